This is an optimization exercise on Yosys and OpenROAD, whose aim is small area, a short achievable clock period and few clock cycles per item, not a production implementation. Function was checked by simulation only, so behaviour that the tests miss may differ from the original. The runs stand in the order in which they began. Some may have run side by side, so a run need not build on the results above it, and the first need not be the original design. The series may have gaps, and a smaller design here may also do less where the tests do not look.

File: flow/config.mk
export PLATFORM = sky130hd
export DESIGN_NAME = gauss_jordan_top
export DESIGN_NICKNAME = gauss_jordan_top
export VERILOG_FILES = /design/flow/design.v
export SDC_FILE = /design/flow/constraint.sdc
export NUM_CORES = 4
export LEC_CHECK = 0
export CAP_MARGIN = 20
export CORE_MARGIN = 2
export CORE_UTILIZATION = 40
export SLEW_MARGIN = 20
File: flow/constraint.sdc
create_clock -name core_clock -period 9.0 [get_ports {clk}]
set_input_delay 1.8000 -clock core_clock [delete_from_list [all_inputs] [get_ports {clk}]]
set_output_delay 1.8000 -clock core_clock [all_outputs]
set_load 0.01 [all_outputs]
File: flow/design.v
`default_nettype none
package inv_pkg;
	localparam int dim = 5;
	localparam int elem_width = 8;
	localparam int aug_cols = 2 * dim;
	localparam int step_count = dim * (dim - 1) / 2;
	localparam int row_bits = dim * elem_width;
	localparam int aug_row_bits = 2 * row_bits;
	localparam int matrix_bits = dim * row_bits;
	localparam int result_bits = row_bits + matrix_bits;
	typedef logic [elem_width-1:0] elem_t;
	typedef elem_t [dim-1:0] row_t;
	typedef row_t [dim-1:0] matrix_t;
	typedef struct packed {
		row_t left;
		row_t right;
	} aug_row_t;
	typedef logic [$clog2(dim)-1:0] idx_t;
	typedef enum logic {
		forward,
		backward
	} phase_t;
	typedef struct packed {
		row_t diagonal;
		matrix_t transform;
	} result_t;
endpackage
`default_nettype wire
`timescale 1ns/1ns
`default_nettype none
module elim_fsm
(
	input wire logic clk,
	input wire logic reset,
	input wire logic in_valid,
	output logic in_ready,
	input wire logic out_ready,
	output logic out_valid,
	input wire logic phase_last,
	output logic load,
	output logic step_en,
	output inv_pkg::phase_t phase
);
	typedef enum logic [1:0] {
		idle,
		forward,
		backward,
		done
	} state_t;
	state_t state;
	state_t next_state;
	always_ff @(posedge clk)
	begin
		if (reset)
			state <= idle;
		else
			state <= next_state;
	end
	always_comb
	begin
		next_state = state;
		case (state)
			idle:
				if (load)
					next_state = forward;
			forward:
				if (phase_last)
					next_state = backward;
			backward:
				if (phase_last)
					next_state = done;
			done:
				if (out_ready)
					next_state = idle;
			default:
				next_state = idle;
		endcase
	end
	assign in_ready = (state == idle);
	assign out_valid = (state == done);
	assign load = in_valid && in_ready;
	assign step_en = (state == forward) || (state == backward);
	assign phase = (state == backward) ? inv_pkg::backward : inv_pkg::forward;
endmodule
`default_nettype wire
`timescale 1ns/1ns
`default_nettype none
module step_counter
(
	input wire logic clk,
	input wire logic reset,
	input wire logic load,
	input wire logic step_en,
	input wire inv_pkg::phase_t phase,
	output inv_pkg::idx_t pivot_idx,
	output inv_pkg::idx_t row_idx,
	output logic phase_last
);
	localparam int step_width = $clog2(inv_pkg::step_count);
	logic [step_width-1:0] step_num;
	always_ff @(posedge clk)
	begin
		if (reset || load)
		begin
			pivot_idx <= '0;
			row_idx <= inv_pkg::idx_t'(1);
			step_num <= '0;
		end
		else if (step_en)
		begin
			if (phase_last)
			begin
				pivot_idx <= inv_pkg::idx_t'(inv_pkg::dim - 1);
				row_idx <= '0;
				step_num <= '0;
			end
			else
			begin
				step_num <= step_num + 1'b1;
				if (phase == inv_pkg::forward)
				begin
					if (row_idx == inv_pkg::idx_t'(inv_pkg::dim - 1))
					begin
						pivot_idx <= pivot_idx + inv_pkg::idx_t'(1);
						row_idx <= pivot_idx + inv_pkg::idx_t'(2);
					end
					else
						row_idx <= row_idx + inv_pkg::idx_t'(1);
				end
				else
				begin
					if (row_idx == pivot_idx - inv_pkg::idx_t'(1))
					begin
						pivot_idx <= pivot_idx - inv_pkg::idx_t'(1);
						row_idx <= '0;
					end
					else
						row_idx <= row_idx + inv_pkg::idx_t'(1);
				end
			end
		end
	end
	assign phase_last = (step_num == step_width'(inv_pkg::step_count - 1));
endmodule
`default_nettype wire
`timescale 1ns/1ns
`default_nettype none
module aug_matrix_regs
(
	input wire logic clk,
	input wire logic load,
	input wire logic [inv_pkg::matrix_bits-1:0] in_matrix,
	input wire logic step_en,
	input wire inv_pkg::idx_t pivot_idx,
	input wire inv_pkg::idx_t row_idx,
	input wire logic [inv_pkg::aug_row_bits-1:0] new_row,
	output logic [inv_pkg::aug_row_bits-1:0] pivot_row,
	output logic [inv_pkg::aug_row_bits-1:0] target_row,
	output logic [inv_pkg::result_bits-1:0] result
);
	localparam int row_bits = inv_pkg::row_bits;
	localparam int ew = inv_pkg::elem_width;
	logic [inv_pkg::aug_row_bits-1:0] rows [inv_pkg::dim];
	always_ff @(posedge clk)
	begin
		if (load)
		begin
			for (int r = 0; r < inv_pkg::dim; r++)
			begin
				rows[r][inv_pkg::aug_row_bits-1:row_bits] <= in_matrix[r*row_bits +: row_bits];
				for (int c = 0; c < inv_pkg::dim; c++)
					rows[r][c*ew +: ew] <= (r == c) ? ew'(1) : '0;
			end
		end
		else if (step_en)
			rows[row_idx] <= new_row;
	end
	assign pivot_row = rows[pivot_idx];
	assign target_row = rows[row_idx];
	always_comb
	begin
		for (int r = 0; r < inv_pkg::dim; r++)
		begin
			result[inv_pkg::matrix_bits + r*ew +: ew] = rows[r][row_bits + r*ew +: ew];
			result[r*row_bits +: row_bits] = rows[r][row_bits-1:0];
		end
	end
endmodule
`default_nettype wire
`timescale 1ns/1ns
`default_nettype none
module row_update
(
	input wire logic [inv_pkg::aug_row_bits-1:0] pivot_row,
	input wire logic [inv_pkg::aug_row_bits-1:0] target_row,
	input wire inv_pkg::idx_t pivot_idx,
	output logic [inv_pkg::aug_row_bits-1:0] new_row
);
	localparam int ew = inv_pkg::elem_width;
	inv_pkg::elem_t pivot_val;
	inv_pkg::elem_t factor;
	assign pivot_val = pivot_row[inv_pkg::row_bits + pivot_idx*ew +: ew];
	assign factor = target_row[inv_pkg::row_bits + pivot_idx*ew +: ew];
	always_comb
	begin
		for (int i = 0; i < inv_pkg::aug_cols; i++)
			new_row[i*ew +: ew] = target_row[i*ew +: ew] * pivot_val - pivot_row[i*ew +: ew] * factor;
	end
endmodule
`default_nettype wire
`timescale 1ns/1ns
`default_nettype none
module gauss_jordan_top
(
	input wire logic clk,
	input wire logic reset,
	input wire logic in_valid,
	output logic in_ready,
	input wire logic [199:0] in_matrix,
	output logic out_valid,
	input wire logic out_ready,
	output logic [239:0] result
);
	logic load;
	logic step_en;
	inv_pkg::phase_t phase;
	inv_pkg::idx_t pivot_idx;
	inv_pkg::idx_t row_idx;
	logic phase_last;
	elim_fsm u_elim_fsm
	(
		.clk(clk),
		.reset(reset),
		.in_valid(in_valid),
		.in_ready(in_ready),
		.out_ready(out_ready),
		.out_valid(out_valid),
		.phase_last(phase_last),
		.load(load),
		.step_en(step_en),
		.phase(phase)
	);
	step_counter u_step_counter
	(
		.clk(clk),
		.reset(reset),
		.load(load),
		.step_en(step_en),
		.phase(phase),
		.pivot_idx(pivot_idx),
		.row_idx(row_idx),
		.phase_last(phase_last)
	);
	logic [inv_pkg::aug_row_bits-1:0] pivot_row;
	logic [inv_pkg::aug_row_bits-1:0] target_row;
	logic [inv_pkg::aug_row_bits-1:0] new_row;
	aug_matrix_regs u_aug_matrix_regs
	(
		.clk(clk),
		.load(load),
		.in_matrix(in_matrix),
		.step_en(step_en),
		.pivot_idx(pivot_idx),
		.row_idx(row_idx),
		.new_row(new_row),
		.pivot_row(pivot_row),
		.target_row(target_row),
		.result(result)
	);
	row_update u_row_update
	(
		.pivot_row(pivot_row),
		.target_row(target_row),
		.pivot_idx(pivot_idx),
		.new_row(new_row)
	);
endmodule
`default_nettype wire
File: flow/run.sh
#!/bin/bash
# synth_recipe.tcl (not shown) runs the flow's synth.tcl, then flattens the netlist and writes it again
# the make line also repeats each setting of config.mk as NAME=value (left out here)
make -C /OpenROAD-flow-scripts/flow DESIGN_CONFIG=/design/flow/config.mk WORK_HOME=/design/flow/orfs CLKGATE_MAP_FILE= SYNTH_SCRIPT=/design/flow/synth_recipe.tcl finish
==> run_results.csv, run 1 <==
group,metric,value,unit
layout,area.growth.synth_to_final,14.5,%
place,gp_congestion,0.985,
place,io_buffer_count,445,
global_routing,grt_max_degree,83,
clocking,clock_insertion_delay_worst_skew,700,ps
timing,setup_tns,0,ps
timing,timing.final.setup_violations,0,
drt,drt-total-wl,194000,um
worst_setup_path,worstReg2RegEnd,"u_aug_matrix_regs.rows[3][63]$_DFFE_PP_",
clocking,h-tree-depth,3,
drt,vias,39700,
yosys,synthAdderAreaFrac,19.9,%
yosys,synthesis.area_per_instance,11.3,um2
floorplanning,start_util,40.2,%
drt,residual_drc,0,
worst_setup_path,max_stage_delay_on_crit_path,600,ps
clocking,tritoncts.num_buffers,76,
global_routing,grt_first_pass_wirelength,281000,um
run_status,result_of_the_run,"complete, no violations",
worst_setup_path,timing.critical_path.from_type,"flip-flop",
global_routing,track_usage,27.2,%
floorplanning,placeableCoreArea,139000,um2
worst_setup_path,setup.worst_path.end_class,"flip-flop",
drt,drtAntennaViolNets,0,
timing,period_needed,8690,ps
worst_setup_path,slowest_stage,"sky130_fd_sc_hd__xnor3_1",
global_routing,first_global_vias,41100,
floorplanning,ioPinCount,446,
yosys,synth_ff_type,"sky130_fd_sc_hd__edfxtp_1",
floorplanning,dieHeight,378,um
yosys,synth_seq_cells,658,
timing,max_slew.worst_pin.slew,1090,ps
worst_setup_path,worstPathRequired,9420,ps
yosys,synth_mux_area_share,16.7,%
worst_setup_path,cell_seen_most_often_among_critical_path_stages,"sky130_fd_sc_hd__inv_1",
clocking,cts.reportedPaths.clkPinSlew,60,ps
yosys,edff_count_synth,640,
timing,maxClockFrequency,0.115,GHz
yosys,synth_compound_area_share,3.57,%
floorplanning,fp.dieArea,143000,um2
clocking,numClockSinks,658,
place,place_worst_setup_slack,372,ps
place,placement.cell_area,61300,um2
clocking,tritoncts,"built",
place,hpwl_after_detailed_placement,142000,um
floorplanning,floorplan.die.width,378,um
timing,timing_hold_violations_final,0,
timing,period_share,96.5,%
timing,grt_setup_unrepaired,"false",
drt,route.detailed.wl_per_inst,27.4,um
yosys,yosysWarningCount,4,
worst_setup_path,arrival,9110,ps
hold_path,hp-class,"flip-flop to flip-flop",
yosys,mappedNetlistNets,5828,
clocking,hold_buffer_count_at_cts,0,
layout,fin_area,63900,um2
global_routing,grt_overflow,0,
clocking,clk_root_buffer_cell,"sky130_fd_sc_hd__clkbuf_16",
floorplanning,placement_rows,137,
yosys,synth-xor-area-share,5.62,%
layout,drive_above_1_share,15.0,%
yosys,synth_comb_area_leader,"adder cells",
yosys,synth-seq-area-share,35.1,%
layout,final_nets,6035,
worst_setup_path,reg2reg_depth,29,
drt,firstDrtPassIters,5,
timing,hold_slack,515,ps
clocking,max-clock-path-buffers,3,
worst_setup_path,critical_path.endpoint,"u_aug_matrix_regs.rows[3][63]$_DFFE_PP_",
global_routing,grt_antenna_before_repair,11,
yosys,yosys.area_share.simple,9.69,%
flow_run,cap_violations,0,
drt,detailedRoute.firstIterationViolations,4173,
worst_setup_path,r2r_setup_slack,310,ps
yosys,post_synthesis_instance_area,55800,um2
timing,final-max-slew-violation-count,0,
timing,slew_headroom,27.3,%
yosys,synthArstFlopShare,0,%
timing,fin_skew,32.2,ps
yosys,gate_count_post_synth,4936,
drt,vias_per_cell,5.60,
worst_setup_path,worst-setup-path-type,"flip-flop to flip-flop",
timing,final_critical_path_setup_slack,314,ps
yosys,number_of_different_library_cells_in_the_post_synthesis_netlist,64,
worst_setup_path,critical_path.max_fanout,26,
[kinds of logic after synthesis]
kind of cell | Yosys count
AO/OA/AOI/OAI | 328
flip-flops | 658
AND/OR/NAND/NOR | 1298
multiplexers | 569
adder cells (fa/ha/maj) | 688
buffers and inverters | 1095
XOR/XNOR | 300
[how the worst min path moves through the flow]
stage,startpoint,cells after the start,endpoint
floorplan,u_step_counter.step_num[3]$_SDFFE_PP0N_,2,u_step_counter.step_num[3]$_SDFFE_PP0N_
global placement,u_step_counter.step_num[3]$_SDFFE_PP0N_,2,u_step_counter.step_num[3]$_SDFFE_PP0N_
detailed placement,u_step_counter.step_num[3]$_SDFFE_PP0N_,2,u_step_counter.step_num[3]$_SDFFE_PP0N_
CTS,u_step_counter.step_num[3]$_SDFFE_PP0N_,2,u_step_counter.step_num[3]$_SDFFE_PP0N_
global route,u_step_counter.step_num[3]$_SDFFE_PP0N_,2,u_step_counter.step_num[3]$_SDFFE_PP0N_
finish,u_step_counter.step_num[3]$_SDFFE_PP0N_,2,u_step_counter.step_num[3]$_SDFFE_PP0N_
[synthesized netlist by cell type, drive strengths merged (138+ instances only)]
| master | number | area share (%) |
|---|---|---|
| edfxtp | 640 | 34 |
| xnor2 | 223 | 3.5 |
| buf | 358 | 4.5 |
| fa | 330 | 12 |
| ha | 358 | 8.0 |
| nor2 | 450 | 3.0 |
| mux2 | 138 | 2.8 |
| o21ai | 175 | 1.6 |
| inv | 611 | 4.1 |
| nand2 | 620 | 4.2 |
| mux4 | 276 | 11 |
| mux2i | 155 | 2.8 |
[final cells by class]
cell class,count,area (um2)
Tap cell,1876,2350
Multi-Input combinational cell,3184,31200
Antenna cell,1,2.50
Inverter,612,2300
Sequential cell,658,19600
Clock buffer,91,1960
Timing Repair Buffer,611,5900
Fill cell,12800,75100
Clock inverter,50,593
[worst max-delay path, delay by kind of cell, from the launching register on]
kind | cells | cell delay (ps)
muxes | 1 | 340
AOI/OAI and AO/OA | 4 | 820
adders and majority gates | 7 | 2830
DFF | 1 | 590
buffers and inverters | 8 | 1180
xor gates and xnor gates | 5 | 1340
and+or+nand+nor | 4 | 1270
[metrics by stage]
stage | utilization, % | cells
after floorplan | - | 4936
after global placement | 44.1 | 6939
after detailed placement | 44.1 | 6939
after CTS | 45.9 | 7080
after global routing | 46.0 | 7083
final | 46.0 | 7083
[flip-flops by register name, summed over array words and instances, names as in the netlist, named ones only]
signal / cells
u_step_counter.row_idx: 3
u_step_counter.step_num: 4
u_step_counter.pivot_idx: 3
u_elim_fsm.state: 2
u_aug_matrix_regs.rows: 640
[layer usage]
layer  part of all wire (%)  vias up  routed length, um  track usage (%)
met5                  0.051        -                 99                0
met4                    3.6       14               6960             9.64
met3                    9.3      339              18000             5.78
met2                     47     1991              90600             43.5
met1                     40    20400              78600             36.6
li1                       -    16900                  -                -
[cells in the final DEF (no fill, tap or decap), types with 41 or more instances in the layout]
master                            instances
sky130_fd_sc_hd__nor2_1                 443
sky130_fd_sc_hd__mux4_2                 276
sky130_fd_sc_hd__ha_1                   358
sky130_fd_sc_hd__or2_2                   41
sky130_fd_sc_hd__clkdlybuf4s50_1        445
sky130_fd_sc_hd__o21ai_0                170
sky130_fd_sc_hd__inv_1                  609
sky130_fd_sc_hd__clkbuf_16               76
sky130_fd_sc_hd__buf_4                  151
sky130_fd_sc_hd__a21oi_1                 42
sky130_fd_sc_hd__mux2_2                 138
sky130_fd_sc_hd__and2_1                  60
sky130_fd_sc_hd__nand2_1                608
sky130_fd_sc_hd__mux2i_1                154
sky130_fd_sc_hd__xnor2_1                223
sky130_fd_sc_hd__edfxtp_1               640
sky130_fd_sc_hd__fa_1                   330
[repair_timing]
item,CTS,global route
setup endpoints to repair,0,12
gates resized for setup,0,2
setup buffers,0,1
Testbench counts, summed over its fixed seeds: cycles 4,224, items 192.
Power of run 1 is not shown: default switching activity piles up to over one toggle a cycle in this logic, so the estimate is an artifact.
==> run 2: changes to the inputs <==
==> flow/design.v (replaced) <==
`default_nettype none
package inv_pkg;
	localparam int dim = 5;
	localparam int elem_width = 8;
	localparam int aug_cols = 2 * dim;
	localparam int step_count = dim * (dim - 1) / 2;
	localparam int row_bits = dim * elem_width;
	localparam int aug_row_bits = 2 * row_bits;
	localparam int matrix_bits = dim * row_bits;
	localparam int result_bits = row_bits + matrix_bits;
	typedef logic [elem_width-1:0] elem_t;
	typedef elem_t [dim-1:0] row_t;
	typedef row_t [dim-1:0] matrix_t;
	typedef struct packed {
		row_t left;
		row_t right;
	} aug_row_t;
	typedef logic [$clog2(dim)-1:0] idx_t;
	typedef enum logic {
		forward,
		backward
	} phase_t;
	typedef struct packed {
		row_t diagonal;
		matrix_t transform;
	} result_t;
endpackage
`default_nettype wire
`timescale 1ns/1ns
`default_nettype none
module gauss_jordan_top
(
	input wire logic clk,
	input wire logic reset,
	input wire logic in_valid,
	output logic in_ready,
	input wire logic [199:0] in_matrix,
	output logic out_valid,
	input wire logic out_ready,
	output logic [239:0] result
);
	logic adv;
	logic [8:0] vld;
	assign adv = !vld[8] || out_ready;
	assign in_ready = adv;
	assign out_valid = vld[8];
	always_ff @(posedge clk)
	begin
		if (reset)
			vld <= '0;
		else if (adv)
			vld <= {vld[7:0], in_valid};
	end
	logic [7:0] s0_a44;
	logic [7:0] s0_a00;
	logic [7:0] s1_a00;
	logic [7:0] s2_a00;
	logic [7:0] s3_a00;
	logic [7:0] s4_a00;
	logic [7:0] s0_a04;
	logic [7:0] s1_a04;
	logic [7:0] s2_a04;
	logic [7:0] s3_a04;
	logic [7:0] s4_a04;
	logic [7:0] s0_a40;
	logic [7:0] s1_a40;
	logic [7:0] s1_n40;
	logic [7:0] s0_a11;
	logic [7:0] s0_a01;
	logic [7:0] s1_a01;
	logic [7:0] s2_a01;
	logic [7:0] s3_a01;
	logic [7:0] s4_a01;
	logic [7:0] s0_a10;
	logic [7:0] s1_a10;
	logic [7:0] s2_a10;
	logic [7:0] s3_a10;
	logic [7:0] s4_a10;
	logic [7:0] s1_n25;
	logic [7:0] s2_n25;
	logic [7:0] s3_n25;
	logic [7:0] s4_n25;
	logic [7:0] s0_a14;
	logic [7:0] s1_n28;
	logic [7:0] s2_n28;
	logic [7:0] s3_n28;
	logic [7:0] s4_n28;
	logic [7:0] s0_a41;
	logic [7:0] s1_n37;
	logic [7:0] s2_n54;
	logic [7:0] s0_a22;
	logic [7:0] s0_a02;
	logic [7:0] s1_a02;
	logic [7:0] s2_a02;
	logic [7:0] s3_a02;
	logic [7:0] s4_a02;
	logic [7:0] s0_a20;
	logic [7:0] s1_a20;
	logic [7:0] s1_n30;
	logic [7:0] s0_a12;
	logic [7:0] s1_n26;
	logic [7:0] s2_n26;
	logic [7:0] s3_n26;
	logic [7:0] s4_n26;
	logic [7:0] s0_a21;
	logic [7:0] s1_n29;
	logic [7:0] s2_n41;
	logic [7:0] s3_n41;
	logic [7:0] s4_n41;
	logic [7:0] s0_a24;
	logic [7:0] s1_n32;
	logic [7:0] s2_n43;
	logic [7:0] s3_n43;
	logic [7:0] s4_n43;
	logic [7:0] s0_a42;
	logic [7:0] s1_n38;
	logic [7:0] s2_n52;
	logic [7:0] s3_n64;
	logic [7:0] s0_a33;
	logic [7:0] s0_a03;
	logic [7:0] s1_a03;
	logic [7:0] s2_a03;
	logic [7:0] s3_a03;
	logic [7:0] s4_a03;
	logic [7:0] s0_a30;
	logic [7:0] s1_a30;
	logic [7:0] s1_n35;
	logic [7:0] s0_a13;
	logic [7:0] s1_n27;
	logic [7:0] s2_n27;
	logic [7:0] s3_n27;
	logic [7:0] s4_n27;
	logic [7:0] s0_a31;
	logic [7:0] s1_n33;
	logic [7:0] s2_n48;
	logic [7:0] s0_a23;
	logic [7:0] s1_n31;
	logic [7:0] s2_n42;
	logic [7:0] s3_n42;
	logic [7:0] s4_n42;
	logic [7:0] s0_a32;
	logic [7:0] s1_n34;
	logic [7:0] s2_n47;
	logic [7:0] s3_n57;
	logic [7:0] s4_n57;
	logic [7:0] s0_a34;
	logic [7:0] s1_n36;
	logic [7:0] s2_n49;
	logic [7:0] s3_n58;
	logic [7:0] s4_n58;
	logic [7:0] s0_a43;
	logic [7:0] s1_n39;
	logic [7:0] s2_n53;
	logic [7:0] s3_n63;
	logic [7:0] s4_n68;
	logic [7:0] s5_n68;
	logic [7:0] s6_n68;
	logic [7:0] s7_n68;
	logic [7:0] s8_n68;
	logic [7:0] s2_n55;
	logic [7:0] s2_n44;
	logic [7:0] s3_n44;
	logic [7:0] s4_n44;
	logic [7:0] s3_n65;
	logic [7:0] s2_n50;
	logic [7:0] s3_n59;
	logic [7:0] s4_n59;
	logic [7:0] s4_n69;
	logic [7:0] s5_n69;
	logic [7:0] s6_n69;
	logic [7:0] s7_n69;
	logic [7:0] s8_n69;
	logic [7:0] s5_n78;
	logic [7:0] s5_n98;
	logic [7:0] s6_n98;
	logic [7:0] s7_n98;
	logic [7:0] s8_n98;
	logic [7:0] s5_n99;
	logic [7:0] s6_n99;
	logic [7:0] s7_n99;
	logic [7:0] s8_n99;
	logic [7:0] s5_n77;
	logic [7:0] s6_n107;
	logic [7:0] s5_n91;
	logic [7:0] s6_n119;
	logic [7:0] s7_n119;
	logic [7:0] s8_n119;
	logic [7:0] s5_n93;
	logic [7:0] s5_n92;
	logic [7:0] s6_n120;
	logic [7:0] s7_n120;
	logic [7:0] s8_n120;
	logic [7:0] s5_n76;
	logic [7:0] s6_n106;
	logic [7:0] s7_n127;
	logic [7:0] s5_n83;
	logic [7:0] s6_n112;
	logic [7:0] s7_n132;
	logic [7:0] s8_n132;
	logic [7:0] s5_n86;
	logic [7:0] s5_n85;
	logic [7:0] s6_n114;
	logic [7:0] s5_n84;
	logic [7:0] s6_n113;
	logic [7:0] s7_n133;
	logic [7:0] s8_n133;
	logic [7:0] s5_n75;
	logic [7:0] s6_n105;
	logic [7:0] s7_n126;
	logic [7:0] s8_n139;
	logic [7:0] s2_n56;
	logic [7:0] s2_n45;
	logic [7:0] s3_n45;
	logic [7:0] s4_n45;
	logic [7:0] s3_n66;
	logic [7:0] s2_n51;
	logic [7:0] s3_n60;
	logic [7:0] s4_n60;
	logic [7:0] s4_n70;
	logic [7:0] s5_n70;
	logic [7:0] s6_n70;
	logic [7:0] s7_n70;
	logic [7:0] s8_n70;
	logic [7:0] s5_n79;
	logic [7:0] s5_n100;
	logic [7:0] s6_n100;
	logic [7:0] s7_n100;
	logic [7:0] s8_n100;
	logic [7:0] s6_n108;
	logic [7:0] s5_n94;
	logic [7:0] s6_n121;
	logic [7:0] s7_n121;
	logic [7:0] s8_n121;
	logic [7:0] s7_n128;
	logic [7:0] s5_n87;
	logic [7:0] s6_n115;
	logic [7:0] s7_n134;
	logic [7:0] s8_n134;
	logic [7:0] s8_n140;
	logic [7:0] s2_n46;
	logic [7:0] s3_n46;
	logic [7:0] s4_n46;
	logic [7:0] s3_n67;
	logic [7:0] s3_n61;
	logic [7:0] s4_n61;
	logic [7:0] s4_n71;
	logic [7:0] s5_n71;
	logic [7:0] s6_n71;
	logic [7:0] s7_n71;
	logic [7:0] s8_n71;
	logic [7:0] s5_n80;
	logic [7:0] s5_n101;
	logic [7:0] s6_n101;
	logic [7:0] s7_n101;
	logic [7:0] s8_n101;
	logic [7:0] s6_n109;
	logic [7:0] s5_n95;
	logic [7:0] s6_n122;
	logic [7:0] s7_n122;
	logic [7:0] s8_n122;
	logic [7:0] s7_n129;
	logic [7:0] s5_n88;
	logic [7:0] s6_n116;
	logic [7:0] s7_n135;
	logic [7:0] s8_n135;
	logic [7:0] s8_n141;
	logic [7:0] s3_n62;
	logic [7:0] s4_n62;
	logic [7:0] s4_n72;
	logic [7:0] s5_n72;
	logic [7:0] s6_n72;
	logic [7:0] s7_n72;
	logic [7:0] s8_n72;
	logic [7:0] s5_n81;
	logic [7:0] s5_n102;
	logic [7:0] s6_n102;
	logic [7:0] s7_n102;
	logic [7:0] s8_n102;
	logic [7:0] s6_n110;
	logic [7:0] s5_n96;
	logic [7:0] s6_n123;
	logic [7:0] s7_n123;
	logic [7:0] s8_n123;
	logic [7:0] s7_n130;
	logic [7:0] s5_n89;
	logic [7:0] s6_n117;
	logic [7:0] s7_n136;
	logic [7:0] s8_n136;
	logic [7:0] s8_n142;
	logic [7:0] s4_n73;
	logic [7:0] s5_n73;
	logic [7:0] s6_n73;
	logic [7:0] s7_n73;
	logic [7:0] s8_n73;
	logic [7:0] s5_n82;
	logic [7:0] s5_n103;
	logic [7:0] s6_n103;
	logic [7:0] s7_n103;
	logic [7:0] s8_n103;
	logic [7:0] s6_n111;
	logic [7:0] s5_n97;
	logic [7:0] s6_n124;
	logic [7:0] s7_n124;
	logic [7:0] s8_n124;
	logic [7:0] s7_n131;
	logic [7:0] s5_n90;
	logic [7:0] s6_n118;
	logic [7:0] s7_n137;
	logic [7:0] s8_n137;
	logic [7:0] s8_n143;
	logic [7:0] s5_n74;
	logic [7:0] s6_n104;
	logic [7:0] s7_n125;
	logic [7:0] s8_n138;
	always_ff @(posedge clk)
	begin
		if (adv)
		begin
			s0_a44 <= in_matrix[192 +: 8];
			s0_a00 <= in_matrix[0 +: 8];
			s0_a04 <= in_matrix[32 +: 8];
			s0_a40 <= in_matrix[160 +: 8];
			s0_a11 <= in_matrix[48 +: 8];
			s0_a01 <= in_matrix[8 +: 8];
			s0_a10 <= in_matrix[40 +: 8];
			s0_a14 <= in_matrix[72 +: 8];
			s0_a41 <= in_matrix[168 +: 8];
			s0_a22 <= in_matrix[96 +: 8];
			s0_a02 <= in_matrix[16 +: 8];
			s0_a20 <= in_matrix[80 +: 8];
			s0_a12 <= in_matrix[56 +: 8];
			s0_a21 <= in_matrix[88 +: 8];
			s0_a24 <= in_matrix[112 +: 8];
			s0_a42 <= in_matrix[176 +: 8];
			s0_a33 <= in_matrix[144 +: 8];
			s0_a03 <= in_matrix[24 +: 8];
			s0_a30 <= in_matrix[120 +: 8];
			s0_a13 <= in_matrix[64 +: 8];
			s0_a31 <= in_matrix[128 +: 8];
			s0_a23 <= in_matrix[104 +: 8];
			s0_a32 <= in_matrix[136 +: 8];
			s0_a34 <= in_matrix[152 +: 8];
			s0_a43 <= in_matrix[184 +: 8];
		end
	end
	always_ff @(posedge clk)
	begin
		if (adv)
		begin
			s1_a00 <= s0_a00;
			s1_a04 <= s0_a04;
			s1_a40 <= s0_a40;
			s1_n40 <= s0_a44*s0_a00 - s0_a04*s0_a40;
			s1_a01 <= s0_a01;
			s1_a10 <= s0_a10;
			s1_n25 <= -s0_a11*s0_a00 + s0_a01*s0_a10;
			s1_n28 <= -s0_a14*s0_a00 + s0_a04*s0_a10;
			s1_n37 <= -s0_a41*s0_a00 + s0_a01*s0_a40;
			s1_a02 <= s0_a02;
			s1_a20 <= s0_a20;
			s1_n30 <= -s0_a22*s0_a00 + s0_a02*s0_a20;
			s1_n26 <= -s0_a12*s0_a00 + s0_a02*s0_a10;
			s1_n29 <= -s0_a21*s0_a00 + s0_a01*s0_a20;
			s1_n32 <= s0_a24*s0_a00 - s0_a04*s0_a20;
			s1_n38 <= s0_a42*s0_a00 - s0_a02*s0_a40;
			s1_a03 <= s0_a03;
			s1_a30 <= s0_a30;
			s1_n35 <= -s0_a33*s0_a00 + s0_a03*s0_a30;
			s1_n27 <= -s0_a13*s0_a00 + s0_a03*s0_a10;
			s1_n33 <= s0_a31*s0_a00 - s0_a01*s0_a30;
			s1_n31 <= s0_a23*s0_a00 - s0_a03*s0_a20;
			s1_n34 <= s0_a32*s0_a00 - s0_a02*s0_a30;
			s1_n36 <= -s0_a34*s0_a00 + s0_a04*s0_a30;
			s1_n39 <= s0_a43*s0_a00 - s0_a03*s0_a40;
		end
	end
	always_ff @(posedge clk)
	begin
		if (adv)
		begin
			s2_a00 <= s1_a00;
			s2_a04 <= s1_a04;
			s2_a01 <= s1_a01;
			s2_a10 <= s1_a10;
			s2_n25 <= s1_n25;
			s2_n28 <= s1_n28;
			s2_n54 <= s1_n40*s1_n25 + s1_n28*s1_n37;
			s2_a02 <= s1_a02;
			s2_n26 <= s1_n26;
			s2_n41 <= s1_n30*s1_n25 - s1_n26*s1_n29;
			s2_n43 <= s1_n32*s1_n25 + s1_n28*s1_n29;
			s2_n52 <= s1_n38*s1_n25 + s1_n26*s1_n37;
			s2_a03 <= s1_a03;
			s2_n27 <= s1_n27;
			s2_n48 <= s1_n35*s1_n25 + s1_n27*s1_n33;
			s2_n42 <= s1_n31*s1_n25 + s1_n27*s1_n29;
			s2_n47 <= s1_n34*s1_n25 - s1_n26*s1_n33;
			s2_n49 <= s1_n36*s1_n25 + s1_n28*s1_n33;
			s2_n53 <= s1_n39*s1_n25 + s1_n27*s1_n37;
			s2_n55 <= s1_a40*s1_n25 - s1_a10*s1_n37;
			s2_n44 <= s1_a20*s1_n25 - s1_a10*s1_n29;
			s2_n50 <= s1_a30*s1_n25 + s1_a10*s1_n33;
			s2_n56 <= s1_a00*s1_n37;
			s2_n45 <= s1_a00*s1_n29;
			s2_n51 <= s1_a00*s1_n33;
			s2_n46 <= -s1_a00*s1_n25;
		end
	end
	always_ff @(posedge clk)
	begin
		if (adv)
		begin
			s3_a00 <= s2_a00;
			s3_a04 <= s2_a04;
			s3_a01 <= s2_a01;
			s3_a10 <= s2_a10;
			s3_n25 <= s2_n25;
			s3_n28 <= s2_n28;
			s3_a02 <= s2_a02;
			s3_n26 <= s2_n26;
			s3_n41 <= s2_n41;
			s3_n43 <= s2_n43;
			s3_n64 <= s2_n54*s2_n41 + s2_n43*s2_n52;
			s3_a03 <= s2_a03;
			s3_n27 <= s2_n27;
			s3_n42 <= s2_n42;
			s3_n57 <= s2_n48*s2_n41 - s2_n42*s2_n47;
			s3_n58 <= -s2_n49*s2_n41 + s2_n43*s2_n47;
			s3_n63 <= s2_n53*s2_n41 + s2_n42*s2_n52;
			s3_n44 <= s2_n44;
			s3_n65 <= s2_n55*s2_n41 + s2_n44*s2_n52;
			s3_n59 <= s2_n50*s2_n41 + s2_n44*s2_n47;
			s3_n45 <= s2_n45;
			s3_n66 <= s2_n56*s2_n41 + s2_n45*s2_n52;
			s3_n60 <= -s2_n51*s2_n41 + s2_n45*s2_n47;
			s3_n46 <= s2_n46;
			s3_n67 <= s2_n46*s2_n52;
			s3_n61 <= s2_n46*s2_n47;
			s3_n62 <= s2_n46*s2_n41;
		end
	end
	always_ff @(posedge clk)
	begin
		if (adv)
		begin
			s4_a00 <= s3_a00;
			s4_a04 <= s3_a04;
			s4_a01 <= s3_a01;
			s4_a10 <= s3_a10;
			s4_n25 <= s3_n25;
			s4_n28 <= s3_n28;
			s4_a02 <= s3_a02;
			s4_n26 <= s3_n26;
			s4_n41 <= s3_n41;
			s4_n43 <= s3_n43;
			s4_a03 <= s3_a03;
			s4_n27 <= s3_n27;
			s4_n42 <= s3_n42;
			s4_n57 <= s3_n57;
			s4_n58 <= s3_n58;
			s4_n68 <= -s3_n64*s3_n57 - s3_n58*s3_n63;
			s4_n44 <= s3_n44;
			s4_n59 <= s3_n59;
			s4_n69 <= s3_n65*s3_n57 + s3_n59*s3_n63;
			s4_n45 <= s3_n45;
			s4_n60 <= s3_n60;
			s4_n70 <= s3_n66*s3_n57 + s3_n60*s3_n63;
			s4_n46 <= s3_n46;
			s4_n61 <= s3_n61;
			s4_n71 <= s3_n67*s3_n57 + s3_n61*s3_n63;
			s4_n62 <= s3_n62;
			s4_n72 <= s3_n62*s3_n63;
			s4_n73 <= s3_n62*s3_n57;
		end
	end
	always_ff @(posedge clk)
	begin
		if (adv)
		begin
			s5_n68 <= s4_n68;
			s5_n69 <= s4_n69;
			s5_n78 <= s4_n68 - s4_n69*s4_a04;
			s5_n98 <= s4_n57*s4_n68;
			s5_n99 <= s4_n59*s4_n68 + s4_n69*s4_n58;
			s5_n77 <= -s4_a03*s4_n68;
			s5_n91 <= s4_n41*s4_n68;
			s5_n93 <= s4_n44*s4_n68 + s4_n69*s4_n43;
			s5_n92 <= s4_n42*s4_n68;
			s5_n76 <= s4_a02*s4_n68;
			s5_n83 <= -s4_n25*s4_n68;
			s5_n86 <= -s4_a10*s4_n68 + s4_n69*s4_n28;
			s5_n85 <= s4_n27*s4_n68;
			s5_n84 <= s4_n26*s4_n68;
			s5_n75 <= -s4_a01*s4_n68;
			s5_n70 <= s4_n70;
			s5_n79 <= -s4_n70*s4_a04;
			s5_n100 <= s4_n60*s4_n68 + s4_n70*s4_n58;
			s5_n94 <= s4_n45*s4_n68 + s4_n70*s4_n43;
			s5_n87 <= s4_a00*s4_n68 + s4_n70*s4_n28;
			s5_n71 <= s4_n71;
			s5_n80 <= s4_n71*s4_a04;
			s5_n101 <= s4_n61*s4_n68 + s4_n71*s4_n58;
			s5_n95 <= s4_n46*s4_n68 + s4_n71*s4_n43;
			s5_n88 <= s4_n71*s4_n28;
			s5_n72 <= s4_n72;
			s5_n81 <= s4_n72*s4_a04;
			s5_n102 <= s4_n62*s4_n68 + s4_n72*s4_n58;
			s5_n96 <= s4_n72*s4_n43;
			s5_n89 <= s4_n72*s4_n28;
			s5_n73 <= s4_n73;
			s5_n82 <= s4_n73*s4_a04;
			s5_n103 <= s4_n73*s4_n58;
			s5_n97 <= s4_n73*s4_n43;
			s5_n90 <= s4_n73*s4_n28;
			s5_n74 <= s4_a00*s4_n68;
		end
	end
	always_ff @(posedge clk)
	begin
		if (adv)
		begin
			s6_n68 <= s5_n68;
			s6_n69 <= s5_n69;
			s6_n98 <= s5_n98;
			s6_n99 <= s5_n99;
			s6_n107 <= s5_n78*s5_n98 + s5_n99*s5_n77;
			s6_n119 <= s5_n91*s5_n98;
			s6_n120 <= s5_n93*s5_n98 + s5_n99*s5_n92;
			s6_n106 <= -s5_n76*s5_n98;
			s6_n112 <= s5_n83*s5_n98;
			s6_n114 <= s5_n86*s5_n98 + s5_n99*s5_n85;
			s6_n113 <= s5_n84*s5_n98;
			s6_n105 <= s5_n75*s5_n98;
			s6_n70 <= s5_n70;
			s6_n100 <= s5_n100;
			s6_n108 <= s5_n79*s5_n98 + s5_n100*s5_n77;
			s6_n121 <= s5_n94*s5_n98 + s5_n100*s5_n92;
			s6_n115 <= s5_n87*s5_n98 + s5_n100*s5_n85;
			s6_n71 <= s5_n71;
			s6_n101 <= s5_n101;
			s6_n109 <= -s5_n80*s5_n98 + s5_n101*s5_n77;
			s6_n122 <= s5_n95*s5_n98 + s5_n101*s5_n92;
			s6_n116 <= s5_n88*s5_n98 + s5_n101*s5_n85;
			s6_n72 <= s5_n72;
			s6_n102 <= s5_n102;
			s6_n110 <= -s5_n81*s5_n98 + s5_n102*s5_n77;
			s6_n123 <= s5_n96*s5_n98 + s5_n102*s5_n92;
			s6_n117 <= s5_n89*s5_n98 + s5_n102*s5_n85;
			s6_n73 <= s5_n73;
			s6_n103 <= s5_n103;
			s6_n111 <= -s5_n82*s5_n98 + s5_n103*s5_n77;
			s6_n124 <= s5_n97*s5_n98 + s5_n103*s5_n92;
			s6_n118 <= s5_n90*s5_n98 + s5_n103*s5_n85;
			s6_n104 <= s5_n74*s5_n98;
		end
	end
	always_ff @(posedge clk)
	begin
		if (adv)
		begin
			s7_n68 <= s6_n68;
			s7_n69 <= s6_n69;
			s7_n98 <= s6_n98;
			s7_n99 <= s6_n99;
			s7_n119 <= s6_n119;
			s7_n120 <= s6_n120;
			s7_n127 <= s6_n107*s6_n119 + s6_n120*s6_n106;
			s7_n132 <= s6_n112*s6_n119;
			s7_n133 <= s6_n114*s6_n119 + s6_n120*s6_n113;
			s7_n126 <= s6_n105*s6_n119;
			s7_n70 <= s6_n70;
			s7_n100 <= s6_n100;
			s7_n121 <= s6_n121;
			s7_n128 <= s6_n108*s6_n119 + s6_n121*s6_n106;
			s7_n134 <= s6_n115*s6_n119 + s6_n121*s6_n113;
			s7_n71 <= s6_n71;
			s7_n101 <= s6_n101;
			s7_n122 <= s6_n122;
			s7_n129 <= s6_n109*s6_n119 + s6_n122*s6_n106;
			s7_n135 <= s6_n116*s6_n119 + s6_n122*s6_n113;
			s7_n72 <= s6_n72;
			s7_n102 <= s6_n102;
			s7_n123 <= s6_n123;
			s7_n130 <= s6_n110*s6_n119 + s6_n123*s6_n106;
			s7_n136 <= s6_n117*s6_n119 + s6_n123*s6_n113;
			s7_n73 <= s6_n73;
			s7_n103 <= s6_n103;
			s7_n124 <= s6_n124;
			s7_n131 <= s6_n111*s6_n119 + s6_n124*s6_n106;
			s7_n137 <= s6_n118*s6_n119 + s6_n124*s6_n113;
			s7_n125 <= s6_n104*s6_n119;
		end
	end
	always_ff @(posedge clk)
	begin
		if (adv)
		begin
			s8_n68 <= s7_n68;
			s8_n69 <= s7_n69;
			s8_n98 <= s7_n98;
			s8_n99 <= s7_n99;
			s8_n119 <= s7_n119;
			s8_n120 <= s7_n120;
			s8_n132 <= s7_n132;
			s8_n133 <= s7_n133;
			s8_n139 <= s7_n127*s7_n132 + s7_n133*s7_n126;
			s8_n70 <= s7_n70;
			s8_n100 <= s7_n100;
			s8_n121 <= s7_n121;
			s8_n134 <= s7_n134;
			s8_n140 <= s7_n128*s7_n132 + s7_n134*s7_n126;
			s8_n71 <= s7_n71;
			s8_n101 <= s7_n101;
			s8_n122 <= s7_n122;
			s8_n135 <= s7_n135;
			s8_n141 <= s7_n129*s7_n132 + s7_n135*s7_n126;
			s8_n72 <= s7_n72;
			s8_n102 <= s7_n102;
			s8_n123 <= s7_n123;
			s8_n136 <= s7_n136;
			s8_n142 <= s7_n130*s7_n132 + s7_n136*s7_n126;
			s8_n73 <= s7_n73;
			s8_n103 <= s7_n103;
			s8_n124 <= s7_n124;
			s8_n137 <= s7_n137;
			s8_n143 <= s7_n131*s7_n132 + s7_n137*s7_n126;
			s8_n138 <= s7_n125*s7_n132;
		end
	end
	assign result = {s8_n68, s8_n98, s8_n119, s8_n132, s8_n138, s8_n73, s8_n72, s8_n71, s8_n70, s8_n69, s8_n103, s8_n102, s8_n101, s8_n100, s8_n99, s8_n124, s8_n123, s8_n122, s8_n121, s8_n120, s8_n137, s8_n136, s8_n135, s8_n134, s8_n133, s8_n143, s8_n142, s8_n141, s8_n140, s8_n139};
endmodule
`default_nettype wire
==> run 2 against run 1 <==
Final cell count rose to 4.7 times the previous value. Flip-flop and latch count rose by 1439. Highest routed layer unchanged. Core utilization fell by 2.1 points. Critical path type unchanged. Clock skew grew 38 ps. Synthesized cell count grew to 5.0 times the previous value. Die area rose to 4.5 times the previous value. Global-route usage shrank 4.8 points. Fmax up 26%. Critical path depth fell by 10.
==> run_results.csv, run 2 <==
group,metric,value,unit
worst_setup_path,slowest_stage,"sky130_fd_sc_hd__edfxtp_1",
worst_setup_path,cp_top_family,"adder cells",
timing,slew_headroom,16.1,%
worst_setup_path,timing.critical_path.from_type,"flip-flop",
clocking,post_cts_resize_count,0,
drt,residual_drc,0,
floorplanning,floorplan.die.width,804,um
worst_setup_path,setup.worst_path.end_class,"flip-flop",
flow_run,cap_violations,0,
timing,period_share,76.7,%
timing,maxClockFrequency,0.145,GHz
run_status,result_of_the_run,"complete, no violations",
floorplanning,ioPinCount,446,
floorplanning,dieHeight,804,um
timing,timing_hold_violations_final,0,
drt,drt-total-wl,720000,um
worst_setup_path,worstPathRequired,9710,ps
worst_setup_path,worstSetupPathDepth,19,
clocking,cts.reportedPaths.clkPinSlew,60,ps
floorplanning,fp.dieArea,646000,um2
hold_path,hp-class,"flip-flop to flip-flop",
yosys,yosys.area.top_type,"sky130_fd_sc_hd__edfxtp_1",
floorplanning,placement_rows,293,
clocking,clk_root_buffer_cell,"sky130_fd_sc_hd__clkbuf_16",
timing,hold_slack,404,ps
timing,fin_skew,69.9,ps
global_routing,grt_max_degree,152,
yosys,yosysMostFrequentCell,"sky130_fd_sc_hd__and2_1",
yosys,number_of_different_library_cells_in_the_post_synthesis_netlist,35,
yosys,synth_top_area_share,24.5,%
worst_setup_path,critical_path.cell_chain,"nand2_1 -> fa_1 -> fa_1 -> inv_1 -> fa_1 -> fa_1 -> ha_1 -> xnor2_1 -> inv_1 -> fa_1 -> fa_1 -> inv_1 -> fa_1 -> fa_1 -> ha_1 -> a21oi_1 -> xnor2_1 -> xnor2_1 -> xnor2_1",
timing,period_needed,6900,ps
global_routing,first_global_vias,178000,
layout,drive_above_1_share,3.13,%
worst_setup_path,wp_buf_inv,3,
worst_setup_path,worst-setup-path-type,"flip-flop to flip-flop",
layout,area.growth.synth_to_final,9.28,%
layout,regMostFlops,"vld",
drt,route.detailed.wl_per_inst,21.5,um
worst_setup_path,arrival,7610,ps
yosys,gate_count_post_synth,24700,
timing,final-max-slew-violation-count,0,
clocking,max-clock-path-buffers,4,
clocking,clock_insertion_delay_worst_skew,1020,ps
drt,vias,166000,
yosys,edff_count_synth,2088,
yosys,yosysWarningCount,1,
floorplanning,start_util,40.2,%
clocking,h-tree-depth,5,
global_routing,grt_first_pass_wirelength,1110000,um
drt,detailedRoute.firstIterationViolations,10100,
worst_setup_path,reg2reg_depth,19,
yosys,synth.cells.most_frequent,"sky130_fd_sc_hd__and2_1 (4442), sky130_fd_sc_hd__inv_1 (4012), sky130_fd_sc_hd__ha_1 (3415)",
layout,layout_commonest_cell,"sky130_fd_sc_hd__and2_1",
place,gp_congestion,0.871,
clocking,tritoncts,"built",
timing,max_slew.worst_pin.slew,1260,ps
timing,timing.final.setup_violations,0,
yosys,synth_ff_type,"sky130_fd_sc_hd__edfxtp_1",
yosys,synth-seq-area-share,24.6,%
drt,firstDrtPassIters,6,
global_routing,track_usage,22.4,%
worst_setup_path,max_stage_delay_on_crit_path,990,ps
drt,drtAntennaViolNets,0,
place,hpwl_after_detailed_placement,533000,um
layout,final_nets,31400,
yosys,synth_seq_cells,2097,
worst_setup_path,cell_seen_most_often_among_critical_path_stages,"sky130_fd_sc_hd__fa_1",
clocking,tritoncts.num_buffers,277,
hold_path,min_path_cells,0,
global_routing,grt_overflow,0,
drt,vias_per_cell,4.95,
clocking,cts_post_setup_buffers_inserted,0,
yosys,synthesis.area_per_instance,10.3,um2
worst_setup_path,critical_path.max_fanout,29,
layout,layout_common_cells,"sky130_fd_sc_hd__and2_1 (4442), sky130_fd_sc_hd__inv_1 (4012), sky130_fd_sc_hd__ha_1 (3415), sky130_fd_sc_hd__fa_1 (2948), sky130_fd_sc_hd__xnor2_1 (2728)",
timing,setup_tns,0,ps
layout,largest_register_ffs,9,
yosys,cell_types_occupying_the_most_area_after_synthesis,"sky130_fd_sc_hd__edfxtp_1 (25%), sky130_fd_sc_hd__fa_1 (23%), sky130_fd_sc_hd__ha_1 (17%)",
yosys,post_synthesis_instance_area,256000,um2
clocking,hold_buffer_count_at_cts,0,
place,io_buffer_count,445,
floorplanning,placeableCoreArea,637000,um2
global_routing,grt_antenna_before_repair,57,
yosys,synthArstFlopShare,0,%
yosys,mappedNetlistNets,31300,
clocking,numClockSinks,2097,
timing,grt_setup_unrepaired,"false",
==> run 2: kinds of logic (layout without fill, tap and decap cells) <==
logic type	after synthesis	in the layout	synth area share, %
and+or+nand+nor	7337	7337	15.2
adders and majority gates	6363	6363	39.8
buffers and inverters	4970	5311	7.30
xor gates and xnor gates	3347	3347	11.6
DFF	2097	2097	24.6
AOI/OAI and AO/OA	631	631	1.52
other	0	68	0
==> run 2: path summary, 6_finish.rpt <==
path	from	end	slack, ps
max	s4_n68[4]$_DFFE_PP_	s5_n87[7]$_DFFE_PP_	2100
min	s6_n68[6]$_DFFE_PP_	s7_n68[6]$_DFFE_PP_	400
max reg2reg	s4_n68[4]$_DFFE_PP_	s5_n87[7]$_DFFE_PP_	2100
min reg2reg	s6_n68[6]$_DFFE_PP_	s7_n68[6]$_DFFE_PP_	400
==> run 2: cell type report <==
type                       instances  area [um2]
clock inverter                   178        1900
timing repair buffer             801        7520
clock buffer                     319        7200
antenna                           68         170
sequential                      2097       62900
fill                           60400      357000
multi-input combinational      17700      174000
inverter                        4013       15100
tap                             8407       10500
==> run 2: routing by layer <==
metal / share of wire (%) / track usage [%]
met5: 0.0065 / 0
met1: 42 / 29.1
met2: 47 / 37.9
met4: 5.3 / 9.84
met3: 5.2 / 2.44
==> run 2: per-stage QoR <==
step	worst slack, ps	std cells	instance area, um2	util [%]
2_1_floorplan	1480	24700	256000	-
3_3_place_gp	1900	33000	270000	42.4
3_5_place_dp	2020	33000	270000	42.4
4_1_cts	2040	33500	279000	43.8
5_1_grt	1800	33500	279000	43.9
6_report	2100	33600	279000	43.9
Testbench counts for the RTL of run 2, summed over its fixed seeds: cycles 264, items 192.
Power of run 2 is not shown: the default activity estimate is doubtful for this run.
==> run 3: changes to the inputs <==
--- a/flow/design.v
+++ b/flow/design.v
@@ -28,6 +28,1191 @@
 `default_nettype wire
 `timescale 1ns/1ns
 `default_nettype none
+module gj_n2 (input wire logic [7:0] x0, input wire logic [7:0] a0, output logic [7:0] o);
+	logic s1;
+	logic c2;
+	logic s3;
+	logic c4;
+	logic s5;
+	logic c6;
+	logic s7;
+	logic c8;
+	logic s9;
+	logic c10;
+	logic s11;
+	logic c12;
+	logic s13;
+	logic c14;
+	logic s15;
+	logic c16;
+	logic s17;
+	logic c18;
+	logic s19;
+	logic c20;
+	logic s21;
+	logic c22;
+	logic s23;
+	logic c24;
+	logic s25;
+	logic c26;
+	logic s27;
+	logic c28;
+	logic s29;
+	logic c30;
+	logic s31;
+	logic c32;
+	logic s33;
+	logic c34;
+	logic s35;
+	logic c36;
+	logic s37;
+	logic c38;
+	logic s39;
+	logic c40;
+	logic s41;
+	logic c42;
+	logic s43;
+	logic c44;
+	logic s45;
+	logic c46;
+	logic s47;
+	logic c48;
+	logic s49;
+	logic c50;
+	logic s51;
+	logic c52;
+	logic s53;
+	logic c54;
+	logic s55;
+	logic c56;
+	logic [7:0] ra, rb;
+	assign s1 = 1'b1 ^ ~(x0[0] & a0[1]) ^ ~(x0[1] & a0[0]);
+	assign c2 = (1'b1 & ~(x0[0] & a0[1])) | (1'b1 & ~(x0[1] & a0[0])) | (~(x0[0] & a0[1]) & ~(x0[1] & a0[0]));
+	assign s3 = 1'b1 ^ ~(x0[0] & a0[2]) ^ ~(x0[1] & a0[1]);
+	assign c4 = (1'b1 & ~(x0[0] & a0[2])) | (1'b1 & ~(x0[1] & a0[1])) | (~(x0[0] & a0[2]) & ~(x0[1] & a0[1]));
+	assign s5 = ~(x0[2] & a0[0]) ^ c2 ^ s3;
+	assign c6 = (~(x0[2] & a0[0]) & c2) | (~(x0[2] & a0[0]) & s3) | (c2 & s3);
+	assign s7 = 1'b1 ^ ~(x0[0] & a0[3]) ^ ~(x0[1] & a0[2]);
+	assign c8 = (1'b1 & ~(x0[0] & a0[3])) | (1'b1 & ~(x0[1] & a0[2])) | (~(x0[0] & a0[3]) & ~(x0[1] & a0[2]));
+	assign s9 = ~(x0[2] & a0[1]) ^ ~(x0[3] & a0[0]) ^ c4;
+	assign c10 = (~(x0[2] & a0[1]) & ~(x0[3] & a0[0])) | (~(x0[2] & a0[1]) & c4) | (~(x0[3] & a0[0]) & c4);
+	assign s11 = s7 ^ s9 ^ c6;
+	assign c12 = (s7 & s9) | (s7 & c6) | (s9 & c6);
+	assign s13 = 1'b1 ^ ~(x0[0] & a0[4]) ^ ~(x0[1] & a0[3]);
+	assign c14 = (1'b1 & ~(x0[0] & a0[4])) | (1'b1 & ~(x0[1] & a0[3])) | (~(x0[0] & a0[4]) & ~(x0[1] & a0[3]));
+	assign s15 = ~(x0[2] & a0[2]) ^ ~(x0[3] & a0[1]) ^ ~(x0[4] & a0[0]);
+	assign c16 = (~(x0[2] & a0[2]) & ~(x0[3] & a0[1])) | (~(x0[2] & a0[2]) & ~(x0[4] & a0[0])) | (~(x0[3] & a0[1]) & ~(x0[4] & a0[0]));
+	assign s17 = c8 ^ s13 ^ s15;
+	assign c18 = (c8 & s13) | (c8 & s15) | (s13 & s15);
+	assign s19 = c10 ^ s17 ^ c12;
+	assign c20 = (c10 & s17) | (c10 & c12) | (s17 & c12);
+	assign s21 = 1'b1 ^ ~(x0[0] & a0[5]) ^ ~(x0[1] & a0[4]);
+	assign c22 = (1'b1 & ~(x0[0] & a0[5])) | (1'b1 & ~(x0[1] & a0[4])) | (~(x0[0] & a0[5]) & ~(x0[1] & a0[4]));
+	assign s23 = ~(x0[2] & a0[3]) ^ ~(x0[3] & a0[2]) ^ ~(x0[4] & a0[1]);
+	assign c24 = (~(x0[2] & a0[3]) & ~(x0[3] & a0[2])) | (~(x0[2] & a0[3]) & ~(x0[4] & a0[1])) | (~(x0[3] & a0[2]) & ~(x0[4] & a0[1]));
+	assign s25 = ~(x0[5] & a0[0]) ^ c14 ^ c16;
+	assign c26 = (~(x0[5] & a0[0]) & c14) | (~(x0[5] & a0[0]) & c16) | (c14 & c16);
+	assign s27 = s21 ^ s23 ^ s25;
+	assign c28 = (s21 & s23) | (s21 & s25) | (s23 & s25);
+	assign s29 = c18 ^ s27 ^ c20;
+	assign c30 = (c18 & s27) | (c18 & c20) | (s27 & c20);
+	assign s31 = 1'b1 ^ ~(x0[0] & a0[6]) ^ ~(x0[1] & a0[5]);
+	assign c32 = (1'b1 & ~(x0[0] & a0[6])) | (1'b1 & ~(x0[1] & a0[5])) | (~(x0[0] & a0[6]) & ~(x0[1] & a0[5]));
+	assign s33 = ~(x0[2] & a0[4]) ^ ~(x0[3] & a0[3]) ^ ~(x0[4] & a0[2]);
+	assign c34 = (~(x0[2] & a0[4]) & ~(x0[3] & a0[3])) | (~(x0[2] & a0[4]) & ~(x0[4] & a0[2])) | (~(x0[3] & a0[3]) & ~(x0[4] & a0[2]));
+	assign s35 = ~(x0[5] & a0[1]) ^ ~(x0[6] & a0[0]) ^ c22;
+	assign c36 = (~(x0[5] & a0[1]) & ~(x0[6] & a0[0])) | (~(x0[5] & a0[1]) & c22) | (~(x0[6] & a0[0]) & c22);
+	assign s37 = c24 ^ s31 ^ s33;
+	assign c38 = (c24 & s31) | (c24 & s33) | (s31 & s33);
+	assign s39 = c26 ^ s35 ^ s37;
+	assign c40 = (c26 & s35) | (c26 & s37) | (s35 & s37);
+	assign s41 = c28 ^ s39 ^ c30;
+	assign c42 = (c28 & s39) | (c28 & c30) | (s39 & c30);
+	assign s43 = 1'b1 ^ ~(x0[0] & a0[7]) ^ ~(x0[1] & a0[6]);
+	assign s45 = ~(x0[2] & a0[5]) ^ ~(x0[3] & a0[4]) ^ ~(x0[4] & a0[3]);
+	assign s47 = ~(x0[5] & a0[2]) ^ ~(x0[6] & a0[1]) ^ ~(x0[7] & a0[0]);
+	assign s49 = c32 ^ c34 ^ s43;
+	assign s51 = s45 ^ s47 ^ c36;
+	assign s53 = c38 ^ s49 ^ s51;
+	assign s55 = c40 ^ s53 ^ c42;
+	assign ra = {s55, s41, s29, s19, s11, s5, s1, ~(x0[0] & a0[0])};
+	assign rb = {1'b0, 1'b0, 1'b0, 1'b0, 1'b0, 1'b0, 1'b0, 1'b1};
+	assign o = ra + rb;
+endmodule
+module gj_n2_n2 (input wire logic [7:0] x0, input wire logic [7:0] a0, input wire logic [7:0] x1, input wire logic [7:0] a1, output logic [7:0] o);
+	logic s1;
+	logic c2;
+	logic s3;
+	logic c4;
+	logic s5;
+	logic c6;
+	logic s7;
+	logic c8;
+	logic s9;
+	logic c10;
+	logic s11;
+	logic c12;
+	logic s13;
+	logic c14;
+	logic s15;
+	logic c16;
+	logic s17;
+	logic c18;
+	logic s19;
+	logic c20;
+	logic s21;
+	logic c22;
+	logic s23;
+	logic c24;
+	logic s25;
+	logic c26;
+	logic s27;
+	logic c28;
+	logic s29;
+	logic c30;
+	logic s31;
+	logic c32;
+	logic s33;
+	logic c34;
+	logic s35;
+	logic c36;
+	logic s37;
+	logic c38;
+	logic s39;
+	logic c40;
+	logic s41;
+	logic c42;
+	logic s43;
+	logic c44;
+	logic s45;
+	logic c46;
+	logic s47;
+	logic c48;
+	logic s49;
+	logic c50;
+	logic s51;
+	logic c52;
+	logic s53;
+	logic c54;
+	logic s55;
+	logic c56;
+	logic s57;
+	logic c58;
+	logic s59;
+	logic c60;
+	logic s61;
+	logic c62;
+	logic s63;
+	logic c64;
+	logic s65;
+	logic c66;
+	logic s67;
+	logic c68;
+	logic s69;
+	logic c70;
+	logic s71;
+	logic c72;
+	logic s73;
+	logic c74;
+	logic s75;
+	logic c76;
+	logic s77;
+	logic c78;
+	logic s79;
+	logic c80;
+	logic s81;
+	logic c82;
+	logic s83;
+	logic c84;
+	logic s85;
+	logic c86;
+	logic s87;
+	logic c88;
+	logic s89;
+	logic c90;
+	logic s91;
+	logic c92;
+	logic s93;
+	logic c94;
+	logic s95;
+	logic c96;
+	logic s97;
+	logic c98;
+	logic s99;
+	logic c100;
+	logic s101;
+	logic c102;
+	logic s103;
+	logic c104;
+	logic s105;
+	logic c106;
+	logic s107;
+	logic c108;
+	logic s109;
+	logic c110;
+	logic s111;
+	logic c112;
+	logic [7:0] ra, rb;
+	assign s1 = 1'b1 ^ ~(x0[0] & a0[1]) ^ ~(x0[1] & a0[0]);
+	assign c2 = (1'b1 & ~(x0[0] & a0[1])) | (1'b1 & ~(x0[1] & a0[0])) | (~(x0[0] & a0[1]) & ~(x0[1] & a0[0]));
+	assign s3 = ~(x1[0] & a1[1]) ^ ~(x1[1] & a1[0]) ^ s1;
+	assign c4 = (~(x1[0] & a1[1]) & ~(x1[1] & a1[0])) | (~(x1[0] & a1[1]) & s1) | (~(x1[1] & a1[0]) & s1);
+	assign s5 = 1'b1 ^ ~(x0[0] & a0[2]) ^ ~(x0[1] & a0[1]);
+	assign c6 = (1'b1 & ~(x0[0] & a0[2])) | (1'b1 & ~(x0[1] & a0[1])) | (~(x0[0] & a0[2]) & ~(x0[1] & a0[1]));
+	assign s7 = ~(x0[2] & a0[0]) ^ ~(x1[0] & a1[2]) ^ ~(x1[1] & a1[1]);
+	assign c8 = (~(x0[2] & a0[0]) & ~(x1[0] & a1[2])) | (~(x0[2] & a0[0]) & ~(x1[1] & a1[1])) | (~(x1[0] & a1[2]) & ~(x1[1] & a1[1]));
+	assign s9 = ~(x1[2] & a1[0]) ^ c2 ^ s5;
+	assign c10 = (~(x1[2] & a1[0]) & c2) | (~(x1[2] & a1[0]) & s5) | (c2 & s5);
+	assign s11 = s7 ^ c4 ^ s9;
+	assign c12 = (s7 & c4) | (s7 & s9) | (c4 & s9);
+	assign s13 = 1'b1 ^ ~(x0[0] & a0[3]) ^ ~(x0[1] & a0[2]);
+	assign c14 = (1'b1 & ~(x0[0] & a0[3])) | (1'b1 & ~(x0[1] & a0[2])) | (~(x0[0] & a0[3]) & ~(x0[1] & a0[2]));
+	assign s15 = ~(x0[2] & a0[1]) ^ ~(x0[3] & a0[0]) ^ ~(x1[0] & a1[3]);
+	assign c16 = (~(x0[2] & a0[1]) & ~(x0[3] & a0[0])) | (~(x0[2] & a0[1]) & ~(x1[0] & a1[3])) | (~(x0[3] & a0[0]) & ~(x1[0] & a1[3]));
+	assign s17 = ~(x1[1] & a1[2]) ^ ~(x1[2] & a1[1]) ^ ~(x1[3] & a1[0]);
+	assign c18 = (~(x1[1] & a1[2]) & ~(x1[2] & a1[1])) | (~(x1[1] & a1[2]) & ~(x1[3] & a1[0])) | (~(x1[2] & a1[1]) & ~(x1[3] & a1[0]));
+	assign s19 = c6 ^ c8 ^ s13;
+	assign c20 = (c6 & c8) | (c6 & s13) | (c8 & s13);
+	assign s21 = s15 ^ s17 ^ c10;
+	assign c22 = (s15 & s17) | (s15 & c10) | (s17 & c10);
+	assign s23 = s19 ^ c12 ^ s21;
+	assign c24 = (s19 & c12) | (s19 & s21) | (c12 & s21);
+	assign s25 = 1'b1 ^ ~(x0[0] & a0[4]) ^ ~(x0[1] & a0[3]);
+	assign c26 = (1'b1 & ~(x0[0] & a0[4])) | (1'b1 & ~(x0[1] & a0[3])) | (~(x0[0] & a0[4]) & ~(x0[1] & a0[3]));
+	assign s27 = ~(x0[2] & a0[2]) ^ ~(x0[3] & a0[1]) ^ ~(x0[4] & a0[0]);
+	assign c28 = (~(x0[2] & a0[2]) & ~(x0[3] & a0[1])) | (~(x0[2] & a0[2]) & ~(x0[4] & a0[0])) | (~(x0[3] & a0[1]) & ~(x0[4] & a0[0]));
+	assign s29 = ~(x1[0] & a1[4]) ^ ~(x1[1] & a1[3]) ^ ~(x1[2] & a1[2]);
+	assign c30 = (~(x1[0] & a1[4]) & ~(x1[1] & a1[3])) | (~(x1[0] & a1[4]) & ~(x1[2] & a1[2])) | (~(x1[1] & a1[3]) & ~(x1[2] & a1[2]));
+	assign s31 = ~(x1[3] & a1[1]) ^ ~(x1[4] & a1[0]) ^ c14;
+	assign c32 = (~(x1[3] & a1[1]) & ~(x1[4] & a1[0])) | (~(x1[3] & a1[1]) & c14) | (~(x1[4] & a1[0]) & c14);
+	assign s33 = c16 ^ c18 ^ s25;
+	assign c34 = (c16 & c18) | (c16 & s25) | (c18 & s25);
+	assign s35 = s27 ^ s29 ^ s31;
+	assign c36 = (s27 & s29) | (s27 & s31) | (s29 & s31);
+	assign s37 = c20 ^ s33 ^ c22;
+	assign c38 = (c20 & s33) | (c20 & c22) | (s33 & c22);
+	assign s39 = s35 ^ s37 ^ c24;
+	assign c40 = (s35 & s37) | (s35 & c24) | (s37 & c24);
+	assign s41 = 1'b1 ^ ~(x0[0] & a0[5]) ^ ~(x0[1] & a0[4]);
+	assign c42 = (1'b1 & ~(x0[0] & a0[5])) | (1'b1 & ~(x0[1] & a0[4])) | (~(x0[0] & a0[5]) & ~(x0[1] & a0[4]));
+	assign s43 = ~(x0[2] & a0[3]) ^ ~(x0[3] & a0[2]) ^ ~(x0[4] & a0[1]);
+	assign c44 = (~(x0[2] & a0[3]) & ~(x0[3] & a0[2])) | (~(x0[2] & a0[3]) & ~(x0[4] & a0[1])) | (~(x0[3] & a0[2]) & ~(x0[4] & a0[1]));
+	assign s45 = ~(x0[5] & a0[0]) ^ ~(x1[0] & a1[5]) ^ ~(x1[1] & a1[4]);
+	assign c46 = (~(x0[5] & a0[0]) & ~(x1[0] & a1[5])) | (~(x0[5] & a0[0]) & ~(x1[1] & a1[4])) | (~(x1[0] & a1[5]) & ~(x1[1] & a1[4]));
+	assign s47 = ~(x1[2] & a1[3]) ^ ~(x1[3] & a1[2]) ^ ~(x1[4] & a1[1]);
+	assign c48 = (~(x1[2] & a1[3]) & ~(x1[3] & a1[2])) | (~(x1[2] & a1[3]) & ~(x1[4] & a1[1])) | (~(x1[3] & a1[2]) & ~(x1[4] & a1[1]));
+	assign s49 = ~(x1[5] & a1[0]) ^ c26 ^ c28;
+	assign c50 = (~(x1[5] & a1[0]) & c26) | (~(x1[5] & a1[0]) & c28) | (c26 & c28);
+	assign s51 = c30 ^ s41 ^ s43;
+	assign c52 = (c30 & s41) | (c30 & s43) | (s41 & s43);
+	assign s53 = s45 ^ s47 ^ c32;
+	assign c54 = (s45 & s47) | (s45 & c32) | (s47 & c32);
+	assign s55 = s49 ^ c34 ^ s51;
+	assign c56 = (s49 & c34) | (s49 & s51) | (c34 & s51);
+	assign s57 = c36 ^ s53 ^ s55;
+	assign c58 = (c36 & s53) | (c36 & s55) | (s53 & s55);
+	assign s59 = c38 ^ s57 ^ c40;
+	assign c60 = (c38 & s57) | (c38 & c40) | (s57 & c40);
+	assign s61 = 1'b1 ^ ~(x0[0] & a0[6]) ^ ~(x0[1] & a0[5]);
+	assign c62 = (1'b1 & ~(x0[0] & a0[6])) | (1'b1 & ~(x0[1] & a0[5])) | (~(x0[0] & a0[6]) & ~(x0[1] & a0[5]));
+	assign s63 = ~(x0[2] & a0[4]) ^ ~(x0[3] & a0[3]) ^ ~(x0[4] & a0[2]);
+	assign c64 = (~(x0[2] & a0[4]) & ~(x0[3] & a0[3])) | (~(x0[2] & a0[4]) & ~(x0[4] & a0[2])) | (~(x0[3] & a0[3]) & ~(x0[4] & a0[2]));
+	assign s65 = ~(x0[5] & a0[1]) ^ ~(x0[6] & a0[0]) ^ ~(x1[0] & a1[6]);
+	assign c66 = (~(x0[5] & a0[1]) & ~(x0[6] & a0[0])) | (~(x0[5] & a0[1]) & ~(x1[0] & a1[6])) | (~(x0[6] & a0[0]) & ~(x1[0] & a1[6]));
+	assign s67 = ~(x1[1] & a1[5]) ^ ~(x1[2] & a1[4]) ^ ~(x1[3] & a1[3]);
+	assign c68 = (~(x1[1] & a1[5]) & ~(x1[2] & a1[4])) | (~(x1[1] & a1[5]) & ~(x1[3] & a1[3])) | (~(x1[2] & a1[4]) & ~(x1[3] & a1[3]));
+	assign s69 = ~(x1[4] & a1[2]) ^ ~(x1[5] & a1[1]) ^ ~(x1[6] & a1[0]);
+	assign c70 = (~(x1[4] & a1[2]) & ~(x1[5] & a1[1])) | (~(x1[4] & a1[2]) & ~(x1[6] & a1[0])) | (~(x1[5] & a1[1]) & ~(x1[6] & a1[0]));
+	assign s71 = c42 ^ c44 ^ c46;
+	assign c72 = (c42 & c44) | (c42 & c46) | (c44 & c46);
+	assign s73 = c48 ^ s61 ^ s63;
+	assign c74 = (c48 & s61) | (c48 & s63) | (s61 & s63);
+	assign s75 = s65 ^ s67 ^ s69;
+	assign c76 = (s65 & s67) | (s65 & s69) | (s67 & s69);
+	assign s77 = c50 ^ s71 ^ c52;
+	assign c78 = (c50 & s71) | (c50 & c52) | (s71 & c52);
+	assign s79 = s73 ^ s75 ^ c54;
+	assign c80 = (s73 & s75) | (s73 & c54) | (s75 & c54);
+	assign s81 = c56 ^ s77 ^ s79;
+	assign c82 = (c56 & s77) | (c56 & s79) | (s77 & s79);
+	assign s83 = c58 ^ s81 ^ c60;
+	assign c84 = (c58 & s81) | (c58 & c60) | (s81 & c60);
+	assign s85 = 1'b1 ^ ~(x0[0] & a0[7]) ^ ~(x0[1] & a0[6]);
+	assign s87 = ~(x0[2] & a0[5]) ^ ~(x0[3] & a0[4]) ^ ~(x0[4] & a0[3]);
+	assign s89 = ~(x0[5] & a0[2]) ^ ~(x0[6] & a0[1]) ^ ~(x0[7] & a0[0]);
+	assign s91 = ~(x1[0] & a1[7]) ^ ~(x1[1] & a1[6]) ^ ~(x1[2] & a1[5]);
+	assign s93 = ~(x1[3] & a1[4]) ^ ~(x1[4] & a1[3]) ^ ~(x1[5] & a1[2]);
+	assign s95 = ~(x1[6] & a1[1]) ^ ~(x1[7] & a1[0]) ^ c62;
+	assign s97 = c64 ^ c66 ^ c68;
+	assign s99 = c70 ^ s85 ^ s87;
+	assign s101 = s89 ^ s91 ^ s93;
+	assign s103 = c72 ^ s95 ^ s97;
+	assign s105 = c74 ^ c76 ^ s99;
+	assign s107 = s101 ^ c78 ^ s103;
+	assign s109 = s105 ^ c80 ^ s107;
+	assign s111 = c82 ^ s109 ^ c84;
+	assign ra = {s111, s83, s59, s39, s23, s11, s3, ~(x0[0] & a0[0])};
+	assign rb = {1'b0, 1'b0, 1'b0, 1'b0, 1'b0, 1'b0, 1'b0, ~(x1[0] & a1[0])};
+	assign o = ra + rb;
+endmodule
+module gj_n2_p2 (input wire logic [7:0] x0, input wire logic [7:0] a0, input wire logic [7:0] x1, input wire logic [7:0] a1, output logic [7:0] o);
+	logic s1;
+	logic c2;
+	logic s3;
+	logic c4;
+	logic s5;
+	logic c6;
+	logic s7;
+	logic c8;
+	logic s9;
+	logic c10;
+	logic s11;
+	logic c12;
+	logic s13;
+	logic c14;
+	logic s15;
+	logic c16;
+	logic s17;
+	logic c18;
+	logic s19;
+	logic c20;
+	logic s21;
+	logic c22;
+	logic s23;
+	logic c24;
+	logic s25;
+	logic c26;
+	logic s27;
+	logic c28;
+	logic s29;
+	logic c30;
+	logic s31;
+	logic c32;
+	logic s33;
+	logic c34;
+	logic s35;
+	logic c36;
+	logic s37;
+	logic c38;
+	logic s39;
+	logic c40;
+	logic s41;
+	logic c42;
+	logic s43;
+	logic c44;
+	logic s45;
+	logic c46;
+	logic s47;
+	logic c48;
+	logic s49;
+	logic c50;
+	logic s51;
+	logic c52;
+	logic s53;
+	logic c54;
+	logic s55;
+	logic c56;
+	logic s57;
+	logic c58;
+	logic s59;
+	logic c60;
+	logic s61;
+	logic c62;
+	logic s63;
+	logic c64;
+	logic s65;
+	logic c66;
+	logic s67;
+	logic c68;
+	logic s69;
+	logic c70;
+	logic s71;
+	logic c72;
+	logic s73;
+	logic c74;
+	logic s75;
+	logic c76;
+	logic s77;
+	logic c78;
+	logic s79;
+	logic c80;
+	logic s81;
+	logic c82;
+	logic s83;
+	logic c84;
+	logic s85;
+	logic c86;
+	logic s87;
+	logic c88;
+	logic s89;
+	logic c90;
+	logic s91;
+	logic c92;
+	logic s93;
+	logic c94;
+	logic s95;
+	logic c96;
+	logic s97;
+	logic c98;
+	logic s99;
+	logic c100;
+	logic s101;
+	logic c102;
+	logic s103;
+	logic c104;
+	logic s105;
+	logic c106;
+	logic s107;
+	logic c108;
+	logic s109;
+	logic c110;
+	logic s111;
+	logic c112;
+	logic s113;
+	logic c114;
+	logic [7:0] ra, rb;
+	assign s1 = 1'b1 ^ ~(x0[0] & a0[0]) ^ (x1[0] & a1[0]);
+	assign c2 = (1'b1 & ~(x0[0] & a0[0])) | (1'b1 & (x1[0] & a1[0])) | (~(x0[0] & a0[0]) & (x1[0] & a1[0]));
+	assign s3 = 1'b1 ^ ~(x0[0] & a0[1]) ^ ~(x0[1] & a0[0]);
+	assign c4 = (1'b1 & ~(x0[0] & a0[1])) | (1'b1 & ~(x0[1] & a0[0])) | (~(x0[0] & a0[1]) & ~(x0[1] & a0[0]));
+	assign s5 = (x1[0] & a1[1]) ^ (x1[1] & a1[0]) ^ c2;
+	assign c6 = ((x1[0] & a1[1]) & (x1[1] & a1[0])) | ((x1[0] & a1[1]) & c2) | ((x1[1] & a1[0]) & c2);
+	assign s7 = 1'b1 ^ ~(x0[0] & a0[2]) ^ ~(x0[1] & a0[1]);
+	assign c8 = (1'b1 & ~(x0[0] & a0[2])) | (1'b1 & ~(x0[1] & a0[1])) | (~(x0[0] & a0[2]) & ~(x0[1] & a0[1]));
+	assign s9 = ~(x0[2] & a0[0]) ^ (x1[0] & a1[2]) ^ (x1[1] & a1[1]);
+	assign c10 = (~(x0[2] & a0[0]) & (x1[0] & a1[2])) | (~(x0[2] & a0[0]) & (x1[1] & a1[1])) | ((x1[0] & a1[2]) & (x1[1] & a1[1]));
+	assign s11 = (x1[2] & a1[0]) ^ c4 ^ s7;
+	assign c12 = ((x1[2] & a1[0]) & c4) | ((x1[2] & a1[0]) & s7) | (c4 & s7);
+	assign s13 = s9 ^ c6 ^ s11;
+	assign c14 = (s9 & c6) | (s9 & s11) | (c6 & s11);
+	assign s15 = 1'b1 ^ ~(x0[0] & a0[3]) ^ ~(x0[1] & a0[2]);
+	assign c16 = (1'b1 & ~(x0[0] & a0[3])) | (1'b1 & ~(x0[1] & a0[2])) | (~(x0[0] & a0[3]) & ~(x0[1] & a0[2]));
+	assign s17 = ~(x0[2] & a0[1]) ^ ~(x0[3] & a0[0]) ^ (x1[0] & a1[3]);
+	assign c18 = (~(x0[2] & a0[1]) & ~(x0[3] & a0[0])) | (~(x0[2] & a0[1]) & (x1[0] & a1[3])) | (~(x0[3] & a0[0]) & (x1[0] & a1[3]));
+	assign s19 = (x1[1] & a1[2]) ^ (x1[2] & a1[1]) ^ (x1[3] & a1[0]);
+	assign c20 = ((x1[1] & a1[2]) & (x1[2] & a1[1])) | ((x1[1] & a1[2]) & (x1[3] & a1[0])) | ((x1[2] & a1[1]) & (x1[3] & a1[0]));
+	assign s21 = c8 ^ c10 ^ s15;
+	assign c22 = (c8 & c10) | (c8 & s15) | (c10 & s15);
+	assign s23 = s17 ^ s19 ^ c12;
+	assign c24 = (s17 & s19) | (s17 & c12) | (s19 & c12);
+	assign s25 = s21 ^ c14 ^ s23;
+	assign c26 = (s21 & c14) | (s21 & s23) | (c14 & s23);
+	assign s27 = 1'b1 ^ ~(x0[0] & a0[4]) ^ ~(x0[1] & a0[3]);
+	assign c28 = (1'b1 & ~(x0[0] & a0[4])) | (1'b1 & ~(x0[1] & a0[3])) | (~(x0[0] & a0[4]) & ~(x0[1] & a0[3]));
+	assign s29 = ~(x0[2] & a0[2]) ^ ~(x0[3] & a0[1]) ^ ~(x0[4] & a0[0]);
+	assign c30 = (~(x0[2] & a0[2]) & ~(x0[3] & a0[1])) | (~(x0[2] & a0[2]) & ~(x0[4] & a0[0])) | (~(x0[3] & a0[1]) & ~(x0[4] & a0[0]));
+	assign s31 = (x1[0] & a1[4]) ^ (x1[1] & a1[3]) ^ (x1[2] & a1[2]);
+	assign c32 = ((x1[0] & a1[4]) & (x1[1] & a1[3])) | ((x1[0] & a1[4]) & (x1[2] & a1[2])) | ((x1[1] & a1[3]) & (x1[2] & a1[2]));
+	assign s33 = (x1[3] & a1[1]) ^ (x1[4] & a1[0]) ^ c16;
+	assign c34 = ((x1[3] & a1[1]) & (x1[4] & a1[0])) | ((x1[3] & a1[1]) & c16) | ((x1[4] & a1[0]) & c16);
+	assign s35 = c18 ^ c20 ^ s27;
+	assign c36 = (c18 & c20) | (c18 & s27) | (c20 & s27);
+	assign s37 = s29 ^ s31 ^ s33;
+	assign c38 = (s29 & s31) | (s29 & s33) | (s31 & s33);
+	assign s39 = c22 ^ s35 ^ c24;
+	assign c40 = (c22 & s35) | (c22 & c24) | (s35 & c24);
+	assign s41 = s37 ^ s39 ^ c26;
+	assign c42 = (s37 & s39) | (s37 & c26) | (s39 & c26);
+	assign s43 = 1'b1 ^ ~(x0[0] & a0[5]) ^ ~(x0[1] & a0[4]);
+	assign c44 = (1'b1 & ~(x0[0] & a0[5])) | (1'b1 & ~(x0[1] & a0[4])) | (~(x0[0] & a0[5]) & ~(x0[1] & a0[4]));
+	assign s45 = ~(x0[2] & a0[3]) ^ ~(x0[3] & a0[2]) ^ ~(x0[4] & a0[1]);
+	assign c46 = (~(x0[2] & a0[3]) & ~(x0[3] & a0[2])) | (~(x0[2] & a0[3]) & ~(x0[4] & a0[1])) | (~(x0[3] & a0[2]) & ~(x0[4] & a0[1]));
+	assign s47 = ~(x0[5] & a0[0]) ^ (x1[0] & a1[5]) ^ (x1[1] & a1[4]);
+	assign c48 = (~(x0[5] & a0[0]) & (x1[0] & a1[5])) | (~(x0[5] & a0[0]) & (x1[1] & a1[4])) | ((x1[0] & a1[5]) & (x1[1] & a1[4]));
+	assign s49 = (x1[2] & a1[3]) ^ (x1[3] & a1[2]) ^ (x1[4] & a1[1]);
+	assign c50 = ((x1[2] & a1[3]) & (x1[3] & a1[2])) | ((x1[2] & a1[3]) & (x1[4] & a1[1])) | ((x1[3] & a1[2]) & (x1[4] & a1[1]));
+	assign s51 = (x1[5] & a1[0]) ^ c28 ^ c30;
+	assign c52 = ((x1[5] & a1[0]) & c28) | ((x1[5] & a1[0]) & c30) | (c28 & c30);
+	assign s53 = c32 ^ s43 ^ s45;
+	assign c54 = (c32 & s43) | (c32 & s45) | (s43 & s45);
+	assign s55 = s47 ^ s49 ^ c34;
+	assign c56 = (s47 & s49) | (s47 & c34) | (s49 & c34);
+	assign s57 = s51 ^ c36 ^ s53;
+	assign c58 = (s51 & c36) | (s51 & s53) | (c36 & s53);
+	assign s59 = c38 ^ s55 ^ s57;
+	assign c60 = (c38 & s55) | (c38 & s57) | (s55 & s57);
+	assign s61 = c40 ^ s59 ^ c42;
+	assign c62 = (c40 & s59) | (c40 & c42) | (s59 & c42);
+	assign s63 = 1'b1 ^ ~(x0[0] & a0[6]) ^ ~(x0[1] & a0[5]);
+	assign c64 = (1'b1 & ~(x0[0] & a0[6])) | (1'b1 & ~(x0[1] & a0[5])) | (~(x0[0] & a0[6]) & ~(x0[1] & a0[5]));
+	assign s65 = ~(x0[2] & a0[4]) ^ ~(x0[3] & a0[3]) ^ ~(x0[4] & a0[2]);
+	assign c66 = (~(x0[2] & a0[4]) & ~(x0[3] & a0[3])) | (~(x0[2] & a0[4]) & ~(x0[4] & a0[2])) | (~(x0[3] & a0[3]) & ~(x0[4] & a0[2]));
+	assign s67 = ~(x0[5] & a0[1]) ^ ~(x0[6] & a0[0]) ^ (x1[0] & a1[6]);
+	assign c68 = (~(x0[5] & a0[1]) & ~(x0[6] & a0[0])) | (~(x0[5] & a0[1]) & (x1[0] & a1[6])) | (~(x0[6] & a0[0]) & (x1[0] & a1[6]));
+	assign s69 = (x1[1] & a1[5]) ^ (x1[2] & a1[4]) ^ (x1[3] & a1[3]);
+	assign c70 = ((x1[1] & a1[5]) & (x1[2] & a1[4])) | ((x1[1] & a1[5]) & (x1[3] & a1[3])) | ((x1[2] & a1[4]) & (x1[3] & a1[3]));
+	assign s71 = (x1[4] & a1[2]) ^ (x1[5] & a1[1]) ^ (x1[6] & a1[0]);
+	assign c72 = ((x1[4] & a1[2]) & (x1[5] & a1[1])) | ((x1[4] & a1[2]) & (x1[6] & a1[0])) | ((x1[5] & a1[1]) & (x1[6] & a1[0]));
+	assign s73 = c44 ^ c46 ^ c48;
+	assign c74 = (c44 & c46) | (c44 & c48) | (c46 & c48);
+	assign s75 = c50 ^ s63 ^ s65;
+	assign c76 = (c50 & s63) | (c50 & s65) | (s63 & s65);
+	assign s77 = s67 ^ s69 ^ s71;
+	assign c78 = (s67 & s69) | (s67 & s71) | (s69 & s71);
+	assign s79 = c52 ^ s73 ^ c54;
+	assign c80 = (c52 & s73) | (c52 & c54) | (s73 & c54);
+	assign s81 = s75 ^ s77 ^ c56;
+	assign c82 = (s75 & s77) | (s75 & c56) | (s77 & c56);
+	assign s83 = c58 ^ s79 ^ s81;
+	assign c84 = (c58 & s79) | (c58 & s81) | (s79 & s81);
+	assign s85 = c60 ^ s83 ^ c62;
+	assign c86 = (c60 & s83) | (c60 & c62) | (s83 & c62);
+	assign s87 = 1'b1 ^ ~(x0[0] & a0[7]) ^ ~(x0[1] & a0[6]);
+	assign s89 = ~(x0[2] & a0[5]) ^ ~(x0[3] & a0[4]) ^ ~(x0[4] & a0[3]);
+	assign s91 = ~(x0[5] & a0[2]) ^ ~(x0[6] & a0[1]) ^ ~(x0[7] & a0[0]);
+	assign s93 = (x1[0] & a1[7]) ^ (x1[1] & a1[6]) ^ (x1[2] & a1[5]);
+	assign s95 = (x1[3] & a1[4]) ^ (x1[4] & a1[3]) ^ (x1[5] & a1[2]);
+	assign s97 = (x1[6] & a1[1]) ^ (x1[7] & a1[0]) ^ c64;
+	assign s99 = c66 ^ c68 ^ c70;
+	assign s101 = c72 ^ s87 ^ s89;
+	assign s103 = s91 ^ s93 ^ s95;
+	assign s105 = c74 ^ s97 ^ s99;
+	assign s107 = c76 ^ c78 ^ s101;
+	assign s109 = s103 ^ c80 ^ s105;
+	assign s111 = s107 ^ c82 ^ s109;
+	assign s113 = c84 ^ s111 ^ c86;
+	assign ra = {s113, s85, s61, s41, s25, s13, s3, s1};
+	assign rb = {1'b0, 1'b0, 1'b0, 1'b0, 1'b0, 1'b0, s5, 1'b0};
+	assign o = ra + rb;
+endmodule
+module gj_p1_n2 (input wire logic [7:0] x0, input wire logic [7:0] x1, input wire logic [7:0] a1, output logic [7:0] o);
+	logic s1;
+	logic c2;
+	logic s3;
+	logic c4;
+	logic s5;
+	logic c6;
+	logic s7;
+	logic c8;
+	logic s9;
+	logic c10;
+	logic s11;
+	logic c12;
+	logic s13;
+	logic c14;
+	logic s15;
+	logic c16;
+	logic s17;
+	logic c18;
+	logic s19;
+	logic c20;
+	logic s21;
+	logic c22;
+	logic s23;
+	logic c24;
+	logic s25;
+	logic c26;
+	logic s27;
+	logic c28;
+	logic s29;
+	logic c30;
+	logic s31;
+	logic c32;
+	logic s33;
+	logic c34;
+	logic s35;
+	logic c36;
+	logic s37;
+	logic c38;
+	logic s39;
+	logic c40;
+	logic s41;
+	logic c42;
+	logic s43;
+	logic c44;
+	logic s45;
+	logic c46;
+	logic s47;
+	logic c48;
+	logic s49;
+	logic c50;
+	logic s51;
+	logic c52;
+	logic s53;
+	logic c54;
+	logic s55;
+	logic c56;
+	logic s57;
+	logic c58;
+	logic s59;
+	logic c60;
+	logic s61;
+	logic c62;
+	logic s63;
+	logic c64;
+	logic s65;
+	logic c66;
+	logic s67;
+	logic c68;
+	logic s69;
+	logic c70;
+	logic s71;
+	logic c72;
+	logic [7:0] ra, rb;
+	assign s1 = x0[0] ^ 1'b1 ^ ~(x1[0] & a1[0]);
+	assign c2 = (x0[0] & 1'b1) | (x0[0] & ~(x1[0] & a1[0])) | (1'b1 & ~(x1[0] & a1[0]));
+	assign s3 = x0[1] ^ 1'b1 ^ ~(x1[0] & a1[1]);
+	assign c4 = (x0[1] & 1'b1) | (x0[1] & ~(x1[0] & a1[1])) | (1'b1 & ~(x1[0] & a1[1]));
+	assign s5 = ~(x1[1] & a1[0]) ^ c2 ^ s3;
+	assign c6 = (~(x1[1] & a1[0]) & c2) | (~(x1[1] & a1[0]) & s3) | (c2 & s3);
+	assign s7 = x0[2] ^ 1'b1 ^ ~(x1[0] & a1[2]);
+	assign c8 = (x0[2] & 1'b1) | (x0[2] & ~(x1[0] & a1[2])) | (1'b1 & ~(x1[0] & a1[2]));
+	assign s9 = ~(x1[1] & a1[1]) ^ ~(x1[2] & a1[0]) ^ c4;
+	assign c10 = (~(x1[1] & a1[1]) & ~(x1[2] & a1[0])) | (~(x1[1] & a1[1]) & c4) | (~(x1[2] & a1[0]) & c4);
+	assign s11 = s7 ^ s9 ^ c6;
+	assign c12 = (s7 & s9) | (s7 & c6) | (s9 & c6);
+	assign s13 = x0[3] ^ 1'b1 ^ ~(x1[0] & a1[3]);
+	assign c14 = (x0[3] & 1'b1) | (x0[3] & ~(x1[0] & a1[3])) | (1'b1 & ~(x1[0] & a1[3]));
+	assign s15 = ~(x1[1] & a1[2]) ^ ~(x1[2] & a1[1]) ^ ~(x1[3] & a1[0]);
+	assign c16 = (~(x1[1] & a1[2]) & ~(x1[2] & a1[1])) | (~(x1[1] & a1[2]) & ~(x1[3] & a1[0])) | (~(x1[2] & a1[1]) & ~(x1[3] & a1[0]));
+	assign s17 = c8 ^ s13 ^ s15;
+	assign c18 = (c8 & s13) | (c8 & s15) | (s13 & s15);
+	assign s19 = c10 ^ s17 ^ c12;
+	assign c20 = (c10 & s17) | (c10 & c12) | (s17 & c12);
+	assign s21 = x0[4] ^ 1'b1 ^ ~(x1[0] & a1[4]);
+	assign c22 = (x0[4] & 1'b1) | (x0[4] & ~(x1[0] & a1[4])) | (1'b1 & ~(x1[0] & a1[4]));
+	assign s23 = ~(x1[1] & a1[3]) ^ ~(x1[2] & a1[2]) ^ ~(x1[3] & a1[1]);
+	assign c24 = (~(x1[1] & a1[3]) & ~(x1[2] & a1[2])) | (~(x1[1] & a1[3]) & ~(x1[3] & a1[1])) | (~(x1[2] & a1[2]) & ~(x1[3] & a1[1]));
+	assign s25 = ~(x1[4] & a1[0]) ^ c14 ^ c16;
+	assign c26 = (~(x1[4] & a1[0]) & c14) | (~(x1[4] & a1[0]) & c16) | (c14 & c16);
+	assign s27 = s21 ^ s23 ^ s25;
+	assign c28 = (s21 & s23) | (s21 & s25) | (s23 & s25);
+	assign s29 = c18 ^ s27 ^ c20;
+	assign c30 = (c18 & s27) | (c18 & c20) | (s27 & c20);
+	assign s31 = x0[5] ^ 1'b1 ^ ~(x1[0] & a1[5]);
+	assign c32 = (x0[5] & 1'b1) | (x0[5] & ~(x1[0] & a1[5])) | (1'b1 & ~(x1[0] & a1[5]));
+	assign s33 = ~(x1[1] & a1[4]) ^ ~(x1[2] & a1[3]) ^ ~(x1[3] & a1[2]);
+	assign c34 = (~(x1[1] & a1[4]) & ~(x1[2] & a1[3])) | (~(x1[1] & a1[4]) & ~(x1[3] & a1[2])) | (~(x1[2] & a1[3]) & ~(x1[3] & a1[2]));
+	assign s35 = ~(x1[4] & a1[1]) ^ ~(x1[5] & a1[0]) ^ c22;
+	assign c36 = (~(x1[4] & a1[1]) & ~(x1[5] & a1[0])) | (~(x1[4] & a1[1]) & c22) | (~(x1[5] & a1[0]) & c22);
+	assign s37 = c24 ^ s31 ^ s33;
+	assign c38 = (c24 & s31) | (c24 & s33) | (s31 & s33);
+	assign s39 = c26 ^ s35 ^ s37;
+	assign c40 = (c26 & s35) | (c26 & s37) | (s35 & s37);
+	assign s41 = c28 ^ s39 ^ c30;
+	assign c42 = (c28 & s39) | (c28 & c30) | (s39 & c30);
+	assign s43 = x0[6] ^ 1'b1 ^ ~(x1[0] & a1[6]);
+	assign c44 = (x0[6] & 1'b1) | (x0[6] & ~(x1[0] & a1[6])) | (1'b1 & ~(x1[0] & a1[6]));
+	assign s45 = ~(x1[1] & a1[5]) ^ ~(x1[2] & a1[4]) ^ ~(x1[3] & a1[3]);
+	assign c46 = (~(x1[1] & a1[5]) & ~(x1[2] & a1[4])) | (~(x1[1] & a1[5]) & ~(x1[3] & a1[3])) | (~(x1[2] & a1[4]) & ~(x1[3] & a1[3]));
+	assign s47 = ~(x1[4] & a1[2]) ^ ~(x1[5] & a1[1]) ^ ~(x1[6] & a1[0]);
+	assign c48 = (~(x1[4] & a1[2]) & ~(x1[5] & a1[1])) | (~(x1[4] & a1[2]) & ~(x1[6] & a1[0])) | (~(x1[5] & a1[1]) & ~(x1[6] & a1[0]));
+	assign s49 = c32 ^ c34 ^ s43;
+	assign c50 = (c32 & c34) | (c32 & s43) | (c34 & s43);
+	assign s51 = s45 ^ s47 ^ c36;
+	assign c52 = (s45 & s47) | (s45 & c36) | (s47 & c36);
+	assign s53 = c38 ^ s49 ^ s51;
+	assign c54 = (c38 & s49) | (c38 & s51) | (s49 & s51);
+	assign s55 = c40 ^ s53 ^ c42;
+	assign c56 = (c40 & s53) | (c40 & c42) | (s53 & c42);
+	assign s57 = x0[7] ^ 1'b1 ^ ~(x1[0] & a1[7]);
+	assign s59 = ~(x1[1] & a1[6]) ^ ~(x1[2] & a1[5]) ^ ~(x1[3] & a1[4]);
+	assign s61 = ~(x1[4] & a1[3]) ^ ~(x1[5] & a1[2]) ^ ~(x1[6] & a1[1]);
+	assign s63 = ~(x1[7] & a1[0]) ^ c44 ^ c46;
+	assign s65 = c48 ^ s57 ^ s59;
+	assign s67 = s61 ^ s63 ^ c50;
+	assign s69 = s65 ^ c52 ^ s67;
+	assign s71 = c54 ^ s69 ^ c56;
+	assign ra = {s71, s55, s41, s29, s19, s11, s5, s1};
+	assign rb = {1'b0, 1'b0, 1'b0, 1'b0, 1'b0, 1'b0, 1'b0, 1'b0};
+	assign o = ra + rb;
+endmodule
+module gj_p2 (input wire logic [7:0] x0, input wire logic [7:0] a0, output logic [7:0] o);
+	logic s1;
+	logic c2;
+	logic s3;
+	logic c4;
+	logic s5;
+	logic c6;
+	logic s7;
+	logic c8;
+	logic s9;
+	logic c10;
+	logic s11;
+	logic c12;
+	logic s13;
+	logic c14;
+	logic s15;
+	logic c16;
+	logic s17;
+	logic c18;
+	logic s19;
+	logic c20;
+	logic s21;
+	logic c22;
+	logic s23;
+	logic c24;
+	logic s25;
+	logic c26;
+	logic s27;
+	logic c28;
+	logic s29;
+	logic c30;
+	logic s31;
+	logic c32;
+	logic s33;
+	logic c34;
+	logic s35;
+	logic c36;
+	logic s37;
+	logic c38;
+	logic s39;
+	logic c40;
+	logic s41;
+	logic c42;
+	logic [7:0] ra, rb;
+	assign s1 = (x0[0] & a0[2]) ^ (x0[1] & a0[1]) ^ (x0[2] & a0[0]);
+	assign c2 = ((x0[0] & a0[2]) & (x0[1] & a0[1])) | ((x0[0] & a0[2]) & (x0[2] & a0[0])) | ((x0[1] & a0[1]) & (x0[2] & a0[0]));
+	assign s3 = (x0[0] & a0[3]) ^ (x0[1] & a0[2]) ^ (x0[2] & a0[1]);
+	assign c4 = ((x0[0] & a0[3]) & (x0[1] & a0[2])) | ((x0[0] & a0[3]) & (x0[2] & a0[1])) | ((x0[1] & a0[2]) & (x0[2] & a0[1]));
+	assign s5 = (x0[3] & a0[0]) ^ c2 ^ s3;
+	assign c6 = ((x0[3] & a0[0]) & c2) | ((x0[3] & a0[0]) & s3) | (c2 & s3);
+	assign s7 = (x0[0] & a0[4]) ^ (x0[1] & a0[3]) ^ (x0[2] & a0[2]);
+	assign c8 = ((x0[0] & a0[4]) & (x0[1] & a0[3])) | ((x0[0] & a0[4]) & (x0[2] & a0[2])) | ((x0[1] & a0[3]) & (x0[2] & a0[2]));
+	assign s9 = (x0[3] & a0[1]) ^ (x0[4] & a0[0]) ^ c4;
+	assign c10 = ((x0[3] & a0[1]) & (x0[4] & a0[0])) | ((x0[3] & a0[1]) & c4) | ((x0[4] & a0[0]) & c4);
+	assign s11 = s7 ^ s9 ^ c6;
+	assign c12 = (s7 & s9) | (s7 & c6) | (s9 & c6);
+	assign s13 = (x0[0] & a0[5]) ^ (x0[1] & a0[4]) ^ (x0[2] & a0[3]);
+	assign c14 = ((x0[0] & a0[5]) & (x0[1] & a0[4])) | ((x0[0] & a0[5]) & (x0[2] & a0[3])) | ((x0[1] & a0[4]) & (x0[2] & a0[3]));
+	assign s15 = (x0[3] & a0[2]) ^ (x0[4] & a0[1]) ^ (x0[5] & a0[0]);
+	assign c16 = ((x0[3] & a0[2]) & (x0[4] & a0[1])) | ((x0[3] & a0[2]) & (x0[5] & a0[0])) | ((x0[4] & a0[1]) & (x0[5] & a0[0]));
+	assign s17 = c8 ^ s13 ^ s15;
+	assign c18 = (c8 & s13) | (c8 & s15) | (s13 & s15);
+	assign s19 = c10 ^ s17 ^ c12;
+	assign c20 = (c10 & s17) | (c10 & c12) | (s17 & c12);
+	assign s21 = (x0[0] & a0[6]) ^ (x0[1] & a0[5]) ^ (x0[2] & a0[4]);
+	assign c22 = ((x0[0] & a0[6]) & (x0[1] & a0[5])) | ((x0[0] & a0[6]) & (x0[2] & a0[4])) | ((x0[1] & a0[5]) & (x0[2] & a0[4]));
+	assign s23 = (x0[3] & a0[3]) ^ (x0[4] & a0[2]) ^ (x0[5] & a0[1]);
+	assign c24 = ((x0[3] & a0[3]) & (x0[4] & a0[2])) | ((x0[3] & a0[3]) & (x0[5] & a0[1])) | ((x0[4] & a0[2]) & (x0[5] & a0[1]));
+	assign s25 = (x0[6] & a0[0]) ^ c14 ^ c16;
+	assign c26 = ((x0[6] & a0[0]) & c14) | ((x0[6] & a0[0]) & c16) | (c14 & c16);
+	assign s27 = s21 ^ s23 ^ s25;
+	assign c28 = (s21 & s23) | (s21 & s25) | (s23 & s25);
+	assign s29 = c18 ^ s27 ^ c20;
+	assign c30 = (c18 & s27) | (c18 & c20) | (s27 & c20);
+	assign s31 = (x0[0] & a0[7]) ^ (x0[1] & a0[6]) ^ (x0[2] & a0[5]);
+	assign s33 = (x0[3] & a0[4]) ^ (x0[4] & a0[3]) ^ (x0[5] & a0[2]);
+	assign s35 = (x0[6] & a0[1]) ^ (x0[7] & a0[0]) ^ c22;
+	assign s37 = c24 ^ s31 ^ s33;
+	assign s39 = c26 ^ s35 ^ s37;
+	assign s41 = c28 ^ s39 ^ c30;
+	assign ra = {s41, s29, s19, s11, s5, s1, (x0[0] & a0[1]), (x0[0] & a0[0])};
+	assign rb = {1'b0, 1'b0, 1'b0, 1'b0, 1'b0, 1'b0, (x0[1] & a0[0]), 1'b0};
+	assign o = ra + rb;
+endmodule
+module gj_p2_n2 (input wire logic [7:0] x0, input wire logic [7:0] a0, input wire logic [7:0] x1, input wire logic [7:0] a1, output logic [7:0] o);
+	logic s1;
+	logic c2;
+	logic s3;
+	logic c4;
+	logic s5;
+	logic c6;
+	logic s7;
+	logic c8;
+	logic s9;
+	logic c10;
+	logic s11;
+	logic c12;
+	logic s13;
+	logic c14;
+	logic s15;
+	logic c16;
+	logic s17;
+	logic c18;
+	logic s19;
+	logic c20;
+	logic s21;
+	logic c22;
+	logic s23;
+	logic c24;
+	logic s25;
+	logic c26;
+	logic s27;
+	logic c28;
+	logic s29;
+	logic c30;
+	logic s31;
+	logic c32;
+	logic s33;
+	logic c34;
+	logic s35;
+	logic c36;
+	logic s37;
+	logic c38;
+	logic s39;
+	logic c40;
+	logic s41;
+	logic c42;
+	logic s43;
+	logic c44;
+	logic s45;
+	logic c46;
+	logic s47;
+	logic c48;
+	logic s49;
+	logic c50;
+	logic s51;
+	logic c52;
+	logic s53;
+	logic c54;
+	logic s55;
+	logic c56;
+	logic s57;
+	logic c58;
+	logic s59;
+	logic c60;
+	logic s61;
+	logic c62;
+	logic s63;
+	logic c64;
+	logic s65;
+	logic c66;
+	logic s67;
+	logic c68;
+	logic s69;
+	logic c70;
+	logic s71;
+	logic c72;
+	logic s73;
+	logic c74;
+	logic s75;
+	logic c76;
+	logic s77;
+	logic c78;
+	logic s79;
+	logic c80;
+	logic s81;
+	logic c82;
+	logic s83;
+	logic c84;
+	logic s85;
+	logic c86;
+	logic s87;
+	logic c88;
+	logic s89;
+	logic c90;
+	logic s91;
+	logic c92;
+	logic s93;
+	logic c94;
+	logic s95;
+	logic c96;
+	logic s97;
+	logic c98;
+	logic s99;
+	logic c100;
+	logic s101;
+	logic c102;
+	logic s103;
+	logic c104;
+	logic s105;
+	logic c106;
+	logic s107;
+	logic c108;
+	logic s109;
+	logic c110;
+	logic s111;
+	logic c112;
+	logic s113;
+	logic c114;
+	logic [7:0] ra, rb;
+	assign s1 = 1'b1 ^ (x0[0] & a0[0]) ^ ~(x1[0] & a1[0]);
+	assign c2 = (1'b1 & (x0[0] & a0[0])) | (1'b1 & ~(x1[0] & a1[0])) | ((x0[0] & a0[0]) & ~(x1[0] & a1[0]));
+	assign s3 = 1'b1 ^ (x0[0] & a0[1]) ^ (x0[1] & a0[0]);
+	assign c4 = (1'b1 & (x0[0] & a0[1])) | (1'b1 & (x0[1] & a0[0])) | ((x0[0] & a0[1]) & (x0[1] & a0[0]));
+	assign s5 = ~(x1[0] & a1[1]) ^ ~(x1[1] & a1[0]) ^ c2;
+	assign c6 = (~(x1[0] & a1[1]) & ~(x1[1] & a1[0])) | (~(x1[0] & a1[1]) & c2) | (~(x1[1] & a1[0]) & c2);
+	assign s7 = 1'b1 ^ (x0[0] & a0[2]) ^ (x0[1] & a0[1]);
+	assign c8 = (1'b1 & (x0[0] & a0[2])) | (1'b1 & (x0[1] & a0[1])) | ((x0[0] & a0[2]) & (x0[1] & a0[1]));
+	assign s9 = (x0[2] & a0[0]) ^ ~(x1[0] & a1[2]) ^ ~(x1[1] & a1[1]);
+	assign c10 = ((x0[2] & a0[0]) & ~(x1[0] & a1[2])) | ((x0[2] & a0[0]) & ~(x1[1] & a1[1])) | (~(x1[0] & a1[2]) & ~(x1[1] & a1[1]));
+	assign s11 = ~(x1[2] & a1[0]) ^ c4 ^ s7;
+	assign c12 = (~(x1[2] & a1[0]) & c4) | (~(x1[2] & a1[0]) & s7) | (c4 & s7);
+	assign s13 = s9 ^ c6 ^ s11;
+	assign c14 = (s9 & c6) | (s9 & s11) | (c6 & s11);
+	assign s15 = 1'b1 ^ (x0[0] & a0[3]) ^ (x0[1] & a0[2]);
+	assign c16 = (1'b1 & (x0[0] & a0[3])) | (1'b1 & (x0[1] & a0[2])) | ((x0[0] & a0[3]) & (x0[1] & a0[2]));
+	assign s17 = (x0[2] & a0[1]) ^ (x0[3] & a0[0]) ^ ~(x1[0] & a1[3]);
+	assign c18 = ((x0[2] & a0[1]) & (x0[3] & a0[0])) | ((x0[2] & a0[1]) & ~(x1[0] & a1[3])) | ((x0[3] & a0[0]) & ~(x1[0] & a1[3]));
+	assign s19 = ~(x1[1] & a1[2]) ^ ~(x1[2] & a1[1]) ^ ~(x1[3] & a1[0]);
+	assign c20 = (~(x1[1] & a1[2]) & ~(x1[2] & a1[1])) | (~(x1[1] & a1[2]) & ~(x1[3] & a1[0])) | (~(x1[2] & a1[1]) & ~(x1[3] & a1[0]));
+	assign s21 = c8 ^ c10 ^ s15;
+	assign c22 = (c8 & c10) | (c8 & s15) | (c10 & s15);
+	assign s23 = s17 ^ s19 ^ c12;
+	assign c24 = (s17 & s19) | (s17 & c12) | (s19 & c12);
+	assign s25 = s21 ^ c14 ^ s23;
+	assign c26 = (s21 & c14) | (s21 & s23) | (c14 & s23);
+	assign s27 = 1'b1 ^ (x0[0] & a0[4]) ^ (x0[1] & a0[3]);
+	assign c28 = (1'b1 & (x0[0] & a0[4])) | (1'b1 & (x0[1] & a0[3])) | ((x0[0] & a0[4]) & (x0[1] & a0[3]));
+	assign s29 = (x0[2] & a0[2]) ^ (x0[3] & a0[1]) ^ (x0[4] & a0[0]);
+	assign c30 = ((x0[2] & a0[2]) & (x0[3] & a0[1])) | ((x0[2] & a0[2]) & (x0[4] & a0[0])) | ((x0[3] & a0[1]) & (x0[4] & a0[0]));
+	assign s31 = ~(x1[0] & a1[4]) ^ ~(x1[1] & a1[3]) ^ ~(x1[2] & a1[2]);
+	assign c32 = (~(x1[0] & a1[4]) & ~(x1[1] & a1[3])) | (~(x1[0] & a1[4]) & ~(x1[2] & a1[2])) | (~(x1[1] & a1[3]) & ~(x1[2] & a1[2]));
+	assign s33 = ~(x1[3] & a1[1]) ^ ~(x1[4] & a1[0]) ^ c16;
+	assign c34 = (~(x1[3] & a1[1]) & ~(x1[4] & a1[0])) | (~(x1[3] & a1[1]) & c16) | (~(x1[4] & a1[0]) & c16);
+	assign s35 = c18 ^ c20 ^ s27;
+	assign c36 = (c18 & c20) | (c18 & s27) | (c20 & s27);
+	assign s37 = s29 ^ s31 ^ s33;
+	assign c38 = (s29 & s31) | (s29 & s33) | (s31 & s33);
+	assign s39 = c22 ^ s35 ^ c24;
+	assign c40 = (c22 & s35) | (c22 & c24) | (s35 & c24);
+	assign s41 = s37 ^ s39 ^ c26;
+	assign c42 = (s37 & s39) | (s37 & c26) | (s39 & c26);
+	assign s43 = 1'b1 ^ (x0[0] & a0[5]) ^ (x0[1] & a0[4]);
+	assign c44 = (1'b1 & (x0[0] & a0[5])) | (1'b1 & (x0[1] & a0[4])) | ((x0[0] & a0[5]) & (x0[1] & a0[4]));
+	assign s45 = (x0[2] & a0[3]) ^ (x0[3] & a0[2]) ^ (x0[4] & a0[1]);
+	assign c46 = ((x0[2] & a0[3]) & (x0[3] & a0[2])) | ((x0[2] & a0[3]) & (x0[4] & a0[1])) | ((x0[3] & a0[2]) & (x0[4] & a0[1]));
+	assign s47 = (x0[5] & a0[0]) ^ ~(x1[0] & a1[5]) ^ ~(x1[1] & a1[4]);
+	assign c48 = ((x0[5] & a0[0]) & ~(x1[0] & a1[5])) | ((x0[5] & a0[0]) & ~(x1[1] & a1[4])) | (~(x1[0] & a1[5]) & ~(x1[1] & a1[4]));
+	assign s49 = ~(x1[2] & a1[3]) ^ ~(x1[3] & a1[2]) ^ ~(x1[4] & a1[1]);
+	assign c50 = (~(x1[2] & a1[3]) & ~(x1[3] & a1[2])) | (~(x1[2] & a1[3]) & ~(x1[4] & a1[1])) | (~(x1[3] & a1[2]) & ~(x1[4] & a1[1]));
+	assign s51 = ~(x1[5] & a1[0]) ^ c28 ^ c30;
+	assign c52 = (~(x1[5] & a1[0]) & c28) | (~(x1[5] & a1[0]) & c30) | (c28 & c30);
+	assign s53 = c32 ^ s43 ^ s45;
+	assign c54 = (c32 & s43) | (c32 & s45) | (s43 & s45);
+	assign s55 = s47 ^ s49 ^ c34;
+	assign c56 = (s47 & s49) | (s47 & c34) | (s49 & c34);
+	assign s57 = s51 ^ c36 ^ s53;
+	assign c58 = (s51 & c36) | (s51 & s53) | (c36 & s53);
+	assign s59 = c38 ^ s55 ^ s57;
+	assign c60 = (c38 & s55) | (c38 & s57) | (s55 & s57);
+	assign s61 = c40 ^ s59 ^ c42;
+	assign c62 = (c40 & s59) | (c40 & c42) | (s59 & c42);
+	assign s63 = 1'b1 ^ (x0[0] & a0[6]) ^ (x0[1] & a0[5]);
+	assign c64 = (1'b1 & (x0[0] & a0[6])) | (1'b1 & (x0[1] & a0[5])) | ((x0[0] & a0[6]) & (x0[1] & a0[5]));
+	assign s65 = (x0[2] & a0[4]) ^ (x0[3] & a0[3]) ^ (x0[4] & a0[2]);
+	assign c66 = ((x0[2] & a0[4]) & (x0[3] & a0[3])) | ((x0[2] & a0[4]) & (x0[4] & a0[2])) | ((x0[3] & a0[3]) & (x0[4] & a0[2]));
+	assign s67 = (x0[5] & a0[1]) ^ (x0[6] & a0[0]) ^ ~(x1[0] & a1[6]);
+	assign c68 = ((x0[5] & a0[1]) & (x0[6] & a0[0])) | ((x0[5] & a0[1]) & ~(x1[0] & a1[6])) | ((x0[6] & a0[0]) & ~(x1[0] & a1[6]));
+	assign s69 = ~(x1[1] & a1[5]) ^ ~(x1[2] & a1[4]) ^ ~(x1[3] & a1[3]);
+	assign c70 = (~(x1[1] & a1[5]) & ~(x1[2] & a1[4])) | (~(x1[1] & a1[5]) & ~(x1[3] & a1[3])) | (~(x1[2] & a1[4]) & ~(x1[3] & a1[3]));
+	assign s71 = ~(x1[4] & a1[2]) ^ ~(x1[5] & a1[1]) ^ ~(x1[6] & a1[0]);
+	assign c72 = (~(x1[4] & a1[2]) & ~(x1[5] & a1[1])) | (~(x1[4] & a1[2]) & ~(x1[6] & a1[0])) | (~(x1[5] & a1[1]) & ~(x1[6] & a1[0]));
+	assign s73 = c44 ^ c46 ^ c48;
+	assign c74 = (c44 & c46) | (c44 & c48) | (c46 & c48);
+	assign s75 = c50 ^ s63 ^ s65;
+	assign c76 = (c50 & s63) | (c50 & s65) | (s63 & s65);
+	assign s77 = s67 ^ s69 ^ s71;
+	assign c78 = (s67 & s69) | (s67 & s71) | (s69 & s71);
+	assign s79 = c52 ^ s73 ^ c54;
+	assign c80 = (c52 & s73) | (c52 & c54) | (s73 & c54);
+	assign s81 = s75 ^ s77 ^ c56;
+	assign c82 = (s75 & s77) | (s75 & c56) | (s77 & c56);
+	assign s83 = c58 ^ s79 ^ s81;
+	assign c84 = (c58 & s79) | (c58 & s81) | (s79 & s81);
+	assign s85 = c60 ^ s83 ^ c62;
+	assign c86 = (c60 & s83) | (c60 & c62) | (s83 & c62);
+	assign s87 = 1'b1 ^ (x0[0] & a0[7]) ^ (x0[1] & a0[6]);
+	assign s89 = (x0[2] & a0[5]) ^ (x0[3] & a0[4]) ^ (x0[4] & a0[3]);
+	assign s91 = (x0[5] & a0[2]) ^ (x0[6] & a0[1]) ^ (x0[7] & a0[0]);
+	assign s93 = ~(x1[0] & a1[7]) ^ ~(x1[1] & a1[6]) ^ ~(x1[2] & a1[5]);
+	assign s95 = ~(x1[3] & a1[4]) ^ ~(x1[4] & a1[3]) ^ ~(x1[5] & a1[2]);
+	assign s97 = ~(x1[6] & a1[1]) ^ ~(x1[7] & a1[0]) ^ c64;
+	assign s99 = c66 ^ c68 ^ c70;
+	assign s101 = c72 ^ s87 ^ s89;
+	assign s103 = s91 ^ s93 ^ s95;
+	assign s105 = c74 ^ s97 ^ s99;
+	assign s107 = c76 ^ c78 ^ s101;
+	assign s109 = s103 ^ c80 ^ s105;
+	assign s111 = s107 ^ c82 ^ s109;
+	assign s113 = c84 ^ s111 ^ c86;
+	assign ra = {s113, s85, s61, s41, s25, s13, s3, s1};
+	assign rb = {1'b0, 1'b0, 1'b0, 1'b0, 1'b0, 1'b0, s5, 1'b0};
+	assign o = ra + rb;
+endmodule
+module gj_p2_p2 (input wire logic [7:0] x0, input wire logic [7:0] a0, input wire logic [7:0] x1, input wire logic [7:0] a1, output logic [7:0] o);
+	logic s1;
+	logic c2;
+	logic s3;
+	logic c4;
+	logic s5;
+	logic c6;
+	logic s7;
+	logic c8;
+	logic s9;
+	logic c10;
+	logic s11;
+	logic c12;
+	logic s13;
+	logic c14;
+	logic s15;
+	logic c16;
+	logic s17;
+	logic c18;
+	logic s19;
+	logic c20;
+	logic s21;
+	logic c22;
+	logic s23;
+	logic c24;
+	logic s25;
+	logic c26;
+	logic s27;
+	logic c28;
+	logic s29;
+	logic c30;
+	logic s31;
+	logic c32;
+	logic s33;
+	logic c34;
+	logic s35;
+	logic c36;
+	logic s37;
+	logic c38;
+	logic s39;
+	logic c40;
+	logic s41;
+	logic c42;
+	logic s43;
+	logic c44;
+	logic s45;
+	logic c46;
+	logic s47;
+	logic c48;
+	logic s49;
+	logic c50;
+	logic s51;
+	logic c52;
+	logic s53;
+	logic c54;
+	logic s55;
+	logic c56;
+	logic s57;
+	logic c58;
+	logic s59;
+	logic c60;
+	logic s61;
+	logic c62;
+	logic s63;
+	logic c64;
+	logic s65;
+	logic c66;
+	logic s67;
+	logic c68;
+	logic s69;
+	logic c70;
+	logic s71;
+	logic c72;
+	logic s73;
+	logic c74;
+	logic s75;
+	logic c76;
+	logic s77;
+	logic c78;
+	logic s79;
+	logic c80;
+	logic s81;
+	logic c82;
+	logic s83;
+	logic c84;
+	logic s85;
+	logic c86;
+	logic s87;
+	logic c88;
+	logic s89;
+	logic c90;
+	logic s91;
+	logic c92;
+	logic s93;
+	logic c94;
+	logic s95;
+	logic c96;
+	logic s97;
+	logic c98;
+	logic [7:0] ra, rb;
+	assign s1 = (x0[0] & a0[1]) ^ (x0[1] & a0[0]) ^ (x1[0] & a1[1]);
+	assign c2 = ((x0[0] & a0[1]) & (x0[1] & a0[0])) | ((x0[0] & a0[1]) & (x1[0] & a1[1])) | ((x0[1] & a0[0]) & (x1[0] & a1[1]));
+	assign s3 = (x0[0] & a0[2]) ^ (x0[1] & a0[1]) ^ (x0[2] & a0[0]);
+	assign c4 = ((x0[0] & a0[2]) & (x0[1] & a0[1])) | ((x0[0] & a0[2]) & (x0[2] & a0[0])) | ((x0[1] & a0[1]) & (x0[2] & a0[0]));
+	assign s5 = (x1[0] & a1[2]) ^ (x1[1] & a1[1]) ^ (x1[2] & a1[0]);
+	assign c6 = ((x1[0] & a1[2]) & (x1[1] & a1[1])) | ((x1[0] & a1[2]) & (x1[2] & a1[0])) | ((x1[1] & a1[1]) & (x1[2] & a1[0]));
+	assign s7 = c2 ^ s3 ^ s5;
+	assign c8 = (c2 & s3) | (c2 & s5) | (s3 & s5);
+	assign s9 = (x0[0] & a0[3]) ^ (x0[1] & a0[2]) ^ (x0[2] & a0[1]);
+	assign c10 = ((x0[0] & a0[3]) & (x0[1] & a0[2])) | ((x0[0] & a0[3]) & (x0[2] & a0[1])) | ((x0[1] & a0[2]) & (x0[2] & a0[1]));
+	assign s11 = (x0[3] & a0[0]) ^ (x1[0] & a1[3]) ^ (x1[1] & a1[2]);
+	assign c12 = ((x0[3] & a0[0]) & (x1[0] & a1[3])) | ((x0[3] & a0[0]) & (x1[1] & a1[2])) | ((x1[0] & a1[3]) & (x1[1] & a1[2]));
+	assign s13 = (x1[2] & a1[1]) ^ (x1[3] & a1[0]) ^ c4;
+	assign c14 = ((x1[2] & a1[1]) & (x1[3] & a1[0])) | ((x1[2] & a1[1]) & c4) | ((x1[3] & a1[0]) & c4);
+	assign s15 = c6 ^ s9 ^ s11;
+	assign c16 = (c6 & s9) | (c6 & s11) | (s9 & s11);
+	assign s17 = s13 ^ c8 ^ s15;
+	assign c18 = (s13 & c8) | (s13 & s15) | (c8 & s15);
+	assign s19 = (x0[0] & a0[4]) ^ (x0[1] & a0[3]) ^ (x0[2] & a0[2]);
+	assign c20 = ((x0[0] & a0[4]) & (x0[1] & a0[3])) | ((x0[0] & a0[4]) & (x0[2] & a0[2])) | ((x0[1] & a0[3]) & (x0[2] & a0[2]));
+	assign s21 = (x0[3] & a0[1]) ^ (x0[4] & a0[0]) ^ (x1[0] & a1[4]);
+	assign c22 = ((x0[3] & a0[1]) & (x0[4] & a0[0])) | ((x0[3] & a0[1]) & (x1[0] & a1[4])) | ((x0[4] & a0[0]) & (x1[0] & a1[4]));
+	assign s23 = (x1[1] & a1[3]) ^ (x1[2] & a1[2]) ^ (x1[3] & a1[1]);
+	assign c24 = ((x1[1] & a1[3]) & (x1[2] & a1[2])) | ((x1[1] & a1[3]) & (x1[3] & a1[1])) | ((x1[2] & a1[2]) & (x1[3] & a1[1]));
+	assign s25 = (x1[4] & a1[0]) ^ c10 ^ c12;
+	assign c26 = ((x1[4] & a1[0]) & c10) | ((x1[4] & a1[0]) & c12) | (c10 & c12);
+	assign s27 = s19 ^ s21 ^ s23;
+	assign c28 = (s19 & s21) | (s19 & s23) | (s21 & s23);
+	assign s29 = c14 ^ s25 ^ c16;
+	assign c30 = (c14 & s25) | (c14 & c16) | (s25 & c16);
+	assign s31 = s27 ^ c18 ^ s29;
+	assign c32 = (s27 & c18) | (s27 & s29) | (c18 & s29);
+	assign s33 = (x0[0] & a0[5]) ^ (x0[1] & a0[4]) ^ (x0[2] & a0[3]);
+	assign c34 = ((x0[0] & a0[5]) & (x0[1] & a0[4])) | ((x0[0] & a0[5]) & (x0[2] & a0[3])) | ((x0[1] & a0[4]) & (x0[2] & a0[3]));
+	assign s35 = (x0[3] & a0[2]) ^ (x0[4] & a0[1]) ^ (x0[5] & a0[0]);
+	assign c36 = ((x0[3] & a0[2]) & (x0[4] & a0[1])) | ((x0[3] & a0[2]) & (x0[5] & a0[0])) | ((x0[4] & a0[1]) & (x0[5] & a0[0]));
+	assign s37 = (x1[0] & a1[5]) ^ (x1[1] & a1[4]) ^ (x1[2] & a1[3]);
+	assign c38 = ((x1[0] & a1[5]) & (x1[1] & a1[4])) | ((x1[0] & a1[5]) & (x1[2] & a1[3])) | ((x1[1] & a1[4]) & (x1[2] & a1[3]));
+	assign s39 = (x1[3] & a1[2]) ^ (x1[4] & a1[1]) ^ (x1[5] & a1[0]);
+	assign c40 = ((x1[3] & a1[2]) & (x1[4] & a1[1])) | ((x1[3] & a1[2]) & (x1[5] & a1[0])) | ((x1[4] & a1[1]) & (x1[5] & a1[0]));
+	assign s41 = c20 ^ c22 ^ c24;
+	assign c42 = (c20 & c22) | (c20 & c24) | (c22 & c24);
+	assign s43 = s33 ^ s35 ^ s37;
+	assign c44 = (s33 & s35) | (s33 & s37) | (s35 & s37);
+	assign s45 = s39 ^ c26 ^ s41;
+	assign c46 = (s39 & c26) | (s39 & s41) | (c26 & s41);
+	assign s47 = c28 ^ s43 ^ c30;
+	assign c48 = (c28 & s43) | (c28 & c30) | (s43 & c30);
+	assign s49 = s45 ^ s47 ^ c32;
+	assign c50 = (s45 & s47) | (s45 & c32) | (s47 & c32);
+	assign s51 = (x0[0] & a0[6]) ^ (x0[1] & a0[5]) ^ (x0[2] & a0[4]);
+	assign c52 = ((x0[0] & a0[6]) & (x0[1] & a0[5])) | ((x0[0] & a0[6]) & (x0[2] & a0[4])) | ((x0[1] & a0[5]) & (x0[2] & a0[4]));
+	assign s53 = (x0[3] & a0[3]) ^ (x0[4] & a0[2]) ^ (x0[5] & a0[1]);
+	assign c54 = ((x0[3] & a0[3]) & (x0[4] & a0[2])) | ((x0[3] & a0[3]) & (x0[5] & a0[1])) | ((x0[4] & a0[2]) & (x0[5] & a0[1]));
+	assign s55 = (x0[6] & a0[0]) ^ (x1[0] & a1[6]) ^ (x1[1] & a1[5]);
+	assign c56 = ((x0[6] & a0[0]) & (x1[0] & a1[6])) | ((x0[6] & a0[0]) & (x1[1] & a1[5])) | ((x1[0] & a1[6]) & (x1[1] & a1[5]));
+	assign s57 = (x1[2] & a1[4]) ^ (x1[3] & a1[3]) ^ (x1[4] & a1[2]);
+	assign c58 = ((x1[2] & a1[4]) & (x1[3] & a1[3])) | ((x1[2] & a1[4]) & (x1[4] & a1[2])) | ((x1[3] & a1[3]) & (x1[4] & a1[2]));
+	assign s59 = (x1[5] & a1[1]) ^ (x1[6] & a1[0]) ^ c34;
+	assign c60 = ((x1[5] & a1[1]) & (x1[6] & a1[0])) | ((x1[5] & a1[1]) & c34) | ((x1[6] & a1[0]) & c34);
+	assign s61 = c36 ^ c38 ^ c40;
+	assign c62 = (c36 & c38) | (c36 & c40) | (c38 & c40);
+	assign s63 = s51 ^ s53 ^ s55;
+	assign c64 = (s51 & s53) | (s51 & s55) | (s53 & s55);
+	assign s65 = s57 ^ c42 ^ s59;
+	assign c66 = (s57 & c42) | (s57 & s59) | (c42 & s59);
+	assign s67 = s61 ^ c44 ^ s63;
+	assign c68 = (s61 & c44) | (s61 & s63) | (c44 & s63);
+	assign s69 = c46 ^ s65 ^ s67;
+	assign c70 = (c46 & s65) | (c46 & s67) | (s65 & s67);
+	assign s71 = c48 ^ s69 ^ c50;
+	assign c72 = (c48 & s69) | (c48 & c50) | (s69 & c50);
+	assign s73 = (x0[0] & a0[7]) ^ (x0[1] & a0[6]) ^ (x0[2] & a0[5]);
+	assign s75 = (x0[3] & a0[4]) ^ (x0[4] & a0[3]) ^ (x0[5] & a0[2]);
+	assign s77 = (x0[6] & a0[1]) ^ (x0[7] & a0[0]) ^ (x1[0] & a1[7]);
+	assign s79 = (x1[1] & a1[6]) ^ (x1[2] & a1[5]) ^ (x1[3] & a1[4]);
+	assign s81 = (x1[4] & a1[3]) ^ (x1[5] & a1[2]) ^ (x1[6] & a1[1]);
+	assign s83 = (x1[7] & a1[0]) ^ c52 ^ c54;
+	assign s85 = c56 ^ c58 ^ s73;
+	assign s87 = s75 ^ s77 ^ s79;
+	assign s89 = s81 ^ c60 ^ c62;
+	assign s91 = s83 ^ c64 ^ s85;
+	assign s93 = s87 ^ c66 ^ s89;
+	assign s95 = c68 ^ s91 ^ s93;
+	assign s97 = c70 ^ s95 ^ c72;
+	assign ra = {s97, s71, s49, s31, s17, s7, (x1[1] & a1[0]), (x0[0] & a0[0])};
+	assign rb = {1'b0, 1'b0, 1'b0, 1'b0, 1'b0, 1'b0, s1, (x1[0] & a1[0])};
+	assign o = ra + rb;
+endmodule
+`default_nettype wire
+`timescale 1ns/1ns
+`default_nettype none
 module gauss_jordan_top
 (
 	input wire logic clk,
@@ -312,6 +1497,244 @@
 	logic [7:0] s6_n104;
 	logic [7:0] s7_n125;
 	logic [7:0] s8_n138;
+	logic [7:0] w_n40;
+	gj_p2_n2 u_n40 (s0_a44, s0_a00, s0_a04, s0_a40, w_n40);
+	logic [7:0] w_n25;
+	gj_n2_p2 u_n25 (s0_a11, s0_a00, s0_a01, s0_a10, w_n25);
+	logic [7:0] w_n28;
+	gj_n2_p2 u_n28 (s0_a14, s0_a00, s0_a04, s0_a10, w_n28);
+	logic [7:0] w_n37;
+	gj_n2_p2 u_n37 (s0_a41, s0_a00, s0_a01, s0_a40, w_n37);
+	logic [7:0] w_n54;
+	gj_p2_p2 u_n54 (s1_n40, s1_n25, s1_n28, s1_n37, w_n54);
+	logic [7:0] w_n30;
+	gj_n2_p2 u_n30 (s0_a22, s0_a00, s0_a02, s0_a20, w_n30);
+	logic [7:0] w_n26;
+	gj_n2_p2 u_n26 (s0_a12, s0_a00, s0_a02, s0_a10, w_n26);
+	logic [7:0] w_n29;
+	gj_n2_p2 u_n29 (s0_a21, s0_a00, s0_a01, s0_a20, w_n29);
+	logic [7:0] w_n41;
+	gj_p2_n2 u_n41 (s1_n30, s1_n25, s1_n26, s1_n29, w_n41);
+	logic [7:0] w_n32;
+	gj_p2_n2 u_n32 (s0_a24, s0_a00, s0_a04, s0_a20, w_n32);
+	logic [7:0] w_n43;
+	gj_p2_p2 u_n43 (s1_n32, s1_n25, s1_n28, s1_n29, w_n43);
+	logic [7:0] w_n38;
+	gj_p2_n2 u_n38 (s0_a42, s0_a00, s0_a02, s0_a40, w_n38);
+	logic [7:0] w_n52;
+	gj_p2_p2 u_n52 (s1_n38, s1_n25, s1_n26, s1_n37, w_n52);
+	logic [7:0] w_n64;
+	gj_p2_p2 u_n64 (s2_n54, s2_n41, s2_n43, s2_n52, w_n64);
+	logic [7:0] w_n35;
+	gj_n2_p2 u_n35 (s0_a33, s0_a00, s0_a03, s0_a30, w_n35);
+	logic [7:0] w_n27;
+	gj_n2_p2 u_n27 (s0_a13, s0_a00, s0_a03, s0_a10, w_n27);
+	logic [7:0] w_n33;
+	gj_p2_n2 u_n33 (s0_a31, s0_a00, s0_a01, s0_a30, w_n33);
+	logic [7:0] w_n48;
+	gj_p2_p2 u_n48 (s1_n35, s1_n25, s1_n27, s1_n33, w_n48);
+	logic [7:0] w_n31;
+	gj_p2_n2 u_n31 (s0_a23, s0_a00, s0_a03, s0_a20, w_n31);
+	logic [7:0] w_n42;
+	gj_p2_p2 u_n42 (s1_n31, s1_n25, s1_n27, s1_n29, w_n42);
+	logic [7:0] w_n34;
+	gj_p2_n2 u_n34 (s0_a32, s0_a00, s0_a02, s0_a30, w_n34);
+	logic [7:0] w_n47;
+	gj_p2_n2 u_n47 (s1_n34, s1_n25, s1_n26, s1_n33, w_n47);
+	logic [7:0] w_n57;
+	gj_p2_n2 u_n57 (s2_n48, s2_n41, s2_n42, s2_n47, w_n57);
+	logic [7:0] w_n36;
+	gj_n2_p2 u_n36 (s0_a34, s0_a00, s0_a04, s0_a30, w_n36);
+	logic [7:0] w_n49;
+	gj_p2_p2 u_n49 (s1_n36, s1_n25, s1_n28, s1_n33, w_n49);
+	logic [7:0] w_n58;
+	gj_n2_p2 u_n58 (s2_n49, s2_n41, s2_n43, s2_n47, w_n58);
+	logic [7:0] w_n39;
+	gj_p2_n2 u_n39 (s0_a43, s0_a00, s0_a03, s0_a40, w_n39);
+	logic [7:0] w_n53;
+	gj_p2_p2 u_n53 (s1_n39, s1_n25, s1_n27, s1_n37, w_n53);
+	logic [7:0] w_n63;
+	gj_p2_p2 u_n63 (s2_n53, s2_n41, s2_n42, s2_n52, w_n63);
+	logic [7:0] w_n68;
+	gj_n2_n2 u_n68 (s3_n64, s3_n57, s3_n58, s3_n63, w_n68);
+	logic [7:0] w_n55;
+	gj_p2_n2 u_n55 (s1_a40, s1_n25, s1_a10, s1_n37, w_n55);
+	logic [7:0] w_n44;
+	gj_p2_n2 u_n44 (s1_a20, s1_n25, s1_a10, s1_n29, w_n44);
+	logic [7:0] w_n65;
+	gj_p2_p2 u_n65 (s2_n55, s2_n41, s2_n44, s2_n52, w_n65);
+	logic [7:0] w_n50;
+	gj_p2_p2 u_n50 (s1_a30, s1_n25, s1_a10, s1_n33, w_n50);
+	logic [7:0] w_n59;
+	gj_p2_p2 u_n59 (s2_n50, s2_n41, s2_n44, s2_n47, w_n59);
+	logic [7:0] w_n69;
+	gj_p2_p2 u_n69 (s3_n65, s3_n57, s3_n59, s3_n63, w_n69);
+	logic [7:0] w_n78;
+	gj_p1_n2 u_n78 (s4_n68, s4_n69, s4_a04, w_n78);
+	logic [7:0] w_n98;
+	gj_p2 u_n98 (s4_n57, s4_n68, w_n98);
+	logic [7:0] w_n99;
+	gj_p2_p2 u_n99 (s4_n59, s4_n68, s4_n69, s4_n58, w_n99);
+	logic [7:0] w_n77;
+	gj_n2 u_n77 (s4_a03, s4_n68, w_n77);
+	logic [7:0] w_n107;
+	gj_p2_p2 u_n107 (s5_n78, s5_n98, s5_n99, s5_n77, w_n107);
+	logic [7:0] w_n91;
+	gj_p2 u_n91 (s4_n41, s4_n68, w_n91);
+	logic [7:0] w_n119;
+	gj_p2 u_n119 (s5_n91, s5_n98, w_n119);
+	logic [7:0] w_n93;
+	gj_p2_p2 u_n93 (s4_n44, s4_n68, s4_n69, s4_n43, w_n93);
+	logic [7:0] w_n92;
+	gj_p2 u_n92 (s4_n42, s4_n68, w_n92);
+	logic [7:0] w_n120;
+	gj_p2_p2 u_n120 (s5_n93, s5_n98, s5_n99, s5_n92, w_n120);
+	logic [7:0] w_n76;
+	gj_p2 u_n76 (s4_a02, s4_n68, w_n76);
+	logic [7:0] w_n106;
+	gj_n2 u_n106 (s5_n76, s5_n98, w_n106);
+	logic [7:0] w_n127;
+	gj_p2_p2 u_n127 (s6_n107, s6_n119, s6_n120, s6_n106, w_n127);
+	logic [7:0] w_n83;
+	gj_n2 u_n83 (s4_n25, s4_n68, w_n83);
+	logic [7:0] w_n112;
+	gj_p2 u_n112 (s5_n83, s5_n98, w_n112);
+	logic [7:0] w_n132;
+	gj_p2 u_n132 (s6_n112, s6_n119, w_n132);
+	logic [7:0] w_n86;
+	gj_n2_p2 u_n86 (s4_a10, s4_n68, s4_n69, s4_n28, w_n86);
+	logic [7:0] w_n85;
+	gj_p2 u_n85 (s4_n27, s4_n68, w_n85);
+	logic [7:0] w_n114;
+	gj_p2_p2 u_n114 (s5_n86, s5_n98, s5_n99, s5_n85, w_n114);
+	logic [7:0] w_n84;
+	gj_p2 u_n84 (s4_n26, s4_n68, w_n84);
+	logic [7:0] w_n113;
+	gj_p2 u_n113 (s5_n84, s5_n98, w_n113);
+	logic [7:0] w_n133;
+	gj_p2_p2 u_n133 (s6_n114, s6_n119, s6_n120, s6_n113, w_n133);
+	logic [7:0] w_n75;
+	gj_n2 u_n75 (s4_a01, s4_n68, w_n75);
+	logic [7:0] w_n105;
+	gj_p2 u_n105 (s5_n75, s5_n98, w_n105);
+	logic [7:0] w_n126;
+	gj_p2 u_n126 (s6_n105, s6_n119, w_n126);
+	logic [7:0] w_n139;
+	gj_p2_p2 u_n139 (s7_n127, s7_n132, s7_n133, s7_n126, w_n139);
+	logic [7:0] w_n56;
+	gj_p2 u_n56 (s1_a00, s1_n37, w_n56);
+	logic [7:0] w_n45;
+	gj_p2 u_n45 (s1_a00, s1_n29, w_n45);
+	logic [7:0] w_n66;
+	gj_p2_p2 u_n66 (s2_n56, s2_n41, s2_n45, s2_n52, w_n66);
+	logic [7:0] w_n51;
+	gj_p2 u_n51 (s1_a00, s1_n33, w_n51);
+	logic [7:0] w_n60;
+	gj_n2_p2 u_n60 (s2_n51, s2_n41, s2_n45, s2_n47, w_n60);
+	logic [7:0] w_n70;
+	gj_p2_p2 u_n70 (s3_n66, s3_n57, s3_n60, s3_n63, w_n70);
+	logic [7:0] w_n79;
+	gj_n2 u_n79 (s4_n70, s4_a04, w_n79);
+	logic [7:0] w_n100;
+	gj_p2_p2 u_n100 (s4_n60, s4_n68, s4_n70, s4_n58, w_n100);
+	logic [7:0] w_n108;
+	gj_p2_p2 u_n108 (s5_n79, s5_n98, s5_n100, s5_n77, w_n108);
+	logic [7:0] w_n94;
+	gj_p2_p2 u_n94 (s4_n45, s4_n68, s4_n70, s4_n43, w_n94);
+	logic [7:0] w_n121;
+	gj_p2_p2 u_n121 (s5_n94, s5_n98, s5_n100, s5_n92, w_n121);
+	logic [7:0] w_n128;
+	gj_p2_p2 u_n128 (s6_n108, s6_n119, s6_n121, s6_n106, w_n128);
+	logic [7:0] w_n87;
+	gj_p2_p2 u_n87 (s4_a00, s4_n68, s4_n70, s4_n28, w_n87);
+	logic [7:0] w_n115;
+	gj_p2_p2 u_n115 (s5_n87, s5_n98, s5_n100, s5_n85, w_n115);
+	logic [7:0] w_n134;
+	gj_p2_p2 u_n134 (s6_n115, s6_n119, s6_n121, s6_n113, w_n134);
+	logic [7:0] w_n140;
+	gj_p2_p2 u_n140 (s7_n128, s7_n132, s7_n134, s7_n126, w_n140);
+	logic [7:0] w_n46;
+	gj_n2 u_n46 (s1_a00, s1_n25, w_n46);
+	logic [7:0] w_n67;
+	gj_p2 u_n67 (s2_n46, s2_n52, w_n67);
+	logic [7:0] w_n61;
+	gj_p2 u_n61 (s2_n46, s2_n47, w_n61);
+	logic [7:0] w_n71;
+	gj_p2_p2 u_n71 (s3_n67, s3_n57, s3_n61, s3_n63, w_n71);
+	logic [7:0] w_n80;
+	gj_p2 u_n80 (s4_n71, s4_a04, w_n80);
+	logic [7:0] w_n101;
+	gj_p2_p2 u_n101 (s4_n61, s4_n68, s4_n71, s4_n58, w_n101);
+	logic [7:0] w_n109;
+	gj_n2_p2 u_n109 (s5_n80, s5_n98, s5_n101, s5_n77, w_n109);
+	logic [7:0] w_n95;
+	gj_p2_p2 u_n95 (s4_n46, s4_n68, s4_n71, s4_n43, w_n95);
+	logic [7:0] w_n122;
+	gj_p2_p2 u_n122 (s5_n95, s5_n98, s5_n101, s5_n92, w_n122);
+	logic [7:0] w_n129;
+	gj_p2_p2 u_n129 (s6_n109, s6_n119, s6_n122, s6_n106, w_n129);
+	logic [7:0] w_n88;
+	gj_p2 u_n88 (s4_n71, s4_n28, w_n88);
+	logic [7:0] w_n116;
+	gj_p2_p2 u_n116 (s5_n88, s5_n98, s5_n101, s5_n85, w_n116);
+	logic [7:0] w_n135;
+	gj_p2_p2 u_n135 (s6_n116, s6_n119, s6_n122, s6_n113, w_n135);
+	logic [7:0] w_n141;
+	gj_p2_p2 u_n141 (s7_n129, s7_n132, s7_n135, s7_n126, w_n141);
+	logic [7:0] w_n62;
+	gj_p2 u_n62 (s2_n46, s2_n41, w_n62);
+	logic [7:0] w_n72;
+	gj_p2 u_n72 (s3_n62, s3_n63, w_n72);
+	logic [7:0] w_n81;
+	gj_p2 u_n81 (s4_n72, s4_a04, w_n81);
+	logic [7:0] w_n102;
+	gj_p2_p2 u_n102 (s4_n62, s4_n68, s4_n72, s4_n58, w_n102);
+	logic [7:0] w_n110;
+	gj_n2_p2 u_n110 (s5_n81, s5_n98, s5_n102, s5_n77, w_n110);
+	logic [7:0] w_n96;
+	gj_p2 u_n96 (s4_n72, s4_n43, w_n96);
+	logic [7:0] w_n123;
+	gj_p2_p2 u_n123 (s5_n96, s5_n98, s5_n102, s5_n92, w_n123);
+	logic [7:0] w_n130;
+	gj_p2_p2 u_n130 (s6_n110, s6_n119, s6_n123, s6_n106, w_n130);
+	logic [7:0] w_n89;
+	gj_p2 u_n89 (s4_n72, s4_n28, w_n89);
+	logic [7:0] w_n117;
+	gj_p2_p2 u_n117 (s5_n89, s5_n98, s5_n102, s5_n85, w_n117);
+	logic [7:0] w_n136;
+	gj_p2_p2 u_n136 (s6_n117, s6_n119, s6_n123, s6_n113, w_n136);
+	logic [7:0] w_n142;
+	gj_p2_p2 u_n142 (s7_n130, s7_n132, s7_n136, s7_n126, w_n142);
+	logic [7:0] w_n73;
+	gj_p2 u_n73 (s3_n62, s3_n57, w_n73);
+	logic [7:0] w_n82;
+	gj_p2 u_n82 (s4_n73, s4_a04, w_n82);
+	logic [7:0] w_n103;
+	gj_p2 u_n103 (s4_n73, s4_n58, w_n103);
+	logic [7:0] w_n111;
+	gj_n2_p2 u_n111 (s5_n82, s5_n98, s5_n103, s5_n77, w_n111);
+	logic [7:0] w_n97;
+	gj_p2 u_n97 (s4_n73, s4_n43, w_n97);
+	logic [7:0] w_n124;
+	gj_p2_p2 u_n124 (s5_n97, s5_n98, s5_n103, s5_n92, w_n124);
+	logic [7:0] w_n131;
+	gj_p2_p2 u_n131 (s6_n111, s6_n119, s6_n124, s6_n106, w_n131);
+	logic [7:0] w_n90;
+	gj_p2 u_n90 (s4_n73, s4_n28, w_n90);
+	logic [7:0] w_n118;
+	gj_p2_p2 u_n118 (s5_n90, s5_n98, s5_n103, s5_n85, w_n118);
+	logic [7:0] w_n137;
+	gj_p2_p2 u_n137 (s6_n118, s6_n119, s6_n124, s6_n113, w_n137);
+	logic [7:0] w_n143;
+	gj_p2_p2 u_n143 (s7_n131, s7_n132, s7_n137, s7_n126, w_n143);
+	logic [7:0] w_n74;
+	gj_p2 u_n74 (s4_a00, s4_n68, w_n74);
+	logic [7:0] w_n104;
+	gj_p2 u_n104 (s5_n74, s5_n98, w_n104);
+	logic [7:0] w_n125;
+	gj_p2 u_n125 (s6_n104, s6_n119, w_n125);
+	logic [7:0] w_n138;
+	gj_p2 u_n138 (s7_n125, s7_n132, w_n138);
 	always_ff @(posedge clk)
 	begin
 		if (adv)
@@ -350,28 +1773,28 @@
 			s1_a00 <= s0_a00;
 			s1_a04 <= s0_a04;
 			s1_a40 <= s0_a40;
-			s1_n40 <= s0_a44*s0_a00 - s0_a04*s0_a40;
+			s1_n40 <= w_n40;
 			s1_a01 <= s0_a01;
 			s1_a10 <= s0_a10;
-			s1_n25 <= -s0_a11*s0_a00 + s0_a01*s0_a10;
-			s1_n28 <= -s0_a14*s0_a00 + s0_a04*s0_a10;
-			s1_n37 <= -s0_a41*s0_a00 + s0_a01*s0_a40;
+			s1_n25 <= w_n25;
+			s1_n28 <= w_n28;
+			s1_n37 <= w_n37;
 			s1_a02 <= s0_a02;
 			s1_a20 <= s0_a20;
-			s1_n30 <= -s0_a22*s0_a00 + s0_a02*s0_a20;
-			s1_n26 <= -s0_a12*s0_a00 + s0_a02*s0_a10;
-			s1_n29 <= -s0_a21*s0_a00 + s0_a01*s0_a20;
-			s1_n32 <= s0_a24*s0_a00 - s0_a04*s0_a20;
-			s1_n38 <= s0_a42*s0_a00 - s0_a02*s0_a40;
+			s1_n30 <= w_n30;
+			s1_n26 <= w_n26;
+			s1_n29 <= w_n29;
+			s1_n32 <= w_n32;
+			s1_n38 <= w_n38;
 			s1_a03 <= s0_a03;
 			s1_a30 <= s0_a30;
-			s1_n35 <= -s0_a33*s0_a00 + s0_a03*s0_a30;
-			s1_n27 <= -s0_a13*s0_a00 + s0_a03*s0_a10;
-			s1_n33 <= s0_a31*s0_a00 - s0_a01*s0_a30;
-			s1_n31 <= s0_a23*s0_a00 - s0_a03*s0_a20;
-			s1_n34 <= s0_a32*s0_a00 - s0_a02*s0_a30;
-			s1_n36 <= -s0_a34*s0_a00 + s0_a04*s0_a30;
-			s1_n39 <= s0_a43*s0_a00 - s0_a03*s0_a40;
+			s1_n35 <= w_n35;
+			s1_n27 <= w_n27;
+			s1_n33 <= w_n33;
+			s1_n31 <= w_n31;
+			s1_n34 <= w_n34;
+			s1_n36 <= w_n36;
+			s1_n39 <= w_n39;
 		end
 	end
 	always_ff @(posedge clk)
@@ -384,26 +1807,26 @@
 			s2_a10 <= s1_a10;
 			s2_n25 <= s1_n25;
 			s2_n28 <= s1_n28;
-			s2_n54 <= s1_n40*s1_n25 + s1_n28*s1_n37;
+			s2_n54 <= w_n54;
 			s2_a02 <= s1_a02;
 			s2_n26 <= s1_n26;
-			s2_n41 <= s1_n30*s1_n25 - s1_n26*s1_n29;
-			s2_n43 <= s1_n32*s1_n25 + s1_n28*s1_n29;
-			s2_n52 <= s1_n38*s1_n25 + s1_n26*s1_n37;
+			s2_n41 <= w_n41;
+			s2_n43 <= w_n43;
+			s2_n52 <= w_n52;
 			s2_a03 <= s1_a03;
 			s2_n27 <= s1_n27;
-			s2_n48 <= s1_n35*s1_n25 + s1_n27*s1_n33;
-			s2_n42 <= s1_n31*s1_n25 + s1_n27*s1_n29;
-			s2_n47 <= s1_n34*s1_n25 - s1_n26*s1_n33;
-			s2_n49 <= s1_n36*s1_n25 + s1_n28*s1_n33;
-			s2_n53 <= s1_n39*s1_n25 + s1_n27*s1_n37;
-			s2_n55 <= s1_a40*s1_n25 - s1_a10*s1_n37;
-			s2_n44 <= s1_a20*s1_n25 - s1_a10*s1_n29;
-			s2_n50 <= s1_a30*s1_n25 + s1_a10*s1_n33;
-			s2_n56 <= s1_a00*s1_n37;
-			s2_n45 <= s1_a00*s1_n29;
-			s2_n51 <= s1_a00*s1_n33;
-			s2_n46 <= -s1_a00*s1_n25;
+			s2_n48 <= w_n48;
+			s2_n42 <= w_n42;
+			s2_n47 <= w_n47;
+			s2_n49 <= w_n49;
+			s2_n53 <= w_n53;
+			s2_n55 <= w_n55;
+			s2_n44 <= w_n44;
+			s2_n50 <= w_n50;
+			s2_n56 <= w_n56;
+			s2_n45 <= w_n45;
+			s2_n51 <= w_n51;
+			s2_n46 <= w_n46;
 		end
 	end
 	always_ff @(posedge clk)
@@ -420,23 +1843,23 @@
 			s3_n26 <= s2_n26;
 			s3_n41 <= s2_n41;
 			s3_n43 <= s2_n43;
-			s3_n64 <= s2_n54*s2_n41 + s2_n43*s2_n52;
+			s3_n64 <= w_n64;
 			s3_a03 <= s2_a03;
 			s3_n27 <= s2_n27;
 			s3_n42 <= s2_n42;
-			s3_n57 <= s2_n48*s2_n41 - s2_n42*s2_n47;
-			s3_n58 <= -s2_n49*s2_n41 + s2_n43*s2_n47;
-			s3_n63 <= s2_n53*s2_n41 + s2_n42*s2_n52;
+			s3_n57 <= w_n57;
+			s3_n58 <= w_n58;
+			s3_n63 <= w_n63;
 			s3_n44 <= s2_n44;
-			s3_n65 <= s2_n55*s2_n41 + s2_n44*s2_n52;
-			s3_n59 <= s2_n50*s2_n41 + s2_n44*s2_n47;
+			s3_n65 <= w_n65;
+			s3_n59 <= w_n59;
 			s3_n45 <= s2_n45;
-			s3_n66 <= s2_n56*s2_n41 + s2_n45*s2_n52;
-			s3_n60 <= -s2_n51*s2_n41 + s2_n45*s2_n47;
+			s3_n66 <= w_n66;
+			s3_n60 <= w_n60;
 			s3_n46 <= s2_n46;
-			s3_n67 <= s2_n46*s2_n52;
-			s3_n61 <= s2_n46*s2_n47;
-			s3_n62 <= s2_n46*s2_n41;
+			s3_n67 <= w_n67;
+			s3_n61 <= w_n61;
+			s3_n62 <= w_n62;
 		end
 	end
 	always_ff @(posedge clk)
@@ -458,19 +1881,19 @@
 			s4_n42 <= s3_n42;
 			s4_n57 <= s3_n57;
 			s4_n58 <= s3_n58;
-			s4_n68 <= -s3_n64*s3_n57 - s3_n58*s3_n63;
+			s4_n68 <= w_n68;
 			s4_n44 <= s3_n44;
 			s4_n59 <= s3_n59;
-			s4_n69 <= s3_n65*s3_n57 + s3_n59*s3_n63;
+			s4_n69 <= w_n69;
 			s4_n45 <= s3_n45;
 			s4_n60 <= s3_n60;
-			s4_n70 <= s3_n66*s3_n57 + s3_n60*s3_n63;
+			s4_n70 <= w_n70;
 			s4_n46 <= s3_n46;
 			s4_n61 <= s3_n61;
-			s4_n71 <= s3_n67*s3_n57 + s3_n61*s3_n63;
+			s4_n71 <= w_n71;
 			s4_n62 <= s3_n62;
-			s4_n72 <= s3_n62*s3_n63;
-			s4_n73 <= s3_n62*s3_n57;
+			s4_n72 <= w_n72;
+			s4_n73 <= w_n73;
 		end
 	end
 	always_ff @(posedge clk)
@@ -479,40 +1902,40 @@
 		begin
 			s5_n68 <= s4_n68;
 			s5_n69 <= s4_n69;
-			s5_n78 <= s4_n68 - s4_n69*s4_a04;
-			s5_n98 <= s4_n57*s4_n68;
-			s5_n99 <= s4_n59*s4_n68 + s4_n69*s4_n58;
-			s5_n77 <= -s4_a03*s4_n68;
-			s5_n91 <= s4_n41*s4_n68;
-			s5_n93 <= s4_n44*s4_n68 + s4_n69*s4_n43;
-			s5_n92 <= s4_n42*s4_n68;
-			s5_n76 <= s4_a02*s4_n68;
-			s5_n83 <= -s4_n25*s4_n68;
-			s5_n86 <= -s4_a10*s4_n68 + s4_n69*s4_n28;
-			s5_n85 <= s4_n27*s4_n68;
-			s5_n84 <= s4_n26*s4_n68;
-			s5_n75 <= -s4_a01*s4_n68;
+			s5_n78 <= w_n78;
+			s5_n98 <= w_n98;
+			s5_n99 <= w_n99;
+			s5_n77 <= w_n77;
+			s5_n91 <= w_n91;
+			s5_n93 <= w_n93;
+			s5_n92 <= w_n92;
+			s5_n76 <= w_n76;
+			s5_n83 <= w_n83;
+			s5_n86 <= w_n86;
+			s5_n85 <= w_n85;
+			s5_n84 <= w_n84;
+			s5_n75 <= w_n75;
 			s5_n70 <= s4_n70;
-			s5_n79 <= -s4_n70*s4_a04;
-			s5_n100 <= s4_n60*s4_n68 + s4_n70*s4_n58;
-			s5_n94 <= s4_n45*s4_n68 + s4_n70*s4_n43;
-			s5_n87 <= s4_a00*s4_n68 + s4_n70*s4_n28;
+			s5_n79 <= w_n79;
+			s5_n100 <= w_n100;
+			s5_n94 <= w_n94;
+			s5_n87 <= w_n87;
 			s5_n71 <= s4_n71;
-			s5_n80 <= s4_n71*s4_a04;
-			s5_n101 <= s4_n61*s4_n68 + s4_n71*s4_n58;
-			s5_n95 <= s4_n46*s4_n68 + s4_n71*s4_n43;
-			s5_n88 <= s4_n71*s4_n28;
+			s5_n80 <= w_n80;
+			s5_n101 <= w_n101;
+			s5_n95 <= w_n95;
+			s5_n88 <= w_n88;
 			s5_n72 <= s4_n72;
-			s5_n81 <= s4_n72*s4_a04;
-			s5_n102 <= s4_n62*s4_n68 + s4_n72*s4_n58;
-			s5_n96 <= s4_n72*s4_n43;
-			s5_n89 <= s4_n72*s4_n28;
+			s5_n81 <= w_n81;
+			s5_n102 <= w_n102;
+			s5_n96 <= w_n96;
+			s5_n89 <= w_n89;
 			s5_n73 <= s4_n73;
-			s5_n82 <= s4_n73*s4_a04;
-			s5_n103 <= s4_n73*s4_n58;
-			s5_n97 <= s4_n73*s4_n43;
-			s5_n90 <= s4_n73*s4_n28;
-			s5_n74 <= s4_a00*s4_n68;
+			s5_n82 <= w_n82;
+			s5_n103 <= w_n103;
+			s5_n97 <= w_n97;
+			s5_n90 <= w_n90;
+			s5_n74 <= w_n74;
 		end
 	end
 	always_ff @(posedge clk)
@@ -523,35 +1946,35 @@
 			s6_n69 <= s5_n69;
 			s6_n98 <= s5_n98;
 			s6_n99 <= s5_n99;
-			s6_n107 <= s5_n78*s5_n98 + s5_n99*s5_n77;
-			s6_n119 <= s5_n91*s5_n98;
-			s6_n120 <= s5_n93*s5_n98 + s5_n99*s5_n92;
-			s6_n106 <= -s5_n76*s5_n98;
-			s6_n112 <= s5_n83*s5_n98;
-			s6_n114 <= s5_n86*s5_n98 + s5_n99*s5_n85;
-			s6_n113 <= s5_n84*s5_n98;
-			s6_n105 <= s5_n75*s5_n98;
+			s6_n107 <= w_n107;
+			s6_n119 <= w_n119;
+			s6_n120 <= w_n120;
+			s6_n106 <= w_n106;
+			s6_n112 <= w_n112;
+			s6_n114 <= w_n114;
+			s6_n113 <= w_n113;
+			s6_n105 <= w_n105;
 			s6_n70 <= s5_n70;
 			s6_n100 <= s5_n100;
-			s6_n108 <= s5_n79*s5_n98 + s5_n100*s5_n77;
-			s6_n121 <= s5_n94*s5_n98 + s5_n100*s5_n92;
-			s6_n115 <= s5_n87*s5_n98 + s5_n100*s5_n85;
+			s6_n108 <= w_n108;
+			s6_n121 <= w_n121;
+			s6_n115 <= w_n115;
 			s6_n71 <= s5_n71;
 			s6_n101 <= s5_n101;
-			s6_n109 <= -s5_n80*s5_n98 + s5_n101*s5_n77;
-			s6_n122 <= s5_n95*s5_n98 + s5_n101*s5_n92;
-			s6_n116 <= s5_n88*s5_n98 + s5_n101*s5_n85;
+			s6_n109 <= w_n109;
+			s6_n122 <= w_n122;
+			s6_n116 <= w_n116;
 			s6_n72 <= s5_n72;
 			s6_n102 <= s5_n102;
-			s6_n110 <= -s5_n81*s5_n98 + s5_n102*s5_n77;
-			s6_n123 <= s5_n96*s5_n98 + s5_n102*s5_n92;
-			s6_n117 <= s5_n89*s5_n98 + s5_n102*s5_n85;
+			s6_n110 <= w_n110;
+			s6_n123 <= w_n123;
+			s6_n117 <= w_n117;
 			s6_n73 <= s5_n73;
 			s6_n103 <= s5_n103;
-			s6_n111 <= -s5_n82*s5_n98 + s5_n103*s5_n77;
-			s6_n124 <= s5_n97*s5_n98 + s5_n103*s5_n92;
-			s6_n118 <= s5_n90*s5_n98 + s5_n103*s5_n85;
-			s6_n104 <= s5_n74*s5_n98;
+			s6_n111 <= w_n111;
+			s6_n124 <= w_n124;
+			s6_n118 <= w_n118;
+			s6_n104 <= w_n104;
 		end
 	end
 	always_ff @(posedge clk)
@@ -564,31 +1987,31 @@
 			s7_n99 <= s6_n99;
 			s7_n119 <= s6_n119;
 			s7_n120 <= s6_n120;
-			s7_n127 <= s6_n107*s6_n119 + s6_n120*s6_n106;
-			s7_n132 <= s6_n112*s6_n119;
-			s7_n133 <= s6_n114*s6_n119 + s6_n120*s6_n113;
-			s7_n126 <= s6_n105*s6_n119;
+			s7_n127 <= w_n127;
+			s7_n132 <= w_n132;
+			s7_n133 <= w_n133;
+			s7_n126 <= w_n126;
 			s7_n70 <= s6_n70;
 			s7_n100 <= s6_n100;
 			s7_n121 <= s6_n121;
-			s7_n128 <= s6_n108*s6_n119 + s6_n121*s6_n106;
-			s7_n134 <= s6_n115*s6_n119 + s6_n121*s6_n113;
+			s7_n128 <= w_n128;
+			s7_n134 <= w_n134;
 			s7_n71 <= s6_n71;
 			s7_n101 <= s6_n101;
 			s7_n122 <= s6_n122;
-			s7_n129 <= s6_n109*s6_n119 + s6_n122*s6_n106;
-			s7_n135 <= s6_n116*s6_n119 + s6_n122*s6_n113;
+			s7_n129 <= w_n129;
+			s7_n135 <= w_n135;
 			s7_n72 <= s6_n72;
 			s7_n102 <= s6_n102;
 			s7_n123 <= s6_n123;
-			s7_n130 <= s6_n110*s6_n119 + s6_n123*s6_n106;
-			s7_n136 <= s6_n117*s6_n119 + s6_n123*s6_n113;
+			s7_n130 <= w_n130;
+			s7_n136 <= w_n136;
 			s7_n73 <= s6_n73;
 			s7_n103 <= s6_n103;
 			s7_n124 <= s6_n124;
-			s7_n131 <= s6_n111*s6_n119 + s6_n124*s6_n106;
-			s7_n137 <= s6_n118*s6_n119 + s6_n124*s6_n113;
-			s7_n125 <= s6_n104*s6_n119;
+			s7_n131 <= w_n131;
+			s7_n137 <= w_n137;
+			s7_n125 <= w_n125;
 		end
 	end
 	always_ff @(posedge clk)
@@ -603,28 +2026,28 @@
 			s8_n120 <= s7_n120;
 			s8_n132 <= s7_n132;
 			s8_n133 <= s7_n133;
-			s8_n139 <= s7_n127*s7_n132 + s7_n133*s7_n126;
+			s8_n139 <= w_n139;
 			s8_n70 <= s7_n70;
 			s8_n100 <= s7_n100;
 			s8_n121 <= s7_n121;
 			s8_n134 <= s7_n134;
-			s8_n140 <= s7_n128*s7_n132 + s7_n134*s7_n126;
+			s8_n140 <= w_n140;
 			s8_n71 <= s7_n71;
 			s8_n101 <= s7_n101;
 			s8_n122 <= s7_n122;
 			s8_n135 <= s7_n135;
-			s8_n141 <= s7_n129*s7_n132 + s7_n135*s7_n126;
+			s8_n141 <= w_n141;
 			s8_n72 <= s7_n72;
 			s8_n102 <= s7_n102;
 			s8_n123 <= s7_n123;
 			s8_n136 <= s7_n136;
-			s8_n142 <= s7_n130*s7_n132 + s7_n136*s7_n126;
+			s8_n142 <= w_n142;
 			s8_n73 <= s7_n73;
 			s8_n103 <= s7_n103;
 			s8_n124 <= s7_n124;
 			s8_n137 <= s7_n137;
-			s8_n143 <= s7_n131*s7_n132 + s7_n137*s7_n126;
-			s8_n138 <= s7_n125*s7_n132;
+			s8_n143 <= w_n143;
+			s8_n138 <= w_n138;
 		end
 	end
 	assign result = {s8_n68, s8_n98, s8_n119, s8_n132, s8_n138, s8_n73, s8_n72, s8_n71, s8_n70, s8_n69, s8_n103, s8_n102, s8_n101, s8_n100, s8_n99, s8_n124, s8_n123, s8_n122, s8_n121, s8_n120, s8_n137, s8_n136, s8_n135, s8_n134, s8_n133, s8_n143, s8_n142, s8_n141, s8_n140, s8_n139};
==> run 3 against run 2 <==
Count of clock-buffer cells in the layout down 20. Global-route usage up 0.74 points. First-iteration DRC count down 0.44%. Clock skew up 12 ps. Register-to-register slack better by 1300 ps. Hold slack worse by 18 ps. Fmax up 23%. Die area down 14%. Critical path depth down 6.
==> run_results.csv, run 3 <==
group,metric,value,unit
worst_setup_path,cp_top_family,"adder cells",
floorplanning,fp.dieArea,558000,um2
flow_run,cap_violations,0,
hold_path,hp-class,"flip-flop to flip-flop",
floorplanning,start_util,40.2,%
drt,detailedRoute.firstIterationViolations,10100,
clocking,clk_root_buffer_cell,"sky130_fd_sc_hd__clkbuf_16",
worst_setup_path,cell_seen_most_often_among_critical_path_stages,"sky130_fd_sc_hd__fa_1",
drt,vias,142000,
place,hpwl_after_detailed_placement,457000,um
timing,period_needed,5590,ps
yosys,synth_top_area_share,31.7,%
floorplanning,placement_rows,272,
global_routing,first_global_vias,154000,
layout,largest_register_ffs,9,
yosys,synth.cells.most_frequent,"sky130_fd_sc_hd__and2_1 (4180), sky130_fd_sc_hd__fa_1 (3494), sky130_fd_sc_hd__nand2_1 (3037)",
layout,area.growth.synth_to_final,9.77,%
hold_path,hold_path.startpoint,"s3_a04[2]$_DFFE_PP_",
drt,route.detailed.wl_per_inst,22.9,um
timing,grt_setup_unrepaired,"false",
yosys,edff_count_synth,2088,
timing,period_share,62.1,%
timing,final-max-slew-violation-count,0,
clocking,post_cts_resize_count,0,
timing,hold_slack,386,ps
clocking,tritoncts.num_buffers,264,
worst_setup_path,wp_buf_inv,2,
worst_setup_path,slowest_stage,"sky130_fd_sc_hd__edfxtp_1",
worst_setup_path,critical_path.cell_chain,"buf_4 -> and2_1 -> fa_1 -> fa_1 -> fa_1 -> fa_1 -> inv_1 -> fa_1 -> fa_1 -> nor4_1 -> xnor2_1 -> xnor2_1 -> xnor2_1",
worst_setup_path,arrival,6260,ps
yosys,synth_seq_cells,2097,
run_status,result_of_the_run,"complete, no violations",
worst_setup_path,worstPathRequired,9670,ps
timing,timing.final.setup_violations,0,
yosys,mappedNetlistNets,24600,
layout,final_core_utilization,44.1,%
floorplanning,ioPinCount,446,
clocking,tritoncts,"built",
yosys,number_of_different_library_cells_in_the_post_synthesis_netlist,34,
drt,drtAntennaViolNets,0,
floorplanning,placeableCoreArea,549000,um2
place,gp_congestion,0.853,
place,io_buffer_count,445,
timing,slew_headroom,18.0,%
clocking,clock_insertion_delay_worst_skew,980,ps
drt,residual_drc,0,
worst_setup_path,setup.worst_path.start,"s4_n68[0]$_DFFE_PP_",
yosys,yosys.area.top_type,"sky130_fd_sc_hd__fa_1",
global_routing,track_usage,23.2,%
layout,final_nets,24700,
worst_setup_path,rr_startpoint,"s4_n68[0]$_DFFE_PP_",
timing,maxClockFrequency,0.179,GHz
yosys,synthesis.area_per_instance,10.8,um2
layout,regMostFlops,"vld",
yosys,cell_types_occupying_the_most_area_after_synthesis,"sky130_fd_sc_hd__fa_1 (32%), sky130_fd_sc_hd__edfxtp_1 (28%), sky130_fd_sc_hd__and2_1 (12%)",
worst_setup_path,setup.worst_path.end_class,"flip-flop",
clocking,hold_buffer_count_at_cts,0,
worst_setup_path,worst-setup-path-type,"flip-flop to flip-flop",
global_routing,grt_max_degree,154,
worst_setup_path,timing.critical_path.from_type,"flip-flop",
clocking,cts_post_setup_buffers_inserted,0,
layout,layout_common_cells,"sky130_fd_sc_hd__and2_1 (4180), sky130_fd_sc_hd__fa_1 (3494), sky130_fd_sc_hd__nand2_1 (3037), sky130_fd_sc_hd__xnor2_1 (2453), sky130_fd_sc_hd__inv_1 (2375)",
timing,fin_skew,82.2,ps
timing,max_slew.worst_pin.slew,1230,ps
yosys,synth_ff_type,"sky130_fd_sc_hd__edfxtp_1",
clocking,h-tree-depth,5,
drt,drt-total-wl,643000,um
global_routing,grt_overflow,0,
yosys,synthArstFlopShare,0,%
global_routing,grt_antenna_before_repair,61,
worst_setup_path,critical_path.max_fanout,32,
yosys,gate_count_post_synth,20400,
clocking,numClockSinks,2097,
worst_setup_path,max_stage_delay_on_crit_path,940,ps
yosys,yosysWarningCount,1,
layout,layout_commonest_cell,"sky130_fd_sc_hd__and2_1",
yosys,post_synthesis_instance_area,221000,um2
floorplanning,dieHeight,747,um
timing,setup_tns,0,ps
yosys,synth-seq-area-share,28.5,%
global_routing,grt_first_pass_wirelength,981000,um
clocking,max-clock-path-buffers,4,
timing,timing_hold_violations_final,0,
clocking,cts.reportedPaths.clkPinSlew,60,ps
drt,vias_per_cell,5.06,
yosys,yosysMostFrequentCell,"sky130_fd_sc_hd__and2_1",
drt,firstDrtPassIters,6,
layout,drive_above_1_share,3.67,%
floorplanning,floorplan.die.width,747,um
-- run 3: kinds of logic after synthesis --
family / synth area share (%)
XOR/XNOR: 12.7
adder cells (fa/ha/maj): 34.3
buffers and inverters: 5.88
AO/OA/AOI/OAI: 0.154
flip-flops: 28.5
AND/OR/NAND/NOR: 18.5
-- run 3: path summary, 6_finish.rpt --
check / end / slack (ps) / cells after the start
worst max-delay path: s5_n102[7]$_DFFE_PP_ / 3410 / 13
worst min-delay path: s4_a04[2]$_DFFE_PP_ / 390 / 0
worst max register to register: s5_n102[7]$_DFFE_PP_ / 3410 / 13
worst min register to register: s4_a04[2]$_DFFE_PP_ / 390 / 0
-- run 3: worst reg2reg max path, stage by stage (launching register included) --
cell                       delay, ps
sky130_fd_sc_hd__edfxtp_1        940
sky130_fd_sc_hd__buf_4           490
sky130_fd_sc_hd__and2_1          240
sky130_fd_sc_hd__fa_1            460
sky130_fd_sc_hd__fa_1            460
sky130_fd_sc_hd__fa_1            460
sky130_fd_sc_hd__fa_1            540
sky130_fd_sc_hd__inv_1            50
sky130_fd_sc_hd__fa_1            410
sky130_fd_sc_hd__fa_1            530
sky130_fd_sc_hd__nor4_1          350
sky130_fd_sc_hd__xnor2_1         170
sky130_fd_sc_hd__xnor2_1         150
sky130_fd_sc_hd__xnor2_1          80
-- run 3: layer usage --
layer / vias to the layer above / global-route usage [%] / wire length [um]
li1: 61700 / - / -
met4: 8 / 9.31 / 29400
met1: 74100 / 29.7 / 259000
met3: 1207 / 2.66 / 38000
met2: 4798 / 40.1 / 317000
met5: - / 0 / 56
-- run 3: stage by stage --
stage               instance area, um2  std cells  setup slack (ps)
global route                    242000      28000              3200
CTS                             242000      28000              3420
floorplan                       221000      20400              1480
global placement                233000      27500              3510
finish                          242000      28000              3410
detailed placement              233000      27500              3430
-- run 3: area by class of cell --
type                    instances  area [um2]
fillers                     51700      307000
multi-input cells           15000      145000
flip-flops and latches       2097       62900
well taps                    7261        9080
inverters                    2376        8940
repair buffers                788        7360
clock buffers                 299        6870
clock inverters               181        2270
diodes                         24        60.1
Testbench counts for the RTL of run 3, summed over its fixed seeds: cycles 264, items 192.
Power of run 3 is not shown: the default activity estimate is doubtful for this run.
==> run 4: changes to the inputs <==
--- a/flow/config.mk
+++ b/flow/config.mk
@@ -8,4 +8,5 @@
 export CAP_MARGIN = 20
 export CORE_MARGIN = 2
 export CORE_UTILIZATION = 40
+export SETUP_SLACK_MARGIN = 4.5
 export SLEW_MARGIN = 20
==> run 4 against run 3 <==
Still clean. Clock skew down 4.8 ps. Count of clock-buffer cells in the layout up 11. Flip-flop and latch count unchanged. Setup slack better by 600 ps. Design area up 6.4%.
==> run_results.csv, run 4 <==
group,metric,value,unit
run_status,result_of_the_run,"complete, no violations",
yosys,yosysWarningCount,1,
timing,setup_tns,0,ps
clocking,numClockSinks,2097,
timing,period_needed,4990,ps
layout,regMostFlops,"vld",
worst_setup_path,critical_path.max_fanout,6,
layout,layout_commonest_cell,"sky130_fd_sc_hd__and2_1",
drt,route.detailed.wl_per_inst,25.4,um
clocking,h-tree-depth,5,
layout,fillerInstances,50000,
clocking,max-clock-path-buffers,4,
yosys,synth.cells.most_frequent,"sky130_fd_sc_hd__and2_1 (4180), sky130_fd_sc_hd__fa_1 (3494), sky130_fd_sc_hd__nand2_1 (3037)",
timing,timing.final.setup_violations,0,
yosys,synthesis.area_per_instance,10.8,um2
drt,drt-total-wl,734000,um
global_routing,grt_antenna_before_repair,92,
global_routing,first_global_vias,160000,
clocking,clk_root_buffer_cell,"sky130_fd_sc_hd__clkbuf_16",
yosys,synth_top_area_share,31.7,%
floorplanning,fp.dieArea,558000,um2
floorplanning,floorplan.die.width,747,um
drt,firstDrtPassIters,8,
layout,largest_register_ffs,9,
global_routing,grt_first_pass_wirelength,1080000,um
timing,maxClockFrequency,0.201,GHz
clocking,tritoncts.num_buffers,270,
yosys,yosysMostFrequentCell,"sky130_fd_sc_hd__and2_1",
drt,vias_per_cell,5.20,
drt,drtAntennaViolNets,0,
timing,final-max-slew-violation-count,0,
worst_setup_path,worst-setup-path-type,"flip-flop to flip-flop",
timing,grt_setup_unrepaired,"true",
floorplanning,placement_rows,272,
floorplanning,placeableCoreArea,549000,um2
yosys,synth_seq_cells,2097,
yosys,edff_count_synth,2088,
timing,slew_headroom,24.4,%
clocking,tritoncts,"built",
place,hpwl_after_detailed_placement,456000,um
yosys,synth_ff_type,"sky130_fd_sc_hd__edfxtp_1",
drt,detailedRoute.firstIterationViolations,13700,
hold_path,hp-class,"flip-flop to flip-flop",
yosys,number_of_different_library_cells_in_the_post_synthesis_netlist,34,
global_routing,grt_max_degree,180,
worst_setup_path,setup.worst_path.end_class,"flip-flop",
yosys,post_synthesis_instance_area,221000,um2
yosys,mappedNetlistNets,24600,
floorplanning,dieHeight,747,um
floorplanning,start_util,40.2,%
layout,final_nets,25500,
worst_setup_path,timing.critical_path.from_type,"flip-flop",
place,gp_congestion,0.870,
drt,vias,150000,
floorplanning,ioPinCount,446,
layout,area.growth.synth_to_final,16.8,%
global_routing,track_usage,26.0,%
timing,max_slew.worst_pin.slew,1130,ps
global_routing,grt_overflow,0,
layout,drive_above_1_share,12.3,%
flow_run,cap_violations,0,
place,number_of_placed_instances_with_taps_included,27500,
yosys,synthArstFlopShare,0,%
yosys,gate_count_post_synth,20400,
drt,residual_drc,0,
timing,period_share,55.4,%
worst_setup_path,worstPathRequired,9680,ps
timing,timing_hold_violations_final,0,
yosys,cell_types_occupying_the_most_area_after_synthesis,"sky130_fd_sc_hd__fa_1 (32%), sky130_fd_sc_hd__edfxtp_1 (28%), sky130_fd_sc_hd__and2_1 (12%)",
yosys,synth-seq-area-share,28.5,%
clocking,cts.reportedPaths.clkPinSlew,60,ps
layout,layout_common_cells,"sky130_fd_sc_hd__and2_1 (4025), sky130_fd_sc_hd__nand2_1 (3031), sky130_fd_sc_hd__fa_1 (2923), sky130_fd_sc_hd__xnor2_1 (2387), sky130_fd_sc_hd__inv_1 (2198)",
place,io_buffer_count,445,
clocking,clock_insertion_delay_worst_skew,1000,ps
yosys,yosys.area.top_type,"sky130_fd_sc_hd__fa_1",
timing,fin_skew,77.4,ps
layout,finalNonFillerCells,28900,
worst_setup_path,arrival,5670,ps
==> run 4: cell count changes in the layout (fill, tap and decap cells not counted), moves of 109 or more <==
| cell | previous run | this run |
|---|---|---|
| sky130_fd_sc_hd__fa_1 | 3494 | 2923 |
| sky130_fd_sc_hd__fa_2 | 0 | 571 |
| sky130_fd_sc_hd__buf_4 | 315 | 647 |
| sky130_fd_sc_hd__inv_1 | 2375 | 2198 |
| sky130_fd_sc_hd__inv_2 | 0 | 175 |
| sky130_fd_sc_hd__buf_6 | 2 | 171 |
| sky130_fd_sc_hd__and2_1 | 4180 | 4025 |
| sky130_fd_sc_hd__and2_4 | 0 | 155 |
| sky130_fd_sc_hd__buf_12 | 25 | 157 |
| sky130_fd_sc_hd__buf_16 | 0 | 109 |
==> run 4: kinds of logic after synthesis <==
group                    Yosys count  share of synthesized area, %
AO/OA/AOI/OAI                     59                         0.154
adder cells (fa/ha/maj)         3962                          34.3
buffers and inverters           3340                          5.88
AND/OR/NAND/NOR                 7756                          18.5
flip-flops                      2097                          28.5
XOR/XNOR                        3209                          12.7
==> run 4: through the flow <==
stage	hold WS [ps]	area, um2	setup WS (ps)	utilization (%)
2_1_floorplan	400	221000	2070	-
3_3_place_gp	400	233000	3110	42.5
3_5_place_dp	405	233000	3150	42.5
4_1_cts	377	254000	4050	46.3
5_1_grt	388	258000	3920	47.0
6_report	387	258000	4010	47.0
==> run 4: final timing paths <==
check                            from                   to  slack (ps)  cells after the start
hold / removal    s2_a01[0]$_DFFE_PP_  s3_a01[0]$_DFFE_PP_         390                      0
setup reg to reg  s0_a00[1]$_DFFE_PP_  s1_n35[7]$_DFFE_PP_        4010                     17
setup / recovery  s0_a00[1]$_DFFE_PP_  s1_n35[7]$_DFFE_PP_        4010                     17
hold reg to reg   s2_a01[0]$_DFFE_PP_  s3_a01[0]$_DFFE_PP_         390                      0
==> run 4: layout make-up <==
cell class                      count  area, um2  share of cell area (%)
Antenna cell                       58        145                  0.0562
Clock buffer                      310       6970                    2.70
Timing Repair inverter              2       32.5                  0.0126
Multi-Input combinational cell  15000     148000                    57.4
Timing Repair Buffer             1624      19600                    7.59
Inverter                         2376       8950                    3.47
Tap cell                         7261       9080                    3.52
Sequential cell                  2097      62900                    24.4
Clock inverter                    179       2180                   0.846
==> run 4: critical path, stage by stage, from the launching register on <==
cell	delay [ps]
sky130_fd_sc_hd__edfxtp_1	420
sky130_fd_sc_hd__buf_12	160
sky130_fd_sc_hd__buf_12	130
sky130_fd_sc_hd__buf_16	150
sky130_fd_sc_hd__buf_12	160
sky130_fd_sc_hd__and2_4	140
sky130_fd_sc_hd__fa_1	500
sky130_fd_sc_hd__fa_1	570
sky130_fd_sc_hd__fa_1	480
sky130_fd_sc_hd__fa_1	520
sky130_fd_sc_hd__inv_1	50
sky130_fd_sc_hd__fa_2	330
sky130_fd_sc_hd__inv_2	60
sky130_fd_sc_hd__fa_1	440
sky130_fd_sc_hd__nor3b_2	240
sky130_fd_sc_hd__xnor2_1	160
sky130_fd_sc_hd__xnor2_1	150
sky130_fd_sc_hd__xnor2_1	80
==> run 4: routing by layer <==
metal	vias to the layer above	track usage, %	wire (um)
met5	-	0	170
met4	26	13.7	47100
met3	1830	4.44	61300
met2	6965	43.2	347000
met1	78000	32.6	278000
li1	63500	-	-
==> run 4: timing repair <==
item,4_1_cts,5_1_grt
endpoints found under the setup margin,173,206
cloned,130,19
pin swaps,790,932
setup buffers,522,157
gates resized for setup,1017,637
endpoints found under the hold margin,0,0
hold buffers,0,0
Power of run 4 is not shown: the default activity estimate is doubtful for this run.
==> run 5: changes to the inputs <==
==> flow/design.v (replaced) <==
`default_nettype none
package inv_pkg;
	localparam int dim = 5;
	localparam int elem_width = 8;
	localparam int aug_cols = 2 * dim;
	localparam int step_count = dim * (dim - 1) / 2;
	localparam int row_bits = dim * elem_width;
	localparam int aug_row_bits = 2 * row_bits;
	localparam int matrix_bits = dim * row_bits;
	localparam int result_bits = row_bits + matrix_bits;
	typedef logic [elem_width-1:0] elem_t;
	typedef elem_t [dim-1:0] row_t;
	typedef row_t [dim-1:0] matrix_t;
	typedef struct packed {
		row_t left;
		row_t right;
	} aug_row_t;
	typedef logic [$clog2(dim)-1:0] idx_t;
	typedef enum logic {
		forward,
		backward
	} phase_t;
	typedef struct packed {
		row_t diagonal;
		matrix_t transform;
	} result_t;
endpackage
`default_nettype wire
`timescale 1ns/1ns
`default_nettype none
module gj_fa (input wire logic a, input wire logic b, input wire logic c, output logic s, output logic co);
	assign s = a ^ b ^ c;
	assign co = (a & b) | (a & c) | (b & c);
endmodule
module gj_n2 (input wire logic [7:0] x0, input wire logic [7:0] a0, output logic [7:0] o);
	logic p1;
	logic p2;
	logic p3;
	logic p4;
	logic p5;
	logic p6;
	logic p7;
	logic p8;
	logic p9;
	logic p10;
	logic p11;
	logic p12;
	logic p13;
	logic p14;
	logic p15;
	logic p16;
	logic p17;
	logic p18;
	logic p19;
	logic p20;
	logic p21;
	logic p22;
	logic p23;
	logic p24;
	logic p25;
	logic p26;
	logic p27;
	logic p28;
	logic p29;
	logic p30;
	logic p31;
	logic p32;
	logic p33;
	logic p34;
	logic p35;
	logic p36;
	logic s37;
	logic c38;
	logic s39;
	logic c40;
	logic s41;
	logic c42;
	logic s43;
	logic c44;
	logic s45;
	logic c46;
	logic s47;
	logic c48;
	logic s49;
	logic c50;
	logic s51;
	logic c52;
	logic s53;
	logic c54;
	logic s55;
	logic c56;
	logic s57;
	logic c58;
	logic s59;
	logic c60;
	logic s61;
	logic c62;
	logic s63;
	logic c64;
	logic s65;
	logic c66;
	logic s67;
	logic c68;
	logic s69;
	logic c70;
	logic s71;
	logic c72;
	logic s73;
	logic c74;
	logic s75;
	logic c76;
	logic s77;
	logic c78;
	logic s79;
	logic c80;
	logic s81;
	logic c82;
	logic s83;
	logic c84;
	logic s85;
	logic c86;
	logic s87;
	logic c88;
	logic s89;
	logic c90;
	logic s91;
	logic c92;
	logic [7:0] ra, rb;
	assign p1 = ~(x0[0] & a0[0]);
	assign p2 = ~(x0[0] & a0[1]);
	assign p3 = ~(x0[0] & a0[2]);
	assign p4 = ~(x0[0] & a0[3]);
	assign p5 = ~(x0[0] & a0[4]);
	assign p6 = ~(x0[0] & a0[5]);
	assign p7 = ~(x0[0] & a0[6]);
	assign p8 = ~(x0[0] & a0[7]);
	assign p9 = ~(x0[1] & a0[0]);
	assign p10 = ~(x0[1] & a0[1]);
	assign p11 = ~(x0[1] & a0[2]);
	assign p12 = ~(x0[1] & a0[3]);
	assign p13 = ~(x0[1] & a0[4]);
	assign p14 = ~(x0[1] & a0[5]);
	assign p15 = ~(x0[1] & a0[6]);
	assign p16 = ~(x0[2] & a0[0]);
	assign p17 = ~(x0[2] & a0[1]);
	assign p18 = ~(x0[2] & a0[2]);
	assign p19 = ~(x0[2] & a0[3]);
	assign p20 = ~(x0[2] & a0[4]);
	assign p21 = ~(x0[2] & a0[5]);
	assign p22 = ~(x0[3] & a0[0]);
	assign p23 = ~(x0[3] & a0[1]);
	assign p24 = ~(x0[3] & a0[2]);
	assign p25 = ~(x0[3] & a0[3]);
	assign p26 = ~(x0[3] & a0[4]);
	assign p27 = ~(x0[4] & a0[0]);
	assign p28 = ~(x0[4] & a0[1]);
	assign p29 = ~(x0[4] & a0[2]);
	assign p30 = ~(x0[4] & a0[3]);
	assign p31 = ~(x0[5] & a0[0]);
	assign p32 = ~(x0[5] & a0[1]);
	assign p33 = ~(x0[5] & a0[2]);
	assign p34 = ~(x0[6] & a0[0]);
	assign p35 = ~(x0[6] & a0[1]);
	assign p36 = ~(x0[7] & a0[0]);
	assign s37 = ~(p2 ^ p9);
	assign c38 = p2 | p9;
	assign s39 = ~(p3 ^ p10);
	assign c40 = p3 | p10;
	gj_fa u_s41 (p16, c38, s39, s41, c42);
	assign s43 = ~(p4 ^ p11);
	assign c44 = p4 | p11;
	gj_fa u_s45 (p17, p22, c40, s45, c46);
	gj_fa u_s47 (s43, s45, c42, s47, c48);
	assign s49 = ~(p5 ^ p12);
	assign c50 = p5 | p12;
	gj_fa u_s51 (p18, p23, p27, s51, c52);
	gj_fa u_s53 (c44, s49, s51, s53, c54);
	gj_fa u_s55 (c46, s53, c48, s55, c56);
	assign s57 = ~(p6 ^ p13);
	assign c58 = p6 | p13;
	gj_fa u_s59 (p19, p24, p28, s59, c60);
	gj_fa u_s61 (p31, c50, c52, s61, c62);
	gj_fa u_s63 (s57, s59, s61, s63, c64);
	gj_fa u_s65 (c54, s63, c56, s65, c66);
	assign s67 = ~(p7 ^ p14);
	assign c68 = p7 | p14;
	gj_fa u_s69 (p20, p25, p29, s69, c70);
	gj_fa u_s71 (p32, p34, c58, s71, c72);
	gj_fa u_s73 (c60, s67, s69, s73, c74);
	gj_fa u_s75 (c62, s71, s73, s75, c76);
	gj_fa u_s77 (c64, s75, c66, s77, c78);
	assign s79 = 1'b1 ^ p8 ^ p15;
	assign s81 = p21 ^ p26 ^ p30;
	assign s83 = p33 ^ p35 ^ p36;
	assign s85 = c68 ^ c70 ^ s79;
	assign s87 = s81 ^ s83 ^ c72;
	assign s89 = c74 ^ s85 ^ s87;
	assign s91 = c76 ^ s89 ^ c78;
	assign ra = {s91, s77, s65, s55, s47, s41, s37, p1};
	assign rb = {1'b0, 1'b0, 1'b0, 1'b0, 1'b0, 1'b0, 1'b0, 1'b1};
	assign o = ra + rb;
endmodule
module gj_n2_n2 (input wire logic [7:0] x0, input wire logic [7:0] a0, input wire logic [7:0] x1, input wire logic [7:0] a1, output logic [7:0] o);
	logic p1;
	logic p2;
	logic p3;
	logic p4;
	logic p5;
	logic p6;
	logic p7;
	logic p8;
	logic p9;
	logic p10;
	logic p11;
	logic p12;
	logic p13;
	logic p14;
	logic p15;
	logic p16;
	logic p17;
	logic p18;
	logic p19;
	logic p20;
	logic p21;
	logic p22;
	logic p23;
	logic p24;
	logic p25;
	logic p26;
	logic p27;
	logic p28;
	logic p29;
	logic p30;
	logic p31;
	logic p32;
	logic p33;
	logic p34;
	logic p35;
	logic p36;
	logic p37;
	logic p38;
	logic p39;
	logic p40;
	logic p41;
	logic p42;
	logic p43;
	logic p44;
	logic p45;
	logic p46;
	logic p47;
	logic p48;
	logic p49;
	logic p50;
	logic p51;
	logic p52;
	logic p53;
	logic p54;
	logic p55;
	logic p56;
	logic p57;
	logic p58;
	logic p59;
	logic p60;
	logic p61;
	logic p62;
	logic p63;
	logic p64;
	logic p65;
	logic p66;
	logic p67;
	logic p68;
	logic p69;
	logic p70;
	logic p71;
	logic p72;
	logic s73;
	logic c74;
	logic s75;
	logic c76;
	logic s77;
	logic c78;
	logic s79;
	logic c80;
	logic s81;
	logic c82;
	logic s83;
	logic c84;
	logic s85;
	logic c86;
	logic s87;
	logic c88;
	logic s89;
	logic c90;
	logic s91;
	logic c92;
	logic s93;
	logic c94;
	logic s95;
	logic c96;
	logic s97;
	logic c98;
	logic s99;
	logic c100;
	logic s101;
	logic c102;
	logic s103;
	logic c104;
	logic s105;
	logic c106;
	logic s107;
	logic c108;
	logic s109;
	logic c110;
	logic s111;
	logic c112;
	logic s113;
	logic c114;
	logic s115;
	logic c116;
	logic s117;
	logic c118;
	logic s119;
	logic c120;
	logic s121;
	logic c122;
	logic s123;
	logic c124;
	logic s125;
	logic c126;
	logic s127;
	logic c128;
	logic s129;
	logic c130;
	logic s131;
	logic c132;
	logic s133;
	logic c134;
	logic s135;
	logic c136;
	logic s137;
	logic c138;
	logic s139;
	logic c140;
	logic s141;
	logic c142;
	logic s143;
	logic c144;
	logic s145;
	logic c146;
	logic s147;
	logic c148;
	logic s149;
	logic c150;
	logic s151;
	logic c152;
	logic s153;
	logic c154;
	logic s155;
	logic c156;
	logic s157;
	logic c158;
	logic s159;
	logic c160;
	logic s161;
	logic c162;
	logic s163;
	logic c164;
	logic s165;
	logic c166;
	logic s167;
	logic c168;
	logic s169;
	logic c170;
	logic s171;
	logic c172;
	logic s173;
	logic c174;
	logic s175;
	logic c176;
	logic s177;
	logic c178;
	logic s179;
	logic c180;
	logic s181;
	logic c182;
	logic s183;
	logic c184;
	logic [7:0] ra, rb;
	assign p1 = ~(x0[0] & a0[0]);
	assign p2 = ~(x0[0] & a0[1]);
	assign p3 = ~(x0[0] & a0[2]);
	assign p4 = ~(x0[0] & a0[3]);
	assign p5 = ~(x0[0] & a0[4]);
	assign p6 = ~(x0[0] & a0[5]);
	assign p7 = ~(x0[0] & a0[6]);
	assign p8 = ~(x0[0] & a0[7]);
	assign p9 = ~(x0[1] & a0[0]);
	assign p10 = ~(x0[1] & a0[1]);
	assign p11 = ~(x0[1] & a0[2]);
	assign p12 = ~(x0[1] & a0[3]);
	assign p13 = ~(x0[1] & a0[4]);
	assign p14 = ~(x0[1] & a0[5]);
	assign p15 = ~(x0[1] & a0[6]);
	assign p16 = ~(x0[2] & a0[0]);
	assign p17 = ~(x0[2] & a0[1]);
	assign p18 = ~(x0[2] & a0[2]);
	assign p19 = ~(x0[2] & a0[3]);
	assign p20 = ~(x0[2] & a0[4]);
	assign p21 = ~(x0[2] & a0[5]);
	assign p22 = ~(x0[3] & a0[0]);
	assign p23 = ~(x0[3] & a0[1]);
	assign p24 = ~(x0[3] & a0[2]);
	assign p25 = ~(x0[3] & a0[3]);
	assign p26 = ~(x0[3] & a0[4]);
	assign p27 = ~(x0[4] & a0[0]);
	assign p28 = ~(x0[4] & a0[1]);
	assign p29 = ~(x0[4] & a0[2]);
	assign p30 = ~(x0[4] & a0[3]);
	assign p31 = ~(x0[5] & a0[0]);
	assign p32 = ~(x0[5] & a0[1]);
	assign p33 = ~(x0[5] & a0[2]);
	assign p34 = ~(x0[6] & a0[0]);
	assign p35 = ~(x0[6] & a0[1]);
	assign p36 = ~(x0[7] & a0[0]);
	assign p37 = ~(x1[0] & a1[0]);
	assign p38 = ~(x1[0] & a1[1]);
	assign p39 = ~(x1[0] & a1[2]);
	assign p40 = ~(x1[0] & a1[3]);
	assign p41 = ~(x1[0] & a1[4]);
	assign p42 = ~(x1[0] & a1[5]);
	assign p43 = ~(x1[0] & a1[6]);
	assign p44 = ~(x1[0] & a1[7]);
	assign p45 = ~(x1[1] & a1[0]);
	assign p46 = ~(x1[1] & a1[1]);
	assign p47 = ~(x1[1] & a1[2]);
	assign p48 = ~(x1[1] & a1[3]);
	assign p49 = ~(x1[1] & a1[4]);
	assign p50 = ~(x1[1] & a1[5]);
	assign p51 = ~(x1[1] & a1[6]);
	assign p52 = ~(x1[2] & a1[0]);
	assign p53 = ~(x1[2] & a1[1]);
	assign p54 = ~(x1[2] & a1[2]);
	assign p55 = ~(x1[2] & a1[3]);
	assign p56 = ~(x1[2] & a1[4]);
	assign p57 = ~(x1[2] & a1[5]);
	assign p58 = ~(x1[3] & a1[0]);
	assign p59 = ~(x1[3] & a1[1]);
	assign p60 = ~(x1[3] & a1[2]);
	assign p61 = ~(x1[3] & a1[3]);
	assign p62 = ~(x1[3] & a1[4]);
	assign p63 = ~(x1[4] & a1[0]);
	assign p64 = ~(x1[4] & a1[1]);
	assign p65 = ~(x1[4] & a1[2]);
	assign p66 = ~(x1[4] & a1[3]);
	assign p67 = ~(x1[5] & a1[0]);
	assign p68 = ~(x1[5] & a1[1]);
	assign p69 = ~(x1[5] & a1[2]);
	assign p70 = ~(x1[6] & a1[0]);
	assign p71 = ~(x1[6] & a1[1]);
	assign p72 = ~(x1[7] & a1[0]);
	assign s73 = ~(p2 ^ p9);
	assign c74 = p2 | p9;
	gj_fa u_s75 (p38, p45, s73, s75, c76);
	assign s77 = ~(p3 ^ p10);
	assign c78 = p3 | p10;
	gj_fa u_s79 (p16, p39, p46, s79, c80);
	gj_fa u_s81 (p52, c74, s77, s81, c82);
	gj_fa u_s83 (s79, c76, s81, s83, c84);
	assign s85 = ~(p4 ^ p11);
	assign c86 = p4 | p11;
	gj_fa u_s87 (p17, p22, p40, s87, c88);
	gj_fa u_s89 (p47, p53, p58, s89, c90);
	gj_fa u_s91 (c78, c80, s85, s91, c92);
	gj_fa u_s93 (s87, s89, c82, s93, c94);
	gj_fa u_s95 (s91, c84, s93, s95, c96);
	assign s97 = ~(p5 ^ p12);
	assign c98 = p5 | p12;
	gj_fa u_s99 (p18, p23, p27, s99, c100);
	gj_fa u_s101 (p41, p48, p54, s101, c102);
	gj_fa u_s103 (p59, p63, c86, s103, c104);
	gj_fa u_s105 (c88, c90, s97, s105, c106);
	gj_fa u_s107 (s99, s101, s103, s107, c108);
	gj_fa u_s109 (c92, s105, c94, s109, c110);
	gj_fa u_s111 (s107, s109, c96, s111, c112);
	assign s113 = ~(p6 ^ p13);
	assign c114 = p6 | p13;
	gj_fa u_s115 (p19, p24, p28, s115, c116);
	gj_fa u_s117 (p31, p42, p49, s117, c118);
	gj_fa u_s119 (p55, p60, p64, s119, c120);
	gj_fa u_s121 (p67, c98, c100, s121, c122);
	gj_fa u_s123 (c102, s113, s115, s123, c124);
	gj_fa u_s125 (s117, s119, c104, s125, c126);
	gj_fa u_s127 (s121, c106, s123, s127, c128);
	gj_fa u_s129 (c108, s125, s127, s129, c130);
	gj_fa u_s131 (c110, s129, c112, s131, c132);
	assign s133 = ~(p7 ^ p14);
	assign c134 = p7 | p14;
	gj_fa u_s135 (p20, p25, p29, s135, c136);
	gj_fa u_s137 (p32, p34, p43, s137, c138);
	gj_fa u_s139 (p50, p56, p61, s139, c140);
	gj_fa u_s141 (p65, p68, p70, s141, c142);
	gj_fa u_s143 (c114, c116, c118, s143, c144);
	gj_fa u_s145 (c120, s133, s135, s145, c146);
	gj_fa u_s147 (s137, s139, s141, s147, c148);
	gj_fa u_s149 (c122, s143, c124, s149, c150);
	gj_fa u_s151 (s145, s147, c126, s151, c152);
	gj_fa u_s153 (c128, s149, s151, s153, c154);
	gj_fa u_s155 (c130, s153, c132, s155, c156);
	assign s157 = 1'b1 ^ p8 ^ p15;
	assign s159 = p21 ^ p26 ^ p30;
	assign s161 = p33 ^ p35 ^ p36;
	assign s163 = p44 ^ p51 ^ p57;
	assign s165 = p62 ^ p66 ^ p69;
	assign s167 = p71 ^ p72 ^ c134;
	assign s169 = c136 ^ c138 ^ c140;
	assign s171 = c142 ^ s157 ^ s159;
	assign s173 = s161 ^ s163 ^ s165;
	assign s175 = c144 ^ s167 ^ s169;
	assign s177 = c146 ^ c148 ^ s171;
	assign s179 = s173 ^ c150 ^ s175;
	assign s181 = s177 ^ c152 ^ s179;
	assign s183 = c154 ^ s181 ^ c156;
	assign ra = {s183, s155, s131, s111, s95, s83, s75, p1};
	assign rb = {1'b0, 1'b0, 1'b0, 1'b0, 1'b0, 1'b0, 1'b0, p37};
	assign o = ra + rb;
endmodule
module gj_n2_p2 (input wire logic [7:0] x0, input wire logic [7:0] a0, input wire logic [7:0] x1, input wire logic [7:0] a1, output logic [7:0] o);
	logic p1;
	logic p2;
	logic p3;
	logic p4;
	logic p5;
	logic p6;
	logic p7;
	logic p8;
	logic p9;
	logic p10;
	logic p11;
	logic p12;
	logic p13;
	logic p14;
	logic p15;
	logic p16;
	logic p17;
	logic p18;
	logic p19;
	logic p20;
	logic p21;
	logic p22;
	logic p23;
	logic p24;
	logic p25;
	logic p26;
	logic p27;
	logic p28;
	logic p29;
	logic p30;
	logic p31;
	logic p32;
	logic p33;
	logic p34;
	logic p35;
	logic p36;
	logic p37;
	logic p38;
	logic p39;
	logic p40;
	logic p41;
	logic p42;
	logic p43;
	logic p44;
	logic p45;
	logic p46;
	logic p47;
	logic p48;
	logic p49;
	logic p50;
	logic p51;
	logic p52;
	logic p53;
	logic p54;
	logic p55;
	logic p56;
	logic p57;
	logic p58;
	logic p59;
	logic p60;
	logic p61;
	logic p62;
	logic p63;
	logic p64;
	logic p65;
	logic p66;
	logic p67;
	logic p68;
	logic p69;
	logic p70;
	logic p71;
	logic p72;
	logic s73;
	logic c74;
	logic s75;
	logic c76;
	logic s77;
	logic c78;
	logic s79;
	logic c80;
	logic s81;
	logic c82;
	logic s83;
	logic c84;
	logic s85;
	logic c86;
	logic s87;
	logic c88;
	logic s89;
	logic c90;
	logic s91;
	logic c92;
	logic s93;
	logic c94;
	logic s95;
	logic c96;
	logic s97;
	logic c98;
	logic s99;
	logic c100;
	logic s101;
	logic c102;
	logic s103;
	logic c104;
	logic s105;
	logic c106;
	logic s107;
	logic c108;
	logic s109;
	logic c110;
	logic s111;
	logic c112;
	logic s113;
	logic c114;
	logic s115;
	logic c116;
	logic s117;
	logic c118;
	logic s119;
	logic c120;
	logic s121;
	logic c122;
	logic s123;
	logic c124;
	logic s125;
	logic c126;
	logic s127;
	logic c128;
	logic s129;
	logic c130;
	logic s131;
	logic c132;
	logic s133;
	logic c134;
	logic s135;
	logic c136;
	logic s137;
	logic c138;
	logic s139;
	logic c140;
	logic s141;
	logic c142;
	logic s143;
	logic c144;
	logic s145;
	logic c146;
	logic s147;
	logic c148;
	logic s149;
	logic c150;
	logic s151;
	logic c152;
	logic s153;
	logic c154;
	logic s155;
	logic c156;
	logic s157;
	logic c158;
	logic s159;
	logic c160;
	logic s161;
	logic c162;
	logic s163;
	logic c164;
	logic s165;
	logic c166;
	logic s167;
	logic c168;
	logic s169;
	logic c170;
	logic s171;
	logic c172;
	logic s173;
	logic c174;
	logic s175;
	logic c176;
	logic s177;
	logic c178;
	logic s179;
	logic c180;
	logic s181;
	logic c182;
	logic s183;
	logic c184;
	logic s185;
	logic c186;
	logic [7:0] ra, rb;
	assign p1 = ~(x0[0] & a0[0]);
	assign p2 = ~(x0[0] & a0[1]);
	assign p3 = ~(x0[0] & a0[2]);
	assign p4 = ~(x0[0] & a0[3]);
	assign p5 = ~(x0[0] & a0[4]);
	assign p6 = ~(x0[0] & a0[5]);
	assign p7 = ~(x0[0] & a0[6]);
	assign p8 = ~(x0[0] & a0[7]);
	assign p9 = ~(x0[1] & a0[0]);
	assign p10 = ~(x0[1] & a0[1]);
	assign p11 = ~(x0[1] & a0[2]);
	assign p12 = ~(x0[1] & a0[3]);
	assign p13 = ~(x0[1] & a0[4]);
	assign p14 = ~(x0[1] & a0[5]);
	assign p15 = ~(x0[1] & a0[6]);
	assign p16 = ~(x0[2] & a0[0]);
	assign p17 = ~(x0[2] & a0[1]);
	assign p18 = ~(x0[2] & a0[2]);
	assign p19 = ~(x0[2] & a0[3]);
	assign p20 = ~(x0[2] & a0[4]);
	assign p21 = ~(x0[2] & a0[5]);
	assign p22 = ~(x0[3] & a0[0]);
	assign p23 = ~(x0[3] & a0[1]);
	assign p24 = ~(x0[3] & a0[2]);
	assign p25 = ~(x0[3] & a0[3]);
	assign p26 = ~(x0[3] & a0[4]);
	assign p27 = ~(x0[4] & a0[0]);
	assign p28 = ~(x0[4] & a0[1]);
	assign p29 = ~(x0[4] & a0[2]);
	assign p30 = ~(x0[4] & a0[3]);
	assign p31 = ~(x0[5] & a0[0]);
	assign p32 = ~(x0[5] & a0[1]);
	assign p33 = ~(x0[5] & a0[2]);
	assign p34 = ~(x0[6] & a0[0]);
	assign p35 = ~(x0[6] & a0[1]);
	assign p36 = ~(x0[7] & a0[0]);
	assign p37 = x1[0] & a1[0];
	assign p38 = x1[0] & a1[1];
	assign p39 = x1[0] & a1[2];
	assign p40 = x1[0] & a1[3];
	assign p41 = x1[0] & a1[4];
	assign p42 = x1[0] & a1[5];
	assign p43 = x1[0] & a1[6];
	assign p44 = x1[0] & a1[7];
	assign p45 = x1[1] & a1[0];
	assign p46 = x1[1] & a1[1];
	assign p47 = x1[1] & a1[2];
	assign p48 = x1[1] & a1[3];
	assign p49 = x1[1] & a1[4];
	assign p50 = x1[1] & a1[5];
	assign p51 = x1[1] & a1[6];
	assign p52 = x1[2] & a1[0];
	assign p53 = x1[2] & a1[1];
	assign p54 = x1[2] & a1[2];
	assign p55 = x1[2] & a1[3];
	assign p56 = x1[2] & a1[4];
	assign p57 = x1[2] & a1[5];
	assign p58 = x1[3] & a1[0];
	assign p59 = x1[3] & a1[1];
	assign p60 = x1[3] & a1[2];
	assign p61 = x1[3] & a1[3];
	assign p62 = x1[3] & a1[4];
	assign p63 = x1[4] & a1[0];
	assign p64 = x1[4] & a1[1];
	assign p65 = x1[4] & a1[2];
	assign p66 = x1[4] & a1[3];
	assign p67 = x1[5] & a1[0];
	assign p68 = x1[5] & a1[1];
	assign p69 = x1[5] & a1[2];
	assign p70 = x1[6] & a1[0];
	assign p71 = x1[6] & a1[1];
	assign p72 = x1[7] & a1[0];
	assign s73 = ~(p1 ^ p37);
	assign c74 = p1 | p37;
	assign s75 = ~(p2 ^ p9);
	assign c76 = p2 | p9;
	gj_fa u_s77 (p38, p45, c74, s77, c78);
	assign s79 = ~(p3 ^ p10);
	assign c80 = p3 | p10;
	gj_fa u_s81 (p16, p39, p46, s81, c82);
	gj_fa u_s83 (p52, c76, s79, s83, c84);
	gj_fa u_s85 (s81, c78, s83, s85, c86);
	assign s87 = ~(p4 ^ p11);
	assign c88 = p4 | p11;
	gj_fa u_s89 (p17, p22, p40, s89, c90);
	gj_fa u_s91 (p47, p53, p58, s91, c92);
	gj_fa u_s93 (c80, c82, s87, s93, c94);
	gj_fa u_s95 (s89, s91, c84, s95, c96);
	gj_fa u_s97 (s93, c86, s95, s97, c98);
	assign s99 = ~(p5 ^ p12);
	assign c100 = p5 | p12;
	gj_fa u_s101 (p18, p23, p27, s101, c102);
	gj_fa u_s103 (p41, p48, p54, s103, c104);
	gj_fa u_s105 (p59, p63, c88, s105, c106);
	gj_fa u_s107 (c90, c92, s99, s107, c108);
	gj_fa u_s109 (s101, s103, s105, s109, c110);
	gj_fa u_s111 (c94, s107, c96, s111, c112);
	gj_fa u_s113 (s109, s111, c98, s113, c114);
	assign s115 = ~(p6 ^ p13);
	assign c116 = p6 | p13;
	gj_fa u_s117 (p19, p24, p28, s117, c118);
	gj_fa u_s119 (p31, p42, p49, s119, c120);
	gj_fa u_s121 (p55, p60, p64, s121, c122);
	gj_fa u_s123 (p67, c100, c102, s123, c124);
	gj_fa u_s125 (c104, s115, s117, s125, c126);
	gj_fa u_s127 (s119, s121, c106, s127, c128);
	gj_fa u_s129 (s123, c108, s125, s129, c130);
	gj_fa u_s131 (c110, s127, s129, s131, c132);
	gj_fa u_s133 (c112, s131, c114, s133, c134);
	assign s135 = ~(p7 ^ p14);
	assign c136 = p7 | p14;
	gj_fa u_s137 (p20, p25, p29, s137, c138);
	gj_fa u_s139 (p32, p34, p43, s139, c140);
	gj_fa u_s141 (p50, p56, p61, s141, c142);
	gj_fa u_s143 (p65, p68, p70, s143, c144);
	gj_fa u_s145 (c116, c118, c120, s145, c146);
	gj_fa u_s147 (c122, s135, s137, s147, c148);
	gj_fa u_s149 (s139, s141, s143, s149, c150);
	gj_fa u_s151 (c124, s145, c126, s151, c152);
	gj_fa u_s153 (s147, s149, c128, s153, c154);
	gj_fa u_s155 (c130, s151, s153, s155, c156);
	gj_fa u_s157 (c132, s155, c134, s157, c158);
	assign s159 = 1'b1 ^ p8 ^ p15;
	assign s161 = p21 ^ p26 ^ p30;
	assign s163 = p33 ^ p35 ^ p36;
	assign s165 = p44 ^ p51 ^ p57;
	assign s167 = p62 ^ p66 ^ p69;
	assign s169 = p71 ^ p72 ^ c136;
	assign s171 = c138 ^ c140 ^ c142;
	assign s173 = c144 ^ s159 ^ s161;
	assign s175 = s163 ^ s165 ^ s167;
	assign s177 = c146 ^ s169 ^ s171;
	assign s179 = c148 ^ c150 ^ s173;
	assign s181 = s175 ^ c152 ^ s177;
	assign s183 = s179 ^ c154 ^ s181;
	assign s185 = c156 ^ s183 ^ c158;
	assign ra = {s185, s157, s133, s113, s97, s85, s75, s73};
	assign rb = {1'b0, 1'b0, 1'b0, 1'b0, 1'b0, 1'b0, s77, 1'b0};
	assign o = ra + rb;
endmodule
module gj_p1_n2 (input wire logic [7:0] x0, input wire logic [7:0] x1, input wire logic [7:0] a1, output logic [7:0] o);
	logic v1;
	logic v2;
	logic v3;
	logic v4;
	logic v5;
	logic v6;
	logic v7;
	logic v8;
	logic p9;
	logic p10;
	logic p11;
	logic p12;
	logic p13;
	logic p14;
	logic p15;
	logic p16;
	logic p17;
	logic p18;
	logic p19;
	logic p20;
	logic p21;
	logic p22;
	logic p23;
	logic p24;
	logic p25;
	logic p26;
	logic p27;
	logic p28;
	logic p29;
	logic p30;
	logic p31;
	logic p32;
	logic p33;
	logic p34;
	logic p35;
	logic p36;
	logic p37;
	logic p38;
	logic p39;
	logic p40;
	logic p41;
	logic p42;
	logic p43;
	logic p44;
	logic s45;
	logic c46;
	logic s47;
	logic c48;
	logic s49;
	logic c50;
	logic s51;
	logic c52;
	logic s53;
	logic c54;
	logic s55;
	logic c56;
	logic s57;
	logic c58;
	logic s59;
	logic c60;
	logic s61;
	logic c62;
	logic s63;
	logic c64;
	logic s65;
	logic c66;
	logic s67;
	logic c68;
	logic s69;
	logic c70;
	logic s71;
	logic c72;
	logic s73;
	logic c74;
	logic s75;
	logic c76;
	logic s77;
	logic c78;
	logic s79;
	logic c80;
	logic s81;
	logic c82;
	logic s83;
	logic c84;
	logic s85;
	logic c86;
	logic s87;
	logic c88;
	logic s89;
	logic c90;
	logic s91;
	logic c92;
	logic s93;
	logic c94;
	logic s95;
	logic c96;
	logic s97;
	logic c98;
	logic s99;
	logic c100;
	logic s101;
	logic c102;
	logic s103;
	logic c104;
	logic s105;
	logic c106;
	logic s107;
	logic c108;
	logic s109;
	logic c110;
	logic s111;
	logic c112;
	logic s113;
	logic c114;
	logic s115;
	logic c116;
	logic [7:0] ra, rb;
	assign v1 = x0[0];
	assign v2 = x0[1];
	assign v3 = x0[2];
	assign v4 = x0[3];
	assign v5 = x0[4];
	assign v6 = x0[5];
	assign v7 = x0[6];
	assign v8 = x0[7];
	assign p9 = ~(x1[0] & a1[0]);
	assign p10 = ~(x1[0] & a1[1]);
	assign p11 = ~(x1[0] & a1[2]);
	assign p12 = ~(x1[0] & a1[3]);
	assign p13 = ~(x1[0] & a1[4]);
	assign p14 = ~(x1[0] & a1[5]);
	assign p15 = ~(x1[0] & a1[6]);
	assign p16 = ~(x1[0] & a1[7]);
	assign p17 = ~(x1[1] & a1[0]);
	assign p18 = ~(x1[1] & a1[1]);
	assign p19 = ~(x1[1] & a1[2]);
	assign p20 = ~(x1[1] & a1[3]);
	assign p21 = ~(x1[1] & a1[4]);
	assign p22 = ~(x1[1] & a1[5]);
	assign p23 = ~(x1[1] & a1[6]);
	assign p24 = ~(x1[2] & a1[0]);
	assign p25 = ~(x1[2] & a1[1]);
	assign p26 = ~(x1[2] & a1[2]);
	assign p27 = ~(x1[2] & a1[3]);
	assign p28 = ~(x1[2] & a1[4]);
	assign p29 = ~(x1[2] & a1[5]);
	assign p30 = ~(x1[3] & a1[0]);
	assign p31 = ~(x1[3] & a1[1]);
	assign p32 = ~(x1[3] & a1[2]);
	assign p33 = ~(x1[3] & a1[3]);
	assign p34 = ~(x1[3] & a1[4]);
	assign p35 = ~(x1[4] & a1[0]);
	assign p36 = ~(x1[4] & a1[1]);
	assign p37 = ~(x1[4] & a1[2]);
	assign p38 = ~(x1[4] & a1[3]);
	assign p39 = ~(x1[5] & a1[0]);
	assign p40 = ~(x1[5] & a1[1]);
	assign p41 = ~(x1[5] & a1[2]);
	assign p42 = ~(x1[6] & a1[0]);
	assign p43 = ~(x1[6] & a1[1]);
	assign p44 = ~(x1[7] & a1[0]);
	assign s45 = ~(v1 ^ p9);
	assign c46 = v1 | p9;
	assign s47 = ~(v2 ^ p10);
	assign c48 = v2 | p10;
	gj_fa u_s49 (p17, c46, s47, s49, c50);
	assign s51 = ~(v3 ^ p11);
	assign c52 = v3 | p11;
	gj_fa u_s53 (p18, p24, c48, s53, c54);
	gj_fa u_s55 (s51, s53, c50, s55, c56);
	assign s57 = ~(v4 ^ p12);
	assign c58 = v4 | p12;
	gj_fa u_s59 (p19, p25, p30, s59, c60);
	gj_fa u_s61 (c52, s57, s59, s61, c62);
	gj_fa u_s63 (c54, s61, c56, s63, c64);
	assign s65 = ~(v5 ^ p13);
	assign c66 = v5 | p13;
	gj_fa u_s67 (p20, p26, p31, s67, c68);
	gj_fa u_s69 (p35, c58, c60, s69, c70);
	gj_fa u_s71 (s65, s67, s69, s71, c72);
	gj_fa u_s73 (c62, s71, c64, s73, c74);
	assign s75 = ~(v6 ^ p14);
	assign c76 = v6 | p14;
	gj_fa u_s77 (p21, p27, p32, s77, c78);
	gj_fa u_s79 (p36, p39, c66, s79, c80);
	gj_fa u_s81 (c68, s75, s77, s81, c82);
	gj_fa u_s83 (c70, s79, s81, s83, c84);
	gj_fa u_s85 (c72, s83, c74, s85, c86);
	assign s87 = ~(v7 ^ p15);
	assign c88 = v7 | p15;
	gj_fa u_s89 (p22, p28, p33, s89, c90);
	gj_fa u_s91 (p37, p40, p42, s91, c92);
	gj_fa u_s93 (c76, c78, s87, s93, c94);
	gj_fa u_s95 (s89, s91, c80, s95, c96);
	gj_fa u_s97 (c82, s93, s95, s97, c98);
	gj_fa u_s99 (c84, s97, c86, s99, c100);
	assign s101 = v8 ^ 1'b1 ^ p16;
	assign s103 = p23 ^ p29 ^ p34;
	assign s105 = p38 ^ p41 ^ p43;
	assign s107 = p44 ^ c88 ^ c90;
	assign s109 = c92 ^ s101 ^ s103;
	assign s111 = s105 ^ s107 ^ c94;
	assign s113 = s109 ^ c96 ^ s111;
	assign s115 = c98 ^ s113 ^ c100;
	assign ra = {s115, s99, s85, s73, s63, s55, s49, s45};
	assign rb = {1'b0, 1'b0, 1'b0, 1'b0, 1'b0, 1'b0, 1'b0, 1'b0};
	assign o = ra + rb;
endmodule
module gj_p2 (input wire logic [7:0] x0, input wire logic [7:0] a0, output logic [7:0] o);
	logic p1;
	logic p2;
	logic p3;
	logic p4;
	logic p5;
	logic p6;
	logic p7;
	logic p8;
	logic p9;
	logic p10;
	logic p11;
	logic p12;
	logic p13;
	logic p14;
	logic p15;
	logic p16;
	logic p17;
	logic p18;
	logic p19;
	logic p20;
	logic p21;
	logic p22;
	logic p23;
	logic p24;
	logic p25;
	logic p26;
	logic p27;
	logic p28;
	logic p29;
	logic p30;
	logic p31;
	logic p32;
	logic p33;
	logic p34;
	logic p35;
	logic p36;
	logic s37;
	logic c38;
	logic s39;
	logic c40;
	logic s41;
	logic c42;
	logic s43;
	logic c44;
	logic s45;
	logic c46;
	logic s47;
	logic c48;
	logic s49;
	logic c50;
	logic s51;
	logic c52;
	logic s53;
	logic c54;
	logic s55;
	logic c56;
	logic s57;
	logic c58;
	logic s59;
	logic c60;
	logic s61;
	logic c62;
	logic s63;
	logic c64;
	logic s65;
	logic c66;
	logic s67;
	logic c68;
	logic s69;
	logic c70;
	logic s71;
	logic c72;
	logic s73;
	logic c74;
	logic s75;
	logic c76;
	logic s77;
	logic c78;
	logic [7:0] ra, rb;
	assign p1 = x0[0] & a0[0];
	assign p2 = x0[0] & a0[1];
	assign p3 = x0[0] & a0[2];
	assign p4 = x0[0] & a0[3];
	assign p5 = x0[0] & a0[4];
	assign p6 = x0[0] & a0[5];
	assign p7 = x0[0] & a0[6];
	assign p8 = x0[0] & a0[7];
	assign p9 = x0[1] & a0[0];
	assign p10 = x0[1] & a0[1];
	assign p11 = x0[1] & a0[2];
	assign p12 = x0[1] & a0[3];
	assign p13 = x0[1] & a0[4];
	assign p14 = x0[1] & a0[5];
	assign p15 = x0[1] & a0[6];
	assign p16 = x0[2] & a0[0];
	assign p17 = x0[2] & a0[1];
	assign p18 = x0[2] & a0[2];
	assign p19 = x0[2] & a0[3];
	assign p20 = x0[2] & a0[4];
	assign p21 = x0[2] & a0[5];
	assign p22 = x0[3] & a0[0];
	assign p23 = x0[3] & a0[1];
	assign p24 = x0[3] & a0[2];
	assign p25 = x0[3] & a0[3];
	assign p26 = x0[3] & a0[4];
	assign p27 = x0[4] & a0[0];
	assign p28 = x0[4] & a0[1];
	assign p29 = x0[4] & a0[2];
	assign p30 = x0[4] & a0[3];
	assign p31 = x0[5] & a0[0];
	assign p32 = x0[5] & a0[1];
	assign p33 = x0[5] & a0[2];
	assign p34 = x0[6] & a0[0];
	assign p35 = x0[6] & a0[1];
	assign p36 = x0[7] & a0[0];
	gj_fa u_s37 (p3, p10, p16, s37, c38);
	gj_fa u_s39 (p4, p11, p17, s39, c40);
	gj_fa u_s41 (p22, c38, s39, s41, c42);
	gj_fa u_s43 (p5, p12, p18, s43, c44);
	gj_fa u_s45 (p23, p27, c40, s45, c46);
	gj_fa u_s47 (s43, s45, c42, s47, c48);
	gj_fa u_s49 (p6, p13, p19, s49, c50);
	gj_fa u_s51 (p24, p28, p31, s51, c52);
	gj_fa u_s53 (c44, s49, s51, s53, c54);
	gj_fa u_s55 (c46, s53, c48, s55, c56);
	gj_fa u_s57 (p7, p14, p20, s57, c58);
	gj_fa u_s59 (p25, p29, p32, s59, c60);
	gj_fa u_s61 (p34, c50, c52, s61, c62);
	gj_fa u_s63 (s57, s59, s61, s63, c64);
	gj_fa u_s65 (c54, s63, c56, s65, c66);
	assign s67 = p8 ^ p15 ^ p21;
	assign s69 = p26 ^ p30 ^ p33;
	assign s71 = p35 ^ p36 ^ c58;
	assign s73 = c60 ^ s67 ^ s69;
	assign s75 = c62 ^ s71 ^ s73;
	assign s77 = c64 ^ s75 ^ c66;
	assign ra = {s77, s65, s55, s47, s41, s37, p2, p1};
	assign rb = {1'b0, 1'b0, 1'b0, 1'b0, 1'b0, 1'b0, p9, 1'b0};
	assign o = ra + rb;
endmodule
module gj_p2_n2 (input wire logic [7:0] x0, input wire logic [7:0] a0, input wire logic [7:0] x1, input wire logic [7:0] a1, output logic [7:0] o);
	logic p1;
	logic p2;
	logic p3;
	logic p4;
	logic p5;
	logic p6;
	logic p7;
	logic p8;
	logic p9;
	logic p10;
	logic p11;
	logic p12;
	logic p13;
	logic p14;
	logic p15;
	logic p16;
	logic p17;
	logic p18;
	logic p19;
	logic p20;
	logic p21;
	logic p22;
	logic p23;
	logic p24;
	logic p25;
	logic p26;
	logic p27;
	logic p28;
	logic p29;
	logic p30;
	logic p31;
	logic p32;
	logic p33;
	logic p34;
	logic p35;
	logic p36;
	logic p37;
	logic p38;
	logic p39;
	logic p40;
	logic p41;
	logic p42;
	logic p43;
	logic p44;
	logic p45;
	logic p46;
	logic p47;
	logic p48;
	logic p49;
	logic p50;
	logic p51;
	logic p52;
	logic p53;
	logic p54;
	logic p55;
	logic p56;
	logic p57;
	logic p58;
	logic p59;
	logic p60;
	logic p61;
	logic p62;
	logic p63;
	logic p64;
	logic p65;
	logic p66;
	logic p67;
	logic p68;
	logic p69;
	logic p70;
	logic p71;
	logic p72;
	logic s73;
	logic c74;
	logic s75;
	logic c76;
	logic s77;
	logic c78;
	logic s79;
	logic c80;
	logic s81;
	logic c82;
	logic s83;
	logic c84;
	logic s85;
	logic c86;
	logic s87;
	logic c88;
	logic s89;
	logic c90;
	logic s91;
	logic c92;
	logic s93;
	logic c94;
	logic s95;
	logic c96;
	logic s97;
	logic c98;
	logic s99;
	logic c100;
	logic s101;
	logic c102;
	logic s103;
	logic c104;
	logic s105;
	logic c106;
	logic s107;
	logic c108;
	logic s109;
	logic c110;
	logic s111;
	logic c112;
	logic s113;
	logic c114;
	logic s115;
	logic c116;
	logic s117;
	logic c118;
	logic s119;
	logic c120;
	logic s121;
	logic c122;
	logic s123;
	logic c124;
	logic s125;
	logic c126;
	logic s127;
	logic c128;
	logic s129;
	logic c130;
	logic s131;
	logic c132;
	logic s133;
	logic c134;
	logic s135;
	logic c136;
	logic s137;
	logic c138;
	logic s139;
	logic c140;
	logic s141;
	logic c142;
	logic s143;
	logic c144;
	logic s145;
	logic c146;
	logic s147;
	logic c148;
	logic s149;
	logic c150;
	logic s151;
	logic c152;
	logic s153;
	logic c154;
	logic s155;
	logic c156;
	logic s157;
	logic c158;
	logic s159;
	logic c160;
	logic s161;
	logic c162;
	logic s163;
	logic c164;
	logic s165;
	logic c166;
	logic s167;
	logic c168;
	logic s169;
	logic c170;
	logic s171;
	logic c172;
	logic s173;
	logic c174;
	logic s175;
	logic c176;
	logic s177;
	logic c178;
	logic s179;
	logic c180;
	logic s181;
	logic c182;
	logic s183;
	logic c184;
	logic s185;
	logic c186;
	logic [7:0] ra, rb;
	assign p1 = x0[0] & a0[0];
	assign p2 = x0[0] & a0[1];
	assign p3 = x0[0] & a0[2];
	assign p4 = x0[0] & a0[3];
	assign p5 = x0[0] & a0[4];
	assign p6 = x0[0] & a0[5];
	assign p7 = x0[0] & a0[6];
	assign p8 = x0[0] & a0[7];
	assign p9 = x0[1] & a0[0];
	assign p10 = x0[1] & a0[1];
	assign p11 = x0[1] & a0[2];
	assign p12 = x0[1] & a0[3];
	assign p13 = x0[1] & a0[4];
	assign p14 = x0[1] & a0[5];
	assign p15 = x0[1] & a0[6];
	assign p16 = x0[2] & a0[0];
	assign p17 = x0[2] & a0[1];
	assign p18 = x0[2] & a0[2];
	assign p19 = x0[2] & a0[3];
	assign p20 = x0[2] & a0[4];
	assign p21 = x0[2] & a0[5];
	assign p22 = x0[3] & a0[0];
	assign p23 = x0[3] & a0[1];
	assign p24 = x0[3] & a0[2];
	assign p25 = x0[3] & a0[3];
	assign p26 = x0[3] & a0[4];
	assign p27 = x0[4] & a0[0];
	assign p28 = x0[4] & a0[1];
	assign p29 = x0[4] & a0[2];
	assign p30 = x0[4] & a0[3];
	assign p31 = x0[5] & a0[0];
	assign p32 = x0[5] & a0[1];
	assign p33 = x0[5] & a0[2];
	assign p34 = x0[6] & a0[0];
	assign p35 = x0[6] & a0[1];
	assign p36 = x0[7] & a0[0];
	assign p37 = ~(x1[0] & a1[0]);
	assign p38 = ~(x1[0] & a1[1]);
	assign p39 = ~(x1[0] & a1[2]);
	assign p40 = ~(x1[0] & a1[3]);
	assign p41 = ~(x1[0] & a1[4]);
	assign p42 = ~(x1[0] & a1[5]);
	assign p43 = ~(x1[0] & a1[6]);
	assign p44 = ~(x1[0] & a1[7]);
	assign p45 = ~(x1[1] & a1[0]);
	assign p46 = ~(x1[1] & a1[1]);
	assign p47 = ~(x1[1] & a1[2]);
	assign p48 = ~(x1[1] & a1[3]);
	assign p49 = ~(x1[1] & a1[4]);
	assign p50 = ~(x1[1] & a1[5]);
	assign p51 = ~(x1[1] & a1[6]);
	assign p52 = ~(x1[2] & a1[0]);
	assign p53 = ~(x1[2] & a1[1]);
	assign p54 = ~(x1[2] & a1[2]);
	assign p55 = ~(x1[2] & a1[3]);
	assign p56 = ~(x1[2] & a1[4]);
	assign p57 = ~(x1[2] & a1[5]);
	assign p58 = ~(x1[3] & a1[0]);
	assign p59 = ~(x1[3] & a1[1]);
	assign p60 = ~(x1[3] & a1[2]);
	assign p61 = ~(x1[3] & a1[3]);
	assign p62 = ~(x1[3] & a1[4]);
	assign p63 = ~(x1[4] & a1[0]);
	assign p64 = ~(x1[4] & a1[1]);
	assign p65 = ~(x1[4] & a1[2]);
	assign p66 = ~(x1[4] & a1[3]);
	assign p67 = ~(x1[5] & a1[0]);
	assign p68 = ~(x1[5] & a1[1]);
	assign p69 = ~(x1[5] & a1[2]);
	assign p70 = ~(x1[6] & a1[0]);
	assign p71 = ~(x1[6] & a1[1]);
	assign p72 = ~(x1[7] & a1[0]);
	assign s73 = ~(p1 ^ p37);
	assign c74 = p1 | p37;
	assign s75 = ~(p2 ^ p9);
	assign c76 = p2 | p9;
	gj_fa u_s77 (p38, p45, c74, s77, c78);
	assign s79 = ~(p3 ^ p10);
	assign c80 = p3 | p10;
	gj_fa u_s81 (p16, p39, p46, s81, c82);
	gj_fa u_s83 (p52, c76, s79, s83, c84);
	gj_fa u_s85 (s81, c78, s83, s85, c86);
	assign s87 = ~(p4 ^ p11);
	assign c88 = p4 | p11;
	gj_fa u_s89 (p17, p22, p40, s89, c90);
	gj_fa u_s91 (p47, p53, p58, s91, c92);
	gj_fa u_s93 (c80, c82, s87, s93, c94);
	gj_fa u_s95 (s89, s91, c84, s95, c96);
	gj_fa u_s97 (s93, c86, s95, s97, c98);
	assign s99 = ~(p5 ^ p12);
	assign c100 = p5 | p12;
	gj_fa u_s101 (p18, p23, p27, s101, c102);
	gj_fa u_s103 (p41, p48, p54, s103, c104);
	gj_fa u_s105 (p59, p63, c88, s105, c106);
	gj_fa u_s107 (c90, c92, s99, s107, c108);
	gj_fa u_s109 (s101, s103, s105, s109, c110);
	gj_fa u_s111 (c94, s107, c96, s111, c112);
	gj_fa u_s113 (s109, s111, c98, s113, c114);
	assign s115 = ~(p6 ^ p13);
	assign c116 = p6 | p13;
	gj_fa u_s117 (p19, p24, p28, s117, c118);
	gj_fa u_s119 (p31, p42, p49, s119, c120);
	gj_fa u_s121 (p55, p60, p64, s121, c122);
	gj_fa u_s123 (p67, c100, c102, s123, c124);
	gj_fa u_s125 (c104, s115, s117, s125, c126);
	gj_fa u_s127 (s119, s121, c106, s127, c128);
	gj_fa u_s129 (s123, c108, s125, s129, c130);
	gj_fa u_s131 (c110, s127, s129, s131, c132);
	gj_fa u_s133 (c112, s131, c114, s133, c134);
	assign s135 = ~(p7 ^ p14);
	assign c136 = p7 | p14;
	gj_fa u_s137 (p20, p25, p29, s137, c138);
	gj_fa u_s139 (p32, p34, p43, s139, c140);
	gj_fa u_s141 (p50, p56, p61, s141, c142);
	gj_fa u_s143 (p65, p68, p70, s143, c144);
	gj_fa u_s145 (c116, c118, c120, s145, c146);
	gj_fa u_s147 (c122, s135, s137, s147, c148);
	gj_fa u_s149 (s139, s141, s143, s149, c150);
	gj_fa u_s151 (c124, s145, c126, s151, c152);
	gj_fa u_s153 (s147, s149, c128, s153, c154);
	gj_fa u_s155 (c130, s151, s153, s155, c156);
	gj_fa u_s157 (c132, s155, c134, s157, c158);
	assign s159 = 1'b1 ^ p8 ^ p15;
	assign s161 = p21 ^ p26 ^ p30;
	assign s163 = p33 ^ p35 ^ p36;
	assign s165 = p44 ^ p51 ^ p57;
	assign s167 = p62 ^ p66 ^ p69;
	assign s169 = p71 ^ p72 ^ c136;
	assign s171 = c138 ^ c140 ^ c142;
	assign s173 = c144 ^ s159 ^ s161;
	assign s175 = s163 ^ s165 ^ s167;
	assign s177 = c146 ^ s169 ^ s171;
	assign s179 = c148 ^ c150 ^ s173;
	assign s181 = s175 ^ c152 ^ s177;
	assign s183 = s179 ^ c154 ^ s181;
	assign s185 = c156 ^ s183 ^ c158;
	assign ra = {s185, s157, s133, s113, s97, s85, s75, s73};
	assign rb = {1'b0, 1'b0, 1'b0, 1'b0, 1'b0, 1'b0, s77, 1'b0};
	assign o = ra + rb;
endmodule
module gj_p2_p2 (input wire logic [7:0] x0, input wire logic [7:0] a0, input wire logic [7:0] x1, input wire logic [7:0] a1, output logic [7:0] o);
	logic p1;
	logic p2;
	logic p3;
	logic p4;
	logic p5;
	logic p6;
	logic p7;
	logic p8;
	logic p9;
	logic p10;
	logic p11;
	logic p12;
	logic p13;
	logic p14;
	logic p15;
	logic p16;
	logic p17;
	logic p18;
	logic p19;
	logic p20;
	logic p21;
	logic p22;
	logic p23;
	logic p24;
	logic p25;
	logic p26;
	logic p27;
	logic p28;
	logic p29;
	logic p30;
	logic p31;
	logic p32;
	logic p33;
	logic p34;
	logic p35;
	logic p36;
	logic p37;
	logic p38;
	logic p39;
	logic p40;
	logic p41;
	logic p42;
	logic p43;
	logic p44;
	logic p45;
	logic p46;
	logic p47;
	logic p48;
	logic p49;
	logic p50;
	logic p51;
	logic p52;
	logic p53;
	logic p54;
	logic p55;
	logic p56;
	logic p57;
	logic p58;
	logic p59;
	logic p60;
	logic p61;
	logic p62;
	logic p63;
	logic p64;
	logic p65;
	logic p66;
	logic p67;
	logic p68;
	logic p69;
	logic p70;
	logic p71;
	logic p72;
	logic s73;
	logic c74;
	logic s75;
	logic c76;
	logic s77;
	logic c78;
	logic s79;
	logic c80;
	logic s81;
	logic c82;
	logic s83;
	logic c84;
	logic s85;
	logic c86;
	logic s87;
	logic c88;
	logic s89;
	logic c90;
	logic s91;
	logic c92;
	logic s93;
	logic c94;
	logic s95;
	logic c96;
	logic s97;
	logic c98;
	logic s99;
	logic c100;
	logic s101;
	logic c102;
	logic s103;
	logic c104;
	logic s105;
	logic c106;
	logic s107;
	logic c108;
	logic s109;
	logic c110;
	logic s111;
	logic c112;
	logic s113;
	logic c114;
	logic s115;
	logic c116;
	logic s117;
	logic c118;
	logic s119;
	logic c120;
	logic s121;
	logic c122;
	logic s123;
	logic c124;
	logic s125;
	logic c126;
	logic s127;
	logic c128;
	logic s129;
	logic c130;
	logic s131;
	logic c132;
	logic s133;
	logic c134;
	logic s135;
	logic c136;
	logic s137;
	logic c138;
	logic s139;
	logic c140;
	logic s141;
	logic c142;
	logic s143;
	logic c144;
	logic s145;
	logic c146;
	logic s147;
	logic c148;
	logic s149;
	logic c150;
	logic s151;
	logic c152;
	logic s153;
	logic c154;
	logic s155;
	logic c156;
	logic s157;
	logic c158;
	logic s159;
	logic c160;
	logic s161;
	logic c162;
	logic s163;
	logic c164;
	logic s165;
	logic c166;
	logic s167;
	logic c168;
	logic s169;
	logic c170;
	logic [7:0] ra, rb;
	assign p1 = x0[0] & a0[0];
	assign p2 = x0[0] & a0[1];
	assign p3 = x0[0] & a0[2];
	assign p4 = x0[0] & a0[3];
	assign p5 = x0[0] & a0[4];
	assign p6 = x0[0] & a0[5];
	assign p7 = x0[0] & a0[6];
	assign p8 = x0[0] & a0[7];
	assign p9 = x0[1] & a0[0];
	assign p10 = x0[1] & a0[1];
	assign p11 = x0[1] & a0[2];
	assign p12 = x0[1] & a0[3];
	assign p13 = x0[1] & a0[4];
	assign p14 = x0[1] & a0[5];
	assign p15 = x0[1] & a0[6];
	assign p16 = x0[2] & a0[0];
	assign p17 = x0[2] & a0[1];
	assign p18 = x0[2] & a0[2];
	assign p19 = x0[2] & a0[3];
	assign p20 = x0[2] & a0[4];
	assign p21 = x0[2] & a0[5];
	assign p22 = x0[3] & a0[0];
	assign p23 = x0[3] & a0[1];
	assign p24 = x0[3] & a0[2];
	assign p25 = x0[3] & a0[3];
	assign p26 = x0[3] & a0[4];
	assign p27 = x0[4] & a0[0];
	assign p28 = x0[4] & a0[1];
	assign p29 = x0[4] & a0[2];
	assign p30 = x0[4] & a0[3];
	assign p31 = x0[5] & a0[0];
	assign p32 = x0[5] & a0[1];
	assign p33 = x0[5] & a0[2];
	assign p34 = x0[6] & a0[0];
	assign p35 = x0[6] & a0[1];
	assign p36 = x0[7] & a0[0];
	assign p37 = x1[0] & a1[0];
	assign p38 = x1[0] & a1[1];
	assign p39 = x1[0] & a1[2];
	assign p40 = x1[0] & a1[3];
	assign p41 = x1[0] & a1[4];
	assign p42 = x1[0] & a1[5];
	assign p43 = x1[0] & a1[6];
	assign p44 = x1[0] & a1[7];
	assign p45 = x1[1] & a1[0];
	assign p46 = x1[1] & a1[1];
	assign p47 = x1[1] & a1[2];
	assign p48 = x1[1] & a1[3];
	assign p49 = x1[1] & a1[4];
	assign p50 = x1[1] & a1[5];
	assign p51 = x1[1] & a1[6];
	assign p52 = x1[2] & a1[0];
	assign p53 = x1[2] & a1[1];
	assign p54 = x1[2] & a1[2];
	assign p55 = x1[2] & a1[3];
	assign p56 = x1[2] & a1[4];
	assign p57 = x1[2] & a1[5];
	assign p58 = x1[3] & a1[0];
	assign p59 = x1[3] & a1[1];
	assign p60 = x1[3] & a1[2];
	assign p61 = x1[3] & a1[3];
	assign p62 = x1[3] & a1[4];
	assign p63 = x1[4] & a1[0];
	assign p64 = x1[4] & a1[1];
	assign p65 = x1[4] & a1[2];
	assign p66 = x1[4] & a1[3];
	assign p67 = x1[5] & a1[0];
	assign p68 = x1[5] & a1[1];
	assign p69 = x1[5] & a1[2];
	assign p70 = x1[6] & a1[0];
	assign p71 = x1[6] & a1[1];
	assign p72 = x1[7] & a1[0];
	gj_fa u_s73 (p2, p9, p38, s73, c74);
	gj_fa u_s75 (p3, p10, p16, s75, c76);
	gj_fa u_s77 (p39, p46, p52, s77, c78);
	gj_fa u_s79 (c74, s75, s77, s79, c80);
	gj_fa u_s81 (p4, p11, p17, s81, c82);
	gj_fa u_s83 (p22, p40, p47, s83, c84);
	gj_fa u_s85 (p53, p58, c76, s85, c86);
	gj_fa u_s87 (c78, s81, s83, s87, c88);
	gj_fa u_s89 (s85, c80, s87, s89, c90);
	gj_fa u_s91 (p5, p12, p18, s91, c92);
	gj_fa u_s93 (p23, p27, p41, s93, c94);
	gj_fa u_s95 (p48, p54, p59, s95, c96);
	gj_fa u_s97 (p63, c82, c84, s97, c98);
	gj_fa u_s99 (s91, s93, s95, s99, c100);
	gj_fa u_s101 (c86, s97, c88, s101, c102);
	gj_fa u_s103 (s99, c90, s101, s103, c104);
	gj_fa u_s105 (p6, p13, p19, s105, c106);
	gj_fa u_s107 (p24, p28, p31, s107, c108);
	gj_fa u_s109 (p42, p49, p55, s109, c110);
	gj_fa u_s111 (p60, p64, p67, s111, c112);
	gj_fa u_s113 (c92, c94, c96, s113, c114);
	gj_fa u_s115 (s105, s107, s109, s115, c116);
	gj_fa u_s117 (s111, c98, s113, s117, c118);
	gj_fa u_s119 (c100, s115, c102, s119, c120);
	gj_fa u_s121 (s117, s119, c104, s121, c122);
	gj_fa u_s123 (p7, p14, p20, s123, c124);
	gj_fa u_s125 (p25, p29, p32, s125, c126);
	gj_fa u_s127 (p34, p43, p50, s127, c128);
	gj_fa u_s129 (p56, p61, p65, s129, c130);
	gj_fa u_s131 (p68, p70, c106, s131, c132);
	gj_fa u_s133 (c108, c110, c112, s133, c134);
	gj_fa u_s135 (s123, s125, s127, s135, c136);
	gj_fa u_s137 (s129, c114, s131, s137, c138);
	gj_fa u_s139 (s133, c116, s135, s139, c140);
	gj_fa u_s141 (c118, s137, s139, s141, c142);
	gj_fa u_s143 (c120, s141, c122, s143, c144);
	assign s145 = p8 ^ p15 ^ p21;
	assign s147 = p26 ^ p30 ^ p33;
	assign s149 = p35 ^ p36 ^ p44;
	assign s151 = p51 ^ p57 ^ p62;
	assign s153 = p66 ^ p69 ^ p71;
	assign s155 = p72 ^ c124 ^ c126;
	assign s157 = c128 ^ c130 ^ s145;
	assign s159 = s147 ^ s149 ^ s151;
	assign s161 = s153 ^ c132 ^ c134;
	assign s163 = s155 ^ c136 ^ s157;
	assign s165 = s159 ^ c138 ^ s161;
	assign s167 = c140 ^ s163 ^ s165;
	assign s169 = c142 ^ s167 ^ c144;
	assign ra = {s169, s143, s121, s103, s89, s79, p45, p1};
	assign rb = {1'b0, 1'b0, 1'b0, 1'b0, 1'b0, 1'b0, s73, p37};
	assign o = ra + rb;
endmodule
`default_nettype wire
`timescale 1ns/1ns
`default_nettype none
module gauss_jordan_top
(
	input wire logic clk,
	input wire logic reset,
	input wire logic in_valid,
	output logic in_ready,
	input wire logic [199:0] in_matrix,
	output logic out_valid,
	input wire logic out_ready,
	output logic [239:0] result
);
	logic adv;
	logic [8:0] vld;
	assign adv = !vld[8] || out_ready;
	assign in_ready = adv;
	assign out_valid = vld[8];
	always_ff @(posedge clk)
	begin
		if (reset)
			vld <= '0;
		else if (adv)
			vld <= {vld[7:0], in_valid};
	end
	logic [7:0] s0_a44;
	logic [7:0] s0_a00;
	logic [7:0] s1_a00;
	logic [7:0] s2_a00;
	logic [7:0] s3_a00;
	logic [7:0] s4_a00;
	logic [7:0] s0_a04;
	logic [7:0] s1_a04;
	logic [7:0] s2_a04;
	logic [7:0] s3_a04;
	logic [7:0] s4_a04;
	logic [7:0] s0_a40;
	logic [7:0] s1_a40;
	logic [7:0] s1_n40;
	logic [7:0] s0_a11;
	logic [7:0] s0_a01;
	logic [7:0] s1_a01;
	logic [7:0] s2_a01;
	logic [7:0] s3_a01;
	logic [7:0] s4_a01;
	logic [7:0] s0_a10;
	logic [7:0] s1_a10;
	logic [7:0] s2_a10;
	logic [7:0] s3_a10;
	logic [7:0] s4_a10;
	logic [7:0] s1_n25;
	logic [7:0] s2_n25;
	logic [7:0] s3_n25;
	logic [7:0] s4_n25;
	logic [7:0] s0_a14;
	logic [7:0] s1_n28;
	logic [7:0] s2_n28;
	logic [7:0] s3_n28;
	logic [7:0] s4_n28;
	logic [7:0] s0_a41;
	logic [7:0] s1_n37;
	logic [7:0] s2_n54;
	logic [7:0] s0_a22;
	logic [7:0] s0_a02;
	logic [7:0] s1_a02;
	logic [7:0] s2_a02;
	logic [7:0] s3_a02;
	logic [7:0] s4_a02;
	logic [7:0] s0_a20;
	logic [7:0] s1_a20;
	logic [7:0] s1_n30;
	logic [7:0] s0_a12;
	logic [7:0] s1_n26;
	logic [7:0] s2_n26;
	logic [7:0] s3_n26;
	logic [7:0] s4_n26;
	logic [7:0] s0_a21;
	logic [7:0] s1_n29;
	logic [7:0] s2_n41;
	logic [7:0] s3_n41;
	logic [7:0] s4_n41;
	logic [7:0] s0_a24;
	logic [7:0] s1_n32;
	logic [7:0] s2_n43;
	logic [7:0] s3_n43;
	logic [7:0] s4_n43;
	logic [7:0] s0_a42;
	logic [7:0] s1_n38;
	logic [7:0] s2_n52;
	logic [7:0] s3_n64;
	logic [7:0] s0_a33;
	logic [7:0] s0_a03;
	logic [7:0] s1_a03;
	logic [7:0] s2_a03;
	logic [7:0] s3_a03;
	logic [7:0] s4_a03;
	logic [7:0] s0_a30;
	logic [7:0] s1_a30;
	logic [7:0] s1_n35;
	logic [7:0] s0_a13;
	logic [7:0] s1_n27;
	logic [7:0] s2_n27;
	logic [7:0] s3_n27;
	logic [7:0] s4_n27;
	logic [7:0] s0_a31;
	logic [7:0] s1_n33;
	logic [7:0] s2_n48;
	logic [7:0] s0_a23;
	logic [7:0] s1_n31;
	logic [7:0] s2_n42;
	logic [7:0] s3_n42;
	logic [7:0] s4_n42;
	logic [7:0] s0_a32;
	logic [7:0] s1_n34;
	logic [7:0] s2_n47;
	logic [7:0] s3_n57;
	logic [7:0] s4_n57;
	logic [7:0] s0_a34;
	logic [7:0] s1_n36;
	logic [7:0] s2_n49;
	logic [7:0] s3_n58;
	logic [7:0] s4_n58;
	logic [7:0] s0_a43;
	logic [7:0] s1_n39;
	logic [7:0] s2_n53;
	logic [7:0] s3_n63;
	logic [7:0] s4_n68;
	logic [7:0] s5_n68;
	logic [7:0] s6_n68;
	logic [7:0] s7_n68;
	logic [7:0] s8_n68;
	logic [7:0] s2_n55;
	logic [7:0] s2_n44;
	logic [7:0] s3_n44;
	logic [7:0] s4_n44;
	logic [7:0] s3_n65;
	logic [7:0] s2_n50;
	logic [7:0] s3_n59;
	logic [7:0] s4_n59;
	logic [7:0] s4_n69;
	logic [7:0] s5_n69;
	logic [7:0] s6_n69;
	logic [7:0] s7_n69;
	logic [7:0] s8_n69;
	logic [7:0] s5_n78;
	logic [7:0] s5_n98;
	logic [7:0] s6_n98;
	logic [7:0] s7_n98;
	logic [7:0] s8_n98;
	logic [7:0] s5_n99;
	logic [7:0] s6_n99;
	logic [7:0] s7_n99;
	logic [7:0] s8_n99;
	logic [7:0] s5_n77;
	logic [7:0] s6_n107;
	logic [7:0] s5_n91;
	logic [7:0] s6_n119;
	logic [7:0] s7_n119;
	logic [7:0] s8_n119;
	logic [7:0] s5_n93;
	logic [7:0] s5_n92;
	logic [7:0] s6_n120;
	logic [7:0] s7_n120;
	logic [7:0] s8_n120;
	logic [7:0] s5_n76;
	logic [7:0] s6_n106;
	logic [7:0] s7_n127;
	logic [7:0] s5_n83;
	logic [7:0] s6_n112;
	logic [7:0] s7_n132;
	logic [7:0] s8_n132;
	logic [7:0] s5_n86;
	logic [7:0] s5_n85;
	logic [7:0] s6_n114;
	logic [7:0] s5_n84;
	logic [7:0] s6_n113;
	logic [7:0] s7_n133;
	logic [7:0] s8_n133;
	logic [7:0] s5_n75;
	logic [7:0] s6_n105;
	logic [7:0] s7_n126;
	logic [7:0] s8_n139;
	logic [7:0] s2_n56;
	logic [7:0] s2_n45;
	logic [7:0] s3_n45;
	logic [7:0] s4_n45;
	logic [7:0] s3_n66;
	logic [7:0] s2_n51;
	logic [7:0] s3_n60;
	logic [7:0] s4_n60;
	logic [7:0] s4_n70;
	logic [7:0] s5_n70;
	logic [7:0] s6_n70;
	logic [7:0] s7_n70;
	logic [7:0] s8_n70;
	logic [7:0] s5_n79;
	logic [7:0] s5_n100;
	logic [7:0] s6_n100;
	logic [7:0] s7_n100;
	logic [7:0] s8_n100;
	logic [7:0] s6_n108;
	logic [7:0] s5_n94;
	logic [7:0] s6_n121;
	logic [7:0] s7_n121;
	logic [7:0] s8_n121;
	logic [7:0] s7_n128;
	logic [7:0] s5_n87;
	logic [7:0] s6_n115;
	logic [7:0] s7_n134;
	logic [7:0] s8_n134;
	logic [7:0] s8_n140;
	logic [7:0] s2_n46;
	logic [7:0] s3_n46;
	logic [7:0] s4_n46;
	logic [7:0] s3_n67;
	logic [7:0] s3_n61;
	logic [7:0] s4_n61;
	logic [7:0] s4_n71;
	logic [7:0] s5_n71;
	logic [7:0] s6_n71;
	logic [7:0] s7_n71;
	logic [7:0] s8_n71;
	logic [7:0] s5_n80;
	logic [7:0] s5_n101;
	logic [7:0] s6_n101;
	logic [7:0] s7_n101;
	logic [7:0] s8_n101;
	logic [7:0] s6_n109;
	logic [7:0] s5_n95;
	logic [7:0] s6_n122;
	logic [7:0] s7_n122;
	logic [7:0] s8_n122;
	logic [7:0] s7_n129;
	logic [7:0] s5_n88;
	logic [7:0] s6_n116;
	logic [7:0] s7_n135;
	logic [7:0] s8_n135;
	logic [7:0] s8_n141;
	logic [7:0] s3_n62;
	logic [7:0] s4_n62;
	logic [7:0] s4_n72;
	logic [7:0] s5_n72;
	logic [7:0] s6_n72;
	logic [7:0] s7_n72;
	logic [7:0] s8_n72;
	logic [7:0] s5_n81;
	logic [7:0] s5_n102;
	logic [7:0] s6_n102;
	logic [7:0] s7_n102;
	logic [7:0] s8_n102;
	logic [7:0] s6_n110;
	logic [7:0] s5_n96;
	logic [7:0] s6_n123;
	logic [7:0] s7_n123;
	logic [7:0] s8_n123;
	logic [7:0] s7_n130;
	logic [7:0] s5_n89;
	logic [7:0] s6_n117;
	logic [7:0] s7_n136;
	logic [7:0] s8_n136;
	logic [7:0] s8_n142;
	logic [7:0] s4_n73;
	logic [7:0] s5_n73;
	logic [7:0] s6_n73;
	logic [7:0] s7_n73;
	logic [7:0] s8_n73;
	logic [7:0] s5_n82;
	logic [7:0] s5_n103;
	logic [7:0] s6_n103;
	logic [7:0] s7_n103;
	logic [7:0] s8_n103;
	logic [7:0] s6_n111;
	logic [7:0] s5_n97;
	logic [7:0] s6_n124;
	logic [7:0] s7_n124;
	logic [7:0] s8_n124;
	logic [7:0] s7_n131;
	logic [7:0] s5_n90;
	logic [7:0] s6_n118;
	logic [7:0] s7_n137;
	logic [7:0] s8_n137;
	logic [7:0] s8_n143;
	logic [7:0] s5_n74;
	logic [7:0] s6_n104;
	logic [7:0] s7_n125;
	logic [7:0] s8_n138;
	logic [7:0] w_n40;
	gj_p2_n2 u_n40 (s0_a44, s0_a00, s0_a04, s0_a40, w_n40);
	logic [7:0] w_n25;
	gj_n2_p2 u_n25 (s0_a11, s0_a00, s0_a01, s0_a10, w_n25);
	logic [7:0] w_n28;
	gj_n2_p2 u_n28 (s0_a14, s0_a00, s0_a04, s0_a10, w_n28);
	logic [7:0] w_n37;
	gj_n2_p2 u_n37 (s0_a41, s0_a00, s0_a01, s0_a40, w_n37);
	logic [7:0] w_n54;
	gj_p2_p2 u_n54 (s1_n40, s1_n25, s1_n28, s1_n37, w_n54);
	logic [7:0] w_n30;
	gj_n2_p2 u_n30 (s0_a22, s0_a00, s0_a02, s0_a20, w_n30);
	logic [7:0] w_n26;
	gj_n2_p2 u_n26 (s0_a12, s0_a00, s0_a02, s0_a10, w_n26);
	logic [7:0] w_n29;
	gj_n2_p2 u_n29 (s0_a21, s0_a00, s0_a01, s0_a20, w_n29);
	logic [7:0] w_n41;
	gj_p2_n2 u_n41 (s1_n30, s1_n25, s1_n26, s1_n29, w_n41);
	logic [7:0] w_n32;
	gj_p2_n2 u_n32 (s0_a24, s0_a00, s0_a04, s0_a20, w_n32);
	logic [7:0] w_n43;
	gj_p2_p2 u_n43 (s1_n32, s1_n25, s1_n28, s1_n29, w_n43);
	logic [7:0] w_n38;
	gj_p2_n2 u_n38 (s0_a42, s0_a00, s0_a02, s0_a40, w_n38);
	logic [7:0] w_n52;
	gj_p2_p2 u_n52 (s1_n38, s1_n25, s1_n26, s1_n37, w_n52);
	logic [7:0] w_n64;
	gj_p2_p2 u_n64 (s2_n54, s2_n41, s2_n43, s2_n52, w_n64);
	logic [7:0] w_n35;
	gj_n2_p2 u_n35 (s0_a33, s0_a00, s0_a03, s0_a30, w_n35);
	logic [7:0] w_n27;
	gj_n2_p2 u_n27 (s0_a13, s0_a00, s0_a03, s0_a10, w_n27);
	logic [7:0] w_n33;
	gj_p2_n2 u_n33 (s0_a31, s0_a00, s0_a01, s0_a30, w_n33);
	logic [7:0] w_n48;
	gj_p2_p2 u_n48 (s1_n35, s1_n25, s1_n27, s1_n33, w_n48);
	logic [7:0] w_n31;
	gj_p2_n2 u_n31 (s0_a23, s0_a00, s0_a03, s0_a20, w_n31);
	logic [7:0] w_n42;
	gj_p2_p2 u_n42 (s1_n31, s1_n25, s1_n27, s1_n29, w_n42);
	logic [7:0] w_n34;
	gj_p2_n2 u_n34 (s0_a32, s0_a00, s0_a02, s0_a30, w_n34);
	logic [7:0] w_n47;
	gj_p2_n2 u_n47 (s1_n34, s1_n25, s1_n26, s1_n33, w_n47);
	logic [7:0] w_n57;
	gj_p2_n2 u_n57 (s2_n48, s2_n41, s2_n42, s2_n47, w_n57);
	logic [7:0] w_n36;
	gj_n2_p2 u_n36 (s0_a34, s0_a00, s0_a04, s0_a30, w_n36);
	logic [7:0] w_n49;
	gj_p2_p2 u_n49 (s1_n36, s1_n25, s1_n28, s1_n33, w_n49);
	logic [7:0] w_n58;
	gj_n2_p2 u_n58 (s2_n49, s2_n41, s2_n43, s2_n47, w_n58);
	logic [7:0] w_n39;
	gj_p2_n2 u_n39 (s0_a43, s0_a00, s0_a03, s0_a40, w_n39);
	logic [7:0] w_n53;
	gj_p2_p2 u_n53 (s1_n39, s1_n25, s1_n27, s1_n37, w_n53);
	logic [7:0] w_n63;
	gj_p2_p2 u_n63 (s2_n53, s2_n41, s2_n42, s2_n52, w_n63);
	logic [7:0] w_n68;
	gj_n2_n2 u_n68 (s3_n64, s3_n57, s3_n58, s3_n63, w_n68);
	logic [7:0] w_n55;
	gj_p2_n2 u_n55 (s1_a40, s1_n25, s1_a10, s1_n37, w_n55);
	logic [7:0] w_n44;
	gj_p2_n2 u_n44 (s1_a20, s1_n25, s1_a10, s1_n29, w_n44);
	logic [7:0] w_n65;
	gj_p2_p2 u_n65 (s2_n55, s2_n41, s2_n44, s2_n52, w_n65);
	logic [7:0] w_n50;
	gj_p2_p2 u_n50 (s1_a30, s1_n25, s1_a10, s1_n33, w_n50);
	logic [7:0] w_n59;
	gj_p2_p2 u_n59 (s2_n50, s2_n41, s2_n44, s2_n47, w_n59);
	logic [7:0] w_n69;
	gj_p2_p2 u_n69 (s3_n65, s3_n57, s3_n59, s3_n63, w_n69);
	logic [7:0] w_n78;
	gj_p1_n2 u_n78 (s4_n68, s4_n69, s4_a04, w_n78);
	logic [7:0] w_n98;
	gj_p2 u_n98 (s4_n57, s4_n68, w_n98);
	logic [7:0] w_n99;
	gj_p2_p2 u_n99 (s4_n59, s4_n68, s4_n69, s4_n58, w_n99);
	logic [7:0] w_n77;
	gj_n2 u_n77 (s4_a03, s4_n68, w_n77);
	logic [7:0] w_n107;
	gj_p2_p2 u_n107 (s5_n78, s5_n98, s5_n99, s5_n77, w_n107);
	logic [7:0] w_n91;
	gj_p2 u_n91 (s4_n41, s4_n68, w_n91);
	logic [7:0] w_n119;
	gj_p2 u_n119 (s5_n91, s5_n98, w_n119);
	logic [7:0] w_n93;
	gj_p2_p2 u_n93 (s4_n44, s4_n68, s4_n69, s4_n43, w_n93);
	logic [7:0] w_n92;
	gj_p2 u_n92 (s4_n42, s4_n68, w_n92);
	logic [7:0] w_n120;
	gj_p2_p2 u_n120 (s5_n93, s5_n98, s5_n99, s5_n92, w_n120);
	logic [7:0] w_n76;
	gj_p2 u_n76 (s4_a02, s4_n68, w_n76);
	logic [7:0] w_n106;
	gj_n2 u_n106 (s5_n76, s5_n98, w_n106);
	logic [7:0] w_n127;
	gj_p2_p2 u_n127 (s6_n107, s6_n119, s6_n120, s6_n106, w_n127);
	logic [7:0] w_n83;
	gj_n2 u_n83 (s4_n25, s4_n68, w_n83);
	logic [7:0] w_n112;
	gj_p2 u_n112 (s5_n83, s5_n98, w_n112);
	logic [7:0] w_n132;
	gj_p2 u_n132 (s6_n112, s6_n119, w_n132);
	logic [7:0] w_n86;
	gj_n2_p2 u_n86 (s4_a10, s4_n68, s4_n69, s4_n28, w_n86);
	logic [7:0] w_n85;
	gj_p2 u_n85 (s4_n27, s4_n68, w_n85);
	logic [7:0] w_n114;
	gj_p2_p2 u_n114 (s5_n86, s5_n98, s5_n99, s5_n85, w_n114);
	logic [7:0] w_n84;
	gj_p2 u_n84 (s4_n26, s4_n68, w_n84);
	logic [7:0] w_n113;
	gj_p2 u_n113 (s5_n84, s5_n98, w_n113);
	logic [7:0] w_n133;
	gj_p2_p2 u_n133 (s6_n114, s6_n119, s6_n120, s6_n113, w_n133);
	logic [7:0] w_n75;
	gj_n2 u_n75 (s4_a01, s4_n68, w_n75);
	logic [7:0] w_n105;
	gj_p2 u_n105 (s5_n75, s5_n98, w_n105);
	logic [7:0] w_n126;
	gj_p2 u_n126 (s6_n105, s6_n119, w_n126);
	logic [7:0] w_n139;
	gj_p2_p2 u_n139 (s7_n127, s7_n132, s7_n133, s7_n126, w_n139);
	logic [7:0] w_n56;
	gj_p2 u_n56 (s1_a00, s1_n37, w_n56);
	logic [7:0] w_n45;
	gj_p2 u_n45 (s1_a00, s1_n29, w_n45);
	logic [7:0] w_n66;
	gj_p2_p2 u_n66 (s2_n56, s2_n41, s2_n45, s2_n52, w_n66);
	logic [7:0] w_n51;
	gj_p2 u_n51 (s1_a00, s1_n33, w_n51);
	logic [7:0] w_n60;
	gj_n2_p2 u_n60 (s2_n51, s2_n41, s2_n45, s2_n47, w_n60);
	logic [7:0] w_n70;
	gj_p2_p2 u_n70 (s3_n66, s3_n57, s3_n60, s3_n63, w_n70);
	logic [7:0] w_n79;
	gj_n2 u_n79 (s4_n70, s4_a04, w_n79);
	logic [7:0] w_n100;
	gj_p2_p2 u_n100 (s4_n60, s4_n68, s4_n70, s4_n58, w_n100);
	logic [7:0] w_n108;
	gj_p2_p2 u_n108 (s5_n79, s5_n98, s5_n100, s5_n77, w_n108);
	logic [7:0] w_n94;
	gj_p2_p2 u_n94 (s4_n45, s4_n68, s4_n70, s4_n43, w_n94);
	logic [7:0] w_n121;
	gj_p2_p2 u_n121 (s5_n94, s5_n98, s5_n100, s5_n92, w_n121);
	logic [7:0] w_n128;
	gj_p2_p2 u_n128 (s6_n108, s6_n119, s6_n121, s6_n106, w_n128);
	logic [7:0] w_n87;
	gj_p2_p2 u_n87 (s4_a00, s4_n68, s4_n70, s4_n28, w_n87);
	logic [7:0] w_n115;
	gj_p2_p2 u_n115 (s5_n87, s5_n98, s5_n100, s5_n85, w_n115);
	logic [7:0] w_n134;
	gj_p2_p2 u_n134 (s6_n115, s6_n119, s6_n121, s6_n113, w_n134);
	logic [7:0] w_n140;
	gj_p2_p2 u_n140 (s7_n128, s7_n132, s7_n134, s7_n126, w_n140);
	logic [7:0] w_n46;
	gj_n2 u_n46 (s1_a00, s1_n25, w_n46);
	logic [7:0] w_n67;
	gj_p2 u_n67 (s2_n46, s2_n52, w_n67);
	logic [7:0] w_n61;
	gj_p2 u_n61 (s2_n46, s2_n47, w_n61);
	logic [7:0] w_n71;
	gj_p2_p2 u_n71 (s3_n67, s3_n57, s3_n61, s3_n63, w_n71);
	logic [7:0] w_n80;
	gj_p2 u_n80 (s4_n71, s4_a04, w_n80);
	logic [7:0] w_n101;
	gj_p2_p2 u_n101 (s4_n61, s4_n68, s4_n71, s4_n58, w_n101);
	logic [7:0] w_n109;
	gj_n2_p2 u_n109 (s5_n80, s5_n98, s5_n101, s5_n77, w_n109);
	logic [7:0] w_n95;
	gj_p2_p2 u_n95 (s4_n46, s4_n68, s4_n71, s4_n43, w_n95);
	logic [7:0] w_n122;
	gj_p2_p2 u_n122 (s5_n95, s5_n98, s5_n101, s5_n92, w_n122);
	logic [7:0] w_n129;
	gj_p2_p2 u_n129 (s6_n109, s6_n119, s6_n122, s6_n106, w_n129);
	logic [7:0] w_n88;
	gj_p2 u_n88 (s4_n71, s4_n28, w_n88);
	logic [7:0] w_n116;
	gj_p2_p2 u_n116 (s5_n88, s5_n98, s5_n101, s5_n85, w_n116);
	logic [7:0] w_n135;
	gj_p2_p2 u_n135 (s6_n116, s6_n119, s6_n122, s6_n113, w_n135);
	logic [7:0] w_n141;
	gj_p2_p2 u_n141 (s7_n129, s7_n132, s7_n135, s7_n126, w_n141);
	logic [7:0] w_n62;
	gj_p2 u_n62 (s2_n46, s2_n41, w_n62);
	logic [7:0] w_n72;
	gj_p2 u_n72 (s3_n62, s3_n63, w_n72);
	logic [7:0] w_n81;
	gj_p2 u_n81 (s4_n72, s4_a04, w_n81);
	logic [7:0] w_n102;
	gj_p2_p2 u_n102 (s4_n62, s4_n68, s4_n72, s4_n58, w_n102);
	logic [7:0] w_n110;
	gj_n2_p2 u_n110 (s5_n81, s5_n98, s5_n102, s5_n77, w_n110);
	logic [7:0] w_n96;
	gj_p2 u_n96 (s4_n72, s4_n43, w_n96);
	logic [7:0] w_n123;
	gj_p2_p2 u_n123 (s5_n96, s5_n98, s5_n102, s5_n92, w_n123);
	logic [7:0] w_n130;
	gj_p2_p2 u_n130 (s6_n110, s6_n119, s6_n123, s6_n106, w_n130);
	logic [7:0] w_n89;
	gj_p2 u_n89 (s4_n72, s4_n28, w_n89);
	logic [7:0] w_n117;
	gj_p2_p2 u_n117 (s5_n89, s5_n98, s5_n102, s5_n85, w_n117);
	logic [7:0] w_n136;
	gj_p2_p2 u_n136 (s6_n117, s6_n119, s6_n123, s6_n113, w_n136);
	logic [7:0] w_n142;
	gj_p2_p2 u_n142 (s7_n130, s7_n132, s7_n136, s7_n126, w_n142);
	logic [7:0] w_n73;
	gj_p2 u_n73 (s3_n62, s3_n57, w_n73);
	logic [7:0] w_n82;
	gj_p2 u_n82 (s4_n73, s4_a04, w_n82);
	logic [7:0] w_n103;
	gj_p2 u_n103 (s4_n73, s4_n58, w_n103);
	logic [7:0] w_n111;
	gj_n2_p2 u_n111 (s5_n82, s5_n98, s5_n103, s5_n77, w_n111);
	logic [7:0] w_n97;
	gj_p2 u_n97 (s4_n73, s4_n43, w_n97);
	logic [7:0] w_n124;
	gj_p2_p2 u_n124 (s5_n97, s5_n98, s5_n103, s5_n92, w_n124);
	logic [7:0] w_n131;
	gj_p2_p2 u_n131 (s6_n111, s6_n119, s6_n124, s6_n106, w_n131);
	logic [7:0] w_n90;
	gj_p2 u_n90 (s4_n73, s4_n28, w_n90);
	logic [7:0] w_n118;
	gj_p2_p2 u_n118 (s5_n90, s5_n98, s5_n103, s5_n85, w_n118);
	logic [7:0] w_n137;
	gj_p2_p2 u_n137 (s6_n118, s6_n119, s6_n124, s6_n113, w_n137);
	logic [7:0] w_n143;
	gj_p2_p2 u_n143 (s7_n131, s7_n132, s7_n137, s7_n126, w_n143);
	logic [7:0] w_n74;
	gj_p2 u_n74 (s4_a00, s4_n68, w_n74);
	logic [7:0] w_n104;
	gj_p2 u_n104 (s5_n74, s5_n98, w_n104);
	logic [7:0] w_n125;
	gj_p2 u_n125 (s6_n104, s6_n119, w_n125);
	logic [7:0] w_n138;
	gj_p2 u_n138 (s7_n125, s7_n132, w_n138);
	always_ff @(posedge clk)
	begin
		if (adv)
		begin
			s0_a44 <= in_matrix[192 +: 8];
			s0_a00 <= in_matrix[0 +: 8];
			s0_a04 <= in_matrix[32 +: 8];
			s0_a40 <= in_matrix[160 +: 8];
			s0_a11 <= in_matrix[48 +: 8];
			s0_a01 <= in_matrix[8 +: 8];
			s0_a10 <= in_matrix[40 +: 8];
			s0_a14 <= in_matrix[72 +: 8];
			s0_a41 <= in_matrix[168 +: 8];
			s0_a22 <= in_matrix[96 +: 8];
			s0_a02 <= in_matrix[16 +: 8];
			s0_a20 <= in_matrix[80 +: 8];
			s0_a12 <= in_matrix[56 +: 8];
			s0_a21 <= in_matrix[88 +: 8];
			s0_a24 <= in_matrix[112 +: 8];
			s0_a42 <= in_matrix[176 +: 8];
			s0_a33 <= in_matrix[144 +: 8];
			s0_a03 <= in_matrix[24 +: 8];
			s0_a30 <= in_matrix[120 +: 8];
			s0_a13 <= in_matrix[64 +: 8];
			s0_a31 <= in_matrix[128 +: 8];
			s0_a23 <= in_matrix[104 +: 8];
			s0_a32 <= in_matrix[136 +: 8];
			s0_a34 <= in_matrix[152 +: 8];
			s0_a43 <= in_matrix[184 +: 8];
		end
	end
	always_ff @(posedge clk)
	begin
		if (adv)
		begin
			s1_a00 <= s0_a00;
			s1_a04 <= s0_a04;
			s1_a40 <= s0_a40;
			s1_n40 <= w_n40;
			s1_a01 <= s0_a01;
			s1_a10 <= s0_a10;
			s1_n25 <= w_n25;
			s1_n28 <= w_n28;
			s1_n37 <= w_n37;
			s1_a02 <= s0_a02;
			s1_a20 <= s0_a20;
			s1_n30 <= w_n30;
			s1_n26 <= w_n26;
			s1_n29 <= w_n29;
			s1_n32 <= w_n32;
			s1_n38 <= w_n38;
			s1_a03 <= s0_a03;
			s1_a30 <= s0_a30;
			s1_n35 <= w_n35;
			s1_n27 <= w_n27;
			s1_n33 <= w_n33;
			s1_n31 <= w_n31;
			s1_n34 <= w_n34;
			s1_n36 <= w_n36;
			s1_n39 <= w_n39;
		end
	end
	always_ff @(posedge clk)
	begin
		if (adv)
		begin
			s2_a00 <= s1_a00;
			s2_a04 <= s1_a04;
			s2_a01 <= s1_a01;
			s2_a10 <= s1_a10;
			s2_n25 <= s1_n25;
			s2_n28 <= s1_n28;
			s2_n54 <= w_n54;
			s2_a02 <= s1_a02;
			s2_n26 <= s1_n26;
			s2_n41 <= w_n41;
			s2_n43 <= w_n43;
			s2_n52 <= w_n52;
			s2_a03 <= s1_a03;
			s2_n27 <= s1_n27;
			s2_n48 <= w_n48;
			s2_n42 <= w_n42;
			s2_n47 <= w_n47;
			s2_n49 <= w_n49;
			s2_n53 <= w_n53;
			s2_n55 <= w_n55;
			s2_n44 <= w_n44;
			s2_n50 <= w_n50;
			s2_n56 <= w_n56;
			s2_n45 <= w_n45;
			s2_n51 <= w_n51;
			s2_n46 <= w_n46;
		end
	end
	always_ff @(posedge clk)
	begin
		if (adv)
		begin
			s3_a00 <= s2_a00;
			s3_a04 <= s2_a04;
			s3_a01 <= s2_a01;
			s3_a10 <= s2_a10;
			s3_n25 <= s2_n25;
			s3_n28 <= s2_n28;
			s3_a02 <= s2_a02;
			s3_n26 <= s2_n26;
			s3_n41 <= s2_n41;
			s3_n43 <= s2_n43;
			s3_n64 <= w_n64;
			s3_a03 <= s2_a03;
			s3_n27 <= s2_n27;
			s3_n42 <= s2_n42;
			s3_n57 <= w_n57;
			s3_n58 <= w_n58;
			s3_n63 <= w_n63;
			s3_n44 <= s2_n44;
			s3_n65 <= w_n65;
			s3_n59 <= w_n59;
			s3_n45 <= s2_n45;
			s3_n66 <= w_n66;
			s3_n60 <= w_n60;
			s3_n46 <= s2_n46;
			s3_n67 <= w_n67;
			s3_n61 <= w_n61;
			s3_n62 <= w_n62;
		end
	end
	always_ff @(posedge clk)
	begin
		if (adv)
		begin
			s4_a00 <= s3_a00;
			s4_a04 <= s3_a04;
			s4_a01 <= s3_a01;
			s4_a10 <= s3_a10;
			s4_n25 <= s3_n25;
			s4_n28 <= s3_n28;
			s4_a02 <= s3_a02;
			s4_n26 <= s3_n26;
			s4_n41 <= s3_n41;
			s4_n43 <= s3_n43;
			s4_a03 <= s3_a03;
			s4_n27 <= s3_n27;
			s4_n42 <= s3_n42;
			s4_n57 <= s3_n57;
			s4_n58 <= s3_n58;
			s4_n68 <= w_n68;
			s4_n44 <= s3_n44;
			s4_n59 <= s3_n59;
			s4_n69 <= w_n69;
			s4_n45 <= s3_n45;
			s4_n60 <= s3_n60;
			s4_n70 <= w_n70;
			s4_n46 <= s3_n46;
			s4_n61 <= s3_n61;
			s4_n71 <= w_n71;
			s4_n62 <= s3_n62;
			s4_n72 <= w_n72;
			s4_n73 <= w_n73;
		end
	end
	always_ff @(posedge clk)
	begin
		if (adv)
		begin
			s5_n68 <= s4_n68;
			s5_n69 <= s4_n69;
			s5_n78 <= w_n78;
			s5_n98 <= w_n98;
			s5_n99 <= w_n99;
			s5_n77 <= w_n77;
			s5_n91 <= w_n91;
			s5_n93 <= w_n93;
			s5_n92 <= w_n92;
			s5_n76 <= w_n76;
			s5_n83 <= w_n83;
			s5_n86 <= w_n86;
			s5_n85 <= w_n85;
			s5_n84 <= w_n84;
			s5_n75 <= w_n75;
			s5_n70 <= s4_n70;
			s5_n79 <= w_n79;
			s5_n100 <= w_n100;
			s5_n94 <= w_n94;
			s5_n87 <= w_n87;
			s5_n71 <= s4_n71;
			s5_n80 <= w_n80;
			s5_n101 <= w_n101;
			s5_n95 <= w_n95;
			s5_n88 <= w_n88;
			s5_n72 <= s4_n72;
			s5_n81 <= w_n81;
			s5_n102 <= w_n102;
			s5_n96 <= w_n96;
			s5_n89 <= w_n89;
			s5_n73 <= s4_n73;
			s5_n82 <= w_n82;
			s5_n103 <= w_n103;
			s5_n97 <= w_n97;
			s5_n90 <= w_n90;
			s5_n74 <= w_n74;
		end
	end
	always_ff @(posedge clk)
	begin
		if (adv)
		begin
			s6_n68 <= s5_n68;
			s6_n69 <= s5_n69;
			s6_n98 <= s5_n98;
			s6_n99 <= s5_n99;
			s6_n107 <= w_n107;
			s6_n119 <= w_n119;
			s6_n120 <= w_n120;
			s6_n106 <= w_n106;
			s6_n112 <= w_n112;
			s6_n114 <= w_n114;
			s6_n113 <= w_n113;
			s6_n105 <= w_n105;
			s6_n70 <= s5_n70;
			s6_n100 <= s5_n100;
			s6_n108 <= w_n108;
			s6_n121 <= w_n121;
			s6_n115 <= w_n115;
			s6_n71 <= s5_n71;
			s6_n101 <= s5_n101;
			s6_n109 <= w_n109;
			s6_n122 <= w_n122;
			s6_n116 <= w_n116;
			s6_n72 <= s5_n72;
			s6_n102 <= s5_n102;
			s6_n110 <= w_n110;
			s6_n123 <= w_n123;
			s6_n117 <= w_n117;
			s6_n73 <= s5_n73;
			s6_n103 <= s5_n103;
			s6_n111 <= w_n111;
			s6_n124 <= w_n124;
			s6_n118 <= w_n118;
			s6_n104 <= w_n104;
		end
	end
	always_ff @(posedge clk)
	begin
		if (adv)
		begin
			s7_n68 <= s6_n68;
			s7_n69 <= s6_n69;
			s7_n98 <= s6_n98;
			s7_n99 <= s6_n99;
			s7_n119 <= s6_n119;
			s7_n120 <= s6_n120;
			s7_n127 <= w_n127;
			s7_n132 <= w_n132;
			s7_n133 <= w_n133;
			s7_n126 <= w_n126;
			s7_n70 <= s6_n70;
			s7_n100 <= s6_n100;
			s7_n121 <= s6_n121;
			s7_n128 <= w_n128;
			s7_n134 <= w_n134;
			s7_n71 <= s6_n71;
			s7_n101 <= s6_n101;
			s7_n122 <= s6_n122;
			s7_n129 <= w_n129;
			s7_n135 <= w_n135;
			s7_n72 <= s6_n72;
			s7_n102 <= s6_n102;
			s7_n123 <= s6_n123;
			s7_n130 <= w_n130;
			s7_n136 <= w_n136;
			s7_n73 <= s6_n73;
			s7_n103 <= s6_n103;
			s7_n124 <= s6_n124;
			s7_n131 <= w_n131;
			s7_n137 <= w_n137;
			s7_n125 <= w_n125;
		end
	end
	always_ff @(posedge clk)
	begin
		if (adv)
		begin
			s8_n68 <= s7_n68;
			s8_n69 <= s7_n69;
			s8_n98 <= s7_n98;
			s8_n99 <= s7_n99;
			s8_n119 <= s7_n119;
			s8_n120 <= s7_n120;
			s8_n132 <= s7_n132;
			s8_n133 <= s7_n133;
			s8_n139 <= w_n139;
			s8_n70 <= s7_n70;
			s8_n100 <= s7_n100;
			s8_n121 <= s7_n121;
			s8_n134 <= s7_n134;
			s8_n140 <= w_n140;
			s8_n71 <= s7_n71;
			s8_n101 <= s7_n101;
			s8_n122 <= s7_n122;
			s8_n135 <= s7_n135;
			s8_n141 <= w_n141;
			s8_n72 <= s7_n72;
			s8_n102 <= s7_n102;
			s8_n123 <= s7_n123;
			s8_n136 <= s7_n136;
			s8_n142 <= w_n142;
			s8_n73 <= s7_n73;
			s8_n103 <= s7_n103;
			s8_n124 <= s7_n124;
			s8_n137 <= s7_n137;
			s8_n143 <= w_n143;
			s8_n138 <= w_n138;
		end
	end
	assign result = {s8_n68, s8_n98, s8_n119, s8_n132, s8_n138, s8_n73, s8_n72, s8_n71, s8_n70, s8_n69, s8_n103, s8_n102, s8_n101, s8_n100, s8_n99, s8_n124, s8_n123, s8_n122, s8_n121, s8_n120, s8_n137, s8_n136, s8_n135, s8_n134, s8_n133, s8_n143, s8_n142, s8_n141, s8_n140, s8_n139};
endmodule
`default_nettype wire
--- a/flow/config.mk
+++ b/flow/config.mk
@@ -10,3 +10,4 @@
 export CORE_UTILIZATION = 40
 export SETUP_SLACK_MARGIN = 4.5
 export SLEW_MARGIN = 20
+export SYNTH_HIERARCHICAL = 1
==> run 5 against run 4 <==
Count of clock-buffer cells in the layout is 3 lower. Final cell count is 7.1% lower. Setup slack worse by 82 ps. Flip-flop and latch count stayed put. Largest cell class unchanged. Die area is 2.4% lower. Synthesized cell count is 13% lower. Wire length is 5.0% lower. Core utilization is 0.28 points higher. Global-route usage is 0.85 points lower. Sequential share of layout area is 0.42 points higher.
==> run_results.csv, run 5 <==
group,metric,value,unit
floorplanning,ioPinCount,446,
timing,setup_tns,0,ps
global_routing,grt_antenna_before_repair,55,
worst_setup_path,critical_path.cell_chain,"buf_12 -> buf_12 -> buf_4 -> buf_16 -> and2_2 -> fa_1 -> fa_2 -> fa_2 -> fa_2 -> fa_2 -> fa_2 -> nand2_2 -> nor3_4 -> xnor2_2 -> xnor2_1 -> xnor3_2",
floorplanning,placeableCoreArea,537000,um2
worst_setup_path,slowest_stage,"sky130_fd_sc_hd__fa_2",
timing,fin_skew,63.3,ps
timing,period_share,56.3,%
timing,final-max-slew-violation-count,0,
drt,route.detailed.wl_per_inst,26.0,um
place,hpwl_after_detailed_placement,420000,um
worst_setup_path,worstPathRequired,9680,ps
clocking,max-clock-path-buffers,4,
clocking,numClockSinks,2097,
flow_run,cap_violations,0,
global_routing,first_global_vias,151000,
floorplanning,start_util,40.2,%
clocking,cts.reportedPaths.clkPinSlew,60,ps
yosys,post_synthesis_instance_area,216000,um2
yosys,yosysWarningCount,7,
layout,regMostFlops,"vld",
timing,period_needed,5070,ps
yosys,number_of_different_library_cells_in_the_post_synthesis_netlist,30,
worst_setup_path,max_stage_delay_on_crit_path,590,ps
floorplanning,placement_rows,269,
layout,multi_input_area,153000,um2
layout,largest_register_ffs,9,
global_routing,grt_max_degree,171,
yosys,synth_seq_cells,2097,
timing,max_slew.worst_pin.slew,1130,ps
yosys,synth.cells.most_frequent,"sky130_fd_sc_hd__and2_1 (4233), sky130_fd_sc_hd__fa_1 (3501), sky130_fd_sc_hd__nand2_1 (2470)",
timing,maxClockFrequency,0.197,GHz
layout,fillerInstances,48000,
floorplanning,floorplan.die.width,738,um
clocking,clock_insertion_delay_worst_skew,980,ps
timing,slew_headroom,24.5,%
timing,hold_slack,393,ps
yosys,synth-seq-area-share,29.2,%
drt,drtAntennaViolNets,0,
clocking,tritoncts.num_buffers,266,
drt,firstDrtPassIters,6,
yosys,mappedNetlistNets,22000,
layout,area.growth.synth_to_final,17.7,%
clocking,clk_root_buffer_cell,"sky130_fd_sc_hd__clkbuf_16",
layout,final_nets,23600,
global_routing,grt_first_pass_wirelength,1020000,um
worst_setup_path,cell_seen_most_often_among_critical_path_stages,"sky130_fd_sc_hd__fa_2",
yosys,synth_ff_type,"sky130_fd_sc_hd__edfxtp_1",
layout,layout_common_cells,"sky130_fd_sc_hd__and2_1 (4129), sky130_fd_sc_hd__fa_1 (2703), sky130_fd_sc_hd__nand2_1 (2436), sky130_fd_sc_hd__edfxtp_1 (2088), sky130_fd_sc_hd__xnor2_1 (1866)",
worst_setup_path,timing.critical_path.from_type,"flip-flop",
floorplanning,fp.dieArea,545000,um2
timing,grt_setup_unrepaired,"true",
worst_setup_path,setup.worst_path.end_class,"flip-flop",
clocking,hold_buffer_count_at_cts,0,
hold_path,hp-class,"flip-flop to flip-flop",
layout,layout_commonest_cell,"sky130_fd_sc_hd__and2_1",
worst_setup_path,worst-setup-path-type,"flip-flop to flip-flop",
place,io_buffer_count,445,
place,gp_congestion,0.859,
yosys,gate_count_post_synth,17900,
layout,layout.area.seq,62900,um2
timing,timing.final.setup_violations,0,
yosys,synthesis.area_per_instance,12.1,um2
timing,timing_hold_violations_final,0,
yosys,synthArstFlopShare,0,%
global_routing,grt_overflow,0,
run_status,result_of_the_run,"complete, no violations",
drt,vias,140000,
yosys,synth_top_area_share,32.5,%
floorplanning,dieHeight,738,um
drt,drt-total-wl,697000,um
clocking,tritoncts,"built",
yosys,cell_types_occupying_the_most_area_after_synthesis,"sky130_fd_sc_hd__fa_1 (33%), sky130_fd_sc_hd__edfxtp_1 (29%), sky130_fd_sc_hd__and2_1 (12%)",
worst_setup_path,critical_path.max_fanout,15,
yosys,yosys.area.top_type,"sky130_fd_sc_hd__fa_1",
drt,detailedRoute.firstIterationViolations,11700,
yosys,edff_count_synth,2088,
global_routing,track_usage,25.2,%
drt,vias_per_cell,5.22,
drt,residual_drc,0,
clocking,h-tree-depth,5,
worst_setup_path,arrival,5750,ps
yosys,yosysMostFrequentCell,"sky130_fd_sc_hd__and2_1",
layout,drive_above_1_share,16.4,%
[run 5: cell types whose count changed after synthesis, moves of 86 or more]
cell                       change
sky130_fd_sc_hd__xnor3_1     +163
sky130_fd_sc_hd__and2_2      +379
sky130_fd_sc_hd__inv_1      -1716
sky130_fd_sc_hd__nand2_1     -567
sky130_fd_sc_hd__nand3_1     +141
sky130_fd_sc_hd__nand2_2     +201
sky130_fd_sc_hd__xnor2_2     +147
sky130_fd_sc_hd__buf_2       -171
sky130_fd_sc_hd__clkbuf_1    -717
sky130_fd_sc_hd__nor3b_1      -86
sky130_fd_sc_hd__nor2_1      +109
sky130_fd_sc_hd__xnor2_1     -553
[run 5: worst paths after layout]
path	cells past startpoint	startpoint	endpoint	slack (ps)
max	16	s4_n68[1]$_DFFE_PP_	s5_n94[7]$_DFFE_PP_	3930
min reg2reg	0	s6_n68[5]$_DFFE_PP_	s7_n68[5]$_DFFE_PP_	390
min	0	s6_n68[5]$_DFFE_PP_	s7_n68[5]$_DFFE_PP_	390
max reg2reg	16	s4_n68[1]$_DFFE_PP_	s5_n94[7]$_DFFE_PP_	3930
[run 5: critical path: cells and delay by family, from the launching register on]
kind,cells,cell delay [ps]
adder cells (fa/ha/maj),6,2520
XOR/XNOR,3,610
buffers and inverters,4,610
AND/OR/NAND/NOR,3,590
flip-flops,1,430
[run 5: area by class of cell]
cell class / instances / area share, %
Timing Repair Buffer: 1425 / 6.96
Sequential cell: 2097 / 24.8
Tap cell: 7181 / 3.54
Clock inverter: 169 / 0.706
Clock buffer: 307 / 2.73
Inverter: 659 / 0.975
Multi-Input combinational cell: 15000 / 60.3
Antenna cell: 23 / 0.0227
[run 5: metrics by stage]
step                setup WS [ps]  std cells  cell area, um2  util, %
finish                       3930      26900          254000     47.3
global route                 3790      26800          254000     47.3
CTS                          3930      26700          250000     46.6
detailed placement           3340      25700          231000     43.0
global placement             3400      25700          231000     43.0
floorplan                     372      17900          216000        -
[run 5: kinds of logic after synthesis]
group | Yosys count | share of synthesized area (%)
and+or+nand+nor | 7902 | 19.9
DFF | 2097 | 29.2
xor gates and xnor gates | 3055 | 14.1
buffers and inverters | 762 | 1.49
muxes | 8 | 0.0371
AOI/OAI and AO/OA | 58 | 0.135
adders and majority gates | 3969 | 35.2
[run 5: what timing repair did]
item                        CTS  global route
resized for setup          1039           539
pin swaps                   774           870
setup endpoints to repair   161           182
setup buffers               405           133
gates cloned                120            26
[run 5: per-layer routing]
layer  vias up  share of wire, %  global-route usage, %  wire length [um]
met3      1583               7.0                   3.94             48500
met4        16               6.2                   12.0             42900
li1      59700                 -                      -                 -
met1     73000                40                   32.4            276000
met5         -             0.015                      0               105
met2      5890                47                   41.7            330000
[run 5: per-module statistics from Yosys (local to each module, per instance)]
module / times used / cell area (um2)
gauss_jordan_top: 1 / 63100
gj_n2_p2: 15 / 870
gj_p2_n2: 12 / 828
gj_p2_p2: 51 / 825
gj_n2_n2: 1 / 818
gj_p1_n2: 1 / 556
gj_n2: 6 / 524
gj_p2: 33 / 423
gj_fa: 3450 / 20.0
Testbench counts for the RTL of run 5, summed over its fixed seeds: cycles 264, items 192.
Power of run 5 is not shown: the default activity estimate is doubtful for this run.
## Run 6: large edit since run 5, in outline
flow/design.v: 2672 -> 31074 lines; modules unchanged: 1
  gj_n100: new, 297 lines, not shown
  gj_n101: new, 297 lines, not shown
  gj_n102: new, 297 lines, not shown
  gj_n103: new, 141 lines, not shown
  gj_n104: new, 141 lines, not shown
  gj_n105: new, 141 lines, not shown
  gj_n106: new, 168 lines, not shown
  gj_n107: new, 297 lines, not shown
  gj_n108: new, 297 lines, not shown
  gj_n109: new, 328 lines, not shown
  gj_n110: new, 328 lines, not shown
  gj_n111: new, 328 lines, not shown
  gj_n112: new, 141 lines, not shown
  gj_n113: new, 141 lines, not shown
  gj_n114: new, 297 lines, not shown
  gj_n115: new, 297 lines, not shown
  gj_n116: new, 297 lines, not shown
  gj_n117: new, 297 lines, not shown
  gj_n118: new, 297 lines, not shown
  gj_n119: new, 141 lines, not shown
  gj_n120: new, 297 lines, not shown
  gj_n121: new, 297 lines, not shown
  gj_n122: new, 297 lines, not shown
  gj_n123: new, 297 lines, not shown
  gj_n124: new, 297 lines, not shown
  gj_n125: new, 141 lines, not shown
  gj_n126: new, 141 lines, not shown
  gj_n127: new, 297 lines, not shown
  gj_n128: new, 297 lines, not shown
  gj_n129: new, 297 lines, not shown
  gauss_jordan_top: edited, 839 -> 839 lines, shown in part
  and 89 more new or edited modules, 8 of them shown
  removed: gj_n2, gj_n2_n2, gj_n2_p2, gj_p1_n2, gj_p2, gj_p2_n2, gj_p2_p2
==> module gj_n45 as of run 6 <==
module gj_n45 (input wire logic [7:0] x0, input wire logic [7:0] a0, output logic [7:0] o);
	logic p1;
	logic p2;
	logic p3;
	logic p4;
	logic p5;
	logic p6;
	logic p7;
	logic p8;
	logic p9;
	logic p10;
	logic p11;
	logic p12;
	logic p13;
	logic p14;
	logic p15;
	logic p16;
	logic p17;
	logic p18;
	logic p19;
	logic p20;
	logic p21;
	logic p22;
	logic p23;
	logic p24;
	logic p25;
	logic p26;
	logic p27;
	logic p28;
	logic p29;
	logic p30;
	logic p31;
	logic p32;
	logic p33;
	logic p34;
	logic p35;
	logic p36;
	logic s37;
	logic c38;
	logic s39;
	logic c40;
	logic s41;
	logic c42;
	logic s43;
	logic c44;
	logic s45;
	logic c46;
	logic s47;
	logic c48;
	logic s49;
	logic c50;
	logic s51;
	logic c52;
	logic s53;
	logic c54;
	logic s55;
	logic c56;
	logic s57;
	logic c58;
	logic s59;
	logic c60;
	logic s61;
	logic c62;
	logic s63;
	logic c64;
	logic s65;
	logic c66;
	logic s67;
	logic c68;
	logic s69;
	logic c70;
	logic s71;
	logic c72;
	logic s73;
	logic c74;
	logic s75;
	logic c76;
	logic s77;
	logic c78;
	logic [7:0] ra, rb;
	assign p1 = x0[0] & a0[0];
	assign p2 = x0[0] & a0[1];
	assign p3 = x0[0] & a0[2];
	assign p4 = x0[0] & a0[3];
	assign p5 = x0[0] & a0[4];
	assign p6 = x0[0] & a0[5];
	assign p7 = x0[0] & a0[6];
	assign p8 = x0[0] & a0[7];
	assign p9 = x0[1] & a0[0];
	assign p10 = x0[1] & a0[1];
	assign p11 = x0[1] & a0[2];
	assign p12 = x0[1] & a0[3];
	assign p13 = x0[1] & a0[4];
	assign p14 = x0[1] & a0[5];
	assign p15 = x0[1] & a0[6];
	assign p16 = x0[2] & a0[0];
	assign p17 = x0[2] & a0[1];
	assign p18 = x0[2] & a0[2];
	assign p19 = x0[2] & a0[3];
	assign p20 = x0[2] & a0[4];
	assign p21 = x0[2] & a0[5];
	assign p22 = x0[3] & a0[0];
	assign p23 = x0[3] & a0[1];
	assign p24 = x0[3] & a0[2];
	assign p25 = x0[3] & a0[3];
	assign p26 = x0[3] & a0[4];
	assign p27 = x0[4] & a0[0];
	assign p28 = x0[4] & a0[1];
	assign p29 = x0[4] & a0[2];
	assign p30 = x0[4] & a0[3];
	assign p31 = x0[5] & a0[0];
	assign p32 = x0[5] & a0[1];
	assign p33 = x0[5] & a0[2];
	assign p34 = x0[6] & a0[0];
	assign p35 = x0[6] & a0[1];
	assign p36 = x0[7] & a0[0];
	gj_fa u_s37 (p3, p10, p16, s37, c38);
	gj_fa u_s39 (p11, p4, p17, s39, c40);
	gj_fa u_s41 (p22, c38, s39, s41, c42);
	gj_fa u_s43 (p12, p18, p5, s43, c44);
	gj_fa u_s45 (p23, p27, c40, s45, c46);
	gj_fa u_s47 (s43, c42, s45, s47, c48);
	gj_fa u_s49 (p19, p13, p24, s49, c50);
	gj_fa u_s51 (p6, p28, p31, s51, c52);
	gj_fa u_s53 (c44, s49, s51, s53, c54);
	gj_fa u_s55 (c46, s53, c48, s55, c56);
	gj_fa u_s57 (p20, p25, p14, s57, c58);
	gj_fa u_s59 (p29, p7, p32, s59, c60);
	gj_fa u_s61 (p34, c50, s57, s61, c62);
	gj_fa u_s63 (c52, s59, s61, s63, c64);
	gj_fa u_s65 (c54, s63, c56, s65, c66);
	assign s67 = p26 ^ p21 ^ p30;
	assign s69 = p15 ^ p33 ^ p8;
	assign s71 = p35 ^ p36 ^ c58;
	assign s73 = c60 ^ s67 ^ s69;
	assign s75 = c62 ^ s71 ^ s73;
	assign s77 = c64 ^ s75 ^ c66;
	assign ra = {s77, s65, s55, s47, s41, s37, p2, p1};
	assign rb = {1'b0, 1'b0, 1'b0, 1'b0, 1'b0, 1'b0, p9, 1'b0};
	assign o = ra + rb;
endmodule
==> module gj_n51 as of run 6 <==
module gj_n51 (input wire logic [7:0] x0, input wire logic [7:0] a0, output logic [7:0] o);
	logic p1;
	logic p2;
	logic p3;
	logic p4;
	logic p5;
	logic p6;
	logic p7;
	logic p8;
	logic p9;
	logic p10;
	logic p11;
	logic p12;
	logic p13;
	logic p14;
	logic p15;
	logic p16;
	logic p17;
	logic p18;
	logic p19;
	logic p20;
	logic p21;
	logic p22;
	logic p23;
	logic p24;
	logic p25;
	logic p26;
	logic p27;
	logic p28;
	logic p29;
	logic p30;
	logic p31;
	logic p32;
	logic p33;
	logic p34;
	logic p35;
	logic p36;
	logic s37;
	logic c38;
	logic s39;
	logic c40;
	logic s41;
	logic c42;
	logic s43;
	logic c44;
	logic s45;
	logic c46;
	logic s47;
	logic c48;
	logic s49;
	logic c50;
	logic s51;
	logic c52;
	logic s53;
	logic c54;
	logic s55;
	logic c56;
	logic s57;
	logic c58;
	logic s59;
	logic c60;
	logic s61;
	logic c62;
	logic s63;
	logic c64;
	logic s65;
	logic c66;
	logic s67;
	logic c68;
	logic s69;
	logic c70;
	logic s71;
	logic c72;
	logic s73;
	logic c74;
	logic s75;
	logic c76;
	logic s77;
	logic c78;
	logic [7:0] ra, rb;
	assign p1 = x0[0] & a0[0];
	assign p2 = x0[0] & a0[1];
	assign p3 = x0[0] & a0[2];
	assign p4 = x0[0] & a0[3];
	assign p5 = x0[0] & a0[4];
	assign p6 = x0[0] & a0[5];
	assign p7 = x0[0] & a0[6];
	assign p8 = x0[0] & a0[7];
	assign p9 = x0[1] & a0[0];
	assign p10 = x0[1] & a0[1];
	assign p11 = x0[1] & a0[2];
	assign p12 = x0[1] & a0[3];
	assign p13 = x0[1] & a0[4];
	assign p14 = x0[1] & a0[5];
	assign p15 = x0[1] & a0[6];
	assign p16 = x0[2] & a0[0];
	assign p17 = x0[2] & a0[1];
	assign p18 = x0[2] & a0[2];
	assign p19 = x0[2] & a0[3];
	assign p20 = x0[2] & a0[4];
	assign p21 = x0[2] & a0[5];
	assign p22 = x0[3] & a0[0];
	assign p23 = x0[3] & a0[1];
	assign p24 = x0[3] & a0[2];
	assign p25 = x0[3] & a0[3];
	assign p26 = x0[3] & a0[4];
	assign p27 = x0[4] & a0[0];
	assign p28 = x0[4] & a0[1];
	assign p29 = x0[4] & a0[2];
	assign p30 = x0[4] & a0[3];
	assign p31 = x0[5] & a0[0];
	assign p32 = x0[5] & a0[1];
	assign p33 = x0[5] & a0[2];
	assign p34 = x0[6] & a0[0];
	assign p35 = x0[6] & a0[1];
	assign p36 = x0[7] & a0[0];
	gj_fa u_s37 (p3, p10, p16, s37, c38);
	gj_fa u_s39 (p11, p4, p17, s39, c40);
	gj_fa u_s41 (p22, c38, s39, s41, c42);
	gj_fa u_s43 (p12, p18, p5, s43, c44);
	gj_fa u_s45 (p23, p27, c40, s45, c46);
	gj_fa u_s47 (s43, c42, s45, s47, c48);
	gj_fa u_s49 (p19, p13, p24, s49, c50);
	gj_fa u_s51 (p6, p28, p31, s51, c52);
	gj_fa u_s53 (c44, s49, s51, s53, c54);
	gj_fa u_s55 (c46, s53, c48, s55, c56);
	gj_fa u_s57 (p20, p25, p14, s57, c58);
	gj_fa u_s59 (p29, p7, p32, s59, c60);
	gj_fa u_s61 (p34, c50, s57, s61, c62);
	gj_fa u_s63 (c52, s59, s61, s63, c64);
	gj_fa u_s65 (c54, s63, c56, s65, c66);
	assign s67 = p26 ^ p21 ^ p30;
	assign s69 = p15 ^ p33 ^ p8;
	assign s71 = p35 ^ p36 ^ c58;
	assign s73 = c60 ^ s67 ^ s69;
	assign s75 = c62 ^ s71 ^ s73;
	assign s77 = c64 ^ s75 ^ c66;
	assign ra = {s77, s65, s55, s47, s41, s37, p2, p1};
	assign rb = {1'b0, 1'b0, 1'b0, 1'b0, 1'b0, 1'b0, p9, 1'b0};
	assign o = ra + rb;
endmodule
==> module gj_n56 as of run 6 <==
module gj_n56 (input wire logic [7:0] x0, input wire logic [7:0] a0, output logic [7:0] o);
	logic p1;
	logic p2;
	logic p3;
	logic p4;
	logic p5;
	logic p6;
	logic p7;
	logic p8;
	logic p9;
	logic p10;
	logic p11;
	logic p12;
	logic p13;
	logic p14;
	logic p15;
	logic p16;
	logic p17;
	logic p18;
	logic p19;
	logic p20;
	logic p21;
	logic p22;
	logic p23;
	logic p24;
	logic p25;
	logic p26;
	logic p27;
	logic p28;
	logic p29;
	logic p30;
	logic p31;
	logic p32;
	logic p33;
	logic p34;
	logic p35;
	logic p36;
	logic s37;
	logic c38;
	logic s39;
	logic c40;
	logic s41;
	logic c42;
	logic s43;
	logic c44;
	logic s45;
	logic c46;
	logic s47;
	logic c48;
	logic s49;
	logic c50;
	logic s51;
	logic c52;
	logic s53;
	logic c54;
	logic s55;
	logic c56;
	logic s57;
	logic c58;
	logic s59;
	logic c60;
	logic s61;
	logic c62;
	logic s63;
	logic c64;
	logic s65;
	logic c66;
	logic s67;
	logic c68;
	logic s69;
	logic c70;
	logic s71;
	logic c72;
	logic s73;
	logic c74;
	logic s75;
	logic c76;
	logic s77;
	logic c78;
	logic [7:0] ra, rb;
	assign p1 = x0[0] & a0[0];
	assign p2 = x0[0] & a0[1];
	assign p3 = x0[0] & a0[2];
	assign p4 = x0[0] & a0[3];
	assign p5 = x0[0] & a0[4];
	assign p6 = x0[0] & a0[5];
	assign p7 = x0[0] & a0[6];
	assign p8 = x0[0] & a0[7];
	assign p9 = x0[1] & a0[0];
	assign p10 = x0[1] & a0[1];
	assign p11 = x0[1] & a0[2];
	assign p12 = x0[1] & a0[3];
	assign p13 = x0[1] & a0[4];
	assign p14 = x0[1] & a0[5];
	assign p15 = x0[1] & a0[6];
	assign p16 = x0[2] & a0[0];
	assign p17 = x0[2] & a0[1];
	assign p18 = x0[2] & a0[2];
	assign p19 = x0[2] & a0[3];
	assign p20 = x0[2] & a0[4];
	assign p21 = x0[2] & a0[5];
	assign p22 = x0[3] & a0[0];
	assign p23 = x0[3] & a0[1];
	assign p24 = x0[3] & a0[2];
	assign p25 = x0[3] & a0[3];
	assign p26 = x0[3] & a0[4];
	assign p27 = x0[4] & a0[0];
	assign p28 = x0[4] & a0[1];
	assign p29 = x0[4] & a0[2];
	assign p30 = x0[4] & a0[3];
	assign p31 = x0[5] & a0[0];
	assign p32 = x0[5] & a0[1];
	assign p33 = x0[5] & a0[2];
	assign p34 = x0[6] & a0[0];
	assign p35 = x0[6] & a0[1];
	assign p36 = x0[7] & a0[0];
	gj_fa u_s37 (p3, p10, p16, s37, c38);
	gj_fa u_s39 (p11, p4, p17, s39, c40);
	gj_fa u_s41 (p22, c38, s39, s41, c42);
	gj_fa u_s43 (p12, p18, p5, s43, c44);
	gj_fa u_s45 (p23, p27, c40, s45, c46);
	gj_fa u_s47 (s43, c42, s45, s47, c48);
	gj_fa u_s49 (p19, p13, p24, s49, c50);
	gj_fa u_s51 (p6, p28, p31, s51, c52);
	gj_fa u_s53 (c44, s49, s51, s53, c54);
	gj_fa u_s55 (c46, s53, c48, s55, c56);
	gj_fa u_s57 (p20, p25, p14, s57, c58);
	gj_fa u_s59 (p29, p7, p32, s59, c60);
	gj_fa u_s61 (p34, c50, s57, s61, c62);
	gj_fa u_s63 (c52, s59, s61, s63, c64);
	gj_fa u_s65 (c54, s63, c56, s65, c66);
	assign s67 = p26 ^ p21 ^ p30;
	assign s69 = p15 ^ p33 ^ p8;
	assign s71 = p35 ^ p36 ^ c58;
	assign s73 = c60 ^ s67 ^ s69;
	assign s75 = c62 ^ s71 ^ s73;
	assign s77 = c64 ^ s75 ^ c66;
	assign ra = {s77, s65, s55, s47, s41, s37, p2, p1};
	assign rb = {1'b0, 1'b0, 1'b0, 1'b0, 1'b0, 1'b0, p9, 1'b0};
	assign o = ra + rb;
endmodule
==> module gj_n61 as of run 6 <==
module gj_n61 (input wire logic [7:0] x0, input wire logic [7:0] a0, output logic [7:0] o);
	logic p1;
	logic p2;
	logic p3;
	logic p4;
	logic p5;
	logic p6;
	logic p7;
	logic p8;
	logic p9;
	logic p10;
	logic p11;
	logic p12;
	logic p13;
	logic p14;
	logic p15;
	logic p16;
	logic p17;
	logic p18;
	logic p19;
	logic p20;
	logic p21;
	logic p22;
	logic p23;
	logic p24;
	logic p25;
	logic p26;
	logic p27;
	logic p28;
	logic p29;
	logic p30;
	logic p31;
	logic p32;
	logic p33;
	logic p34;
	logic p35;
	logic p36;
	logic s37;
	logic c38;
	logic s39;
	logic c40;
	logic s41;
	logic c42;
	logic s43;
	logic c44;
	logic s45;
	logic c46;
	logic s47;
	logic c48;
	logic s49;
	logic c50;
	logic s51;
	logic c52;
	logic s53;
	logic c54;
	logic s55;
	logic c56;
	logic s57;
	logic c58;
	logic s59;
	logic c60;
	logic s61;
	logic c62;
	logic s63;
	logic c64;
	logic s65;
	logic c66;
	logic s67;
	logic c68;
	logic s69;
	logic c70;
	logic s71;
	logic c72;
	logic s73;
	logic c74;
	logic s75;
	logic c76;
	logic s77;
	logic c78;
	logic [7:0] ra, rb;
	assign p1 = x0[0] & a0[0];
	assign p2 = x0[0] & a0[1];
	assign p3 = x0[0] & a0[2];
	assign p4 = x0[0] & a0[3];
	assign p5 = x0[0] & a0[4];
	assign p6 = x0[0] & a0[5];
	assign p7 = x0[0] & a0[6];
	assign p8 = x0[0] & a0[7];
	assign p9 = x0[1] & a0[0];
	assign p10 = x0[1] & a0[1];
	assign p11 = x0[1] & a0[2];
	assign p12 = x0[1] & a0[3];
	assign p13 = x0[1] & a0[4];
	assign p14 = x0[1] & a0[5];
	assign p15 = x0[1] & a0[6];
	assign p16 = x0[2] & a0[0];
	assign p17 = x0[2] & a0[1];
	assign p18 = x0[2] & a0[2];
	assign p19 = x0[2] & a0[3];
	assign p20 = x0[2] & a0[4];
	assign p21 = x0[2] & a0[5];
	assign p22 = x0[3] & a0[0];
	assign p23 = x0[3] & a0[1];
	assign p24 = x0[3] & a0[2];
	assign p25 = x0[3] & a0[3];
	assign p26 = x0[3] & a0[4];
	assign p27 = x0[4] & a0[0];
	assign p28 = x0[4] & a0[1];
	assign p29 = x0[4] & a0[2];
	assign p30 = x0[4] & a0[3];
	assign p31 = x0[5] & a0[0];
	assign p32 = x0[5] & a0[1];
	assign p33 = x0[5] & a0[2];
	assign p34 = x0[6] & a0[0];
	assign p35 = x0[6] & a0[1];
	assign p36 = x0[7] & a0[0];
	gj_fa u_s37 (p3, p10, p16, s37, c38);
	gj_fa u_s39 (p4, p11, p17, s39, c40);
	gj_fa u_s41 (p22, c38, s39, s41, c42);
	gj_fa u_s43 (p5, p12, p18, s43, c44);
	gj_fa u_s45 (p23, p27, c40, s45, c46);
	gj_fa u_s47 (s43, c42, s45, s47, c48);
	gj_fa u_s49 (p13, p6, p19, s49, c50);
	gj_fa u_s51 (p24, p28, p31, s51, c52);
	gj_fa u_s53 (c44, s49, s51, s53, c54);
	gj_fa u_s55 (c46, s53, c48, s55, c56);
	gj_fa u_s57 (p20, p14, p7, s57, c58);
	gj_fa u_s59 (p25, p29, p32, s59, c60);
	gj_fa u_s61 (p34, c50, s57, s61, c62);
	gj_fa u_s63 (c52, s59, s61, s63, c64);
	gj_fa u_s65 (c54, s63, c56, s65, c66);
	assign s67 = p21 ^ p26 ^ p15;
	assign s69 = p8 ^ p30 ^ p33;
	assign s71 = p35 ^ p36 ^ c58;
	assign s73 = s67 ^ c60 ^ s69;
	assign s75 = s71 ^ c62 ^ s73;
	assign s77 = c64 ^ s75 ^ c66;
	assign ra = {s77, s65, s55, s47, s41, s37, p2, p1};
	assign rb = {1'b0, 1'b0, 1'b0, 1'b0, 1'b0, 1'b0, p9, 1'b0};
	assign o = ra + rb;
endmodule
==> module gj_n62 as of run 6 <==
module gj_n62 (input wire logic [7:0] x0, input wire logic [7:0] a0, output logic [7:0] o);
	logic p1;
	logic p2;
	logic p3;
	logic p4;
	logic p5;
	logic p6;
	logic p7;
	logic p8;
	logic p9;
	logic p10;
	logic p11;
	logic p12;
	logic p13;
	logic p14;
	logic p15;
	logic p16;
	logic p17;
	logic p18;
	logic p19;
	logic p20;
	logic p21;
	logic p22;
	logic p23;
	logic p24;
	logic p25;
	logic p26;
	logic p27;
	logic p28;
	logic p29;
	logic p30;
	logic p31;
	logic p32;
	logic p33;
	logic p34;
	logic p35;
	logic p36;
	logic s37;
	logic c38;
	logic s39;
	logic c40;
	logic s41;
	logic c42;
	logic s43;
	logic c44;
	logic s45;
	logic c46;
	logic s47;
	logic c48;
	logic s49;
	logic c50;
	logic s51;
	logic c52;
	logic s53;
	logic c54;
	logic s55;
	logic c56;
	logic s57;
	logic c58;
	logic s59;
	logic c60;
	logic s61;
	logic c62;
	logic s63;
	logic c64;
	logic s65;
	logic c66;
	logic s67;
	logic c68;
	logic s69;
	logic c70;
	logic s71;
	logic c72;
	logic s73;
	logic c74;
	logic s75;
	logic c76;
	logic s77;
	logic c78;
	logic [7:0] ra, rb;
	assign p1 = x0[0] & a0[0];
	assign p2 = x0[0] & a0[1];
	assign p3 = x0[0] & a0[2];
	assign p4 = x0[0] & a0[3];
	assign p5 = x0[0] & a0[4];
	assign p6 = x0[0] & a0[5];
	assign p7 = x0[0] & a0[6];
	assign p8 = x0[0] & a0[7];
	assign p9 = x0[1] & a0[0];
	assign p10 = x0[1] & a0[1];
	assign p11 = x0[1] & a0[2];
	assign p12 = x0[1] & a0[3];
	assign p13 = x0[1] & a0[4];
	assign p14 = x0[1] & a0[5];
	assign p15 = x0[1] & a0[6];
	assign p16 = x0[2] & a0[0];
	assign p17 = x0[2] & a0[1];
	assign p18 = x0[2] & a0[2];
	assign p19 = x0[2] & a0[3];
	assign p20 = x0[2] & a0[4];
	assign p21 = x0[2] & a0[5];
	assign p22 = x0[3] & a0[0];
	assign p23 = x0[3] & a0[1];
	assign p24 = x0[3] & a0[2];
	assign p25 = x0[3] & a0[3];
	assign p26 = x0[3] & a0[4];
	assign p27 = x0[4] & a0[0];
	assign p28 = x0[4] & a0[1];
	assign p29 = x0[4] & a0[2];
	assign p30 = x0[4] & a0[3];
	assign p31 = x0[5] & a0[0];
	assign p32 = x0[5] & a0[1];
	assign p33 = x0[5] & a0[2];
	assign p34 = x0[6] & a0[0];
	assign p35 = x0[6] & a0[1];
	assign p36 = x0[7] & a0[0];
	gj_fa u_s37 (p3, p10, p16, s37, c38);
	gj_fa u_s39 (p4, p11, p17, s39, c40);
	gj_fa u_s41 (p22, c38, s39, s41, c42);
	gj_fa u_s43 (p5, p12, p18, s43, c44);
	gj_fa u_s45 (p23, p27, c40, s45, c46);
	gj_fa u_s47 (s43, c42, s45, s47, c48);
	gj_fa u_s49 (p6, p13, p19, s49, c50);
	gj_fa u_s51 (p24, p28, p31, s51, c52);
	gj_fa u_s53 (c44, s49, s51, s53, c54);
	gj_fa u_s55 (c46, s53, c48, s55, c56);
	gj_fa u_s57 (p7, p14, p20, s57, c58);
	gj_fa u_s59 (p25, p29, p32, s59, c60);
	gj_fa u_s61 (p34, c50, s57, s61, c62);
	gj_fa u_s63 (c52, s59, s61, s63, c64);
	gj_fa u_s65 (c54, s63, c56, s65, c66);
	assign s67 = p15 ^ p8 ^ p21;
	assign s69 = p26 ^ p30 ^ p33;
	assign s71 = p35 ^ p36 ^ c58;
	assign s73 = s67 ^ c60 ^ s69;
	assign s75 = c62 ^ s71 ^ s73;
	assign s77 = c64 ^ s75 ^ c66;
	assign ra = {s77, s65, s55, s47, s41, s37, p2, p1};
	assign rb = {1'b0, 1'b0, 1'b0, 1'b0, 1'b0, 1'b0, p9, 1'b0};
	assign o = ra + rb;
endmodule
==> module gj_n67 as of run 6 <==
module gj_n67 (input wire logic [7:0] x0, input wire logic [7:0] a0, output logic [7:0] o);
	logic p1;
	logic p2;
	logic p3;
	logic p4;
	logic p5;
	logic p6;
	logic p7;
	logic p8;
	logic p9;
	logic p10;
	logic p11;
	logic p12;
	logic p13;
	logic p14;
	logic p15;
	logic p16;
	logic p17;
	logic p18;
	logic p19;
	logic p20;
	logic p21;
	logic p22;
	logic p23;
	logic p24;
	logic p25;
	logic p26;
	logic p27;
	logic p28;
	logic p29;
	logic p30;
	logic p31;
	logic p32;
	logic p33;
	logic p34;
	logic p35;
	logic p36;
	logic s37;
	logic c38;
	logic s39;
	logic c40;
	logic s41;
	logic c42;
	logic s43;
	logic c44;
	logic s45;
	logic c46;
	logic s47;
	logic c48;
	logic s49;
	logic c50;
	logic s51;
	logic c52;
	logic s53;
	logic c54;
	logic s55;
	logic c56;
	logic s57;
	logic c58;
	logic s59;
	logic c60;
	logic s61;
	logic c62;
	logic s63;
	logic c64;
	logic s65;
	logic c66;
	logic s67;
	logic c68;
	logic s69;
	logic c70;
	logic s71;
	logic c72;
	logic s73;
	logic c74;
	logic s75;
	logic c76;
	logic s77;
	logic c78;
	logic [7:0] ra, rb;
	assign p1 = x0[0] & a0[0];
	assign p2 = x0[0] & a0[1];
	assign p3 = x0[0] & a0[2];
	assign p4 = x0[0] & a0[3];
	assign p5 = x0[0] & a0[4];
	assign p6 = x0[0] & a0[5];
	assign p7 = x0[0] & a0[6];
	assign p8 = x0[0] & a0[7];
	assign p9 = x0[1] & a0[0];
	assign p10 = x0[1] & a0[1];
	assign p11 = x0[1] & a0[2];
	assign p12 = x0[1] & a0[3];
	assign p13 = x0[1] & a0[4];
	assign p14 = x0[1] & a0[5];
	assign p15 = x0[1] & a0[6];
	assign p16 = x0[2] & a0[0];
	assign p17 = x0[2] & a0[1];
	assign p18 = x0[2] & a0[2];
	assign p19 = x0[2] & a0[3];
	assign p20 = x0[2] & a0[4];
	assign p21 = x0[2] & a0[5];
	assign p22 = x0[3] & a0[0];
	assign p23 = x0[3] & a0[1];
	assign p24 = x0[3] & a0[2];
	assign p25 = x0[3] & a0[3];
	assign p26 = x0[3] & a0[4];
	assign p27 = x0[4] & a0[0];
	assign p28 = x0[4] & a0[1];
	assign p29 = x0[4] & a0[2];
	assign p30 = x0[4] & a0[3];
	assign p31 = x0[5] & a0[0];
	assign p32 = x0[5] & a0[1];
	assign p33 = x0[5] & a0[2];
	assign p34 = x0[6] & a0[0];
	assign p35 = x0[6] & a0[1];
	assign p36 = x0[7] & a0[0];
	gj_fa u_s37 (p3, p10, p16, s37, c38);
	gj_fa u_s39 (p4, p11, p17, s39, c40);
	gj_fa u_s41 (p22, c38, s39, s41, c42);
	gj_fa u_s43 (p5, p12, p18, s43, c44);
	gj_fa u_s45 (p23, p27, c40, s45, c46);
	gj_fa u_s47 (s43, c42, s45, s47, c48);
	gj_fa u_s49 (p13, p6, p19, s49, c50);
	gj_fa u_s51 (p24, p28, p31, s51, c52);
	gj_fa u_s53 (c44, s49, s51, s53, c54);
	gj_fa u_s55 (c46, s53, c48, s55, c56);
	gj_fa u_s57 (p20, p14, p7, s57, c58);
	gj_fa u_s59 (p25, p29, p32, s59, c60);
	gj_fa u_s61 (p34, c50, s57, s61, c62);
	gj_fa u_s63 (c52, s59, s61, s63, c64);
	gj_fa u_s65 (c54, s63, c56, s65, c66);
	assign s67 = p21 ^ p26 ^ p15;
	assign s69 = p8 ^ p30 ^ p33;
	assign s71 = p35 ^ p36 ^ c58;
	assign s73 = s67 ^ c60 ^ s69;
	assign s75 = s71 ^ c62 ^ s73;
	assign s77 = c64 ^ s75 ^ c66;
	assign ra = {s77, s65, s55, s47, s41, s37, p2, p1};
	assign rb = {1'b0, 1'b0, 1'b0, 1'b0, 1'b0, 1'b0, p9, 1'b0};
	assign o = ra + rb;
endmodule
==> module gj_n72 as of run 6 <==
module gj_n72 (input wire logic [7:0] x0, input wire logic [7:0] a0, output logic [7:0] o);
	logic p1;
	logic p2;
	logic p3;
	logic p4;
	logic p5;
	logic p6;
	logic p7;
	logic p8;
	logic p9;
	logic p10;
	logic p11;
	logic p12;
	logic p13;
	logic p14;
	logic p15;
	logic p16;
	logic p17;
	logic p18;
	logic p19;
	logic p20;
	logic p21;
	logic p22;
	logic p23;
	logic p24;
	logic p25;
	logic p26;
	logic p27;
	logic p28;
	logic p29;
	logic p30;
	logic p31;
	logic p32;
	logic p33;
	logic p34;
	logic p35;
	logic p36;
	logic s37;
	logic c38;
	logic s39;
	logic c40;
	logic s41;
	logic c42;
	logic s43;
	logic c44;
	logic s45;
	logic c46;
	logic s47;
	logic c48;
	logic s49;
	logic c50;
	logic s51;
	logic c52;
	logic s53;
	logic c54;
	logic s55;
	logic c56;
	logic s57;
	logic c58;
	logic s59;
	logic c60;
	logic s61;
	logic c62;
	logic s63;
	logic c64;
	logic s65;
	logic c66;
	logic s67;
	logic c68;
	logic s69;
	logic c70;
	logic s71;
	logic c72;
	logic s73;
	logic c74;
	logic s75;
	logic c76;
	logic s77;
	logic c78;
	logic [7:0] ra, rb;
	assign p1 = x0[0] & a0[0];
	assign p2 = x0[0] & a0[1];
	assign p3 = x0[0] & a0[2];
	assign p4 = x0[0] & a0[3];
	assign p5 = x0[0] & a0[4];
	assign p6 = x0[0] & a0[5];
	assign p7 = x0[0] & a0[6];
	assign p8 = x0[0] & a0[7];
	assign p9 = x0[1] & a0[0];
	assign p10 = x0[1] & a0[1];
	assign p11 = x0[1] & a0[2];
	assign p12 = x0[1] & a0[3];
	assign p13 = x0[1] & a0[4];
	assign p14 = x0[1] & a0[5];
	assign p15 = x0[1] & a0[6];
	assign p16 = x0[2] & a0[0];
	assign p17 = x0[2] & a0[1];
	assign p18 = x0[2] & a0[2];
	assign p19 = x0[2] & a0[3];
	assign p20 = x0[2] & a0[4];
	assign p21 = x0[2] & a0[5];
	assign p22 = x0[3] & a0[0];
	assign p23 = x0[3] & a0[1];
	assign p24 = x0[3] & a0[2];
	assign p25 = x0[3] & a0[3];
	assign p26 = x0[3] & a0[4];
	assign p27 = x0[4] & a0[0];
	assign p28 = x0[4] & a0[1];
	assign p29 = x0[4] & a0[2];
	assign p30 = x0[4] & a0[3];
	assign p31 = x0[5] & a0[0];
	assign p32 = x0[5] & a0[1];
	assign p33 = x0[5] & a0[2];
	assign p34 = x0[6] & a0[0];
	assign p35 = x0[6] & a0[1];
	assign p36 = x0[7] & a0[0];
	gj_fa u_s37 (p3, p10, p16, s37, c38);
	gj_fa u_s39 (p4, p11, p17, s39, c40);
	gj_fa u_s41 (p22, c38, s39, s41, c42);
	gj_fa u_s43 (p5, p12, p18, s43, c44);
	gj_fa u_s45 (p23, p27, c40, s45, c46);
	gj_fa u_s47 (s43, c42, s45, s47, c48);
	gj_fa u_s49 (p6, p13, p19, s49, c50);
	gj_fa u_s51 (p24, p28, p31, s51, c52);
	gj_fa u_s53 (c44, s49, s51, s53, c54);
	gj_fa u_s55 (c46, s53, c48, s55, c56);
	gj_fa u_s57 (p14, p7, p20, s57, c58);
	gj_fa u_s59 (p25, p29, p32, s59, c60);
	gj_fa u_s61 (p34, c50, s57, s61, c62);
	gj_fa u_s63 (c52, s59, s61, s63, c64);
	gj_fa u_s65 (c54, s63, c56, s65, c66);
	assign s67 = p15 ^ p21 ^ p8;
	assign s69 = p26 ^ p30 ^ p33;
	assign s71 = p35 ^ p36 ^ c58;
	assign s73 = s67 ^ c60 ^ s69;
	assign s75 = c62 ^ s71 ^ s73;
	assign s77 = c64 ^ s75 ^ c66;
	assign ra = {s77, s65, s55, s47, s41, s37, p2, p1};
	assign rb = {1'b0, 1'b0, 1'b0, 1'b0, 1'b0, 1'b0, p9, 1'b0};
	assign o = ra + rb;
endmodule
==> module gj_n73 as of run 6 <==
module gj_n73 (input wire logic [7:0] x0, input wire logic [7:0] a0, output logic [7:0] o);
	logic p1;
	logic p2;
	logic p3;
	logic p4;
	logic p5;
	logic p6;
	logic p7;
	logic p8;
	logic p9;
	logic p10;
	logic p11;
	logic p12;
	logic p13;
	logic p14;
	logic p15;
	logic p16;
	logic p17;
	logic p18;
	logic p19;
	logic p20;
	logic p21;
	logic p22;
	logic p23;
	logic p24;
	logic p25;
	logic p26;
	logic p27;
	logic p28;
	logic p29;
	logic p30;
	logic p31;
	logic p32;
	logic p33;
	logic p34;
	logic p35;
	logic p36;
	logic s37;
	logic c38;
	logic s39;
	logic c40;
	logic s41;
	logic c42;
	logic s43;
	logic c44;
	logic s45;
	logic c46;
	logic s47;
	logic c48;
	logic s49;
	logic c50;
	logic s51;
	logic c52;
	logic s53;
	logic c54;
	logic s55;
	logic c56;
	logic s57;
	logic c58;
	logic s59;
	logic c60;
	logic s61;
	logic c62;
	logic s63;
	logic c64;
	logic s65;
	logic c66;
	logic s67;
	logic c68;
	logic s69;
	logic c70;
	logic s71;
	logic c72;
	logic s73;
	logic c74;
	logic s75;
	logic c76;
	logic s77;
	logic c78;
	logic [7:0] ra, rb;
	assign p1 = x0[0] & a0[0];
	assign p2 = x0[0] & a0[1];
	assign p3 = x0[0] & a0[2];
	assign p4 = x0[0] & a0[3];
	assign p5 = x0[0] & a0[4];
	assign p6 = x0[0] & a0[5];
	assign p7 = x0[0] & a0[6];
	assign p8 = x0[0] & a0[7];
	assign p9 = x0[1] & a0[0];
	assign p10 = x0[1] & a0[1];
	assign p11 = x0[1] & a0[2];
	assign p12 = x0[1] & a0[3];
	assign p13 = x0[1] & a0[4];
	assign p14 = x0[1] & a0[5];
	assign p15 = x0[1] & a0[6];
	assign p16 = x0[2] & a0[0];
	assign p17 = x0[2] & a0[1];
	assign p18 = x0[2] & a0[2];
	assign p19 = x0[2] & a0[3];
	assign p20 = x0[2] & a0[4];
	assign p21 = x0[2] & a0[5];
	assign p22 = x0[3] & a0[0];
	assign p23 = x0[3] & a0[1];
	assign p24 = x0[3] & a0[2];
	assign p25 = x0[3] & a0[3];
	assign p26 = x0[3] & a0[4];
	assign p27 = x0[4] & a0[0];
	assign p28 = x0[4] & a0[1];
	assign p29 = x0[4] & a0[2];
	assign p30 = x0[4] & a0[3];
	assign p31 = x0[5] & a0[0];
	assign p32 = x0[5] & a0[1];
	assign p33 = x0[5] & a0[2];
	assign p34 = x0[6] & a0[0];
	assign p35 = x0[6] & a0[1];
	assign p36 = x0[7] & a0[0];
	gj_fa u_s37 (p3, p10, p16, s37, c38);
	gj_fa u_s39 (p4, p11, p17, s39, c40);
	gj_fa u_s41 (p22, c38, s39, s41, c42);
	gj_fa u_s43 (p5, p12, p18, s43, c44);
	gj_fa u_s45 (p23, p27, c40, s45, c46);
	gj_fa u_s47 (s43, c42, s45, s47, c48);
	gj_fa u_s49 (p6, p13, p19, s49, c50);
	gj_fa u_s51 (p24, p28, p31, s51, c52);
	gj_fa u_s53 (c44, s49, s51, s53, c54);
	gj_fa u_s55 (c46, s53, c48, s55, c56);
	gj_fa u_s57 (p14, p7, p20, s57, c58);
	gj_fa u_s59 (p25, p29, p32, s59, c60);
	gj_fa u_s61 (p34, c50, s57, s61, c62);
	gj_fa u_s63 (c52, s59, s61, s63, c64);
	gj_fa u_s65 (c54, s63, c56, s65, c66);
	assign s67 = p15 ^ p21 ^ p8;
	assign s69 = p26 ^ p30 ^ p33;
	assign s71 = p35 ^ p36 ^ c58;
	assign s73 = s67 ^ c60 ^ s69;
	assign s75 = c62 ^ s71 ^ s73;
	assign s77 = c64 ^ s75 ^ c66;
	assign ra = {s77, s65, s55, s47, s41, s37, p2, p1};
	assign rb = {1'b0, 1'b0, 1'b0, 1'b0, 1'b0, 1'b0, p9, 1'b0};
	assign o = ra + rb;
endmodule
==> module gauss_jordan_top, changes in run 6, first 47 of 373 lines <==
@@ -12,8 +12,8 @@
 	logic adv;
 	logic [8:0] vld;
 	assign adv = !vld[8] || out_ready;
-	assign in_ready = adv;
 	assign out_valid = vld[8];
+	assign in_ready = adv;
 	always_ff @(posedge clk)
 	begin
 		if (reset)
@@ -283,243 +283,243 @@
 	logic [7:0] s7_n125;
 	logic [7:0] s8_n138;
 	logic [7:0] w_n40;
-	gj_p2_n2 u_n40 (s0_a44, s0_a00, s0_a04, s0_a40, w_n40);
+	gj_n40 u_n40 (s0_a44, s0_a00, s0_a04, s0_a40, w_n40);
 	logic [7:0] w_n25;
-	gj_n2_p2 u_n25 (s0_a11, s0_a00, s0_a01, s0_a10, w_n25);
+	gj_n25 u_n25 (s0_a11, s0_a00, s0_a01, s0_a10, w_n25);
 	logic [7:0] w_n28;
-	gj_n2_p2 u_n28 (s0_a14, s0_a00, s0_a04, s0_a10, w_n28);
+	gj_n28 u_n28 (s0_a14, s0_a00, s0_a04, s0_a10, w_n28);
 	logic [7:0] w_n37;
-	gj_n2_p2 u_n37 (s0_a41, s0_a00, s0_a01, s0_a40, w_n37);
+	gj_n37 u_n37 (s0_a41, s0_a00, s0_a01, s0_a40, w_n37);
 	logic [7:0] w_n54;
-	gj_p2_p2 u_n54 (s1_n40, s1_n25, s1_n28, s1_n37, w_n54);
+	gj_n54 u_n54 (s1_n40, s1_n25, s1_n28, s1_n37, w_n54);
 	logic [7:0] w_n30;
-	gj_n2_p2 u_n30 (s0_a22, s0_a00, s0_a02, s0_a20, w_n30);
+	gj_n30 u_n30 (s0_a22, s0_a00, s0_a02, s0_a20, w_n30);
 	logic [7:0] w_n26;
-	gj_n2_p2 u_n26 (s0_a12, s0_a00, s0_a02, s0_a10, w_n26);
+	gj_n26 u_n26 (s0_a12, s0_a00, s0_a02, s0_a10, w_n26);
 	logic [7:0] w_n29;
-	gj_n2_p2 u_n29 (s0_a21, s0_a00, s0_a01, s0_a20, w_n29);
+	gj_n29 u_n29 (s0_a21, s0_a00, s0_a01, s0_a20, w_n29);
 	logic [7:0] w_n41;
-	gj_p2_n2 u_n41 (s1_n30, s1_n25, s1_n26, s1_n29, w_n41);
+	gj_n41 u_n41 (s1_n30, s1_n25, s1_n26, s1_n29, w_n41);
 	logic [7:0] w_n32;
-	gj_p2_n2 u_n32 (s0_a24, s0_a00, s0_a04, s0_a20, w_n32);
+	gj_n32 u_n32 (s0_a24, s0_a00, s0_a04, s0_a20, w_n32);
 	logic [7:0] w_n43;
-	gj_p2_p2 u_n43 (s1_n32, s1_n25, s1_n28, s1_n29, w_n43);
+	gj_n43 u_n43 (s1_n32, s1_n25, s1_n28, s1_n29, w_n43);
 	logic [7:0] w_n38;
--- a/flow/config.mk
+++ b/flow/config.mk
@@ -8,6 +8,6 @@
 export CAP_MARGIN = 20
 export CORE_MARGIN = 2
 export CORE_UTILIZATION = 40
-export SETUP_SLACK_MARGIN = 4.5
+export CTS_BUF_LIST = sky130_fd_sc_hd__clkbuf_8
 export SLEW_MARGIN = 20
 export SYNTH_HIERARCHICAL = 1
==> run 6 against run 5 <==
Core utilization decreased by 2.9 points. Wire length decreased by 15%. First-iteration DRC count decreased by 22%. Still clean on timing, DRC and antenna. Die area decreased by 0.16%. Via count decreased by 4.9%. Register-to-register slack got worse by 470 ps. Fmax decreased by 8.4%.
==> run_results.csv, run 6 <==
group,metric,value,unit
floorplanning,dieHeight,738,um
worst_setup_path,arrival,6420,ps
timing,max_slew.worst_pin.slew,1120,ps
yosys,edff_count_synth,2088,
yosys,synth_compound_area_share,0.189,%
yosys,synth_seq_cells,2097,
timing,final-max-slew-violation-count,0,
clocking,tritoncts.num_buffers,383,
worst_setup_path,wp_buf_inv,2,
layout,final_nets,23100,
yosys,mappedNetlistNets,22000,
drt,firstDrtPassIters,5,
place,gp_congestion,0.850,
clocking,numClockSinks,2097,
floorplanning,start_util,40.1,%
layout,fin_area,238000,um2
drt,detailedRoute.firstIterationViolations,9111,
layout,layout_common_cells,"sky130_fd_sc_hd__and2_1 (3997), sky130_fd_sc_hd__fa_1 (3501), sky130_fd_sc_hd__nand2_1 (2672), sky130_fd_sc_hd__xnor2_1 (2138), sky130_fd_sc_hd__edfxtp_1 (2088)",
global_routing,grt_first_pass_wirelength,918000,um
clocking,tritoncts,"built",
timing,slew_headroom,25.0,%
worst_setup_path,worst-setup-path-type,"flip-flop to flip-flop",
layout,fillerInstances,49900,
layout,layout_commonest_cell,"sky130_fd_sc_hd__and2_1",
hold_path,min_path_cells,0,
place,hpwl_after_detailed_placement,422000,um
worst_setup_path,r2r_setup_slack,3460,ps
clocking,cts.reportedPaths.clkPinSlew,60,ps
yosys,synth_ff_type,"sky130_fd_sc_hd__edfxtp_1",
yosys,yosys.area.top_type,"sky130_fd_sc_hd__fa_1",
yosys,synth_comb_area_leader,"adder cells",
yosys,synth_top_area_share,32.6,%
yosys,synth.cells.most_frequent,"sky130_fd_sc_hd__and2_1 (3997), sky130_fd_sc_hd__fa_1 (3501), sky130_fd_sc_hd__nand2_1 (2672)",
clocking,clock_insertion_delay_worst_skew,1210,ps
place,placement.cell_area,231000,um2
layout,largest_register_ffs,9,
worst_setup_path,timing.critical_path.from_type,"flip-flop",
floorplanning,placeableCoreArea,536000,um2
yosys,yosysWarningCount,7,
drt,vias_per_cell,5.05,
yosys,yosysMostFrequentCell,"sky130_fd_sc_hd__and2_1",
hold_path,hp-class,"flip-flop to flip-flop",
floorplanning,floorplan.die.width,738,um
clocking,clk_root_buffer_cell,"sky130_fd_sc_hd__clkbuf_8",
worst_setup_path,critical_path.cell_chain,"buf_4 -> buf_4 -> and2_1 -> fa_1 -> fa_1 -> fa_1 -> fa_1 -> fa_1 -> nand4_1 -> xnor2_1 -> xnor2_1 -> xnor3_1",
drt,drt-total-wl,596000,um
timing,maxClockFrequency,0.181,GHz
yosys,cell_types_occupying_the_most_area_after_synthesis,"sky130_fd_sc_hd__fa_1 (33%), sky130_fd_sc_hd__edfxtp_1 (29%), sky130_fd_sc_hd__and2_1 (12%)",
yosys,synthArstFlopShare,0,%
clocking,cts_post_setup_buffers_inserted,0,
hold_path,min_to,"s7_n72[1]$_DFFE_PP_",
yosys,number_of_different_library_cells_in_the_post_synthesis_netlist,30,
clocking,max-clock-path-buffers,4,
worst_setup_path,rr_startpoint,"s5_n98[4]$_DFFE_PP_",
clocking,hold_buffer_count_at_cts,0,
global_routing,grt_antenna_before_repair,28,
worst_setup_path,worstPathRequired,9890,ps
timing,timing_hold_violations_final,0,
layout,layout.area.seq,62900,um2
timing,timing.final.setup_violations,0,
yosys,synth_mux_area_share,0.0372,%
yosys,synthAdderAreaFrac,35.3,%
worst_setup_path,slowest_stage,"sky130_fd_sc_hd__edfxtp_1",
worst_setup_path,reg2reg_depth,12,
yosys,synth-xor-area-share,13.9,%
worst_setup_path,critical_path.max_fanout,38,
floorplanning,fp.dieArea,544000,um2
drt,vias,133000,
yosys,yosys.area_share.simple,19.9,%
timing,period_share,61.5,%
clocking,h-tree-depth,5,
layout,drive_above_1_share,8.50,%
yosys,synthesis.area_per_instance,12.1,um2
global_routing,grt_max_degree,163,
layout,multi_input_area,149000,um2
global_routing,track_usage,22.1,%
yosys,gate_count_post_synth,17900,
yosys,post_synthesis_instance_area,215000,um2
drt,route.detailed.wl_per_inst,22.6,um
flow_run,cap_violations,0,
worst_setup_path,max_stage_delay_on_crit_path,640,ps
clocking,post_cts_resize_count,0,
drt,residual_drc,0,
hold_path,hold_path.startpoint,"s6_n72[1]$_DFFE_PP_",
run_status,result_of_the_run,"complete, no violations",
timing,hold_slack,384,ps
place,number_of_placed_instances_with_taps_included,25700,
layout,regMostFlops,"vld",
yosys,synth-seq-area-share,29.2,%
drt,drtAntennaViolNets,0,
timing,period_needed,5540,ps
floorplanning,ioPinCount,446,
place,io_buffer_count,445,
timing,grt_setup_unrepaired,"false",
timing,fin_skew,76.9,ps
global_routing,grt_overflow,0,
global_routing,first_global_vias,146000,
worst_setup_path,setup.worst_path.end_class,"flip-flop",
layout,finalNonFillerCells,26400,
floorplanning,placement_rows,269,
worst_setup_path,worstReg2RegEnd,"s6_n108[7]$_DFFE_PP_",
layout,area.growth.synth_to_final,10.6,%
worst_setup_path,cell_seen_most_often_among_critical_path_stages,"sky130_fd_sc_hd__fa_1",
timing,setup_tns,0,ps
worst_setup_path,cp_top_family,"adder cells",
run 6: cell types whose count changed in the layout (fill, tap and decap cells not counted), moves of 116 or more:
| cell | before | now |
|---|---|---|
| sky130_fd_sc_hd__fa_1 | 2703 | 3501 |
| sky130_fd_sc_hd__fa_2 | 798 | 0 |
| sky130_fd_sc_hd__clkbuf_8 | 0 | 385 |
| sky130_fd_sc_hd__clkbuf_16 | 293 | 0 |
| sky130_fd_sc_hd__xnor2_1 | 1866 | 2138 |
| sky130_fd_sc_hd__nand2_1 | 2436 | 2672 |
| sky130_fd_sc_hd__buf_4 | 511 | 288 |
| sky130_fd_sc_hd__and2_2 | 338 | 543 |
| sky130_fd_sc_hd__and2_4 | 145 | 0 |
| sky130_fd_sc_hd__xor2_1 | 803 | 662 |
| sky130_fd_sc_hd__and2_1 | 4129 | 3997 |
| sky130_fd_sc_hd__buf_12 | 145 | 16 |
| sky130_fd_sc_hd__buf_6 | 128 | 0 |
| sky130_fd_sc_hd__nand2_2 | 233 | 117 |
run 6: stage by stage:
step                      setup WS, ps  util [%]
after floorplan                    252         -
after CTS                         3460      44.4
after detailed placement          3380      43.0
after global routing              3300      44.4
final                             3460      44.4
after global placement            3440      43.0
run 6: final cells by class:
class | instances | share of cell area, %
Inverter | 659 | 1.04
Timing Repair Buffer | 751 | 2.92
Sequential cell | 2097 | 26.4
Clock buffer | 385 | 2.22
Multi-Input combinational cell | 15000 | 62.6
Tap cell | 7181 | 3.77
Clock inverter | 309 | 0.985
Antenna cell | 10 | 0.0105
run 6: cell families after synthesis:
| kind of cell | after synthesis |
|---|---|
| and+or+nand+nor | 7886 |
| muxes | 8 |
| buffers and inverters | 758 |
| adders and majority gates | 3969 |
| AOI/OAI and AO/OA | 58 |
| xor gates and xnor gates | 3082 |
| DFF | 2097 |
run 6: how the worst max path moves through the flow:
| stage | slack, ps | endpoint | from | cells after the start |
|---|---|---|---|---|
| after floorplan | 250 | in_ready | out_ready | 2 |
| after global placement | 3440 | s8_n142[7]$_DFFE_PP_ | out_ready | 5 |
| after detailed placement | 3380 | s8_n136[4]$_DFFE_PP_ | out_ready | 5 |
| after CTS | 3460 | s5_n93[7]$_DFFE_PP_ | s4_n68[3]$_DFFE_PP_ | 13 |
| after global routing | 3300 | s5_n93[7]$_DFFE_PP_ | s4_n68[3]$_DFFE_PP_ | 13 |
| final | 3460 | s6_n108[7]$_DFFE_PP_ | s5_n98[4]$_DFFE_PP_ | 12 |
run 6: routing by layer:
layer  track usage [%]  up-vias  wire length (um)
met5                 0        -                81
met4              7.52       12             23100
met3              2.76     1002             32600
met2              35.6     4259            274000
met1              30.9    69400            266000
li1                  -    58700                 -
run 6: per-module statistics from Yosys (local to each module, per instance), a selection:
module / area, um2 / cells / flops+latches
gj_n119: 432 / 59 / 0
gj_n78: 523 / 85 / 0
gj_n26: 802 / 133 / 0
gj_n65: 815 / 119 / 0
gj_n44: 858 / 132 / 0
gj_n139: 833 / 119 / 0
run 6: worst register-to-register path, delay by kind of cell, from the launching register on:
| kind | cells | cell delay, ps |
|---|---|---|
| xor+xnor | 3 | 600 |
| fa+ha+maj | 5 | 2450 |
| buf+inv | 2 | 1180 |
| flops | 1 | 640 |
| simple gates | 2 | 390 |
Testbench counts for the RTL of run 6, summed over its fixed seeds: cycles 264, items 192.
Power of run 6 is not shown: the default activity estimate is doubtful for this run.
==> run 7: changes to the inputs <==
--- a/flow/config.mk
+++ b/flow/config.mk
@@ -8,6 +8,6 @@
 export CAP_MARGIN = 20
 export CORE_MARGIN = 2
 export CORE_UTILIZATION = 40
-export CTS_BUF_LIST = sky130_fd_sc_hd__clkbuf_8
+export SETUP_SLACK_MARGIN = 4.5
 export SLEW_MARGIN = 20
 export SYNTH_HIERARCHICAL = 1
==> run 7 against run 6 <==
Register-to-register slack improved by 530 ps. Via count rose by 6.4%. Final cell count rose by 3.0%. Area after synthesis is the same. First-iteration DRC count grew 26%. Critical path depth did not move. Clock skew rose by 2.8 ps. Count of clock-buffer cells in the layout decreased by 102. Setup slack better by 530 ps. Design area increased by 7.8%.
==> run_results.csv, run 7 <==
group,metric,value,unit
run_status,result_of_the_run,"complete, no violations",
global_routing,grt_first_pass_wirelength,1030000,um
global_routing,global_route.peak_usage_layer,"met2",
timing,grt_setup_unrepaired,"true",
floorplanning,ioPinCount,446,
worst_setup_path,slowest_stage,"sky130_fd_sc_hd__fa_1",
drt,detailedRoute.firstIterationViolations,11500,
worst_setup_path,critical_path.cell_chain,"buf_12 -> and2_1 -> fa_1 -> fa_1 -> fa_1 -> fa_1 -> fa_2 -> fa_2 -> nand4_1 -> xnor2_2 -> xnor2_2 -> xnor3_2",
yosys,number_of_different_library_cells_in_the_post_synthesis_netlist,30,
yosys,yosys.area.top_type,"sky130_fd_sc_hd__fa_1",
flow_run,cap_violations,0,
hold_path,hp-class,"flip-flop to flip-flop",
yosys,synth.cells.most_frequent,"sky130_fd_sc_hd__and2_1 (3997), sky130_fd_sc_hd__fa_1 (3501), sky130_fd_sc_hd__nand2_1 (2672)",
timing,timing_hold_violations_final,0,
yosys,post_synthesis_instance_area,215000,um2
timing,timing.final.setup_violations,0,
global_routing,grt_antenna_before_repair,50,
yosys,yosysMostFrequentCell,"sky130_fd_sc_hd__and2_1",
worst_setup_path,max_stage_delay_on_crit_path,570,ps
yosys,mappedNetlistNets,22000,
yosys,edff_count_synth,2088,
drt,drtAntennaViolNets,0,
yosys,yosys.area_share.simple,19.9,%
worst_setup_path,cp_top_family,"adder cells",
layout,largest_register_ffs,9,
worst_setup_path,wp_buf_inv,1,
clocking,cts.reportedPaths.clkPinSlew,70,ps
layout,layout_common_cells,"sky130_fd_sc_hd__and2_1 (3914), sky130_fd_sc_hd__fa_1 (2905), sky130_fd_sc_hd__nand2_1 (2655), sky130_fd_sc_hd__edfxtp_1 (2088), sky130_fd_sc_hd__xnor2_1 (2078)",
yosys,synthAdderAreaFrac,35.3,%
drt,residual_drc,0,
timing,fin_skew,79.7,ps
floorplanning,placeableCoreArea,536000,um2
global_routing,first_global_vias,151000,
worst_setup_path,rr_startpoint,"s5_n85[4]$_DFFE_PP_",
timing,period_needed,5010,ps
floorplanning,floorplan.die.width,738,um
timing,slew_headroom,26.4,%
worst_setup_path,arrival,5710,ps
yosys,synth_top_area_share,32.6,%
clocking,h-tree-depth,4,
timing,final-max-slew-violation-count,0,
timing,max_slew.worst_pin.slew,1100,ps
worst_setup_path,worst-setup-path-type,"flip-flop to flip-flop",
hold_path,hold_path.startpoint,"s1_a04[3]$_DFFE_PP_",
worst_setup_path,critical_path.max_fanout,10,
worst_setup_path,worstPathRequired,9700,ps
place,io_buffer_count,445,
layout,drive_above_1_share,16.8,%
worst_setup_path,worstReg2RegEnd,"s6_n114[7]$_DFFE_PP_",
clocking,clock_insertion_delay_worst_skew,1010,ps
floorplanning,start_util,40.1,%
worst_setup_path,timing.critical_path.from_type,"flip-flop",
drt,route.detailed.wl_per_inst,26.0,um
worst_setup_path,cell_seen_most_often_among_critical_path_stages,"sky130_fd_sc_hd__fa_1",
layout,layout_commonest_cell,"sky130_fd_sc_hd__and2_1",
global_routing,global_route.usage.met1,33.3,%
yosys,synth_mux_area_share,0.0372,%
yosys,cell_types_occupying_the_most_area_after_synthesis,"sky130_fd_sc_hd__fa_1 (33%), sky130_fd_sc_hd__edfxtp_1 (29%), sky130_fd_sc_hd__and2_1 (12%)",
global_routing,grt_max_degree,175,
global_routing,grt_overflow,0,
yosys,synth_comb_area_leader,"adder cells",
yosys,synth_seq_cells,2097,
drt,vias_per_cell,5.22,
global_routing,gr-usage-met2,41.3,%
yosys,synth-xor-area-share,13.9,%
drt,drt-total-wl,707000,um
layout,final_nets,24000,
timing,period_share,55.6,%
timing,setup_tns,0,ps
layout,area.growth.synth_to_final,19.3,%
global_routing,track_usage,25.6,%
clocking,tritoncts,"built",
hold_path,min_to,"s2_a04[3]$_DFFE_PP_",
layout,regMostFlops,"vld",
yosys,yosysWarningCount,7,
yosys,synth-seq-area-share,29.2,%
yosys,synth_compound_area_share,0.189,%
yosys,synthesis.area_per_instance,12.1,um2
yosys,synth_ff_type,"sky130_fd_sc_hd__edfxtp_1",
global_routing,groute.layer.met3.usage,3.39,%
worst_setup_path,reg2reg_depth,12,
clocking,clk_root_buffer_cell,"sky130_fd_sc_hd__clkbuf_16",
place,gp_congestion,0.847,
hold_path,min_path_cells,0,
clocking,tritoncts.num_buffers,239,
floorplanning,placement_rows,269,
layout,fillerInstances,47900,
yosys,gate_count_post_synth,17900,
worst_setup_path,r2r_setup_slack,3990,ps
yosys,synthArstFlopShare,0,%
drt,vias,142000,
floorplanning,fp.dieArea,544000,um2
floorplanning,dieHeight,738,um
timing,maxClockFrequency,0.200,GHz
clocking,numClockSinks,2097,
worst_setup_path,setup.worst_path.end_class,"flip-flop",
place,hpwl_after_detailed_placement,419000,um
drt,firstDrtPassIters,8,
clocking,max-clock-path-buffers,4,
[run 7: final cells by class]
type	instances	area, um2	share of cell area, %
clock inverter	160	1980	0.770
tap	7181	8980	3.50
inverter	659	2470	0.963
clock buffer	283	6190	2.41
sequential	2097	62900	24.5
multi-input combinational	15000	152000	59.2
antenna	25	62.6	0.0244
timing repair buffer	1779	22200	8.66
[run 7: worst max-delay path by stage]
stage	from	to	slack [ps]	cells past startpoint
CTS	s5_n85[4]$_DFFE_PP_	s6_n114[7]$_DFFE_PP_	4030	12
global route	s5_n85[4]$_DFFE_PP_	s6_n114[7]$_DFFE_PP_	3920	12
detailed placement	out_ready	s8_n123[0]$_DFFE_PP_	3560	5
floorplan	out_ready	in_ready	370	2
global placement	out_ready	s8_n123[0]$_DFFE_PP_	3570	5
finish	s5_n85[4]$_DFFE_PP_	s6_n114[7]$_DFFE_PP_	3990	12
[run 7: stage by stage]
step           cells  cell area (um2)  setup WS, ps  hold WS [ps]  utilization [%]
2_1_floorplan  17900           215000           372           400                -
3_3_place_gp   25700           231000          3570           401             43.0
3_5_place_dp   25700           231000          3560           405             43.0
4_1_cts        27000           254000          4030           397             47.3
5_1_grt        27200           257000          3920           416             47.9
6_report       27200           257000          3990           404             47.9
[run 7: per-module statistics from Yosys, one instance, submodules excluded, a selection]
module   cell area, um2  flip-flops and latches
gj_n106             518                       0
gj_n115             832                       0
gj_n137             845                       0
gj_n142             833                       0
gj_n34              850                       0
gj_n37              802                       0
gj_n41              858                       0
gj_n46              518                       0
gj_n50              816                       0
gj_n71              826                       0
gj_n89              433                       0
gj_n90              433                       0
[run 7: cells by family (layout without fill, tap and decap cells)]
kind of cell	after synthesis	after routing
other	0	25
DFF	2097	2097
buffers and inverters	758	2881
muxes	8	8
and+or+nand+nor	7886	7888
adders and majority gates	3969	3969
xor gates and xnor gates	3082	3082
AOI/OAI and AO/OA	58	58
[run 7: what timing repair did]
item / in CTS / in global routing
cloned: 143 / 20
setup endpoints to repair: 173 / 117
pin swaps: 759 / 859
gates resized for setup: 1083 / 508
hold buffers: 0 / 0
setup buffers: 749 / 132
[run 7: routing by layer]
metal,part of all wire (%),up-vias
met5,0.012,-
met2,46,6000
met1,40,73700
met3,6.4,1596
met4,7.6,14
li1,-,60500
Power of run 7 is not shown: the default activity estimate is doubtful for this run.
==> run 8: too many edits to list; what changed since run 7 <==
flow/design.v: 31074 -> 31074 lines; modules unchanged: 2
  gj_n100: edited, 297 -> 297 lines, not shown
  gj_n101: edited, 297 -> 297 lines, not shown
  gj_n102: edited, 297 -> 297 lines, not shown
  gj_n103: edited, 141 -> 141 lines, not shown
  gj_n104: edited, 141 -> 141 lines, not shown
  gj_n105: edited, 141 -> 141 lines, not shown
  gj_n106: edited, 168 -> 168 lines, not shown
  gj_n107: edited, 297 -> 297 lines, not shown
  gj_n108: edited, 297 -> 297 lines, not shown
  gj_n109: edited, 328 -> 328 lines, shown in part
  gj_n110: edited, 328 -> 328 lines, not shown
  gj_n111: edited, 328 -> 328 lines, not shown
  gj_n112: edited, 141 -> 141 lines, not shown
  gj_n113: edited, 141 -> 141 lines, not shown
  gj_n114: edited, 297 -> 297 lines, not shown
  gj_n115: edited, 297 -> 297 lines, not shown
  gj_n116: edited, 297 -> 297 lines, not shown
  gj_n117: edited, 297 -> 297 lines, not shown
  gj_n118: edited, 297 -> 297 lines, not shown
  gj_n119: edited, 141 -> 141 lines, not shown
  gj_n120: edited, 297 -> 297 lines, not shown
  gj_n121: edited, 297 -> 297 lines, not shown
  gj_n122: edited, 297 -> 297 lines, not shown
  gj_n123: edited, 297 -> 297 lines, not shown
  gj_n124: edited, 297 -> 297 lines, not shown
  gj_n125: edited, 141 -> 141 lines, not shown
  gj_n126: edited, 141 -> 141 lines, not shown
  gj_n127: edited, 297 -> 297 lines, not shown
  gj_n128: edited, 297 -> 297 lines, not shown
  gj_n129: edited, 297 -> 297 lines, not shown
  and 89 more new or edited modules, 8 of them shown
==> module gj_n109 as of run 8, first 136 of 328 lines <==
module gj_n109 (input wire logic [7:0] x0, input wire logic [7:0] a0, input wire logic [7:0] x1, input wire logic [7:0] a1, output logic [7:0] o);
	logic p1;
	logic p2;
	logic p3;
	logic p4;
	logic p5;
	logic p6;
	logic p7;
	logic p8;
	logic p9;
	logic p10;
	logic p11;
	logic p12;
	logic p13;
	logic p14;
	logic p15;
	logic p16;
	logic p17;
	logic p18;
	logic p19;
	logic p20;
	logic p21;
	logic p22;
	logic p23;
	logic p24;
	logic p25;
	logic p26;
	logic p27;
	logic p28;
	logic p29;
	logic p30;
	logic p31;
	logic p32;
	logic p33;
	logic p34;
	logic p35;
	logic p36;
	logic p37;
	logic p38;
	logic p39;
	logic p40;
	logic p41;
	logic p42;
	logic p43;
	logic p44;
	logic p45;
	logic p46;
	logic p47;
	logic p48;
	logic p49;
	logic p50;
	logic p51;
	logic p52;
	logic p53;
	logic p54;
	logic p55;
	logic p56;
	logic p57;
	logic p58;
	logic p59;
	logic p60;
	logic p61;
	logic p62;
	logic p63;
	logic p64;
	logic p65;
	logic p66;
	logic p67;
	logic p68;
	logic p69;
	logic p70;
	logic p71;
	logic p72;
	logic s73;
	logic c74;
	logic s75;
	logic c76;
	logic s77;
	logic c78;
	logic s79;
	logic c80;
	logic s81;
	logic c82;
	logic s83;
	logic c84;
	logic s85;
	logic c86;
	logic s87;
	logic c88;
	logic s89;
	logic c90;
	logic s91;
	logic c92;
	logic s93;
	logic c94;
	logic s95;
	logic c96;
	logic s97;
	logic c98;
	logic s99;
	logic c100;
	logic s101;
	logic c102;
	logic s103;
	logic c104;
	logic s105;
	logic c106;
	logic s107;
	logic c108;
	logic s109;
	logic c110;
	logic s111;
	logic c112;
	logic s113;
	logic c114;
	logic s115;
	logic c116;
	logic s117;
	logic c118;
	logic s119;
	logic c120;
	logic s121;
	logic c122;
	logic s123;
	logic c124;
	logic s125;
	logic c126;
	logic s127;
	logic c128;
	logic s129;
	logic c130;
	logic s131;
	logic c132;
	logic s133;
	logic c134;
	logic s135;
==> module gj_n45 as of run 8 <==
module gj_n45 (input wire logic [7:0] x0, input wire logic [7:0] a0, output logic [7:0] o);
	logic p1;
	logic p2;
	logic p3;
	logic p4;
	logic p5;
	logic p6;
	logic p7;
	logic p8;
	logic p9;
	logic p10;
	logic p11;
	logic p12;
	logic p13;
	logic p14;
	logic p15;
	logic p16;
	logic p17;
	logic p18;
	logic p19;
	logic p20;
	logic p21;
	logic p22;
	logic p23;
	logic p24;
	logic p25;
	logic p26;
	logic p27;
	logic p28;
	logic p29;
	logic p30;
	logic p31;
	logic p32;
	logic p33;
	logic p34;
	logic p35;
	logic p36;
	logic s37;
	logic c38;
	logic s39;
	logic c40;
	logic s41;
	logic c42;
	logic s43;
	logic c44;
	logic s45;
	logic c46;
	logic s47;
	logic c48;
	logic s49;
	logic c50;
	logic s51;
	logic c52;
	logic s53;
	logic c54;
	logic s55;
	logic c56;
	logic s57;
	logic c58;
	logic s59;
	logic c60;
	logic s61;
	logic c62;
	logic s63;
	logic c64;
	logic s65;
	logic c66;
	logic s67;
	logic c68;
	logic s69;
	logic c70;
	logic s71;
	logic c72;
	logic s73;
	logic c74;
	logic s75;
	logic c76;
	logic s77;
	logic c78;
	logic [7:0] ra, rb;
	assign p1 = ~(x0[0] & a0[0]);
	assign p2 = ~(x0[0] & a0[1]);
	assign p3 = ~(x0[0] & a0[2]);
	assign p4 = ~(x0[0] & a0[3]);
	assign p5 = ~(x0[0] & a0[4]);
	assign p6 = ~(x0[0] & a0[5]);
	assign p7 = ~(x0[0] & a0[6]);
	assign p8 = ~(x0[0] & a0[7]);
	assign p9 = ~(x0[1] & a0[0]);
	assign p10 = ~(x0[1] & a0[1]);
	assign p11 = ~(x0[1] & a0[2]);
	assign p12 = ~(x0[1] & a0[3]);
	assign p13 = ~(x0[1] & a0[4]);
	assign p14 = ~(x0[1] & a0[5]);
	assign p15 = ~(x0[1] & a0[6]);
	assign p16 = ~(x0[2] & a0[0]);
	assign p17 = ~(x0[2] & a0[1]);
	assign p18 = ~(x0[2] & a0[2]);
	assign p19 = ~(x0[2] & a0[3]);
	assign p20 = ~(x0[2] & a0[4]);
	assign p21 = ~(x0[2] & a0[5]);
	assign p22 = ~(x0[3] & a0[0]);
	assign p23 = ~(x0[3] & a0[1]);
	assign p24 = ~(x0[3] & a0[2]);
	assign p25 = ~(x0[3] & a0[3]);
	assign p26 = ~(x0[3] & a0[4]);
	assign p27 = ~(x0[4] & a0[0]);
	assign p28 = ~(x0[4] & a0[1]);
	assign p29 = ~(x0[4] & a0[2]);
	assign p30 = ~(x0[4] & a0[3]);
	assign p31 = ~(x0[5] & a0[0]);
	assign p32 = ~(x0[5] & a0[1]);
	assign p33 = ~(x0[5] & a0[2]);
	assign p34 = ~(x0[6] & a0[0]);
	assign p35 = ~(x0[6] & a0[1]);
	assign p36 = ~(x0[7] & a0[0]);
	gj_fa u_s37 (p3, p10, p16, s37, c38);
	gj_fa u_s39 (p11, p4, p17, s39, c40);
	gj_fa u_s41 (p22, c38, s39, s41, c42);
	gj_fa u_s43 (p12, p18, p5, s43, c44);
	gj_fa u_s45 (p23, p27, c40, s45, c46);
	gj_fa u_s47 (s43, c42, s45, s47, c48);
	gj_fa u_s49 (p19, p13, p24, s49, c50);
	gj_fa u_s51 (p6, p28, p31, s51, c52);
	gj_fa u_s53 (c44, s49, s51, s53, c54);
	gj_fa u_s55 (c46, s53, c48, s55, c56);
	gj_fa u_s57 (p20, p25, p14, s57, c58);
	gj_fa u_s59 (p29, p7, p32, s59, c60);
	gj_fa u_s61 (p34, c50, s57, s61, c62);
	gj_fa u_s63 (c52, s59, s61, s63, c64);
	gj_fa u_s65 (c54, s63, c56, s65, c66);
	assign s67 = p26 ^ p21 ^ p30;
	assign s69 = p15 ^ p33 ^ p8;
	assign s71 = p35 ^ p36 ^ c58;
	assign s73 = c60 ^ s67 ^ s69;
	assign s75 = c62 ^ s71 ^ s73;
	assign s77 = c64 ^ s75 ^ c66;
	assign ra = {s77, s65, s55, s47, s41, s37, p2, p1};
	assign rb = {1'b1, 1'b1, 1'b1, 1'b1, 1'b1, 1'b1, p9, 1'b1};
	assign o = ~(ra + rb + 8'd1);
endmodule
==> module gj_n51 as of run 8 <==
module gj_n51 (input wire logic [7:0] x0, input wire logic [7:0] a0, output logic [7:0] o);
	logic p1;
	logic p2;
	logic p3;
	logic p4;
	logic p5;
	logic p6;
	logic p7;
	logic p8;
	logic p9;
	logic p10;
	logic p11;
	logic p12;
	logic p13;
	logic p14;
	logic p15;
	logic p16;
	logic p17;
	logic p18;
	logic p19;
	logic p20;
	logic p21;
	logic p22;
	logic p23;
	logic p24;
	logic p25;
	logic p26;
	logic p27;
	logic p28;
	logic p29;
	logic p30;
	logic p31;
	logic p32;
	logic p33;
	logic p34;
	logic p35;
	logic p36;
	logic s37;
	logic c38;
	logic s39;
	logic c40;
	logic s41;
	logic c42;
	logic s43;
	logic c44;
	logic s45;
	logic c46;
	logic s47;
	logic c48;
	logic s49;
	logic c50;
	logic s51;
	logic c52;
	logic s53;
	logic c54;
	logic s55;
	logic c56;
	logic s57;
	logic c58;
	logic s59;
	logic c60;
	logic s61;
	logic c62;
	logic s63;
	logic c64;
	logic s65;
	logic c66;
	logic s67;
	logic c68;
	logic s69;
	logic c70;
	logic s71;
	logic c72;
	logic s73;
	logic c74;
	logic s75;
	logic c76;
	logic s77;
	logic c78;
	logic [7:0] ra, rb;
	assign p1 = ~(x0[0] & a0[0]);
	assign p2 = ~(x0[0] & a0[1]);
	assign p3 = ~(x0[0] & a0[2]);
	assign p4 = ~(x0[0] & a0[3]);
	assign p5 = ~(x0[0] & a0[4]);
	assign p6 = ~(x0[0] & a0[5]);
	assign p7 = ~(x0[0] & a0[6]);
	assign p8 = ~(x0[0] & a0[7]);
	assign p9 = ~(x0[1] & a0[0]);
	assign p10 = ~(x0[1] & a0[1]);
	assign p11 = ~(x0[1] & a0[2]);
	assign p12 = ~(x0[1] & a0[3]);
	assign p13 = ~(x0[1] & a0[4]);
	assign p14 = ~(x0[1] & a0[5]);
	assign p15 = ~(x0[1] & a0[6]);
	assign p16 = ~(x0[2] & a0[0]);
	assign p17 = ~(x0[2] & a0[1]);
	assign p18 = ~(x0[2] & a0[2]);
	assign p19 = ~(x0[2] & a0[3]);
	assign p20 = ~(x0[2] & a0[4]);
	assign p21 = ~(x0[2] & a0[5]);
	assign p22 = ~(x0[3] & a0[0]);
	assign p23 = ~(x0[3] & a0[1]);
	assign p24 = ~(x0[3] & a0[2]);
	assign p25 = ~(x0[3] & a0[3]);
	assign p26 = ~(x0[3] & a0[4]);
	assign p27 = ~(x0[4] & a0[0]);
	assign p28 = ~(x0[4] & a0[1]);
	assign p29 = ~(x0[4] & a0[2]);
	assign p30 = ~(x0[4] & a0[3]);
	assign p31 = ~(x0[5] & a0[0]);
	assign p32 = ~(x0[5] & a0[1]);
	assign p33 = ~(x0[5] & a0[2]);
	assign p34 = ~(x0[6] & a0[0]);
	assign p35 = ~(x0[6] & a0[1]);
	assign p36 = ~(x0[7] & a0[0]);
	gj_fa u_s37 (p3, p10, p16, s37, c38);
	gj_fa u_s39 (p11, p4, p17, s39, c40);
	gj_fa u_s41 (p22, c38, s39, s41, c42);
	gj_fa u_s43 (p12, p18, p5, s43, c44);
	gj_fa u_s45 (p23, p27, c40, s45, c46);
	gj_fa u_s47 (s43, c42, s45, s47, c48);
	gj_fa u_s49 (p19, p13, p24, s49, c50);
	gj_fa u_s51 (p6, p28, p31, s51, c52);
	gj_fa u_s53 (c44, s49, s51, s53, c54);
	gj_fa u_s55 (c46, s53, c48, s55, c56);
	gj_fa u_s57 (p20, p25, p14, s57, c58);
	gj_fa u_s59 (p29, p7, p32, s59, c60);
	gj_fa u_s61 (p34, c50, s57, s61, c62);
	gj_fa u_s63 (c52, s59, s61, s63, c64);
	gj_fa u_s65 (c54, s63, c56, s65, c66);
	assign s67 = p26 ^ p21 ^ p30;
	assign s69 = p15 ^ p33 ^ p8;
	assign s71 = p35 ^ p36 ^ c58;
	assign s73 = c60 ^ s67 ^ s69;
	assign s75 = c62 ^ s71 ^ s73;
	assign s77 = c64 ^ s75 ^ c66;
	assign ra = {s77, s65, s55, s47, s41, s37, p2, p1};
	assign rb = {1'b1, 1'b1, 1'b1, 1'b1, 1'b1, 1'b1, p9, 1'b1};
	assign o = ~(ra + rb + 8'd1);
endmodule
==> module gj_n56 as of run 8 <==
module gj_n56 (input wire logic [7:0] x0, input wire logic [7:0] a0, output logic [7:0] o);
	logic p1;
	logic p2;
	logic p3;
	logic p4;
	logic p5;
	logic p6;
	logic p7;
	logic p8;
	logic p9;
	logic p10;
	logic p11;
	logic p12;
	logic p13;
	logic p14;
	logic p15;
	logic p16;
	logic p17;
	logic p18;
	logic p19;
	logic p20;
	logic p21;
	logic p22;
	logic p23;
	logic p24;
	logic p25;
	logic p26;
	logic p27;
	logic p28;
	logic p29;
	logic p30;
	logic p31;
	logic p32;
	logic p33;
	logic p34;
	logic p35;
	logic p36;
	logic s37;
	logic c38;
	logic s39;
	logic c40;
	logic s41;
	logic c42;
	logic s43;
	logic c44;
	logic s45;
	logic c46;
	logic s47;
	logic c48;
	logic s49;
	logic c50;
	logic s51;
	logic c52;
	logic s53;
	logic c54;
	logic s55;
	logic c56;
	logic s57;
	logic c58;
	logic s59;
	logic c60;
	logic s61;
	logic c62;
	logic s63;
	logic c64;
	logic s65;
	logic c66;
	logic s67;
	logic c68;
	logic s69;
	logic c70;
	logic s71;
	logic c72;
	logic s73;
	logic c74;
	logic s75;
	logic c76;
	logic s77;
	logic c78;
	logic [7:0] ra, rb;
	assign p1 = ~(x0[0] & a0[0]);
	assign p2 = ~(x0[0] & a0[1]);
	assign p3 = ~(x0[0] & a0[2]);
	assign p4 = ~(x0[0] & a0[3]);
	assign p5 = ~(x0[0] & a0[4]);
	assign p6 = ~(x0[0] & a0[5]);
	assign p7 = ~(x0[0] & a0[6]);
	assign p8 = ~(x0[0] & a0[7]);
	assign p9 = ~(x0[1] & a0[0]);
	assign p10 = ~(x0[1] & a0[1]);
	assign p11 = ~(x0[1] & a0[2]);
	assign p12 = ~(x0[1] & a0[3]);
	assign p13 = ~(x0[1] & a0[4]);
	assign p14 = ~(x0[1] & a0[5]);
	assign p15 = ~(x0[1] & a0[6]);
	assign p16 = ~(x0[2] & a0[0]);
	assign p17 = ~(x0[2] & a0[1]);
	assign p18 = ~(x0[2] & a0[2]);
	assign p19 = ~(x0[2] & a0[3]);
	assign p20 = ~(x0[2] & a0[4]);
	assign p21 = ~(x0[2] & a0[5]);
	assign p22 = ~(x0[3] & a0[0]);
	assign p23 = ~(x0[3] & a0[1]);
	assign p24 = ~(x0[3] & a0[2]);
	assign p25 = ~(x0[3] & a0[3]);
	assign p26 = ~(x0[3] & a0[4]);
	assign p27 = ~(x0[4] & a0[0]);
	assign p28 = ~(x0[4] & a0[1]);
	assign p29 = ~(x0[4] & a0[2]);
	assign p30 = ~(x0[4] & a0[3]);
	assign p31 = ~(x0[5] & a0[0]);
	assign p32 = ~(x0[5] & a0[1]);
	assign p33 = ~(x0[5] & a0[2]);
	assign p34 = ~(x0[6] & a0[0]);
	assign p35 = ~(x0[6] & a0[1]);
	assign p36 = ~(x0[7] & a0[0]);
	gj_fa u_s37 (p3, p10, p16, s37, c38);
	gj_fa u_s39 (p11, p4, p17, s39, c40);
	gj_fa u_s41 (p22, c38, s39, s41, c42);
	gj_fa u_s43 (p12, p18, p5, s43, c44);
	gj_fa u_s45 (p23, p27, c40, s45, c46);
	gj_fa u_s47 (s43, c42, s45, s47, c48);
	gj_fa u_s49 (p19, p13, p24, s49, c50);
	gj_fa u_s51 (p6, p28, p31, s51, c52);
	gj_fa u_s53 (c44, s49, s51, s53, c54);
	gj_fa u_s55 (c46, s53, c48, s55, c56);
	gj_fa u_s57 (p20, p25, p14, s57, c58);
	gj_fa u_s59 (p29, p7, p32, s59, c60);
	gj_fa u_s61 (p34, c50, s57, s61, c62);
	gj_fa u_s63 (c52, s59, s61, s63, c64);
	gj_fa u_s65 (c54, s63, c56, s65, c66);
	assign s67 = p26 ^ p21 ^ p30;
	assign s69 = p15 ^ p33 ^ p8;
	assign s71 = p35 ^ p36 ^ c58;
	assign s73 = c60 ^ s67 ^ s69;
	assign s75 = c62 ^ s71 ^ s73;
	assign s77 = c64 ^ s75 ^ c66;
	assign ra = {s77, s65, s55, s47, s41, s37, p2, p1};
	assign rb = {1'b1, 1'b1, 1'b1, 1'b1, 1'b1, 1'b1, p9, 1'b1};
	assign o = ~(ra + rb + 8'd1);
endmodule
==> module gj_n61 as of run 8 <==
module gj_n61 (input wire logic [7:0] x0, input wire logic [7:0] a0, output logic [7:0] o);
	logic p1;
	logic p2;
	logic p3;
	logic p4;
	logic p5;
	logic p6;
	logic p7;
	logic p8;
	logic p9;
	logic p10;
	logic p11;
	logic p12;
	logic p13;
	logic p14;
	logic p15;
	logic p16;
	logic p17;
	logic p18;
	logic p19;
	logic p20;
	logic p21;
	logic p22;
	logic p23;
	logic p24;
	logic p25;
	logic p26;
	logic p27;
	logic p28;
	logic p29;
	logic p30;
	logic p31;
	logic p32;
	logic p33;
	logic p34;
	logic p35;
	logic p36;
	logic s37;
	logic c38;
	logic s39;
	logic c40;
	logic s41;
	logic c42;
	logic s43;
	logic c44;
	logic s45;
	logic c46;
	logic s47;
	logic c48;
	logic s49;
	logic c50;
	logic s51;
	logic c52;
	logic s53;
	logic c54;
	logic s55;
	logic c56;
	logic s57;
	logic c58;
	logic s59;
	logic c60;
	logic s61;
	logic c62;
	logic s63;
	logic c64;
	logic s65;
	logic c66;
	logic s67;
	logic c68;
	logic s69;
	logic c70;
	logic s71;
	logic c72;
	logic s73;
	logic c74;
	logic s75;
	logic c76;
	logic s77;
	logic c78;
	logic [7:0] ra, rb;
	assign p1 = ~(x0[0] & a0[0]);
	assign p2 = ~(x0[0] & a0[1]);
	assign p3 = ~(x0[0] & a0[2]);
	assign p4 = ~(x0[0] & a0[3]);
	assign p5 = ~(x0[0] & a0[4]);
	assign p6 = ~(x0[0] & a0[5]);
	assign p7 = ~(x0[0] & a0[6]);
	assign p8 = ~(x0[0] & a0[7]);
	assign p9 = ~(x0[1] & a0[0]);
	assign p10 = ~(x0[1] & a0[1]);
	assign p11 = ~(x0[1] & a0[2]);
	assign p12 = ~(x0[1] & a0[3]);
	assign p13 = ~(x0[1] & a0[4]);
	assign p14 = ~(x0[1] & a0[5]);
	assign p15 = ~(x0[1] & a0[6]);
	assign p16 = ~(x0[2] & a0[0]);
	assign p17 = ~(x0[2] & a0[1]);
	assign p18 = ~(x0[2] & a0[2]);
	assign p19 = ~(x0[2] & a0[3]);
	assign p20 = ~(x0[2] & a0[4]);
	assign p21 = ~(x0[2] & a0[5]);
	assign p22 = ~(x0[3] & a0[0]);
	assign p23 = ~(x0[3] & a0[1]);
	assign p24 = ~(x0[3] & a0[2]);
	assign p25 = ~(x0[3] & a0[3]);
	assign p26 = ~(x0[3] & a0[4]);
	assign p27 = ~(x0[4] & a0[0]);
	assign p28 = ~(x0[4] & a0[1]);
	assign p29 = ~(x0[4] & a0[2]);
	assign p30 = ~(x0[4] & a0[3]);
	assign p31 = ~(x0[5] & a0[0]);
	assign p32 = ~(x0[5] & a0[1]);
	assign p33 = ~(x0[5] & a0[2]);
	assign p34 = ~(x0[6] & a0[0]);
	assign p35 = ~(x0[6] & a0[1]);
	assign p36 = ~(x0[7] & a0[0]);
	gj_fa u_s37 (p3, p10, p16, s37, c38);
	gj_fa u_s39 (p4, p11, p17, s39, c40);
	gj_fa u_s41 (p22, c38, s39, s41, c42);
	gj_fa u_s43 (p5, p12, p18, s43, c44);
	gj_fa u_s45 (p23, p27, c40, s45, c46);
	gj_fa u_s47 (s43, c42, s45, s47, c48);
	gj_fa u_s49 (p13, p6, p19, s49, c50);
	gj_fa u_s51 (p24, p28, p31, s51, c52);
	gj_fa u_s53 (c44, s49, s51, s53, c54);
	gj_fa u_s55 (c46, s53, c48, s55, c56);
	gj_fa u_s57 (p20, p14, p7, s57, c58);
	gj_fa u_s59 (p25, p29, p32, s59, c60);
	gj_fa u_s61 (p34, c50, s57, s61, c62);
	gj_fa u_s63 (c52, s59, s61, s63, c64);
	gj_fa u_s65 (c54, s63, c56, s65, c66);
	assign s67 = p21 ^ p26 ^ p15;
	assign s69 = p8 ^ p30 ^ p33;
	assign s71 = p35 ^ p36 ^ c58;
	assign s73 = s67 ^ c60 ^ s69;
	assign s75 = s71 ^ c62 ^ s73;
	assign s77 = c64 ^ s75 ^ c66;
	assign ra = {s77, s65, s55, s47, s41, s37, p2, p1};
	assign rb = {1'b1, 1'b1, 1'b1, 1'b1, 1'b1, 1'b1, p9, 1'b1};
	assign o = ~(ra + rb + 8'd1);
endmodule
==> module gj_n62 as of run 8 <==
module gj_n62 (input wire logic [7:0] x0, input wire logic [7:0] a0, output logic [7:0] o);
	logic p1;
	logic p2;
	logic p3;
	logic p4;
	logic p5;
	logic p6;
	logic p7;
	logic p8;
	logic p9;
	logic p10;
	logic p11;
	logic p12;
	logic p13;
	logic p14;
	logic p15;
	logic p16;
	logic p17;
	logic p18;
	logic p19;
	logic p20;
	logic p21;
	logic p22;
	logic p23;
	logic p24;
	logic p25;
	logic p26;
	logic p27;
	logic p28;
	logic p29;
	logic p30;
	logic p31;
	logic p32;
	logic p33;
	logic p34;
	logic p35;
	logic p36;
	logic s37;
	logic c38;
	logic s39;
	logic c40;
	logic s41;
	logic c42;
	logic s43;
	logic c44;
	logic s45;
	logic c46;
	logic s47;
	logic c48;
	logic s49;
	logic c50;
	logic s51;
	logic c52;
	logic s53;
	logic c54;
	logic s55;
	logic c56;
	logic s57;
	logic c58;
	logic s59;
	logic c60;
	logic s61;
	logic c62;
	logic s63;
	logic c64;
	logic s65;
	logic c66;
	logic s67;
	logic c68;
	logic s69;
	logic c70;
	logic s71;
	logic c72;
	logic s73;
	logic c74;
	logic s75;
	logic c76;
	logic s77;
	logic c78;
	logic [7:0] ra, rb;
	assign p1 = ~(x0[0] & a0[0]);
	assign p2 = ~(x0[0] & a0[1]);
	assign p3 = ~(x0[0] & a0[2]);
	assign p4 = ~(x0[0] & a0[3]);
	assign p5 = ~(x0[0] & a0[4]);
	assign p6 = ~(x0[0] & a0[5]);
	assign p7 = ~(x0[0] & a0[6]);
	assign p8 = ~(x0[0] & a0[7]);
	assign p9 = ~(x0[1] & a0[0]);
	assign p10 = ~(x0[1] & a0[1]);
	assign p11 = ~(x0[1] & a0[2]);
	assign p12 = ~(x0[1] & a0[3]);
	assign p13 = ~(x0[1] & a0[4]);
	assign p14 = ~(x0[1] & a0[5]);
	assign p15 = ~(x0[1] & a0[6]);
	assign p16 = ~(x0[2] & a0[0]);
	assign p17 = ~(x0[2] & a0[1]);
	assign p18 = ~(x0[2] & a0[2]);
	assign p19 = ~(x0[2] & a0[3]);
	assign p20 = ~(x0[2] & a0[4]);
	assign p21 = ~(x0[2] & a0[5]);
	assign p22 = ~(x0[3] & a0[0]);
	assign p23 = ~(x0[3] & a0[1]);
	assign p24 = ~(x0[3] & a0[2]);
	assign p25 = ~(x0[3] & a0[3]);
	assign p26 = ~(x0[3] & a0[4]);
	assign p27 = ~(x0[4] & a0[0]);
	assign p28 = ~(x0[4] & a0[1]);
	assign p29 = ~(x0[4] & a0[2]);
	assign p30 = ~(x0[4] & a0[3]);
	assign p31 = ~(x0[5] & a0[0]);
	assign p32 = ~(x0[5] & a0[1]);
	assign p33 = ~(x0[5] & a0[2]);
	assign p34 = ~(x0[6] & a0[0]);
	assign p35 = ~(x0[6] & a0[1]);
	assign p36 = ~(x0[7] & a0[0]);
	gj_fa u_s37 (p3, p10, p16, s37, c38);
	gj_fa u_s39 (p4, p11, p17, s39, c40);
	gj_fa u_s41 (p22, c38, s39, s41, c42);
	gj_fa u_s43 (p5, p12, p18, s43, c44);
	gj_fa u_s45 (p23, p27, c40, s45, c46);
	gj_fa u_s47 (s43, c42, s45, s47, c48);
	gj_fa u_s49 (p6, p13, p19, s49, c50);
	gj_fa u_s51 (p24, p28, p31, s51, c52);
	gj_fa u_s53 (c44, s49, s51, s53, c54);
	gj_fa u_s55 (c46, s53, c48, s55, c56);
	gj_fa u_s57 (p7, p14, p20, s57, c58);
	gj_fa u_s59 (p25, p29, p32, s59, c60);
	gj_fa u_s61 (p34, c50, s57, s61, c62);
	gj_fa u_s63 (c52, s59, s61, s63, c64);
	gj_fa u_s65 (c54, s63, c56, s65, c66);
	assign s67 = p15 ^ p8 ^ p21;
	assign s69 = p26 ^ p30 ^ p33;
	assign s71 = p35 ^ p36 ^ c58;
	assign s73 = s67 ^ c60 ^ s69;
	assign s75 = c62 ^ s71 ^ s73;
	assign s77 = c64 ^ s75 ^ c66;
	assign ra = {s77, s65, s55, s47, s41, s37, p2, p1};
	assign rb = {1'b1, 1'b1, 1'b1, 1'b1, 1'b1, 1'b1, p9, 1'b1};
	assign o = ~(ra + rb + 8'd1);
endmodule
==> module gj_n67 as of run 8 <==
module gj_n67 (input wire logic [7:0] x0, input wire logic [7:0] a0, output logic [7:0] o);
	logic p1;
	logic p2;
	logic p3;
	logic p4;
	logic p5;
	logic p6;
	logic p7;
	logic p8;
	logic p9;
	logic p10;
	logic p11;
	logic p12;
	logic p13;
	logic p14;
	logic p15;
	logic p16;
	logic p17;
	logic p18;
	logic p19;
	logic p20;
	logic p21;
	logic p22;
	logic p23;
	logic p24;
	logic p25;
	logic p26;
	logic p27;
	logic p28;
	logic p29;
	logic p30;
	logic p31;
	logic p32;
	logic p33;
	logic p34;
	logic p35;
	logic p36;
	logic s37;
	logic c38;
	logic s39;
	logic c40;
	logic s41;
	logic c42;
	logic s43;
	logic c44;
	logic s45;
	logic c46;
	logic s47;
	logic c48;
	logic s49;
	logic c50;
	logic s51;
	logic c52;
	logic s53;
	logic c54;
	logic s55;
	logic c56;
	logic s57;
	logic c58;
	logic s59;
	logic c60;
	logic s61;
	logic c62;
	logic s63;
	logic c64;
	logic s65;
	logic c66;
	logic s67;
	logic c68;
	logic s69;
	logic c70;
	logic s71;
	logic c72;
	logic s73;
	logic c74;
	logic s75;
	logic c76;
	logic s77;
	logic c78;
	logic [7:0] ra, rb;
	assign p1 = ~(x0[0] & a0[0]);
	assign p2 = ~(x0[0] & a0[1]);
	assign p3 = ~(x0[0] & a0[2]);
	assign p4 = ~(x0[0] & a0[3]);
	assign p5 = ~(x0[0] & a0[4]);
	assign p6 = ~(x0[0] & a0[5]);
	assign p7 = ~(x0[0] & a0[6]);
	assign p8 = ~(x0[0] & a0[7]);
	assign p9 = ~(x0[1] & a0[0]);
	assign p10 = ~(x0[1] & a0[1]);
	assign p11 = ~(x0[1] & a0[2]);
	assign p12 = ~(x0[1] & a0[3]);
	assign p13 = ~(x0[1] & a0[4]);
	assign p14 = ~(x0[1] & a0[5]);
	assign p15 = ~(x0[1] & a0[6]);
	assign p16 = ~(x0[2] & a0[0]);
	assign p17 = ~(x0[2] & a0[1]);
	assign p18 = ~(x0[2] & a0[2]);
	assign p19 = ~(x0[2] & a0[3]);
	assign p20 = ~(x0[2] & a0[4]);
	assign p21 = ~(x0[2] & a0[5]);
	assign p22 = ~(x0[3] & a0[0]);
	assign p23 = ~(x0[3] & a0[1]);
	assign p24 = ~(x0[3] & a0[2]);
	assign p25 = ~(x0[3] & a0[3]);
	assign p26 = ~(x0[3] & a0[4]);
	assign p27 = ~(x0[4] & a0[0]);
	assign p28 = ~(x0[4] & a0[1]);
	assign p29 = ~(x0[4] & a0[2]);
	assign p30 = ~(x0[4] & a0[3]);
	assign p31 = ~(x0[5] & a0[0]);
	assign p32 = ~(x0[5] & a0[1]);
	assign p33 = ~(x0[5] & a0[2]);
	assign p34 = ~(x0[6] & a0[0]);
	assign p35 = ~(x0[6] & a0[1]);
	assign p36 = ~(x0[7] & a0[0]);
	gj_fa u_s37 (p3, p10, p16, s37, c38);
	gj_fa u_s39 (p4, p11, p17, s39, c40);
	gj_fa u_s41 (p22, c38, s39, s41, c42);
	gj_fa u_s43 (p5, p12, p18, s43, c44);
	gj_fa u_s45 (p23, p27, c40, s45, c46);
	gj_fa u_s47 (s43, c42, s45, s47, c48);
	gj_fa u_s49 (p13, p6, p19, s49, c50);
	gj_fa u_s51 (p24, p28, p31, s51, c52);
	gj_fa u_s53 (c44, s49, s51, s53, c54);
	gj_fa u_s55 (c46, s53, c48, s55, c56);
	gj_fa u_s57 (p20, p14, p7, s57, c58);
	gj_fa u_s59 (p25, p29, p32, s59, c60);
	gj_fa u_s61 (p34, c50, s57, s61, c62);
	gj_fa u_s63 (c52, s59, s61, s63, c64);
	gj_fa u_s65 (c54, s63, c56, s65, c66);
	assign s67 = p21 ^ p26 ^ p15;
	assign s69 = p8 ^ p30 ^ p33;
	assign s71 = p35 ^ p36 ^ c58;
	assign s73 = s67 ^ c60 ^ s69;
	assign s75 = s71 ^ c62 ^ s73;
	assign s77 = c64 ^ s75 ^ c66;
	assign ra = {s77, s65, s55, s47, s41, s37, p2, p1};
	assign rb = {1'b1, 1'b1, 1'b1, 1'b1, 1'b1, 1'b1, p9, 1'b1};
	assign o = ~(ra + rb + 8'd1);
endmodule
==> module gj_n72 as of run 8 <==
module gj_n72 (input wire logic [7:0] x0, input wire logic [7:0] a0, output logic [7:0] o);
	logic p1;
	logic p2;
	logic p3;
	logic p4;
	logic p5;
	logic p6;
	logic p7;
	logic p8;
	logic p9;
	logic p10;
	logic p11;
	logic p12;
	logic p13;
	logic p14;
	logic p15;
	logic p16;
	logic p17;
	logic p18;
	logic p19;
	logic p20;
	logic p21;
	logic p22;
	logic p23;
	logic p24;
	logic p25;
	logic p26;
	logic p27;
	logic p28;
	logic p29;
	logic p30;
	logic p31;
	logic p32;
	logic p33;
	logic p34;
	logic p35;
	logic p36;
	logic s37;
	logic c38;
	logic s39;
	logic c40;
	logic s41;
	logic c42;
	logic s43;
	logic c44;
	logic s45;
	logic c46;
	logic s47;
	logic c48;
	logic s49;
	logic c50;
	logic s51;
	logic c52;
	logic s53;
	logic c54;
	logic s55;
	logic c56;
	logic s57;
	logic c58;
	logic s59;
	logic c60;
	logic s61;
	logic c62;
	logic s63;
	logic c64;
	logic s65;
	logic c66;
	logic s67;
	logic c68;
	logic s69;
	logic c70;
	logic s71;
	logic c72;
	logic s73;
	logic c74;
	logic s75;
	logic c76;
	logic s77;
	logic c78;
	logic [7:0] ra, rb;
	assign p1 = ~(x0[0] & a0[0]);
	assign p2 = ~(x0[0] & a0[1]);
	assign p3 = ~(x0[0] & a0[2]);
	assign p4 = ~(x0[0] & a0[3]);
	assign p5 = ~(x0[0] & a0[4]);
	assign p6 = ~(x0[0] & a0[5]);
	assign p7 = ~(x0[0] & a0[6]);
	assign p8 = ~(x0[0] & a0[7]);
	assign p9 = ~(x0[1] & a0[0]);
	assign p10 = ~(x0[1] & a0[1]);
	assign p11 = ~(x0[1] & a0[2]);
	assign p12 = ~(x0[1] & a0[3]);
	assign p13 = ~(x0[1] & a0[4]);
	assign p14 = ~(x0[1] & a0[5]);
	assign p15 = ~(x0[1] & a0[6]);
	assign p16 = ~(x0[2] & a0[0]);
	assign p17 = ~(x0[2] & a0[1]);
	assign p18 = ~(x0[2] & a0[2]);
	assign p19 = ~(x0[2] & a0[3]);
	assign p20 = ~(x0[2] & a0[4]);
	assign p21 = ~(x0[2] & a0[5]);
	assign p22 = ~(x0[3] & a0[0]);
	assign p23 = ~(x0[3] & a0[1]);
	assign p24 = ~(x0[3] & a0[2]);
	assign p25 = ~(x0[3] & a0[3]);
	assign p26 = ~(x0[3] & a0[4]);
	assign p27 = ~(x0[4] & a0[0]);
	assign p28 = ~(x0[4] & a0[1]);
	assign p29 = ~(x0[4] & a0[2]);
	assign p30 = ~(x0[4] & a0[3]);
	assign p31 = ~(x0[5] & a0[0]);
	assign p32 = ~(x0[5] & a0[1]);
	assign p33 = ~(x0[5] & a0[2]);
	assign p34 = ~(x0[6] & a0[0]);
	assign p35 = ~(x0[6] & a0[1]);
	assign p36 = ~(x0[7] & a0[0]);
	gj_fa u_s37 (p3, p10, p16, s37, c38);
	gj_fa u_s39 (p4, p11, p17, s39, c40);
	gj_fa u_s41 (p22, c38, s39, s41, c42);
	gj_fa u_s43 (p5, p12, p18, s43, c44);
	gj_fa u_s45 (p23, p27, c40, s45, c46);
	gj_fa u_s47 (s43, c42, s45, s47, c48);
	gj_fa u_s49 (p6, p13, p19, s49, c50);
	gj_fa u_s51 (p24, p28, p31, s51, c52);
	gj_fa u_s53 (c44, s49, s51, s53, c54);
	gj_fa u_s55 (c46, s53, c48, s55, c56);
	gj_fa u_s57 (p14, p7, p20, s57, c58);
	gj_fa u_s59 (p25, p29, p32, s59, c60);
	gj_fa u_s61 (p34, c50, s57, s61, c62);
	gj_fa u_s63 (c52, s59, s61, s63, c64);
	gj_fa u_s65 (c54, s63, c56, s65, c66);
	assign s67 = p15 ^ p21 ^ p8;
	assign s69 = p26 ^ p30 ^ p33;
	assign s71 = p35 ^ p36 ^ c58;
	assign s73 = s67 ^ c60 ^ s69;
	assign s75 = c62 ^ s71 ^ s73;
	assign s77 = c64 ^ s75 ^ c66;
	assign ra = {s77, s65, s55, s47, s41, s37, p2, p1};
	assign rb = {1'b1, 1'b1, 1'b1, 1'b1, 1'b1, 1'b1, p9, 1'b1};
	assign o = ~(ra + rb + 8'd1);
endmodule
==> module gj_n73 as of run 8 <==
module gj_n73 (input wire logic [7:0] x0, input wire logic [7:0] a0, output logic [7:0] o);
	logic p1;
	logic p2;
	logic p3;
	logic p4;
	logic p5;
	logic p6;
	logic p7;
	logic p8;
	logic p9;
	logic p10;
	logic p11;
	logic p12;
	logic p13;
	logic p14;
	logic p15;
	logic p16;
	logic p17;
	logic p18;
	logic p19;
	logic p20;
	logic p21;
	logic p22;
	logic p23;
	logic p24;
	logic p25;
	logic p26;
	logic p27;
	logic p28;
	logic p29;
	logic p30;
	logic p31;
	logic p32;
	logic p33;
	logic p34;
	logic p35;
	logic p36;
	logic s37;
	logic c38;
	logic s39;
	logic c40;
	logic s41;
	logic c42;
	logic s43;
	logic c44;
	logic s45;
	logic c46;
	logic s47;
	logic c48;
	logic s49;
	logic c50;
	logic s51;
	logic c52;
	logic s53;
	logic c54;
	logic s55;
	logic c56;
	logic s57;
	logic c58;
	logic s59;
	logic c60;
	logic s61;
	logic c62;
	logic s63;
	logic c64;
	logic s65;
	logic c66;
	logic s67;
	logic c68;
	logic s69;
	logic c70;
	logic s71;
	logic c72;
	logic s73;
	logic c74;
	logic s75;
	logic c76;
	logic s77;
	logic c78;
	logic [7:0] ra, rb;
	assign p1 = ~(x0[0] & a0[0]);
	assign p2 = ~(x0[0] & a0[1]);
	assign p3 = ~(x0[0] & a0[2]);
	assign p4 = ~(x0[0] & a0[3]);
	assign p5 = ~(x0[0] & a0[4]);
	assign p6 = ~(x0[0] & a0[5]);
	assign p7 = ~(x0[0] & a0[6]);
	assign p8 = ~(x0[0] & a0[7]);
	assign p9 = ~(x0[1] & a0[0]);
	assign p10 = ~(x0[1] & a0[1]);
	assign p11 = ~(x0[1] & a0[2]);
	assign p12 = ~(x0[1] & a0[3]);
	assign p13 = ~(x0[1] & a0[4]);
	assign p14 = ~(x0[1] & a0[5]);
	assign p15 = ~(x0[1] & a0[6]);
	assign p16 = ~(x0[2] & a0[0]);
	assign p17 = ~(x0[2] & a0[1]);
	assign p18 = ~(x0[2] & a0[2]);
	assign p19 = ~(x0[2] & a0[3]);
	assign p20 = ~(x0[2] & a0[4]);
	assign p21 = ~(x0[2] & a0[5]);
	assign p22 = ~(x0[3] & a0[0]);
	assign p23 = ~(x0[3] & a0[1]);
	assign p24 = ~(x0[3] & a0[2]);
	assign p25 = ~(x0[3] & a0[3]);
	assign p26 = ~(x0[3] & a0[4]);
	assign p27 = ~(x0[4] & a0[0]);
	assign p28 = ~(x0[4] & a0[1]);
	assign p29 = ~(x0[4] & a0[2]);
	assign p30 = ~(x0[4] & a0[3]);
	assign p31 = ~(x0[5] & a0[0]);
	assign p32 = ~(x0[5] & a0[1]);
	assign p33 = ~(x0[5] & a0[2]);
	assign p34 = ~(x0[6] & a0[0]);
	assign p35 = ~(x0[6] & a0[1]);
	assign p36 = ~(x0[7] & a0[0]);
	gj_fa u_s37 (p3, p10, p16, s37, c38);
	gj_fa u_s39 (p4, p11, p17, s39, c40);
	gj_fa u_s41 (p22, c38, s39, s41, c42);
	gj_fa u_s43 (p5, p12, p18, s43, c44);
	gj_fa u_s45 (p23, p27, c40, s45, c46);
	gj_fa u_s47 (s43, c42, s45, s47, c48);
	gj_fa u_s49 (p6, p13, p19, s49, c50);
	gj_fa u_s51 (p24, p28, p31, s51, c52);
	gj_fa u_s53 (c44, s49, s51, s53, c54);
	gj_fa u_s55 (c46, s53, c48, s55, c56);
	gj_fa u_s57 (p14, p7, p20, s57, c58);
	gj_fa u_s59 (p25, p29, p32, s59, c60);
	gj_fa u_s61 (p34, c50, s57, s61, c62);
	gj_fa u_s63 (c52, s59, s61, s63, c64);
	gj_fa u_s65 (c54, s63, c56, s65, c66);
	assign s67 = p15 ^ p21 ^ p8;
	assign s69 = p26 ^ p30 ^ p33;
	assign s71 = p35 ^ p36 ^ c58;
	assign s73 = s67 ^ c60 ^ s69;
	assign s75 = c62 ^ s71 ^ s73;
	assign s77 = c64 ^ s75 ^ c66;
	assign ra = {s77, s65, s55, s47, s41, s37, p2, p1};
	assign rb = {1'b1, 1'b1, 1'b1, 1'b1, 1'b1, 1'b1, p9, 1'b1};
	assign o = ~(ra + rb + 8'd1);
endmodule
--- a/flow/config.mk
+++ b/flow/config.mk
@@ -8,6 +8,7 @@
 export CAP_MARGIN = 20
 export CORE_MARGIN = 2
 export CORE_UTILIZATION = 40
+export CTS_BUF_LIST = sky130_fd_sc_hd__clkbuf_8
 export SETUP_SLACK_MARGIN = 4.5
 export SLEW_MARGIN = 20
 export SYNTH_HIERARCHICAL = 1
==> run 8 against run 7 <==
Critical endpoint is now s6_n120[7]$_DFFE_PP_. Still clean. Sequential share of layout area rose by 0.64 points. Highest routed layer unchanged. Count of clock-buffer cells in the layout is 107 higher. Synthesized cell count is 2.9% lower.
==> run_results.csv, run 8 <==
group,metric,value,unit
clocking,tritoncts.num_buffers,388,
floorplanning,placeableCoreArea,510000,um2
layout,fillerInstances,44700,
worst_setup_path,rr_startpoint,"s5_n92[2]$_DFFE_PP_",
global_routing,grt_overflow,0,
drt,firstDrtPassIters,7,
clocking,tritoncts,"built",
global_routing,track_usage,26.9,%
yosys,mappedNetlistNets,21500,
drt,route.detailed.wl_per_inst,26.9,um
worst_setup_path,reg2reg_depth,16,
clocking,max-clock-path-buffers,4,
yosys,number_of_different_library_cells_in_the_post_synthesis_netlist,36,
worst_setup_path,critical_path.max_fanout,3,
run_status,result_of_the_run,"complete, no violations",
layout,layout_common_cells,"sky130_fd_sc_hd__nand2_1 (5855), sky130_fd_sc_hd__fa_1 (2924), sky130_fd_sc_hd__edfxtp_1 (2088), sky130_fd_sc_hd__xnor2_1 (2084), sky130_fd_sc_hd__and2_1 (1120)",
timing,maxClockFrequency,0.197,GHz
yosys,edff_count_synth,2088,
floorplanning,floorplan.die.width,720,um
drt,vias,145000,
layout,regMostFlops,"vld",
worst_setup_path,setup.worst_path.start,"s5_n92[2]$_DFFE_PP_",
place,hpwl_after_detailed_placement,408000,um
yosys,cell_types_occupying_the_most_area_after_synthesis,"sky130_fd_sc_hd__fa_1 (34%), sky130_fd_sc_hd__edfxtp_1 (31%), sky130_fd_sc_hd__nand2_1 (11%)",
layout,finalNonFillerCells,26900,
timing,max_slew.worst_pin.slew,1110,ps
yosys,synthesis.area_per_instance,11.8,um2
yosys,synthArstFlopShare,0,%
worst_setup_path,r2r_setup_slack,3930,ps
clocking,numClockSinks,2097,
layout,drive_above_1_share,16.6,%
floorplanning,placement_rows,262,
place,number_of_placed_instances_with_taps_included,24800,
timing,grt_setup_unrepaired,"true",
global_routing,grt_max_degree,182,
clocking,h-tree-depth,5,
worst_setup_path,critical_path.endpoint,"s6_n120[7]$_DFFE_PP_",
timing,period_needed,5070,ps
worst_setup_path,timing.critical_path.from_type,"flip-flop",
worst_setup_path,setup.worst_path.end_class,"flip-flop",
timing,timing_hold_violations_final,0,
timing,hold_slack,381,ps
place,gp_congestion,0.860,
hold_path,hp-class,"flip-flop to flip-flop",
yosys,synth-seq-area-share,30.7,%
yosys,yosys.area.top_type,"sky130_fd_sc_hd__fa_1",
timing,timing.final.setup_violations,0,
worst_setup_path,worstPathRequired,9940,ps
hold_path,hold_path.startpoint,"s3_n43[4]$_DFFE_PP_",
place,io_buffer_count,445,
yosys,post_synthesis_instance_area,205000,um2
yosys,yosysMostFrequentCell,"sky130_fd_sc_hd__nand2_1",
yosys,gate_count_post_synth,17300,
timing,period_share,56.3,%
global_routing,grt_antenna_before_repair,32,
flow_run,cap_violations,0,
global_routing,grt_first_pass_wirelength,1030000,um
yosys,synth_seq_cells,2097,
clocking,hold_buffer_count_at_cts,0,
timing,final_critical_path_setup_slack,3930,ps
yosys,synth_top_area_share,34.2,%
floorplanning,ioPinCount,446,
drt,vias_per_cell,5.40,
yosys,synth_ff_type,"sky130_fd_sc_hd__edfxtp_1",
floorplanning,start_util,40.2,%
floorplanning,dieHeight,720,um
global_routing,first_global_vias,152000,
place,place_worst_setup_slack,3380,ps
timing,final-max-slew-violation-count,0,
layout,area.growth.synth_to_final,22.1,%
drt,residual_drc,0,
layout,largest_register_ffs,9,
drt,drtAntennaViolNets,0,
layout,final_nets,24000,
yosys,synth.cells.most_frequent,"sky130_fd_sc_hd__nand2_1 (5922), sky130_fd_sc_hd__fa_1 (3501), sky130_fd_sc_hd__xnor2_1 (2114)",
layout,layout_commonest_cell,"sky130_fd_sc_hd__nand2_1",
drt,detailedRoute.firstIterationViolations,13800,
clocking,clk_root_buffer_cell,"sky130_fd_sc_hd__clkbuf_8",
yosys,yosysWarningCount,7,
clocking,cts.reportedPaths.clkPinSlew,70,ps
worst_setup_path,worst-setup-path-type,"flip-flop to flip-flop",
clocking,clock_insertion_delay_worst_skew,1210,ps
timing,fin_skew,93.1,ps
floorplanning,fp.dieArea,518000,um2
timing,slew_headroom,25.8,%
drt,drt-total-wl,724000,um
timing,setup_tns,0,ps
worst_setup_path,worstReg2RegEnd,"s6_n120[7]$_DFFE_PP_",
worst_setup_path,arrival,6010,ps
[run 8: changes by cell type in the layout (fill, tap and decap cells not counted), moves of 128 or more]
cell	previous run	this run
sky130_fd_sc_hd__nand2_1	2655	5855
sky130_fd_sc_hd__and2_1	3914	1120
sky130_fd_sc_hd__and2_2	517	50
sky130_fd_sc_hd__clkbuf_8	0	392
sky130_fd_sc_hd__inv_1	652	361
sky130_fd_sc_hd__buf_4	742	972
sky130_fd_sc_hd__clkbuf_16	261	39
sky130_fd_sc_hd__nand3_1	227	45
sky130_fd_sc_hd__nor2_1	59	187
[run 8: final cells by class]
type	instances	area (um2)	share of cell area, %
antenna	32	80.1	0.0320
clock buffer	390	5370	2.15
clock inverter	315	2710	1.08
inverter	271	1020	0.407
multi-input combinational	14900	143000	57.2
sequential	2097	62900	25.1
tap	6732	8420	3.37
timing repair buffer	2136	26700	10.7
[run 8: worst max-delay path: stages (launching register included)]
cell	delay, ps
sky130_fd_sc_hd__edfxtp_1	430
sky130_fd_sc_hd__buf_12	180
sky130_fd_sc_hd__buf_6	110
sky130_fd_sc_hd__buf_12	110
sky130_fd_sc_hd__buf_16	120
sky130_fd_sc_hd__buf_4	140
sky130_fd_sc_hd__buf_12	120
sky130_fd_sc_hd__nand2_1	100
sky130_fd_sc_hd__fa_2	460
sky130_fd_sc_hd__fa_2	390
sky130_fd_sc_hd__fa_1	490
sky130_fd_sc_hd__fa_2	360
sky130_fd_sc_hd__fa_2	440
sky130_fd_sc_hd__or4_4	550
sky130_fd_sc_hd__nor3_4	160
sky130_fd_sc_hd__xnor3_1	430
sky130_fd_sc_hd__xnor3_1	190
[run 8: metrics by stage]
stage	utilization [%]	area [um2]
floorplan	-	205000
global placement	43.1	220000
detailed placement	43.1	220000
CTS	48.1	245000
global route	49.1	250000
finish	49.1	250000
[run 8: kinds of logic (layout without fill, tap and decap cells)]
logic type	after synthesis	count (layout)	synth area share, %
and+or+nand+nor	7856	7857	16.8
adders and majority gates	3969	3969	37.1
xor gates and xnor gates	3031	3031	14.5
DFF	2097	2097	30.7
buffers and inverters	333	3112	0.734
AOI/OAI and AO/OA	54	54	0.197
muxes	8	8	0.0391
other	0	32	0
[run 8: worst min path at each step]
| stage | depth (start not counted) | end | slack (ps) |
|---|---|---|---|
| 3_5_place_dp | 0 | s3_a02[0]$_DFFE_PP_ | 400 |
| 2_1_floorplan | 0 | s2_a01[0]$_DFFE_PP_ | 400 |
| 5_1_grt | 0 | s4_n25[4]$_DFFE_PP_ | 390 |
| 6_report | 0 | s4_n43[4]$_DFFE_PP_ | 380 |
| 3_3_place_gp | 0 | s3_n25[1]$_DFFE_PP_ | 400 |
| 4_1_cts | 0 | s4_n43[4]$_DFFE_PP_ | 370 |
[run 8: per-layer routing]
layer | share of wire [%] | track usage, % | wire length, um
met3 | 8.0 | 4.62 | 58300
met1 | 36 | 32.8 | 263000
met4 | 10 | 20.3 | 72400
met2 | 46 | 42.9 | 331000
met5 | 0.012 | 0 | 88
[run 8: per-module statistics from Yosys, one instance, submodules excluded, a selection]
module	area, um2	flip-flops and latches
gj_n78	492	0
gj_n121	666	0
gj_n59	666	0
gj_n81	363	0
gj_n25	802	0
gj_n41	826	0
gj_n104	380	0
gj_n44	826	0
gj_n128	666	0
[run 8: repair_timing]
action                                  4_1_cts  5_1_grt
gates resized for setup                    1150      473
pin swaps                                   750      797
setup buffers                               929      258
cloned                                      171       41
endpoints found under the setup margin      189      127
Testbench counts for the RTL of run 8, summed over its fixed seeds: cycles 264, items 192.
Power of run 8 is not shown: the default activity estimate is doubtful for this run.
==> run 9: changes to the inputs <==
--- a/flow/config.mk
+++ b/flow/config.mk
@@ -12,3 +12,4 @@
 export SETUP_SLACK_MARGIN = 4.5
 export SLEW_MARGIN = 20
 export SYNTH_HIERARCHICAL = 1
+export TNS_END_PERCENT = 20
==> run 9 against run 8 <==
Still clean. Global-route usage shrank 1.3 points. Setup slack gained 10 ps. First-iteration DRC count shrank 3.4%. Flip-flop and latch count is the same. Clock skew shrank 18 ps. Final cell count shrank 1.7%. Area after synthesis is the same. Largest cell class unchanged.
==> run_results.csv, run 9 <==
group,metric,value,unit
run_status,result_of_the_run,"complete, no violations",
yosys,synthArstFlopShare,0,%
timing,slew_headroom,26.8,%
worst_setup_path,timing.critical_path.from_type,"flip-flop",
timing,period_needed,5060,ps
hold_path,hp-class,"flip-flop to flip-flop",
timing,fin_skew,75.5,ps
worst_setup_path,worst-setup-path-type,"flip-flop to flip-flop",
clocking,numClockSinks,2097,
timing,max_slew.worst_pin.slew,1100,ps
yosys,synth_top_area_share,34.2,%
yosys,cell_types_occupying_the_most_area_after_synthesis,"sky130_fd_sc_hd__fa_1 (34%), sky130_fd_sc_hd__edfxtp_1 (31%), sky130_fd_sc_hd__nand2_1 (11%)",
place,io_buffer_count,445,
timing,timing.final.setup_violations,0,
floorplanning,fp.dieArea,518000,um2
global_routing,grt_overflow,0,
yosys,edff_count_synth,2088,
layout,drive_above_1_share,12.2,%
place,hpwl_after_detailed_placement,408000,um
layout,largest_register_ffs,9,
place,placement.cell_area,220000,um2
timing,setup_tns,0,ps
global_routing,global_route.peak_usage_layer,"met2",
clocking,max-clock-path-buffers,4,
global_routing,grt_max_degree,182,
yosys,yosysWarningCount,7,
yosys,yosys.area.top_type,"sky130_fd_sc_hd__fa_1",
timing,final-max-slew-violation-count,0,
drt,drtAntennaViolNets,0,
yosys,synth_seq_cells,2097,
clocking,hold_buffer_count_at_cts,0,
place,gp_congestion,0.860,
layout,final_nets,23500,
global_routing,first_global_vias,150000,
yosys,number_of_different_library_cells_in_the_post_synthesis_netlist,36,
worst_setup_path,setup.worst_path.end_class,"flip-flop",
layout,regMostFlops,"vld",
worst_setup_path,r2r_setup_slack,3940,ps
global_routing,track_usage,25.6,%
clocking,clk_root_buffer_cell,"sky130_fd_sc_hd__clkbuf_8",
clocking,h-tree-depth,5,
yosys,synth-seq-area-share,30.7,%
clocking,clock_insertion_delay_worst_skew,1200,ps
timing,grt_setup_unrepaired,"true",
clocking,tritoncts,"built",
yosys,gate_count_post_synth,17300,
global_routing,grt_first_pass_wirelength,990000,um
drt,drt-total-wl,683000,um
yosys,yosysMostFrequentCell,"sky130_fd_sc_hd__nand2_1",
floorplanning,dieHeight,720,um
drt,firstDrtPassIters,6,
yosys,mappedNetlistNets,21500,
clocking,cts.reportedPaths.clkPinSlew,60,ps
yosys,post_synthesis_instance_area,205000,um2
drt,residual_drc,0,
drt,vias_per_cell,5.35,
layout,area.growth.synth_to_final,18.5,%
floorplanning,start_util,40.2,%
layout,fin_area,243000,um2
drt,route.detailed.wl_per_inst,25.8,um
clocking,tritoncts.num_buffers,388,
layout,layout_commonest_cell,"sky130_fd_sc_hd__nand2_1",
layout,layout_common_cells,"sky130_fd_sc_hd__nand2_1 (5896), sky130_fd_sc_hd__fa_1 (3284), sky130_fd_sc_hd__xnor2_1 (2099), sky130_fd_sc_hd__edfxtp_1 (2088), sky130_fd_sc_hd__and2_1 (1143)",
timing,final_critical_path_setup_slack,3940,ps
global_routing,groute.layer.met3.usage,4.16,%
yosys,synth_ff_type,"sky130_fd_sc_hd__edfxtp_1",
worst_setup_path,worstPathRequired,9930,ps
drt,vias,141000,
timing,timing_hold_violations_final,0,
worst_setup_path,arrival,5990,ps
timing,period_share,56.2,%
floorplanning,ioPinCount,446,
yosys,synthesis.area_per_instance,11.8,um2
drt,detailedRoute.firstIterationViolations,13300,
floorplanning,placeableCoreArea,510000,um2
yosys,synth.cells.most_frequent,"sky130_fd_sc_hd__nand2_1 (5922), sky130_fd_sc_hd__fa_1 (3501), sky130_fd_sc_hd__xnor2_1 (2114)",
place,place_worst_setup_slack,3380,ps
timing,maxClockFrequency,0.198,GHz
global_routing,global_route.usage.met1,32.1,%
floorplanning,floorplan.die.width,720,um
global_routing,gr-usage-met2,41.1,%
floorplanning,placement_rows,262,
global_routing,grt_antenna_before_repair,35,
flow_run,cap_violations,0,
worst_setup_path,critical_path.max_fanout,13,
[run 9: cell types whose count changed in the layout (fill, tap and decap cells not counted), moves of 24 or more]
| cell | delta |
|---|---|
| sky130_fd_sc_hd__xor2_2 | -24 |
| sky130_fd_sc_hd__fa_1 | +360 |
| sky130_fd_sc_hd__buf_6 | -66 |
| sky130_fd_sc_hd__nand2_1 | +41 |
| sky130_fd_sc_hd__fa_2 | -360 |
| sky130_fd_sc_hd__buf_12 | -62 |
| sky130_fd_sc_hd__xor2_1 | +24 |
| sky130_fd_sc_hd__buf_4 | -240 |
| sky130_fd_sc_hd__buf_16 | -43 |
[run 9: cells by family (layout without fill, tap and decap cells)]
group,Yosys count,count (layout),synth area share (%)
compound gates,54,54,0.197
xor+xnor,3031,3031,14.5
flops,2097,2097,30.7
fa+ha+maj,3969,3969,37.1
mux,8,8,0.0391
other cells,0,15,0
simple gates,7856,7857,16.8
buf+inv,333,2667,0.734
[run 9: repair_timing]
action                                  4_1_cts  5_1_grt
setup buffers                               701      103
endpoints found under the setup margin      189      124
gates resized for setup                     715      163
cloned                                      123       27
hold endpoints to repair                      0        0
pin swaps                                   348      168
[run 9: per-module statistics from Yosys, one instance, submodules excluded, excerpt]
| module | copies in the design | flip-flops and latches |
|---|---|---|
| gj_n105 | 1 | 0 |
| gj_n29 | 1 | 0 |
| gj_n71 | 1 | 0 |
| gj_n39 | 1 | 0 |
| gj_n64 | 1 | 0 |
| gj_n74 | 1 | 0 |
[run 9: critical path, stage by stage, from the launching register on]
cell,delay [ps]
sky130_fd_sc_hd__edfxtp_1,900
sky130_fd_sc_hd__and2_1,230
sky130_fd_sc_hd__ha_1,240
sky130_fd_sc_hd__fa_1,400
sky130_fd_sc_hd__fa_1,410
sky130_fd_sc_hd__fa_1,380
sky130_fd_sc_hd__fa_1,390
sky130_fd_sc_hd__fa_1,420
sky130_fd_sc_hd__xor2_1,200
sky130_fd_sc_hd__xnor3_1,330
sky130_fd_sc_hd__xnor3_1,460
sky130_fd_sc_hd__xnor3_1,420
[run 9: area by class of cell]
| class | count | area (um2) |
|---|---|---|
| Antenna cell | 15 | 37.5 |
| Clock buffer | 390 | 5370 |
| Clock inverter | 315 | 2710 |
| Fill cell | 45500 | 267000 |
| Inverter | 271 | 1020 |
| Multi-Input combinational cell | 14900 | 141000 |
| Sequential cell | 2097 | 62900 |
| Tap cell | 6732 | 8420 |
| Timing Repair Buffer | 1691 | 20900 |
[run 9: path summary, 6_finish.rpt]
check                 startpoint                   to  depth (start not counted)
max          s4_a04[2]$_DFFE_PP_  s5_n79[7]$_DFFE_PP_                         11
min          s3_n43[4]$_DFFE_PP_  s4_n43[4]$_DFFE_PP_                          0
max reg2reg  s4_a04[2]$_DFFE_PP_  s5_n79[7]$_DFFE_PP_                         11
min reg2reg  s3_n43[4]$_DFFE_PP_  s4_n43[4]$_DFFE_PP_                          0
[run 9: through the flow]
step | util, % | std cells | hold slack [ps]
6_report | 47.6 | 26400 | 376
5_1_grt | 47.6 | 26400 | 395
4_1_cts | 47.2 | 26300 | 375
3_5_place_dp | 43.1 | 24800 | 405
3_3_place_gp | 43.1 | 24800 | 401
2_1_floorplan | - | 17300 | 400
[run 9: layer usage]
layer	vias to the layer above	share of wire, %
met3	1946	7.5
met2	7236	46
met1	72600	38
li1	59700	-
met5	-	0.017
met4	16	8.5
Power of run 9 is not shown: the default activity estimate is doubtful for this run.
==> run 10: changes to the inputs <==
--- a/flow/config.mk
+++ b/flow/config.mk
@@ -12,4 +12,4 @@
 export SETUP_SLACK_MARGIN = 4.5
 export SLEW_MARGIN = 20
 export SYNTH_HIERARCHICAL = 1
-export TNS_END_PERCENT = 20
+export TNS_END_PERCENT = 5
==> run 10 against run 9 <==
Largest cell class unchanged. Setup slack got worse by 12 ps. Flip-flop and latch count unchanged. Count of clock-buffer cells in the layout stayed put. Sequential share of layout area up 0.38 points. Critical path type unchanged.
==> run_results.csv, run 10 <==
group,metric,value,unit
yosys,mappedNetlistNets,21500,
clocking,clk_root_buffer_cell,"sky130_fd_sc_hd__clkbuf_8",
floorplanning,dieHeight,720,um
yosys,gate_count_post_synth,17300,
drt,route.detailed.wl_per_inst,25.1,um
global_routing,first_global_vias,148000,
worst_setup_path,worstPathRequired,9940,ps
yosys,yosysWarningCount,7,
timing,hold_slack,368,ps
drt,drtAntennaViolNets,0,
hold_path,hp-class,"flip-flop to flip-flop",
worst_setup_path,setup.worst_path.end_class,"flip-flop",
floorplanning,fp.dieArea,518000,um2
floorplanning,floorplan.die.width,720,um
timing,timing_hold_violations_final,0,
layout,layout_commonest_cell,"sky130_fd_sc_hd__nand2_1",
timing,timing.final.setup_violations,0,
yosys,synth_ff_type,"sky130_fd_sc_hd__edfxtp_1",
hold_path,min_path_cells,0,
clocking,numClockSinks,2097,
timing,period_needed,5070,ps
worst_setup_path,critical_path.max_fanout,25,
yosys,cell_types_occupying_the_most_area_after_synthesis,"sky130_fd_sc_hd__fa_1 (34%), sky130_fd_sc_hd__edfxtp_1 (31%), sky130_fd_sc_hd__nand2_1 (11%)",
global_routing,track_usage,24.5,%
yosys,synth.cells.most_frequent,"sky130_fd_sc_hd__nand2_1 (5922), sky130_fd_sc_hd__fa_1 (3501), sky130_fd_sc_hd__xnor2_1 (2114)",
yosys,synth-seq-area-share,30.7,%
worst_setup_path,arrival,6010,ps
layout,area.growth.synth_to_final,16.8,%
floorplanning,placement_rows,262,
clocking,tritoncts.num_buffers,388,
clocking,tritoncts,"built",
hold_path,hold_path.startpoint,"s3_n43[4]$_DFFE_PP_",
layout,largest_register_ffs,9,
yosys,edff_count_synth,2088,
yosys,post_synthesis_instance_area,205000,um2
layout,regMostFlops,"vld",
drt,detailedRoute.firstIterationViolations,12900,
layout,finalNonFillerCells,26200,
layout,final_nets,23300,
worst_setup_path,timing.critical_path.from_type,"flip-flop",
yosys,yosys.area.top_type,"sky130_fd_sc_hd__fa_1",
yosys,synth_top_area_share,34.2,%
global_routing,grt_overflow,0,
clocking,max-clock-path-buffers,4,
place,gp_congestion,0.860,
drt,firstDrtPassIters,6,
flow_run,cap_violations,0,
drt,vias_per_cell,5.33,
run_status,result_of_the_run,"complete, no violations",
worst_setup_path,worst-setup-path-type,"flip-flop to flip-flop",
drt,drt-total-wl,659000,um
floorplanning,ioPinCount,446,
timing,setup_tns,0,ps
clocking,cts.reportedPaths.clkPinSlew,60,ps
yosys,synthArstFlopShare,0,%
yosys,yosysMostFrequentCell,"sky130_fd_sc_hd__nand2_1",
worst_setup_path,rr_startpoint,"s2_n52[3]$_DFFE_PP_",
place,io_buffer_count,445,
timing,max_slew.worst_pin.slew,1150,ps
layout,drive_above_1_share,10.5,%
global_routing,grt_max_degree,182,
global_routing,grt_antenna_before_repair,41,
drt,residual_drc,0,
worst_setup_path,worstReg2RegEnd,"s3_n63[7]$_DFFE_PP_",
yosys,synthesis.area_per_instance,11.8,um2
layout,layout_common_cells,"sky130_fd_sc_hd__nand2_1 (5917), sky130_fd_sc_hd__fa_1 (3389), sky130_fd_sc_hd__xnor2_1 (2103), sky130_fd_sc_hd__edfxtp_1 (2088), sky130_fd_sc_hd__and2_1 (1148)",
worst_setup_path,r2r_setup_slack,3930,ps
timing,fin_skew,86.1,ps
place,hpwl_after_detailed_placement,408000,um
floorplanning,placeableCoreArea,510000,um2
floorplanning,start_util,40.2,%
place,number_of_placed_instances_with_taps_included,24800,
timing,maxClockFrequency,0.197,GHz
global_routing,grt_first_pass_wirelength,957000,um
timing,final-max-slew-violation-count,0,
drt,vias,140000,
yosys,number_of_different_library_cells_in_the_post_synthesis_netlist,36,
clocking,clock_insertion_delay_worst_skew,1210,ps
yosys,synth_seq_cells,2097,
hold_path,min_to,"s4_n43[4]$_DFFE_PP_",
timing,slew_headroom,23.0,%
timing,period_share,56.3,%
worst_setup_path,reg2reg_depth,11,
timing,grt_setup_unrepaired,"true",
clocking,h-tree-depth,5,
place,place_worst_setup_slack,3380,ps
timing,final_critical_path_setup_slack,3930,ps
## run 10: cell counts after synthesis
Identical to the previous run, type by type.
## run 10: final cells by class
cell class / count / area [um2]
Fill cell: 45900 / 271000
Multi-Input combinational cell: 14900 / 141000
Sequential cell: 2097 / 62900
Timing Repair Buffer: 1474 / 17800
Tap cell: 6732 / 8420
Clock buffer: 390 / 5370
Clock inverter: 315 / 2710
Inverter: 271 / 1020
Antenna cell: 25 / 62.6
## run 10: cell families (layout without fill, tap and decap cells)
logic type                 after synthesis  after routing  synth area share, %
AOI/OAI and AO/OA                       54             54                0.197
adders and majority gates             3969           3969                 37.1
DFF                                   2097           2097                 30.7
buffers and inverters                  333           2450                0.734
other                                    0             25                    0
xor gates and xnor gates              3031           3031                 14.5
muxes                                    8              8               0.0391
and+or+nand+nor                       7856           7857                 16.8
## run 10: through the flow
step	utilization (%)	area (um2)
2_1_floorplan	-	205000
3_3_place_gp	43.1	220000
3_5_place_dp	43.1	220000
4_1_cts	46.5	237000
5_1_grt	46.9	239000
6_report	46.9	239000
## run 10: how the worst max path moves through the flow
| stage | cells past startpoint | end | slack [ps] | from |
|---|---|---|---|---|
| final | 11 | s3_n63[7]$_DFFE_PP_ | 3930 | s2_n52[3]$_DFFE_PP_ |
| after detailed placement | 12 | s2_n50[7]$_DFFE_PP_ | 3380 | s1_n25[2]$_DFFE_PP_ |
| after global routing | 15 | s6_n121[7]$_DFFE_PP_ | 3830 | s5_n92[2]$_DFFE_PP_ |
| after floorplan | 2 | in_ready | 370 | out_ready |
| after CTS | 11 | s2_n50[7]$_DFFE_PP_ | 3980 | s1_n33[4]$_DFFE_PP_ |
| after global placement | 14 | s1_n35[7]$_DFFE_PP_ | 3450 | s0_a00[2]$_DFFE_PP_ |
## run 10: worst max-delay path: stages, from the launching register on
cell	delay, ps
sky130_fd_sc_hd__edfxtp_1	340
sky130_fd_sc_hd__buf_6	290
sky130_fd_sc_hd__nand2_1	130
sky130_fd_sc_hd__fa_1	550
sky130_fd_sc_hd__fa_1	450
sky130_fd_sc_hd__fa_1	420
sky130_fd_sc_hd__fa_1	490
sky130_fd_sc_hd__fa_1	530
sky130_fd_sc_hd__or4_4	560
sky130_fd_sc_hd__nor3_2	210
sky130_fd_sc_hd__xnor3_1	430
sky130_fd_sc_hd__xnor3_1	410
## run 10: timing repair
| action | in CTS | in global routing |
|---|---|---|
| cloned | 81 | 38 |
| pin swaps | 165 | 100 |
| resized for setup | 440 | 163 |
| setup buffers | 514 | 104 |
| setup endpoints to repair | 189 | 127 |
| hold buffers | 0 | 0 |
## run 10: Yosys stat by module, one instance, submodules excluded, excerpt
module,flip-flops and latches,cell area (um2)
gj_n31,0,822
gj_n107,0,666
gj_n126,0,380
gj_n112,0,380
gj_n123,0,666
gj_n134,0,666
gj_n115,0,666
gj_n119,0,380
gj_n46,0,524
gj_n131,0,666
gj_n34,0,822
gj_n108,0,666
gj_n100,0,666
## run 10: per-layer routing
layer,up-vias,global-route usage (%),wire length (um),share of wire (%)
met5,-,0,131,0.020
met4,20,13.5,45600,6.9
met3,1637,3.71,50500,7.7
met2,6979,39.8,307000,47
met1,71800,31.6,256000,39
li1,59300,-,-,-
Power of run 10 is not shown: the default activity estimate is doubtful for this run.

[re-timing with driven ports]
No port has a modelled driver above. Below, the same layouts with a new extraction and two added sets of constraints. Step 1 sets driving cells, clkbuf_16 on the clock port and buf_2 on the other inputs (assumed; they add their load-dependent delay and slew). Step 2 also shifts input and output timing later by t, the mid clock arrival at the registers, as if the neighbouring blocks saw the same clock. a / b / c = ideal / step 1 / step 2; a / b = the first two.
run	shift t [ns]	setup slack, ns	worst register clock-pin slew, ns	worst data-port slew with drivers (ns)	cell pins on the clock port's net
run 1	0.760	0.314 / 0.314 / 0.314	0.07 / 0.07	0.22	1
run 2	1.119	2.098 / 2.098 / 2.098	0.07 / 0.07	0.10	1
run 3	1.065	3.409 / 3.409 / 3.409	0.07 / 0.07	0.12	1
run 4	1.082	4.013 / 4.013 / 3.570	0.07 / 0.07	0.14	1
run 5	1.074	3.932 / 3.932 / 3.739	0.07 / 0.07	0.07	1
run 6	1.288	3.464 / 3.464 / 3.425	0.08 / 0.08	0.10	1
run 7	1.101	3.993 / 3.993 / 3.979	0.08 / 0.08	0.06	1
run 8	1.296	3.932 / 3.932 / 3.793	0.08 / 0.08	0.06	1
run 9	1.296	3.942 / 3.942 / 3.535	0.08 / 0.08	0.06	1
run 10	1.296	3.930 / 3.930 / 3.550	0.08 / 0.08	0.06	1
After both steps every run listed still meets setup and hold. For run 4, which loses most, drivers alone change the setup slack by 0.000 ns; drivers and shift together by -0.443 ns.
